This design comes from an exercise in tuning for small area, a short achievable clock period and few clock cycles per item on the open sky130 flow, not from production work.
Where RTL was checked, it was by simulation tests only, not by an equivalence proof against the original.
Order is by start time. A run may have started before the one above it ended, and the first run may already hold edits.
Some runs may be left out. An edit can pass the tests and still lose a function that they never use.
For runs 2, 6, 8, 10 to 14, 16, 17, 21 to 24 and 28, only the layout was checked, not whether the RTL still works.

File: flow/design.v
module pla_ctrl #(
    parameter int ROOT_STEPS = 17,
    parameter int STEP_W     = $clog2(ROOT_STEPS)
) (
    input  logic i_clk,
    input  logic i_rst_n,
    input  logic i_in_valid,
    output logic o_in_stall,
    input  logic i_have_prev,
    input  logic i_last,
    input  logic i_out_free,
    output logic o_load,
    output logic o_sq_x,
    output logic o_sq_y,
    output logic o_step,
    output logic o_acc,
    output logic o_emit
);
    localparam logic [2:0] S_IDLE = 3'd0;
    localparam logic [2:0] S_SQX  = 3'd1;
    localparam logic [2:0] S_SQY  = 3'd2;
    localparam logic [2:0] S_ROOT = 3'd3;
    localparam logic [2:0] S_ACC  = 3'd4;
    localparam logic [2:0] S_FIN  = 3'd5;
    logic [2:0]        r_state, n_state;
    logic [STEP_W-1:0] r_step, n_step;
    always_comb begin
        n_state = r_state;
        n_step  = r_step;
        o_load  = 1'b0;
        o_sq_x  = 1'b0;
        o_sq_y  = 1'b0;
        o_step  = 1'b0;
        o_acc   = 1'b0;
        o_emit  = 1'b0;
        case (r_state)
            S_IDLE: begin
                if (i_in_valid) begin
                    o_load = 1'b1;
                    n_state = i_have_prev ? S_SQX : S_FIN;
                end
            end
            S_SQX: begin
                o_sq_x  = 1'b1;
                n_state = S_SQY;
            end
            S_SQY: begin
                o_sq_y  = 1'b1;
                n_step  = STEP_W'(ROOT_STEPS - 1);
                n_state = S_ROOT;
            end
            S_ROOT: begin
                o_step = 1'b1;
                if (r_step == '0) begin
                    n_state = S_ACC;
                end else begin
                    n_step = r_step - STEP_W'(1);
                end
            end
            S_ACC: begin
                o_acc   = 1'b1;
                n_state = S_FIN;
            end
            S_FIN: begin
                if (!i_last) begin
                    n_state = S_IDLE;
                end else if (i_out_free) begin
                    o_emit  = 1'b1;
                    n_state = S_IDLE;
                end
            end
            default: begin
                n_state = S_IDLE;
            end
        endcase
    end
    always_ff @(posedge i_clk) begin
        if (!i_rst_n) begin
            r_state <= S_IDLE;
            r_step  <= '0;
        end else begin
            r_state <= n_state;
            r_step  <= n_step;
        end
    end
    assign o_in_stall = (r_state != S_IDLE);
endmodule
module pla_dp #(
    parameter int COORD_W    = 16,
    parameter int LEN_W      = 32,
    parameter int CNT_W      = 16,
    parameter int MAG_W      = COORD_W + 1,
    parameter int ROOT_STEPS = MAG_W,
    parameter int RAD_W      = 2 * ROOT_STEPS,
    parameter int REM_W      = ROOT_STEPS + 1
) (
    input  logic               i_clk,
    input  logic               i_rst_n,
    input  logic               i_load,
    input  logic               i_sq_x,
    input  logic               i_sq_y,
    input  logic               i_step,
    input  logic               i_acc,
    input  logic               i_emit,
    output logic               o_have_prev,
    output logic               o_last,
    output logic               o_out_free,
    input  logic [COORD_W-1:0] i_in_x,
    input  logic [COORD_W-1:0] i_in_y,
    input  logic               i_in_last,
    output logic               o_out_valid,
    input  logic               i_out_stall,
    output logic [LEN_W-1:0]   o_out_length,
    output logic [CNT_W-1:0]   o_out_count
);
    logic signed [COORD_W-1:0] r_prev_x, r_prev_y;
    logic                      r_have_prev;
    logic                      r_last;
    logic [MAG_W-1:0]          r_dx, r_dy;
    logic [RAD_W-1:0]          r_rad;
    logic [REM_W-1:0]          r_rem;
    logic [ROOT_STEPS-1:0]     r_root;
    logic [LEN_W-1:0]          r_sum;
    logic [CNT_W-1:0]          r_cnt;
    logic                      r_out_valid;
    logic [LEN_W-1:0]          r_out_length;
    logic [CNT_W-1:0]          r_out_count;
    logic signed [MAG_W-1:0] diff_x, diff_y;
    logic [MAG_W-1:0]        mag_x, mag_y;
    logic [MAG_W-1:0]        mul_op;
    logic [RAD_W-1:0]        product;
    logic [REM_W+1:0]        rem_sh, trial, rem_sub;
    logic [LEN_W:0]          sum_ext;
    always_comb begin
        diff_x = MAG_W'($signed(i_in_x)) - MAG_W'(r_prev_x);
        diff_y = MAG_W'($signed(i_in_y)) - MAG_W'(r_prev_y);
        mag_x  = diff_x[MAG_W-1] ? MAG_W'(-diff_x) : MAG_W'(diff_x);
        mag_y  = diff_y[MAG_W-1] ? MAG_W'(-diff_y) : MAG_W'(diff_y);
        mul_op  = i_sq_x ? r_dx : r_dy;
        product = RAD_W'(mul_op) * RAD_W'(mul_op);
        rem_sh  = {r_rem, r_rad[RAD_W-1 -: 2]};
        trial   = (REM_W+2)'({r_root, 2'b01});
        rem_sub = rem_sh - trial;
        sum_ext = (LEN_W+1)'(r_sum) + (LEN_W+1)'(r_root);
    end
    always_ff @(posedge i_clk) begin
        if (!i_rst_n) begin
            r_prev_x    <= '0;
            r_prev_y    <= '0;
            r_have_prev <= 1'b0;
            r_last      <= 1'b0;
            r_sum       <= '0;
            r_cnt       <= '0;
            r_out_valid <= 1'b0;
        end else begin
            if (i_load) begin
                r_dx        <= mag_x;
                r_dy        <= mag_y;
                r_prev_x    <= i_in_x;
                r_prev_y    <= i_in_y;
                r_last      <= i_in_last;
                r_have_prev <= 1'b1;
            end
            if (i_sq_x) begin
                r_rad <= product;
            end
            if (i_sq_y) begin
                r_rad  <= r_rad + product;
                r_rem  <= '0;
                r_root <= '0;
            end
            if (i_step) begin
                r_rad <= {r_rad[RAD_W-3:0], 2'b00};
                if (rem_sh >= trial) begin
                    r_rem  <= rem_sub[REM_W-1:0];
                    r_root <= {r_root[ROOT_STEPS-2:0], 1'b1};
                end else begin
                    r_rem  <= rem_sh[REM_W-1:0];
                    r_root <= {r_root[ROOT_STEPS-2:0], 1'b0};
                end
            end
            if (i_acc) begin
                r_sum <= sum_ext[LEN_W] ? '1 : sum_ext[LEN_W-1:0];
                if (r_cnt != '1) begin
                    r_cnt <= r_cnt + CNT_W'(1);
                end
            end
            if (i_emit) begin
                r_out_length <= r_sum;
                r_out_count  <= r_cnt;
                r_out_valid  <= 1'b1;
                r_sum       <= '0;
                r_cnt       <= '0;
                r_prev_x    <= '0;
                r_prev_y    <= '0;
                r_have_prev <= 1'b0;
            end else if (r_out_valid && !i_out_stall) begin
                r_out_valid <= 1'b0;
            end
        end
    end
    assign o_have_prev  = r_have_prev;
    assign o_last       = r_last;
    assign o_out_free   = !r_out_valid || !i_out_stall;
    assign o_out_valid  = r_out_valid;
    assign o_out_length = r_out_length;
    assign o_out_count  = r_out_count;
endmodule
module polyline_length_accumulator_core (
    input  logic        i_clk,
    input  logic        i_rst_n,
    input  logic        i_in_valid,
    output logic        o_in_stall,
    input  logic [15:0] i_in_x,
    input  logic [15:0] i_in_y,
    input  logic        i_in_last,
    output logic        o_out_valid,
    input  logic        i_out_stall,
    output logic [31:0] o_out_length,
    output logic [15:0] o_out_count
);
    logic load, sq_x, sq_y, step, acc, emit;
    logic have_prev, last, out_free;
    pla_ctrl u_ctrl (
        .i_clk       (i_clk),
        .i_rst_n     (i_rst_n),
        .i_in_valid  (i_in_valid),
        .o_in_stall  (o_in_stall),
        .i_have_prev (have_prev),
        .i_last      (last),
        .i_out_free  (out_free),
        .o_load      (load),
        .o_sq_x      (sq_x),
        .o_sq_y      (sq_y),
        .o_step      (step),
        .o_acc       (acc),
        .o_emit      (emit)
    );
    pla_dp u_dp (
        .i_clk        (i_clk),
        .i_rst_n      (i_rst_n),
        .i_load       (load),
        .i_sq_x       (sq_x),
        .i_sq_y       (sq_y),
        .i_step       (step),
        .i_acc        (acc),
        .i_emit       (emit),
        .o_have_prev  (have_prev),
        .o_last       (last),
        .o_out_free   (out_free),
        .i_in_x       (i_in_x),
        .i_in_y       (i_in_y),
        .i_in_last    (i_in_last),
        .o_out_valid  (o_out_valid),
        .i_out_stall  (i_out_stall),
        .o_out_length (o_out_length),
        .o_out_count  (o_out_count)
    );
endmodule
File: flow/run.sh
#!/bin/bash
# synth_recipe.tcl (not shown) runs the flow's synth.tcl, then flattens the netlist and writes it again
# the make line also repeats each setting of config.mk as NAME=value (left out here)
make -C /OpenROAD-flow-scripts/flow DESIGN_CONFIG=/design/flow/config.mk WORK_HOME=/design/flow/orfs CLKGATE_MAP_FILE= SYNTH_SCRIPT=/design/flow/synth_recipe.tcl finish
File: flow/config.mk
export PLATFORM = sky130hd
export DESIGN_NAME = polyline_length_accumulator_core
export DESIGN_NICKNAME = polyline_length_accumulator_core
export VERILOG_FILES = /design/flow/design.v
export SDC_FILE = /design/flow/constraint.sdc
export NUM_CORES = 4
export LEC_CHECK = 0
export CAP_MARGIN = 20
export CORE_MARGIN = 2
export CORE_UTILIZATION = 40
export SLEW_MARGIN = 20
File: flow/constraint.sdc
create_clock -name core_clock -period 10.0 [get_ports {i_clk}]
set_input_delay 2.0000 -clock core_clock [delete_from_list [all_inputs] [get_ports {i_clk}]]
set_output_delay 2.0000 -clock core_clock [all_outputs]
set_load 0.01 [all_outputs]
==> reports/metrics.csv, run 1 <==
metric;value;unit
status;finished clean;
finalCritPeriodShare;94.3;%
grt_use_total;18.3;%
critPathArrivalTime;9.74;ns
rsz0062_at_grt;false;
placementRows;87;
drtPass1Iterations;5;
netlist_area;22800;um2
synth_comb_area_leader;adder cells;
worst_pin_slew;1.04;ns
post_cts_buffers;0;
timing.setup.tns;0;ns
pre_cts_ws;0.588;ns
critPathMaxFanout;20;
synthMuxAreaShare;1.92;%
synth_fa_ha_area_share;28.8;%
nNetsFinal;3029;
critPathLaunchType;flop;
num_vias;17500;
clkSinkCount;242;
hold_buffers;0;
final_max_slew_viol_count;0;
grt_pass1_wl;89200;um
max_freq;0.106;GHz
cts_max_level;1;
die_w;243;um
async_reset_ff_share;0;%
ys_seq_area_share;27.9;%
ant_nets;0;
syn-instance-count;2509;
drt_iter0_drc;1050;
die_h;243;um
wl_per_cell;16.0;um
initial_core_util;40.4;%
cts_root_buf;clkbuf_16;
synth_area_per_cell;9.07;um2
grt_overflow;0;
fin_ws;0.570;ns
crit_family;adder cells;
synth-edff-count;151;
synthXorXnorAreaFrac;6.27;%
max-cap-violations;0;
ys_warn_count;2;
cts_buffers;31;
syn_nets;2952;
relSlewSlack;30.1;%
crit_path_top_delay_cell;fa_1;
route.detailed.drc;0;
antenna_found_initial;1;
period_needed;9.43;ns
critPathBufInv;6;
crit_path_max_incr_delay;0.55;ns
clk_latency;0.60;ns
skew;0.00927;ns
via_per_inst;5.21;
hpwl;42500;um
gp_congestion;0.896;
hold_viol_final;0;
r2r_slack;0.57;ns
crit_top_cell;fa_1;
critPathKind;flop to flop;
post-route-util;45.6;%
grt_pass1_vias;17600;
setup_viol;0;
layout-drive-gt1-share;4.63;%
cp-end-kind;flop;
grt_max_degree;66;
path_clk_slew;0.06;ns
fill_cells;5362;
wl;54000;um
yosys.area_share.simple;13.5;%
pin_count;87;
synth_cell_types;85;
synth_compound_area_share;14.2;%
synthToLayoutAreaGrowth;12.7;%
ctsLongestPathBuffers;3;
placement.io_buffers;86;
synth_seq_cells;242;
die_area;58800;um2
required;10.32;ns
hold_class;flop to flop;
ys.flop_type;edfxtp_1;
num_antenna_cells;0;
cts_tree;done;
core-area;56300;um2
==> worst reg2reg max path: cells and delay by family (launching register included) <==
| kind | cells | cell delay (ns) |
|---|---|---|
| DFF | 1 | 0.43 |
| adders and majority gates | 8 | 3.74 |
| and+or+nand+nor | 2 | 0.41 |
| AOI/OAI and AO/OA | 12 | 2.57 |
| buffers and inverters | 6 | 0.97 |
| muxes | 2 | 0.68 |
| xor gates and xnor gates | 2 | 0.34 |
==> per-stage QoR <==
stage / instance area [um2] / hold WS [ns] / cells
2_1_floorplan: 22800 / 0.431 / 2509
3_3_place_gp: 24500 / 0.443 / 3309
3_5_place_dp: 24500 / 0.447 / 3309
4_1_cts: 25600 / 0.454 / 3367
5_1_grt: 25600 / 0.469 / 3367
6_report: 25600 / 0.452 / 3367
==> cells by family after synthesis <==
logic type      Yosys count
mux                      42
buf+inv                 450
compound gates          511
simple gates            695
flops                   242
xor+xnor                163
fa+ha+maj               406
==> layout make-up <==
| class | count | area [um2] | area share, % |
|---|---|---|---|
| Sequential cell | 242 | 6360 | 24.8 |
| Clock inverter | 13 | 159 | 0.620 |
| Multi-Input combinational cell | 1817 | 14800 | 57.5 |
| Tap cell | 756 | 946 | 3.69 |
| Inverter | 382 | 1430 | 5.59 |
| Clock buffer | 45 | 943 | 3.68 |
| Timing Repair Buffer | 112 | 1060 | 4.12 |
==> synth_stat cells (all sizes together) (33+ instances only) <==
library cell | instances | share of area [%]
a31oi | 33 | 0.96
nand2 | 251 | 4.1
edfxtp | 151 | 20
inv | 377 | 6.2
a21o | 53 | 1.7
dfxtp | 91 | 8.0
o21ai | 101 | 2.2
a21oi | 180 | 4.0
clkbuf | 52 | 0.86
xor2 | 71 | 2.7
nor2 | 257 | 4.2
ha | 211 | 12
xnor2 | 92 | 3.5
nand3 | 33 | 0.75
fa | 195 | 17
==> metal layers <==
layer	GRT usage, %	vias up	share of wire [%]
met5	0	-	0
met4	4.25	0	1.9
met3	3.58	78	5.9
met2	30.1	366	46
met1	24.8	8503	46
li1	-	8598	-
==> flip-flops by register name, indices dropped and copies added, names as in the netlist, 17 cells and up <==
signal,count
u_dp.r_rad,34
u_dp.r_rem,18
u_dp.r_out_length,32
u_dp.r_sum,32
u_dp.r_root,17
u_dp.r_dy,17
u_dp.r_dx,17
==> final timing paths <==
check,start,end,cells after the start
min reg2reg,u_dp.r_prev_y[4]$_SDFFE_PP0P_,u_dp.r_prev_y[4]$_SDFFE_PP0P_,2
min,u_dp.r_prev_y[4]$_SDFFE_PP0P_,u_dp.r_prev_y[4]$_SDFFE_PP0P_,2
max,u_ctrl.r_state[2]$_SDFFE_PN0P_,u_dp.r_rad[33]$_DFFE_PP_,32
max reg2reg,u_ctrl.r_state[2]$_SDFFE_PN0P_,u_dp.r_rad[33]$_DFFE_PP_,32
==> placed cells by master, fill, tap and decap left out, types with 31 or more instances in the layout <==
master           synthesis  routed
o21ai_0                 69      69
a21o_1                  53      53
a21oi_1                180     180
nand2_1                251     250
fa_1                   195     195
clkbuf_16                0      35
edfxtp_1               151     151
dfxtp_1                 91      91
nor2_1                 257     254
inv_1                  373     373
clkdlybuf4s50_1          0      86
xnor2_1                 92      92
nand3_1                 32      32
mux2i_1                 31      31
o21ai_1                 32      31
ha_1                   211     211
xor2_1                  71      71
==> timing repair <==
action,in CTS,in global routing
resized for setup,0,1
endpoints found under the setup margin,0,1
endpoints found under the hold margin,0,0
Testbench counts, summed over its fixed seeds: cycles 140,050, points 6,831.
Power of run 1 is left out: the tool's default activity adds up to more than one toggle a clock period on the data nets, which glitch-free logic cannot reach.
==> inputs of run 2 (changes only) <==
==> flow/design.v (replaced) <==
module pla_ctrl #(
    parameter int M = 4
) (
    input  logic        i_clk,
    input  logic        i_rst_n,
    input  logic        i_in_valid,
    input  logic        i_in_last,
    output logic        o_in_stall,
    output logic        o_xfer,
    input  logic [16:0] i_root,
    input  logic        i_seg,
    input  logic        i_last,
    output logic        o_out_valid,
    input  logic        i_out_stall,
    output logic [31:0] o_out_length,
    output logic [15:0] o_out_count
);
    logic [M-1:0]  r_pend;      
    logic [16:0]   r_lo;
    logic          r_c;
    logic [14:0]   r_hi;
    logic          r_sat;
    logic [15:0]   r_cnt;
    logic          r_clr, r_ld;
    logic [15:0]   hi_inc;
    logic          ovf;
    logic [16:0]   base_lo;
    logic [17:0]   add_lo;
    logic [15:0]   base_cnt;
    logic          inc, pop, push;
    logic [47:0]   res;
    logic [47:0]   r_e [M];      
    logic [M-1:0]  r_v;          
    assign o_xfer = i_in_valid && !r_pend[M-1] && i_rst_n;
    assign inc    = o_xfer && i_in_last;
    assign pop    = r_v[0] && !i_out_stall;
    assign hi_inc   = {1'b0, r_hi} + 16'(r_c);
    assign ovf      = r_sat || hi_inc[15];
    assign base_lo  = r_clr ? 17'd0 : r_lo;
    assign add_lo   = {1'b0, base_lo} + {1'b0, i_seg ? i_root : 17'd0};
    assign base_cnt = r_clr ? 16'd0 : r_cnt;
    assign push = r_ld;
    assign res  = {ovf ? 32'hFFFF_FFFF : {hi_inc[14:0], r_lo}, r_cnt};
    always_ff @(posedge i_clk) begin
        if (!i_rst_n) begin
            r_pend <= '0;
            r_ld   <= 1'b0;
            r_clr  <= 1'b1;
            r_v    <= '0;
        end else begin
            for (int k = 0; k < M; k++) begin
                if (inc && !pop) begin
                    r_pend[k] <= (k == 0) ? 1'b1 : r_pend[k-1];
                end else if (pop && !inc) begin
                    r_pend[k] <= (k == M - 1) ? 1'b0 : r_pend[k+1];
                end
                if (push && !pop) begin
                    r_v[k] <= (k == 0) ? 1'b1 : r_v[k-1];
                end else if (pop && !push) begin
                    r_v[k] <= (k == M - 1) ? 1'b0 : r_v[k+1];
                end
            end
            r_ld  <= i_last;
            r_clr <= i_last;
        end
        r_lo  <= add_lo[16:0];
        r_c   <= add_lo[17];
        r_hi  <= r_clr ? 15'd0 : hi_inc[14:0];
        r_sat <= r_clr ? 1'b0 : ovf;
        r_cnt <= base_cnt + 16'(i_seg && base_cnt != 16'hFFFF);
        for (int k = 0; k < M; k++) begin
            if (pop) begin
                r_e[k] <= (k < M - 1 && r_v[(k < M - 1) ? k + 1 : k]) ? r_e[(k < M - 1) ? k + 1 : k] : res;
            end else if (!r_v[k]) begin
                r_e[k] <= res;
            end
        end
    end
    assign o_in_stall   = r_pend[M-1];
    assign o_out_valid  = r_v[0];
    assign o_out_length = r_e[0][47:16];
    assign o_out_count  = r_e[0][15:0];
endmodule
module pla_dp (
    input  logic        i_clk,
    input  logic        i_rst_n,
    input  logic        i_xfer,
    input  logic [15:0] i_in_x,
    input  logic [15:0] i_in_y,
    input  logic        i_in_last,
    output logic [16:0] o_root,
    output logic        o_seg,
    output logic        o_last
);
    logic        r_have_prev;
    logic [15:0] r_lp_x, r_lp_y;
    logic [16:0] b_dx, b_dy;
    logic        b_seg, b_last;
    logic [15:0] cx, cy;
    logic        cv, cseg, clast;
    logic pp1;
    logic pp2;
    logic pp3;
    logic pp4;
    logic pp5;
    logic pp6;
    logic pp7;
    logic pp8;
    logic pp9;
    logic pp10;
    logic pp11;
    logic pp12;
    logic pp13;
    logic pp14;
    logic pp15;
    logic pp16;
    logic pp17;
    logic pp18;
    logic pp19;
    logic pp20;
    logic pp21;
    logic pp22;
    logic pp23;
    logic pp24;
    logic pp25;
    logic pp26;
    logic pp27;
    logic pp28;
    logic pp29;
    logic pp30;
    logic pp31;
    logic pp32;
    logic pp33;
    logic pp34;
    logic pp35;
    logic pp36;
    logic pp37;
    logic pp38;
    logic pp39;
    logic pp40;
    logic pp41;
    logic pp42;
    logic pp43;
    logic pp44;
    logic pp45;
    logic pp46;
    logic pp47;
    logic pp48;
    logic pp49;
    logic pp50;
    logic pp51;
    logic pp52;
    logic pp53;
    logic pp54;
    logic pp55;
    logic pp56;
    logic pp57;
    logic pp58;
    logic pp59;
    logic pp60;
    logic pp61;
    logic pp62;
    logic pp63;
    logic pp64;
    logic pp65;
    logic pp66;
    logic pp67;
    logic pp68;
    logic pp69;
    logic pp70;
    logic pp71;
    logic pp72;
    logic pp73;
    logic pp74;
    logic pp75;
    logic pp76;
    logic pp77;
    logic pp78;
    logic pp79;
    logic pp80;
    logic pp81;
    logic pp82;
    logic pp83;
    logic pp84;
    logic pp85;
    logic pp86;
    logic pp87;
    logic pp88;
    logic pp89;
    logic pp90;
    logic pp91;
    logic pp92;
    logic pp93;
    logic pp94;
    logic pp95;
    logic pp96;
    logic pp97;
    logic pp98;
    logic pp99;
    logic pp100;
    logic pp101;
    logic pp102;
    logic pp103;
    logic pp104;
    logic pp105;
    logic pp106;
    logic pp107;
    logic pp108;
    logic pp109;
    logic pp110;
    logic pp111;
    logic pp112;
    logic pp113;
    logic pp114;
    logic pp115;
    logic pp116;
    logic pp117;
    logic pp118;
    logic pp119;
    logic pp120;
    logic pn121;
    logic pn122;
    logic pn123;
    logic pn124;
    logic pn125;
    logic pn126;
    logic pn127;
    logic pn128;
    logic pn129;
    logic pn130;
    logic pn131;
    logic pn132;
    logic pn133;
    logic pn134;
    logic pn135;
    logic pn136;
    logic pp137;
    logic pp138;
    logic pp139;
    logic pp140;
    logic pp141;
    logic pp142;
    logic pp143;
    logic pp144;
    logic pp145;
    logic pp146;
    logic pp147;
    logic pp148;
    logic pp149;
    logic pp150;
    logic pp151;
    logic pp152;
    logic pp153;
    logic pp154;
    logic pp155;
    logic pp156;
    logic pp157;
    logic pp158;
    logic pp159;
    logic pp160;
    logic pp161;
    logic pp162;
    logic pp163;
    logic pp164;
    logic pp165;
    logic pp166;
    logic pp167;
    logic pp168;
    logic pp169;
    logic pp170;
    logic pp171;
    logic pp172;
    logic pp173;
    logic pp174;
    logic pp175;
    logic pp176;
    logic pp177;
    logic pp178;
    logic pp179;
    logic pp180;
    logic pp181;
    logic pp182;
    logic pp183;
    logic pp184;
    logic pp185;
    logic pp186;
    logic pp187;
    logic pp188;
    logic pp189;
    logic pp190;
    logic pp191;
    logic pp192;
    logic pp193;
    logic pp194;
    logic pp195;
    logic pp196;
    logic pp197;
    logic pp198;
    logic pp199;
    logic pp200;
    logic pp201;
    logic pp202;
    logic pp203;
    logic pp204;
    logic pp205;
    logic pp206;
    logic pp207;
    logic pp208;
    logic pp209;
    logic pp210;
    logic pp211;
    logic pp212;
    logic pp213;
    logic pp214;
    logic pp215;
    logic pp216;
    logic pp217;
    logic pp218;
    logic pp219;
    logic pp220;
    logic pp221;
    logic pp222;
    logic pp223;
    logic pp224;
    logic pp225;
    logic pp226;
    logic pp227;
    logic pp228;
    logic pp229;
    logic pp230;
    logic pp231;
    logic pp232;
    logic pp233;
    logic pp234;
    logic pp235;
    logic pp236;
    logic pp237;
    logic pp238;
    logic pp239;
    logic pp240;
    logic pp241;
    logic pp242;
    logic pp243;
    logic pp244;
    logic pp245;
    logic pp246;
    logic pp247;
    logic pp248;
    logic pp249;
    logic pp250;
    logic pp251;
    logic pp252;
    logic pp253;
    logic pp254;
    logic pp255;
    logic pp256;
    logic pn257;
    logic pn258;
    logic pn259;
    logic pn260;
    logic pn261;
    logic pn262;
    logic pn263;
    logic pn264;
    logic pn265;
    logic pn266;
    logic pn267;
    logic pn268;
    logic pn269;
    logic pn270;
    logic pn271;
    logic pn272;
    logic hs273;
    logic hc274;
    logic fs275;
    logic fc276;
    logic hs277;
    logic hc278;
    logic fs279;
    logic fc280;
    logic hs281;
    logic hc282;
    logic fs283;
    logic fc284;
    logic fs285;
    logic fc286;
    logic fs287;
    logic fc288;
    logic hs289;
    logic hc290;
    logic fs291;
    logic fc292;
    logic fs293;
    logic fc294;
    logic fs295;
    logic fc296;
    logic hs297;
    logic hc298;
    logic fs299;
    logic fc300;
    logic fs301;
    logic fc302;
    logic fs303;
    logic fc304;
    logic fs305;
    logic fc306;
    logic fs307;
    logic fc308;
    logic fs309;
    logic fc310;
    logic fs311;
    logic fc312;
    logic fs313;
    logic fc314;
    logic fs315;
    logic fc316;
    logic fs317;
    logic fc318;
    logic fs319;
    logic fc320;
    logic fs321;
    logic fc322;
    logic fs323;
    logic fc324;
    logic hs325;
    logic hc326;
    logic fs327;
    logic fc328;
    logic hs329;
    logic hc330;
    logic fs331;
    logic fc332;
    logic hs333;
    logic hc334;
    logic fs335;
    logic fc336;
    logic fs337;
    logic fc338;
    logic fs339;
    logic fc340;
    logic fs341;
    logic fc342;
    logic fs343;
    logic fc344;
    logic fs345;
    logic fc346;
    logic hs347;
    logic hc348;
    logic fs349;
    logic fc350;
    logic fs351;
    logic fc352;
    logic fs353;
    logic fc354;
    logic fs355;
    logic fc356;
    logic fs357;
    logic fc358;
    logic fs359;
    logic fc360;
    logic fs361;
    logic fc362;
    logic fs363;
    logic fc364;
    logic fs365;
    logic fc366;
    logic fs367;
    logic fc368;
    logic fs369;
    logic fc370;
    logic fs371;
    logic fc372;
    logic fs373;
    logic fc374;
    logic fs375;
    logic fc376;
    logic fs377;
    logic fc378;
    logic fs379;
    logic fc380;
    logic fs381;
    logic fc382;
    logic fs383;
    logic fc384;
    logic fs385;
    logic fc386;
    logic fs387;
    logic fc388;
    logic fs389;
    logic fc390;
    logic fs391;
    logic fc392;
    logic fs393;
    logic fc394;
    logic fs395;
    logic fc396;
    logic fs397;
    logic fc398;
    logic fs399;
    logic fc400;
    logic fs401;
    logic fc402;
    logic fs403;
    logic fc404;
    logic fs405;
    logic fc406;
    logic fs407;
    logic fc408;
    logic fs409;
    logic fc410;
    logic fs411;
    logic fc412;
    logic fs413;
    logic fc414;
    logic fs415;
    logic fc416;
    logic fs417;
    logic fc418;
    logic fs419;
    logic fc420;
    logic fs421;
    logic fc422;
    logic fs423;
    logic fc424;
    logic fs425;
    logic fc426;
    logic fs427;
    logic fc428;
    logic fs429;
    logic fc430;
    logic fs431;
    logic fc432;
    logic fs433;
    logic fc434;
    logic fs435;
    logic fc436;
    logic fs437;
    logic fc438;
    logic hs439;
    logic hc440;
    logic fs441;
    logic fc442;
    logic fs443;
    logic fc444;
    logic fs445;
    logic fc446;
    logic fs447;
    logic fc448;
    logic hs449;
    logic hc450;
    logic fs451;
    logic fc452;
    logic fs453;
    logic fc454;
    logic fs455;
    logic fc456;
    logic fs457;
    logic fc458;
    logic fs459;
    logic fc460;
    logic fs461;
    logic fc462;
    logic fs463;
    logic fc464;
    logic fs465;
    logic fc466;
    logic fs467;
    logic fc468;
    logic fs469;
    logic fc470;
    logic fs471;
    logic fc472;
    logic fs473;
    logic fc474;
    logic fs475;
    logic fc476;
    logic fs477;
    logic fc478;
    logic fs479;
    logic fc480;
    logic fs481;
    logic fc482;
    logic fs483;
    logic fc484;
    logic fs485;
    logic fc486;
    logic fs487;
    logic fc488;
    logic fs489;
    logic fc490;
    logic fs491;
    logic fc492;
    logic fs493;
    logic fc494;
    logic fs495;
    logic fc496;
    logic fs497;
    logic fc498;
    logic fs499;
    logic fc500;
    logic fs501;
    logic fc502;
    logic fs503;
    logic fc504;
    logic fs505;
    logic fc506;
    logic fs507;
    logic fc508;
    logic fs509;
    logic fc510;
    logic fs511;
    logic fc512;
    logic fs513;
    logic fc514;
    logic fs515;
    logic fc516;
    logic fs517;
    logic fc518;
    logic fs519;
    logic fc520;
    logic fs521;
    logic fc522;
    logic fs523;
    logic fc524;
    logic fs525;
    logic fc526;
    logic fs527;
    logic fc528;
    logic fs529;
    logic fc530;
    logic fs531;
    logic fc532;
    logic fs533;
    logic fc534;
    logic fs535;
    logic fc536;
    logic fs537;
    logic fc538;
    logic fs539;
    logic fc540;
    logic fs541;
    logic fc542;
    logic fs543;
    logic fc544;
    logic fs545;
    logic fc546;
    logic fs547;
    logic fc548;
    logic fs549;
    logic fc550;
    logic fs551;
    logic fc552;
    logic fs553;
    logic fc554;
    logic fs555;
    logic fc556;
    logic fs557;
    logic fc558;
    logic fs559;
    logic fc560;
    logic fs561;
    logic fc562;
    logic hs563;
    logic hc564;
    logic fs565;
    logic fc566;
    logic hs567;
    logic hc568;
    logic fs569;
    logic fc570;
    logic fs571;
    logic fc572;
    logic fs573;
    logic fc574;
    logic fs575;
    logic fc576;
    logic fs577;
    logic fc578;
    logic fs579;
    logic fc580;
    logic fs581;
    logic fc582;
    logic fs583;
    logic fc584;
    logic fs585;
    logic fc586;
    logic fs587;
    logic fc588;
    logic fs589;
    logic fc590;
    logic fs591;
    logic fc592;
    logic fs593;
    logic fc594;
    logic fs595;
    logic fc596;
    logic fs597;
    logic fc598;
    logic fs599;
    logic fc600;
    logic fs601;
    logic fc602;
    logic fs603;
    logic fc604;
    logic fs605;
    logic fc606;
    logic fs607;
    logic fc608;
    logic fs609;
    logic fc610;
    logic fs611;
    logic fc612;
    logic fs613;
    logic fc614;
    logic fs615;
    logic fc616;
    logic fs617;
    logic fc618;
    logic fs619;
    logic fc620;
    logic fs621;
    logic fc622;
    logic fs623;
    logic fc624;
    logic fs625;
    logic fc626;
    logic fs627;
    logic fc628;
    logic fs629;
    logic fc630;
    logic fs631;
    logic fc632;
    logic fs633;
    logic fc634;
    logic fs635;
    logic fc636;
    logic fs637;
    logic fc638;
    logic fs639;
    logic fc640;
    logic fs641;
    logic fc642;
    logic fs643;
    logic fc644;
    logic fs645;
    logic fc646;
    logic fs647;
    logic fc648;
    logic fs649;
    logic fc650;
    logic fs651;
    logic fc652;
    logic fs653;
    logic fc654;
    logic fs655;
    logic fc656;
    logic fs657;
    logic fc658;
    logic fs659;
    logic fc660;
    logic fs661;
    logic fc662;
    logic fs663;
    logic fc664;
    logic t_c0_0;
    logic t_c0_1;
    logic t_c2_0;
    logic t_c2_1;
    logic t_c2_2;
    logic t_c2_3;
    logic t_c3_0;
    logic t_c3_1;
    logic t_c4_0;
    logic t_c4_1;
    logic t_c4_2;
    logic t_c4_3;
    logic t_c5_0;
    logic t_c5_1;
    logic t_c5_2;
    logic t_c5_3;
    logic t_c6_0;
    logic t_c6_1;
    logic t_c6_2;
    logic t_c6_3;
    logic t_c7_0;
    logic t_c7_1;
    logic t_c7_2;
    logic t_c7_3;
    logic t_c8_0;
    logic t_c8_1;
    logic t_c8_2;
    logic t_c8_3;
    logic t_c9_0;
    logic t_c9_1;
    logic t_c9_2;
    logic t_c9_3;
    logic t_c10_0;
    logic t_c10_1;
    logic t_c10_2;
    logic t_c10_3;
    logic t_c11_0;
    logic t_c11_1;
    logic t_c11_2;
    logic t_c11_3;
    logic t_c12_0;
    logic t_c12_1;
    logic t_c12_2;
    logic t_c12_3;
    logic t_c13_0;
    logic t_c13_1;
    logic t_c13_2;
    logic t_c13_3;
    logic t_c14_0;
    logic t_c14_1;
    logic t_c14_2;
    logic t_c14_3;
    logic t_c15_0;
    logic t_c15_1;
    logic t_c15_2;
    logic t_c15_3;
    logic t_c16_0;
    logic t_c16_1;
    logic t_c16_2;
    logic t_c16_3;
    logic t_c17_0;
    logic t_c17_1;
    logic t_c17_2;
    logic t_c17_3;
    logic t_c18_0;
    logic t_c18_1;
    logic t_c18_2;
    logic t_c18_3;
    logic t_c19_0;
    logic t_c19_1;
    logic t_c19_2;
    logic t_c19_3;
    logic t_c20_0;
    logic t_c20_1;
    logic t_c20_2;
    logic t_c20_3;
    logic t_c21_0;
    logic t_c21_1;
    logic t_c21_2;
    logic t_c21_3;
    logic t_c22_0;
    logic t_c22_1;
    logic t_c22_2;
    logic t_c22_3;
    logic t_c23_0;
    logic t_c23_1;
    logic t_c23_2;
    logic t_c23_3;
    logic t_c24_0;
    logic t_c24_1;
    logic t_c24_2;
    logic t_c24_3;
    logic t_c25_0;
    logic t_c25_1;
    logic t_c25_2;
    logic t_c25_3;
    logic t_c26_0;
    logic t_c26_1;
    logic t_c26_2;
    logic t_c26_3;
    logic t_c27_0;
    logic t_c27_1;
    logic t_c27_2;
    logic t_c27_3;
    logic t_c28_0;
    logic t_c28_1;
    logic t_c28_2;
    logic t_c28_3;
    logic t_c29_0;
    logic t_c29_1;
    logic t_c29_2;
    logic t_c29_3;
    logic t_c30_0;
    logic t_c30_1;
    logic t_c30_2;
    logic t_c30_3;
    logic t_c31_0;
    logic t_c31_1;
    logic t_c31_2;
    logic t_c31_3;
    logic t_c32_0;
    logic t_c32_1;
    logic t_c32_2;
    logic t_c32_3;
    logic t_seg;
    logic t_last;
    logic hs665;
    logic hc666;
    logic hs667;
    logic hc668;
    logic fs669;
    logic fc670;
    logic fs671;
    logic fc672;
    logic fs673;
    logic fc674;
    logic fs675;
    logic fc676;
    logic fs677;
    logic fc678;
    logic fs679;
    logic fc680;
    logic fs681;
    logic fc682;
    logic fs683;
    logic fc684;
    logic fs685;
    logic fc686;
    logic fs687;
    logic fc688;
    logic fs689;
    logic fc690;
    logic fs691;
    logic fc692;
    logic fs693;
    logic fc694;
    logic fs695;
    logic fc696;
    logic fs697;
    logic fc698;
    logic fs699;
    logic fc700;
    logic fs701;
    logic fc702;
    logic fs703;
    logic fc704;
    logic fs705;
    logic fc706;
    logic fs707;
    logic fc708;
    logic fs709;
    logic fc710;
    logic fs711;
    logic fc712;
    logic fs713;
    logic fc714;
    logic fs715;
    logic fc716;
    logic fs717;
    logic fc718;
    logic fs719;
    logic fc720;
    logic fs721;
    logic fc722;
    logic fs723;
    logic fc724;
    logic hs725;
    logic hc726;
    logic fs727;
    logic fc728;
    logic fs729;
    logic fc730;
    logic fs731;
    logic fc732;
    logic fs733;
    logic fc734;
    logic fs735;
    logic fc736;
    logic fs737;
    logic fc738;
    logic fs739;
    logic fc740;
    logic fs741;
    logic fc742;
    logic fs743;
    logic fc744;
    logic fs745;
    logic fc746;
    logic fs747;
    logic fc748;
    logic fs749;
    logic fc750;
    logic fs751;
    logic fc752;
    logic fs753;
    logic fc754;
    logic fs755;
    logic fc756;
    logic fs757;
    logic fc758;
    logic fs759;
    logic fc760;
    logic fs761;
    logic fc762;
    logic fs763;
    logic fc764;
    logic fs765;
    logic fc766;
    logic fs767;
    logic fc768;
    logic fs769;
    logic fc770;
    logic fs771;
    logic fc772;
    logic fs773;
    logic fc774;
    logic fs775;
    logic fc776;
    logic fs777;
    logic fc778;
    logic fs779;
    logic fc780;
    logic fs781;
    logic fc782;
    logic fs783;
    logic fc784;
    logic fs785;
    logic fc786;
    logic [33:0] row_a;
    logic [33:0] row_b;
    logic [33:0] rad;
    logic [32:0] s_rad;
    logic s_seg;
    logic s_last;
    logic [2:0] r787;
    logic q788;
    logic [3:0] r789;
    logic [1:0] q790;
    logic [4:0] r791;
    logic [2:0] q792;
    logic [2:0] q1_q;
    logic [4:0] q1_r;
    logic [27:0] q1_rad;
    logic q1_seg;
    logic q1_last;
    logic [5:0] r793;
    logic [3:0] q794;
    logic [6:0] r795;
    logic [4:0] q796;
    logic [4:0] q2_q;
    logic [6:0] q2_r;
    logic [23:0] q2_rad;
    logic q2_seg;
    logic q2_last;
    logic [7:0] r797;
    logic [5:0] q798;
    logic [8:0] r799;
    logic [6:0] q800;
    logic [6:0] q3_q;
    logic [8:0] q3_r;
    logic [19:0] q3_rad;
    logic q3_seg;
    logic q3_last;
    logic [9:0] r801;
    logic [7:0] q802;
    logic [10:0] r803;
    logic [8:0] q804;
    logic [8:0] q4_q;
    logic [10:0] q4_r;
    logic [15:0] q4_rad;
    logic q4_seg;
    logic q4_last;
    logic [11:0] r805;
    logic [9:0] q806;
    logic [12:0] r807;
    logic [10:0] q808;
    logic [10:0] q5_q;
    logic [12:0] q5_r;
    logic [11:0] q5_rad;
    logic q5_seg;
    logic q5_last;
    logic [13:0] r809;
    logic [11:0] q810;
    logic [14:0] r811;
    logic [12:0] q812;
    logic [12:0] q6_q;
    logic [14:0] q6_r;
    logic [7:0] q6_rad;
    logic q6_seg;
    logic q6_last;
    logic [15:0] r813;
    logic [13:0] q814;
    logic [16:0] r815;
    logic [14:0] q816;
    logic [14:0] q7_q;
    logic [16:0] q7_r;
    logic [3:0] q7_rad;
    logic q7_seg;
    logic q7_last;
    logic [17:0] r817;
    logic [15:0] q818;
    logic [18:0] r819;
    logic [16:0] q820;
    logic [16:0] q8_q;
    logic q8_seg;
    logic q8_last;
    assign cx = i_in_x;
    assign cy = i_in_y;
    assign cv = i_xfer;
    assign pp1 = b_dx[0] & b_dx[1];
    assign pp2 = b_dx[0] & b_dx[2];
    assign pp3 = b_dx[0] & b_dx[3];
    assign pp4 = b_dx[0] & b_dx[4];
    assign pp5 = b_dx[0] & b_dx[5];
    assign pp6 = b_dx[0] & b_dx[6];
    assign pp7 = b_dx[0] & b_dx[7];
    assign pp8 = b_dx[0] & b_dx[8];
    assign pp9 = b_dx[0] & b_dx[9];
    assign pp10 = b_dx[0] & b_dx[10];
    assign pp11 = b_dx[0] & b_dx[11];
    assign pp12 = b_dx[0] & b_dx[12];
    assign pp13 = b_dx[0] & b_dx[13];
    assign pp14 = b_dx[0] & b_dx[14];
    assign pp15 = b_dx[0] & b_dx[15];
    assign pp16 = b_dx[1] & b_dx[2];
    assign pp17 = b_dx[1] & b_dx[3];
    assign pp18 = b_dx[1] & b_dx[4];
    assign pp19 = b_dx[1] & b_dx[5];
    assign pp20 = b_dx[1] & b_dx[6];
    assign pp21 = b_dx[1] & b_dx[7];
    assign pp22 = b_dx[1] & b_dx[8];
    assign pp23 = b_dx[1] & b_dx[9];
    assign pp24 = b_dx[1] & b_dx[10];
    assign pp25 = b_dx[1] & b_dx[11];
    assign pp26 = b_dx[1] & b_dx[12];
    assign pp27 = b_dx[1] & b_dx[13];
    assign pp28 = b_dx[1] & b_dx[14];
    assign pp29 = b_dx[1] & b_dx[15];
    assign pp30 = b_dx[2] & b_dx[3];
    assign pp31 = b_dx[2] & b_dx[4];
    assign pp32 = b_dx[2] & b_dx[5];
    assign pp33 = b_dx[2] & b_dx[6];
    assign pp34 = b_dx[2] & b_dx[7];
    assign pp35 = b_dx[2] & b_dx[8];
    assign pp36 = b_dx[2] & b_dx[9];
    assign pp37 = b_dx[2] & b_dx[10];
    assign pp38 = b_dx[2] & b_dx[11];
    assign pp39 = b_dx[2] & b_dx[12];
    assign pp40 = b_dx[2] & b_dx[13];
    assign pp41 = b_dx[2] & b_dx[14];
    assign pp42 = b_dx[2] & b_dx[15];
    assign pp43 = b_dx[3] & b_dx[4];
    assign pp44 = b_dx[3] & b_dx[5];
    assign pp45 = b_dx[3] & b_dx[6];
    assign pp46 = b_dx[3] & b_dx[7];
    assign pp47 = b_dx[3] & b_dx[8];
    assign pp48 = b_dx[3] & b_dx[9];
    assign pp49 = b_dx[3] & b_dx[10];
    assign pp50 = b_dx[3] & b_dx[11];
    assign pp51 = b_dx[3] & b_dx[12];
    assign pp52 = b_dx[3] & b_dx[13];
    assign pp53 = b_dx[3] & b_dx[14];
    assign pp54 = b_dx[3] & b_dx[15];
    assign pp55 = b_dx[4] & b_dx[5];
    assign pp56 = b_dx[4] & b_dx[6];
    assign pp57 = b_dx[4] & b_dx[7];
    assign pp58 = b_dx[4] & b_dx[8];
    assign pp59 = b_dx[4] & b_dx[9];
    assign pp60 = b_dx[4] & b_dx[10];
    assign pp61 = b_dx[4] & b_dx[11];
    assign pp62 = b_dx[4] & b_dx[12];
    assign pp63 = b_dx[4] & b_dx[13];
    assign pp64 = b_dx[4] & b_dx[14];
    assign pp65 = b_dx[4] & b_dx[15];
    assign pp66 = b_dx[5] & b_dx[6];
    assign pp67 = b_dx[5] & b_dx[7];
    assign pp68 = b_dx[5] & b_dx[8];
    assign pp69 = b_dx[5] & b_dx[9];
    assign pp70 = b_dx[5] & b_dx[10];
    assign pp71 = b_dx[5] & b_dx[11];
    assign pp72 = b_dx[5] & b_dx[12];
    assign pp73 = b_dx[5] & b_dx[13];
    assign pp74 = b_dx[5] & b_dx[14];
    assign pp75 = b_dx[5] & b_dx[15];
    assign pp76 = b_dx[6] & b_dx[7];
    assign pp77 = b_dx[6] & b_dx[8];
    assign pp78 = b_dx[6] & b_dx[9];
    assign pp79 = b_dx[6] & b_dx[10];
    assign pp80 = b_dx[6] & b_dx[11];
    assign pp81 = b_dx[6] & b_dx[12];
    assign pp82 = b_dx[6] & b_dx[13];
    assign pp83 = b_dx[6] & b_dx[14];
    assign pp84 = b_dx[6] & b_dx[15];
    assign pp85 = b_dx[7] & b_dx[8];
    assign pp86 = b_dx[7] & b_dx[9];
    assign pp87 = b_dx[7] & b_dx[10];
    assign pp88 = b_dx[7] & b_dx[11];
    assign pp89 = b_dx[7] & b_dx[12];
    assign pp90 = b_dx[7] & b_dx[13];
    assign pp91 = b_dx[7] & b_dx[14];
    assign pp92 = b_dx[7] & b_dx[15];
    assign pp93 = b_dx[8] & b_dx[9];
    assign pp94 = b_dx[8] & b_dx[10];
    assign pp95 = b_dx[8] & b_dx[11];
    assign pp96 = b_dx[8] & b_dx[12];
    assign pp97 = b_dx[8] & b_dx[13];
    assign pp98 = b_dx[8] & b_dx[14];
    assign pp99 = b_dx[8] & b_dx[15];
    assign pp100 = b_dx[9] & b_dx[10];
    assign pp101 = b_dx[9] & b_dx[11];
    assign pp102 = b_dx[9] & b_dx[12];
    assign pp103 = b_dx[9] & b_dx[13];
    assign pp104 = b_dx[9] & b_dx[14];
    assign pp105 = b_dx[9] & b_dx[15];
    assign pp106 = b_dx[10] & b_dx[11];
    assign pp107 = b_dx[10] & b_dx[12];
    assign pp108 = b_dx[10] & b_dx[13];
    assign pp109 = b_dx[10] & b_dx[14];
    assign pp110 = b_dx[10] & b_dx[15];
    assign pp111 = b_dx[11] & b_dx[12];
    assign pp112 = b_dx[11] & b_dx[13];
    assign pp113 = b_dx[11] & b_dx[14];
    assign pp114 = b_dx[11] & b_dx[15];
    assign pp115 = b_dx[12] & b_dx[13];
    assign pp116 = b_dx[12] & b_dx[14];
    assign pp117 = b_dx[12] & b_dx[15];
    assign pp118 = b_dx[13] & b_dx[14];
    assign pp119 = b_dx[13] & b_dx[15];
    assign pp120 = b_dx[14] & b_dx[15];
    assign pn121 = ~(b_dx[16] & b_dx[0]);
    assign pn122 = ~(b_dx[16] & b_dx[1]);
    assign pn123 = ~(b_dx[16] & b_dx[2]);
    assign pn124 = ~(b_dx[16] & b_dx[3]);
    assign pn125 = ~(b_dx[16] & b_dx[4]);
    assign pn126 = ~(b_dx[16] & b_dx[5]);
    assign pn127 = ~(b_dx[16] & b_dx[6]);
    assign pn128 = ~(b_dx[16] & b_dx[7]);
    assign pn129 = ~(b_dx[16] & b_dx[8]);
    assign pn130 = ~(b_dx[16] & b_dx[9]);
    assign pn131 = ~(b_dx[16] & b_dx[10]);
    assign pn132 = ~(b_dx[16] & b_dx[11]);
    assign pn133 = ~(b_dx[16] & b_dx[12]);
    assign pn134 = ~(b_dx[16] & b_dx[13]);
    assign pn135 = ~(b_dx[16] & b_dx[14]);
    assign pn136 = ~(b_dx[16] & b_dx[15]);
    assign pp137 = b_dy[0] & b_dy[1];
    assign pp138 = b_dy[0] & b_dy[2];
    assign pp139 = b_dy[0] & b_dy[3];
    assign pp140 = b_dy[0] & b_dy[4];
    assign pp141 = b_dy[0] & b_dy[5];
    assign pp142 = b_dy[0] & b_dy[6];
    assign pp143 = b_dy[0] & b_dy[7];
    assign pp144 = b_dy[0] & b_dy[8];
    assign pp145 = b_dy[0] & b_dy[9];
    assign pp146 = b_dy[0] & b_dy[10];
    assign pp147 = b_dy[0] & b_dy[11];
    assign pp148 = b_dy[0] & b_dy[12];
    assign pp149 = b_dy[0] & b_dy[13];
    assign pp150 = b_dy[0] & b_dy[14];
    assign pp151 = b_dy[0] & b_dy[15];
    assign pp152 = b_dy[1] & b_dy[2];
    assign pp153 = b_dy[1] & b_dy[3];
    assign pp154 = b_dy[1] & b_dy[4];
    assign pp155 = b_dy[1] & b_dy[5];
    assign pp156 = b_dy[1] & b_dy[6];
    assign pp157 = b_dy[1] & b_dy[7];
    assign pp158 = b_dy[1] & b_dy[8];
    assign pp159 = b_dy[1] & b_dy[9];
    assign pp160 = b_dy[1] & b_dy[10];
    assign pp161 = b_dy[1] & b_dy[11];
    assign pp162 = b_dy[1] & b_dy[12];
    assign pp163 = b_dy[1] & b_dy[13];
    assign pp164 = b_dy[1] & b_dy[14];
    assign pp165 = b_dy[1] & b_dy[15];
    assign pp166 = b_dy[2] & b_dy[3];
    assign pp167 = b_dy[2] & b_dy[4];
    assign pp168 = b_dy[2] & b_dy[5];
    assign pp169 = b_dy[2] & b_dy[6];
    assign pp170 = b_dy[2] & b_dy[7];
    assign pp171 = b_dy[2] & b_dy[8];
    assign pp172 = b_dy[2] & b_dy[9];
    assign pp173 = b_dy[2] & b_dy[10];
    assign pp174 = b_dy[2] & b_dy[11];
    assign pp175 = b_dy[2] & b_dy[12];
    assign pp176 = b_dy[2] & b_dy[13];
    assign pp177 = b_dy[2] & b_dy[14];
    assign pp178 = b_dy[2] & b_dy[15];
    assign pp179 = b_dy[3] & b_dy[4];
    assign pp180 = b_dy[3] & b_dy[5];
    assign pp181 = b_dy[3] & b_dy[6];
    assign pp182 = b_dy[3] & b_dy[7];
    assign pp183 = b_dy[3] & b_dy[8];
    assign pp184 = b_dy[3] & b_dy[9];
    assign pp185 = b_dy[3] & b_dy[10];
    assign pp186 = b_dy[3] & b_dy[11];
    assign pp187 = b_dy[3] & b_dy[12];
    assign pp188 = b_dy[3] & b_dy[13];
    assign pp189 = b_dy[3] & b_dy[14];
    assign pp190 = b_dy[3] & b_dy[15];
    assign pp191 = b_dy[4] & b_dy[5];
    assign pp192 = b_dy[4] & b_dy[6];
    assign pp193 = b_dy[4] & b_dy[7];
    assign pp194 = b_dy[4] & b_dy[8];
    assign pp195 = b_dy[4] & b_dy[9];
    assign pp196 = b_dy[4] & b_dy[10];
    assign pp197 = b_dy[4] & b_dy[11];
    assign pp198 = b_dy[4] & b_dy[12];
    assign pp199 = b_dy[4] & b_dy[13];
    assign pp200 = b_dy[4] & b_dy[14];
    assign pp201 = b_dy[4] & b_dy[15];
    assign pp202 = b_dy[5] & b_dy[6];
    assign pp203 = b_dy[5] & b_dy[7];
    assign pp204 = b_dy[5] & b_dy[8];
    assign pp205 = b_dy[5] & b_dy[9];
    assign pp206 = b_dy[5] & b_dy[10];
    assign pp207 = b_dy[5] & b_dy[11];
    assign pp208 = b_dy[5] & b_dy[12];
    assign pp209 = b_dy[5] & b_dy[13];
    assign pp210 = b_dy[5] & b_dy[14];
    assign pp211 = b_dy[5] & b_dy[15];
    assign pp212 = b_dy[6] & b_dy[7];
    assign pp213 = b_dy[6] & b_dy[8];
    assign pp214 = b_dy[6] & b_dy[9];
    assign pp215 = b_dy[6] & b_dy[10];
    assign pp216 = b_dy[6] & b_dy[11];
    assign pp217 = b_dy[6] & b_dy[12];
    assign pp218 = b_dy[6] & b_dy[13];
    assign pp219 = b_dy[6] & b_dy[14];
    assign pp220 = b_dy[6] & b_dy[15];
    assign pp221 = b_dy[7] & b_dy[8];
    assign pp222 = b_dy[7] & b_dy[9];
    assign pp223 = b_dy[7] & b_dy[10];
    assign pp224 = b_dy[7] & b_dy[11];
    assign pp225 = b_dy[7] & b_dy[12];
    assign pp226 = b_dy[7] & b_dy[13];
    assign pp227 = b_dy[7] & b_dy[14];
    assign pp228 = b_dy[7] & b_dy[15];
    assign pp229 = b_dy[8] & b_dy[9];
    assign pp230 = b_dy[8] & b_dy[10];
    assign pp231 = b_dy[8] & b_dy[11];
    assign pp232 = b_dy[8] & b_dy[12];
    assign pp233 = b_dy[8] & b_dy[13];
    assign pp234 = b_dy[8] & b_dy[14];
    assign pp235 = b_dy[8] & b_dy[15];
    assign pp236 = b_dy[9] & b_dy[10];
    assign pp237 = b_dy[9] & b_dy[11];
    assign pp238 = b_dy[9] & b_dy[12];
    assign pp239 = b_dy[9] & b_dy[13];
    assign pp240 = b_dy[9] & b_dy[14];
    assign pp241 = b_dy[9] & b_dy[15];
    assign pp242 = b_dy[10] & b_dy[11];
    assign pp243 = b_dy[10] & b_dy[12];
    assign pp244 = b_dy[10] & b_dy[13];
    assign pp245 = b_dy[10] & b_dy[14];
    assign pp246 = b_dy[10] & b_dy[15];
    assign pp247 = b_dy[11] & b_dy[12];
    assign pp248 = b_dy[11] & b_dy[13];
    assign pp249 = b_dy[11] & b_dy[14];
    assign pp250 = b_dy[11] & b_dy[15];
    assign pp251 = b_dy[12] & b_dy[13];
    assign pp252 = b_dy[12] & b_dy[14];
    assign pp253 = b_dy[12] & b_dy[15];
    assign pp254 = b_dy[13] & b_dy[14];
    assign pp255 = b_dy[13] & b_dy[15];
    assign pp256 = b_dy[14] & b_dy[15];
    assign pn257 = ~(b_dy[16] & b_dy[0]);
    assign pn258 = ~(b_dy[16] & b_dy[1]);
    assign pn259 = ~(b_dy[16] & b_dy[2]);
    assign pn260 = ~(b_dy[16] & b_dy[3]);
    assign pn261 = ~(b_dy[16] & b_dy[4]);
    assign pn262 = ~(b_dy[16] & b_dy[5]);
    assign pn263 = ~(b_dy[16] & b_dy[6]);
    assign pn264 = ~(b_dy[16] & b_dy[7]);
    assign pn265 = ~(b_dy[16] & b_dy[8]);
    assign pn266 = ~(b_dy[16] & b_dy[9]);
    assign pn267 = ~(b_dy[16] & b_dy[10]);
    assign pn268 = ~(b_dy[16] & b_dy[11]);
    assign pn269 = ~(b_dy[16] & b_dy[12]);
    assign pn270 = ~(b_dy[16] & b_dy[13]);
    assign pn271 = ~(b_dy[16] & b_dy[14]);
    assign pn272 = ~(b_dy[16] & b_dy[15]);
    assign hs273 = pp11 ^ pp24;
    assign hc274 = pp11 & pp24;
    assign fs275 = pp13 ^ pp26 ^ pp38;
    assign fc276 = (pp13 & pp26) | (pp13 & pp38) | (pp26 & pp38);
    assign hs277 = pp49 ^ pp59;
    assign hc278 = pp49 & pp59;
    assign fs279 = pp14 ^ pp27 ^ pp39;
    assign fc280 = (pp14 & pp27) | (pp14 & pp39) | (pp27 & pp39);
    assign hs281 = pp50 ^ pp60;
    assign hc282 = pp50 & pp60;
    assign fs283 = pp15 ^ pp28 ^ pp40;
    assign fc284 = (pp15 & pp28) | (pp15 & pp40) | (pp28 & pp40);
    assign fs285 = pp51 ^ pp61 ^ pp70;
    assign fc286 = (pp51 & pp61) | (pp51 & pp70) | (pp61 & pp70);
    assign fs287 = pp78 ^ pp85 ^ b_dx[8];
    assign fc288 = (pp78 & pp85) | (pp78 & b_dx[8]) | (pp85 & b_dx[8]);
    assign hs289 = pp151 ^ pp164;
    assign hc290 = pp151 & pp164;
    assign fs291 = pp29 ^ pp41 ^ pp52;
    assign fc292 = (pp29 & pp41) | (pp29 & pp52) | (pp41 & pp52);
    assign fs293 = pp62 ^ pp71 ^ pp79;
    assign fc294 = (pp62 & pp71) | (pp62 & pp79) | (pp71 & pp79);
    assign fs295 = pp86 ^ pn121 ^ pp165;
    assign fc296 = (pp86 & pn121) | (pp86 & pp165) | (pn121 & pp165);
    assign hs297 = pp177 ^ pp188;
    assign hc298 = pp177 & pp188;
    assign fs299 = pp42 ^ pp53 ^ pp63;
    assign fc300 = (pp42 & pp53) | (pp42 & pp63) | (pp53 & pp63);
    assign fs301 = pp72 ^ pp80 ^ pp87;
    assign fc302 = (pp72 & pp80) | (pp72 & pp87) | (pp80 & pp87);
    assign fs303 = pp93 ^ b_dx[9] ^ pn122;
    assign fc304 = (pp93 & b_dx[9]) | (pp93 & pn122) | (b_dx[9] & pn122);
    assign fs305 = pp178 ^ pp189 ^ pp199;
    assign fc306 = (pp178 & pp189) | (pp178 & pp199) | (pp189 & pp199);
    assign fs307 = pp208 ^ pp216 ^ pp223;
    assign fc308 = (pp208 & pp216) | (pp208 & pp223) | (pp216 & pp223);
    assign fs309 = pp54 ^ pp64 ^ pp73;
    assign fc310 = (pp54 & pp64) | (pp54 & pp73) | (pp64 & pp73);
    assign fs311 = pp81 ^ pp88 ^ pp94;
    assign fc312 = (pp81 & pp88) | (pp81 & pp94) | (pp88 & pp94);
    assign fs313 = pn123 ^ pp190 ^ pp200;
    assign fc314 = (pn123 & pp190) | (pn123 & pp200) | (pp190 & pp200);
    assign fs315 = pp65 ^ pp74 ^ pp82;
    assign fc316 = (pp65 & pp74) | (pp65 & pp82) | (pp74 & pp82);
    assign fs317 = pp89 ^ pp95 ^ pp100;
    assign fc318 = (pp89 & pp95) | (pp89 & pp100) | (pp95 & pp100);
    assign fs319 = b_dx[10] ^ pn124 ^ pp201;
    assign fc320 = (b_dx[10] & pn124) | (b_dx[10] & pp201) | (pn124 & pp201);
    assign fs321 = pp75 ^ pp83 ^ pp90;
    assign fc322 = (pp75 & pp83) | (pp75 & pp90) | (pp83 & pp90);
    assign fs323 = pp84 ^ pp91 ^ pp97;
    assign fc324 = (pp84 & pp91) | (pp84 & pp97) | (pp91 & pp97);
    assign hs325 = pp7 ^ pp20;
    assign hc326 = pp7 & pp20;
    assign fs327 = pp9 ^ pp22 ^ pp34;
    assign fc328 = (pp9 & pp22) | (pp9 & pp34) | (pp22 & pp34);
    assign hs329 = pp45 ^ pp55;
    assign hc330 = pp45 & pp55;
    assign fs331 = pp10 ^ pp23 ^ pp35;
    assign fc332 = (pp10 & pp23) | (pp10 & pp35) | (pp23 & pp35);
    assign hs333 = pp46 ^ pp56;
    assign hc334 = pp46 & pp56;
    assign fs335 = hs273 ^ pp36 ^ pp47;
    assign fc336 = (hs273 & pp36) | (hs273 & pp47) | (pp36 & pp47);
    assign fs337 = pp57 ^ pp66 ^ b_dx[6];
    assign fc338 = (pp57 & pp66) | (pp57 & b_dx[6]) | (pp66 & b_dx[6]);
    assign fs339 = pp147 ^ pp160 ^ pp172;
    assign fc340 = (pp147 & pp160) | (pp147 & pp172) | (pp160 & pp172);
    assign fs341 = pp12 ^ pp25 ^ pp37;
    assign fc342 = (pp12 & pp25) | (pp12 & pp37) | (pp25 & pp37);
    assign fs343 = pp48 ^ pp58 ^ pp67;
    assign fc344 = (pp48 & pp58) | (pp48 & pp67) | (pp58 & pp67);
    assign fs345 = pp148 ^ pp161 ^ pp173;
    assign fc346 = (pp148 & pp161) | (pp148 & pp173) | (pp161 & pp173);
    assign hs347 = pp184 ^ pp194;
    assign hc348 = pp184 & pp194;
    assign fs349 = fs275 ^ hs277 ^ pp68;
    assign fc350 = (fs275 & hs277) | (fs275 & pp68) | (hs277 & pp68);
    assign fs351 = pp76 ^ b_dx[7] ^ pp149;
    assign fc352 = (pp76 & b_dx[7]) | (pp76 & pp149) | (b_dx[7] & pp149);
    assign fs353 = pp162 ^ pp174 ^ pp185;
    assign fc354 = (pp162 & pp174) | (pp162 & pp185) | (pp174 & pp185);
    assign fs355 = pp195 ^ pp204 ^ pp212;
    assign fc356 = (pp195 & pp204) | (pp195 & pp212) | (pp204 & pp212);
    assign fs357 = fs279 ^ hs281 ^ pp69;
    assign fc358 = (fs279 & hs281) | (fs279 & pp69) | (hs281 & pp69);
    assign fs359 = pp77 ^ pp150 ^ pp163;
    assign fc360 = (pp77 & pp150) | (pp77 & pp163) | (pp150 & pp163);
    assign fs361 = pp175 ^ pp186 ^ pp196;
    assign fc362 = (pp175 & pp186) | (pp175 & pp196) | (pp186 & pp196);
    assign fs363 = pp205 ^ pp213 ^ fc276;
    assign fc364 = (pp205 & pp213) | (pp205 & fc276) | (pp213 & fc276);
    assign fs365 = fs283 ^ fs285 ^ fs287;
    assign fc366 = (fs283 & fs285) | (fs283 & fs287) | (fs285 & fs287);
    assign fs367 = hs289 ^ pp176 ^ pp187;
    assign fc368 = (hs289 & pp176) | (hs289 & pp187) | (pp176 & pp187);
    assign fs369 = pp197 ^ pp206 ^ pp214;
    assign fc370 = (pp197 & pp206) | (pp197 & pp214) | (pp206 & pp214);
    assign fs371 = pp221 ^ b_dy[8] ^ fc280;
    assign fc372 = (pp221 & b_dy[8]) | (pp221 & fc280) | (b_dy[8] & fc280);
    assign fs373 = fs291 ^ fs293 ^ fs295;
    assign fc374 = (fs291 & fs293) | (fs291 & fs295) | (fs293 & fs295);
    assign fs375 = hs297 ^ pp198 ^ pp207;
    assign fc376 = (hs297 & pp198) | (hs297 & pp207) | (pp198 & pp207);
    assign fs377 = pp215 ^ pp222 ^ pn257;
    assign fc378 = (pp215 & pp222) | (pp215 & pn257) | (pp222 & pn257);
    assign fs379 = fc284 ^ fc286 ^ fc288;
    assign fc380 = (fc284 & fc286) | (fc284 & fc288) | (fc286 & fc288);
    assign fs381 = fs299 ^ fs301 ^ fs303;
    assign fc382 = (fs299 & fs301) | (fs299 & fs303) | (fs301 & fs303);
    assign fs383 = fs305 ^ fs307 ^ pp229;
    assign fc384 = (fs305 & fs307) | (fs305 & pp229) | (fs307 & pp229);
    assign fs385 = b_dy[9] ^ pn258 ^ 1'b1;
    assign fc386 = (b_dy[9] & pn258) | (b_dy[9] & 1'b1) | (pn258 & 1'b1);
    assign fs387 = fc292 ^ fc294 ^ fc296;
    assign fc388 = (fc292 & fc294) | (fc292 & fc296) | (fc294 & fc296);
    assign fs389 = fs309 ^ fs311 ^ fs313;
    assign fc390 = (fs309 & fs311) | (fs309 & fs313) | (fs311 & fs313);
    assign fs391 = pp209 ^ pp217 ^ pp224;
    assign fc392 = (pp209 & pp217) | (pp209 & pp224) | (pp217 & pp224);
    assign fs393 = pp230 ^ pn259 ^ fc300;
    assign fc394 = (pp230 & pn259) | (pp230 & fc300) | (pn259 & fc300);
    assign fs395 = fc302 ^ fc304 ^ fc306;
    assign fc396 = (fc302 & fc304) | (fc302 & fc306) | (fc304 & fc306);
    assign fs397 = fs315 ^ fs317 ^ fs319;
    assign fc398 = (fs315 & fs317) | (fs315 & fs319) | (fs317 & fs319);
    assign fs399 = pp210 ^ pp218 ^ pp225;
    assign fc400 = (pp210 & pp218) | (pp210 & pp225) | (pp218 & pp225);
    assign fs401 = pp231 ^ pp236 ^ b_dy[10];
    assign fc402 = (pp231 & pp236) | (pp231 & b_dy[10]) | (pp236 & b_dy[10]);
    assign fs403 = pn260 ^ fc310 ^ fc312;
    assign fc404 = (pn260 & fc310) | (pn260 & fc312) | (fc310 & fc312);
    assign fs405 = fs321 ^ pp96 ^ pp101;
    assign fc406 = (fs321 & pp96) | (fs321 & pp101) | (pp96 & pp101);
    assign fs407 = pn125 ^ pp211 ^ pp219;
    assign fc408 = (pn125 & pp211) | (pn125 & pp219) | (pp211 & pp219);
    assign fs409 = pp226 ^ pp232 ^ pp237;
    assign fc410 = (pp226 & pp232) | (pp226 & pp237) | (pp232 & pp237);
    assign fs411 = pn261 ^ fc316 ^ fc318;
    assign fc412 = (pn261 & fc316) | (pn261 & fc318) | (fc316 & fc318);
    assign fs413 = fs323 ^ pp102 ^ pp106;
    assign fc414 = (fs323 & pp102) | (fs323 & pp106) | (pp102 & pp106);
    assign fs415 = b_dx[11] ^ pn126 ^ pp220;
    assign fc416 = (b_dx[11] & pn126) | (b_dx[11] & pp220) | (pn126 & pp220);
    assign fs417 = pp227 ^ pp233 ^ pp238;
    assign fc418 = (pp227 & pp233) | (pp227 & pp238) | (pp233 & pp238);
    assign fs419 = pp242 ^ b_dy[11] ^ pn262;
    assign fc420 = (pp242 & b_dy[11]) | (pp242 & pn262) | (b_dy[11] & pn262);
    assign fs421 = pp92 ^ pp98 ^ pp103;
    assign fc422 = (pp92 & pp98) | (pp92 & pp103) | (pp98 & pp103);
    assign fs423 = pp107 ^ pn127 ^ pp228;
    assign fc424 = (pp107 & pn127) | (pp107 & pp228) | (pn127 & pp228);
    assign fs425 = pp234 ^ pp239 ^ pp243;
    assign fc426 = (pp234 & pp239) | (pp234 & pp243) | (pp239 & pp243);
    assign fs427 = pp99 ^ pp104 ^ pp108;
    assign fc428 = (pp99 & pp104) | (pp99 & pp108) | (pp104 & pp108);
    assign fs429 = pp111 ^ b_dx[12] ^ pn128;
    assign fc430 = (pp111 & b_dx[12]) | (pp111 & pn128) | (b_dx[12] & pn128);
    assign fs431 = pp235 ^ pp240 ^ pp244;
    assign fc432 = (pp235 & pp240) | (pp235 & pp244) | (pp240 & pp244);
    assign fs433 = pp105 ^ pp109 ^ pp112;
    assign fc434 = (pp105 & pp109) | (pp105 & pp112) | (pp109 & pp112);
    assign fs435 = pp110 ^ pp113 ^ pp115;
    assign fc436 = (pp110 & pp113) | (pp110 & pp115) | (pp113 & pp115);
    assign fs437 = pp5 ^ pp18 ^ pp30;
    assign fc438 = (pp5 & pp18) | (pp5 & pp30) | (pp18 & pp30);
    assign hs439 = pp6 ^ pp19;
    assign hc440 = pp6 & pp19;
    assign fs441 = hs325 ^ pp32 ^ pp43;
    assign fc442 = (hs325 & pp32) | (hs325 & pp43) | (pp32 & pp43);
    assign fs443 = b_dx[4] ^ pp143 ^ pp156;
    assign fc444 = (b_dx[4] & pp143) | (b_dx[4] & pp156) | (pp143 & pp156);
    assign fs445 = pp8 ^ pp21 ^ pp33;
    assign fc446 = (pp8 & pp21) | (pp8 & pp33) | (pp21 & pp33);
    assign fs447 = pp44 ^ pp144 ^ pp157;
    assign fc448 = (pp44 & pp144) | (pp44 & pp157) | (pp144 & pp157);
    assign hs449 = pp169 ^ pp180;
    assign hc450 = pp169 & pp180;
    assign fs451 = fs327 ^ hs329 ^ b_dx[5];
    assign fc452 = (fs327 & hs329) | (fs327 & b_dx[5]) | (hs329 & b_dx[5]);
    assign fs453 = pp145 ^ pp158 ^ pp170;
    assign fc454 = (pp145 & pp158) | (pp145 & pp170) | (pp158 & pp170);
    assign fs455 = pp181 ^ pp191 ^ b_dy[5];
    assign fc456 = (pp181 & pp191) | (pp181 & b_dy[5]) | (pp191 & b_dy[5]);
    assign fs457 = fs331 ^ hs333 ^ pp146;
    assign fc458 = (fs331 & hs333) | (fs331 & pp146) | (hs333 & pp146);
    assign fs459 = pp159 ^ pp171 ^ pp182;
    assign fc460 = (pp159 & pp171) | (pp159 & pp182) | (pp171 & pp182);
    assign fs461 = pp192 ^ fc328 ^ hc330;
    assign fc462 = (pp192 & fc328) | (pp192 & hc330) | (fc328 & hc330);
    assign fs463 = fs335 ^ fs337 ^ fs339;
    assign fc464 = (fs335 & fs337) | (fs335 & fs339) | (fs337 & fs339);
    assign fs465 = pp183 ^ pp193 ^ pp202;
    assign fc466 = (pp183 & pp193) | (pp183 & pp202) | (pp193 & pp202);
    assign fs467 = b_dy[6] ^ fc332 ^ hc334;
    assign fc468 = (b_dy[6] & fc332) | (b_dy[6] & hc334) | (fc332 & hc334);
    assign fs469 = fs341 ^ fs343 ^ fs345;
    assign fc470 = (fs341 & fs343) | (fs341 & fs345) | (fs343 & fs345);
    assign fs471 = hs347 ^ pp203 ^ hc274;
    assign fc472 = (hs347 & pp203) | (hs347 & hc274) | (pp203 & hc274);
    assign fs473 = fc336 ^ fc338 ^ fc340;
    assign fc474 = (fc336 & fc338) | (fc336 & fc340) | (fc338 & fc340);
    assign fs475 = fs349 ^ fs351 ^ fs353;
    assign fc476 = (fs349 & fs351) | (fs349 & fs353) | (fs351 & fs353);
    assign fs477 = fs355 ^ b_dy[7] ^ fc342;
    assign fc478 = (fs355 & b_dy[7]) | (fs355 & fc342) | (b_dy[7] & fc342);
    assign fs479 = fc344 ^ fc346 ^ hc348;
    assign fc480 = (fc344 & fc346) | (fc344 & hc348) | (fc346 & hc348);
    assign fs481 = fs357 ^ fs359 ^ fs361;
    assign fc482 = (fs357 & fs359) | (fs357 & fs361) | (fs359 & fs361);
    assign fs483 = fs363 ^ hc278 ^ fc350;
    assign fc484 = (fs363 & hc278) | (fs363 & fc350) | (hc278 & fc350);
    assign fs485 = fc352 ^ fc354 ^ fc356;
    assign fc486 = (fc352 & fc354) | (fc352 & fc356) | (fc354 & fc356);
    assign fs487 = fs365 ^ fs367 ^ fs369;
    assign fc488 = (fs365 & fs367) | (fs365 & fs369) | (fs367 & fs369);
    assign fs489 = fs371 ^ hc282 ^ fc358;
    assign fc490 = (fs371 & hc282) | (fs371 & fc358) | (hc282 & fc358);
    assign fs491 = fc360 ^ fc362 ^ fc364;
    assign fc492 = (fc360 & fc362) | (fc360 & fc364) | (fc362 & fc364);
    assign fs493 = fs373 ^ fs375 ^ fs377;
    assign fc494 = (fs373 & fs375) | (fs373 & fs377) | (fs375 & fs377);
    assign fs495 = fs379 ^ hc290 ^ fc366;
    assign fc496 = (fs379 & hc290) | (fs379 & fc366) | (hc290 & fc366);
    assign fs497 = fc368 ^ fc370 ^ fc372;
    assign fc498 = (fc368 & fc370) | (fc368 & fc372) | (fc370 & fc372);
    assign fs499 = fs381 ^ fs383 ^ fs385;
    assign fc500 = (fs381 & fs383) | (fs381 & fs385) | (fs383 & fs385);
    assign fs501 = fs387 ^ hc298 ^ fc374;
    assign fc502 = (fs387 & hc298) | (fs387 & fc374) | (hc298 & fc374);
    assign fs503 = fc376 ^ fc378 ^ fc380;
    assign fc504 = (fc376 & fc378) | (fc376 & fc380) | (fc378 & fc380);
    assign fs505 = fs389 ^ fs391 ^ fs393;
    assign fc506 = (fs389 & fs391) | (fs389 & fs393) | (fs391 & fs393);
    assign fs507 = fs395 ^ fc308 ^ fc382;
    assign fc508 = (fs395 & fc308) | (fs395 & fc382) | (fc308 & fc382);
    assign fs509 = fc384 ^ fc386 ^ fc388;
    assign fc510 = (fc384 & fc386) | (fc384 & fc388) | (fc386 & fc388);
    assign fs511 = fs397 ^ fs399 ^ fs401;
    assign fc512 = (fs397 & fs399) | (fs397 & fs401) | (fs399 & fs401);
    assign fs513 = fs403 ^ fc314 ^ fc390;
    assign fc514 = (fs403 & fc314) | (fs403 & fc390) | (fc314 & fc390);
    assign fs515 = fc392 ^ fc394 ^ fc396;
    assign fc516 = (fc392 & fc394) | (fc392 & fc396) | (fc394 & fc396);
    assign fs517 = fs405 ^ fs407 ^ fs409;
    assign fc518 = (fs405 & fs407) | (fs405 & fs409) | (fs407 & fs409);
    assign fs519 = fs411 ^ fc320 ^ fc398;
    assign fc520 = (fs411 & fc320) | (fs411 & fc398) | (fc320 & fc398);
    assign fs521 = fc400 ^ fc402 ^ fc404;
    assign fc522 = (fc400 & fc402) | (fc400 & fc404) | (fc402 & fc404);
    assign fs523 = fs413 ^ fs415 ^ fs417;
    assign fc524 = (fs413 & fs415) | (fs413 & fs417) | (fs415 & fs417);
    assign fs525 = fs419 ^ fc322 ^ fc406;
    assign fc526 = (fs419 & fc322) | (fs419 & fc406) | (fc322 & fc406);
    assign fs527 = fc408 ^ fc410 ^ fc412;
    assign fc528 = (fc408 & fc410) | (fc408 & fc412) | (fc410 & fc412);
    assign fs529 = fs421 ^ fs423 ^ fs425;
    assign fc530 = (fs421 & fs423) | (fs421 & fs425) | (fs423 & fs425);
    assign fs531 = pn263 ^ fc324 ^ fc414;
    assign fc532 = (pn263 & fc324) | (pn263 & fc414) | (fc324 & fc414);
    assign fs533 = fc416 ^ fc418 ^ fc420;
    assign fc534 = (fc416 & fc418) | (fc416 & fc420) | (fc418 & fc420);
    assign fs535 = fs427 ^ fs429 ^ fs431;
    assign fc536 = (fs427 & fs429) | (fs427 & fs431) | (fs429 & fs431);
    assign fs537 = pp247 ^ b_dy[12] ^ pn264;
    assign fc538 = (pp247 & b_dy[12]) | (pp247 & pn264) | (b_dy[12] & pn264);
    assign fs539 = fc422 ^ fc424 ^ fc426;
    assign fc540 = (fc422 & fc424) | (fc422 & fc426) | (fc424 & fc426);
    assign fs541 = fs433 ^ pn129 ^ pp241;
    assign fc542 = (fs433 & pn129) | (fs433 & pp241) | (pn129 & pp241);
    assign fs543 = pp245 ^ pp248 ^ pn265;
    assign fc544 = (pp245 & pp248) | (pp245 & pn265) | (pp248 & pn265);
    assign fs545 = fc428 ^ fc430 ^ fc432;
    assign fc546 = (fc428 & fc430) | (fc428 & fc432) | (fc430 & fc432);
    assign fs547 = fs435 ^ b_dx[13] ^ pn130;
    assign fc548 = (fs435 & b_dx[13]) | (fs435 & pn130) | (b_dx[13] & pn130);
    assign fs549 = pp246 ^ pp249 ^ pp251;
    assign fc550 = (pp246 & pp249) | (pp246 & pp251) | (pp249 & pp251);
    assign fs551 = b_dy[13] ^ pn266 ^ fc434;
    assign fc552 = (b_dy[13] & pn266) | (b_dy[13] & fc434) | (pn266 & fc434);
    assign fs553 = pp114 ^ pp116 ^ pn131;
    assign fc554 = (pp114 & pp116) | (pp114 & pn131) | (pp116 & pn131);
    assign fs555 = pp250 ^ pp252 ^ pn267;
    assign fc556 = (pp250 & pp252) | (pp250 & pn267) | (pp252 & pn267);
    assign fs557 = pp117 ^ pp118 ^ b_dx[14];
    assign fc558 = (pp117 & pp118) | (pp117 & b_dx[14]) | (pp118 & b_dx[14]);
    assign fs559 = pn132 ^ pp253 ^ pp254;
    assign fc560 = (pn132 & pp253) | (pn132 & pp254) | (pp253 & pp254);
    assign fs561 = pp3 ^ pp16 ^ b_dx[2];
    assign fc562 = (pp3 & pp16) | (pp3 & b_dx[2]) | (pp16 & b_dx[2]);
    assign hs563 = pp4 ^ pp17;
    assign hc564 = pp4 & pp17;
    assign fs565 = fs437 ^ b_dx[3] ^ pp141;
    assign fc566 = (fs437 & b_dx[3]) | (fs437 & pp141) | (b_dx[3] & pp141);
    assign hs567 = pp154 ^ pp166;
    assign hc568 = pp154 & pp166;
    assign fs569 = hs439 ^ pp31 ^ pp142;
    assign fc570 = (hs439 & pp31) | (hs439 & pp142) | (pp31 & pp142);
    assign fs571 = pp155 ^ pp167 ^ fc438;
    assign fc572 = (pp155 & pp167) | (pp155 & fc438) | (pp167 & fc438);
    assign fs573 = fs441 ^ fs443 ^ pp168;
    assign fc574 = (fs441 & fs443) | (fs441 & pp168) | (fs443 & pp168);
    assign fs575 = pp179 ^ b_dy[4] ^ hc440;
    assign fc576 = (pp179 & b_dy[4]) | (pp179 & hc440) | (b_dy[4] & hc440);
    assign fs577 = fs445 ^ fs447 ^ hs449;
    assign fc578 = (fs445 & fs447) | (fs445 & hs449) | (fs447 & hs449);
    assign fs579 = hc326 ^ fc442 ^ fc444;
    assign fc580 = (hc326 & fc442) | (hc326 & fc444) | (fc442 & fc444);
    assign fs581 = fs451 ^ fs453 ^ fs455;
    assign fc582 = (fs451 & fs453) | (fs451 & fs455) | (fs453 & fs455);
    assign fs583 = fc446 ^ fc448 ^ hc450;
    assign fc584 = (fc446 & fc448) | (fc446 & hc450) | (fc448 & hc450);
    assign fs585 = fs457 ^ fs459 ^ fs461;
    assign fc586 = (fs457 & fs459) | (fs457 & fs461) | (fs459 & fs461);
    assign fs587 = fc452 ^ fc454 ^ fc456;
    assign fc588 = (fc452 & fc454) | (fc452 & fc456) | (fc454 & fc456);
    assign fs589 = fs463 ^ fs465 ^ fs467;
    assign fc590 = (fs463 & fs465) | (fs463 & fs467) | (fs465 & fs467);
    assign fs591 = fc458 ^ fc460 ^ fc462;
    assign fc592 = (fc458 & fc460) | (fc458 & fc462) | (fc460 & fc462);
    assign fs593 = fs469 ^ fs471 ^ fs473;
    assign fc594 = (fs469 & fs471) | (fs469 & fs473) | (fs471 & fs473);
    assign fs595 = fc464 ^ fc466 ^ fc468;
    assign fc596 = (fc464 & fc466) | (fc464 & fc468) | (fc466 & fc468);
    assign fs597 = fs475 ^ fs477 ^ fs479;
    assign fc598 = (fs475 & fs477) | (fs475 & fs479) | (fs477 & fs479);
    assign fs599 = fc470 ^ fc472 ^ fc474;
    assign fc600 = (fc470 & fc472) | (fc470 & fc474) | (fc472 & fc474);
    assign fs601 = fs481 ^ fs483 ^ fs485;
    assign fc602 = (fs481 & fs483) | (fs481 & fs485) | (fs483 & fs485);
    assign fs603 = fc476 ^ fc478 ^ fc480;
    assign fc604 = (fc476 & fc478) | (fc476 & fc480) | (fc478 & fc480);
    assign fs605 = fs487 ^ fs489 ^ fs491;
    assign fc606 = (fs487 & fs489) | (fs487 & fs491) | (fs489 & fs491);
    assign fs607 = fc482 ^ fc484 ^ fc486;
    assign fc608 = (fc482 & fc484) | (fc482 & fc486) | (fc484 & fc486);
    assign fs609 = fs493 ^ fs495 ^ fs497;
    assign fc610 = (fs493 & fs495) | (fs493 & fs497) | (fs495 & fs497);
    assign fs611 = fc488 ^ fc490 ^ fc492;
    assign fc612 = (fc488 & fc490) | (fc488 & fc492) | (fc490 & fc492);
    assign fs613 = fs499 ^ fs501 ^ fs503;
    assign fc614 = (fs499 & fs501) | (fs499 & fs503) | (fs501 & fs503);
    assign fs615 = fc494 ^ fc496 ^ fc498;
    assign fc616 = (fc494 & fc496) | (fc494 & fc498) | (fc496 & fc498);
    assign fs617 = fs505 ^ fs507 ^ fs509;
    assign fc618 = (fs505 & fs507) | (fs505 & fs509) | (fs507 & fs509);
    assign fs619 = fc500 ^ fc502 ^ fc504;
    assign fc620 = (fc500 & fc502) | (fc500 & fc504) | (fc502 & fc504);
    assign fs621 = fs511 ^ fs513 ^ fs515;
    assign fc622 = (fs511 & fs513) | (fs511 & fs515) | (fs513 & fs515);
    assign fs623 = fc506 ^ fc508 ^ fc510;
    assign fc624 = (fc506 & fc508) | (fc506 & fc510) | (fc508 & fc510);
    assign fs625 = fs517 ^ fs519 ^ fs521;
    assign fc626 = (fs517 & fs519) | (fs517 & fs521) | (fs519 & fs521);
    assign fs627 = fc512 ^ fc514 ^ fc516;
    assign fc628 = (fc512 & fc514) | (fc512 & fc516) | (fc514 & fc516);
    assign fs629 = fs523 ^ fs525 ^ fs527;
    assign fc630 = (fs523 & fs525) | (fs523 & fs527) | (fs525 & fs527);
    assign fs631 = fc518 ^ fc520 ^ fc522;
    assign fc632 = (fc518 & fc520) | (fc518 & fc522) | (fc520 & fc522);
    assign fs633 = fs529 ^ fs531 ^ fs533;
    assign fc634 = (fs529 & fs531) | (fs529 & fs533) | (fs531 & fs533);
    assign fs635 = fc524 ^ fc526 ^ fc528;
    assign fc636 = (fc524 & fc526) | (fc524 & fc528) | (fc526 & fc528);
    assign fs637 = fs535 ^ fs537 ^ fs539;
    assign fc638 = (fs535 & fs537) | (fs535 & fs539) | (fs537 & fs539);
    assign fs639 = fc530 ^ fc532 ^ fc534;
    assign fc640 = (fc530 & fc532) | (fc530 & fc534) | (fc532 & fc534);
    assign fs641 = fs541 ^ fs543 ^ fs545;
    assign fc642 = (fs541 & fs543) | (fs541 & fs545) | (fs543 & fs545);
    assign fs643 = fc536 ^ fc538 ^ fc540;
    assign fc644 = (fc536 & fc538) | (fc536 & fc540) | (fc538 & fc540);
    assign fs645 = fs547 ^ fs549 ^ fs551;
    assign fc646 = (fs547 & fs549) | (fs547 & fs551) | (fs549 & fs551);
    assign fs647 = fc542 ^ fc544 ^ fc546;
    assign fc648 = (fc542 & fc544) | (fc542 & fc546) | (fc544 & fc546);
    assign fs649 = fs553 ^ fs555 ^ fc436;
    assign fc650 = (fs553 & fs555) | (fs553 & fc436) | (fs555 & fc436);
    assign fs651 = fc548 ^ fc550 ^ fc552;
    assign fc652 = (fc548 & fc550) | (fc548 & fc552) | (fc550 & fc552);
    assign fs653 = fs557 ^ fs559 ^ b_dy[14];
    assign fc654 = (fs557 & fs559) | (fs557 & b_dy[14]) | (fs559 & b_dy[14]);
    assign fs655 = pn268 ^ fc554 ^ fc556;
    assign fc656 = (pn268 & fc554) | (pn268 & fc556) | (fc554 & fc556);
    assign fs657 = pp119 ^ pn133 ^ pp255;
    assign fc658 = (pp119 & pn133) | (pp119 & pp255) | (pn133 & pp255);
    assign fs659 = pn269 ^ fc558 ^ fc560;
    assign fc660 = (pn269 & fc558) | (pn269 & fc560) | (fc558 & fc560);
    assign fs661 = pp120 ^ b_dx[15] ^ pn134;
    assign fc662 = (pp120 & b_dx[15]) | (pp120 & pn134) | (b_dx[15] & pn134);
    assign fs663 = pp256 ^ b_dy[15] ^ pn270;
    assign fc664 = (pp256 & b_dy[15]) | (pp256 & pn270) | (b_dy[15] & pn270);
    assign hs665 = t_c2_0 ^ t_c2_1;
    assign hc666 = t_c2_0 & t_c2_1;
    assign hs667 = t_c4_0 ^ t_c4_1;
    assign hc668 = t_c4_0 & t_c4_1;
    assign fs669 = t_c5_0 ^ t_c5_1 ^ t_c5_2;
    assign fc670 = (t_c5_0 & t_c5_1) | (t_c5_0 & t_c5_2) | (t_c5_1 & t_c5_2);
    assign fs671 = t_c6_0 ^ t_c6_1 ^ t_c6_2;
    assign fc672 = (t_c6_0 & t_c6_1) | (t_c6_0 & t_c6_2) | (t_c6_1 & t_c6_2);
    assign fs673 = t_c7_0 ^ t_c7_1 ^ t_c7_2;
    assign fc674 = (t_c7_0 & t_c7_1) | (t_c7_0 & t_c7_2) | (t_c7_1 & t_c7_2);
    assign fs675 = t_c8_0 ^ t_c8_1 ^ t_c8_2;
    assign fc676 = (t_c8_0 & t_c8_1) | (t_c8_0 & t_c8_2) | (t_c8_1 & t_c8_2);
    assign fs677 = t_c9_0 ^ t_c9_1 ^ t_c9_2;
    assign fc678 = (t_c9_0 & t_c9_1) | (t_c9_0 & t_c9_2) | (t_c9_1 & t_c9_2);
    assign fs679 = t_c10_0 ^ t_c10_1 ^ t_c10_2;
    assign fc680 = (t_c10_0 & t_c10_1) | (t_c10_0 & t_c10_2) | (t_c10_1 & t_c10_2);
    assign fs681 = t_c11_0 ^ t_c11_1 ^ t_c11_2;
    assign fc682 = (t_c11_0 & t_c11_1) | (t_c11_0 & t_c11_2) | (t_c11_1 & t_c11_2);
    assign fs683 = t_c12_0 ^ t_c12_1 ^ t_c12_2;
    assign fc684 = (t_c12_0 & t_c12_1) | (t_c12_0 & t_c12_2) | (t_c12_1 & t_c12_2);
    assign fs685 = t_c13_0 ^ t_c13_1 ^ t_c13_2;
    assign fc686 = (t_c13_0 & t_c13_1) | (t_c13_0 & t_c13_2) | (t_c13_1 & t_c13_2);
    assign fs687 = t_c14_0 ^ t_c14_1 ^ t_c14_2;
    assign fc688 = (t_c14_0 & t_c14_1) | (t_c14_0 & t_c14_2) | (t_c14_1 & t_c14_2);
    assign fs689 = t_c15_0 ^ t_c15_1 ^ t_c15_2;
    assign fc690 = (t_c15_0 & t_c15_1) | (t_c15_0 & t_c15_2) | (t_c15_1 & t_c15_2);
    assign fs691 = t_c16_0 ^ t_c16_1 ^ t_c16_2;
    assign fc692 = (t_c16_0 & t_c16_1) | (t_c16_0 & t_c16_2) | (t_c16_1 & t_c16_2);
    assign fs693 = t_c17_0 ^ t_c17_1 ^ t_c17_2;
    assign fc694 = (t_c17_0 & t_c17_1) | (t_c17_0 & t_c17_2) | (t_c17_1 & t_c17_2);
    assign fs695 = t_c18_0 ^ t_c18_1 ^ t_c18_2;
    assign fc696 = (t_c18_0 & t_c18_1) | (t_c18_0 & t_c18_2) | (t_c18_1 & t_c18_2);
    assign fs697 = t_c19_0 ^ t_c19_1 ^ t_c19_2;
    assign fc698 = (t_c19_0 & t_c19_1) | (t_c19_0 & t_c19_2) | (t_c19_1 & t_c19_2);
    assign fs699 = t_c20_0 ^ t_c20_1 ^ t_c20_2;
    assign fc700 = (t_c20_0 & t_c20_1) | (t_c20_0 & t_c20_2) | (t_c20_1 & t_c20_2);
    assign fs701 = t_c21_0 ^ t_c21_1 ^ t_c21_2;
    assign fc702 = (t_c21_0 & t_c21_1) | (t_c21_0 & t_c21_2) | (t_c21_1 & t_c21_2);
    assign fs703 = t_c22_0 ^ t_c22_1 ^ t_c22_2;
    assign fc704 = (t_c22_0 & t_c22_1) | (t_c22_0 & t_c22_2) | (t_c22_1 & t_c22_2);
    assign fs705 = t_c23_0 ^ t_c23_1 ^ t_c23_2;
    assign fc706 = (t_c23_0 & t_c23_1) | (t_c23_0 & t_c23_2) | (t_c23_1 & t_c23_2);
    assign fs707 = t_c24_0 ^ t_c24_1 ^ t_c24_2;
    assign fc708 = (t_c24_0 & t_c24_1) | (t_c24_0 & t_c24_2) | (t_c24_1 & t_c24_2);
    assign fs709 = t_c25_0 ^ t_c25_1 ^ t_c25_2;
    assign fc710 = (t_c25_0 & t_c25_1) | (t_c25_0 & t_c25_2) | (t_c25_1 & t_c25_2);
    assign fs711 = t_c26_0 ^ t_c26_1 ^ t_c26_2;
    assign fc712 = (t_c26_0 & t_c26_1) | (t_c26_0 & t_c26_2) | (t_c26_1 & t_c26_2);
    assign fs713 = t_c27_0 ^ t_c27_1 ^ t_c27_2;
    assign fc714 = (t_c27_0 & t_c27_1) | (t_c27_0 & t_c27_2) | (t_c27_1 & t_c27_2);
    assign fs715 = t_c28_0 ^ t_c28_1 ^ t_c28_2;
    assign fc716 = (t_c28_0 & t_c28_1) | (t_c28_0 & t_c28_2) | (t_c28_1 & t_c28_2);
    assign fs717 = t_c29_0 ^ t_c29_1 ^ t_c29_2;
    assign fc718 = (t_c29_0 & t_c29_1) | (t_c29_0 & t_c29_2) | (t_c29_1 & t_c29_2);
    assign fs719 = t_c30_0 ^ t_c30_1 ^ t_c30_2;
    assign fc720 = (t_c30_0 & t_c30_1) | (t_c30_0 & t_c30_2) | (t_c30_1 & t_c30_2);
    assign fs721 = t_c31_0 ^ t_c31_1 ^ t_c31_2;
    assign fc722 = (t_c31_0 & t_c31_1) | (t_c31_0 & t_c31_2) | (t_c31_1 & t_c31_2);
    assign fs723 = t_c32_0 ^ t_c32_1 ^ t_c32_2;
    assign fc724 = (t_c32_0 & t_c32_1) | (t_c32_0 & t_c32_2) | (t_c32_1 & t_c32_2);
    assign hs725 = hs665 ^ t_c2_2;
    assign hc726 = hs665 & t_c2_2;
    assign fs727 = t_c3_0 ^ t_c3_1 ^ hc666;
    assign fc728 = (t_c3_0 & t_c3_1) | (t_c3_0 & hc666) | (t_c3_1 & hc666);
    assign fs729 = hs667 ^ t_c4_2 ^ t_c4_3;
    assign fc730 = (hs667 & t_c4_2) | (hs667 & t_c4_3) | (t_c4_2 & t_c4_3);
    assign fs731 = fs669 ^ t_c5_3 ^ hc668;
    assign fc732 = (fs669 & t_c5_3) | (fs669 & hc668) | (t_c5_3 & hc668);
    assign fs733 = fs671 ^ t_c6_3 ^ fc670;
    assign fc734 = (fs671 & t_c6_3) | (fs671 & fc670) | (t_c6_3 & fc670);
    assign fs735 = fs673 ^ t_c7_3 ^ fc672;
    assign fc736 = (fs673 & t_c7_3) | (fs673 & fc672) | (t_c7_3 & fc672);
    assign fs737 = fs675 ^ t_c8_3 ^ fc674;
    assign fc738 = (fs675 & t_c8_3) | (fs675 & fc674) | (t_c8_3 & fc674);
    assign fs739 = fs677 ^ t_c9_3 ^ fc676;
    assign fc740 = (fs677 & t_c9_3) | (fs677 & fc676) | (t_c9_3 & fc676);
    assign fs741 = fs679 ^ t_c10_3 ^ fc678;
    assign fc742 = (fs679 & t_c10_3) | (fs679 & fc678) | (t_c10_3 & fc678);
    assign fs743 = fs681 ^ t_c11_3 ^ fc680;
    assign fc744 = (fs681 & t_c11_3) | (fs681 & fc680) | (t_c11_3 & fc680);
    assign fs745 = fs683 ^ t_c12_3 ^ fc682;
    assign fc746 = (fs683 & t_c12_3) | (fs683 & fc682) | (t_c12_3 & fc682);
    assign fs747 = fs685 ^ t_c13_3 ^ fc684;
    assign fc748 = (fs685 & t_c13_3) | (fs685 & fc684) | (t_c13_3 & fc684);
    assign fs749 = fs687 ^ t_c14_3 ^ fc686;
    assign fc750 = (fs687 & t_c14_3) | (fs687 & fc686) | (t_c14_3 & fc686);
    assign fs751 = fs689 ^ t_c15_3 ^ fc688;
    assign fc752 = (fs689 & t_c15_3) | (fs689 & fc688) | (t_c15_3 & fc688);
    assign fs753 = fs691 ^ t_c16_3 ^ fc690;
    assign fc754 = (fs691 & t_c16_3) | (fs691 & fc690) | (t_c16_3 & fc690);
    assign fs755 = fs693 ^ t_c17_3 ^ fc692;
    assign fc756 = (fs693 & t_c17_3) | (fs693 & fc692) | (t_c17_3 & fc692);
    assign fs757 = fs695 ^ t_c18_3 ^ fc694;
    assign fc758 = (fs695 & t_c18_3) | (fs695 & fc694) | (t_c18_3 & fc694);
    assign fs759 = fs697 ^ t_c19_3 ^ fc696;
    assign fc760 = (fs697 & t_c19_3) | (fs697 & fc696) | (t_c19_3 & fc696);
    assign fs761 = fs699 ^ t_c20_3 ^ fc698;
    assign fc762 = (fs699 & t_c20_3) | (fs699 & fc698) | (t_c20_3 & fc698);
    assign fs763 = fs701 ^ t_c21_3 ^ fc700;
    assign fc764 = (fs701 & t_c21_3) | (fs701 & fc700) | (t_c21_3 & fc700);
    assign fs765 = fs703 ^ t_c22_3 ^ fc702;
    assign fc766 = (fs703 & t_c22_3) | (fs703 & fc702) | (t_c22_3 & fc702);
    assign fs767 = fs705 ^ t_c23_3 ^ fc704;
    assign fc768 = (fs705 & t_c23_3) | (fs705 & fc704) | (t_c23_3 & fc704);
    assign fs769 = fs707 ^ t_c24_3 ^ fc706;
    assign fc770 = (fs707 & t_c24_3) | (fs707 & fc706) | (t_c24_3 & fc706);
    assign fs771 = fs709 ^ t_c25_3 ^ fc708;
    assign fc772 = (fs709 & t_c25_3) | (fs709 & fc708) | (t_c25_3 & fc708);
    assign fs773 = fs711 ^ t_c26_3 ^ fc710;
    assign fc774 = (fs711 & t_c26_3) | (fs711 & fc710) | (t_c26_3 & fc710);
    assign fs775 = fs713 ^ t_c27_3 ^ fc712;
    assign fc776 = (fs713 & t_c27_3) | (fs713 & fc712) | (t_c27_3 & fc712);
    assign fs777 = fs715 ^ t_c28_3 ^ fc714;
    assign fc778 = (fs715 & t_c28_3) | (fs715 & fc714) | (t_c28_3 & fc714);
    assign fs779 = fs717 ^ t_c29_3 ^ fc716;
    assign fc780 = (fs717 & t_c29_3) | (fs717 & fc716) | (t_c29_3 & fc716);
    assign fs781 = fs719 ^ t_c30_3 ^ fc718;
    assign fc782 = (fs719 & t_c30_3) | (fs719 & fc718) | (t_c30_3 & fc718);
    assign fs783 = fs721 ^ t_c31_3 ^ fc720;
    assign fc784 = (fs721 & t_c31_3) | (fs721 & fc720) | (t_c31_3 & fc720);
    assign fs785 = fs723 ^ t_c32_3 ^ fc722;
    assign fc786 = (fs723 & t_c32_3) | (fs723 & fc722) | (t_c32_3 & fc722);
    assign row_a = {fc724, fs785, fs783, fs781, fs779, fs777, fs775, fs773, fs771, fs769, fs767, fs765, fs763, fs761, fs759, fs757, fs755, fs753, fs751, fs749, fs747, fs745, fs743, fs741, fs739, fs737, fs735, fs733, fs731, fs729, fs727, hs725, 1'b0, t_c0_0};
    assign row_b = {fc786, fc784, fc782, fc780, fc778, fc776, fc774, fc772, fc770, fc768, fc766, fc764, fc762, fc760, fc758, fc756, fc754, fc752, fc750, fc748, fc746, fc744, fc742, fc740, fc738, fc736, fc734, fc732, fc730, fc728, hc726, t_c2_3, 1'b0, t_c0_1};
    assign rad = row_a + row_b;
    assign r787 = {1'b0, 1'b0, s_rad[32]} + 3'b111;
    assign q788 = ~r787[2];
    assign r789 = {r787[1:0], s_rad[31], s_rad[30]} + {~r787[2], q788 ^ {1{~r787[2]}}, 2'b11};
    assign q790 = {q788, ~r789[3]};
    assign r791 = {r789[2:0], s_rad[29], s_rad[28]} + {~r789[3], q790 ^ {2{~r789[3]}}, 2'b11};
    assign q792 = {q790, ~r791[4]};
    assign r793 = {q1_r[3:0], q1_rad[27], q1_rad[26]} + {~q1_r[4], q1_q ^ {3{~q1_r[4]}}, 2'b11};
    assign q794 = {q1_q, ~r793[5]};
    assign r795 = {r793[4:0], q1_rad[25], q1_rad[24]} + {~r793[5], q794 ^ {4{~r793[5]}}, 2'b11};
    assign q796 = {q794, ~r795[6]};
    assign r797 = {q2_r[5:0], q2_rad[23], q2_rad[22]} + {~q2_r[6], q2_q ^ {5{~q2_r[6]}}, 2'b11};
    assign q798 = {q2_q, ~r797[7]};
    assign r799 = {r797[6:0], q2_rad[21], q2_rad[20]} + {~r797[7], q798 ^ {6{~r797[7]}}, 2'b11};
    assign q800 = {q798, ~r799[8]};
    assign r801 = {q3_r[7:0], q3_rad[19], q3_rad[18]} + {~q3_r[8], q3_q ^ {7{~q3_r[8]}}, 2'b11};
    assign q802 = {q3_q, ~r801[9]};
    assign r803 = {r801[8:0], q3_rad[17], q3_rad[16]} + {~r801[9], q802 ^ {8{~r801[9]}}, 2'b11};
    assign q804 = {q802, ~r803[10]};
    assign r805 = {q4_r[9:0], q4_rad[15], q4_rad[14]} + {~q4_r[10], q4_q ^ {9{~q4_r[10]}}, 2'b11};
    assign q806 = {q4_q, ~r805[11]};
    assign r807 = {r805[10:0], q4_rad[13], q4_rad[12]} + {~r805[11], q806 ^ {10{~r805[11]}}, 2'b11};
    assign q808 = {q806, ~r807[12]};
    assign r809 = {q5_r[11:0], q5_rad[11], q5_rad[10]} + {~q5_r[12], q5_q ^ {11{~q5_r[12]}}, 2'b11};
    assign q810 = {q5_q, ~r809[13]};
    assign r811 = {r809[12:0], q5_rad[9], q5_rad[8]} + {~r809[13], q810 ^ {12{~r809[13]}}, 2'b11};
    assign q812 = {q810, ~r811[14]};
    assign r813 = {q6_r[13:0], q6_rad[7], q6_rad[6]} + {~q6_r[14], q6_q ^ {13{~q6_r[14]}}, 2'b11};
    assign q814 = {q6_q, ~r813[15]};
    assign r815 = {r813[14:0], q6_rad[5], q6_rad[4]} + {~r813[15], q814 ^ {14{~r813[15]}}, 2'b11};
    assign q816 = {q814, ~r815[16]};
    assign r817 = {q7_r[15:0], q7_rad[3], q7_rad[2]} + {~q7_r[16], q7_q ^ {15{~q7_r[16]}}, 2'b11};
    assign q818 = {q7_q, ~r817[17]};
    assign r819 = {r817[16:0], q7_rad[1], q7_rad[0]} + {~r817[17], q818 ^ {16{~r817[17]}}, 2'b11};
    assign q820 = {q818, ~r819[18]};
    always_ff @(posedge i_clk) begin
        if (cv) begin
            r_lp_x <= cx;
            r_lp_y <= cy;
        end
        b_dx <= {cx[15], cx} - {r_lp_x[15], r_lp_x};
        b_dy <= {cy[15], cy} - {r_lp_y[15], r_lp_y};
        t_c0_0 <= b_dx[0];
        t_c0_1 <= b_dy[0];
        t_c2_0 <= pp1;
        t_c2_1 <= b_dx[1];
        t_c2_2 <= pp137;
        t_c2_3 <= b_dy[1];
        t_c3_0 <= pp2;
        t_c3_1 <= pp138;
        t_c4_0 <= fs561;
        t_c4_1 <= pp139;
        t_c4_2 <= pp152;
        t_c4_3 <= b_dy[2];
        t_c5_0 <= hs563;
        t_c5_1 <= pp140;
        t_c5_2 <= pp153;
        t_c5_3 <= fc562;
        t_c6_0 <= fs565;
        t_c6_1 <= hs567;
        t_c6_2 <= b_dy[3];
        t_c6_3 <= hc564;
        t_c7_0 <= fs569;
        t_c7_1 <= fs571;
        t_c7_2 <= fc566;
        t_c7_3 <= hc568;
        t_c8_0 <= fs573;
        t_c8_1 <= fs575;
        t_c8_2 <= fc570;
        t_c8_3 <= fc572;
        t_c9_0 <= fs577;
        t_c9_1 <= fs579;
        t_c9_2 <= fc574;
        t_c9_3 <= fc576;
        t_c10_0 <= fs581;
        t_c10_1 <= fs583;
        t_c10_2 <= fc578;
        t_c10_3 <= fc580;
        t_c11_0 <= fs585;
        t_c11_1 <= fs587;
        t_c11_2 <= fc582;
        t_c11_3 <= fc584;
        t_c12_0 <= fs589;
        t_c12_1 <= fs591;
        t_c12_2 <= fc586;
        t_c12_3 <= fc588;
        t_c13_0 <= fs593;
        t_c13_1 <= fs595;
        t_c13_2 <= fc590;
        t_c13_3 <= fc592;
        t_c14_0 <= fs597;
        t_c14_1 <= fs599;
        t_c14_2 <= fc594;
        t_c14_3 <= fc596;
        t_c15_0 <= fs601;
        t_c15_1 <= fs603;
        t_c15_2 <= fc598;
        t_c15_3 <= fc600;
        t_c16_0 <= fs605;
        t_c16_1 <= fs607;
        t_c16_2 <= fc602;
        t_c16_3 <= fc604;
        t_c17_0 <= fs609;
        t_c17_1 <= fs611;
        t_c17_2 <= fc606;
        t_c17_3 <= fc608;
        t_c18_0 <= fs613;
        t_c18_1 <= fs615;
        t_c18_2 <= fc610;
        t_c18_3 <= fc612;
        t_c19_0 <= fs617;
        t_c19_1 <= fs619;
        t_c19_2 <= fc614;
        t_c19_3 <= fc616;
        t_c20_0 <= fs621;
        t_c20_1 <= fs623;
        t_c20_2 <= fc618;
        t_c20_3 <= fc620;
        t_c21_0 <= fs625;
        t_c21_1 <= fs627;
        t_c21_2 <= fc622;
        t_c21_3 <= fc624;
        t_c22_0 <= fs629;
        t_c22_1 <= fs631;
        t_c22_2 <= fc626;
        t_c22_3 <= fc628;
        t_c23_0 <= fs633;
        t_c23_1 <= fs635;
        t_c23_2 <= fc630;
        t_c23_3 <= fc632;
        t_c24_0 <= fs637;
        t_c24_1 <= fs639;
        t_c24_2 <= fc634;
        t_c24_3 <= fc636;
        t_c25_0 <= fs641;
        t_c25_1 <= fs643;
        t_c25_2 <= fc638;
        t_c25_3 <= fc640;
        t_c26_0 <= fs645;
        t_c26_1 <= fs647;
        t_c26_2 <= fc642;
        t_c26_3 <= fc644;
        t_c27_0 <= fs649;
        t_c27_1 <= fs651;
        t_c27_2 <= fc646;
        t_c27_3 <= fc648;
        t_c28_0 <= fs653;
        t_c28_1 <= fs655;
        t_c28_2 <= fc650;
        t_c28_3 <= fc652;
        t_c29_0 <= fs657;
        t_c29_1 <= fs659;
        t_c29_2 <= fc654;
        t_c29_3 <= fc656;
        t_c30_0 <= fs661;
        t_c30_1 <= fs663;
        t_c30_2 <= fc658;
        t_c30_3 <= fc660;
        t_c31_0 <= pn135;
        t_c31_1 <= pn271;
        t_c31_2 <= fc662;
        t_c31_3 <= fc664;
        t_c32_0 <= pn136;
        t_c32_1 <= b_dx[16];
        t_c32_2 <= pn272;
        t_c32_3 <= b_dy[16];
        s_rad <= rad[32:0];
        q1_q <= q792;
        q1_r <= r791;
        q1_rad <= s_rad[27:0];
        q2_q <= q796;
        q2_r <= r795;
        q2_rad <= q1_rad[23:0];
        q3_q <= q800;
        q3_r <= r799;
        q3_rad <= q2_rad[19:0];
        q4_q <= q804;
        q4_r <= r803;
        q4_rad <= q3_rad[15:0];
        q5_q <= q808;
        q5_r <= r807;
        q5_rad <= q4_rad[11:0];
        q6_q <= q812;
        q6_r <= r811;
        q6_rad <= q5_rad[7:0];
        q7_q <= q816;
        q7_r <= r815;
        q7_rad <= q6_rad[3:0];
        q8_q <= q820;
        if (!i_rst_n) begin
            r_have_prev <= 1'b0;
            b_seg       <= 1'b0;
            b_last      <= 1'b0;
            t_seg <= 1'b0;
            t_last <= 1'b0;
            s_seg <= 1'b0;
            s_last <= 1'b0;
            q1_seg <= 1'b0;
            q1_last <= 1'b0;
            q2_seg <= 1'b0;
            q2_last <= 1'b0;
            q3_seg <= 1'b0;
            q3_last <= 1'b0;
            q4_seg <= 1'b0;
            q4_last <= 1'b0;
            q5_seg <= 1'b0;
            q5_last <= 1'b0;
            q6_seg <= 1'b0;
            q6_last <= 1'b0;
            q7_seg <= 1'b0;
            q7_last <= 1'b0;
            q8_seg <= 1'b0;
            q8_last <= 1'b0;
        end else begin
            if (i_xfer) r_have_prev <= !i_in_last;
            b_seg  <= i_xfer & r_have_prev;
            b_last <= i_xfer & i_in_last;
            t_seg <= b_seg;
            t_last <= b_last;
            s_seg <= t_seg;
            s_last <= t_last;
            q1_seg <= s_seg;
            q1_last <= s_last;
            q2_seg <= q1_seg;
            q2_last <= q1_last;
            q3_seg <= q2_seg;
            q3_last <= q2_last;
            q4_seg <= q3_seg;
            q4_last <= q3_last;
            q5_seg <= q4_seg;
            q5_last <= q4_last;
            q6_seg <= q5_seg;
            q6_last <= q5_last;
            q7_seg <= q6_seg;
            q7_last <= q6_last;
            q8_seg <= q7_seg;
            q8_last <= q7_last;
        end
    end
    assign o_root = q8_q;
    assign o_seg  = q8_seg;
    assign o_last = q8_last;
endmodule
module polyline_length_accumulator_core (
    input  logic        i_clk,
    input  logic        i_rst_n,
    input  logic        i_in_valid,
    output logic        o_in_stall,
    input  logic [15:0] i_in_x,
    input  logic [15:0] i_in_y,
    input  logic        i_in_last,
    output logic        o_out_valid,
    input  logic        i_out_stall,
    output logic [31:0] o_out_length,
    output logic [15:0] o_out_count
);
    logic        xfer;
    logic [16:0] root;
    logic        seg, last;
    pla_ctrl #(.M(3)) u_ctrl (
        .i_clk        (i_clk),
        .i_rst_n      (i_rst_n),
        .i_in_valid   (i_in_valid),
        .i_in_last    (i_in_last),
        .o_in_stall   (o_in_stall),
        .o_xfer       (xfer),
        .i_root       (root),
        .i_seg        (seg),
        .i_last       (last),
        .o_out_valid  (o_out_valid),
        .i_out_stall  (i_out_stall),
        .o_out_length (o_out_length),
        .o_out_count  (o_out_count)
    );
    pla_dp u_dp (
        .i_clk     (i_clk),
        .i_rst_n   (i_rst_n),
        .i_xfer    (xfer),
        .i_in_x    (i_in_x),
        .i_in_y    (i_in_y),
        .i_in_last (i_in_last),
        .o_root    (root),
        .o_seg     (seg),
        .o_last    (last)
    );
endmodule
==> flow/flow/run.sh (new file) <==
#!/bin/bash
# the standard layout (standard.sh: unchanged synthesis, floorplan,
# placement, clock tree, routing), with its timing repair aimed at a shorter
# period than the clock's: setup repair keeps going until each path has the
# margin below, instead of stopping once the 10 ns clock is met
bash standard.sh SETUP_SLACK_MARGIN=${MARGIN:-6.5} TNS_END_PERCENT=100 finish > standard.log 2>&1
==> flow/standard.sh (new file) <==
#!/bin/bash
# synth_recipe.tcl (not shown) runs the flow's synth.tcl, then flattens the netlist and writes it again
# the make line also repeats each setting of config.mk as NAME=value (left out here)
make -C /OpenROAD-flow-scripts/flow DESIGN_CONFIG=/design/flow/config.mk WORK_HOME=/design/flow/orfs CLKGATE_MAP_FILE= SYNTH_SCRIPT=/design/flow/synth_recipe.tcl "${@:-finish}"
--- a/flow/config.mk
+++ b/flow/config.mk
@@ -7,2 +7,3 @@
 export LEC_CHECK = 0
+export ABC_AREA = 1
 export CAP_MARGIN = 20
removed: flow/run.sh
==> run 2 against run 1 <==
Compared with the run above: setup slack improved by 6.0 ns; synthesized cell count rose by 81%; die area up 71%; core utilization is 0.97 points higher; flip-flop and latch count rose by 475; critical path type unchanged.
==> reports/metrics.csv, run 2 <==
metric;value;unit;change
synth.top_cell.area_share;32.5;%;+13 points
die_h;317;um;+31%
critPathMaxFanout;18;;-10%
regMostFlops;u_ctrl.r_e;;
rsz0062_at_grt;true;;
route.detailed.drc;0;;unchanged
synth_area_per_cell;8.64;um2;-4.8%
cts_root_buf;clkbuf_16;;
final_common_cell;nand2_1;;
grt_pass1_vias;28000;;+59%
die_area;100000;um2;+71%
reg_top3;u_ctrl.r_e x144, u_dp.s_rad x33, u_dp.q1_rad x28;;
syn_nets;5053;;+71%
yosysMostFrequentCell;nand2_1;;
hpwl;59900;um;+41%
worst_pin_slew;1.06;ns;+0.0126 ns
clkSinkCount;717;;+200%
cp-end-kind;flop;;
path_clk_slew;0.06;ns;about the same
grt_use_total;16.8;%;-1.5 points
crit_top_cell;fa_1;;
max-cap-violations;0;;unchanged
hold_viol_final;0;;unchanged
critPathArrivalTime;3.89;ns;-5.85 ns
worstPathCellList;nand2_1, fa_1, inv_1, fa_1, fa_1, fa_1;;
clk_latency;0.63;ns;+0.03 ns
placementRows;114;;+31%
cts_buffers;79;;+150%
synth_cell_types;63;;-26%
netlist_area;39200;um2;+72%
num_antenna_cells;0;;unchanged
synth-edff-count;80;;-47%
ys_warn_count;3;;+1
ys_seq_area_share;38.7;%;+11 points
period_needed;3.41;ns;-6.02 ns
critPathLaunchType;flop;;
num_vias;28200;;+61%
max_freq;0.293;GHz;+180%
ant_nets;0;;unchanged
drtPass1Iterations;5;;unchanged
crit_path_max_incr_delay;0.99;ns;+0.44 ns
synth_commonest_cells;nand2_1, inv_1, dfxtp_1;;
drt_iter0_drc;1502;;+43%
async_reset_ff_share;0;%;unchanged
placement.io_buffers;86;;unchanged
final_max_slew_viol_count;0;;unchanged
hold_class;flop to flop;;
grt_overflow;0;;unchanged
skew;0.0233;ns;+0.0140 ns
pin_count;87;;unchanged
finalCritPeriodShare;34.1;%;-60 points
nNetsFinal;5148;;+70%
status;finished clean;;
cts_max_level;3;;+2
crit_path_top_delay_cell;dfxtp_1;;
required;10.48;ns;+0.16 ns
wl_per_cell;14.0;um;-13%
gp_congestion;0.853;;-4.8%
setup_viol;0;;unchanged
synth_seq_cells;717;;+200%
grt_max_degree;96;;+45%
r2r_cells;6;;-81%
initial_core_util;40.5;%;about the same
yosys.area.top_type;dfxtp_1;;
syn-instance-count;4537;;+81%
grt_pass1_wl;138000;um;+54%
hold_depth;0;;-2
ctsLongestPathBuffers;3;;unchanged
critPathKind;flop to flop;;
die_w;317;um;+31%
fill_cells;9316;;+74%
antenna_found_initial;0;;-1
via_per_inst;4.72;;-9.5%
final_cell_mix;nand2_1, inv_1, dfxtp_1, ha_1, fa_1;;
ys.flop_type;dfxtp_1;;
core-area;96900;um2;+72%
layout-drive-gt1-share;8.96;%;+4.3 points
wl;83600;um;+55%
relSlewSlack;29.5;%;-0.68 points
timing.setup.tns;0;ns;unchanged
ys_top_cells_by_area;dfxtp_1, fa_1, nand2_1, ha_1, inv_1;;
cts_tree;done;;
synthToLayoutAreaGrowth;15.1;%;
largest_reg_flops;144;;+320%
==> run 2: cell types whose count changed in the layout (fill, tap and decap cells not counted), sizes merged, moves of 62 or more <==
cell,change
nand3,+103
o21ai,+226
nand2,+783
nor2,-62
edfxtp,-71
dfxtp,+546
inv,+372
clkbuf,+67
xor2,+138
==> run 2: repair_timing <==
item,in CTS,in global routing
setup buffers,13,39
resized for setup,90,127
setup endpoints to repair,175,110
hold buffers,0,0
pin swaps,6,71
gates cloned,1,2
==> run 2: path summary, 6_finish.rpt <==
kind,slack [ns],to,startpoint
max,6.59,u_dp.t_c19_0$_DFF_P_,u_dp.b_dy[3]$_DFF_P_
max reg2reg,6.59,u_dp.t_c19_0$_DFF_P_,u_dp.b_dy[3]$_DFF_P_
min reg2reg,0.31,u_dp.q2_rad[19]$_DFF_P_,u_dp.q1_rad[19]$_DFF_P_
min,0.31,u_dp.q2_rad[19]$_DFF_P_,u_dp.q1_rad[19]$_DFF_P_
==> run 2: metal layers <==
| metal | vias up | part of all wire [%] | GRT usage, % |
|---|---|---|---|
| met3 | 170 | 3.7 | 2.37 |
| met5 | - | 0 | 0 |
| met4 | 0 | 3.4 | 6.38 |
| li1 | 14400 | - | - |
| met2 | 469 | 49 | 29.9 |
| met1 | 13200 | 44 | 20.5 |
==> run 2: through the flow <==
step | instance area, um2 | hold WS (ns) | util (%) | cells | setup WS, ns
after floorplan | 39200 | 0.310 | - | 4537 | 6.49
after global placement | 41200 | 0.310 | 42.5 | 5772 | 5.52
after detailed placement | 41200 | 0.312 | 42.5 | 5772 | 5.50
after CTS | 44100 | 0.315 | 45.6 | 5933 | 6.49
after global routing | 45100 | 0.319 | 46.5 | 5974 | 6.45
final | 45100 | 0.309 | 46.5 | 5974 | 6.59
==> run 2: layout make-up <==
| cell class | count | area (um2) | area share, % |
|---|---|---|---|
| Clock inverter | 37 | 467 | 1.04 |
| Clock buffer | 110 | 2340 | 5.19 |
| Multi-Input combinational cell | 2933 | 21200 | 47.1 |
| Sequential cell | 717 | 15200 | 33.7 |
| Tap cell | 1276 | 1600 | 3.54 |
| Inverter | 744 | 2800 | 6.21 |
| Timing Repair Buffer | 157 | 1460 | 3.23 |
==> run 2: worst max-delay path, delay by kind of cell, from the launching register on <==
family | cells | cell delay, ns
buf+inv | 1 | 0.05
fa+ha+maj | 4 | 2.05
flops | 1 | 0.99
simple gates | 1 | 0.18
==> run 2: cells by family after synthesis <==
group / after synthesis / synth area share [%]
fa+ha+maj: 479 / 19.6
xor+xnor: 347 / 8.29
flops: 717 / 38.7
simple gates: 1465 / 15.6
compound gates: 639 / 8.99
buf+inv: 890 / 8.80
Power of run 2 is left out for the same reason.
==> inputs of run 3 (changes only) <==
--- a/flow/design.v
+++ b/flow/design.v
@@ -764,2 +764,62 @@
     logic fc664;
+    logic hs665;
+    logic hc666;
+    logic hs667;
+    logic hc668;
+    logic fs669;
+    logic fc670;
+    logic fs671;
+    logic fc672;
+    logic fs673;
+    logic fc674;
+    logic fs675;
+    logic fc676;
+    logic fs677;
+    logic fc678;
+    logic fs679;
+    logic fc680;
+    logic fs681;
+    logic fc682;
+    logic fs683;
+    logic fc684;
+    logic fs685;
+    logic fc686;
+    logic fs687;
+    logic fc688;
+    logic fs689;
+    logic fc690;
+    logic fs691;
+    logic fc692;
+    logic fs693;
+    logic fc694;
+    logic fs695;
+    logic fc696;
+    logic fs697;
+    logic fc698;
+    logic fs699;
+    logic fc700;
+    logic fs701;
+    logic fc702;
+    logic fs703;
+    logic fc704;
+    logic fs705;
+    logic fc706;
+    logic fs707;
+    logic fc708;
+    logic fs709;
+    logic fc710;
+    logic fs711;
+    logic fc712;
+    logic fs713;
+    logic fc714;
+    logic fs715;
+    logic fc716;
+    logic fs717;
+    logic fc718;
+    logic fs719;
+    logic fc720;
+    logic fs721;
+    logic fc722;
+    logic fs723;
+    logic fc724;
     logic t_c0_0;
@@ -769,5 +829,5 @@
     logic t_c2_2;
-    logic t_c2_3;
     logic t_c3_0;
     logic t_c3_1;
+    logic t_c3_2;
     logic t_c4_0;
@@ -775,3 +835,2 @@
     logic t_c4_2;
-    logic t_c4_3;
     logic t_c5_0;
@@ -779,3 +838,2 @@
     logic t_c5_2;
-    logic t_c5_3;
     logic t_c6_0;
@@ -783,3 +841,2 @@
     logic t_c6_2;
-    logic t_c6_3;
     logic t_c7_0;
@@ -787,3 +844,2 @@
     logic t_c7_2;
-    logic t_c7_3;
     logic t_c8_0;
@@ -791,3 +847,2 @@
     logic t_c8_2;
-    logic t_c8_3;
     logic t_c9_0;
@@ -795,3 +850,2 @@
     logic t_c9_2;
-    logic t_c9_3;
     logic t_c10_0;
@@ -799,3 +853,2 @@
     logic t_c10_2;
-    logic t_c10_3;
     logic t_c11_0;
@@ -803,3 +856,2 @@
     logic t_c11_2;
-    logic t_c11_3;
     logic t_c12_0;
@@ -807,3 +859,2 @@
     logic t_c12_2;
-    logic t_c12_3;
     logic t_c13_0;
@@ -811,3 +862,2 @@
     logic t_c13_2;
-    logic t_c13_3;
     logic t_c14_0;
@@ -815,3 +865,2 @@
     logic t_c14_2;
-    logic t_c14_3;
     logic t_c15_0;
@@ -819,3 +868,2 @@
     logic t_c15_2;
-    logic t_c15_3;
     logic t_c16_0;
@@ -823,3 +871,2 @@
     logic t_c16_2;
-    logic t_c16_3;
     logic t_c17_0;
@@ -827,3 +874,2 @@
     logic t_c17_2;
-    logic t_c17_3;
     logic t_c18_0;
@@ -831,3 +877,2 @@
     logic t_c18_2;
-    logic t_c18_3;
     logic t_c19_0;
@@ -835,3 +880,2 @@
     logic t_c19_2;
-    logic t_c19_3;
     logic t_c20_0;
@@ -839,3 +883,2 @@
     logic t_c20_2;
-    logic t_c20_3;
     logic t_c21_0;
@@ -843,3 +886,2 @@
     logic t_c21_2;
-    logic t_c21_3;
     logic t_c22_0;
@@ -847,3 +889,2 @@
     logic t_c22_2;
-    logic t_c22_3;
     logic t_c23_0;
@@ -851,3 +892,2 @@
     logic t_c23_2;
-    logic t_c23_3;
     logic t_c24_0;
@@ -855,3 +895,2 @@
     logic t_c24_2;
-    logic t_c24_3;
     logic t_c25_0;
@@ -859,3 +898,2 @@
     logic t_c25_2;
-    logic t_c25_3;
     logic t_c26_0;
@@ -863,3 +901,2 @@
     logic t_c26_2;
-    logic t_c26_3;
     logic t_c27_0;
@@ -867,3 +904,2 @@
     logic t_c27_2;
-    logic t_c27_3;
     logic t_c28_0;
@@ -871,3 +907,2 @@
     logic t_c28_2;
-    logic t_c28_3;
     logic t_c29_0;
@@ -875,3 +910,2 @@
     logic t_c29_2;
-    logic t_c29_3;
     logic t_c30_0;
@@ -879,3 +913,2 @@
     logic t_c30_2;
-    logic t_c30_3;
     logic t_c31_0;
@@ -883,3 +916,2 @@
     logic t_c31_2;
-    logic t_c31_3;
     logic t_c32_0;
@@ -887,65 +919,5 @@
     logic t_c32_2;
-    logic t_c32_3;
+    logic t_c33_0;
     logic t_seg;
     logic t_last;
-    logic hs665;
-    logic hc666;
-    logic hs667;
-    logic hc668;
-    logic fs669;
-    logic fc670;
-    logic fs671;
-    logic fc672;
-    logic fs673;
-    logic fc674;
-    logic fs675;
-    logic fc676;
-    logic fs677;
-    logic fc678;
-    logic fs679;
-    logic fc680;
-    logic fs681;
-    logic fc682;
-    logic fs683;
-    logic fc684;
-    logic fs685;
-    logic fc686;
-    logic fs687;
-    logic fc688;
-    logic fs689;
-    logic fc690;
-    logic fs691;
-    logic fc692;
-    logic fs693;
-    logic fc694;
-    logic fs695;
-    logic fc696;
-    logic fs697;
-    logic fc698;
-    logic fs699;
-    logic fc700;
-    logic fs701;
-    logic fc702;
-    logic fs703;
-    logic fc704;
-    logic fs705;
-    logic fc706;
-    logic fs707;
-    logic fc708;
-    logic fs709;
-    logic fc710;
-    logic fs711;
-    logic fc712;
-    logic fs713;
-    logic fc714;
-    logic fs715;
-    logic fc716;
-    logic fs717;
-    logic fc718;
-    logic fs719;
-    logic fc720;
-    logic fs721;
-    logic fc722;
-    logic fs723;
-    logic fc724;
     logic hs725;
@@ -1757,126 +1729,126 @@
     assign fc664 = (pp256 & b_dy[15]) | (pp256 & pn270) | (b_dy[15] & pn270);
-    assign hs665 = t_c2_0 ^ t_c2_1;
-    assign hc666 = t_c2_0 & t_c2_1;
-    assign hs667 = t_c4_0 ^ t_c4_1;
-    assign hc668 = t_c4_0 & t_c4_1;
-    assign fs669 = t_c5_0 ^ t_c5_1 ^ t_c5_2;
-    assign fc670 = (t_c5_0 & t_c5_1) | (t_c5_0 & t_c5_2) | (t_c5_1 & t_c5_2);
-    assign fs671 = t_c6_0 ^ t_c6_1 ^ t_c6_2;
-    assign fc672 = (t_c6_0 & t_c6_1) | (t_c6_0 & t_c6_2) | (t_c6_1 & t_c6_2);
-    assign fs673 = t_c7_0 ^ t_c7_1 ^ t_c7_2;
-    assign fc674 = (t_c7_0 & t_c7_1) | (t_c7_0 & t_c7_2) | (t_c7_1 & t_c7_2);
-    assign fs675 = t_c8_0 ^ t_c8_1 ^ t_c8_2;
-    assign fc676 = (t_c8_0 & t_c8_1) | (t_c8_0 & t_c8_2) | (t_c8_1 & t_c8_2);
-    assign fs677 = t_c9_0 ^ t_c9_1 ^ t_c9_2;
-    assign fc678 = (t_c9_0 & t_c9_1) | (t_c9_0 & t_c9_2) | (t_c9_1 & t_c9_2);
-    assign fs679 = t_c10_0 ^ t_c10_1 ^ t_c10_2;
-    assign fc680 = (t_c10_0 & t_c10_1) | (t_c10_0 & t_c10_2) | (t_c10_1 & t_c10_2);
-    assign fs681 = t_c11_0 ^ t_c11_1 ^ t_c11_2;
-    assign fc682 = (t_c11_0 & t_c11_1) | (t_c11_0 & t_c11_2) | (t_c11_1 & t_c11_2);
-    assign fs683 = t_c12_0 ^ t_c12_1 ^ t_c12_2;
-    assign fc684 = (t_c12_0 & t_c12_1) | (t_c12_0 & t_c12_2) | (t_c12_1 & t_c12_2);
-    assign fs685 = t_c13_0 ^ t_c13_1 ^ t_c13_2;
-    assign fc686 = (t_c13_0 & t_c13_1) | (t_c13_0 & t_c13_2) | (t_c13_1 & t_c13_2);
-    assign fs687 = t_c14_0 ^ t_c14_1 ^ t_c14_2;
-    assign fc688 = (t_c14_0 & t_c14_1) | (t_c14_0 & t_c14_2) | (t_c14_1 & t_c14_2);
-    assign fs689 = t_c15_0 ^ t_c15_1 ^ t_c15_2;
-    assign fc690 = (t_c15_0 & t_c15_1) | (t_c15_0 & t_c15_2) | (t_c15_1 & t_c15_2);
-    assign fs691 = t_c16_0 ^ t_c16_1 ^ t_c16_2;
-    assign fc692 = (t_c16_0 & t_c16_1) | (t_c16_0 & t_c16_2) | (t_c16_1 & t_c16_2);
-    assign fs693 = t_c17_0 ^ t_c17_1 ^ t_c17_2;
-    assign fc694 = (t_c17_0 & t_c17_1) | (t_c17_0 & t_c17_2) | (t_c17_1 & t_c17_2);
-    assign fs695 = t_c18_0 ^ t_c18_1 ^ t_c18_2;
-    assign fc696 = (t_c18_0 & t_c18_1) | (t_c18_0 & t_c18_2) | (t_c18_1 & t_c18_2);
-    assign fs697 = t_c19_0 ^ t_c19_1 ^ t_c19_2;
-    assign fc698 = (t_c19_0 & t_c19_1) | (t_c19_0 & t_c19_2) | (t_c19_1 & t_c19_2);
-    assign fs699 = t_c20_0 ^ t_c20_1 ^ t_c20_2;
-    assign fc700 = (t_c20_0 & t_c20_1) | (t_c20_0 & t_c20_2) | (t_c20_1 & t_c20_2);
-    assign fs701 = t_c21_0 ^ t_c21_1 ^ t_c21_2;
-    assign fc702 = (t_c21_0 & t_c21_1) | (t_c21_0 & t_c21_2) | (t_c21_1 & t_c21_2);
-    assign fs703 = t_c22_0 ^ t_c22_1 ^ t_c22_2;
-    assign fc704 = (t_c22_0 & t_c22_1) | (t_c22_0 & t_c22_2) | (t_c22_1 & t_c22_2);
-    assign fs705 = t_c23_0 ^ t_c23_1 ^ t_c23_2;
-    assign fc706 = (t_c23_0 & t_c23_1) | (t_c23_0 & t_c23_2) | (t_c23_1 & t_c23_2);
-    assign fs707 = t_c24_0 ^ t_c24_1 ^ t_c24_2;
-    assign fc708 = (t_c24_0 & t_c24_1) | (t_c24_0 & t_c24_2) | (t_c24_1 & t_c24_2);
-    assign fs709 = t_c25_0 ^ t_c25_1 ^ t_c25_2;
-    assign fc710 = (t_c25_0 & t_c25_1) | (t_c25_0 & t_c25_2) | (t_c25_1 & t_c25_2);
-    assign fs711 = t_c26_0 ^ t_c26_1 ^ t_c26_2;
-    assign fc712 = (t_c26_0 & t_c26_1) | (t_c26_0 & t_c26_2) | (t_c26_1 & t_c26_2);
-    assign fs713 = t_c27_0 ^ t_c27_1 ^ t_c27_2;
-    assign fc714 = (t_c27_0 & t_c27_1) | (t_c27_0 & t_c27_2) | (t_c27_1 & t_c27_2);
-    assign fs715 = t_c28_0 ^ t_c28_1 ^ t_c28_2;
-    assign fc716 = (t_c28_0 & t_c28_1) | (t_c28_0 & t_c28_2) | (t_c28_1 & t_c28_2);
-    assign fs717 = t_c29_0 ^ t_c29_1 ^ t_c29_2;
-    assign fc718 = (t_c29_0 & t_c29_1) | (t_c29_0 & t_c29_2) | (t_c29_1 & t_c29_2);
-    assign fs719 = t_c30_0 ^ t_c30_1 ^ t_c30_2;
-    assign fc720 = (t_c30_0 & t_c30_1) | (t_c30_0 & t_c30_2) | (t_c30_1 & t_c30_2);
-    assign fs721 = t_c31_0 ^ t_c31_1 ^ t_c31_2;
-    assign fc722 = (t_c31_0 & t_c31_1) | (t_c31_0 & t_c31_2) | (t_c31_1 & t_c31_2);
-    assign fs723 = t_c32_0 ^ t_c32_1 ^ t_c32_2;
-    assign fc724 = (t_c32_0 & t_c32_1) | (t_c32_0 & t_c32_2) | (t_c32_1 & t_c32_2);
-    assign hs725 = hs665 ^ t_c2_2;
-    assign hc726 = hs665 & t_c2_2;
-    assign fs727 = t_c3_0 ^ t_c3_1 ^ hc666;
-    assign fc728 = (t_c3_0 & t_c3_1) | (t_c3_0 & hc666) | (t_c3_1 & hc666);
-    assign fs729 = hs667 ^ t_c4_2 ^ t_c4_3;
-    assign fc730 = (hs667 & t_c4_2) | (hs667 & t_c4_3) | (t_c4_2 & t_c4_3);
-    assign fs731 = fs669 ^ t_c5_3 ^ hc668;
-    assign fc732 = (fs669 & t_c5_3) | (fs669 & hc668) | (t_c5_3 & hc668);
-    assign fs733 = fs671 ^ t_c6_3 ^ fc670;
-    assign fc734 = (fs671 & t_c6_3) | (fs671 & fc670) | (t_c6_3 & fc670);
-    assign fs735 = fs673 ^ t_c7_3 ^ fc672;
-    assign fc736 = (fs673 & t_c7_3) | (fs673 & fc672) | (t_c7_3 & fc672);
-    assign fs737 = fs675 ^ t_c8_3 ^ fc674;
-    assign fc738 = (fs675 & t_c8_3) | (fs675 & fc674) | (t_c8_3 & fc674);
-    assign fs739 = fs677 ^ t_c9_3 ^ fc676;
-    assign fc740 = (fs677 & t_c9_3) | (fs677 & fc676) | (t_c9_3 & fc676);
-    assign fs741 = fs679 ^ t_c10_3 ^ fc678;
-    assign fc742 = (fs679 & t_c10_3) | (fs679 & fc678) | (t_c10_3 & fc678);
-    assign fs743 = fs681 ^ t_c11_3 ^ fc680;
-    assign fc744 = (fs681 & t_c11_3) | (fs681 & fc680) | (t_c11_3 & fc680);
-    assign fs745 = fs683 ^ t_c12_3 ^ fc682;
-    assign fc746 = (fs683 & t_c12_3) | (fs683 & fc682) | (t_c12_3 & fc682);
-    assign fs747 = fs685 ^ t_c13_3 ^ fc684;
-    assign fc748 = (fs685 & t_c13_3) | (fs685 & fc684) | (t_c13_3 & fc684);
-    assign fs749 = fs687 ^ t_c14_3 ^ fc686;
-    assign fc750 = (fs687 & t_c14_3) | (fs687 & fc686) | (t_c14_3 & fc686);
-    assign fs751 = fs689 ^ t_c15_3 ^ fc688;
-    assign fc752 = (fs689 & t_c15_3) | (fs689 & fc688) | (t_c15_3 & fc688);
-    assign fs753 = fs691 ^ t_c16_3 ^ fc690;
-    assign fc754 = (fs691 & t_c16_3) | (fs691 & fc690) | (t_c16_3 & fc690);
-    assign fs755 = fs693 ^ t_c17_3 ^ fc692;
-    assign fc756 = (fs693 & t_c17_3) | (fs693 & fc692) | (t_c17_3 & fc692);
-    assign fs757 = fs695 ^ t_c18_3 ^ fc694;
-    assign fc758 = (fs695 & t_c18_3) | (fs695 & fc694) | (t_c18_3 & fc694);
-    assign fs759 = fs697 ^ t_c19_3 ^ fc696;
-    assign fc760 = (fs697 & t_c19_3) | (fs697 & fc696) | (t_c19_3 & fc696);
-    assign fs761 = fs699 ^ t_c20_3 ^ fc698;
-    assign fc762 = (fs699 & t_c20_3) | (fs699 & fc698) | (t_c20_3 & fc698);
-    assign fs763 = fs701 ^ t_c21_3 ^ fc700;
-    assign fc764 = (fs701 & t_c21_3) | (fs701 & fc700) | (t_c21_3 & fc700);
-    assign fs765 = fs703 ^ t_c22_3 ^ fc702;
-    assign fc766 = (fs703 & t_c22_3) | (fs703 & fc702) | (t_c22_3 & fc702);
-    assign fs767 = fs705 ^ t_c23_3 ^ fc704;
-    assign fc768 = (fs705 & t_c23_3) | (fs705 & fc704) | (t_c23_3 & fc704);
-    assign fs769 = fs707 ^ t_c24_3 ^ fc706;
-    assign fc770 = (fs707 & t_c24_3) | (fs707 & fc706) | (t_c24_3 & fc706);
-    assign fs771 = fs709 ^ t_c25_3 ^ fc708;
-    assign fc772 = (fs709 & t_c25_3) | (fs709 & fc708) | (t_c25_3 & fc708);
-    assign fs773 = fs711 ^ t_c26_3 ^ fc710;
-    assign fc774 = (fs711 & t_c26_3) | (fs711 & fc710) | (t_c26_3 & fc710);
-    assign fs775 = fs713 ^ t_c27_3 ^ fc712;
-    assign fc776 = (fs713 & t_c27_3) | (fs713 & fc712) | (t_c27_3 & fc712);
-    assign fs777 = fs715 ^ t_c28_3 ^ fc714;
-    assign fc778 = (fs715 & t_c28_3) | (fs715 & fc714) | (t_c28_3 & fc714);
-    assign fs779 = fs717 ^ t_c29_3 ^ fc716;
-    assign fc780 = (fs717 & t_c29_3) | (fs717 & fc716) | (t_c29_3 & fc716);
-    assign fs781 = fs719 ^ t_c30_3 ^ fc718;
-    assign fc782 = (fs719 & t_c30_3) | (fs719 & fc718) | (t_c30_3 & fc718);
-    assign fs783 = fs721 ^ t_c31_3 ^ fc720;
-    assign fc784 = (fs721 & t_c31_3) | (fs721 & fc720) | (t_c31_3 & fc720);
-    assign fs785 = fs723 ^ t_c32_3 ^ fc722;
-    assign fc786 = (fs723 & t_c32_3) | (fs723 & fc722) | (t_c32_3 & fc722);
-    assign row_a = {fc724, fs785, fs783, fs781, fs779, fs777, fs775, fs773, fs771, fs769, fs767, fs765, fs763, fs761, fs759, fs757, fs755, fs753, fs751, fs749, fs747, fs745, fs743, fs741, fs739, fs737, fs735, fs733, fs731, fs729, fs727, hs725, 1'b0, t_c0_0};
-    assign row_b = {fc786, fc784, fc782, fc780, fc778, fc776, fc774, fc772, fc770, fc768, fc766, fc764, fc762, fc760, fc758, fc756, fc754, fc752, fc750, fc748, fc746, fc744, fc742, fc740, fc738, fc736, fc734, fc732, fc730, fc728, hc726, t_c2_3, 1'b0, t_c0_1};
+    assign hs665 = pp1 ^ b_dx[1];
+    assign hc666 = pp1 & b_dx[1];
+    assign hs667 = fs561 ^ pp139;
+    assign hc668 = fs561 & pp139;
+    assign fs669 = hs563 ^ pp140 ^ pp153;
+    assign fc670 = (hs563 & pp140) | (hs563 & pp153) | (pp140 & pp153);
+    assign fs671 = fs565 ^ hs567 ^ b_dy[3];
+    assign fc672 = (fs565 & hs567) | (fs565 & b_dy[3]) | (hs567 & b_dy[3]);
+    assign fs673 = fs569 ^ fs571 ^ fc566;
+    assign fc674 = (fs569 & fs571) | (fs569 & fc566) | (fs571 & fc566);
+    assign fs675 = fs573 ^ fs575 ^ fc570;
+    assign fc676 = (fs573 & fs575) | (fs573 & fc570) | (fs575 & fc570);
+    assign fs677 = fs577 ^ fs579 ^ fc574;
+    assign fc678 = (fs577 & fs579) | (fs577 & fc574) | (fs579 & fc574);
+    assign fs679 = fs581 ^ fs583 ^ fc578;
+    assign fc680 = (fs581 & fs583) | (fs581 & fc578) | (fs583 & fc578);
+    assign fs681 = fs585 ^ fs587 ^ fc582;
+    assign fc682 = (fs585 & fs587) | (fs585 & fc582) | (fs587 & fc582);
+    assign fs683 = fs589 ^ fs591 ^ fc586;
+    assign fc684 = (fs589 & fs591) | (fs589 & fc586) | (fs591 & fc586);
+    assign fs685 = fs593 ^ fs595 ^ fc590;
+    assign fc686 = (fs593 & fs595) | (fs593 & fc590) | (fs595 & fc590);
+    assign fs687 = fs597 ^ fs599 ^ fc594;
+    assign fc688 = (fs597 & fs599) | (fs597 & fc594) | (fs599 & fc594);
+    assign fs689 = fs601 ^ fs603 ^ fc598;
+    assign fc690 = (fs601 & fs603) | (fs601 & fc598) | (fs603 & fc598);
+    assign fs691 = fs605 ^ fs607 ^ fc602;
+    assign fc692 = (fs605 & fs607) | (fs605 & fc602) | (fs607 & fc602);
+    assign fs693 = fs609 ^ fs611 ^ fc606;
+    assign fc694 = (fs609 & fs611) | (fs609 & fc606) | (fs611 & fc606);
+    assign fs695 = fs613 ^ fs615 ^ fc610;
+    assign fc696 = (fs613 & fs615) | (fs613 & fc610) | (fs615 & fc610);
+    assign fs697 = fs617 ^ fs619 ^ fc614;
+    assign fc698 = (fs617 & fs619) | (fs617 & fc614) | (fs619 & fc614);
+    assign fs699 = fs621 ^ fs623 ^ fc618;
+    assign fc700 = (fs621 & fs623) | (fs621 & fc618) | (fs623 & fc618);
+    assign fs701 = fs625 ^ fs627 ^ fc622;
+    assign fc702 = (fs625 & fs627) | (fs625 & fc622) | (fs627 & fc622);
+    assign fs703 = fs629 ^ fs631 ^ fc626;
+    assign fc704 = (fs629 & fs631) | (fs629 & fc626) | (fs631 & fc626);
+    assign fs705 = fs633 ^ fs635 ^ fc630;
+    assign fc706 = (fs633 & fs635) | (fs633 & fc630) | (fs635 & fc630);
+    assign fs707 = fs637 ^ fs639 ^ fc634;
+    assign fc708 = (fs637 & fs639) | (fs637 & fc634) | (fs639 & fc634);
+    assign fs709 = fs641 ^ fs643 ^ fc638;
+    assign fc710 = (fs641 & fs643) | (fs641 & fc638) | (fs643 & fc638);
+    assign fs711 = fs645 ^ fs647 ^ fc642;
+    assign fc712 = (fs645 & fs647) | (fs645 & fc642) | (fs647 & fc642);
+    assign fs713 = fs649 ^ fs651 ^ fc646;
+    assign fc714 = (fs649 & fs651) | (fs649 & fc646) | (fs651 & fc646);
+    assign fs715 = fs653 ^ fs655 ^ fc650;
+    assign fc716 = (fs653 & fs655) | (fs653 & fc650) | (fs655 & fc650);
+    assign fs717 = fs657 ^ fs659 ^ fc654;
+    assign fc718 = (fs657 & fs659) | (fs657 & fc654) | (fs659 & fc654);
+    assign fs719 = fs661 ^ fs663 ^ fc658;
+    assign fc720 = (fs661 & fs663) | (fs661 & fc658) | (fs663 & fc658);
+    assign fs721 = pn135 ^ pn271 ^ fc662;
+    assign fc722 = (pn135 & pn271) | (pn135 & fc662) | (pn271 & fc662);
+    assign fs723 = pn136 ^ b_dx[16] ^ pn272;
+    assign fc724 = (pn136 & b_dx[16]) | (pn136 & pn272) | (b_dx[16] & pn272);
+    assign hs725 = t_c2_0 ^ t_c2_1;
+    assign hc726 = t_c2_0 & t_c2_1;
+    assign fs727 = t_c3_0 ^ t_c3_1 ^ t_c3_2;
+    assign fc728 = (t_c3_0 & t_c3_1) | (t_c3_0 & t_c3_2) | (t_c3_1 & t_c3_2);
+    assign fs729 = t_c4_0 ^ t_c4_1 ^ t_c4_2;
+    assign fc730 = (t_c4_0 & t_c4_1) | (t_c4_0 & t_c4_2) | (t_c4_1 & t_c4_2);
+    assign fs731 = t_c5_0 ^ t_c5_1 ^ t_c5_2;
+    assign fc732 = (t_c5_0 & t_c5_1) | (t_c5_0 & t_c5_2) | (t_c5_1 & t_c5_2);
+    assign fs733 = t_c6_0 ^ t_c6_1 ^ t_c6_2;
+    assign fc734 = (t_c6_0 & t_c6_1) | (t_c6_0 & t_c6_2) | (t_c6_1 & t_c6_2);
+    assign fs735 = t_c7_0 ^ t_c7_1 ^ t_c7_2;
+    assign fc736 = (t_c7_0 & t_c7_1) | (t_c7_0 & t_c7_2) | (t_c7_1 & t_c7_2);
+    assign fs737 = t_c8_0 ^ t_c8_1 ^ t_c8_2;
+    assign fc738 = (t_c8_0 & t_c8_1) | (t_c8_0 & t_c8_2) | (t_c8_1 & t_c8_2);
+    assign fs739 = t_c9_0 ^ t_c9_1 ^ t_c9_2;
+    assign fc740 = (t_c9_0 & t_c9_1) | (t_c9_0 & t_c9_2) | (t_c9_1 & t_c9_2);
+    assign fs741 = t_c10_0 ^ t_c10_1 ^ t_c10_2;
+    assign fc742 = (t_c10_0 & t_c10_1) | (t_c10_0 & t_c10_2) | (t_c10_1 & t_c10_2);
+    assign fs743 = t_c11_0 ^ t_c11_1 ^ t_c11_2;
+    assign fc744 = (t_c11_0 & t_c11_1) | (t_c11_0 & t_c11_2) | (t_c11_1 & t_c11_2);
+    assign fs745 = t_c12_0 ^ t_c12_1 ^ t_c12_2;
+    assign fc746 = (t_c12_0 & t_c12_1) | (t_c12_0 & t_c12_2) | (t_c12_1 & t_c12_2);
+    assign fs747 = t_c13_0 ^ t_c13_1 ^ t_c13_2;
+    assign fc748 = (t_c13_0 & t_c13_1) | (t_c13_0 & t_c13_2) | (t_c13_1 & t_c13_2);
+    assign fs749 = t_c14_0 ^ t_c14_1 ^ t_c14_2;
+    assign fc750 = (t_c14_0 & t_c14_1) | (t_c14_0 & t_c14_2) | (t_c14_1 & t_c14_2);
+    assign fs751 = t_c15_0 ^ t_c15_1 ^ t_c15_2;
+    assign fc752 = (t_c15_0 & t_c15_1) | (t_c15_0 & t_c15_2) | (t_c15_1 & t_c15_2);
+    assign fs753 = t_c16_0 ^ t_c16_1 ^ t_c16_2;
+    assign fc754 = (t_c16_0 & t_c16_1) | (t_c16_0 & t_c16_2) | (t_c16_1 & t_c16_2);
+    assign fs755 = t_c17_0 ^ t_c17_1 ^ t_c17_2;
+    assign fc756 = (t_c17_0 & t_c17_1) | (t_c17_0 & t_c17_2) | (t_c17_1 & t_c17_2);
+    assign fs757 = t_c18_0 ^ t_c18_1 ^ t_c18_2;
+    assign fc758 = (t_c18_0 & t_c18_1) | (t_c18_0 & t_c18_2) | (t_c18_1 & t_c18_2);
+    assign fs759 = t_c19_0 ^ t_c19_1 ^ t_c19_2;
+    assign fc760 = (t_c19_0 & t_c19_1) | (t_c19_0 & t_c19_2) | (t_c19_1 & t_c19_2);
+    assign fs761 = t_c20_0 ^ t_c20_1 ^ t_c20_2;
+    assign fc762 = (t_c20_0 & t_c20_1) | (t_c20_0 & t_c20_2) | (t_c20_1 & t_c20_2);
+    assign fs763 = t_c21_0 ^ t_c21_1 ^ t_c21_2;
+    assign fc764 = (t_c21_0 & t_c21_1) | (t_c21_0 & t_c21_2) | (t_c21_1 & t_c21_2);
+    assign fs765 = t_c22_0 ^ t_c22_1 ^ t_c22_2;
+    assign fc766 = (t_c22_0 & t_c22_1) | (t_c22_0 & t_c22_2) | (t_c22_1 & t_c22_2);
+    assign fs767 = t_c23_0 ^ t_c23_1 ^ t_c23_2;
+    assign fc768 = (t_c23_0 & t_c23_1) | (t_c23_0 & t_c23_2) | (t_c23_1 & t_c23_2);
+    assign fs769 = t_c24_0 ^ t_c24_1 ^ t_c24_2;
+    assign fc770 = (t_c24_0 & t_c24_1) | (t_c24_0 & t_c24_2) | (t_c24_1 & t_c24_2);
+    assign fs771 = t_c25_0 ^ t_c25_1 ^ t_c25_2;
+    assign fc772 = (t_c25_0 & t_c25_1) | (t_c25_0 & t_c25_2) | (t_c25_1 & t_c25_2);
+    assign fs773 = t_c26_0 ^ t_c26_1 ^ t_c26_2;
+    assign fc774 = (t_c26_0 & t_c26_1) | (t_c26_0 & t_c26_2) | (t_c26_1 & t_c26_2);
+    assign fs775 = t_c27_0 ^ t_c27_1 ^ t_c27_2;
+    assign fc776 = (t_c27_0 & t_c27_1) | (t_c27_0 & t_c27_2) | (t_c27_1 & t_c27_2);
+    assign fs777 = t_c28_0 ^ t_c28_1 ^ t_c28_2;
+    assign fc778 = (t_c28_0 & t_c28_1) | (t_c28_0 & t_c28_2) | (t_c28_1 & t_c28_2);
+    assign fs779 = t_c29_0 ^ t_c29_1 ^ t_c29_2;
+    assign fc780 = (t_c29_0 & t_c29_1) | (t_c29_0 & t_c29_2) | (t_c29_1 & t_c29_2);
+    assign fs781 = t_c30_0 ^ t_c30_1 ^ t_c30_2;
+    assign fc782 = (t_c30_0 & t_c30_1) | (t_c30_0 & t_c30_2) | (t_c30_1 & t_c30_2);
+    assign fs783 = t_c31_0 ^ t_c31_1 ^ t_c31_2;
+    assign fc784 = (t_c31_0 & t_c31_1) | (t_c31_0 & t_c31_2) | (t_c31_1 & t_c31_2);
+    assign fs785 = t_c32_0 ^ t_c32_1 ^ t_c32_2;
+    assign fc786 = (t_c32_0 & t_c32_1) | (t_c32_0 & t_c32_2) | (t_c32_1 & t_c32_2);
+    assign row_a = {t_c33_0, fs785, fs783, fs781, fs779, fs777, fs775, fs773, fs771, fs769, fs767, fs765, fs763, fs761, fs759, fs757, fs755, fs753, fs751, fs749, fs747, fs745, fs743, fs741, fs739, fs737, fs735, fs733, fs731, fs729, fs727, hs725, 1'b0, t_c0_0};
+    assign row_b = {fc786, fc784, fc782, fc780, fc778, fc776, fc774, fc772, fc770, fc768, fc766, fc764, fc762, fc760, fc758, fc756, fc754, fc752, fc750, fc748, fc746, fc744, fc742, fc740, fc738, fc736, fc734, fc732, fc730, fc728, hc726, t_c2_2, 1'b0, t_c0_1};
     assign rad = row_a + row_b;
@@ -1925,124 +1897,96 @@
         t_c0_1 <= b_dy[0];
-        t_c2_0 <= pp1;
-        t_c2_1 <= b_dx[1];
-        t_c2_2 <= pp137;
-        t_c2_3 <= b_dy[1];
+        t_c2_0 <= hs665;
+        t_c2_1 <= pp137;
+        t_c2_2 <= b_dy[1];
         t_c3_0 <= pp2;
         t_c3_1 <= pp138;
-        t_c4_0 <= fs561;
-        t_c4_1 <= pp139;
-        t_c4_2 <= pp152;
-        t_c4_3 <= b_dy[2];
-        t_c5_0 <= hs563;
-        t_c5_1 <= pp140;
-        t_c5_2 <= pp153;
-        t_c5_3 <= fc562;
-        t_c6_0 <= fs565;
-        t_c6_1 <= hs567;
-        t_c6_2 <= b_dy[3];
-        t_c6_3 <= hc564;
-        t_c7_0 <= fs569;
-        t_c7_1 <= fs571;
-        t_c7_2 <= fc566;
-        t_c7_3 <= hc568;
-        t_c8_0 <= fs573;
-        t_c8_1 <= fs575;
-        t_c8_2 <= fc570;
-        t_c8_3 <= fc572;
-        t_c9_0 <= fs577;
-        t_c9_1 <= fs579;
-        t_c9_2 <= fc574;
-        t_c9_3 <= fc576;
-        t_c10_0 <= fs581;
-        t_c10_1 <= fs583;
-        t_c10_2 <= fc578;
-        t_c10_3 <= fc580;
-        t_c11_0 <= fs585;
-        t_c11_1 <= fs587;
-        t_c11_2 <= fc582;
-        t_c11_3 <= fc584;
-        t_c12_0 <= fs589;
-        t_c12_1 <= fs591;
-        t_c12_2 <= fc586;
-        t_c12_3 <= fc588;
-        t_c13_0 <= fs593;
-        t_c13_1 <= fs595;
-        t_c13_2 <= fc590;
-        t_c13_3 <= fc592;
-        t_c14_0 <= fs597;
-        t_c14_1 <= fs599;
-        t_c14_2 <= fc594;
-        t_c14_3 <= fc596;
-        t_c15_0 <= fs601;
-        t_c15_1 <= fs603;
-        t_c15_2 <= fc598;
-        t_c15_3 <= fc600;
-        t_c16_0 <= fs605;
-        t_c16_1 <= fs607;
-        t_c16_2 <= fc602;
-        t_c16_3 <= fc604;
-        t_c17_0 <= fs609;
-        t_c17_1 <= fs611;
-        t_c17_2 <= fc606;
-        t_c17_3 <= fc608;
-        t_c18_0 <= fs613;
-        t_c18_1 <= fs615;
-        t_c18_2 <= fc610;
-        t_c18_3 <= fc612;
-        t_c19_0 <= fs617;
-        t_c19_1 <= fs619;
-        t_c19_2 <= fc614;
-        t_c19_3 <= fc616;
-        t_c20_0 <= fs621;
-        t_c20_1 <= fs623;
-        t_c20_2 <= fc618;
-        t_c20_3 <= fc620;
-        t_c21_0 <= fs625;
-        t_c21_1 <= fs627;
-        t_c21_2 <= fc622;
-        t_c21_3 <= fc624;
-        t_c22_0 <= fs629;
-        t_c22_1 <= fs631;
-        t_c22_2 <= fc626;
-        t_c22_3 <= fc628;
-        t_c23_0 <= fs633;
-        t_c23_1 <= fs635;
-        t_c23_2 <= fc630;
-        t_c23_3 <= fc632;
-        t_c24_0 <= fs637;
-        t_c24_1 <= fs639;
-        t_c24_2 <= fc634;
-        t_c24_3 <= fc636;
-        t_c25_0 <= fs641;
-        t_c25_1 <= fs643;
-        t_c25_2 <= fc638;
-        t_c25_3 <= fc640;
-        t_c26_0 <= fs645;
-        t_c26_1 <= fs647;
-        t_c26_2 <= fc642;
-        t_c26_3 <= fc644;
-        t_c27_0 <= fs649;
-        t_c27_1 <= fs651;
-        t_c27_2 <= fc646;
-        t_c27_3 <= fc648;
-        t_c28_0 <= fs653;
-        t_c28_1 <= fs655;
-        t_c28_2 <= fc650;
-        t_c28_3 <= fc652;
-        t_c29_0 <= fs657;
-        t_c29_1 <= fs659;
-        t_c29_2 <= fc654;
-        t_c29_3 <= fc656;
-        t_c30_0 <= fs661;
-        t_c30_1 <= fs663;
-        t_c30_2 <= fc658;
-        t_c30_3 <= fc660;
-        t_c31_0 <= pn135;
-        t_c31_1 <= pn271;
-        t_c31_2 <= fc662;
-        t_c31_3 <= fc664;
-        t_c32_0 <= pn136;
-        t_c32_1 <= b_dx[16];
-        t_c32_2 <= pn272;
-        t_c32_3 <= b_dy[16];
+        t_c3_2 <= hc666;
+        t_c4_0 <= hs667;
+        t_c4_1 <= pp152;
+        t_c4_2 <= b_dy[2];
+        t_c5_0 <= fs669;
+        t_c5_1 <= fc562;
+        t_c5_2 <= hc668;
+        t_c6_0 <= fs671;
+        t_c6_1 <= hc564;
+        t_c6_2 <= fc670;
+        t_c7_0 <= fs673;
+        t_c7_1 <= hc568;
+        t_c7_2 <= fc672;
+        t_c8_0 <= fs675;
+        t_c8_1 <= fc572;
+        t_c8_2 <= fc674;
+        t_c9_0 <= fs677;
+        t_c9_1 <= fc576;
+        t_c9_2 <= fc676;
+        t_c10_0 <= fs679;
+        t_c10_1 <= fc580;
+        t_c10_2 <= fc678;
+        t_c11_0 <= fs681;
+        t_c11_1 <= fc584;
+        t_c11_2 <= fc680;
+        t_c12_0 <= fs683;
+        t_c12_1 <= fc588;
+        t_c12_2 <= fc682;
+        t_c13_0 <= fs685;
+        t_c13_1 <= fc592;
+        t_c13_2 <= fc684;
+        t_c14_0 <= fs687;
+        t_c14_1 <= fc596;
+        t_c14_2 <= fc686;
+        t_c15_0 <= fs689;
+        t_c15_1 <= fc600;
+        t_c15_2 <= fc688;
+        t_c16_0 <= fs691;
+        t_c16_1 <= fc604;
+        t_c16_2 <= fc690;
+        t_c17_0 <= fs693;
+        t_c17_1 <= fc608;
+        t_c17_2 <= fc692;
+        t_c18_0 <= fs695;
+        t_c18_1 <= fc612;
+        t_c18_2 <= fc694;
+        t_c19_0 <= fs697;
+        t_c19_1 <= fc616;
+        t_c19_2 <= fc696;
+        t_c20_0 <= fs699;
+        t_c20_1 <= fc620;
+        t_c20_2 <= fc698;
+        t_c21_0 <= fs701;
+        t_c21_1 <= fc624;
+        t_c21_2 <= fc700;
+        t_c22_0 <= fs703;
+        t_c22_1 <= fc628;
+        t_c22_2 <= fc702;
+        t_c23_0 <= fs705;
+        t_c23_1 <= fc632;
+        t_c23_2 <= fc704;
+        t_c24_0 <= fs707;
+        t_c24_1 <= fc636;
+        t_c24_2 <= fc706;
+        t_c25_0 <= fs709;
+        t_c25_1 <= fc640;
+        t_c25_2 <= fc708;
+        t_c26_0 <= fs711;
+        t_c26_1 <= fc644;
+        t_c26_2 <= fc710;
+        t_c27_0 <= fs713;
+        t_c27_1 <= fc648;
+        t_c27_2 <= fc712;
+        t_c28_0 <= fs715;
+        t_c28_1 <= fc652;
+        t_c28_2 <= fc714;
+        t_c29_0 <= fs717;
+        t_c29_1 <= fc656;
+        t_c29_2 <= fc716;
+        t_c30_0 <= fs719;
+        t_c30_1 <= fc660;
+        t_c30_2 <= fc718;
+        t_c31_0 <= fs721;
+        t_c31_1 <= fc664;
+        t_c31_2 <= fc720;
+        t_c32_0 <= fs723;
+        t_c32_1 <= b_dy[16];
+        t_c32_2 <= fc722;
+        t_c33_0 <= fc724;
         s_rad <= rad[32:0];
--- a/flow/flow/run.sh
+++ b/flow/flow/run.sh
@@ -5,2 +5,2 @@
 # margin below, instead of stopping once the 10 ns clock is met
-bash standard.sh SETUP_SLACK_MARGIN=${MARGIN:-6.5} TNS_END_PERCENT=100 finish > standard.log 2>&1
+bash standard.sh SETUP_SLACK_MARGIN=6.8 TNS_END_PERCENT=100 finish > standard.log 2>&1
==> run 3 against run 2 <==
Compared with the run above: synthesized area fell by 1.4%; worst hold slack improved by 0.0076 ns; cell area rose by 5.0%; die area fell by 1.4%; highest routed layer unchanged; flip-flop and latch count fell by 29; clock skew fell by 0.0059 ns; core utilization rose by 3.1 points; synthesized cell count rose by 3.0%.
==> reports/metrics.csv, run 3 <==
metric;value;unit;change
status;finished clean;;
regMostFlops;u_ctrl.r_e;;
ant_nets;0;;unchanged
ctsLongestPathBuffers;3;;unchanged
critPathMaxFanout;8;;-10
core-area;95300;um2;-1.6%
grt_pass1_vias;29400;;+5.0%
ys.flop_type;dfxtp_1;;
relSlewSlack;36.6;%;+7.2 points
pin_count;87;;unchanged
yosys.area.top_type;dfxtp_1;;
largest_reg_flops;144;;unchanged
setup_viol;0;;unchanged
cp-end-kind;flop;;
die_area;99100;um2;-1.4%
via_per_inst;4.72;;about the same
skew;0.0174;ns;-0.00590 ns
hold_buffers;0;;unchanged
netlist_area;38600;um2;-1.4%
grt_overflow;0;;unchanged
hold_viol_final;0;;unchanged
async_reset_ff_share;0;%;unchanged
clkSinkCount;688;;-4.0%
placement.io_buffers;86;;unchanged
placementRows;113;;-0.88%
cts_max_level;3;;unchanged
rsz0062_at_grt;true;;
initial_core_util;40.5;%;+0.074 points
timing.setup.tns;0;ns;unchanged
r2r_cells;17;;+11
synth-edff-count;80;;unchanged
r2r_slack;6.57;ns;-0.02 ns
r2r_end;u_dp.q7_r[11]$_DFF_P_;;
syn_nets;5188;;+2.7%
max_freq;0.292;GHz;-0.47%
route.detailed.drc;0;;unchanged
layout-drive-gt1-share;17.1;%;+8.2 points
finalCritPeriodShare;34.3;%;+0.16 points
ys_top_cells_by_area;dfxtp_1, fa_1, nand2_1, ha_1, inv_1;;
wl;89100;um;+6.6%
ys_seq_area_share;37.7;%;-0.94 points
reg2reg_from;u_dp.q6_r[14]$_DFF_P_;;
antenna_found_initial;0;;unchanged
syn-instance-count;4673;;+3.0%
period_needed;3.43;ns;+0.0162 ns
synth_commonest_cells;nand2_1, inv_1, dfxtp_1;;
ys_warn_count;3;;unchanged
grt_max_degree;73;;-24%
synth_cell_types;50;;-21%
cts_buffers;75;;-5.1%
yosysMostFrequentCell;nand2_1;;
die_w;315;um;-0.71%
gp_congestion;0.870;;+2.1%
final_max_slew_viol_count;0;;unchanged
drt_iter0_drc;1631;;+8.6%
wl_per_cell;14.2;um;+1.7%
num_antenna_cells;0;;unchanged
grt_pass1_wl;144000;um;+4.5%
drtPass1Iterations;5;;unchanged
critPathKind;flop to flop;;
reg_top3;u_ctrl.r_e x144, u_dp.s_rad x33, u_dp.q1_rad x28;;
synth_area_per_cell;8.26;um2;-4.3%
synth.top_cell.area_share;31.5;%;-1.0 points
hold_class;flop to flop;;
cts_tree;done;;
grt_use_total;17.7;%;+0.89 points
crit_end;u_dp.q7_r[11]$_DFF_P_;;
cts_root_buf;clkbuf_16;;
synthToLayoutAreaGrowth;22.5;%;
worst_pin_slew;0.950;ns;-0.107 ns
max-cap-violations;0;;unchanged
critPathLaunchType;flop;;
final_cell_mix;nand2_1, inv_1, dfxtp_1, ha_1, fa_1;;
fill_cells;8832;;-5.2%
num_vias;29500;;+4.8%
die_h;315;um;-0.71%
critPathArrivalTime;3.95;ns;+0.06 ns
path_clk_slew;0.06;ns;about the same
hpwl;60000;um;+0.22%
clk_latency;0.63;ns;about the same
synth_seq_cells;688;;-4.0%
final_common_cell;nand2_1;;
nNetsFinal;5453;;+5.9%
required;10.52;ns;+0.04 ns
crit_start;u_dp.q6_r[14]$_DFF_P_;;
## run 3: cell types whose count changed after synthesis, sizes merged, moves of 14 or more
cell,previous run,this run
nand2,1031,1191
o21ai,327,228
inv,744,834
dfxtp,637,608
o211ai,4,25
xor2,209,188
a21oi,201,182
xnor2,138,154
nand3,136,150
## run 3: critical path, cell delays in order, from the launching register on
cell and delay, ns:
dfxtp_4 0.39, buf_8 0.15, buf_6 0.12, xnor2_4 0.17, ha_4 0.24, a21oi_4 0.16, o21ai_2 0.08, a21oi_2 0.20
nand2_2 0.11, nand2_4 0.11, nand2_8 0.09, xor2_1 0.15, ha_1 0.40, a21o_1 0.25, nand2_1 0.08, nand4_1 0.25
buf_4 0.23, xor2_1 0.13
## run 3: cell families (layout without fill, tap and decap cells)
| group | count (synthesis) | count (layout) | synth area share (%) |
|---|---|---|---|
| AOI/OAI and AO/OA | 542 | 542 | 7.88 |
| xor gates and xnor gates | 342 | 342 | 7.76 |
| adders and majority gates | 478 | 478 | 19.9 |
| buffers and inverters | 983 | 1306 | 9.67 |
| DFF | 688 | 688 | 37.7 |
| and+or+nand+nor | 1640 | 1642 | 17.1 |
## run 3: what timing repair did
action | in CTS | in global routing
setup buffers | 141 | 84
pin swaps | 88 | 185
resized for setup | 419 | 324
endpoints found under the setup margin | 317 | 121
gates cloned | 5 | 2
## run 3: layout make-up
cell class / count / area [um2] / area share (%)
clock buffers: 107 / 2230 / 4.72
repair inverters: 2 / 20.0 / 0.0423
inverters: 835 / 3190 / 6.73
multi-input cells: 3004 / 22300 / 47.2
well taps: 1265 / 1580 / 3.34
flip-flops and latches: 688 / 14700 / 31.1
clock inverters: 30 / 392 / 0.828
repair buffers: 332 / 2860 / 6.05
## run 3: worst min path at each step
stage | from | endpoint | slack (ns) | cells past startpoint
2_1_floorplan | u_dp.s_rad[0]$_DFF_P_ | u_dp.q1_rad[0]$_DFF_P_ | 0.31 | 0
3_3_place_gp | u_dp.q2_rad[15]$_DFF_P_ | u_dp.q3_rad[15]$_DFF_P_ | 0.31 | 0
3_5_place_dp | u_dp.q1_rad[0]$_DFF_P_ | u_dp.q2_rad[0]$_DFF_P_ | 0.31 | 0
4_1_cts | u_dp.s_rad[2]$_DFF_P_ | u_dp.q1_rad[2]$_DFF_P_ | 0.32 | 0
5_1_grt | u_dp.s_rad[20]$_DFF_P_ | u_dp.q1_rad[20]$_DFF_P_ | 0.33 | 0
6_report | u_dp.q1_rad[11]$_DFF_P_ | u_dp.q2_rad[11]$_DFF_P_ | 0.32 | 0
## run 3: through the flow
step	instance area [um2]	cells	util, %	hold WS (ns)	setup WS, ns
floorplan	39500	4673	-	0.310	6.59
global placement	40900	5894	43.0	0.310	4.90
detailed placement	40900	5894	43.0	0.312	4.91
CTS	45200	6177	47.5	0.320	6.67
global route	47300	6263	49.7	0.329	6.44
finish	47300	6263	49.7	0.317	6.57
## run 3: layer usage
metal	GRT usage [%]	up-vias	share of wire [%]
li1	-	15000	-
met1	21.6	13900	43
met2	32.0	489	50
met3	2.57	192	3.3
met4	5.23	0	3.2
met5	0	-	0
Testbench counts for the RTL of run 3, summed over its fixed seeds: cycles 7,066, points 6,831.
Power of run 3 is left out for the same reason.
==> inputs of run 4 (changes only) <==
--- a/flow/flow/run.sh
+++ b/flow/flow/run.sh
@@ -5,2 +5,2 @@
 # margin below, instead of stopping once the 10 ns clock is met
-bash standard.sh SETUP_SLACK_MARGIN=6.8 TNS_END_PERCENT=100 finish > standard.log 2>&1
+bash standard.sh SETUP_SLACK_MARGIN=7.2 TNS_END_PERCENT=100 finish > standard.log 2>&1
==> run 4 against run 3 <==
Compared with the run above: still clean on timing, DRC and antenna; core utilization rose by 2.2 points; global-route usage rose by 0.80 points; first-iteration DRC count fell by 2.8%; synthesized area did not move; setup slack improved by 0.090 ns; fmax rose by 2.7%; non-clock buffer count rose by 119; count of clock-buffer cells in the layout fell by 8; cell count rose by 1.9%.
==> reports/metrics.csv, run 4 <==
metric;value;unit;change
nNetsFinal;5576;;+2.3%
hpwl;60800;um;+1.4%
r2r_cells;24;;+7
hold_viol_final;0;;unchanged
synth_cell_types;50;;unchanged
path_clk_slew;0.06;ns;about the same
wl_per_cell;14.7;um;+3.6%
synth_area_per_cell;8.26;um2;unchanged
ys.flop_type;dfxtp_1;;
num_antenna_cells;0;;unchanged
synth.top_cell.area_share;31.5;%;unchanged
final_cell_mix;nand2_1, inv_1, dfxtp_1, buf_4, ha_1;;
max_freq;0.299;GHz;+2.7%
num_vias;30500;;+3.2%
synthToLayoutAreaGrowth;28.0;%;
required;10.57;ns;+0.05 ns
ctsLongestPathBuffers;3;;unchanged
antenna_found_initial;0;;unchanged
placement.io_buffers;86;;unchanged
ant_nets;0;;unchanged
final_common_cell;nand2_1;;
drt_iter0_drc;1585;;-2.8%
synth-edff-count;80;;unchanged
cts_root_buf;clkbuf_16;;
setup_viol;0;;unchanged
clk_latency;0.64;ns;about the same
synth_commonest_cells;nand2_1, inv_1, dfxtp_1;;
drtPass1Iterations;5;;unchanged
reg2reg_from;u_dp.q5_r[12]$_DFF_P_;;
dp_cells;5896;;+0.034%
regMostFlops;u_ctrl.r_e;;
ys_top_cells_by_area;dfxtp_1, fa_1, nand2_1, ha_1, inv_1;;
layout-drive-gt1-share;22.6;%;+5.4 points
syn-instance-count;4673;;unchanged
initial_core_util;40.5;%;unchanged
cts_buffers;74;;-1.3%
die_h;315;um;unchanged
core-area;95300;um2;unchanged
critPathKind;flop to flop;;
r2r_end;u_dp.q6_q[0]$_DFF_P_;;
route.detailed.drc;0;;unchanged
synth_seq_cells;688;;unchanged
critPathMaxFanout;5;;-3
grt_overflow;0;;unchanged
cts_max_level;3;;unchanged
grt_pass1_wl;150000;um;+4.0%
hold_class;flop to flop;;
r2r_slack;6.66;ns;+0.09 ns
critPathArrivalTime;3.90;ns;-0.05 ns
hold_depth;0;;unchanged
yosysMostFrequentCell;nand2_1;;
rsz0062_at_grt;true;;
period_needed;3.34;ns;-0.0900 ns
grt_pass1_vias;30500;;+3.6%
worst_pin_slew;0.885;ns;-0.0649 ns
grt_max_degree;99;;+36%
instances_no_fill;6383;;+1.9%
clkSinkCount;688;;unchanged
via_per_inst;4.78;;+1.3%
timing.setup.tns;0;ns;unchanged
ys_seq_area_share;37.7;%;unchanged
placementRows;113;;unchanged
finalCritPeriodShare;33.4;%;-0.90 points
netlist_area;38600;um2;unchanged
syn_nets;5188;;unchanged
yosys.area.top_type;dfxtp_1;;
gp_congestion;0.852;;-2.0%
pin_count;87;;unchanged
grt_use_total;18.5;%;+0.80 points
min_from;u_dp.q1_rad[21]$_DFF_P_;;
hold_buffers;0;;unchanged
async_reset_ff_share;0;%;unchanged
die_area;99100;um2;unchanged
wl;94100;um;+5.6%
status;finished clean;;
cts_tree;done;;
largest_reg_flops;144;;unchanged
crit_start;u_dp.q5_r[12]$_DFF_P_;;
max-cap-violations;0;;unchanged
relSlewSlack;40.7;%;+4.0 points
skew;0.0267;ns;+0.00926 ns
ys_warn_count;3;;unchanged
hold_end;u_dp.q2_rad[21]$_DFF_P_;;
die_w;315;um;unchanged
final_max_slew_viol_count;0;;unchanged
reg_top3;u_ctrl.r_e x144, u_dp.s_rad x33, u_dp.q1_rad x28;;
cp-end-kind;flop;;
critPathLaunchType;flop;;
run 4: critical path: stages, from the launching register on:
cell and delay, ns:
dfxtp_4 0.38, buf_6 0.13, xnor2_2 0.13, ha_1 0.36, nand2_2 0.12, inv_2 0.04
nand2_2 0.07, nand2_2 0.06, a21oi_4 0.18, nand2_4 0.11, buf_4 0.14, buf_4 0.13
buf_4 0.13, buf_4 0.13, buf_4 0.12, buf_4 0.12, buf_4 0.12, buf_4 0.12
buf_4 0.12, buf_4 0.12, nand2_1 0.10, nand2_2 0.10, nand2_2 0.09, nand3_2 0.09
nand2_1 0.07
run 4: metal layers:
| layer | track usage (%) | part of all wire, % |
|---|---|---|
| met4 | 6.53 | 3.6 |
| met2 | 32.9 | 50 |
| met3 | 2.77 | 3.8 |
| met5 | 0 | 0 |
| met1 | 22.6 | 43 |
run 4: final cells by class:
class / instances / area, um2
tap: 1265 / 1580
clock buffer: 99 / 2060
multi-input combinational: 3008 / 23400
timing repair buffer: 451 / 4050
sequential: 688 / 14700
clock inverter: 34 / 415
timing repair inverter: 3 / 30.0
fill: 8610 / 45800
inverter: 835 / 3180
run 4: worst max path at each step:
| stage | slack (ns) | to |
|---|---|---|
| final | 6.66 | u_dp.q6_q[0]$_DFF_P_ |
| after global routing | 6.55 | u_dp.q6_q[0]$_DFF_P_ |
| after CTS | 6.66 | u_dp.t_c18_0$_DFF_P_ |
| after detailed placement | 5.08 | u_ctrl.r_v[2]$_SDFFE_PN0P_ |
| after global placement | 5.12 | u_ctrl.r_v[2]$_SDFFE_PN0P_ |
| after floorplan | 6.59 | u_dp.b_dy[16]$_DFF_P_ |
run 4: logic make-up after synthesis:
| family | synth area share, % |
|---|---|
| simple gates | 17.1 |
| fa+ha+maj | 19.9 |
| flops | 37.7 |
| xor+xnor | 7.76 |
| compound gates | 7.88 |
| buf+inv | 9.67 |
run 4: through the flow:
stage	instance area (um2)	util (%)	hold slack, ns	worst slack (ns)
2_1_floorplan	40300	-	0.310	6.59
3_3_place_gp	41600	43.6	0.311	5.12
3_5_place_dp	41600	43.6	0.312	5.08
4_1_cts	47500	49.9	0.311	6.66
5_1_grt	49400	51.9	0.314	6.55
6_report	49400	51.9	0.310	6.66
run 4: repair_timing:
item / 4_1_cts / 5_1_grt
pin swaps: 282 / 267
hold endpoints to repair: 0 / 0
setup endpoints to repair: 408 / 208
gates resized for setup: 707 / 279
setup buffers: 239 / 101
cloned: 11 / 3
Power of run 4 is left out for the same reason.
==> inputs of run 5 (changes only) <==
--- a/flow/flow/run.sh
+++ b/flow/flow/run.sh
@@ -5,2 +5,2 @@
 # margin below, instead of stopping once the 10 ns clock is met
-bash standard.sh SETUP_SLACK_MARGIN=7.2 TNS_END_PERCENT=100 finish > standard.log 2>&1
+bash standard.sh SETUP_SLACK_MARGIN=${MARGIN:-6.5} TNS_END_PERCENT=100 finish > standard.log 2>&1
==> run 5 against run 4 <==
Compared with the run above: still clean on timing, DRC and antenna; routed wire length decreased by 12%; count of clock-buffer cells in the layout increased by 3; cell area fell by 11%; cell count down 4.2%; worst hold slack worse by 0.00061 ns; non-clock buffer count fell by 262; register-to-register slack got worse by 0.095 ns; sequential share of layout area grew 3.4 points.
==> reports/metrics.csv, run 5 <==
metric;value;unit;change
status;finished clean;;
gp_congestion;0.858;;+0.68%
yosysMostFrequentCell;nand2_1;;
final_cell_mix;nand2_1, inv_1, dfxtp_1, ha_1, fa_1;;
timing.hold.ws;0.309;ns;-0.000612 ns
synth_commonest_cells;nand2_1, inv_1, dfxtp_1;;
wl_per_cell;13.5;um;-8.4%
hold_viol_final;0;;unchanged
hold_buffers;0;;unchanged
worst_pin_slew;1.01;ns;+0.129 ns
pre_cts_ws;5.12;ns;+0.0431 ns
syn_nets;5188;;unchanged
hpwl;59400;um;-2.4%
ant_nets;0;;unchanged
skew;0.0304;ns;+0.00373 ns
clk_latency;0.64;ns;about the same
ys_warn_count;3;;unchanged
yosys.area.top_type;dfxtp_1;;
reg_top3;u_ctrl.r_e x144, u_dp.s_rad x33, u_dp.q1_rad x28;;
drt_iter0_drc;1524;;-3.8%
placementRows;113;;unchanged
reg2reg_from;u_dp.b_dx[15]$_DFF_P_;;
nNetsFinal;5307;;-4.8%
cts_buffers;73;;-1.4%
cp-end-kind;flop;;
timing.setup.tns;0;ns;unchanged
crit_start;u_dp.b_dx[15]$_DFF_P_;;
max-cap-violations;0;;unchanged
layout-drive-gt1-share;7.54;%;-15 points
regMostFlops;u_ctrl.r_e;;
max_freq;0.291;GHz;-2.8%
core-area;95300;um2;unchanged
via_per_inst;4.67;;-2.3%
synth.top_cell.area_share;31.5;%;unchanged
min_from;u_dp.s_rad[2]$_DFF_P_;;
wl;82600;um;-12%
synth_area_per_cell;8.26;um2;unchanged
pin_count;87;;unchanged
num_vias;28500;;-6.4%
die_area;99100;um2;unchanged
cts_max_level;3;;unchanged
placement.io_buffers;86;;unchanged
critPathKind;flop to flop;;
grt_max_degree;96;;-3.0%
grt_pass1_wl;136000;um;-9.2%
clkSinkCount;688;;unchanged
antenna_found_initial;0;;unchanged
relSlewSlack;32.4;%;-8.3 points
path_clk_slew;0.06;ns;about the same
ys_top_cells_by_area;dfxtp_1, fa_1, nand2_1, ha_1, inv_1;;
synth_cell_types;50;;unchanged
place_area;40600;um2;-2.2%
fin_ws;6.57;ns;-0.0954 ns
drtPass1Iterations;6;;+1
ctsLongestPathBuffers;3;;unchanged
async_reset_ff_share;0;%;unchanged
ys.flop_type;dfxtp_1;;
netlist_area;38600;um2;unchanged
finalCritPeriodShare;34.3;%;+0.95 points
critPathMaxFanout;8;;+3
die_h;315;um;unchanged
grt_pass1_vias;28000;;-8.0%
final_common_cell;nand2_1;;
setup_viol;0;;unchanged
hold_class;flop to flop;;
synth-edff-count;80;;unchanged
required;10.51;ns;-0.06 ns
critPathLaunchType;flop;;
grt_overflow;0;;unchanged
synthToLayoutAreaGrowth;14.5;%;
rsz0062_at_grt;true;;
grt_use_total;16.6;%;-1.9 points
largest_reg_flops;144;;unchanged
ys_seq_area_share;37.7;%;unchanged
die_w;315;um;unchanged
cts_tree;done;;
synth_seq_cells;688;;unchanged
syn-instance-count;4673;;unchanged
initial_core_util;40.5;%;unchanged
period_needed;3.43;ns;+0.0954 ns
route.detailed.drc;0;;unchanged
final_max_slew_viol_count;0;;unchanged
cts_root_buf;clkbuf_16;;
num_antenna_cells;0;;unchanged
critPathArrivalTime;3.94;ns;+0.04 ns
design_area;44200;um2;-11%
-- run 5: cell count changes in the layout (fill, tap and decap cells not counted), sizes merged --
cell,previous run,this run
clkinv,20,18
bufinv,7,1
dlymetal6s2s,3,0
bufbuf,4,0
clkbuf,109,103
clkdlybuf4s15,5,0
dlygate4sd2,9,50
clkdlybuf4s50,3,35
buf,417,103
clkinvlp,5,8
nand2,1196,1194
nor2,206,205
-- run 5: path summary, 6_finish.rpt --
kind	slack [ns]	cells past startpoint	endpoint
max reg2reg	6.57	9	u_dp.t_c16_0$_DFF_P_
min	0.31	0	u_dp.q1_rad[2]$_DFF_P_
max	6.57	9	u_dp.t_c16_0$_DFF_P_
min reg2reg	0.31	0	u_dp.q1_rad[2]$_DFF_P_
-- run 5: cell type report --
class,count,area [um2]
timing repair buffer,189,1670
inverter,835,3150
multi-input combinational,3005,20700
tap,1265,1580
clock buffer,102,2100
clock inverter,32,317
fill,9278,51100
sequential,688,14700
-- run 5: timing repair --
action,4_1_cts,5_1_grt
setup buffers,16,68
setup endpoints to repair,241,117
pin swaps,6,56
gates resized for setup,127,106
cloned,0,3
-- run 5: through the flow --
| step | std cells | util [%] |
|---|---|---|
| 2_1_floorplan | 4673 | - |
| 3_3_place_gp | 5895 | 42.6 |
| 3_5_place_dp | 5895 | 42.6 |
| 4_1_cts | 6045 | 45.4 |
| 5_1_grt | 6116 | 46.4 |
| 6_report | 6116 | 46.4 |
-- run 5: kinds of logic after synthesis --
family,Yosys count,synth area share (%)
flip-flops,688,37.7
AO/OA/AOI/OAI,542,7.88
buffers and inverters,983,9.67
XOR/XNOR,342,7.76
AND/OR/NAND/NOR,1640,17.1
adder cells (fa/ha/maj),478,19.9
-- run 5: critical path: stages, from the launching register on --
cell and delay, ns:
dfxtp_4 0.43, nand2_1 0.10, fa_1 0.55, inv_1 0.06
fa_1 0.53, inv_1 0.07, fa_1 0.53, inv_1 0.05
fa_1 0.51, fa_1 0.47
-- run 5: layer usage --
| metal | up-vias | wire, um | track usage, % |
|---|---|---|---|
| met5 | - | 0 | 0 |
| met3 | 194 | 2710 | 2.38 |
| li1 | 14700 | - | - |
| met4 | 0 | 2870 | 5.80 |
| met1 | 13200 | 37400 | 20.8 |
| met2 | 478 | 39600 | 29.1 |
Power of run 5 is left out for the same reason.
==> inputs of run 6 (changes only) <==
--- a/flow/design.v
+++ b/flow/design.v
@@ -23,8 +23,8 @@
     logic [15:0]   r_cnt;
-    logic          r_clr, r_ld;
-    logic [15:0]   hi_inc;
-    logic          ovf;
+    logic          r_clr;
+    logic [15:0]   hi_p0, hi_p1;
     logic [16:0]   base_lo;
     logic [17:0]   add_lo;
-    logic [15:0]   base_cnt;
+    logic [15:0]   base_cnt, cnt_n;
+    logic [31:0]   sum_n;
     logic          inc, pop, push;
@@ -36,4 +36,4 @@
     assign pop    = r_v[0] && !i_out_stall;
-    assign hi_inc   = {1'b0, r_hi} + 16'(r_c);
-    assign ovf      = r_sat || hi_inc[15];
+    assign hi_p0    = {1'b0, r_hi} + 16'(r_c);
+    assign hi_p1    = {1'b0, r_hi} + 16'(r_c) + 16'd1;
     assign base_lo  = r_clr ? 17'd0 : r_lo;
@@ -41,4 +41,12 @@
     assign base_cnt = r_clr ? 16'd0 : r_cnt;
-    assign push = r_ld;
-    assign res  = {ovf ? 32'hFFFF_FFFF : {hi_inc[14:0], r_lo}, r_cnt};
+    assign cnt_n    = base_cnt + 16'(i_seg && base_cnt != 16'hFFFF);
+    always_comb begin
+        if (!r_clr && (r_sat || (add_lo[17] ? hi_p1[15] : hi_p0[15]))) begin
+            sum_n = 32'hFFFF_FFFF;
+        end else begin
+            sum_n = {r_clr ? 15'd0 : (add_lo[17] ? hi_p1[14:0] : hi_p0[14:0]), add_lo[16:0]};
+        end
+    end
+    assign push = i_last;
+    assign res  = {sum_n, cnt_n};
     always_ff @(posedge i_clk) begin
@@ -46,3 +54,2 @@
             r_pend <= '0;
-            r_ld   <= 1'b0;
             r_clr  <= 1'b1;
@@ -62,3 +69,2 @@
             end
-            r_ld  <= i_last;
             r_clr <= i_last;
@@ -67,5 +73,5 @@
         r_c   <= add_lo[17];
-        r_hi  <= r_clr ? 15'd0 : hi_inc[14:0];
-        r_sat <= r_clr ? 1'b0 : ovf;
-        r_cnt <= base_cnt + 16'(i_seg && base_cnt != 16'hFFFF);
+        r_hi  <= r_clr ? 15'd0 : hi_p0[14:0];
+        r_sat <= !r_clr && (r_sat || hi_p0[15]);
+        r_cnt <= cnt_n;
         for (int k = 0; k < M; k++) begin
@@ -987,5 +993,2 @@
     logic [33:0] rad;
-    logic [32:0] s_rad;
-    logic s_seg;
-    logic s_last;
     logic [2:0] r787;
@@ -994,9 +997,9 @@
     logic [1:0] q790;
-    logic [4:0] r791;
-    logic [2:0] q792;
-    logic [2:0] q1_q;
-    logic [4:0] q1_r;
-    logic [27:0] q1_rad;
+    logic [1:0] q1_q;
+    logic [3:0] q1_r;
+    logic [29:0] q1_rad;
     logic q1_seg;
     logic q1_last;
+    logic [4:0] r791;
+    logic [2:0] q792;
     logic [5:0] r793;
@@ -1854,10 +1857,10 @@
     assign rad = row_a + row_b;
-    assign r787 = {1'b0, 1'b0, s_rad[32]} + 3'b111;
+    assign r787 = {1'b0, 1'b0, rad[32]} + 3'b111;
     assign q788 = ~r787[2];
-    assign r789 = {r787[1:0], s_rad[31], s_rad[30]} + {~r787[2], q788 ^ {1{~r787[2]}}, 2'b11};
+    assign r789 = {r787[1:0], rad[31], rad[30]} + {~r787[2], q788 ^ {1{~r787[2]}}, 2'b11};
     assign q790 = {q788, ~r789[3]};
-    assign r791 = {r789[2:0], s_rad[29], s_rad[28]} + {~r789[3], q790 ^ {2{~r789[3]}}, 2'b11};
-    assign q792 = {q790, ~r791[4]};
-    assign r793 = {q1_r[3:0], q1_rad[27], q1_rad[26]} + {~q1_r[4], q1_q ^ {3{~q1_r[4]}}, 2'b11};
-    assign q794 = {q1_q, ~r793[5]};
+    assign r791 = {q1_r[2:0], q1_rad[29], q1_rad[28]} + {~q1_r[3], q1_q ^ {2{~q1_r[3]}}, 2'b11};
+    assign q792 = {q1_q, ~r791[4]};
+    assign r793 = {r791[3:0], q1_rad[27], q1_rad[26]} + {~r791[4], q792 ^ {3{~r791[4]}}, 2'b11};
+    assign q794 = {q792, ~r793[5]};
     assign r795 = {r793[4:0], q1_rad[25], q1_rad[24]} + {~r793[5], q794 ^ {4{~r793[5]}}, 2'b11};
@@ -1991,6 +1994,5 @@
         t_c33_0 <= fc724;
-        s_rad <= rad[32:0];
-        q1_q <= q792;
-        q1_r <= r791;
-        q1_rad <= s_rad[27:0];
+        q1_q <= q790;
+        q1_r <= r789;
+        q1_rad <= rad[29:0];
         q2_q <= q796;
@@ -2020,4 +2022,2 @@
             t_last <= 1'b0;
-            s_seg <= 1'b0;
-            s_last <= 1'b0;
             q1_seg <= 1'b0;
@@ -2044,6 +2044,4 @@
             t_last <= b_last;
-            s_seg <= t_seg;
-            s_last <= t_last;
-            q1_seg <= s_seg;
-            q1_last <= s_last;
+            q1_seg <= t_seg;
+            q1_last <= t_last;
             q2_seg <= q1_seg;
==> run 6 against run 5 <==
Compared with the run above: synthesized area decreased by 1.2%; core utilization up 2.2 points; count of clock-buffer cells in the layout grew 1; non-clock buffer count increased by 125; cell count is 0.29% higher; fmax decreased by 6.8%; worst hold slack better by 0.0060 ns; synthesized cell count down 2.2%; cell area up 4.0%; flip-flop and latch count fell by 36; register-to-register slack worse by 0.25 ns.
==> reports/metrics.csv, run 6 <==
metric;value;unit;change
syn-instance-count;4568;;-2.2%
ys_warn_count;3;;unchanged
worstPathCellList;xnor2_2, ha_1, inv_1, o21ai_2, a21oi_2, xor2_4, xnor2_1, inv_1, ha_4, nand2_1, nand2_1, a21oi_2, xor2_2, buf_4, buf_4, xor2_1, ha_1, a21oi_2, xnor2_1, inv_1, xor2_1, inv_1;;
period_needed;3.69;ns;+0.252 ns
pin_count;87;;unchanged
ctsLongestPathBuffers;3;;unchanged
async_reset_ff_share;0;%;unchanged
rsz0062_at_grt;true;;
status;finished clean;;
ys.flop_type;dfxtp_1;;
synth_fa_ha_area_share;20.2;%;+0.28 points
use_met1;20.3;%;-0.45 points
initial_core_util;40.3;%;-0.26 points
via_per_inst;4.71;;+1.0%
syn_nets;5084;;-2.0%
crit_path_top_delay_cell;dfxtp_4;;
hpwl;59100;um;-0.48%
num_vias;28900;;+1.3%
synth_cell_types;50;;unchanged
yosysMostFrequentCell;nand2_1;;
multiInputGateArea;22100;um2;+6.7%
timing.setup.tns;0;ns;unchanged
yosys.area_share.simple;18.6;%;+1.5 points
critPathKind;flop to flop;;
critPathMaxFanout;4;;-4
netlist_area;38100;um2;-1.2%
synth_comb_area_leader;adder cells;;
finalCritPeriodShare;36.9;%;+2.5 points
dp_cells;5786;;-1.8%
placementRows;113;;unchanged
largest_reg_flops;144;;unchanged
hold_end;u_dp.q2_rad[16]$_DFF_P_;;
placement.io_buffers;86;;unchanged
crit_start;u_dp.q1_r[3]$_DFF_P_;;
synthToLayoutAreaGrowth;20.6;%;
synthXorXnorAreaFrac;8.24;%;+0.48 points
reg_top3;u_ctrl.r_e x144, u_dp.q1_rad x30, u_dp.q2_rad x24;;
synthMuxAreaShare;0.184;%;+0.18 points
yosys.area.top_type;dfxtp_1;;
reg2reg_from;u_dp.q1_r[3]$_DFF_P_;;
ant_nets;0;;unchanged
crit_path_max_incr_delay;0.36;ns;-0.19 ns
gp_congestion;0.843;;-1.8%
die_area;97800;um2;-1.2%
instances_no_fill;6134;;+0.29%
relSlewSlack;38.9;%;+6.6 points
ys_top_cells_by_area;dfxtp_1, fa_1, nand2_1, ha_1, inv_1;;
cts_root_buf;clkbuf_16;;
r2r_cells;22;;+13
synth.top_cell.area_share;30.0;%;-1.5 points
final_max_slew_viol_count;0;;unchanged
wl_per_cell;14.0;um;+3.9%
layout-drive-gt1-share;15.1;%;+7.6 points
r2r_end;u_dp.q2_q[0]$_DFF_P_;;
fill_cells;8960;;-3.4%
r2r_slack;6.31;ns;-0.25 ns
grt_max_degree;87;;-9.4%
route.detailed.drc;0;;unchanged
regMostFlops;u_ctrl.r_e;;
clkSinkCount;652;;-5.2%
max-cap-violations;0;;unchanged
drtPass1Iterations;5;;-1
grt_pass1_wl;139000;um;+2.3%
critPathArrivalTime;4.19;ns;+0.25 ns
synth_compound_area_share;6.97;%;-0.91 points
clk_latency;0.63;ns;about the same
required;10.51;ns;about the same
hold_buffers;0;;unchanged
skew;0.0293;ns;-0.00112 ns
max_freq;0.271;GHz;-6.8%
die_w;313;um;-0.61%
cp-end-kind;flop;;
cts_buffers;73;;unchanged
worst_pin_slew;0.915;ns;-0.0986 ns
hold_class;flop to flop;;
cts_tree;done;;
antenna_found_initial;0;;unchanged
critPathLaunchType;flop;;
gr-max-usage-layer;met2;;
setup_viol;0;;unchanged
ys_seq_area_share;36.3;%;-1.4 points
path_clk_slew;0.06;ns;about the same
num_antenna_cells;0;;unchanged
die_h;313;um;-0.61%
synth_area_per_cell;8.35;um2;+1.0%
cts_max_level;3;;unchanged
grtUsageMet2;31.2;%;+2.2 points
globalRouteMet3Util;2.57;%;+0.19 points
wl;86100;um;+4.2%
nNetsFinal;5325;;+0.34%
core-area;94700;um2;-0.59%
crit_top_cell;inv_1;;
synth_commonest_cells;nand2_1, inv_1, dfxtp_1;;
synth_seq_cells;652;;-5.2%
grt_use_total;17.1;%;+0.57 points
grt_pass1_vias;28500;;+1.6%
grt_overflow;0;;unchanged
min_from;u_dp.q1_rad[16]$_DFF_P_;;
synth-edff-count;80;;unchanged
final_cell_mix;nand2_1, inv_1, dfxtp_1, nand3_1, ha_1;;
drt_iter0_drc;1549;;+1.6%
hold_depth;0;;unchanged
final_common_cell;nand2_1;;
seqCellArea;14000;um2;-4.8%
hold_viol_final;0;;unchanged
-- run 6: cells by family (layout without fill, tap and decap cells) --
group,after synthesis,in the layout
AND/OR/NAND/NOR,1650,1654
buffers and inverters,947,1244
flip-flops,652,652
XOR/XNOR,357,357
AO/OA/AOI/OAI,476,476
multiplexers,7,7
adder cells (fa/ha/maj),479,479
-- run 6: final cells by class --
cell class,instances,area share [%]
clock buffers,103,4.65
flip-flops and latches,652,30.4
repair buffers,314,6.07
inverters,795,6.57
well taps,1265,3.44
multi-input cells,2973,48.1
clock inverters,32,0.830
-- run 6: through the flow --
step	hold slack, ns	util, %	worst slack, ns	instance area [um2]
2_1_floorplan	0.310	-	6.31	38500
3_3_place_gp	0.310	42.5	4.94	40300
3_5_place_dp	0.312	42.5	4.91	40300
4_1_cts	0.311	46.3	6.30	43900
5_1_grt	0.322	48.6	6.06	46000
6_report	0.315	48.6	6.31	46000
-- run 6: how the worst max path moves through the flow --
stage	to	slack (ns)	depth (start not counted)
floorplan	u_dp.b_dy[16]$_DFF_P_	6.31	14
global placement	u_ctrl.r_pend[1]$_SDFFE_PN0P_	4.94	9
global route	u_dp.q2_q[0]$_DFF_P_	6.06	24
finish	u_dp.q2_q[0]$_DFF_P_	6.31	22
CTS	u_dp.q2_q[0]$_DFF_P_	6.30	24
detailed placement	u_ctrl.r_v[0]$_SDFFE_PN0P_	4.91	8
-- run 6: what timing repair did --
item                                    in CTS  in global routing
endpoints found under the setup margin     289                169
pin swaps                                   63                154
setup buffers                               76                130
gates cloned                                 3                  4
resized for setup                          197                239
-- run 6: critical path: cells and delay by family (launching register included) --
| family | cells | cell delay (ns) |
|---|---|---|
| adders and majority gates | 3 | 0.83 |
| buffers and inverters | 6 | 0.54 |
| DFF | 1 | 0.36 |
| AOI/OAI and AO/OA | 4 | 0.61 |
| and+or+nand+nor | 2 | 0.11 |
| xor gates and xnor gates | 7 | 1.15 |
-- run 6: metal layers --
layer / vias to the layer above / routed length (um)
met1: 13500 / 36900
li1: 14700 / -
met4: 0 / 2970
met5: - / 0
met2: 485 / 43400
met3: 191 / 2810
Power of run 6 is left out for the same reason.
==> inputs of run 7 (changes only) <==
==> flow/design.v: back to that of run 3 <==
--- a/flow/config.mk
+++ b/flow/config.mk
@@ -11,2 +11,4 @@
 export CORE_UTILIZATION = 40
+export CTS_BUF_LIST = sky130_fd_sc_hd__clkbuf_4 sky130_fd_sc_hd__clkbuf_8
+export CTS_CLUSTER_SIZE = 25
 export SLEW_MARGIN = 20
==> run 7 against run 6 <==
Compared with the run above: via count down 0.25%; synthesized cell count grew 2.3%; register-to-register slack better by 0.24 ns; still clean; routed wire length is 3.3% lower; cell count grew 1.1%; first-iteration DRC count increased by 0.19%.
==> reports/metrics.csv, run 7 <==
metric;value;unit;change
synth-edff-count;80;;unchanged
hpwl;59400;um;+0.48%
ys_warn_count;3;;unchanged
wl_per_cell;13.4;um;-4.4%
required;10.60;ns;+0.09 ns
cts_buffers;109;;+49%
grt_use_total;16.6;%;-0.55 points
critPathMaxFanout;8;;+4
initial_core_util;40.5;%;+0.26 points
crit_path_max_incr_delay;0.40;ns;+0.04 ns
period_needed;3.45;ns;-0.235 ns
final_max_slew_viol_count;0;;unchanged
drtPass1Iterations;5;;unchanged
hold_buffers;0;;unchanged
syn_nets;5188;;+2.0%
cts_tree;done;;
cts_root_buf;clkbuf_8;;
synthToLayoutAreaGrowth;15.1;%;
synth_area_per_cell;8.26;um2;-1.0%
ys_seq_area_share;37.7;%;+1.4 points
status;finished clean;;
grt_overflow;0;;unchanged
crit_path_top_delay_cell;dfxtp_4;;
setup_viol;0;;unchanged
reg_top3;u_ctrl.r_e x144, u_dp.s_rad x33, u_dp.q1_rad x28;;
final_common_cell;nand2_1;;
synth_cell_types;50;;unchanged
wl;83300;um;-3.3%
drt_iter0_drc;1552;;+0.19%
crit_family;adder cells;;
die_h;315;um;+0.62%
cts_max_level;3;;unchanged
route.detailed.drc;0;;unchanged
worstPathCellList;buf_8, xnor2_2, ha_1, a21oi_2, nand2_1, a21oi_2, nand2_2, nand2_2, nand2_4, buf_6, buf_6, xor2_1, ha_1, nand2_2, nand2_2, a21oi_4, o21ai_2, buf_4, nand2_2, nand2_2, xor2_1;;
ant_nets;0;;unchanged
pre_cts_ws;5.12;ns;+0.212 ns
placementRows;113;;unchanged
critPathBufInv;4;;-2
via_per_inst;4.65;;-1.4%
layout-drive-gt1-share;9.92;%;-5.2 points
ys_top_cells_by_area;dfxtp_1, fa_1, nand2_1, ha_1, inv_1;;
hold_viol_final;0;;unchanged
synth_seq_cells;688;;+5.5%
relSlewSlack;32.4;%;-6.5 points
max_freq;0.290;GHz;+6.8%
path_clk_slew;0.06;ns;about the same
grt_pass1_vias;28400;;-0.26%
rsz0062_at_grt;true;;
critPathLaunchType;flop;;
die_area;99100;um2;+1.2%
ctsLongestPathBuffers;3;;unchanged
synth_commonest_cells;nand2_1, inv_1, dfxtp_1;;
cp-end-kind;flop;;
core-area;95300;um2;+0.60%
yosys.area.top_type;dfxtp_1;;
gp_congestion;0.858;;+1.8%
crit_top_cell;nand2_2;;
grt_max_degree;96;;+10%
skew;0.0467;ns;+0.0174 ns
placement.io_buffers;86;;unchanged
fin_ws;6.55;ns;+0.235 ns
yosysMostFrequentCell;nand2_1;;
ys.flop_type;dfxtp_1;;
finalCritPeriodShare;34.5;%;-2.4 points
pin_count;87;;unchanged
clk_latency;0.74;ns;+0.11 ns
async_reset_ff_share;0;%;unchanged
num_vias;28800;;-0.25%
largest_reg_flops;144;;unchanged
regMostFlops;u_ctrl.r_e;;
die_w;315;um;+0.62%
timing.setup.tns;0;ns;unchanged
hold_class;flop to flop;;
clkSinkCount;688;;+5.5%
worst_pin_slew;1.01;ns;+0.0973 ns
final_cell_mix;nand2_1, inv_1, dfxtp_1, ha_1, fa_1;;
max-cap-violations;0;;unchanged
nNetsFinal;5365;;+0.75%
critPathArrivalTime;4.06;ns;-0.13 ns
antenna_found_initial;1;;+1
grt_pass1_wl;136000;um;-2.0%
synth.top_cell.area_share;31.5;%;+1.5 points
netlist_area;38600;um2;+1.3%
critPathKind;flop to flop;;
syn-instance-count;4673;;+2.3%
fill_cells;9248;;+3.2%
run 7: cell count changes after synthesis, sizes merged, moves of 8 or more:
| cell | before | now |
|---|---|---|
| nand3 | 289 | 150 |
| dfxtp | 572 | 608 |
| nor2 | 186 | 205 |
| xor2 | 207 | 188 |
| a21oi | 190 | 182 |
| o21ai | 175 | 228 |
| inv | 793 | 834 |
| o211ai | 4 | 25 |
| o21bai | 18 | 29 |
| nand2 | 1028 | 1191 |
| or2 | 69 | 16 |
run 7: worst register-to-register path: cells and delay by family, from the launching register on:
kind / cells / cell delay (ns)
AND/OR/NAND/NOR: 8 / 0.60
buffers and inverters: 4 / 0.56
AO/OA/AOI/OAI: 4 / 0.65
adder cells (fa/ha/maj): 2 / 0.73
flip-flops: 1 / 0.40
XOR/XNOR: 3 / 0.40
run 7: cell families after synthesis:
| family | count (synthesis) | share of synthesized area (%) |
|---|---|---|
| flops | 688 | 37.7 |
| simple gates | 1640 | 17.1 |
| buf+inv | 983 | 9.67 |
| compound gates | 542 | 7.88 |
| fa+ha+maj | 478 | 19.9 |
| xor+xnor | 342 | 7.76 |
run 7: worst paths after layout:
check	from	endpoint	slack (ns)	cells after the start
max	u_dp.q6_r[14]$_DFF_P_	u_dp.q7_r[10]$_DFF_P_	6.55	21
min	u_dp.q1_rad[20]$_DFF_P_	u_dp.q2_rad[20]$_DFF_P_	0.29	0
max reg2reg	u_dp.q6_r[14]$_DFF_P_	u_dp.q7_r[10]$_DFF_P_	6.55	21
min reg2reg	u_dp.q1_rad[20]$_DFF_P_	u_dp.q2_rad[20]$_DFF_P_	0.29	0
run 7: layout make-up:
class / count / area [um2] / share of cell area [%]
diodes: 1 / 2.50 / 0.00563
multi-input cells: 3004 / 20700 / 46.6
flip-flops and latches: 688 / 14700 / 33.0
repair buffers: 212 / 1870 / 4.20
clock inverters: 29 / 297 / 0.667
well taps: 1265 / 1580 / 3.56
clock buffers: 170 / 2150 / 4.83
inverters: 835 / 3150 / 7.08
run 7: metal layers:
layer	up-vias	share of wire, %	track usage [%]
met5	-	0	0
met4	0	2.9	5.95
met3	175	3.9	2.76
met2	540	48	29.0
met1	13300	45	20.6
li1	14800	-	-
run 7: what timing repair did:
item,4_1_cts,5_1_grt
setup buffers,24,83
pin swaps,7,70
setup endpoints to repair,183,121
gates resized for setup,165,133
cloned,0,2
run 7: through the flow:
| stage | cell area (um2) | std cells | hold WS [ns] | util [%] |
|---|---|---|---|---|
| after floorplan | 38700 | 4673 | 0.310 | - |
| after global placement | 40600 | 5895 | 0.310 | 42.6 |
| after detailed placement | 40600 | 5895 | 0.312 | 42.6 |
| after CTS | 43400 | 6118 | 0.303 | 45.5 |
| after global routing | 44500 | 6204 | 0.325 | 46.6 |
| final | 44500 | 6204 | 0.292 | 46.6 |
Testbench counts for the RTL of run 7, summed over its fixed seeds: cycles 7,066, points 6,831.
Power of run 7 is left out for the same reason.
==> inputs of run 8 (changes only) <==
--- a/flow/design.v
+++ b/flow/design.v
@@ -23,8 +23,8 @@
     logic [15:0]   r_cnt;
-    logic          r_clr, r_ld;
-    logic [15:0]   hi_inc;
-    logic          ovf;
+    logic          r_clr;
+    logic [15:0]   hi_p0, hi_p1;
     logic [16:0]   base_lo;
     logic [17:0]   add_lo;
-    logic [15:0]   base_cnt;
+    logic [15:0]   base_cnt, cnt_n;
+    logic [31:0]   sum_n;
     logic          inc, pop, push;
@@ -36,4 +36,4 @@
     assign pop    = r_v[0] && !i_out_stall;
-    assign hi_inc   = {1'b0, r_hi} + 16'(r_c);
-    assign ovf      = r_sat || hi_inc[15];
+    assign hi_p0    = {1'b0, r_hi} + 16'(r_c);
+    assign hi_p1    = {1'b0, r_hi} + 16'(r_c) + 16'd1;
     assign base_lo  = r_clr ? 17'd0 : r_lo;
@@ -41,4 +41,12 @@
     assign base_cnt = r_clr ? 16'd0 : r_cnt;
-    assign push = r_ld;
-    assign res  = {ovf ? 32'hFFFF_FFFF : {hi_inc[14:0], r_lo}, r_cnt};
+    assign cnt_n    = base_cnt + 16'(i_seg && base_cnt != 16'hFFFF);
+    always_comb begin
+        if (!r_clr && (r_sat || (add_lo[17] ? hi_p1[15] : hi_p0[15]))) begin
+            sum_n = 32'hFFFF_FFFF;
+        end else begin
+            sum_n = {r_clr ? 15'd0 : (add_lo[17] ? hi_p1[14:0] : hi_p0[14:0]), add_lo[16:0]};
+        end
+    end
+    assign push = i_last;
+    assign res  = {sum_n, cnt_n};
     always_ff @(posedge i_clk) begin
@@ -46,3 +54,2 @@
             r_pend <= '0;
-            r_ld   <= 1'b0;
             r_clr  <= 1'b1;
@@ -62,3 +69,2 @@
             end
-            r_ld  <= i_last;
             r_clr <= i_last;
@@ -67,5 +73,5 @@
         r_c   <= add_lo[17];
-        r_hi  <= r_clr ? 15'd0 : hi_inc[14:0];
-        r_sat <= r_clr ? 1'b0 : ovf;
-        r_cnt <= base_cnt + 16'(i_seg && base_cnt != 16'hFFFF);
+        r_hi  <= r_clr ? 15'd0 : hi_p0[14:0];
+        r_sat <= !r_clr && (r_sat || hi_p0[15]);
+        r_cnt <= cnt_n;
         for (int k = 0; k < M; k++) begin
--- a/flow/config.mk
+++ b/flow/config.mk
@@ -11,4 +11,2 @@
 export CORE_UTILIZATION = 40
-export CTS_BUF_LIST = sky130_fd_sc_hd__clkbuf_4 sky130_fd_sc_hd__clkbuf_8
-export CTS_CLUSTER_SIZE = 25
 export SLEW_MARGIN = 20
==> run 8 against run 7 <==
Compared with the run above: still clean; cell area is 4.1% higher; critical path depth is 5 higher; synthesized cell count is 2.7% lower; register-to-register slack worse by 0.12 ns; clock skew is 0.025 ns lower; highest routed layer unchanged.
==> reports/metrics.csv, run 8 <==
metric;value;unit;change
crit_path_top_delay_cell;dfxtp_4;;
grt_overflow;0;;unchanged
syn_nets;5064;;-2.4%
core-area;95300;um2;unchanged
die_area;99000;um2;about the same
grt_use_total;16.5;%;-0.046 points
cts_max_level;3;;unchanged
via_per_inst;4.72;;+1.5%
grt_pass1_vias;27800;;-2.1%
syn-instance-count;4548;;-2.7%
num_vias;28700;;-0.43%
required;10.54;ns;-0.06 ns
placement.io_buffers;86;;unchanged
grt_pass1_wl;136000;um;-0.38%
worst_pin_slew;0.873;ns;-0.139 ns
skew;0.0217;ns;-0.0249 ns
synth_cell_types;45;;-10%
die_w;315;um;about the same
regMostFlops;u_ctrl.r_e;;
layout-drive-gt1-share;14.8;%;+4.9 points
yosys.area.top_type;dfxtp_1;;
crit_family;simple AND/OR/NAND/NOR gates;;
gp_congestion;0.835;;-2.7%
pin_count;87;;unchanged
period_needed;3.57;ns;+0.121 ns
status;finished clean;;
final_max_slew_viol_count;0;;unchanged
antenna_found_initial;0;;-1
grt_max_degree;88;;-8.3%
critPathMaxFanout;8;;unchanged
setup_viol;0;;unchanged
critPathArrivalTime;4.12;ns;+0.06 ns
synth_area_per_cell;8.48;um2;+2.7%
wl_per_cell;13.7;um;+2.4%
async_reset_ff_share;0;%;unchanged
die_h;315;um;about the same
ys_seq_area_share;37.7;%;about the same
num_antenna_cells;0;;-1
drt_iter0_drc;1489;;-4.1%
ant_nets;0;;unchanged
crit_top_cell;nand2_1;;
cts_tree;done;;
largest_reg_flops;144;;unchanged
ctsLongestPathBuffers;3;;unchanged
drtPass1Iterations;7;;+2
placementRows;113;;unchanged
synth_commonest_cells;nand2_1, inv_1, dfxtp_1;;
cts_buffers;75;;-31%
timing.setup.tns;0;ns;unchanged
cp_num_cells;26;;+24%
hold_class;flop to flop;;
path_clk_slew;0.06;ns;about the same
yosysMostFrequentCell;nand2_1;;
max-cap-violations;0;;unchanged
synth_seq_cells;687;;-0.15%
ys_warn_count;3;;unchanged
r2r_cells;26;;+24%
hold_depth;0;;unchanged
crit_path_max_incr_delay;0.40;ns;about the same
route.detailed.drc;0;;unchanged
critPathBufInv;1;;-3
synth-edff-count;80;;unchanged
relSlewSlack;41.2;%;+8.7 points
initial_core_util;40.5;%;about the same
clkSinkCount;687;;-0.15%
final_common_cell;nand2_1;;
hold_buffers;0;;unchanged
cp-end-kind;flop;;
ys.flop_type;dfxtp_1;;
finalCritPeriodShare;35.7;%;+1.2 points
nNetsFinal;5280;;-1.6%
rsz0062_at_grt;true;;
hold_viol_final;0;;unchanged
cts_root_buf;clkbuf_16;;
reg_top3;u_ctrl.r_e x144, u_dp.s_rad x33, u_dp.q1_rad x28;;
final_cell_mix;nand2_1, inv_1, dfxtp_1, nand3_1, ha_1;;
synthToLayoutAreaGrowth;20.0;%;
clk_latency;0.63;ns;-0.11 ns
ys_top_cells_by_area;dfxtp_1, fa_1, nand2_1, ha_1, inv_1;;
hpwl;57800;um;-2.7%
critPathLaunchType;flop;;
wl;83700;um;+0.52%
critPathKind;flop to flop;;
synth.top_cell.area_share;31.5;%;about the same
max_freq;0.280;GHz;-3.4%
netlist_area;38600;um2;about the same
[run 8: cell types whose count changed after synthesis, sizes merged, moves of 11 or more]
cell | before | now
a21oi | 182 | 195
inv | 834 | 790
nand2 | 1191 | 950
nand3 | 150 | 296
nor2 | 205 | 184
o211ai | 25 | 10
o21ai | 228 | 201
o21bai | 29 | 18
or2 | 16 | 69
xnor2 | 154 | 132
xor2 | 188 | 220
[run 8: cell families (layout without fill, tap and decap cells)]
group | Yosys count | in the layout | share of synthesized area (%)
adders and majority gates | 479 | 479 | 19.9
and+or+nand+nor | 1569 | 1572 | 17.5
buffers and inverters | 943 | 1216 | 9.31
xor gates and xnor gates | 352 | 352 | 7.99
muxes | 9 | 9 | 0.233
AOI/OAI and AO/OA | 509 | 509 | 7.35
DFF | 687 | 687 | 37.7
[run 8: metrics by stage]
stage          cells  util, %  area, um2  worst slack [ns]  hold WS [ns]
2_1_floorplan   4548        -      38900              6.31         0.310
3_3_place_gp    5768     42.7      40700              4.90         0.311
3_5_place_dp    5768     42.7      40700              4.90         0.312
4_1_cts         5963     46.4      44300              6.36         0.314
5_1_grt         6089     48.6      46300              6.16         0.325
6_report        6089     48.6      46300              6.43         0.317
[run 8: repair_timing]
item | CTS | global route
pin swaps | 55 | 173
gates resized for setup | 191 | 265
setup buffers | 55 | 121
hold endpoints to repair | 0 | 0
gates cloned | 3 | 5
setup endpoints to repair | 302 | 134
[run 8: routing by layer]
layer	vias up	routed length, um	track usage, %
met5	-	0	0
met4	0	2500	5.40
met3	154	2760	2.41
met2	502	41100	29.1
met1	13400	37400	20.8
li1	14600	-	-
[run 8: layout make-up]
type	count	area, um2
clock inverters	31	464
fillers	8963	49000
clock buffers	106	2260
multi-input cells	2921	21700
flip-flops and latches	687	14700
inverters	790	2990
repair buffers	289	2630
well taps	1265	1580
[run 8: final timing paths]
| path | slack, ns | startpoint | end |
|---|---|---|---|
| setup / recovery | 6.43 | u_dp.q6_r[14]$_DFF_P_ | u_dp.q7_r[14]$_DFF_P_ |
| hold / removal | 0.32 | u_dp.q2_rad[17]$_DFF_P_ | u_dp.q3_rad[17]$_DFF_P_ |
| setup reg to reg | 6.43 | u_dp.q6_r[14]$_DFF_P_ | u_dp.q7_r[14]$_DFF_P_ |
| hold reg to reg | 0.32 | u_dp.q2_rad[17]$_DFF_P_ | u_dp.q3_rad[17]$_DFF_P_ |
Power of run 8 is left out for the same reason.
==> inputs of run 9 (changes only) <==
--- a/flow/design.v
+++ b/flow/design.v
@@ -23,8 +23,8 @@
     logic [15:0]   r_cnt;
-    logic          r_clr;
-    logic [15:0]   hi_p0, hi_p1;
+    logic          r_clr, r_ld;
+    logic [15:0]   hi_inc;
+    logic          ovf;
     logic [16:0]   base_lo;
     logic [17:0]   add_lo;
-    logic [15:0]   base_cnt, cnt_n;
-    logic [31:0]   sum_n;
+    logic [15:0]   base_cnt;
     logic          inc, pop, push;
@@ -36,4 +36,4 @@
     assign pop    = r_v[0] && !i_out_stall;
-    assign hi_p0    = {1'b0, r_hi} + 16'(r_c);
-    assign hi_p1    = {1'b0, r_hi} + 16'(r_c) + 16'd1;
+    assign hi_inc   = {1'b0, r_hi} + 16'(r_c);
+    assign ovf      = r_sat || hi_inc[15];
     assign base_lo  = r_clr ? 17'd0 : r_lo;
@@ -41,12 +41,4 @@
     assign base_cnt = r_clr ? 16'd0 : r_cnt;
-    assign cnt_n    = base_cnt + 16'(i_seg && base_cnt != 16'hFFFF);
-    always_comb begin
-        if (!r_clr && (r_sat || (add_lo[17] ? hi_p1[15] : hi_p0[15]))) begin
-            sum_n = 32'hFFFF_FFFF;
-        end else begin
-            sum_n = {r_clr ? 15'd0 : (add_lo[17] ? hi_p1[14:0] : hi_p0[14:0]), add_lo[16:0]};
-        end
-    end
-    assign push = i_last;
-    assign res  = {sum_n, cnt_n};
+    assign push = r_ld;
+    assign res  = {ovf ? 32'hFFFF_FFFF : {hi_inc[14:0], r_lo}, r_cnt};
     always_ff @(posedge i_clk) begin
@@ -54,2 +46,3 @@
             r_pend <= '0;
+            r_ld   <= 1'b0;
             r_clr  <= 1'b1;
@@ -69,2 +62,3 @@
             end
+            r_ld  <= i_last;
             r_clr <= i_last;
@@ -73,5 +67,5 @@
         r_c   <= add_lo[17];
-        r_hi  <= r_clr ? 15'd0 : hi_p0[14:0];
-        r_sat <= !r_clr && (r_sat || hi_p0[15]);
-        r_cnt <= cnt_n;
+        r_hi  <= r_clr ? 15'd0 : hi_inc[14:0];
+        r_sat <= r_clr ? 1'b0 : ovf;
+        r_cnt <= base_cnt + 16'(i_seg && base_cnt != 16'hFFFF);
         for (int k = 0; k < M; k++) begin
--- a/flow/config.mk
+++ b/flow/config.mk
@@ -11,2 +11,5 @@
 export CORE_UTILIZATION = 40
+export CTS_BUF_LIST = sky130_fd_sc_hd__clkbuf_16
+export CTS_CLUSTER_DIAMETER = 80
+export CTS_CLUSTER_SIZE = 30
 export SLEW_MARGIN = 20
==> run 9 against run 8 <==
Compared with the run above: critical path type is now flop to output port; count of clock-buffer cells in the layout down 69; synthesized area about the same; register-to-register slack better by 0.13 ns; synthesized cell count up 2.7%; critical path depth down 25; cell count down 0.49%; non-clock buffer count down 83; clock skew up 0.0052 ns.
==> reports/metrics.csv, run 9 <==
metric;value;unit;change
worstPathCellList;clkdlybuf4s50_1;;
critPathKind;flop to output port;;
dp_cells;5895;;+2.2%
die_area;99100;um2;about the same
layout-drive-gt1-share;7.18;%;-7.7 points
grt_overflow;0;;unchanged
critPathLaunchType;flop;;
grt_pass1_wl;134000;um;-1.1%
crit_family;buffers and inverters;;
die_w;315;um;about the same
timing.hold.ws;0.321;ns;+0.00373 ns
final_common_cell;nand2_1;;
wl;82000;um;-2.1%
timing.setup.tns;0;ns;unchanged
cts_tree;done;;
ys_warn_count;3;;unchanged
drt_iter0_drc;1586;;+6.5%
final_cell_mix;nand2_1, inv_1, dfxtp_1, ha_1, fa_1;;
finalCritPeriodShare;34.5;%;-1.2 points
hold_viol_final;0;;unchanged
largest_reg_flops;144;;unchanged
fin_ws;6.55;ns;+0.123 ns
hold_buffers;0;;unchanged
synth_seq_cells;688;;+0.15%
drtPass1Iterations;5;;-2
critPathArrivalTime;1.45;ns;-2.67 ns
status;finished clean;;
via_per_inst;4.68;;-0.87%
clkSinkCount;688;;+0.15%
async_reset_ff_share;0;%;unchanged
regMostFlops;u_ctrl.r_e;;
syn_nets;5188;;+2.4%
gp_congestion;0.858;;+2.8%
pre_cts_ws;5.12;ns;+0.221 ns
required;8.00;ns;-2.54 ns
synth_area_per_cell;8.26;um2;-2.6%
netlist_area;38600;um2;about the same
num_antenna_cells;0;;unchanged
grt_use_total;16.3;%;-0.28 points
nNetsFinal;5287;;+0.13%
synthToLayoutAreaGrowth;12.0;%;
die_h;315;um;about the same
antenna_found_initial;0;;unchanged
num_vias;28300;;-1.4%
final_max_slew_viol_count;0;;unchanged
crit_path_max_incr_delay;0.54;ns;+0.14 ns
r2r_slack;6.56;ns;+0.13 ns
grt_pass1_vias;27700;;-0.39%
r2r_end;u_dp.t_c19_0$_DFF_P_;;
clk_latency;0.60;ns;-0.03 ns
cts_root_buf;clkbuf_16;;
skew;0.0270;ns;+0.00523 ns
ys.flop_type;dfxtp_1;;
fill_cells;9366;;+4.5%
syn-instance-count;4673;;+2.7%
r2r_cells;9;;-65%
yosys.area.top_type;dfxtp_1;;
critPathBufInv;1;;unchanged
reg_top3;u_ctrl.r_e x144, u_dp.s_rad x33, u_dp.q1_rad x28;;
reg2reg_from;u_dp.b_dy[14]$_DFF_P_;;
period_needed;3.45;ns;-0.123 ns
max-cap-violations;0;;unchanged
cp-end-kind;output port;;
relSlewSlack;34.4;%;-6.8 points
ctsLongestPathBuffers;3;;unchanged
min_from;u_dp.q1_rad[20]$_DFF_P_;;
placement.io_buffers;86;;unchanged
cts_buffers;36;;-52%
hold_class;flop to flop;;
synth.top_cell.area_share;31.5;%;about the same
instances_no_fill;6059;;-0.49%
grt_max_degree;96;;+9.1%
pin_count;87;;unchanged
core-area;95300;um2;unchanged
placementRows;113;;unchanged
ys_top_cells_by_area;dfxtp_1, fa_1, nand2_1, ha_1, inv_1;;
rsz0062_at_grt;true;;
route.detailed.drc;0;;unchanged
hold_end;u_dp.q2_rad[20]$_DFF_P_;;
ys_seq_area_share;37.7;%;about the same
synth_commonest_cells;nand2_1, inv_1, dfxtp_1;;
worst_pin_slew;0.983;ns;+0.110 ns
hpwl;59400;um;+2.8%
setup_viol;0;;unchanged
ant_nets;0;;unchanged
hold_depth;0;;unchanged
max_freq;0.290;GHz;+3.6%
synth-edff-count;80;;unchanged
cts_max_level;2;;-1
crit_path_top_delay_cell;clkdlybuf4s50_1;;
synth_cell_types;50;;+11%
yosysMostFrequentCell;nand2_1;;
wl_per_cell;13.5;um;-1.6%
initial_core_util;40.5;%;about the same
path_clk_slew;0.10;ns;+0.04 ns
critPathMaxFanout;1;;-7
[run 9: cell types whose count changed in the layout (fill, tap and decap cells not counted), sizes merged, moves of 11 or more]
| cell | previous run | this run |
|---|---|---|
| o211ai | 10 | 25 |
| nand3 | 297 | 150 |
| xor2 | 220 | 188 |
| o21bai | 18 | 29 |
| clkbuf | 109 | 38 |
| nor2 | 184 | 205 |
| or2 | 69 | 16 |
| o21ai | 201 | 228 |
| buf | 198 | 120 |
| nand2 | 952 | 1194 |
| a21oi | 195 | 182 |
| inv | 796 | 849 |
| xnor2 | 132 | 154 |
[run 9: layout make-up]
cell class / instances / area, um2 / area share [%]
tap: 1265 / 1580 / 3.66
inverter: 835 / 3150 / 7.28
clock buffer: 37 / 926 / 2.14
multi-input combinational: 3005 / 20800 / 48.1
timing repair buffer: 206 / 1810 / 4.18
clock inverter: 23 / 308 / 0.711
sequential: 688 / 14700 / 33.9
[run 9: worst max path at each step]
stage	depth (start not counted)	to	start
2_1_floorplan	10	u_dp.b_dy[16]$_DFF_P_	i_in_y[0]
3_3_place_gp	6	u_ctrl.r_e[0][2]$_DFFE_PP_	i_out_stall
3_5_place_dp	6	u_ctrl.r_e[0][0]$_DFFE_PP_	i_out_stall
4_1_cts	1	o_out_count[6]	u_ctrl.r_e[0][6]$_DFFE_PP_
5_1_grt	20	u_dp.q8_q[0]$_DFF_P_	u_dp.q7_r[16]$_DFF_P_
6_report	1	o_out_count[6]	u_ctrl.r_e[0][6]$_DFFE_PP_
[run 9: kinds of logic after synthesis]
logic type,share of synthesized area (%)
buffers and inverters,9.67
xor gates and xnor gates,7.76
AOI/OAI and AO/OA,7.88
and+or+nand+nor,17.1
DFF,37.7
adders and majority gates,19.9
[run 9: layer usage]
layer	vias to the layer above	GRT usage (%)	routed length, um
met1	13100	20.7	37500
li1	14600	-	-
met5	-	0	0
met2	429	28.9	39600
met4	0	4.87	2310
met3	142	1.78	2580
[run 9: what timing repair did]
item	4_1_cts	5_1_grt
setup endpoints to repair	245	125
gates cloned	0	3
gates resized for setup	125	137
setup buffers	22	79
hold endpoints to repair	0	0
pin swaps	7	71
[run 9: through the flow]
step	utilization, %	cell area [um2]
3_3_place_gp	42.6	40600
3_5_place_dp	42.6	40600
2_1_floorplan	-	38700
4_1_cts	44.2	42200
5_1_grt	45.4	43300
6_report	45.4	43300
Testbench counts for the RTL of run 9, summed over its fixed seeds: cycles 7,066, points 6,831.
Power of run 9 is left out for the same reason.
==> inputs of run 10 (changes only) <==
--- a/flow/design.v
+++ b/flow/design.v
@@ -23,8 +23,8 @@
     logic [15:0]   r_cnt;
-    logic          r_clr, r_ld;
-    logic [15:0]   hi_inc;
-    logic          ovf;
+    logic          r_clr;
+    logic [15:0]   hi_p0, hi_p1;
     logic [16:0]   base_lo;
     logic [17:0]   add_lo;
-    logic [15:0]   base_cnt;
+    logic [15:0]   base_cnt, cnt_n;
+    logic [31:0]   sum_n;
     logic          inc, pop, push;
@@ -36,4 +36,4 @@
     assign pop    = r_v[0] && !i_out_stall;
-    assign hi_inc   = {1'b0, r_hi} + 16'(r_c);
-    assign ovf      = r_sat || hi_inc[15];
+    assign hi_p0    = {1'b0, r_hi} + 16'(r_c);
+    assign hi_p1    = {1'b0, r_hi} + 16'(r_c) + 16'd1;
     assign base_lo  = r_clr ? 17'd0 : r_lo;
@@ -41,4 +41,12 @@
     assign base_cnt = r_clr ? 16'd0 : r_cnt;
-    assign push = r_ld;
-    assign res  = {ovf ? 32'hFFFF_FFFF : {hi_inc[14:0], r_lo}, r_cnt};
+    assign cnt_n    = base_cnt + 16'(i_seg && base_cnt != 16'hFFFF);
+    always_comb begin
+        if (!r_clr && (r_sat || (add_lo[17] ? hi_p1[15] : hi_p0[15]))) begin
+            sum_n = 32'hFFFF_FFFF;
+        end else begin
+            sum_n = {r_clr ? 15'd0 : (add_lo[17] ? hi_p1[14:0] : hi_p0[14:0]), add_lo[16:0]};
+        end
+    end
+    assign push = i_last;
+    assign res  = {sum_n, cnt_n};
     always_ff @(posedge i_clk) begin
@@ -46,3 +54,2 @@
             r_pend <= '0;
-            r_ld   <= 1'b0;
             r_clr  <= 1'b1;
@@ -62,3 +69,2 @@
             end
-            r_ld  <= i_last;
             r_clr <= i_last;
@@ -67,5 +73,5 @@
         r_c   <= add_lo[17];
-        r_hi  <= r_clr ? 15'd0 : hi_inc[14:0];
-        r_sat <= r_clr ? 1'b0 : ovf;
-        r_cnt <= base_cnt + 16'(i_seg && base_cnt != 16'hFFFF);
+        r_hi  <= r_clr ? 15'd0 : hi_p0[14:0];
+        r_sat <= !r_clr && (r_sat || hi_p0[15]);
+        r_cnt <= cnt_n;
         for (int k = 0; k < M; k++) begin
==> run 10 against run 9 <==
Compared with the run above: clock skew is 0.015 ns higher; non-clock buffer count is 97 higher; sequential share of layout area is 1.6 points lower; count of clock-buffer cells in the layout is 2 higher; synthesized area hardly changed; global-route usage hardly changed; worst hold slack better by 0.012 ns; first-iteration DRC count is 2.8% higher; register-to-register slack worse by 0.12 ns.
==> reports/metrics.csv, run 10 <==
metric;value;unit;change
status;finished clean;;
synth_area_per_cell;8.48;um2;+2.7%
die_w;315;um;about the same
grt_max_degree;88;;-8.3%
synth_compound_area_share;7.35;%;-0.53 points
syn_nets;5064;;-2.4%
worst_pin_slew;0.830;ns;-0.153 ns
required;10.54;ns;+2.54 ns
placementRows;113;;unchanged
synthXorXnorAreaFrac;7.99;%;+0.23 points
relSlewSlack;44.1;%;+9.7 points
via_per_inst;4.72;;+0.99%
die_area;99000;um2;about the same
hold_buffers;0;;unchanged
core-area;95300;um2;unchanged
gp_congestion;0.835;;-2.7%
final_max_slew_viol_count;0;;unchanged
synth_fa_ha_area_share;19.9;%;+0.048 points
cp-end-kind;flop;;
placement.io_buffers;86;;unchanged
netlist_area;38600;um2;about the same
cts_tree;done;;
grt_pass1_vias;27400;;-1.1%
synthToLayoutAreaGrowth;17.4;%;
ys_top_cells_by_area;dfxtp_1, fa_1, nand2_1, ha_1, inv_1;;
wl_per_cell;13.8;um;+2.4%
initial_core_util;40.5;%;about the same
timing.setup.tns;0;ns;unchanged
num_antenna_cells;0;;unchanged
ys_seq_area_share;37.7;%;about the same
die_h;315;um;about the same
critPathArrivalTime;4.10;ns;+2.65 ns
hold_viol_final;0;;unchanged
synthMuxAreaShare;0.233;%;+0.23 points
reg_top3;u_ctrl.r_e x144, u_dp.s_rad x33, u_dp.q1_rad x28;;
yosysMostFrequentCell;nand2_1;;
critPathMaxFanout;6;;+5
hold_class;flop to flop;;
cts_root_buf;clkbuf_16;;
route.detailed.drc;0;;unchanged
synth_cell_types;45;;-10%
period_needed;3.56;ns;+0.109 ns
skew;0.0416;ns;+0.0146 ns
yosys.area_share.simple;17.5;%;+0.39 points
pin_count;87;;unchanged
finalCritPeriodShare;35.6;%;+1.1 points
yosys.area.top_type;dfxtp_1;;
hpwl;57800;um;-2.7%
ctsLongestPathBuffers;3;;unchanged
rsz0062_at_grt;true;;
ys.flop_type;dfxtp_1;;
setup_viol;0;;unchanged
final_cell_mix;nand2_1, inv_1, dfxtp_1, nand3_1, ha_1;;
drt_iter0_drc;1630;;+2.8%
antenna_found_initial;0;;unchanged
cts_max_level;2;;unchanged
async_reset_ff_share;0;%;unchanged
grt_use_total;16.2;%;-0.045 points
regMostFlops;u_ctrl.r_e;;
max-cap-violations;0;;unchanged
nNetsFinal;5257;;-0.57%
crit_path_max_incr_delay;0.37;ns;-0.17 ns
wl;83500;um;+1.9%
clkSinkCount;687;;-0.15%
grt_overflow;0;;unchanged
max_freq;0.281;GHz;-3.1%
synth_commonest_cells;nand2_1, inv_1, dfxtp_1;;
fill_cells;9077;;-3.1%
num_vias;28500;;+0.54%
critPathLaunchType;flop;;
crit_path_top_delay_cell;dfxtp_4;;
cts_buffers;39;;+8.3%
synth_comb_area_leader;adder cells;;
syn-instance-count;4548;;-2.7%
clk_latency;0.61;ns;about the same
synth-edff-count;80;;unchanged
synth_seq_cells;687;;-0.15%
layout-drive-gt1-share;14.6;%;+7.4 points
final_common_cell;nand2_1;;
path_clk_slew;0.10;ns;about the same
drtPass1Iterations;5;;unchanged
largest_reg_flops;144;;unchanged
grt_pass1_wl;134000;um;-0.41%
ys_warn_count;3;;unchanged
synth.top_cell.area_share;31.5;%;about the same
ant_nets;0;;unchanged
critPathKind;flop to flop;;
## run 10: changes by cell type in the layout (fill, tap and decap cells not counted), sizes merged, moves of 13 or more
| cell | before | now |
|---|---|---|
| a21oi | 182 | 195 |
| buf | 120 | 211 |
| inv | 849 | 806 |
| nand2 | 1194 | 951 |
| nand3 | 150 | 297 |
| nor2 | 205 | 184 |
| o211ai | 25 | 10 |
| o21ai | 228 | 201 |
| or2 | 16 | 69 |
| xnor2 | 154 | 132 |
| xor2 | 188 | 220 |
## run 10: final timing paths
kind	start	to	slack, ns	depth (start not counted)
max	u_dp.q6_r[14]$_DFF_P_	u_dp.q7_r[14]$_DFF_P_	6.44	26
min	u_dp.q5_rad[3]$_DFF_P_	u_dp.q6_rad[3]$_DFF_P_	0.33	0
max reg2reg	u_dp.q6_r[14]$_DFF_P_	u_dp.q7_r[14]$_DFF_P_	6.44	26
min reg2reg	u_dp.q5_rad[3]$_DFF_P_	u_dp.q6_rad[3]$_DFF_P_	0.33	0
## run 10: timing repair
action	CTS	global route
gates resized for setup	190	295
endpoints found under the setup margin	300	138
pin swaps	46	180
setup buffers	55	134
cloned	2	6
endpoints found under the hold margin	0	0
## run 10: cell type report
class	count	area, um2	share of cell area, %
repair buffers	303	2800	6.18
well taps	1265	1580	3.49
multi-input cells	2920	21800	48.2
clock inverters	28	443	0.977
clock buffers	39	976	2.15
inverters	790	3000	6.61
flip-flops and latches	687	14700	32.4
## run 10: per-layer routing
layer	global-route usage, %	wire, um	vias to the layer above	share of wire [%]
li1	-	-	14500	-
met1	20.6	37400	13400	45
met2	28.9	41300	439	49
met3	1.71	2560	125	3.1
met4	4.86	2230	0	2.7
met5	0	0	-	0
## run 10: per-stage QoR
| step | hold WS, ns | setup slack (ns) | cell area (um2) | instances | util, % |
|---|---|---|---|---|---|
| after global routing | 0.336 | 6.18 | 45300 | 6032 | 47.6 |
| after global placement | 0.311 | 4.90 | 40700 | 5768 | 42.7 |
| after CTS | 0.336 | 6.49 | 43000 | 5892 | 45.1 |
| final | 0.333 | 6.44 | 45300 | 6032 | 47.6 |
| after detailed placement | 0.312 | 4.90 | 40700 | 5768 | 42.7 |
| after floorplan | 0.310 | 6.31 | 38900 | 4548 | - |
## run 10: logic make-up after synthesis
| group | Yosys count |
|---|---|
| multiplexers | 9 |
| XOR/XNOR | 352 |
| flip-flops | 687 |
| buffers and inverters | 943 |
| AO/OA/AOI/OAI | 509 |
| adder cells (fa/ha/maj) | 479 |
| AND/OR/NAND/NOR | 1569 |
## run 10: worst max-delay path, delay by kind of cell (launching register included)
kind | cells | cell delay [ns]
DFF | 1 | 0.37
AOI/OAI and AO/OA | 4 | 0.71
and+or+nand+nor | 16 | 1.21
adders and majority gates | 2 | 0.63
xor gates and xnor gates | 3 | 0.42
buffers and inverters | 1 | 0.14
Power of run 10 is left out for the same reason.
==> inputs of run 11 (changes only) <==
--- a/flow/config.mk
+++ b/flow/config.mk
@@ -12,4 +12,4 @@
 export CTS_BUF_LIST = sky130_fd_sc_hd__clkbuf_16
-export CTS_CLUSTER_DIAMETER = 80
-export CTS_CLUSTER_SIZE = 30
+export CTS_CLUSTER_DIAMETER = 60
+export CTS_CLUSTER_SIZE = 25
 export SLEW_MARGIN = 20
==> run 11 against run 10 <==
Compared with the run above: sequential share of layout area down 0.097 points; worst hold slack worse by 0.037 ns; largest cell class unchanged; first-iteration DRC count down 9.6%; critical path type unchanged; still clean on timing, DRC and antenna; cell count up 0.22%; highest routed layer unchanged.
==> reports/metrics.csv, run 11 <==
metric;value;unit;change
min_from;u_dp.q3_rad[9]$_DFF_P_;;
synth.top_cell.area_share;31.5;%;unchanged
yosys.area.top_type;dfxtp_1;;
yosysMostFrequentCell;nand2_1;;
core-area;95300;um2;unchanged
status;finished clean;;
cts_root_buf;clkbuf_16;;
reg_top3;u_ctrl.r_e x144, u_dp.s_rad x33, u_dp.q1_rad x28;;
hold_viol_final;0;;unchanged
antenna_found_initial;0;;unchanged
critPathKind;flop to flop;;
cts_max_level;2;;unchanged
fin_ws;6.52;ns;+0.0749 ns
hold_class;flop to flop;;
relSlewSlack;45.9;%;+1.9 points
nNetsFinal;5255;;-0.038%
num_vias;28600;;+0.49%
drt_iter0_drc;1474;;-9.6%
wl;83000;um;-0.58%
cts_buffers;51;;+31%
setup_viol;0;;unchanged
via_per_inst;4.73;;+0.27%
grt_overflow;0;;unchanged
critPathMaxFanout;6;;unchanged
gp_congestion;0.835;;unchanged
initial_core_util;40.5;%;unchanged
critPathArrivalTime;4.01;ns;-0.09 ns
die_area;99000;um2;unchanged
finalCritPeriodShare;34.8;%;-0.75 points
ctsLongestPathBuffers;3;;unchanged
netlist_area;38600;um2;unchanged
required;10.52;ns;-0.02 ns
grt_use_total;16.3;%;+0.051 points
final_cell_mix;nand2_1, inv_1, dfxtp_1, nand3_1, ha_1;;
crit_start;u_dp.q5_r[12]$_DFF_P_;;
fill_cells;9033;;-0.48%
layout-drive-gt1-share;14.1;%;-0.52 points
cts_tree;done;;
final_common_cell;nand2_1;;
path_clk_slew;0.09;ns;about the same
die_w;315;um;unchanged
max_freq;0.287;GHz;+2.2%
async_reset_ff_share;0;%;unchanged
placement.io_buffers;86;;unchanged
grt_pass1_wl;134000;um;+0.52%
crit_path_max_incr_delay;0.39;ns;+0.02 ns
reg2reg_from;u_dp.q5_r[12]$_DFF_P_;;
crit_family;compound AO/OA/AOI/OAI gates;;
max-cap-violations;0;;unchanged
syn_nets;5064;;unchanged
grt_max_degree;88;;unchanged
drtPass1Iterations;5;;unchanged
r2r_cells;19;;-27%
multiInputGateArea;21700;um2;-0.78%
final_max_slew_viol_count;0;;unchanged
dp_cells;5768;;unchanged
rsz0062_at_grt;true;;
period_needed;3.48;ns;-0.0749 ns
synth_cell_types;45;;unchanged
synth_seq_cells;687;;unchanged
die_h;315;um;unchanged
ys_seq_area_share;37.7;%;unchanged
largest_reg_flops;144;;unchanged
instances_no_fill;6045;;+0.22%
cp_num_cells;19;;-27%
pin_count;87;;unchanged
ys_warn_count;3;;unchanged
ys_top_cells_by_area;dfxtp_1, fa_1, nand2_1, ha_1, inv_1;;
synth_area_per_cell;8.48;um2;unchanged
crit_path_top_delay_cell;dfxtp_4;;
num_antenna_cells;0;;unchanged
r2r_end;u_dp.q6_r[12]$_DFF_P_;;
grt_pass1_vias;27600;;+0.79%
ant_nets;0;;unchanged
worst_pin_slew;0.802;ns;-0.0277 ns
regMostFlops;u_ctrl.r_e;;
wl_per_cell;13.7;um;-0.79%
clk_latency;0.64;ns;+0.03 ns
critPathBufInv;3;;+2
crit_end;u_dp.q6_r[12]$_DFF_P_;;
hpwl;57800;um;unchanged
pre_cts_ws;4.90;ns;unchanged
post-route-util;47.7;%;+0.12 points
route.detailed.drc;0;;unchanged
hold_depth;0;;unchanged
clkSinkCount;687;;unchanged
cp-end-kind;flop;;
syn-instance-count;4548;;unchanged
skew;0.0358;ns;-0.00575 ns
critPathLaunchType;flop;;
placementRows;113;;unchanged
synthToLayoutAreaGrowth;17.7;%;
synth-edff-count;80;;unchanged
worstPathCellList;buf_8, xnor2_2, ha_4, a21oi_4, o31ai_4, a21oi_2, a21o_1, nand2_2, xor2_1, ha_1, inv_2, nor2_4, nand3_2, o211ai_1, buf_4, a21boi_4, o21ai_2, a21oi_2, xor2_1;;
ys.flop_type;dfxtp_1;;
seqCellArea;14700;um2;about the same
timing.setup.tns;0;ns;unchanged
synth_commonest_cells;nand2_1, inv_1, dfxtp_1;;
r2r_slack;6.52;ns;+0.07 ns
run 11: cell counts after synthesis:
Identical to the previous run, type by type.
run 11: what timing repair did:
action,4_1_cts,5_1_grt
setup buffers,53,123
cloned,2,5
gates resized for setup,189,252
hold buffers,0,0
setup endpoints to repair,302,130
pin swaps,36,154
run 11: cell type report:
cell class              count  area share [%]
clock buffers              52            2.86
clock inverters            42            1.31
inverters                 790            6.59
multi-input cells        2920            47.7
flip-flops and latches    687            32.3
well taps                1265            3.48
repair buffers            289            5.78
run 11: logic make-up (layout without fill, tap and decap cells):
family | after synthesis | count (layout) | share of synthesized area, %
and+or+nand+nor | 1569 | 1571 | 17.5
muxes | 9 | 9 | 0.233
AOI/OAI and AO/OA | 509 | 509 | 7.35
xor gates and xnor gates | 352 | 352 | 7.99
DFF | 687 | 687 | 37.7
buffers and inverters | 943 | 1173 | 9.31
adders and majority gates | 479 | 479 | 19.9
run 11: how the worst min path moves through the flow:
stage | end
final | u_dp.q4_rad[9]$_DFF_P_
after CTS | u_dp.q4_rad[9]$_DFF_P_
after detailed placement | u_dp.q2_rad[10]$_DFF_P_
after global placement | u_dp.q4_rad[13]$_DFF_P_
after global routing | u_dp.q4_rad[9]$_DFF_P_
after floorplan | u_dp.q1_rad[0]$_DFF_P_
run 11: metrics by stage:
stage | area, um2 | hold WS, ns
floorplan | 38900 | 0.310
global placement | 40700 | 0.311
CTS | 43400 | 0.297
detailed placement | 40700 | 0.312
finish | 45400 | 0.296
global route | 45400 | 0.303
run 11: per-layer routing:
metal  share of wire (%)  global-route usage, %  up-vias
li1                    -                      -    14600
met1                  45                   20.6    13400
met2                  49                   29.0      490
met3                 3.2                   1.73      157
met4                 3.2                   5.03        0
met5                   0                      0        -
Power of run 11 is left out for the same reason.
==> inputs of run 12 (changes only) <==
--- a/flow/design.v
+++ b/flow/design.v
@@ -104,2 +104,4 @@
     logic        b_seg, b_last;
+    logic [15:0] a_x, a_y;
+    logic        a_v, a_seg, a_last;
     logic [15:0] cx, cy;
@@ -1068,5 +1070,5 @@
     logic q8_last;
-    assign cx = i_in_x;
-    assign cy = i_in_y;
-    assign cv = i_xfer;
+    assign cx = a_x;
+    assign cy = a_y;
+    assign cv = a_v;
     assign pp1 = b_dx[0] & b_dx[1];
@@ -1895,2 +1897,4 @@
     always_ff @(posedge i_clk) begin
+        a_x <= i_in_x;
+        a_y <= i_in_y;
         if (cv) begin
@@ -2021,2 +2025,5 @@
         if (!i_rst_n) begin
+            a_v         <= 1'b0;
+            a_seg       <= 1'b0;
+            a_last      <= 1'b0;
             r_have_prev <= 1'b0;
@@ -2046,4 +2053,7 @@
             if (i_xfer) r_have_prev <= !i_in_last;
-            b_seg  <= i_xfer & r_have_prev;
-            b_last <= i_xfer & i_in_last;
+            a_v    <= i_xfer;
+            a_seg  <= i_xfer & r_have_prev;
+            a_last <= i_xfer & i_in_last;
+            b_seg  <= a_seg;
+            b_last <= a_last;
             t_seg <= b_seg;
--- a/flow/config.mk
+++ b/flow/config.mk
@@ -12,4 +12,4 @@
 export CTS_BUF_LIST = sky130_fd_sc_hd__clkbuf_16
-export CTS_CLUSTER_DIAMETER = 60
-export CTS_CLUSTER_SIZE = 25
+export CTS_CLUSTER_DIAMETER = 80
+export CTS_CLUSTER_SIZE = 30
 export SLEW_MARGIN = 20
==> run 12 against run 11 <==
Compared with the run above: still clean on timing, DRC and antenna; register-to-register slack worse by 0.08 ns; cell count increased by 0.94%; first-iteration DRC count shrank 0.95%; cell area grew 1.1%; non-clock buffer count grew 13; critical path depth is 5 higher; synthesized cell count up 1.1%; setup slack got worse by 0.082 ns; critical path type unchanged; highest routed layer unchanged.
==> reports/metrics.csv, run 12 <==
metric;value;unit;change
status;finished clean;;
synth_area_per_cell;8.54;um2;+0.61%
grt_use_total;15.9;%;-0.39 points
die_w;317;um;+0.87%
layout-drive-gt1-share;13.6;%;-0.47 points
synth_cell_types;46;;+2.2%
async_reset_ff_share;0;%;unchanged
crit_path_top_delay_cell;dfxtp_4;;
clkSinkCount;722;;+5.1%
crit_path_max_incr_delay;0.40;ns;about the same
yosysMostFrequentCell;nand2_1;;
initial_core_util;40.5;%;about the same
skew;0.0300;ns;-0.00586 ns
required;10.55;ns;+0.03 ns
finalCritPeriodShare;35.7;%;+0.82 points
pin_count;87;;unchanged
gp_congestion;0.835;;about the same
hpwl;56800;um;-1.6%
placement.io_buffers;86;;unchanged
drt_iter0_drc;1460;;-0.95%
final_common_cell;nand2_1;;
core-area;97000;um2;+1.8%
grt_max_degree;93;;+5.7%
die_h;317;um;+0.87%
final_max_slew_viol_count;0;;unchanged
critPathBufInv;2;;-1
final_cell_mix;nand2_1, inv_1, dfxtp_1, nand3_1, fa_1;;
cts_buffers;38;;-25%
ant_nets;0;;unchanged
grt_overflow;0;;unchanged
max_freq;0.280;GHz;-2.3%
period_needed;3.57;ns;+0.0816 ns
grt_pass1_wl;132000;um;-1.4%
ys.flop_type;dfxtp_1;;
cp-end-kind;flop;;
path_clk_slew;0.11;ns;+0.02 ns
ctsLongestPathBuffers;3;;unchanged
clk_latency;0.63;ns;about the same
reg_top3;u_ctrl.r_e x144, u_dp.s_rad x33, u_dp.q1_rad x28;;
critPathKind;flop to flop;;
hold_viol_final;0;;unchanged
timing.hold.ws;0.324;ns;+0.0280 ns
r2r_slack;6.43;ns;-0.08 ns
placementRows;114;;+0.88%
via_per_inst;4.74;;about the same
num_antenna_cells;0;;unchanged
regMostFlops;u_ctrl.r_e;;
ys_seq_area_share;38.8;%;+1.1 points
hold_class;flop to flop;;
syn-instance-count;4600;;+1.1%
largest_reg_flops;144;;unchanged
relSlewSlack;40.1;%;-5.8 points
yosys.area.top_type;dfxtp_1;;
num_vias;28900;;+1.0%
synth.top_cell.area_share;32.7;%;+1.2 points
cts_max_level;2;;unchanged
route.detailed.drc;0;;unchanged
fill_cells;9236;;+2.2%
crit_top_cell;nand2_1;;
cts_tree;done;;
grt_pass1_vias;27600;;-0.16%
max-cap-violations;0;;unchanged
synthToLayoutAreaGrowth;17.0;%;
critPathLaunchType;flop;;
hold_buffers;0;;unchanged
die_area;101000;um2;+1.7%
wl;84400;um;+1.7%
setup_viol;0;;unchanged
worst_pin_slew;0.897;ns;+0.0950 ns
ys_top_cells_by_area;dfxtp_1, fa_1, nand2_1, ha_1, inv_1;;
drtPass1Iterations;7;;+2
ys_warn_count;3;;unchanged
syn_nets;5116;;+1.0%
antenna_found_initial;0;;unchanged
synth-edff-count;80;;unchanged
synth_commonest_cells;nand2_1, inv_1, dfxtp_1;;
critPathArrivalTime;4.12;ns;+0.11 ns
nNetsFinal;5316;;+1.2%
rsz0062_at_grt;true;;
critPathMaxFanout;6;;unchanged
synth_seq_cells;722;;+5.1%
wl_per_cell;13.8;um;+0.74%
netlist_area;39300;um2;+1.8%
timing.setup.tns;0;ns;unchanged
crit_family;simple AND/OR/NAND/NOR gates;;
cts_root_buf;clkbuf_16;;
worstPathCellList;clkbuf_16, xnor2_4, ha_4, a21oi_4, o21a_1, o21ai_2, a21oi_2, nand2_1, nand2_2, nand2_4, xor2_1, ha_1, nand2_1, o21ai_2, nand2_1, a21oi_2, nand2_1, nand2_2, nand2_1, nand2_1, nand2_1, nand2_2, buf_4, xor2_1;;
-- run 12: cell types whose count changed after synthesis, sizes merged, moves of 6 or more --
cell    delta
xnor2     +10
buf        -6
a21oi      +6
o21ai     -36
clkbuf     +7
dfxtp     +35
nand3      +6
inv       +13
xor2      -10
nand2     +47
nor2      -15
-- run 12: kinds of logic (layout without fill, tap and decap cells) --
kind of cell               count (synthesis)  in the layout  synth area share, %
and+or+nand+nor                         1604           1615                 17.4
buffers and inverters                    958           1173                 9.30
DFF                                      722            722                 38.8
adders and majority gates                479            479                 19.6
AOI/OAI and AO/OA                        473            473                 6.68
xor gates and xnor gates                 352            352                 7.87
muxes                                     12             12                0.306
-- run 12: through the flow --
stage	std cells	instance area, um2	worst slack [ns]	util, %
3_5_place_dp	5827	41300	4.77	42.6
3_3_place_gp	5827	41300	4.76	42.6
4_1_cts	5951	43500	6.46	44.9
5_1_grt	6102	46000	6.20	47.4
6_report	6102	46000	6.43	47.4
2_1_floorplan	4600	39500	6.46	-
-- run 12: final timing paths --
kind,start,endpoint,cells past startpoint
worst max-delay path,u_dp.q6_r[14]$_DFF_P_,u_dp.q7_r[12]$_DFF_P_,24
worst min-delay path,u_dp.q1_rad[3]$_DFF_P_,u_dp.q2_rad[3]$_DFF_P_,0
worst max register to register,u_dp.q6_r[14]$_DFF_P_,u_dp.q7_r[12]$_DFF_P_,24
worst min register to register,u_dp.q1_rad[3]$_DFF_P_,u_dp.q2_rad[3]$_DFF_P_,0
-- run 12: what timing repair did --
action	CTS	global route
pin swaps	33	176
endpoints found under the hold margin	0	0
setup endpoints to repair	261	170
gates resized for setup	168	273
setup buffers	53	141
gates cloned	5	10
-- run 12: routing by layer --
metal	wire [um]	up-vias	part of all wire (%)	global-route usage, %
met4	2230	0	2.6	4.63
met1	36700	13500	43	19.5
met2	42300	536	50	29.1
met5	0	-	0	0
met3	3240	139	3.8	1.73
li1	-	14700	-	-
-- run 12: layout make-up --
cell class                      instances  area [um2]  share of cell area (%)
Tap cell                             1276        1600                    3.47
Multi-Input combinational cell       2931       21900                    47.6
Timing Repair Buffer                  302        2690                    5.85
Timing Repair inverter                  1        8.76                  0.0191
Sequential cell                       722       15400                    33.5
Clock buffer                           42        1050                    2.29
Inverter                              804        3030                    6.59
Clock inverter                         24         332                   0.722
Power of run 12 is left out for the same reason.
==> inputs of run 13 (changes only) <==
--- a/flow/design.v
+++ b/flow/design.v
@@ -104,4 +104,2 @@
     logic        b_seg, b_last;
-    logic [15:0] a_x, a_y;
-    logic        a_v, a_seg, a_last;
     logic [15:0] cx, cy;
@@ -772,62 +770,2 @@
     logic fc664;
-    logic hs665;
-    logic hc666;
-    logic hs667;
-    logic hc668;
-    logic fs669;
-    logic fc670;
-    logic fs671;
-    logic fc672;
-    logic fs673;
-    logic fc674;
-    logic fs675;
-    logic fc676;
-    logic fs677;
-    logic fc678;
-    logic fs679;
-    logic fc680;
-    logic fs681;
-    logic fc682;
-    logic fs683;
-    logic fc684;
-    logic fs685;
-    logic fc686;
-    logic fs687;
-    logic fc688;
-    logic fs689;
-    logic fc690;
-    logic fs691;
-    logic fc692;
-    logic fs693;
-    logic fc694;
-    logic fs695;
-    logic fc696;
-    logic fs697;
-    logic fc698;
-    logic fs699;
-    logic fc700;
-    logic fs701;
-    logic fc702;
-    logic fs703;
-    logic fc704;
-    logic fs705;
-    logic fc706;
-    logic fs707;
-    logic fc708;
-    logic fs709;
-    logic fc710;
-    logic fs711;
-    logic fc712;
-    logic fs713;
-    logic fc714;
-    logic fs715;
-    logic fc716;
-    logic fs717;
-    logic fc718;
-    logic fs719;
-    logic fc720;
-    logic fs721;
-    logic fc722;
-    logic fs723;
-    logic fc724;
     logic t_c0_0;
@@ -837,5 +775,5 @@
     logic t_c2_2;
+    logic t_c2_3;
     logic t_c3_0;
     logic t_c3_1;
-    logic t_c3_2;
     logic t_c4_0;
@@ -843,2 +781,3 @@
     logic t_c4_2;
+    logic t_c4_3;
     logic t_c5_0;
@@ -846,2 +785,3 @@
     logic t_c5_2;
+    logic t_c5_3;
     logic t_c6_0;
@@ -849,2 +789,3 @@
     logic t_c6_2;
+    logic t_c6_3;
     logic t_c7_0;
@@ -852,2 +793,3 @@
     logic t_c7_2;
+    logic t_c7_3;
     logic t_c8_0;
@@ -855,2 +797,3 @@
     logic t_c8_2;
+    logic t_c8_3;
     logic t_c9_0;
@@ -858,2 +801,3 @@
     logic t_c9_2;
+    logic t_c9_3;
     logic t_c10_0;
@@ -861,2 +805,3 @@
     logic t_c10_2;
+    logic t_c10_3;
     logic t_c11_0;
@@ -864,2 +809,3 @@
     logic t_c11_2;
+    logic t_c11_3;
     logic t_c12_0;
@@ -867,2 +813,3 @@
     logic t_c12_2;
+    logic t_c12_3;
     logic t_c13_0;
@@ -870,2 +817,3 @@
     logic t_c13_2;
+    logic t_c13_3;
     logic t_c14_0;
@@ -873,2 +821,3 @@
     logic t_c14_2;
+    logic t_c14_3;
     logic t_c15_0;
@@ -876,2 +825,3 @@
     logic t_c15_2;
+    logic t_c15_3;
     logic t_c16_0;
@@ -879,2 +829,3 @@
     logic t_c16_2;
+    logic t_c16_3;
     logic t_c17_0;
@@ -882,2 +833,3 @@
     logic t_c17_2;
+    logic t_c17_3;
     logic t_c18_0;
@@ -885,2 +837,3 @@
     logic t_c18_2;
+    logic t_c18_3;
     logic t_c19_0;
@@ -888,2 +841,3 @@
     logic t_c19_2;
+    logic t_c19_3;
     logic t_c20_0;
@@ -891,2 +845,3 @@
     logic t_c20_2;
+    logic t_c20_3;
     logic t_c21_0;
@@ -894,2 +849,3 @@
     logic t_c21_2;
+    logic t_c21_3;
     logic t_c22_0;
@@ -897,2 +853,3 @@
     logic t_c22_2;
+    logic t_c22_3;
     logic t_c23_0;
@@ -900,2 +857,3 @@
     logic t_c23_2;
+    logic t_c23_3;
     logic t_c24_0;
@@ -903,2 +861,3 @@
     logic t_c24_2;
+    logic t_c24_3;
     logic t_c25_0;
@@ -906,2 +865,3 @@
     logic t_c25_2;
+    logic t_c25_3;
     logic t_c26_0;
@@ -909,2 +869,3 @@
     logic t_c26_2;
+    logic t_c26_3;
     logic t_c27_0;
@@ -912,2 +873,3 @@
     logic t_c27_2;
+    logic t_c27_3;
     logic t_c28_0;
@@ -915,2 +877,3 @@
     logic t_c28_2;
+    logic t_c28_3;
     logic t_c29_0;
@@ -918,2 +881,3 @@
     logic t_c29_2;
+    logic t_c29_3;
     logic t_c30_0;
@@ -921,2 +885,3 @@
     logic t_c30_2;
+    logic t_c30_3;
     logic t_c31_0;
@@ -924,2 +889,3 @@
     logic t_c31_2;
+    logic t_c31_3;
     logic t_c32_0;
@@ -927,5 +893,65 @@
     logic t_c32_2;
-    logic t_c33_0;
+    logic t_c32_3;
     logic t_seg;
     logic t_last;
+    logic hs665;
+    logic hc666;
+    logic hs667;
+    logic hc668;
+    logic fs669;
+    logic fc670;
+    logic fs671;
+    logic fc672;
+    logic fs673;
+    logic fc674;
+    logic fs675;
+    logic fc676;
+    logic fs677;
+    logic fc678;
+    logic fs679;
+    logic fc680;
+    logic fs681;
+    logic fc682;
+    logic fs683;
+    logic fc684;
+    logic fs685;
+    logic fc686;
+    logic fs687;
+    logic fc688;
+    logic fs689;
+    logic fc690;
+    logic fs691;
+    logic fc692;
+    logic fs693;
+    logic fc694;
+    logic fs695;
+    logic fc696;
+    logic fs697;
+    logic fc698;
+    logic fs699;
+    logic fc700;
+    logic fs701;
+    logic fc702;
+    logic fs703;
+    logic fc704;
+    logic fs705;
+    logic fc706;
+    logic fs707;
+    logic fc708;
+    logic fs709;
+    logic fc710;
+    logic fs711;
+    logic fc712;
+    logic fs713;
+    logic fc714;
+    logic fs715;
+    logic fc716;
+    logic fs717;
+    logic fc718;
+    logic fs719;
+    logic fc720;
+    logic fs721;
+    logic fc722;
+    logic fs723;
+    logic fc724;
     logic hs725;
@@ -1070,5 +1096,5 @@
     logic q8_last;
-    assign cx = a_x;
-    assign cy = a_y;
-    assign cv = a_v;
+    assign cx = i_in_x;
+    assign cy = i_in_y;
+    assign cv = i_xfer;
     assign pp1 = b_dx[0] & b_dx[1];
@@ -1737,126 +1763,126 @@
     assign fc664 = (pp256 & b_dy[15]) | (pp256 & pn270) | (b_dy[15] & pn270);
-    assign hs665 = pp1 ^ b_dx[1];
-    assign hc666 = pp1 & b_dx[1];
-    assign hs667 = fs561 ^ pp139;
-    assign hc668 = fs561 & pp139;
-    assign fs669 = hs563 ^ pp140 ^ pp153;
-    assign fc670 = (hs563 & pp140) | (hs563 & pp153) | (pp140 & pp153);
-    assign fs671 = fs565 ^ hs567 ^ b_dy[3];
-    assign fc672 = (fs565 & hs567) | (fs565 & b_dy[3]) | (hs567 & b_dy[3]);
-    assign fs673 = fs569 ^ fs571 ^ fc566;
-    assign fc674 = (fs569 & fs571) | (fs569 & fc566) | (fs571 & fc566);
-    assign fs675 = fs573 ^ fs575 ^ fc570;
-    assign fc676 = (fs573 & fs575) | (fs573 & fc570) | (fs575 & fc570);
-    assign fs677 = fs577 ^ fs579 ^ fc574;
-    assign fc678 = (fs577 & fs579) | (fs577 & fc574) | (fs579 & fc574);
-    assign fs679 = fs581 ^ fs583 ^ fc578;
-    assign fc680 = (fs581 & fs583) | (fs581 & fc578) | (fs583 & fc578);
-    assign fs681 = fs585 ^ fs587 ^ fc582;
-    assign fc682 = (fs585 & fs587) | (fs585 & fc582) | (fs587 & fc582);
-    assign fs683 = fs589 ^ fs591 ^ fc586;
-    assign fc684 = (fs589 & fs591) | (fs589 & fc586) | (fs591 & fc586);
-    assign fs685 = fs593 ^ fs595 ^ fc590;
-    assign fc686 = (fs593 & fs595) | (fs593 & fc590) | (fs595 & fc590);
-    assign fs687 = fs597 ^ fs599 ^ fc594;
-    assign fc688 = (fs597 & fs599) | (fs597 & fc594) | (fs599 & fc594);
-    assign fs689 = fs601 ^ fs603 ^ fc598;
-    assign fc690 = (fs601 & fs603) | (fs601 & fc598) | (fs603 & fc598);
-    assign fs691 = fs605 ^ fs607 ^ fc602;
-    assign fc692 = (fs605 & fs607) | (fs605 & fc602) | (fs607 & fc602);
-    assign fs693 = fs609 ^ fs611 ^ fc606;
-    assign fc694 = (fs609 & fs611) | (fs609 & fc606) | (fs611 & fc606);
-    assign fs695 = fs613 ^ fs615 ^ fc610;
-    assign fc696 = (fs613 & fs615) | (fs613 & fc610) | (fs615 & fc610);
-    assign fs697 = fs617 ^ fs619 ^ fc614;
-    assign fc698 = (fs617 & fs619) | (fs617 & fc614) | (fs619 & fc614);
-    assign fs699 = fs621 ^ fs623 ^ fc618;
-    assign fc700 = (fs621 & fs623) | (fs621 & fc618) | (fs623 & fc618);
-    assign fs701 = fs625 ^ fs627 ^ fc622;
-    assign fc702 = (fs625 & fs627) | (fs625 & fc622) | (fs627 & fc622);
-    assign fs703 = fs629 ^ fs631 ^ fc626;
-    assign fc704 = (fs629 & fs631) | (fs629 & fc626) | (fs631 & fc626);
-    assign fs705 = fs633 ^ fs635 ^ fc630;
-    assign fc706 = (fs633 & fs635) | (fs633 & fc630) | (fs635 & fc630);
-    assign fs707 = fs637 ^ fs639 ^ fc634;
-    assign fc708 = (fs637 & fs639) | (fs637 & fc634) | (fs639 & fc634);
-    assign fs709 = fs641 ^ fs643 ^ fc638;
-    assign fc710 = (fs641 & fs643) | (fs641 & fc638) | (fs643 & fc638);
-    assign fs711 = fs645 ^ fs647 ^ fc642;
-    assign fc712 = (fs645 & fs647) | (fs645 & fc642) | (fs647 & fc642);
-    assign fs713 = fs649 ^ fs651 ^ fc646;
-    assign fc714 = (fs649 & fs651) | (fs649 & fc646) | (fs651 & fc646);
-    assign fs715 = fs653 ^ fs655 ^ fc650;
-    assign fc716 = (fs653 & fs655) | (fs653 & fc650) | (fs655 & fc650);
-    assign fs717 = fs657 ^ fs659 ^ fc654;
-    assign fc718 = (fs657 & fs659) | (fs657 & fc654) | (fs659 & fc654);
-    assign fs719 = fs661 ^ fs663 ^ fc658;
-    assign fc720 = (fs661 & fs663) | (fs661 & fc658) | (fs663 & fc658);
-    assign fs721 = pn135 ^ pn271 ^ fc662;
-    assign fc722 = (pn135 & pn271) | (pn135 & fc662) | (pn271 & fc662);
-    assign fs723 = pn136 ^ b_dx[16] ^ pn272;
-    assign fc724 = (pn136 & b_dx[16]) | (pn136 & pn272) | (b_dx[16] & pn272);
-    assign hs725 = t_c2_0 ^ t_c2_1;
-    assign hc726 = t_c2_0 & t_c2_1;
-    assign fs727 = t_c3_0 ^ t_c3_1 ^ t_c3_2;
-    assign fc728 = (t_c3_0 & t_c3_1) | (t_c3_0 & t_c3_2) | (t_c3_1 & t_c3_2);
-    assign fs729 = t_c4_0 ^ t_c4_1 ^ t_c4_2;
-    assign fc730 = (t_c4_0 & t_c4_1) | (t_c4_0 & t_c4_2) | (t_c4_1 & t_c4_2);
-    assign fs731 = t_c5_0 ^ t_c5_1 ^ t_c5_2;
-    assign fc732 = (t_c5_0 & t_c5_1) | (t_c5_0 & t_c5_2) | (t_c5_1 & t_c5_2);
-    assign fs733 = t_c6_0 ^ t_c6_1 ^ t_c6_2;
-    assign fc734 = (t_c6_0 & t_c6_1) | (t_c6_0 & t_c6_2) | (t_c6_1 & t_c6_2);
-    assign fs735 = t_c7_0 ^ t_c7_1 ^ t_c7_2;
-    assign fc736 = (t_c7_0 & t_c7_1) | (t_c7_0 & t_c7_2) | (t_c7_1 & t_c7_2);
-    assign fs737 = t_c8_0 ^ t_c8_1 ^ t_c8_2;
-    assign fc738 = (t_c8_0 & t_c8_1) | (t_c8_0 & t_c8_2) | (t_c8_1 & t_c8_2);
-    assign fs739 = t_c9_0 ^ t_c9_1 ^ t_c9_2;
-    assign fc740 = (t_c9_0 & t_c9_1) | (t_c9_0 & t_c9_2) | (t_c9_1 & t_c9_2);
-    assign fs741 = t_c10_0 ^ t_c10_1 ^ t_c10_2;
-    assign fc742 = (t_c10_0 & t_c10_1) | (t_c10_0 & t_c10_2) | (t_c10_1 & t_c10_2);
-    assign fs743 = t_c11_0 ^ t_c11_1 ^ t_c11_2;
-    assign fc744 = (t_c11_0 & t_c11_1) | (t_c11_0 & t_c11_2) | (t_c11_1 & t_c11_2);
-    assign fs745 = t_c12_0 ^ t_c12_1 ^ t_c12_2;
-    assign fc746 = (t_c12_0 & t_c12_1) | (t_c12_0 & t_c12_2) | (t_c12_1 & t_c12_2);
-    assign fs747 = t_c13_0 ^ t_c13_1 ^ t_c13_2;
-    assign fc748 = (t_c13_0 & t_c13_1) | (t_c13_0 & t_c13_2) | (t_c13_1 & t_c13_2);
-    assign fs749 = t_c14_0 ^ t_c14_1 ^ t_c14_2;
-    assign fc750 = (t_c14_0 & t_c14_1) | (t_c14_0 & t_c14_2) | (t_c14_1 & t_c14_2);
-    assign fs751 = t_c15_0 ^ t_c15_1 ^ t_c15_2;
-    assign fc752 = (t_c15_0 & t_c15_1) | (t_c15_0 & t_c15_2) | (t_c15_1 & t_c15_2);
-    assign fs753 = t_c16_0 ^ t_c16_1 ^ t_c16_2;
-    assign fc754 = (t_c16_0 & t_c16_1) | (t_c16_0 & t_c16_2) | (t_c16_1 & t_c16_2);
-    assign fs755 = t_c17_0 ^ t_c17_1 ^ t_c17_2;
-    assign fc756 = (t_c17_0 & t_c17_1) | (t_c17_0 & t_c17_2) | (t_c17_1 & t_c17_2);
-    assign fs757 = t_c18_0 ^ t_c18_1 ^ t_c18_2;
-    assign fc758 = (t_c18_0 & t_c18_1) | (t_c18_0 & t_c18_2) | (t_c18_1 & t_c18_2);
-    assign fs759 = t_c19_0 ^ t_c19_1 ^ t_c19_2;
-    assign fc760 = (t_c19_0 & t_c19_1) | (t_c19_0 & t_c19_2) | (t_c19_1 & t_c19_2);
-    assign fs761 = t_c20_0 ^ t_c20_1 ^ t_c20_2;
-    assign fc762 = (t_c20_0 & t_c20_1) | (t_c20_0 & t_c20_2) | (t_c20_1 & t_c20_2);
-    assign fs763 = t_c21_0 ^ t_c21_1 ^ t_c21_2;
-    assign fc764 = (t_c21_0 & t_c21_1) | (t_c21_0 & t_c21_2) | (t_c21_1 & t_c21_2);
-    assign fs765 = t_c22_0 ^ t_c22_1 ^ t_c22_2;
-    assign fc766 = (t_c22_0 & t_c22_1) | (t_c22_0 & t_c22_2) | (t_c22_1 & t_c22_2);
-    assign fs767 = t_c23_0 ^ t_c23_1 ^ t_c23_2;
-    assign fc768 = (t_c23_0 & t_c23_1) | (t_c23_0 & t_c23_2) | (t_c23_1 & t_c23_2);
-    assign fs769 = t_c24_0 ^ t_c24_1 ^ t_c24_2;
-    assign fc770 = (t_c24_0 & t_c24_1) | (t_c24_0 & t_c24_2) | (t_c24_1 & t_c24_2);
-    assign fs771 = t_c25_0 ^ t_c25_1 ^ t_c25_2;
-    assign fc772 = (t_c25_0 & t_c25_1) | (t_c25_0 & t_c25_2) | (t_c25_1 & t_c25_2);
-    assign fs773 = t_c26_0 ^ t_c26_1 ^ t_c26_2;
-    assign fc774 = (t_c26_0 & t_c26_1) | (t_c26_0 & t_c26_2) | (t_c26_1 & t_c26_2);
-    assign fs775 = t_c27_0 ^ t_c27_1 ^ t_c27_2;
-    assign fc776 = (t_c27_0 & t_c27_1) | (t_c27_0 & t_c27_2) | (t_c27_1 & t_c27_2);
-    assign fs777 = t_c28_0 ^ t_c28_1 ^ t_c28_2;
-    assign fc778 = (t_c28_0 & t_c28_1) | (t_c28_0 & t_c28_2) | (t_c28_1 & t_c28_2);
-    assign fs779 = t_c29_0 ^ t_c29_1 ^ t_c29_2;
-    assign fc780 = (t_c29_0 & t_c29_1) | (t_c29_0 & t_c29_2) | (t_c29_1 & t_c29_2);
-    assign fs781 = t_c30_0 ^ t_c30_1 ^ t_c30_2;
-    assign fc782 = (t_c30_0 & t_c30_1) | (t_c30_0 & t_c30_2) | (t_c30_1 & t_c30_2);
-    assign fs783 = t_c31_0 ^ t_c31_1 ^ t_c31_2;
-    assign fc784 = (t_c31_0 & t_c31_1) | (t_c31_0 & t_c31_2) | (t_c31_1 & t_c31_2);
-    assign fs785 = t_c32_0 ^ t_c32_1 ^ t_c32_2;
-    assign fc786 = (t_c32_0 & t_c32_1) | (t_c32_0 & t_c32_2) | (t_c32_1 & t_c32_2);
-    assign row_a = {t_c33_0, fs785, fs783, fs781, fs779, fs777, fs775, fs773, fs771, fs769, fs767, fs765, fs763, fs761, fs759, fs757, fs755, fs753, fs751, fs749, fs747, fs745, fs743, fs741, fs739, fs737, fs735, fs733, fs731, fs729, fs727, hs725, 1'b0, t_c0_0};
-    assign row_b = {fc786, fc784, fc782, fc780, fc778, fc776, fc774, fc772, fc770, fc768, fc766, fc764, fc762, fc760, fc758, fc756, fc754, fc752, fc750, fc748, fc746, fc744, fc742, fc740, fc738, fc736, fc734, fc732, fc730, fc728, hc726, t_c2_2, 1'b0, t_c0_1};
+    assign hs665 = t_c2_0 ^ t_c2_1;
+    assign hc666 = t_c2_0 & t_c2_1;
+    assign hs667 = t_c4_0 ^ t_c4_1;
+    assign hc668 = t_c4_0 & t_c4_1;
+    assign fs669 = t_c5_0 ^ t_c5_1 ^ t_c5_2;
+    assign fc670 = (t_c5_0 & t_c5_1) | (t_c5_0 & t_c5_2) | (t_c5_1 & t_c5_2);
+    assign fs671 = t_c6_0 ^ t_c6_1 ^ t_c6_2;
+    assign fc672 = (t_c6_0 & t_c6_1) | (t_c6_0 & t_c6_2) | (t_c6_1 & t_c6_2);
+    assign fs673 = t_c7_0 ^ t_c7_1 ^ t_c7_2;
+    assign fc674 = (t_c7_0 & t_c7_1) | (t_c7_0 & t_c7_2) | (t_c7_1 & t_c7_2);
+    assign fs675 = t_c8_0 ^ t_c8_1 ^ t_c8_2;
+    assign fc676 = (t_c8_0 & t_c8_1) | (t_c8_0 & t_c8_2) | (t_c8_1 & t_c8_2);
+    assign fs677 = t_c9_0 ^ t_c9_1 ^ t_c9_2;
+    assign fc678 = (t_c9_0 & t_c9_1) | (t_c9_0 & t_c9_2) | (t_c9_1 & t_c9_2);
+    assign fs679 = t_c10_0 ^ t_c10_1 ^ t_c10_2;
+    assign fc680 = (t_c10_0 & t_c10_1) | (t_c10_0 & t_c10_2) | (t_c10_1 & t_c10_2);
+    assign fs681 = t_c11_0 ^ t_c11_1 ^ t_c11_2;
+    assign fc682 = (t_c11_0 & t_c11_1) | (t_c11_0 & t_c11_2) | (t_c11_1 & t_c11_2);
+    assign fs683 = t_c12_0 ^ t_c12_1 ^ t_c12_2;
+    assign fc684 = (t_c12_0 & t_c12_1) | (t_c12_0 & t_c12_2) | (t_c12_1 & t_c12_2);
+    assign fs685 = t_c13_0 ^ t_c13_1 ^ t_c13_2;
+    assign fc686 = (t_c13_0 & t_c13_1) | (t_c13_0 & t_c13_2) | (t_c13_1 & t_c13_2);
+    assign fs687 = t_c14_0 ^ t_c14_1 ^ t_c14_2;
+    assign fc688 = (t_c14_0 & t_c14_1) | (t_c14_0 & t_c14_2) | (t_c14_1 & t_c14_2);
+    assign fs689 = t_c15_0 ^ t_c15_1 ^ t_c15_2;
+    assign fc690 = (t_c15_0 & t_c15_1) | (t_c15_0 & t_c15_2) | (t_c15_1 & t_c15_2);
+    assign fs691 = t_c16_0 ^ t_c16_1 ^ t_c16_2;
+    assign fc692 = (t_c16_0 & t_c16_1) | (t_c16_0 & t_c16_2) | (t_c16_1 & t_c16_2);
+    assign fs693 = t_c17_0 ^ t_c17_1 ^ t_c17_2;
+    assign fc694 = (t_c17_0 & t_c17_1) | (t_c17_0 & t_c17_2) | (t_c17_1 & t_c17_2);
+    assign fs695 = t_c18_0 ^ t_c18_1 ^ t_c18_2;
+    assign fc696 = (t_c18_0 & t_c18_1) | (t_c18_0 & t_c18_2) | (t_c18_1 & t_c18_2);
+    assign fs697 = t_c19_0 ^ t_c19_1 ^ t_c19_2;
+    assign fc698 = (t_c19_0 & t_c19_1) | (t_c19_0 & t_c19_2) | (t_c19_1 & t_c19_2);
+    assign fs699 = t_c20_0 ^ t_c20_1 ^ t_c20_2;
+    assign fc700 = (t_c20_0 & t_c20_1) | (t_c20_0 & t_c20_2) | (t_c20_1 & t_c20_2);
+    assign fs701 = t_c21_0 ^ t_c21_1 ^ t_c21_2;
+    assign fc702 = (t_c21_0 & t_c21_1) | (t_c21_0 & t_c21_2) | (t_c21_1 & t_c21_2);
+    assign fs703 = t_c22_0 ^ t_c22_1 ^ t_c22_2;
+    assign fc704 = (t_c22_0 & t_c22_1) | (t_c22_0 & t_c22_2) | (t_c22_1 & t_c22_2);
+    assign fs705 = t_c23_0 ^ t_c23_1 ^ t_c23_2;
+    assign fc706 = (t_c23_0 & t_c23_1) | (t_c23_0 & t_c23_2) | (t_c23_1 & t_c23_2);
+    assign fs707 = t_c24_0 ^ t_c24_1 ^ t_c24_2;
+    assign fc708 = (t_c24_0 & t_c24_1) | (t_c24_0 & t_c24_2) | (t_c24_1 & t_c24_2);
+    assign fs709 = t_c25_0 ^ t_c25_1 ^ t_c25_2;
+    assign fc710 = (t_c25_0 & t_c25_1) | (t_c25_0 & t_c25_2) | (t_c25_1 & t_c25_2);
+    assign fs711 = t_c26_0 ^ t_c26_1 ^ t_c26_2;
+    assign fc712 = (t_c26_0 & t_c26_1) | (t_c26_0 & t_c26_2) | (t_c26_1 & t_c26_2);
+    assign fs713 = t_c27_0 ^ t_c27_1 ^ t_c27_2;
+    assign fc714 = (t_c27_0 & t_c27_1) | (t_c27_0 & t_c27_2) | (t_c27_1 & t_c27_2);
+    assign fs715 = t_c28_0 ^ t_c28_1 ^ t_c28_2;
+    assign fc716 = (t_c28_0 & t_c28_1) | (t_c28_0 & t_c28_2) | (t_c28_1 & t_c28_2);
+    assign fs717 = t_c29_0 ^ t_c29_1 ^ t_c29_2;
+    assign fc718 = (t_c29_0 & t_c29_1) | (t_c29_0 & t_c29_2) | (t_c29_1 & t_c29_2);
+    assign fs719 = t_c30_0 ^ t_c30_1 ^ t_c30_2;
+    assign fc720 = (t_c30_0 & t_c30_1) | (t_c30_0 & t_c30_2) | (t_c30_1 & t_c30_2);
+    assign fs721 = t_c31_0 ^ t_c31_1 ^ t_c31_2;
+    assign fc722 = (t_c31_0 & t_c31_1) | (t_c31_0 & t_c31_2) | (t_c31_1 & t_c31_2);
+    assign fs723 = t_c32_0 ^ t_c32_1 ^ t_c32_2;
+    assign fc724 = (t_c32_0 & t_c32_1) | (t_c32_0 & t_c32_2) | (t_c32_1 & t_c32_2);
+    assign hs725 = hs665 ^ t_c2_2;
+    assign hc726 = hs665 & t_c2_2;
+    assign fs727 = t_c3_0 ^ t_c3_1 ^ hc666;
+    assign fc728 = (t_c3_0 & t_c3_1) | (t_c3_0 & hc666) | (t_c3_1 & hc666);
+    assign fs729 = hs667 ^ t_c4_2 ^ t_c4_3;
+    assign fc730 = (hs667 & t_c4_2) | (hs667 & t_c4_3) | (t_c4_2 & t_c4_3);
+    assign fs731 = fs669 ^ t_c5_3 ^ hc668;
+    assign fc732 = (fs669 & t_c5_3) | (fs669 & hc668) | (t_c5_3 & hc668);
+    assign fs733 = fs671 ^ t_c6_3 ^ fc670;
+    assign fc734 = (fs671 & t_c6_3) | (fs671 & fc670) | (t_c6_3 & fc670);
+    assign fs735 = fs673 ^ t_c7_3 ^ fc672;
+    assign fc736 = (fs673 & t_c7_3) | (fs673 & fc672) | (t_c7_3 & fc672);
+    assign fs737 = fs675 ^ t_c8_3 ^ fc674;
+    assign fc738 = (fs675 & t_c8_3) | (fs675 & fc674) | (t_c8_3 & fc674);
+    assign fs739 = fs677 ^ t_c9_3 ^ fc676;
+    assign fc740 = (fs677 & t_c9_3) | (fs677 & fc676) | (t_c9_3 & fc676);
+    assign fs741 = fs679 ^ t_c10_3 ^ fc678;
+    assign fc742 = (fs679 & t_c10_3) | (fs679 & fc678) | (t_c10_3 & fc678);
+    assign fs743 = fs681 ^ t_c11_3 ^ fc680;
+    assign fc744 = (fs681 & t_c11_3) | (fs681 & fc680) | (t_c11_3 & fc680);
+    assign fs745 = fs683 ^ t_c12_3 ^ fc682;
+    assign fc746 = (fs683 & t_c12_3) | (fs683 & fc682) | (t_c12_3 & fc682);
+    assign fs747 = fs685 ^ t_c13_3 ^ fc684;
+    assign fc748 = (fs685 & t_c13_3) | (fs685 & fc684) | (t_c13_3 & fc684);
+    assign fs749 = fs687 ^ t_c14_3 ^ fc686;
+    assign fc750 = (fs687 & t_c14_3) | (fs687 & fc686) | (t_c14_3 & fc686);
+    assign fs751 = fs689 ^ t_c15_3 ^ fc688;
+    assign fc752 = (fs689 & t_c15_3) | (fs689 & fc688) | (t_c15_3 & fc688);
+    assign fs753 = fs691 ^ t_c16_3 ^ fc690;
+    assign fc754 = (fs691 & t_c16_3) | (fs691 & fc690) | (t_c16_3 & fc690);
+    assign fs755 = fs693 ^ t_c17_3 ^ fc692;
+    assign fc756 = (fs693 & t_c17_3) | (fs693 & fc692) | (t_c17_3 & fc692);
+    assign fs757 = fs695 ^ t_c18_3 ^ fc694;
+    assign fc758 = (fs695 & t_c18_3) | (fs695 & fc694) | (t_c18_3 & fc694);
+    assign fs759 = fs697 ^ t_c19_3 ^ fc696;
+    assign fc760 = (fs697 & t_c19_3) | (fs697 & fc696) | (t_c19_3 & fc696);
+    assign fs761 = fs699 ^ t_c20_3 ^ fc698;
+    assign fc762 = (fs699 & t_c20_3) | (fs699 & fc698) | (t_c20_3 & fc698);
+    assign fs763 = fs701 ^ t_c21_3 ^ fc700;
+    assign fc764 = (fs701 & t_c21_3) | (fs701 & fc700) | (t_c21_3 & fc700);
+    assign fs765 = fs703 ^ t_c22_3 ^ fc702;
+    assign fc766 = (fs703 & t_c22_3) | (fs703 & fc702) | (t_c22_3 & fc702);
+    assign fs767 = fs705 ^ t_c23_3 ^ fc704;
+    assign fc768 = (fs705 & t_c23_3) | (fs705 & fc704) | (t_c23_3 & fc704);
+    assign fs769 = fs707 ^ t_c24_3 ^ fc706;
+    assign fc770 = (fs707 & t_c24_3) | (fs707 & fc706) | (t_c24_3 & fc706);
+    assign fs771 = fs709 ^ t_c25_3 ^ fc708;
+    assign fc772 = (fs709 & t_c25_3) | (fs709 & fc708) | (t_c25_3 & fc708);
+    assign fs773 = fs711 ^ t_c26_3 ^ fc710;
+    assign fc774 = (fs711 & t_c26_3) | (fs711 & fc710) | (t_c26_3 & fc710);
+    assign fs775 = fs713 ^ t_c27_3 ^ fc712;
+    assign fc776 = (fs713 & t_c27_3) | (fs713 & fc712) | (t_c27_3 & fc712);
+    assign fs777 = fs715 ^ t_c28_3 ^ fc714;
+    assign fc778 = (fs715 & t_c28_3) | (fs715 & fc714) | (t_c28_3 & fc714);
+    assign fs779 = fs717 ^ t_c29_3 ^ fc716;
+    assign fc780 = (fs717 & t_c29_3) | (fs717 & fc716) | (t_c29_3 & fc716);
+    assign fs781 = fs719 ^ t_c30_3 ^ fc718;
+    assign fc782 = (fs719 & t_c30_3) | (fs719 & fc718) | (t_c30_3 & fc718);
+    assign fs783 = fs721 ^ t_c31_3 ^ fc720;
+    assign fc784 = (fs721 & t_c31_3) | (fs721 & fc720) | (t_c31_3 & fc720);
+    assign fs785 = fs723 ^ t_c32_3 ^ fc722;
+    assign fc786 = (fs723 & t_c32_3) | (fs723 & fc722) | (t_c32_3 & fc722);
+    assign row_a = {fc724, fs785, fs783, fs781, fs779, fs777, fs775, fs773, fs771, fs769, fs767, fs765, fs763, fs761, fs759, fs757, fs755, fs753, fs751, fs749, fs747, fs745, fs743, fs741, fs739, fs737, fs735, fs733, fs731, fs729, fs727, hs725, 1'b0, t_c0_0};
+    assign row_b = {fc786, fc784, fc782, fc780, fc778, fc776, fc774, fc772, fc770, fc768, fc766, fc764, fc762, fc760, fc758, fc756, fc754, fc752, fc750, fc748, fc746, fc744, fc742, fc740, fc738, fc736, fc734, fc732, fc730, fc728, hc726, t_c2_3, 1'b0, t_c0_1};
     assign rad = row_a + row_b;
@@ -1897,4 +1923,2 @@
     always_ff @(posedge i_clk) begin
-        a_x <= i_in_x;
-        a_y <= i_in_y;
         if (cv) begin
@@ -1907,96 +1931,124 @@
         t_c0_1 <= b_dy[0];
-        t_c2_0 <= hs665;
-        t_c2_1 <= pp137;
-        t_c2_2 <= b_dy[1];
+        t_c2_0 <= pp1;
+        t_c2_1 <= b_dx[1];
+        t_c2_2 <= pp137;
+        t_c2_3 <= b_dy[1];
         t_c3_0 <= pp2;
         t_c3_1 <= pp138;
-        t_c3_2 <= hc666;
-        t_c4_0 <= hs667;
-        t_c4_1 <= pp152;
-        t_c4_2 <= b_dy[2];
-        t_c5_0 <= fs669;
-        t_c5_1 <= fc562;
-        t_c5_2 <= hc668;
-        t_c6_0 <= fs671;
-        t_c6_1 <= hc564;
-        t_c6_2 <= fc670;
-        t_c7_0 <= fs673;
-        t_c7_1 <= hc568;
-        t_c7_2 <= fc672;
-        t_c8_0 <= fs675;
-        t_c8_1 <= fc572;
-        t_c8_2 <= fc674;
-        t_c9_0 <= fs677;
-        t_c9_1 <= fc576;
-        t_c9_2 <= fc676;
-        t_c10_0 <= fs679;
-        t_c10_1 <= fc580;
-        t_c10_2 <= fc678;
-        t_c11_0 <= fs681;
-        t_c11_1 <= fc584;
-        t_c11_2 <= fc680;
-        t_c12_0 <= fs683;
-        t_c12_1 <= fc588;
-        t_c12_2 <= fc682;
-        t_c13_0 <= fs685;
-        t_c13_1 <= fc592;
-        t_c13_2 <= fc684;
-        t_c14_0 <= fs687;
-        t_c14_1 <= fc596;
-        t_c14_2 <= fc686;
-        t_c15_0 <= fs689;
-        t_c15_1 <= fc600;
-        t_c15_2 <= fc688;
-        t_c16_0 <= fs691;
-        t_c16_1 <= fc604;
-        t_c16_2 <= fc690;
-        t_c17_0 <= fs693;
-        t_c17_1 <= fc608;
-        t_c17_2 <= fc692;
-        t_c18_0 <= fs695;
-        t_c18_1 <= fc612;
-        t_c18_2 <= fc694;
-        t_c19_0 <= fs697;
-        t_c19_1 <= fc616;
-        t_c19_2 <= fc696;
-        t_c20_0 <= fs699;
-        t_c20_1 <= fc620;
-        t_c20_2 <= fc698;
-        t_c21_0 <= fs701;
-        t_c21_1 <= fc624;
-        t_c21_2 <= fc700;
-        t_c22_0 <= fs703;
-        t_c22_1 <= fc628;
-        t_c22_2 <= fc702;
-        t_c23_0 <= fs705;
-        t_c23_1 <= fc632;
-        t_c23_2 <= fc704;
-        t_c24_0 <= fs707;
-        t_c24_1 <= fc636;
-        t_c24_2 <= fc706;
-        t_c25_0 <= fs709;
-        t_c25_1 <= fc640;
-        t_c25_2 <= fc708;
-        t_c26_0 <= fs711;
-        t_c26_1 <= fc644;
-        t_c26_2 <= fc710;
-        t_c27_0 <= fs713;
-        t_c27_1 <= fc648;
-        t_c27_2 <= fc712;
-        t_c28_0 <= fs715;
-        t_c28_1 <= fc652;
-        t_c28_2 <= fc714;
-        t_c29_0 <= fs717;
-        t_c29_1 <= fc656;
-        t_c29_2 <= fc716;
-        t_c30_0 <= fs719;
-        t_c30_1 <= fc660;
-        t_c30_2 <= fc718;
-        t_c31_0 <= fs721;
-        t_c31_1 <= fc664;
-        t_c31_2 <= fc720;
-        t_c32_0 <= fs723;
-        t_c32_1 <= b_dy[16];
-        t_c32_2 <= fc722;
-        t_c33_0 <= fc724;
+        t_c4_0 <= fs561;
+        t_c4_1 <= pp139;
+        t_c4_2 <= pp152;
+        t_c4_3 <= b_dy[2];
+        t_c5_0 <= hs563;
+        t_c5_1 <= pp140;
+        t_c5_2 <= pp153;
+        t_c5_3 <= fc562;
+        t_c6_0 <= fs565;
+        t_c6_1 <= hs567;
+        t_c6_2 <= b_dy[3];
+        t_c6_3 <= hc564;
+        t_c7_0 <= fs569;
+        t_c7_1 <= fs571;
+        t_c7_2 <= fc566;
+        t_c7_3 <= hc568;
+        t_c8_0 <= fs573;
+        t_c8_1 <= fs575;
+        t_c8_2 <= fc570;
+        t_c8_3 <= fc572;
+        t_c9_0 <= fs577;
+        t_c9_1 <= fs579;
+        t_c9_2 <= fc574;
+        t_c9_3 <= fc576;
+        t_c10_0 <= fs581;
+        t_c10_1 <= fs583;
+        t_c10_2 <= fc578;
+        t_c10_3 <= fc580;
+        t_c11_0 <= fs585;
+        t_c11_1 <= fs587;
+        t_c11_2 <= fc582;
+        t_c11_3 <= fc584;
+        t_c12_0 <= fs589;
+        t_c12_1 <= fs591;
+        t_c12_2 <= fc586;
+        t_c12_3 <= fc588;
+        t_c13_0 <= fs593;
+        t_c13_1 <= fs595;
+        t_c13_2 <= fc590;
+        t_c13_3 <= fc592;
+        t_c14_0 <= fs597;
+        t_c14_1 <= fs599;
+        t_c14_2 <= fc594;
+        t_c14_3 <= fc596;
+        t_c15_0 <= fs601;
+        t_c15_1 <= fs603;
+        t_c15_2 <= fc598;
+        t_c15_3 <= fc600;
+        t_c16_0 <= fs605;
+        t_c16_1 <= fs607;
+        t_c16_2 <= fc602;
+        t_c16_3 <= fc604;
+        t_c17_0 <= fs609;
+        t_c17_1 <= fs611;
+        t_c17_2 <= fc606;
+        t_c17_3 <= fc608;
+        t_c18_0 <= fs613;
+        t_c18_1 <= fs615;
+        t_c18_2 <= fc610;
+        t_c18_3 <= fc612;
+        t_c19_0 <= fs617;
+        t_c19_1 <= fs619;
+        t_c19_2 <= fc614;
+        t_c19_3 <= fc616;
+        t_c20_0 <= fs621;
+        t_c20_1 <= fs623;
+        t_c20_2 <= fc618;
+        t_c20_3 <= fc620;
+        t_c21_0 <= fs625;
+        t_c21_1 <= fs627;
+        t_c21_2 <= fc622;
+        t_c21_3 <= fc624;
+        t_c22_0 <= fs629;
+        t_c22_1 <= fs631;
+        t_c22_2 <= fc626;
+        t_c22_3 <= fc628;
+        t_c23_0 <= fs633;
+        t_c23_1 <= fs635;
+        t_c23_2 <= fc630;
+        t_c23_3 <= fc632;
+        t_c24_0 <= fs637;
+        t_c24_1 <= fs639;
+        t_c24_2 <= fc634;
+        t_c24_3 <= fc636;
+        t_c25_0 <= fs641;
+        t_c25_1 <= fs643;
+        t_c25_2 <= fc638;
+        t_c25_3 <= fc640;
+        t_c26_0 <= fs645;
+        t_c26_1 <= fs647;
+        t_c26_2 <= fc642;
+        t_c26_3 <= fc644;
+        t_c27_0 <= fs649;
+        t_c27_1 <= fs651;
+        t_c27_2 <= fc646;
+        t_c27_3 <= fc648;
+        t_c28_0 <= fs653;
+        t_c28_1 <= fs655;
+        t_c28_2 <= fc650;
+        t_c28_3 <= fc652;
+        t_c29_0 <= fs657;
+        t_c29_1 <= fs659;
+        t_c29_2 <= fc654;
+        t_c29_3 <= fc656;
+        t_c30_0 <= fs661;
+        t_c30_1 <= fs663;
+        t_c30_2 <= fc658;
+        t_c30_3 <= fc660;
+        t_c31_0 <= pn135;
+        t_c31_1 <= pn271;
+        t_c31_2 <= fc662;
+        t_c31_3 <= fc664;
+        t_c32_0 <= pn136;
+        t_c32_1 <= b_dx[16];
+        t_c32_2 <= pn272;
+        t_c32_3 <= b_dy[16];
         s_rad <= rad[32:0];
@@ -2025,5 +2077,2 @@
         if (!i_rst_n) begin
-            a_v         <= 1'b0;
-            a_seg       <= 1'b0;
-            a_last      <= 1'b0;
             r_have_prev <= 1'b0;
@@ -2053,7 +2102,4 @@
             if (i_xfer) r_have_prev <= !i_in_last;
-            a_v    <= i_xfer;
-            a_seg  <= i_xfer & r_have_prev;
-            a_last <= i_xfer & i_in_last;
-            b_seg  <= a_seg;
-            b_last <= a_last;
+            b_seg  <= i_xfer & r_have_prev;
+            b_last <= i_xfer & i_in_last;
             t_seg <= b_seg;
==> flow/flow/run.sh (replaced) <==
#!/bin/bash
# the standard layout (standard.sh: unchanged synthesis, floorplan,
# placement, clock tree, routing) with two changes to how it is made:
# - every input and output port still gets its buffer, but a plain buf_2
#   instead of the delay-cell buffer that buffer_ports picks by itself
# - timing repair aims at a shorter period than the clock's: setup repair
#   keeps going until each path has the margin below, instead of stopping
#   once the 10 ns clock is met
bash standard.sh SETUP_SLACK_MARGIN=6.5 TNS_END_PERCENT=100 \
    "BUFFER_PORTS_ARGS=-buffer_cell sky130_fd_sc_hd__buf_2" finish > standard.log 2>&1
==> run 13 against run 12 <==
Compared with the run above: critical path depth shrank 2; cell area down 2.3%; critical endpoint is now u_dp.q8_q[0]$_DFF_P_; cell count decreased by 0.66%; critical path type unchanged; fmax fell by 3.3%; synthesized area hardly changed; die area barely moved; largest cell class unchanged; still clean; sequential share of layout area up 0.35 points; routed wire length up 0.73%.
==> reports/metrics.csv, run 13 <==
metric;value;unit;change
required;10.51;ns;-0.04 ns
r2r_slack;6.31;ns;-0.12 ns
grt_use_total;16.5;%;+0.61 points
max_freq;0.271;GHz;-3.3%
fill_cells;9352;;+1.3%
reg_top3;u_ctrl.r_e x144, u_dp.s_rad x33, u_dp.q1_rad x28;;
crit_path_max_incr_delay;0.39;ns;about the same
syn-instance-count;4619;;+0.41%
crit_top_cell;nand2_1;;
critPathArrivalTime;4.19;ns;+0.07 ns
final_common_cell;nand2_1;;
ys_warn_count;3;;unchanged
regMostFlops;u_ctrl.r_e;;
die_w;317;um;about the same
placementRows;114;;unchanged
period_needed;3.69;ns;+0.120 ns
synth_commonest_cells;nand2_1, inv_1, dfxtp_1;;
die_h;317;um;about the same
layout-drive-gt1-share;13.9;%;+0.28 points
worst_pin_slew;1.15;ns;+0.252 ns
num_vias;28800;;-0.27%
wl_per_cell;14.0;um;+1.4%
ant_nets;0;;unchanged
hpwl;59600;um;+4.8%
drtPass1Iterations;6;;-1
clkSinkCount;716;;-0.83%
placement.io_buffers;86;;unchanged
max-cap-violations;0;;unchanged
cts_tree;done;;
synth_cell_types;48;;+4.3%
timing.setup.tns;0;ns;unchanged
status;finished clean;;
num_antenna_cells;0;;unchanged
core-area;97000;um2;unchanged
syn_nets;5136;;+0.39%
async_reset_ff_share;0;%;unchanged
ys_top_cells_by_area;dfxtp_1, fa_1, nand2_1, ha_1, inv_1;;
path_clk_slew;0.11;ns;about the same
hold_viol_final;0;;unchanged
synth.top_cell.area_share;32.4;%;-0.29 points
instances_no_fill;6062;;-0.66%
final_cell_mix;nand2_1, inv_1, dfxtp_1, nand3_1, fa_1;;
wl;85100;um;+0.73%
antenna_found_initial;0;;unchanged
critPathKind;flop to flop;;
critPathLaunchType;flop;;
netlist_area;39200;um2;about the same
clk_latency;0.63;ns;about the same
cp-end-kind;flop;;
yosysMostFrequentCell;nand2_1;;
nNetsFinal;5277;;-0.73%
ys.flop_type;dfxtp_1;;
cts_root_buf;clkbuf_16;;
synth_seq_cells;716;;-0.83%
synth-edff-count;80;;unchanged
ctsLongestPathBuffers;3;;unchanged
drt_iter0_drc;1433;;-1.8%
initial_core_util;40.5;%;about the same
skew;0.0400;ns;+0.0101 ns
relSlewSlack;23.3;%;-17 points
cts_max_level;2;;unchanged
finalCritPeriodShare;36.9;%;+1.2 points
pin_count;87;;unchanged
grt_overflow;0;;unchanged
setup_viol;0;;unchanged
die_area;101000;um2;about the same
final_max_slew_viol_count;0;;unchanged
grt_max_degree;98;;+5.4%
crit_path_top_delay_cell;dfxtp_4;;
critPathMaxFanout;7;;+1
grt_pass1_wl;137000;um;+3.4%
yosys.area.top_type;dfxtp_1;;
worstPathCellList;buf_12, xnor2_2, ha_1, a21oi_2, o21ai_2, a211oi_2, nand3_1, nand2_2, nand2_4, buf_12, buf_16, xor2_1, ha_1, nand4_1, nor2_2, o2111ai_2, nand3_1, nand2_2, nand2_1, nand2_1, nand3b_1, nand2_1;;
route.detailed.drc;0;;unchanged
rsz0062_at_grt;true;;
synthToLayoutAreaGrowth;14.4;%;
dp_cells;5854;;+0.46%
synth_area_per_cell;8.50;um2;-0.47%
ys_seq_area_share;38.6;%;-0.28 points
hold_class;flop to flop;;
gp_congestion;0.846;;+1.3%
via_per_inst;4.76;;+0.39%
hold_buffers;0;;unchanged
cts_buffers;38;;unchanged
grt_pass1_vias;28000;;+1.7%
largest_reg_flops;144;;unchanged
-- run 13: worst max-delay path: cells and delay by family (launching register included) --
family,cells,cell delay (ns)
simple gates,11,1.08
flops,1,0.39
compound gates,4,0.75
xor+xnor,2,0.27
buf+inv,3,0.42
fa+ha+maj,2,0.64
-- run 13: cell families (layout without fill, tap and decap cells) --
logic type	Yosys count	after routing	synth area share, %
compound gates	488	488	6.94
xor+xnor	347	347	7.74
fa+ha+maj	480	480	19.6
buf+inv	923	1088	8.96
flops	716	716	38.6
mux	7	7	0.179
simple gates	1658	1660	18.0
-- run 13: stage by stage --
step                setup slack, ns  hold WS, ns  utilization [%]  area [um2]
floorplan                      6.29        0.310                -       39400
global placement               5.24        0.310             42.2       41000
detailed placement             5.23        0.312             42.2       41000
CTS                            6.47        0.295             44.5       43200
global route                   6.08        0.309             46.3       44900
finish                         6.31        0.293             46.3       44900
-- run 13: area by class of cell --
cell class,count,area [um2],share of cell area [%]
clock buffer,38,951,2.12
clock inverter,28,385,0.858
inverter,770,2920,6.50
multi-input combinational,2982,22000,48.9
sequential,716,15200,33.8
tap,1276,1600,3.55
timing repair buffer,251,1890,4.21
timing repair inverter,1,5.00,0.0111
-- run 13: worst paths after layout --
kind,from,end,cells past startpoint
worst max-delay path,u_dp.q7_r[16]$_DFF_P_,u_dp.q8_q[0]$_DFF_P_,22
worst min-delay path,u_dp.q1_rad[19]$_DFF_P_,u_dp.q2_rad[19]$_DFF_P_,0
worst max register to register,u_dp.q7_r[16]$_DFF_P_,u_dp.q8_q[0]$_DFF_P_,22
worst min register to register,u_dp.q1_rad[19]$_DFF_P_,u_dp.q2_rad[19]$_DFF_P_,0
-- run 13: repair_timing --
item | 4_1_cts | 5_1_grt
setup buffers | 46 | 90
gates cloned | 3 | 3
resized for setup | 110 | 225
endpoints found under the setup margin | 195 | 145
endpoints found under the hold margin | 0 | 0
pin swaps | 53 | 146
-- run 13: metal layers --
| metal | vias to the layer above | track usage (%) | wire length (um) |
|---|---|---|---|
| li1 | 14700 | - | - |
| met1 | 13500 | 20.8 | 37500 |
| met2 | 514 | 29.5 | 42100 |
| met3 | 159 | 1.75 | 2900 |
| met4 | 0 | 5.25 | 2520 |
| met5 | - | 0 | 0 |
Power of run 13 is left out for the same reason.
==> inputs of run 14 (changes only) <==
--- a/flow/design.v
+++ b/flow/design.v
@@ -1091,7 +1091,12 @@
     logic [15:0] q818;
-    logic [18:0] r819;
-    logic [16:0] q820;
-    logic [16:0] q8_q;
+    logic [15:0] q8_q;
+    logic [17:0] q8_r;
+    logic [1:0] q8_rad;
     logic q8_seg;
     logic q8_last;
+    logic [18:0] r819;
+    logic [16:0] q820;
+    logic [16:0] q9_q;
+    logic q9_seg;
+    logic q9_last;
     assign cx = i_in_x;
@@ -1920,4 +1925,4 @@
     assign q818 = {q7_q, ~r817[17]};
-    assign r819 = {r817[16:0], q7_rad[1], q7_rad[0]} + {~r817[17], q818 ^ {16{~r817[17]}}, 2'b11};
-    assign q820 = {q818, ~r819[18]};
+    assign r819 = {q8_r[16:0], q8_rad[1], q8_rad[0]} + {~q8_r[17], q8_q ^ {16{~q8_r[17]}}, 2'b11};
+    assign q820 = {q8_q, ~r819[18]};
     always_ff @(posedge i_clk) begin
@@ -2075,3 +2080,6 @@
         q7_rad <= q6_rad[3:0];
-        q8_q <= q820;
+        q8_q <= q818;
+        q8_r <= r817;
+        q8_rad <= q7_rad[1:0];
+        q9_q <= q820;
         if (!i_rst_n) begin
@@ -2100,2 +2108,4 @@
             q8_last <= 1'b0;
+            q9_seg <= 1'b0;
+            q9_last <= 1'b0;
         end else begin
@@ -2124,7 +2134,9 @@
             q8_last <= q7_last;
+            q9_seg <= q8_seg;
+            q9_last <= q8_last;
         end
     end
-    assign o_root = q8_q;
-    assign o_seg  = q8_seg;
-    assign o_last = q8_last;
+    assign o_root = q9_q;
+    assign o_seg  = q9_seg;
+    assign o_last = q9_last;
 endmodule
==> run 14 against run 13 <==
Compared with the run above: clock skew grew 0.0024 ns; cell area grew 0.18%; critical path depth shrank 2; highest routed layer is now met5; register-to-register slack gained 0.17 ns; still clean on timing, DRC and antenna; via count shrank 0.90%; core utilization shrank 1.2 points; worst hold slack gained 0.016 ns; setup slack gained 0.17 ns; non-clock buffer count shrank 43.
==> reports/metrics.csv, run 14 <==
metric;value;unit;change
status;finished clean;;
die_w;321;um;+1.0%
critPathArrivalTime;4.06;ns;-0.13 ns
grt_pass1_wl;136000;um;-0.67%
synth_seq_cells;754;;+5.3%
cts_root_buf;clkbuf_16;;
grt_max_degree;110;;+12%
ys_warn_count;3;;unchanged
critPathLaunchType;flop;;
period_needed;3.52;ns;-0.169 ns
ys_top_cells_by_area;dfxtp_1, fa_1, nand2_1, ha_1, inv_1;;
ys.flop_type;dfxtp_1;;
antenna_found_initial;2;;+2
grt_use_total;15.9;%;-0.56 points
cp-end-kind;flop;;
async_reset_ff_share;0;%;unchanged
grt_overflow;0;;unchanged
ant_nets;0;;unchanged
hold_viol_final;0;;unchanged
die_h;321;um;+1.0%
timing.setup.tns;0;ns;unchanged
cts_buffers;40;;+5.3%
skew;0.0425;ns;+0.00243 ns
syn-instance-count;4642;;+0.50%
yosysMostFrequentCell;nand2_1;;
wl_per_cell;13.7;um;-2.1%
final_max_slew_viol_count;0;;unchanged
max-cap-violations;0;;unchanged
synth_cell_types;49;;+2.1%
cts_max_level;2;;unchanged
pre_cts_ws;5.61;ns;+0.377 ns
max_freq;0.284;GHz;+4.8%
nNetsFinal;5259;;-0.34%
finalCritPeriodShare;35.2;%;-1.7 points
ys_seq_area_share;39.7;%;+1.1 points
reg_top3;u_ctrl.r_e x144, u_dp.s_rad x33, u_dp.q1_rad x28;;
drt_iter0_drc;1390;;-3.0%
path_clk_slew;0.10;ns;about the same
crit_path_top_delay_cell;dfxtp_4;;
fin_ws;6.48;ns;+0.169 ns
placement.io_buffers;86;;unchanged
synth-edff-count;80;;unchanged
netlist_area;40100;um2;+2.1%
drtPass1Iterations;5;;-1
synthToLayoutAreaGrowth;12.2;%;
post-route-util;45.1;%;-1.2 points
regMostFlops;u_ctrl.r_e;;
core-area;99700;um2;+2.8%
required;10.54;ns;+0.03 ns
hold_class;flop to flop;;
setup_viol;0;;unchanged
initial_core_util;40.2;%;-0.26 points
synth_commonest_cells;nand2_1, inv_1, dfxtp_1;;
critPathMaxFanout;8;;+1
rsz0062_at_grt;true;;
grt_pass1_vias;27800;;-0.82%
critPathKind;flop to flop;;
clkSinkCount;754;;+5.3%
synth_area_per_cell;8.64;um2;+1.6%
gp_congestion;0.845;;-0.12%
final_cell_mix;nand2_1, inv_1, dfxtp_1, nand3_1, ha_1;;
hpwl;59500;um;about the same
critPathBufInv;3;;unchanged
yosys.area.top_type;dfxtp_1;;
die_area;103000;um2;+2.1%
layout-drive-gt1-share;12.1;%;-1.8 points
num_vias;28600;;-0.90%
hold_buffers;0;;unchanged
crit_family;compound AO/OA/AOI/OAI gates;;
cts_tree;done;;
clk_latency;0.65;ns;+0.02 ns
wl;83400;um;-2.0%
synth.top_cell.area_share;33.7;%;+1.2 points
pin_count;87;;unchanged
placementRows;116;;+1.8%
via_per_inst;4.71;;-0.97%
relSlewSlack;31.6;%;+8.4 points
worst_pin_slew;1.02;ns;-0.126 ns
ctsLongestPathBuffers;3;;unchanged
route.detailed.drc;0;;unchanged
fill_cells;9533;;+1.9%
final_common_cell;nand2_1;;
num_antenna_cells;0;;unchanged
worstPathCellList;buf_6, xnor2_1, ha_1, a21oi_1, o21ai_2, a221oi_2, buf_4, nand3_2, nand2_4, buf_6, xor2_1, ha_1, nand2_2, nor2_2, nand2_1, o2111ai_2, a21oi_1, nor2_1, nor2_1, xnor2_1;;
largest_reg_flops;144;;unchanged
syn_nets;5162;;+0.51%
crit_path_max_incr_delay;0.45;ns;+0.06 ns
==> run 14: cell count changes after synthesis, sizes merged, moves of 12 or more <==
| cell | before | now |
|---|---|---|
| a21oi | 196 | 210 |
| dfxtp | 636 | 674 |
| inv | 769 | 807 |
| nand2 | 1026 | 976 |
| nand4 | 34 | 22 |
| nor2 | 188 | 173 |
| nor3 | 20 | 34 |
==> run 14: what timing repair did <==
item                       CTS  global route
setup buffers               25            70
pin swaps                   25           121
gates resized for setup     66           169
gates cloned                 1             3
setup endpoints to repair  145           124
hold endpoints to repair     0             0
==> run 14: cell type report <==
class	count	area [um2]	share of cell area, %
clock buffers	40	1000	2.22
flip-flops and latches	754	15900	35.4
clock inverters	31	425	0.945
multi-input cells	2927	21500	47.8
well taps	1298	1620	3.61
inverters	808	3050	6.79
repair buffers	208	1480	3.28
==> run 14: through the flow <==
step / cells / hold slack (ns) / cell area (um2)
after floorplan: 4642 / 0.310 / 40200
after global placement: 5896 / 0.310 / 41800
after detailed placement: 5896 / 0.312 / 41800
after CTS: 5993 / 0.312 / 43700
after global routing: 6066 / 0.328 / 45000
final: 6066 / 0.309 / 45000
==> run 14: worst reg2reg max path: stages, from the launching register on <==
cell       delay (ns)
dfxtp_4          0.45
buf_6            0.16
xnor2_1          0.08
ha_1             0.21
a21oi_1          0.23
o21ai_2          0.10
a221oi_2         0.28
buf_4            0.16
nand3_2          0.09
nand2_4          0.13
buf_6            0.16
xor2_1           0.16
ha_1             0.31
nand2_2          0.13
nor2_2           0.05
nand2_1          0.07
o2111ai_2        0.17
a21oi_1          0.19
nor2_1           0.06
nor2_1           0.12
xnor2_1          0.13
==> run 14: cells by family (layout without fill, tap and decap cells) <==
group                    after synthesis  count (layout)  share of synthesized area [%]
AND/OR/NAND/NOR                     1584            1586                           17.0
buffers and inverters                963            1087                           9.18
flip-flops                           754             754                           39.7
AO/OA/AOI/OAI                        496             496                           6.90
XOR/XNOR                             357             357                           7.80
adder cells (fa/ha/maj)              483             483                           19.3
multiplexers                           5               5                          0.125
==> run 14: routing by layer <==
| metal | global-route usage, % | up-vias | routed length (um) |
|---|---|---|---|
| met5 | 0 | - | 10 |
| met4 | 4.96 | 2 | 2380 |
| met3 | 1.92 | 131 | 2690 |
| met2 | 28.4 | 450 | 40700 |
| met1 | 20.1 | 13400 | 37600 |
| li1 | - | 14600 | - |
==> run 14: path summary, 6_finish.rpt <==
check                                             start                 endpoint  slack (ns)  depth (start not counted)
worst max-delay path              u_dp.q6_r[14]$_DFF_P_    u_dp.q7_r[15]$_DFF_P_        6.48                         20
worst min-delay path            u_dp.q1_rad[20]$_DFF_P_  u_dp.q2_rad[20]$_DFF_P_        0.31                          0
worst max register to register    u_dp.q6_r[14]$_DFF_P_    u_dp.q7_r[15]$_DFF_P_        6.48                         20
worst min register to register  u_dp.q1_rad[20]$_DFF_P_  u_dp.q2_rad[20]$_DFF_P_        0.31                          0
Power of run 14 is left out for the same reason.
==> inputs of run 15 (changes only) <==
==> flow/design.v: back to that of run 3 <==
==> run 15 against run 14 <==
Compared with the run above: clock skew is 0.015 ns lower; critical path type unchanged; via count is 1.6% lower; non-clock buffer count is 29 lower.
==> reports/metrics.csv, run 15 <==
metric;value;unit;change
status;finished clean;;
via_per_inst;4.66;;-1.1%
critPathMaxFanout;6;;-2
core-area;95300;um2;-4.4%
drt_iter0_drc;1614;;+16%
ctsLongestPathBuffers;3;;unchanged
antenna_found_initial;0;;-2
critPathKind;flop to flop;;
final_max_slew_viol_count;0;;unchanged
period_needed;3.41;ns;-0.111 ns
worst_pin_slew;0.969;ns;-0.0548 ns
grt_pass1_wl;133000;um;-1.9%
finalCritPeriodShare;34.1;%;-1.1 points
cts_buffers;36;;-10%
wl_per_cell;13.4;um;-2.5%
hpwl;59500;um;about the same
relSlewSlack;35.3;%;+3.7 points
synth_area_per_cell;8.26;um2;-4.3%
synth.top_cell.area_share;31.5;%;-2.1 points
max_freq;0.294;GHz;+3.3%
final_cell_mix;nand2_1, inv_1, dfxtp_1, ha_1, fa_1;;
reg_top3;u_ctrl.r_e x144, u_dp.s_rad x33, u_dp.q1_rad x28;;
die_w;315;um;-1.8%
ys_seq_area_share;37.7;%;-1.9 points
placementRows;113;;-2.6%
grt_use_total;16.3;%;+0.34 points
drtPass1Iterations;5;;unchanged
clkSinkCount;688;;-8.8%
die_area;99100;um2;-3.6%
gp_congestion;0.861;;+1.9%
yosysMostFrequentCell;nand2_1;;
skew;0.0276;ns;-0.0148 ns
async_reset_ff_share;0;%;unchanged
ys_top_cells_by_area;dfxtp_1, fa_1, nand2_1, ha_1, inv_1;;
placement.io_buffers;86;;unchanged
grt_pass1_vias;27400;;-1.4%
synth_cell_types;50;;+2.0%
yosys.area.top_type;dfxtp_1;;
route.detailed.drc;0;;unchanged
initial_core_util;40.5;%;+0.32 points
pin_count;87;;unchanged
ys_warn_count;3;;unchanged
crit_path_top_delay_cell;fa_1;;
rsz0062_at_grt;true;;
wl;80900;um;-3.0%
largest_reg_flops;144;;unchanged
worstPathCellList;clkbuf_4, nand2_1, inv_1, fa_1, inv_1, fa_1, fa_1, inv_1, fa_1, fa_1;;
num_vias;28100;;-1.6%
max-cap-violations;0;;unchanged
cp-end-kind;flop;;
synth_commonest_cells;nand2_1, inv_1, dfxtp_1;;
regMostFlops;u_ctrl.r_e;;
cts_root_buf;clkbuf_16;;
synthToLayoutAreaGrowth;10.5;%;
crit_path_max_incr_delay;0.55;ns;+0.10 ns
setup_viol;0;;unchanged
ys.flop_type;dfxtp_1;;
final_common_cell;nand2_1;;
path_clk_slew;0.10;ns;about the same
num_antenna_cells;0;;unchanged
grt_overflow;0;;unchanged
hold_class;flop to flop;;
cts_max_level;2;;unchanged
netlist_area;38600;um2;-3.7%
clk_latency;0.61;ns;-0.04 ns
synth_seq_cells;688;;-8.8%
hold_buffers;0;;unchanged
crit_top_cell;fa_1;;
crit_family;adder cells;;
grt_max_degree;95;;-14%
timing.setup.tns;0;ns;unchanged
synth-edff-count;80;;unchanged
die_h;315;um;-1.8%
layout-drive-gt1-share;7.92;%;-4.2 points
syn-instance-count;4673;;+0.67%
critPathBufInv;4;;+1
required;10.55;ns;about the same
nNetsFinal;5261;;+0.038%
critPathArrivalTime;3.96;ns;-0.10 ns
critPathLaunchType;flop;;
ant_nets;0;;unchanged
cts_tree;done;;
syn_nets;5188;;+0.50%
hold_viol_final;0;;unchanged
run 15: changes by cell type after synthesis, moves of 29 or more:
cell	previous run	this run
nor2_1	162	203
inv_1	802	831
nand2_1	960	1188
nand3_1	276	149
dfxtp_1	674	608
or2_2	71	16
o21ai_0	161	220
run 15: final cells by class:
type                    count  area, um2
fillers                  9416      52600
multi-input cells        3006      20700
flip-flops and latches    688      14700
inverters                 835       3140
well taps                1265       1580
repair buffers            179       1240
clock buffers              38        951
clock inverters            25        335
run 15: cells by family after synthesis:
logic type	after synthesis	share of synthesized area (%)
and+or+nand+nor	1640	17.1
buffers and inverters	983	9.67
DFF	688	37.7
AOI/OAI and AO/OA	542	7.88
adders and majority gates	478	19.9
xor gates and xnor gates	342	7.76
run 15: path summary, 6_finish.rpt:
path / from / end / slack, ns / cells after the start
setup / recovery: u_dp.b_dx[14]$_DFF_P_ / u_dp.t_c15_0$_DFF_P_ / 6.59 / 10
hold / removal: u_dp.s_rad[16]$_DFF_P_ / u_dp.q1_rad[16]$_DFF_P_ / 0.32 / 0
setup reg to reg: u_dp.b_dx[14]$_DFF_P_ / u_dp.t_c15_0$_DFF_P_ / 6.59 / 10
hold reg to reg: u_dp.s_rad[16]$_DFF_P_ / u_dp.q1_rad[16]$_DFF_P_ / 0.32 / 0
run 15: stage by stage:
step                      hold slack (ns)  std cells  cell area, um2  setup WS [ns]  util (%)
after floorplan                     0.310       4673           38700           6.50         -
after global placement              0.310       5897           40200           5.49      42.2
after detailed placement            0.312       5897           40200           5.49      42.2
after CTS                           0.314       5973           41800           6.49      43.8
after global routing                0.324       6036           42700           6.33      44.8
final                               0.317       6036           42700           6.59      44.8
run 15: worst register-to-register path: stages, from the launching register on:
cell      delay [ns]
dfxtp_4         0.39
clkbuf_4        0.20
nand2_1         0.08
inv_1           0.05
fa_1            0.53
inv_1           0.05
fa_1            0.47
fa_1            0.55
inv_1           0.05
fa_1            0.47
fa_1            0.54
run 15: per-layer routing:
layer | GRT usage [%] | part of all wire, %
met5 | 0 | 0
met4 | 4.78 | 2.6
met3 | 2.03 | 3.5
met2 | 28.6 | 48
met1 | 20.9 | 46
run 15: what timing repair did:
action,in CTS,in global routing
cloned,1,3
pin swaps,3,46
setup buffers,12,60
resized for setup,68,110
endpoints found under the setup margin,152,66
Testbench counts for the RTL of run 15, summed over its fixed seeds: cycles 7,066, points 6,831.
Power of run 15 is left out for the same reason.
==> inputs of run 16 (changes only) <==
--- a/flow/design.v
+++ b/flow/design.v
@@ -996,16 +996,11 @@
     logic [2:0] q792;
-    logic [2:0] q1_q;
-    logic [4:0] q1_r;
-    logic [27:0] q1_rad;
-    logic q1_seg;
-    logic q1_last;
     logic [5:0] r793;
     logic [3:0] q794;
+    logic [3:0] q1_q;
+    logic [5:0] q1_r;
+    logic [25:0] q1_rad;
+    logic q1_seg;
+    logic q1_last;
     logic [6:0] r795;
     logic [4:0] q796;
-    logic [4:0] q2_q;
-    logic [6:0] q2_r;
-    logic [23:0] q2_rad;
-    logic q2_seg;
-    logic q2_last;
     logic [7:0] r797;
@@ -1014,7 +1009,7 @@
     logic [6:0] q800;
-    logic [6:0] q3_q;
-    logic [8:0] q3_r;
-    logic [19:0] q3_rad;
-    logic q3_seg;
-    logic q3_last;
+    logic [6:0] q2_q;
+    logic [8:0] q2_r;
+    logic [19:0] q2_rad;
+    logic q2_seg;
+    logic q2_last;
     logic [9:0] r801;
@@ -1023,7 +1018,7 @@
     logic [8:0] q804;
-    logic [8:0] q4_q;
-    logic [10:0] q4_r;
-    logic [15:0] q4_rad;
-    logic q4_seg;
-    logic q4_last;
+    logic [8:0] q3_q;
+    logic [10:0] q3_r;
+    logic [15:0] q3_rad;
+    logic q3_seg;
+    logic q3_last;
     logic [11:0] r805;
@@ -1032,7 +1027,7 @@
     logic [10:0] q808;
-    logic [10:0] q5_q;
-    logic [12:0] q5_r;
-    logic [11:0] q5_rad;
-    logic q5_seg;
-    logic q5_last;
+    logic [10:0] q4_q;
+    logic [12:0] q4_r;
+    logic [11:0] q4_rad;
+    logic q4_seg;
+    logic q4_last;
     logic [13:0] r809;
@@ -1041,7 +1036,7 @@
     logic [12:0] q812;
-    logic [12:0] q6_q;
-    logic [14:0] q6_r;
-    logic [7:0] q6_rad;
-    logic q6_seg;
-    logic q6_last;
+    logic [12:0] q5_q;
+    logic [14:0] q5_r;
+    logic [7:0] q5_rad;
+    logic q5_seg;
+    logic q5_last;
     logic [15:0] r813;
@@ -1050,7 +1045,7 @@
     logic [14:0] q816;
-    logic [14:0] q7_q;
-    logic [16:0] q7_r;
-    logic [3:0] q7_rad;
-    logic q7_seg;
-    logic q7_last;
+    logic [14:0] q6_q;
+    logic [16:0] q6_r;
+    logic [3:0] q6_rad;
+    logic q6_seg;
+    logic q6_last;
     logic [17:0] r817;
@@ -1059,5 +1054,5 @@
     logic [16:0] q820;
-    logic [16:0] q8_q;
-    logic q8_seg;
-    logic q8_last;
+    logic [16:0] q7_q;
+    logic q7_seg;
+    logic q7_last;
     assign cx = i_in_x;
@@ -1860,29 +1855,29 @@
     assign q792 = {q790, ~r791[4]};
-    assign r793 = {q1_r[3:0], q1_rad[27], q1_rad[26]} + {~q1_r[4], q1_q ^ {3{~q1_r[4]}}, 2'b11};
-    assign q794 = {q1_q, ~r793[5]};
-    assign r795 = {r793[4:0], q1_rad[25], q1_rad[24]} + {~r793[5], q794 ^ {4{~r793[5]}}, 2'b11};
-    assign q796 = {q794, ~r795[6]};
-    assign r797 = {q2_r[5:0], q2_rad[23], q2_rad[22]} + {~q2_r[6], q2_q ^ {5{~q2_r[6]}}, 2'b11};
-    assign q798 = {q2_q, ~r797[7]};
-    assign r799 = {r797[6:0], q2_rad[21], q2_rad[20]} + {~r797[7], q798 ^ {6{~r797[7]}}, 2'b11};
+    assign r793 = {r791[3:0], s_rad[27], s_rad[26]} + {~r791[4], q792 ^ {3{~r791[4]}}, 2'b11};
+    assign q794 = {q792, ~r793[5]};
+    assign r795 = {q1_r[4:0], q1_rad[25], q1_rad[24]} + {~q1_r[5], q1_q ^ {4{~q1_r[5]}}, 2'b11};
+    assign q796 = {q1_q, ~r795[6]};
+    assign r797 = {r795[5:0], q1_rad[23], q1_rad[22]} + {~r795[6], q796 ^ {5{~r795[6]}}, 2'b11};
+    assign q798 = {q796, ~r797[7]};
+    assign r799 = {r797[6:0], q1_rad[21], q1_rad[20]} + {~r797[7], q798 ^ {6{~r797[7]}}, 2'b11};
     assign q800 = {q798, ~r799[8]};
-    assign r801 = {q3_r[7:0], q3_rad[19], q3_rad[18]} + {~q3_r[8], q3_q ^ {7{~q3_r[8]}}, 2'b11};
-    assign q802 = {q3_q, ~r801[9]};
-    assign r803 = {r801[8:0], q3_rad[17], q3_rad[16]} + {~r801[9], q802 ^ {8{~r801[9]}}, 2'b11};
+    assign r801 = {q2_r[7:0], q2_rad[19], q2_rad[18]} + {~q2_r[8], q2_q ^ {7{~q2_r[8]}}, 2'b11};
+    assign q802 = {q2_q, ~r801[9]};
+    assign r803 = {r801[8:0], q2_rad[17], q2_rad[16]} + {~r801[9], q802 ^ {8{~r801[9]}}, 2'b11};
     assign q804 = {q802, ~r803[10]};
-    assign r805 = {q4_r[9:0], q4_rad[15], q4_rad[14]} + {~q4_r[10], q4_q ^ {9{~q4_r[10]}}, 2'b11};
-    assign q806 = {q4_q, ~r805[11]};
-    assign r807 = {r805[10:0], q4_rad[13], q4_rad[12]} + {~r805[11], q806 ^ {10{~r805[11]}}, 2'b11};
+    assign r805 = {q3_r[9:0], q3_rad[15], q3_rad[14]} + {~q3_r[10], q3_q ^ {9{~q3_r[10]}}, 2'b11};
+    assign q806 = {q3_q, ~r805[11]};
+    assign r807 = {r805[10:0], q3_rad[13], q3_rad[12]} + {~r805[11], q806 ^ {10{~r805[11]}}, 2'b11};
     assign q808 = {q806, ~r807[12]};
-    assign r809 = {q5_r[11:0], q5_rad[11], q5_rad[10]} + {~q5_r[12], q5_q ^ {11{~q5_r[12]}}, 2'b11};
-    assign q810 = {q5_q, ~r809[13]};
-    assign r811 = {r809[12:0], q5_rad[9], q5_rad[8]} + {~r809[13], q810 ^ {12{~r809[13]}}, 2'b11};
+    assign r809 = {q4_r[11:0], q4_rad[11], q4_rad[10]} + {~q4_r[12], q4_q ^ {11{~q4_r[12]}}, 2'b11};
+    assign q810 = {q4_q, ~r809[13]};
+    assign r811 = {r809[12:0], q4_rad[9], q4_rad[8]} + {~r809[13], q810 ^ {12{~r809[13]}}, 2'b11};
     assign q812 = {q810, ~r811[14]};
-    assign r813 = {q6_r[13:0], q6_rad[7], q6_rad[6]} + {~q6_r[14], q6_q ^ {13{~q6_r[14]}}, 2'b11};
-    assign q814 = {q6_q, ~r813[15]};
-    assign r815 = {r813[14:0], q6_rad[5], q6_rad[4]} + {~r813[15], q814 ^ {14{~r813[15]}}, 2'b11};
+    assign r813 = {q5_r[13:0], q5_rad[7], q5_rad[6]} + {~q5_r[14], q5_q ^ {13{~q5_r[14]}}, 2'b11};
+    assign q814 = {q5_q, ~r813[15]};
+    assign r815 = {r813[14:0], q5_rad[5], q5_rad[4]} + {~r813[15], q814 ^ {14{~r813[15]}}, 2'b11};
     assign q816 = {q814, ~r815[16]};
-    assign r817 = {q7_r[15:0], q7_rad[3], q7_rad[2]} + {~q7_r[16], q7_q ^ {15{~q7_r[16]}}, 2'b11};
-    assign q818 = {q7_q, ~r817[17]};
-    assign r819 = {r817[16:0], q7_rad[1], q7_rad[0]} + {~r817[17], q818 ^ {16{~r817[17]}}, 2'b11};
+    assign r817 = {q6_r[15:0], q6_rad[3], q6_rad[2]} + {~q6_r[16], q6_q ^ {15{~q6_r[16]}}, 2'b11};
+    assign q818 = {q6_q, ~r817[17]};
+    assign r819 = {r817[16:0], q6_rad[1], q6_rad[0]} + {~r817[17], q818 ^ {16{~r817[17]}}, 2'b11};
     assign q820 = {q818, ~r819[18]};
@@ -1992,24 +1987,21 @@
         s_rad <= rad[32:0];
-        q1_q <= q792;
-        q1_r <= r791;
-        q1_rad <= s_rad[27:0];
-        q2_q <= q796;
-        q2_r <= r795;
-        q2_rad <= q1_rad[23:0];
-        q3_q <= q800;
-        q3_r <= r799;
-        q3_rad <= q2_rad[19:0];
-        q4_q <= q804;
-        q4_r <= r803;
-        q4_rad <= q3_rad[15:0];
-        q5_q <= q808;
-        q5_r <= r807;
-        q5_rad <= q4_rad[11:0];
-        q6_q <= q812;
-        q6_r <= r811;
-        q6_rad <= q5_rad[7:0];
-        q7_q <= q816;
-        q7_r <= r815;
-        q7_rad <= q6_rad[3:0];
-        q8_q <= q820;
+        q1_q <= q794;
+        q1_r <= r793;
+        q1_rad <= s_rad[25:0];
+        q2_q <= q800;
+        q2_r <= r799;
+        q2_rad <= q1_rad[19:0];
+        q3_q <= q804;
+        q3_r <= r803;
+        q3_rad <= q2_rad[15:0];
+        q4_q <= q808;
+        q4_r <= r807;
+        q4_rad <= q3_rad[11:0];
+        q5_q <= q812;
+        q5_r <= r811;
+        q5_rad <= q4_rad[7:0];
+        q6_q <= q816;
+        q6_r <= r815;
+        q6_rad <= q5_rad[3:0];
+        q7_q <= q820;
         if (!i_rst_n) begin
@@ -2036,4 +2028,2 @@
             q7_last <= 1'b0;
-            q8_seg <= 1'b0;
-            q8_last <= 1'b0;
         end else begin
@@ -2060,9 +2050,7 @@
             q7_last <= q6_last;
-            q8_seg <= q7_seg;
-            q8_last <= q7_last;
         end
     end
-    assign o_root = q8_q;
-    assign o_seg  = q8_seg;
-    assign o_last = q8_last;
+    assign o_root = q7_q;
+    assign o_seg  = q7_seg;
+    assign o_last = q7_last;
 endmodule
--- a/flow/config.mk
+++ b/flow/config.mk
@@ -12,4 +12,4 @@
 export CTS_BUF_LIST = sky130_fd_sc_hd__clkbuf_16
-export CTS_CLUSTER_DIAMETER = 80
-export CTS_CLUSTER_SIZE = 30
+export CTS_CLUSTER_DIAMETER = 60
+export CTS_CLUSTER_SIZE = 25
 export SLEW_MARGIN = 20
==> run 16 against run 15 <==
Compared with the run above: clock skew rose by 0.016 ns; largest cell class unchanged; via count rose by 0.22%; non-clock buffer count rose by 98; sequential share of layout area fell by 2.5 points; worst hold slack got worse by 0.026 ns; flip-flop and latch count fell by 38; first-iteration DRC count fell by 5.2%; still clean; global-route usage rose by 0.76 points.
==> reports/metrics.csv, run 16 <==
metric;value;unit;change
max-cap-violations;0;;unchanged
final_max_slew_viol_count;0;;unchanged
antenna_found_initial;0;;unchanged
synth_commonest_cells;nand2_1, inv_1, dfxtp_1;;
synth.top_cell.area_share;30.6;%;-0.95 points
via_per_inst;4.75;;+1.8%
largest_reg_flops;144;;unchanged
yosysMostFrequentCell;nand2_1;;
grt_overflow;0;;unchanged
cts_tree;done;;
gp_congestion;0.847;;-1.5%
synth_area_per_cell;8.41;um2;+1.7%
syn_nets;4955;;-4.5%
grt_pass1_wl;134000;um;+0.59%
timing.setup.tns;0;ns;unchanged
die_area;95800;um2;-3.3%
cts_max_level;2;;unchanged
grt_max_degree;93;;-2.1%
critPathArrivalTime;4.34;ns;+0.38 ns
grt_use_total;17.0;%;+0.76 points
synth_cell_types;54;;+8.0%
worst_pin_slew;1.04;ns;+0.0737 ns
placementRows;112;;-0.88%
yosys.area.top_type;dfxtp_1;;
pre_cts_ws;5.60;ns;+0.112 ns
synthToLayoutAreaGrowth;16.7;%;
drt_iter0_drc;1530;;-5.2%
critPathLaunchType;flop;;
skew;0.0434;ns;+0.0158 ns
ys_seq_area_share;37.0;%;-0.74 points
status;finished clean;;
route.detailed.drc;0;;unchanged
required;10.55;ns;about the same
cts_root_buf;clkbuf_16;;
initial_core_util;40.2;%;-0.34 points
num_vias;28200;;+0.22%
critPathMaxFanout;6;;unchanged
pin_count;87;;unchanged
path_clk_slew;0.08;ns;-0.02 ns
period_needed;3.79;ns;+0.383 ns
netlist_area;37300;um2;-3.3%
setup_viol;0;;unchanged
ctsLongestPathBuffers;3;;unchanged
nNetsFinal;5150;;-2.1%
hold_class;flop to flop;;
ys.flop_type;dfxtp_1;;
syn-instance-count;4442;;-4.9%
hpwl;58100;um;-2.3%
regMostFlops;u_ctrl.r_e;;
cp-end-kind;flop;;
reg_top3;u_ctrl.r_e x144, u_dp.s_rad x33, u_dp.q1_rad x26;;
critPathKind;flop to flop;;
ys_top_cells_by_area;dfxtp_1, fa_1, nand2_1, ha_1, inv_1;;
hold_depth;0;;unchanged
layout-drive-gt1-share;14.4;%;+6.5 points
final_common_cell;nand2_1;;
relSlewSlack;30.4;%;-4.9 points
clkSinkCount;650;;-5.5%
cts_buffers;57;;+58%
num_antenna_cells;0;;unchanged
hold_buffers;0;;unchanged
wl_per_cell;14.0;um;+4.3%
die_w;310;um;-1.7%
grt_pass1_vias;27400;;-0.30%
ant_nets;0;;unchanged
synth-edff-count;80;;unchanged
r2r_cells;26;;+16
wl;83000;um;+2.6%
core-area;92900;um2;-2.5%
hold_viol_final;0;;unchanged
ys_warn_count;3;;unchanged
placement.io_buffers;86;;unchanged
final_cell_mix;nand2_1, inv_1, dfxtp_1, nand3_1, ha_1;;
finalCritPeriodShare;37.9;%;+3.8 points
max_freq;0.264;GHz;-10%
synth_seq_cells;650;;-5.5%
clk_latency;0.69;ns;+0.08 ns
rsz0062_at_grt;true;;
fin_ws;6.21;ns;-0.383 ns
drtPass1Iterations;5;;unchanged
die_h;310;um;-1.7%
async_reset_ff_share;0;%;unchanged
==> run 16: cell types whose count changed after synthesis, moves of 9 or more <==
| cell | previous run | this run |
|---|---|---|
| a21oi_1 | 182 | 192 |
| dfxtp_1 | 608 | 570 |
| inv_1 | 831 | 752 |
| nand2_1 | 1188 | 932 |
| nand3_1 | 149 | 255 |
| nor2_1 | 203 | 186 |
| o211ai_1 | 25 | 4 |
| o21ai_1 | 4 | 20 |
| o21bai_1 | 29 | 20 |
| or2_2 | 16 | 67 |
| xnor2_1 | 154 | 127 |
| xor2_1 | 188 | 217 |
==> run 16: repair_timing <==
item                                   4_1_cts  5_1_grt
endpoints found under the hold margin        0        0
setup buffers                               58      108
gates cloned                                 0        2
gates resized for setup                     93      201
setup endpoints to repair                   81       75
pin swaps                                   32      124
==> run 16: layer usage <==
metal	track usage (%)	part of all wire [%]	vias to the layer above
li1	-	-	14300
met5	0	0	-
met3	2.34	3.9	146
met1	20.8	43	13300
met4	5.58	2.8	0
met2	30.8	50	480
==> run 16: layout make-up <==
class | count | area, um2
Timing Repair Buffer | 277 | 2020
Tap cell | 1254 | 1570
Sequential cell | 650 | 13900
Multi-Input combinational cell | 2893 | 21000
Fill cell | 8824 | 49400
Inverter | 758 | 2850
Clock inverter | 48 | 698
Clock buffer | 60 | 1500
==> run 16: worst paths after layout <==
path                                        startpoint                       to  slack (ns)
worst max-delay path              u_dp.q1_r[5]$_DFF_P_     u_dp.q2_q[0]$_DFF_P_        6.21
worst min-delay path            u_dp.s_rad[16]$_DFF_P_  u_dp.q1_rad[16]$_DFF_P_        0.29
worst max register to register    u_dp.q1_r[5]$_DFF_P_     u_dp.q2_q[0]$_DFF_P_        6.21
worst min register to register  u_dp.s_rad[16]$_DFF_P_  u_dp.q1_rad[16]$_DFF_P_        0.29
==> run 16: stage by stage <==
| step | hold WS (ns) | utilization (%) | cells | cell area, um2 |
|---|---|---|---|---|
| after floorplan | 0.310 | - | 4442 | 37500 |
| after global placement | 0.309 | 42.0 | 5664 | 39000 |
| after detailed placement | 0.312 | 42.0 | 5664 | 39000 |
| after CTS | 0.280 | 45.1 | 5830 | 41900 |
| after global routing | 0.292 | 46.9 | 5940 | 43600 |
| final | 0.291 | 46.9 | 5940 | 43600 |
==> run 16: logic make-up after synthesis <==
group | Yosys count | synth area share [%]
AND/OR/NAND/NOR | 1528 | 17.2
buffers and inverters | 901 | 9.16
flip-flops | 650 | 37.0
AO/OA/AOI/OAI | 542 | 7.99
adder cells (fa/ha/maj) | 476 | 20.5
XOR/XNOR | 345 | 8.11
==> run 16: worst max-delay path: stages (launching register included) <==
cell and delay (ns):
dfxtp_4 0.39, xnor2_2 0.14, ha_1 0.29, nand2_1 0.09, inv_1 0.07, nand2_1 0.08
nand3_2 0.08, nand2_2 0.08, nand2_4 0.09, xor2_1 0.17, ha_1 0.33, nand2_1 0.09
nand2_2 0.07, nand3_2 0.06, nand2_2 0.06, nor2_4 0.15, inv_2 0.07, nand3_4 0.11
nand2_8 0.08, xor2_1 0.15, ha_1 0.32, inv_2 0.10, o21ai_2 0.07, a221oi_4 0.33
inv_1 0.09, nand3_1 0.08, nand2_1 0.05
Power of run 16 is left out for the same reason.
==> inputs of run 17 (changes only) <==
==> flow/design.v: back to that of run 2 <==
==> run 17 against run 16 <==
Compared with the run above: fmax increased by 12%; via count fell by 0.33%; count of clock-buffer cells in the layout up 1; synthesized area increased by 4.9%; setup slack better by 0.40 ns; routed wire length is 0.43% lower; global-route usage decreased by 0.62 points; critical path type is now input port to flop; critical endpoint is now u_ctrl.r_pend[1]$_SDFFE_PN0P_; highest routed layer unchanged.
==> reports/metrics.csv, run 17 <==
metric;value;unit;change
status;finished clean;;
gp_congestion;0.855;;+0.91%
grt_use_total;16.4;%;-0.62 points
initial_core_util;40.5;%;+0.27 points
hpwl;59600;um;+2.6%
topRoutingLayerUsed;met4;;
critPathArrivalTime;4.01;ns;-0.33 ns
antenna_found_initial;0;;unchanged
core-area;96900;um2;+4.2%
period_needed;3.39;ns;-0.402 ns
num_antenna_cells;0;;unchanged
cts_root_buf;clkbuf_16;;
synth-edff-count;80;;unchanged
nNetsFinal;5129;;-0.41%
critPathMaxFanout;126;;+120
required;10.62;ns;+0.07 ns
final_common_cell;nand2_1;;
ys_warn_count;3;;unchanged
reg_top3;u_ctrl.r_e x144, u_dp.s_rad x33, u_dp.q1_rad x28;;
relSlewSlack;33.4;%;+3.1 points
synth.top_cell.area_share;32.5;%;+2.0 points
grt_pass1_wl;136000;um;+1.1%
clkSinkCount;717;;+10%
hold_viol_final;0;;unchanged
wl;82600;um;-0.43%
netlist_area;39200;um2;+4.9%
grt_pass1_vias;27700;;+1.2%
num_vias;28100;;-0.33%
wl_met3;3080;um;-3.6%
ys_top_cells_by_area;dfxtp_1, fa_1, nand2_1, ha_1, inv_1;;
clk_latency;0.68;ns;about the same
cts_buffers;61;;+7.0%
finalCritPeriodShare;33.9;%;-4.0 points
route.detailed.drc;0;;unchanged
cts_tree;done;;
synth_commonest_cells;nand2_1, inv_1, dfxtp_1;;
final_cell_mix;nand2_1, inv_1, dfxtp_1, ha_1, fa_1;;
synth_cell_types;63;;+17%
skew;0.0288;ns;-0.0146 ns
drtPass1Iterations;5;;unchanged
max-cap-violations;0;;unchanged
synth_seq_cells;717;;+10%
syn-instance-count;4537;;+2.1%
worst_pin_slew;0.997;ns;-0.0457 ns
wl_per_cell;13.9;um;-0.45%
rsz0062_at_grt;true;;
met1_length;36300;um;+1.8%
ant_nets;0;;unchanged
wl_met2;40900;um;-2.2%
cp-end-kind;flop;;
max_freq;0.295;GHz;+12%
pin_count;87;;unchanged
regMostFlops;u_ctrl.r_e;;
largest_reg_flops;144;;unchanged
ys.flop_type;dfxtp_1;;
drt_iter0_drc;1552;;+1.4%
syn_nets;5053;;+2.0%
hold_class;flop to flop;;
setup_viol;0;;unchanged
via_per_inst;4.73;;-0.35%
async_reset_ff_share;0;%;unchanged
critPathLaunchType;input port;;
synthToLayoutAreaGrowth;12.6;%;
ctsLongestPathBuffers;3;;unchanged
placement.io_buffers;86;;unchanged
critPathKind;input port to flop;;
layout-drive-gt1-share;10.1;%;-4.3 points
die_area;100000;um2;+4.9%
placementRows;114;;+1.8%
ys_seq_area_share;38.7;%;+1.7 points
path_clk_slew;0.09;ns;about the same
yosysMostFrequentCell;nand2_1;;
die_w;317;um;+2.4%
grt_max_degree;127;;+37%
die_h;317;um;+2.4%
grt_overflow;0;;unchanged
final_max_slew_viol_count;0;;unchanged
hold_buffers;0;;unchanged
synth_area_per_cell;8.64;um2;+2.7%
timing.setup.tns;0;ns;unchanged
yosys.area.top_type;dfxtp_1;;
cts_max_level;2;;unchanged
==> run 17: through the flow <==
stage                     setup WS (ns)  util [%]  instance area (um2)  hold WS [ns]  cells
after floorplan                    6.49         -                39200         0.310   4537
after global placement             5.28      42.0                40700         0.310   5770
after detailed placement           5.25      42.0                40700         0.312   5770
after CTS                          6.50      44.5                43100         0.297   5888
after global routing               6.43      45.6                44100         0.301   5941
final                              6.61      45.6                44100         0.300   5941
==> run 17: timing repair <==
item | CTS | global route
setup buffers | 3 | 49
cloned | 0 | 4
setup endpoints to repair | 60 | 47
pin swaps | 2 | 56
resized for setup | 28 | 121
==> run 17: logic make-up (layout without fill, tap and decap cells) <==
logic type | count (synthesis) | count (layout) | share of synthesized area, %
simple gates | 1465 | 1469 | 15.6
buf+inv | 890 | 1014 | 8.80
flops | 717 | 717 | 38.7
compound gates | 639 | 639 | 8.99
fa+ha+maj | 479 | 479 | 19.6
xor+xnor | 347 | 347 | 8.29
==> run 17: final cells by class <==
class                   count  area, um2
well taps                1276       1600
clock buffers              61       1530
fillers                  9280      52700
clock inverters            54        752
multi-input cells        2934      21300
repair buffers            155       1000
flip-flops and latches    717      15200
inverters                 744       2810
==> run 17: metal layers <==
| metal | global-route usage [%] | up-vias |
|---|---|---|
| met4 | 5.17 | 0 |
| li1 | - | 14300 |
| met3 | 1.98 | 146 |
| met2 | 29.5 | 456 |
| met5 | 0 | - |
| met1 | 20.4 | 13200 |
==> run 17: path summary, 6_finish.rpt <==
check / cells past startpoint / start / slack [ns] / endpoint
max reg2reg: 18 / u_dp.q5_r[12]$_DFF_P_ / 6.63 / u_dp.q6_q[0]$_DFF_P_
min: 0 / u_dp.s_rad[19]$_DFF_P_ / 0.30 / u_dp.q1_rad[19]$_DFF_P_
max: 9 / i_out_stall / 6.61 / u_ctrl.r_pend[1]$_SDFFE_PN0P_
min reg2reg: 0 / u_dp.s_rad[19]$_DFF_P_ / 0.30 / u_dp.q1_rad[19]$_DFF_P_
==> run 17: worst max-delay path, cell delays in order <==
cell and delay [ns]:
buf_2 0.12, nor2_4 0.09, buf_4 0.41, inv_16 0.24, buf_6 0.32, ha_1 0.41, a21oi_1 0.17, o21ai_0 0.11
inv_1 0.06
Power of run 17 is left out for the same reason.
==> inputs of run 18 (changes only) <==
==> flow/design.v: back to that of run 3 <==
--- a/flow/config.mk
+++ b/flow/config.mk
@@ -7,3 +7,2 @@
 export LEC_CHECK = 0
-export ABC_AREA = 1
 export CAP_MARGIN = 20
@@ -12,4 +11,4 @@
 export CTS_BUF_LIST = sky130_fd_sc_hd__clkbuf_16
-export CTS_CLUSTER_DIAMETER = 60
-export CTS_CLUSTER_SIZE = 25
+export CTS_CLUSTER_DIAMETER = 80
+export CTS_CLUSTER_SIZE = 30
 export SLEW_MARGIN = 20
==> run 18 against run 17 <==
Compared with the run above: via count fell by 12%; critical path depth grew 11; global-route usage fell by 0.24 points; still clean; first-iteration DRC count fell by 27%; largest cell class unchanged; synthesized area fell by 6.7%; cell count shrank 16%; setup slack lost 0.91 ns; sequential share of layout area increased by 0.52 points; register-to-register slack got worse by 0.93 ns; highest routed layer unchanged; non-clock buffer count rose by 111; clock skew grew 0.039 ns.
==> reports/metrics.csv, run 18 <==
metric;value;unit;change
status;finished clean;;
die_h;306;um;-3.4%
ys.flop_type;dfxtp_1;;
grt_pass1_vias;24900;;-9.9%
hpwl;52500;um;-12%
grt_max_degree;68;;-46%
clk_latency;0.62;ns;-0.06 ns
num_vias;24800;;-12%
clkSinkCount;688;;-4.0%
globalRouteMet3Util;2.14;%;+0.15 points
synth_seq_cells;688;;-4.0%
grt_pass1_wl;125000;um;-8.2%
cp-end-kind;flop;;
r2r_cells;20;;+2
grt_use_total;16.2;%;-0.24 points
min_from;u_dp.q3_rad[14]$_DFF_P_;;
cts_max_level;2;;unchanged
synth.top_cell.area_share;33.3;%;+0.77 points
gp_congestion;0.827;;-3.3%
synth_cell_types;79;;+25%
async_reset_ff_share;0;%;unchanged
critPathMaxFanout;3;;-98%
r2r_slack;5.70;ns;-0.93 ns
pin_count;87;;unchanged
placement.io_buffers;86;;unchanged
drt_iter0_drc;1128;;-27%
relSlewSlack;33.7;%;+0.30 points
netlist_area;36500;um2;-6.7%
layout-drive-gt1-share;15.5;%;+5.4 points
yosysMostFrequentCell;dfxtp_1;;
hold_end;u_dp.q4_rad[14]$_DFF_P_;;
num_antenna_cells;0;;unchanged
grt_overflow;0;;unchanged
cts_buffers;39;;-36%
ys_seq_area_share;39.9;%;+1.2 points
skew;0.0683;ns;+0.0395 ns
yosys.area.top_type;dfxtp_1;;
drtPass1Iterations;5;;unchanged
wl;75800;um;-8.2%
period_needed;4.30;ns;+0.915 ns
grtUsageMet2;29.5;%;-0.038 points
gr-max-usage-layer;met2;;
setup_viol;0;;unchanged
path_clk_slew;0.10;ns;about the same
r2r_end;u_dp.q6_r[14]$_DFF_P_;;
timing.hold.ws;0.293;ns;-0.00707 ns
hold_depth;0;;unchanged
seqCellArea;14700;um2;-3.2%
ys_warn_count;3;;unchanged
required;10.49;ns;-0.13 ns
ctsLongestPathBuffers;3;;unchanged
cts_root_buf;clkbuf_16;;
hold_buffers;0;;unchanged
ant_nets;0;;unchanged
initial_core_util;40.5;%;about the same
die_w;306;um;-3.4%
final_common_cell;dfxtp_1;;
synth_commonest_cells;dfxtp_1, inv_1, nor2_1, xnor2_1, ha_1;;
regMostFlops;u_ctrl.r_e;;
reg2reg_from;u_dp.q5_r[12]$_DFF_P_;;
worst_pin_slew;0.994;ns;-0.00310 ns
cts_tree;done;;
route.detailed.drc;0;;unchanged
critPathKind;flop to flop;;
hold_viol_final;0;;unchanged
syn_nets;4135;;-18%
core-area;90300;um2;-6.8%
largest_reg_flops;144;;unchanged
fill_cells;8485;;-8.6%
final_cell_mix;dfxtp_1, inv_1, nor2_1, xnor2_1;;
synth-edff-count;80;;unchanged
reg_top3;u_ctrl.r_e x144, u_dp.s_rad x33, u_dp.q1_rad x28;;
die_area;93800;um2;-6.7%
syn-instance-count;3620;;-20%
rsz0062_at_grt;true;;
finalCritPeriodShare;43.0;%;+9.1 points
multiInputGateArea;21200;um2;about the same
max_freq;0.233;GHz;-21%
max-cap-violations;0;;unchanged
ys_top_cells_by_area;dfxtp_1, fa_1, ha_1, edfxtp_1, xnor2_1;;
placementRows;110;;-3.5%
hold_class;flop to flop;;
synth_area_per_cell;10.1;um2;+17%
final_max_slew_viol_count;0;;unchanged
nNetsFinal;4324;;-16%
antenna_found_initial;0;;unchanged
synthToLayoutAreaGrowth;15.2;%;
use_met1;19.9;%;-0.48 points
via_per_inst;4.94;;+4.5%
critPathArrivalTime;4.79;ns;+0.78 ns
critPathLaunchType;flop;;
wl_per_cell;15.1;um;+8.7%
timing.setup.tns;0;ns;unchanged
-- run 18: cell types whose count changed in the layout (fill, tap and decap cells not counted), sizes merged, moves of 38 or more --
cell,delta
a21o,+38
and2,+231
buf,+110
inv,-440
nand2,-839
nand2b,+74
nand3,-107
nor2,+65
nor2b,+54
o21a,+55
o21ai,-179
xnor2,+124
xor2,-111
-- run 18: how the worst max path moves through the flow --
stage / startpoint / to / slack (ns) / depth (start not counted)
finish: u_dp.q5_r[12]$_DFF_P_ / u_dp.q6_r[14]$_DFF_P_ / 5.70 / 20
global route: u_dp.q5_r[12]$_DFF_P_ / u_dp.q6_r[14]$_DFF_P_ / 5.46 / 20
CTS: u_dp.q5_r[12]$_DFF_P_ / u_dp.q6_r[14]$_DFF_P_ / 5.77 / 20
detailed placement: u_dp.q6_r[14]$_DFF_P_ / u_dp.q7_q[0]$_DFF_P_ / 5.07 / 18
global placement: u_dp.q6_r[14]$_DFF_P_ / u_dp.q7_q[0]$_DFF_P_ / 5.17 / 18
floorplan: u_dp.q5_r[12]$_DFF_P_ / u_dp.q6_r[14]$_DFF_P_ / 5.68 / 20
-- run 18: area by class of cell --
| class | count | area share, % |
|---|---|---|
| multi-input cells | 2490 | 50.5 |
| flip-flops and latches | 688 | 34.9 |
| repair buffers | 266 | 4.60 |
| well taps | 1176 | 3.50 |
| inverters | 324 | 2.93 |
| clock buffers | 40 | 2.38 |
| clock inverters | 31 | 1.21 |
-- run 18: metrics by stage --
step           utilization, %  worst slack (ns)  std cells  instance area [um2]
5_1_grt                  46.6              5.46       5015                42100
6_report                 46.6              5.70       5015                42100
3_5_place_dp             42.6              5.07       4783                38400
3_3_place_gp             42.6              5.17       4783                38400
2_1_floorplan               -              5.68       3620                37000
4_1_cts                  45.7              5.77       4966                41200
-- run 18: routing by layer --
metal	part of all wire (%)	vias up
met3	3.4	98
li1	-	12300
met4	2.5	0
met5	0	-
met2	50	354
met1	44	12000
-- run 18: kinds of logic after synthesis --
logic type / Yosys count / share of synthesized area, %
AND/OR/NAND/NOR: 950 / 13.1
flip-flops: 688 / 39.9
AO/OA/AOI/OAI: 663 / 11.3
adder cells (fa/ha/maj): 478 / 21.0
buffers and inverters: 443 / 4.62
XOR/XNOR: 361 / 8.97
multiplexers: 37 / 1.12
-- run 18: what timing repair did --
action / in CTS / in global routing
setup endpoints to repair: 104 / 100
gates cloned: 1 / 0
gates resized for setup: 128 / 112
pin swaps: 78 / 86
setup buffers: 111 / 49
-- run 18: worst max-delay path, stage by stage (launching register included) --
cell	delay, ns
dfxtp_4	0.38
xnor2_2	0.13
ha_1	0.29
o21a_1	0.13
o21a_1	0.19
o21a_1	0.22
o2111ai_2	0.23
a21oi_1	0.10
a41o_1	0.23
a2111oi_4	0.21
buf_6	0.17
xor2_2	0.14
ha_1	0.26
nor3b_1	0.16
o211ai_1	0.27
a21boi_2	0.10
o31ai_2	0.27
a31oi_1	0.14
xor2_1	0.27
xnor2_2	0.12
xor2_1	0.16
Testbench counts for the RTL of run 18, summed over its fixed seeds: cycles 7,066, points 6,831.
Power of run 18 is left out for the same reason.
==> inputs of run 19 (changes only) <==
--- a/flow/flow/run.sh
+++ b/flow/flow/run.sh
@@ -8,3 +8,3 @@
 #   once the 10 ns clock is met
-bash standard.sh SETUP_SLACK_MARGIN=6.5 TNS_END_PERCENT=100 \
+bash standard.sh SETUP_SLACK_MARGIN=6.3 TNS_END_PERCENT=100 \
     "BUFFER_PORTS_ARGS=-buffer_cell sky130_fd_sc_hd__buf_2" finish > standard.log 2>&1
--- a/flow/config.mk
+++ b/flow/config.mk
@@ -7,2 +7,3 @@
 export LEC_CHECK = 0
+export ABC_AREA = 1
 export CAP_MARGIN = 20
==> run 19 against run 18 <==
Compared with the run above: non-clock buffer count is 133 lower; still clean; synthesized cell count increased by 29%; register-to-register slack improved by 0.75 ns; global-route usage grew 0.26 points.
==> reports/metrics.csv, run 19 <==
metric;value;unit;change
crit_path_top_delay_cell;dfxtp_2;;
via_per_inst;4.68;;-5.3%
largest_reg_flops;144;;unchanged
setup_viol;0;;unchanged
num_antenna_cells;0;;unchanged
syn-instance-count;4673;;+29%
hold_end;u_dp.q2_rad[21]$_DFF_P_;;
die_h;315;um;+2.8%
syn_nets;5188;;+25%
reg2reg_from;u_dp.b_dx[12]$_DFF_P_;;
min_from;u_dp.q1_rad[21]$_DFF_P_;;
hold_class;flop to flop;;
final_common_cell;nand2_1;;
cts_tree;done;;
synth.top_cell.area_share;31.5;%;-1.8 points
yosys.area.top_type;dfxtp_1;;
regMostFlops;u_ctrl.r_e;;
pre_cts_ws;5.01;ns;-0.0636 ns
critPathKind;flop to flop;;
crit_top_cell;fa_1;;
final_max_slew_viol_count;0;;unchanged
status;finished clean;;
netlist_area;38600;um2;+5.7%
r2r_cells;7;;-65%
initial_core_util;40.5;%;+0.060 points
hpwl;60100;um;+15%
worstPathCellList;nand2_1, fa_1, inv_1, fa_1, fa_1, fa_1, fa_1;;
r2r_slack;6.44;ns;+0.75 ns
gp_congestion;0.888;;+7.4%
cp-end-kind;flop;;
layout-drive-gt1-share;5.79;%;-9.7 points
ys.flop_type;dfxtp_1;;
synth_area_per_cell;8.26;um2;-18%
max-cap-violations;0;;unchanged
die_area;99100;um2;+5.6%
clkSinkCount;688;;unchanged
pin_count;87;;unchanged
synth_cell_types;50;;-37%
hold_depth;0;;unchanged
timing.hold.ws;0.314;ns;+0.0211 ns
path_clk_slew;0.11;ns;about the same
cts_max_level;2;;unchanged
ys_seq_area_share;37.7;%;-2.2 points
nNetsFinal;5211;;+21%
placementRows;113;;+2.7%
ys_warn_count;3;;unchanged
grt_max_degree;101;;+49%
crit_path_max_incr_delay;0.62;ns;+0.24 ns
ys_top_cells_by_area;dfxtp_1, fa_1, nand2_1, ha_1, inv_1;;
synth-edff-count;80;;unchanged
synth_seq_cells;688;;unchanged
clk_latency;0.61;ns;about the same
period_needed;3.56;ns;-0.746 ns
relSlewSlack;31.3;%;-2.4 points
seqCellArea;14700;um2;-0.32%
r2r_end;u_dp.t_c18_0$_DFF_P_;;
core-area;95300;um2;+5.5%
drt_iter0_drc;1510;;+34%
yosysMostFrequentCell;nand2_1;;
critPathLaunchType;flop;;
timing.setup.tns;0;ns;unchanged
final_cell_mix;nand2_1, inv_1, dfxtp_1, ha_1, fa_1;;
max_freq;0.281;GHz;+21%
antenna_found_initial;0;;unchanged
drtPass1Iterations;7;;+2
required;10.55;ns;+0.06 ns
grt_pass1_wl;135000;um;+8.5%
critPathMaxFanout;17;;+14
worst_pin_slew;1.03;ns;+0.0355 ns
num_vias;28000;;+13%
async_reset_ff_share;0;%;unchanged
ant_nets;0;;unchanged
wl;80200;um;+5.8%
ctsLongestPathBuffers;3;;unchanged
die_w;315;um;+2.8%
synthToLayoutAreaGrowth;8.15;%;
grt_overflow;0;;unchanged
cts_root_buf;clkbuf_16;;
route.detailed.drc;0;;unchanged
grt_pass1_vias;27900;;+12%
fill_cells;9477;;+12%
hold_buffers;0;;unchanged
critPathArrivalTime;4.10;ns;-0.69 ns
grt_use_total;16.4;%;+0.26 points
skew;0.0390;ns;-0.0293 ns
rsz0062_at_grt;false;;
multiInputGateArea;20500;um2;-3.7%
fin_ws;6.44;ns;+0.746 ns
wl_per_cell;13.4;um;-11%
finalCritPeriodShare;35.6;%;-7.5 points
hold_viol_final;0;;unchanged
placement.io_buffers;86;;unchanged
reg_top3;u_ctrl.r_e x144, u_dp.s_rad x33, u_dp.q1_rad x28;;
synth_commonest_cells;nand2_1, inv_1, dfxtp_1;;
cts_buffers;34;;-13%
[run 19: worst max-delay path by stage]
stage	start	end	cells after the start
finish	u_dp.b_dx[12]$_DFF_P_	u_dp.t_c18_0$_DFF_P_	7
global route	u_dp.q6_r[14]$_DFF_P_	u_dp.q7_r[14]$_DFF_P_	17
CTS	u_dp.q3_r[8]$_DFF_P_	u_dp.q4_r[7]$_DFF_P_	16
detailed placement	i_out_stall	u_ctrl.r_pend[0]$_SDFFE_PN0P_	8
global placement	i_out_stall	u_ctrl.r_v[1]$_SDFFE_PN0P_	9
floorplan	u_dp.b_dx[15]$_DFF_P_	u_dp.t_c16_0$_DFF_P_	11
[run 19: logic make-up (layout without fill, tap and decap cells)]
kind of cell               Yosys count  after routing  share of synthesized area [%]
AOI/OAI and AO/OA                  542            542                           7.88
buffers and inverters              983           1024                           9.67
adders and majority gates          478            478                           19.9
and+or+nand+nor                   1640           1642                           17.1
DFF                                688            688                           37.7
xor gates and xnor gates           342            342                           7.76
[run 19: per-stage QoR]
step,cell area [um2],util (%),instances
finish,41800,43.8,5981
global placement,40200,42.2,5898
floorplan,38600,-,4673
global route,41800,43.8,5981
detailed placement,40200,42.2,5898
CTS,41400,43.5,5956
[run 19: area by class of cell]
cell class	count	area share [%]
clock inverter	21	0.638
clock buffer	35	2.10
tap	1265	3.79
inverter	835	7.51
sequential	688	35.1
timing repair buffer	133	1.89
multi-input combinational	3004	49.0
[run 19: worst max-delay path, delay by kind of cell (launching register included)]
kind | cells | cell delay (ns)
fa+ha+maj | 5 | 2.66
buf+inv | 1 | 0.06
flops | 1 | 0.62
simple gates | 1 | 0.17
[run 19: repair_timing]
item / in CTS / in global routing
setup buffers: 0 / 25
setup endpoints to repair: 143 / 52
gates cloned: 2 / 0
pin swaps: 1 / 9
gates resized for setup: 31 / 55
[run 19: routing by layer]
metal / up-vias / share of wire (%) / global-route usage, %
met2: 445 / 49 / 29.7
met3: 166 / 3.5 / 1.91
li1: 14400 / - / -
met1: 13000 / 44 / 20.3
met4: 0 / 3.4 / 5.36
met5: - / 0 / 0
Power of run 19 is left out for the same reason.
==> inputs of run 20 (changes only) <==
--- a/flow/flow/run.sh
+++ b/flow/flow/run.sh
@@ -8,3 +8,3 @@
 #   once the 10 ns clock is met
-bash standard.sh SETUP_SLACK_MARGIN=6.3 TNS_END_PERCENT=100 \
+bash standard.sh SETUP_SLACK_MARGIN=6.7 TNS_END_PERCENT=100 \
     "BUFFER_PORTS_ARGS=-buffer_cell sky130_fd_sc_hd__buf_2" finish > standard.log 2>&1
==> run 20 against run 19 <==
Compared with the run above: register-to-register slack better by 0.24 ns; still clean on timing, DRC and antenna; synthesized area unchanged; critical endpoint is now u_dp.t_c17_0$_DFF_P_; sequential share of layout area shrank 2.1 points; first-iteration DRC count up 14%; die area did not move; via count is 3.4% higher; setup slack improved by 0.24 ns; global-route usage up 0.36 points; worst hold slack about the same; clock skew is 0.0066 ns lower; non-clock buffer count increased by 143.
==> reports/metrics.csv, run 20 <==
metric;value;unit;change
status;finished clean;;
timing.setup.tns;0;ns;unchanged
timing.hold.ws;0.313;ns;-0.000494 ns
finalCritPeriodShare;33.1;%;-2.4 points
drtPass1Iterations;6;;-1
ys_top_cells_by_area;dfxtp_1, fa_1, nand2_1, ha_1, inv_1;;
layout-drive-gt1-share;13.8;%;+8.0 points
cts_max_level;2;;unchanged
place_area;40300;um2;+0.34%
rsz0062_at_grt;true;;
netlist_area;38600;um2;unchanged
synth_comb_area_leader;adder cells;;
grt_overflow;0;;unchanged
ys_warn_count;3;;unchanged
critPathLaunchType;flop;;
synth_cell_types;50;;unchanged
required;10.55;ns;about the same
die_h;315;um;unchanged
min_from;u_dp.s_rad[25]$_DFF_P_;;
route.detailed.drc;0;;unchanged
async_reset_ff_share;0;%;unchanged
r2r_cells;10;;+3
hpwl;59600;um;-0.84%
cts_buffers;36;;+5.9%
synth-edff-count;80;;unchanged
gp_congestion;0.870;;-2.1%
reg2reg_from;u_dp.b_dy[1]$_DFF_P_;;
syn-instance-count;4673;;unchanged
final_max_slew_viol_count;0;;unchanged
synth_fa_ha_area_share;19.9;%;unchanged
die_area;99100;um2;unchanged
yosysMostFrequentCell;nand2_1;;
grt_pass1_vias;27900;;-0.029%
critPathMaxFanout;2;;-15
die_w;315;um;unchanged
ys.flop_type;dfxtp_1;;
synthToLayoutAreaGrowth;15.6;%;
hold_viol_final;0;;unchanged
yosys.area_share.simple;17.1;%;unchanged
r2r_slack;6.69;ns;+0.24 ns
regMostFlops;u_ctrl.r_e;;
ctsLongestPathBuffers;3;;unchanged
synth_seq_cells;688;;unchanged
grt_max_degree;83;;-18%
num_vias;28900;;+3.4%
largest_reg_flops;144;;unchanged
synth_compound_area_share;7.88;%;unchanged
max_freq;0.302;GHz;+7.4%
fill_cells;9191;;-3.0%
nNetsFinal;5360;;+2.9%
placement.io_buffers;86;;unchanged
core-area;95300;um2;unchanged
worst_pin_slew;0.960;ns;-0.0697 ns
syn_nets;5188;;unchanged
yosys.area.top_type;dfxtp_1;;
clk_latency;0.61;ns;about the same
synth_area_per_cell;8.26;um2;unchanged
grt_use_total;16.8;%;+0.36 points
max-cap-violations;0;;unchanged
initial_core_util;40.5;%;unchanged
ant_nets;0;;unchanged
hold_depth;0;;unchanged
placementRows;113;;unchanged
synthXorXnorAreaFrac;7.76;%;unchanged
final_cell_mix;nand2_1, inv_1, dfxtp_1, ha_1, fa_1;;
setup_viol;0;;unchanged
critPathArrivalTime;3.87;ns;-0.23 ns
clkSinkCount;688;;unchanged
path_clk_slew;0.11;ns;about the same
skew;0.0324;ns;-0.00664 ns
cts_root_buf;clkbuf_16;;
hold_end;u_dp.q1_rad[25]$_DFF_P_;;
pin_count;87;;unchanged
antenna_found_initial;0;;unchanged
final_common_cell;nand2_1;;
cp-end-kind;flop;;
cts_tree;done;;
drt_iter0_drc;1722;;+14%
synth.top_cell.area_share;31.5;%;unchanged
reg_top3;u_ctrl.r_e x144, u_dp.s_rad x33, u_dp.q1_rad x28;;
hold_class;flop to flop;;
wl_per_cell;13.9;um;+3.6%
critPathKind;flop to flop;;
via_per_inst;4.71;;+0.75%
design_area;44600;um2;+6.9%
num_antenna_cells;0;;unchanged
pre_cts_ws;5.05;ns;+0.0386 ns
fin_ws;6.69;ns;+0.244 ns
ys_seq_area_share;37.7;%;unchanged
hold_buffers;0;;unchanged
synth_commonest_cells;nand2_1, inv_1, dfxtp_1;;
r2r_end;u_dp.t_c17_0$_DFF_P_;;
relSlewSlack;35.9;%;+4.7 points
wl;85300;um;+6.3%
synthMuxAreaShare;0;%;unchanged
period_needed;3.31;ns;-0.244 ns
grt_pass1_wl;137000;um;+1.6%
## run 20: cell counts after synthesis
No cell type changed its count.
## run 20: per-layer routing
layer / wire length [um] / track usage (%)
met3: 3300 / 1.88
met5: 0 / 0
met4: 2300 / 4.58
met1: 37800 / 21.4
met2: 41900 / 30.0
## run 20: worst max path at each step
stage                          start                         end  slack, ns  cells past startpoint
2_1_floorplan              i_in_y[0]       u_dp.b_dy[16]$_DFF_P_       6.59                     10
3_3_place_gp             i_out_stall  u_ctrl.r_v[1]$_SDFFE_PN0P_       5.09                      9
3_5_place_dp             i_out_stall  u_ctrl.r_v[0]$_SDFFE_PN0P_       5.05                      7
4_1_cts        u_dp.q4_r[10]$_DFF_P_       u_dp.q5_r[10]$_DFF_P_       6.65                     17
5_1_grt        u_dp.q7_r[16]$_DFF_P_        u_dp.q8_q[0]$_DFF_P_       6.46                     23
6_report        u_dp.b_dy[1]$_DFF_P_        u_dp.t_c17_0$_DFF_P_       6.69                     10
## run 20: repair_timing
item / CTS / global route
setup endpoints to repair: 187 / 66
setup buffers: 98 / 72
cloned: 4 / 2
gates resized for setup: 160 / 246
pin swaps: 53 / 165
## run 20: cells by family after synthesis
kind of cell    count (synthesis)
compound gates                542
xor+xnor                      342
fa+ha+maj                     478
buf+inv                       983
flops                         688
simple gates                 1640
## run 20: stage by stage
step / util [%] / instances
after floorplan: - / 4673
after global placement: 42.3 / 5896
after detailed placement: 42.3 / 5896
after CTS: 45.0 / 6062
after global routing: 46.8 / 6136
final: 46.8 / 6136
## run 20: final cells by class
cell class | instances | area (um2) | area share [%]
clock inverter | 27 | 332 | 0.743
inverter | 835 | 3160 | 7.07
clock buffer | 37 | 926 | 2.07
timing repair buffer | 276 | 2130 | 4.77
multi-input combinational | 3008 | 21800 | 48.8
tap | 1265 | 1580 | 3.55
sequential | 688 | 14700 | 33.0
## run 20: critical path, stage by stage (launching register included)
cell     delay, ns
dfxtp_2       0.35
buf_12        0.10
nand2_2       0.05
fa_1          0.51
inv_2         0.04
fa_1          0.55
inv_2         0.05
fa_2          0.53
inv_1         0.05
fa_1          0.47
fa_2          0.57
Power of run 20 is left out for the same reason.
==> run 21: too many edits to list; what changed since run 20 <==
flow/design.v: 2111 -> 2059 lines; modules unchanged: 2
  pla_dp: edited, 1985 -> 1933 lines, shown in part
==> module pla_dp, changes in run 21, first 98 of 1660 lines <==
@@ -289,12 +289,12 @@
     logic pn272;
-    logic hs273;
-    logic hc274;
+    logic fs273;
+    logic fc274;
     logic fs275;
     logic fc276;
-    logic hs277;
-    logic hc278;
+    logic fs277;
+    logic fc278;
     logic fs279;
     logic fc280;
-    logic hs281;
-    logic hc282;
+    logic fs281;
+    logic fc282;
     logic fs283;
@@ -305,4 +305,4 @@
     logic fc288;
-    logic hs289;
-    logic hc290;
+    logic fs289;
+    logic fc290;
     logic fs291;
@@ -313,4 +313,4 @@
     logic fc296;
-    logic hs297;
-    logic hc298;
+    logic fs297;
+    logic fc298;
     logic fs299;
@@ -341,12 +341,12 @@
     logic fc324;
-    logic hs325;
-    logic hc326;
+    logic fs325;
+    logic fc326;
     logic fs327;
     logic fc328;
-    logic hs329;
-    logic hc330;
+    logic fs329;
+    logic fc330;
     logic fs331;
     logic fc332;
-    logic hs333;
-    logic hc334;
+    logic fs333;
+    logic fc334;
     logic fs335;
@@ -363,4 +363,4 @@
     logic fc346;
-    logic hs347;
-    logic hc348;
+    logic fs347;
+    logic fc348;
     logic fs349;
@@ -455,4 +455,4 @@
     logic fc438;
-    logic hs439;
-    logic hc440;
+    logic fs439;
+    logic fc440;
     logic fs441;
@@ -465,4 +465,4 @@
     logic fc448;
-    logic hs449;
-    logic hc450;
+    logic fs449;
+    logic fc450;
     logic fs451;
@@ -579,8 +579,8 @@
     logic fc562;
-    logic hs563;
-    logic hc564;
+    logic fs563;
+    logic fc564;
     logic fs565;
     logic fc566;
-    logic hs567;
-    logic hc568;
+    logic fs567;
+    logic fc568;
     logic fs569;
@@ -681,6 +681,6 @@
     logic fc664;
-    logic hs665;
-    logic hc666;
-    logic hs667;
-    logic hc668;
+    logic fs665;
+    logic fc666;
+    logic fs667;
+    logic fc668;
     logic fs669;
@@ -741,2 +741,20 @@
--- a/flow/flow/run.sh
+++ b/flow/flow/run.sh
@@ -8,3 +8,3 @@
 #   once the 10 ns clock is met
-bash standard.sh SETUP_SLACK_MARGIN=6.7 TNS_END_PERCENT=100 \
+bash standard.sh SETUP_SLACK_MARGIN=6.5 TNS_END_PERCENT=100 \
     "BUFFER_PORTS_ARGS=-buffer_cell sky130_fd_sc_hd__buf_2" finish > standard.log 2>&1
==> run 21 against run 20 <==
Compared with the run above: still clean on timing, DRC and antenna; count of clock-buffer cells in the layout up 6; first-iteration DRC count down 23%; core utilization down 1.1 points; worst hold slack worse by 0.012 ns; register-to-register slack worse by 0.097 ns; synthesized area down 2.1%; synthesized cell count down 3.6%; via count down 3.6%; global-route usage down 0.23 points; clock skew up 0.010 ns; critical path depth up 12; sequential share of layout area up 0.27 points; critical path type unchanged; critical endpoint is now u_dp.q7_r[16]$_DFF_P_; largest cell class unchanged.
==> reports/metrics.csv, run 21 <==
metric;value;unit;change
hold_buffers;0;;unchanged
num_vias;27900;;-3.6%
die_w;311;um;-1.0%
wl;81200;um;-4.8%
grt_pass1_wl;134000;um;-2.6%
die_h;311;um;-1.0%
yosysMostFrequentCell;nand2_1;;
via_per_inst;4.74;;+0.51%
path_clk_slew;0.10;ns;about the same
synth-edff-count;80;;unchanged
hold_class;flop to flop;;
ys_seq_area_share;37.2;%;-0.53 points
synth_commonest_cells;nand2_1, inv_1, dfxtp_1;;
cts_root_buf;clkbuf_16;;
critPathLaunchType;flop;;
ys_top_cells_by_area;dfxtp_1, fa_1, nand2_1, ha_1, inv_1;;
cts_max_level;2;;unchanged
yosys.area.top_type;dfxtp_1;;
critPathKind;flop to flop;;
regMostFlops;u_ctrl.r_e;;
cts_tree;done;;
finalCritPeriodShare;34.1;%;+0.97 points
critPathMaxFanout;8;;+6
pin_count;87;;unchanged
required;10.53;ns;-0.02 ns
status;finished clean;;
initial_core_util;40.5;%;-0.064 points
final_max_slew_viol_count;0;;unchanged
skew;0.0428;ns;+0.0104 ns
cp-end-kind;flop;;
reg_top3;u_ctrl.r_e x144, u_dp.s_rad x33, u_dp.q1_rad x28;;
synth_cell_types;45;;-10%
final_common_cell;nand2_1;;
synth.top_cell.area_share;30.9;%;-0.66 points
drtPass1Iterations;7;;+1
layout-drive-gt1-share;10.1;%;-3.7 points
hold_depth;0;;unchanged
synth_area_per_cell;8.39;um2;+1.6%
netlist_area;37800;um2;-2.1%
ctsLongestPathBuffers;3;;unchanged
grt_use_total;16.6;%;-0.23 points
ys_warn_count;3;;unchanged
grt_max_degree;119;;+43%
worst_pin_slew;0.799;ns;-0.161 ns
synth_seq_cells;663;;-3.6%
hold_viol_final;0;;unchanged
nNetsFinal;5109;;-4.7%
largest_reg_flops;144;;unchanged
syn-instance-count;4506;;-3.6%
grt_pass1_vias;27300;;-2.1%
gp_congestion;0.856;;-1.6%
core-area;93500;um2;-1.9%
fill_cells;9170;;-0.23%
antenna_found_initial;0;;unchanged
final_cell_mix;nand2_1, inv_1, dfxtp_1, o21ai_0, ha_1;;
max-cap-violations;0;;unchanged
ant_nets;0;;unchanged
clkSinkCount;663;;-3.6%
rsz0062_at_grt;true;;
drt_iter0_drc;1330;;-23%
route.detailed.drc;0;;unchanged
max_freq;0.293;GHz;-2.8%
cts_buffers;42;;+17%
period_needed;3.41;ns;+0.0968 ns
hpwl;58100;um;-2.6%
clk_latency;0.64;ns;+0.03 ns
relSlewSlack;46.7;%;+11 points
placementRows;112;;-0.88%
synthToLayoutAreaGrowth;13.0;%;
async_reset_ff_share;0;%;unchanged
critPathArrivalTime;3.94;ns;+0.07 ns
timing.setup.tns;0;ns;unchanged
r2r_cells;22;;+12
num_antenna_cells;0;;unchanged
ys.flop_type;dfxtp_1;;
die_area;97000;um2;-2.0%
wl_per_cell;13.8;um;-0.71%
grt_overflow;0;;unchanged
placement.io_buffers;86;;unchanged
setup_viol;0;;unchanged
syn_nets;5017;;-3.3%
## run 21: cell count changes after synthesis, sizes merged, moves of 6 or more
| cell | previous run | this run |
|---|---|---|
| o21ai | 228 | 311 |
| nand2 | 1191 | 969 |
| a31oi | 20 | 29 |
| dfxtp | 608 | 583 |
| nand3 | 150 | 174 |
| buf | 32 | 50 |
| nor2 | 205 | 188 |
| a21oi | 182 | 193 |
| clkbuf | 116 | 105 |
| nor4 | 4 | 10 |
| xor2 | 188 | 205 |
| inv | 834 | 779 |
## run 21: final cells by class
cell class / count / area, um2 / area share (%)
sequential: 663 / 14200 / 33.2
clock buffer: 43 / 1080 / 2.52
multi-input combinational: 2912 / 21000 / 49.0
timing repair buffer: 200 / 1400 / 3.29
clock inverter: 34 / 589 / 1.38
inverter: 779 / 2940 / 6.87
tap: 1254 / 1570 / 3.67
## run 21: per-stage QoR
stage          hold WS, ns  worst slack [ns]  utilization (%)  instances  instance area [um2]
6_report             0.301              6.59             45.7       5885                42700
5_1_grt              0.314              6.38             45.7       5885                42700
3_5_place_dp         0.312              4.88             42.1       5709                39300
4_1_cts              0.312              6.50             44.2       5803                41300
2_1_floorplan        0.310              6.50                -       4506                37900
3_3_place_gp         0.310              4.96             42.1       5709                39300
## run 21: final timing paths
path | to | from | slack [ns]
min reg2reg | u_dp.q4_rad[10]$_DFF_P_ | u_dp.q3_rad[10]$_DFF_P_ | 0.30
max reg2reg | u_dp.q7_r[16]$_DFF_P_ | u_dp.q6_r[14]$_DFF_P_ | 6.59
min | u_dp.q4_rad[10]$_DFF_P_ | u_dp.q3_rad[10]$_DFF_P_ | 0.30
max | u_dp.q7_r[16]$_DFF_P_ | u_dp.q6_r[14]$_DFF_P_ | 6.59
## run 21: cells by family (layout without fill, tap and decap cells)
| kind of cell | count (synthesis) | count (layout) | synth area share, % |
|---|---|---|---|
| buffers and inverters | 934 | 1056 | 9.51 |
| AOI/OAI and AO/OA | 641 | 641 | 9.33 |
| adders and majority gates | 474 | 474 | 20.1 |
| xor gates and xnor gates | 358 | 358 | 8.29 |
| and+or+nand+nor | 1436 | 1439 | 15.5 |
| DFF | 663 | 663 | 37.2 |
## run 21: critical path, cell delays in order (launching register included)
cell and delay (ns):
dfxtp_4 0.45, buf_8 0.17, xnor2_1 0.08, ha_1 0.37, nand2_1 0.08, nor2_1 0.10, nand2_1 0.07, nand2_2 0.11
nand2_4 0.08, nand2_2 0.10, nand2_4 0.10, nand2_8 0.11, buf_12 0.14, xor2_1 0.20, ha_1 0.32, nand2_2 0.13
nor2_1 0.05, nand2_1 0.08, nand2_2 0.07, a21oi_4 0.18, nand3_2 0.13, nand3_1 0.12, nand2_1 0.05
## run 21: what timing repair did
item | 4_1_cts | 5_1_grt
pin swaps | 8 | 74
gates cloned | 2 | 1
resized for setup | 74 | 175
endpoints found under the setup margin | 146 | 56
setup buffers | 15 | 81
hold endpoints to repair | 0 | 0
## run 21: per-layer routing
layer  up-vias  global-route usage, %  part of all wire [%]
met3       113                   2.34                   3.9
li1      14300                      -                     -
met1     13100                   20.4                    44
met5         -                      0                     0
met4         0                   4.85                   2.3
met2       421                   29.9                    50
Power of run 21 is left out for the same reason.
==> inputs of run 22 (changes only) <==
--- a/flow/design.v
+++ b/flow/design.v
@@ -23,8 +23,8 @@
     logic [15:0]   r_cnt;
-    logic          r_clr, r_ld;
-    logic [15:0]   hi_inc;
-    logic          ovf;
+    logic          r_clr;
+    logic [15:0]   hi_p0, hi_p1;
     logic [16:0]   base_lo;
     logic [17:0]   add_lo;
-    logic [15:0]   base_cnt;
+    logic [15:0]   base_cnt, cnt_n;
+    logic [31:0]   sum_n;
     logic          inc, pop, push;
@@ -36,4 +36,4 @@
     assign pop    = r_v[0] && !i_out_stall;
-    assign hi_inc   = {1'b0, r_hi} + 16'(r_c);
-    assign ovf      = r_sat || hi_inc[15];
+    assign hi_p0    = {1'b0, r_hi} + 16'(r_c);
+    assign hi_p1    = {1'b0, r_hi} + 16'(r_c) + 16'd1;
     assign base_lo  = r_clr ? 17'd0 : r_lo;
@@ -41,4 +41,12 @@
     assign base_cnt = r_clr ? 16'd0 : r_cnt;
-    assign push = r_ld;
-    assign res  = {ovf ? 32'hFFFF_FFFF : {hi_inc[14:0], r_lo}, r_cnt};
+    assign cnt_n    = base_cnt + 16'(i_seg && base_cnt != 16'hFFFF);
+    always_comb begin
+        if (!r_clr && (r_sat || (add_lo[17] ? hi_p1[15] : hi_p0[15]))) begin
+            sum_n = 32'hFFFF_FFFF;
+        end else begin
+            sum_n = {r_clr ? 15'd0 : (add_lo[17] ? hi_p1[14:0] : hi_p0[14:0]), add_lo[16:0]};
+        end
+    end
+    assign push = i_last;
+    assign res  = {sum_n, cnt_n};
     always_ff @(posedge i_clk) begin
@@ -46,3 +54,2 @@
             r_pend <= '0;
-            r_ld   <= 1'b0;
             r_clr  <= 1'b1;
@@ -62,3 +69,2 @@
             end
-            r_ld  <= i_last;
             r_clr <= i_last;
@@ -67,5 +73,5 @@
         r_c   <= add_lo[17];
-        r_hi  <= r_clr ? 15'd0 : hi_inc[14:0];
-        r_sat <= r_clr ? 1'b0 : ovf;
-        r_cnt <= base_cnt + 16'(i_seg && base_cnt != 16'hFFFF);
+        r_hi  <= r_clr ? 15'd0 : hi_p0[14:0];
+        r_sat <= !r_clr && (r_sat || hi_p0[15]);
+        r_cnt <= cnt_n;
         for (int k = 0; k < M; k++) begin
==> run 22 against run 21 <==
Compared with the run above: via count rose by 2.3%; still clean; count of clock-buffer cells in the layout fell by 6; highest routed layer unchanged; critical endpoint is now u_dp.q8_q[0]$_DFF_P_; sequential share of layout area fell by 1.0 points; synthesized cell count rose by 1.4%; routed wire length rose by 3.4%.
==> reports/metrics.csv, run 22 <==
metric;value;unit;change
synth.top_cell.area_share;30.4;%;-0.42 points
fill_cells;9124;;-0.50%
ys.flop_type;dfxtp_1;;
cts_tree;done;;
num_vias;28500;;+2.3%
synth_comb_area_leader;adder cells;;
hold_viol_final;0;;unchanged
drtPass1Iterations;7;;unchanged
grt_pass1_vias;27800;;+1.6%
worst_pin_slew;0.905;ns;+0.106 ns
route.detailed.drc;0;;unchanged
grtUsageMet2;31.1;%;+1.2 points
core-area;94900;um2;+1.5%
gr-max-usage-layer;met2;;
r2r_cells;23;;+4.5%
regMostFlops;u_ctrl.r_e;;
place_area;40000;um2;+1.9%
die_area;98200;um2;+1.2%
reg_top3;u_ctrl.r_e x144, u_dp.s_rad x33, u_dp.q1_rad x28;;
max-cap-violations;0;;unchanged
final_cell_mix;nand2_1, inv_1, dfxtp_1, nand3_1, fa_1;;
cp-end-kind;flop;;
ys_top_cells_by_area;dfxtp_1, fa_1, nand2_1, ha_1, inv_1;;
clk_latency;0.63;ns;about the same
pre_cts_ws;5.44;ns;+0.555 ns
syn_nets;5080;;+1.3%
yosys.area_share.simple;18.3;%;+2.8 points
critPathArrivalTime;4.24;ns;+0.30 ns
wl_per_cell;14.0;um;+1.5%
ctsLongestPathBuffers;3;;unchanged
hold_buffers;0;;unchanged
grt_use_total;16.7;%;+0.12 points
fin_ws;6.23;ns;-0.361 ns
setup_viol;0;;unchanged
synthMuxAreaShare;0.288;%;+0.29 points
hold_class;flop to flop;;
synthToLayoutAreaGrowth;15.0;%;
ys_seq_area_share;36.7;%;-0.50 points
largest_reg_flops;144;;unchanged
finalCritPeriodShare;37.7;%;+3.6 points
design_area;44000;um2;+3.0%
grt_max_degree;109;;-8.4%
period_needed;3.77;ns;+0.361 ns
syn-instance-count;4568;;+1.4%
path_clk_slew;0.11;ns;about the same
cts_root_buf;clkbuf_16;;
hpwl;58300;um;+0.34%
async_reset_ff_share;0;%;unchanged
drt_iter0_drc;1458;;+9.6%
antenna_found_initial;0;;unchanged
nNetsFinal;5214;;+2.1%
netlist_area;38300;um2;+1.2%
synthXorXnorAreaFrac;8.09;%;-0.20 points
timing.hold.ws;0.324;ns;+0.0228 ns
relSlewSlack;39.7;%;-7.1 points
grt_overflow;0;;unchanged
critPathKind;flop to flop;;
skew;0.0585;ns;+0.0157 ns
synth_fa_ha_area_share;19.9;%;-0.21 points
ant_nets;0;;unchanged
synth_commonest_cells;nand2_1, inv_1, dfxtp_1;;
synth-edff-count;80;;unchanged
placement.io_buffers;86;;unchanged
rsz0062_at_grt;true;;
hold_depth;0;;unchanged
placementRows;113;;+0.89%
critPathLaunchType;flop;;
synth_cell_types;52;;+16%
via_per_inst;4.76;;+0.43%
use_met1;20.3;%;-0.15 points
cts_buffers;36;;-14%
pin_count;87;;unchanged
ys_warn_count;3;;unchanged
timing.setup.tns;0;ns;unchanged
yosys.area.top_type;dfxtp_1;;
grt_pass1_wl;136000;um;+1.6%
layout-drive-gt1-share;14.9;%;+4.8 points
critPathMaxFanout;7;;-1
initial_core_util;40.3;%;-0.11 points
yosysMostFrequentCell;nand2_1;;
wl;83900;um;+3.4%
final_common_cell;nand2_1;;
synth_area_per_cell;8.38;um2;-0.16%
cts_max_level;2;;unchanged
required;10.47;ns;-0.06 ns
final_max_slew_viol_count;0;;unchanged
num_antenna_cells;0;;unchanged
die_h;313;um;+0.60%
gp_congestion;0.849;;-0.86%
synth_compound_area_share;7.01;%;-2.3 points
status;finished clean;;
synth_seq_cells;662;;-0.15%
die_w;313;um;+0.60%
globalRouteMet3Util;1.81;%;-0.52 points
max_freq;0.265;GHz;-9.6%
clkSinkCount;662;;-0.15%
## run 22: cell count changes after synthesis, sizes merged, moves of 8 or more
cell	delta
nor2	+14
or2	+59
a31oi	-8
buf	-9
o211ai	-10
nor3	-12
o21bai	-12
nand3	+127
nor4	-8
xnor2	-9
a211oi	+10
mux2i	+11
o21ai	-141
inv	+34
## run 22: metrics by stage
stage / std cells / util [%]
final: 5992 / 46.4
after global routing: 5992 / 46.4
after CTS: 5917 / 44.7
after detailed placement: 5784 / 42.2
after global placement: 5784 / 42.2
after floorplan: 4568 / -
## run 22: area by class of cell
| class | count | area, um2 | area share [%] |
|---|---|---|---|
| Multi-Input combinational cell | 2947 | 22000 | 50.0 |
| Sequential cell | 662 | 14200 | 32.2 |
| Inverter | 813 | 3070 | 6.97 |
| Timing Repair Buffer | 242 | 1830 | 4.15 |
| Tap cell | 1265 | 1580 | 3.60 |
| Clock buffer | 37 | 926 | 2.10 |
| Clock inverter | 26 | 418 | 0.950 |
## run 22: critical path, cell delays in order (launching register included)
cell,delay [ns]
dfxtp_4,0.38
buf_12,0.16
xnor2_4,0.19
ha_4,0.23
nand2_1,0.09
nand2_2,0.08
a21oi_2,0.13
nor2_1,0.06
a211oi_2,0.23
nand3_2,0.14
xor2_4,0.18
buf_12,0.16
buf_8,0.13
xor2_1,0.15
ha_1,0.33
nand4_1,0.15
nor2_2,0.21
o2111ai_2,0.15
nand4_1,0.16
nand2_2,0.06
nand3b_1,0.11
nand2_1,0.06
nand2_1,0.06
nand2_1,0.04
## run 22: per-layer routing
metal | share of wire (%) | vias up
li1 | - | 14500
met1 | 43 | 13500
met2 | 51 | 441
met3 | 3.2 | 128
met4 | 2.7 | 0
met5 | 0 | -
## run 22: cell families after synthesis
logic type | Yosys count
and+or+nand+nor | 1625
muxes | 11
adders and majority gates | 475
DFF | 662
xor gates and xnor gates | 352
buffers and inverters | 965
AOI/OAI and AO/OA | 478
## run 22: path summary, 6_finish.rpt
path	start	endpoint	slack [ns]
setup / recovery	u_dp.q7_r[16]$_DFF_P_	u_dp.q8_q[0]$_DFF_P_	6.23
hold / removal	u_dp.s_rad[26]$_DFF_P_	u_dp.q1_rad[26]$_DFF_P_	0.32
setup reg to reg	u_dp.q7_r[16]$_DFF_P_	u_dp.q8_q[0]$_DFF_P_	6.23
hold reg to reg	u_dp.s_rad[26]$_DFF_P_	u_dp.q1_rad[26]$_DFF_P_	0.32
## run 22: repair_timing
item,in CTS,in global routing
setup endpoints to repair,203,180
resized for setup,133,227
setup buffers,66,72
cloned,4,3
pin swaps,64,126
Power of run 22 is left out for the same reason.
==> inputs of run 23 (changes only) <==
--- a/flow/design.v
+++ b/flow/design.v
@@ -17,2 +17,4 @@
 );
+    localparam int QN = (M > 1) ? M - 1 : 1;
+    localparam int PW = (QN > 1) ? $clog2(QN) : 1;
     logic [M-1:0]  r_pend;      
@@ -23,17 +25,31 @@
     logic [15:0]   r_cnt;
-    logic          r_clr;
-    logic [15:0]   hi_p0, hi_p1;
+    logic          r_clr, r_ld;
+    logic [15:0]   hi_inc;
+    logic          ovf;
     logic [16:0]   base_lo;
     logic [17:0]   add_lo;
-    logic [15:0]   base_cnt, cnt_n;
-    logic [31:0]   sum_n;
+    logic [15:0]   base_cnt;
     logic          inc, pop, push;
     logic [47:0]   res;
-    logic [47:0]   r_e [M];      
-    logic [M-1:0]  r_v;          
+    logic [47:0]   r_out;        
+    logic          r_ov;
+    logic [47:0]   r_q [QN];     
+    logic [PW-1:0] r_rd, r_wr;
+    logic [QN-1:0] r_qv;         
+    logic          free, take, direct, push_q;
+    logic [M-1:0]  pend_up, pend_dn;
+    logic [QN-1:0] qv_up, qv_dn;
     assign o_xfer = i_in_valid && !r_pend[M-1] && i_rst_n;
     assign inc    = o_xfer && i_in_last;
-    assign pop    = r_v[0] && !i_out_stall;
-    assign hi_p0    = {1'b0, r_hi} + 16'(r_c);
-    assign hi_p1    = {1'b0, r_hi} + 16'(r_c) + 16'd1;
+    assign pop    = r_ov && !i_out_stall;
+    assign free   = !r_ov || pop;
+    assign take   = free && r_qv[0];
+    assign direct = free && !r_qv[0] && push;
+    assign push_q = push && !direct;
+    assign pend_up = {r_pend[M-2:0], 1'b1};
+    assign pend_dn = {1'b0, r_pend[M-1:1]};
+    assign qv_up   = (QN > 1) ? {r_qv[QN-2:0], 1'b1} : 1'b1;
+    assign qv_dn   = (QN > 1) ? {1'b0, r_qv[QN-1:1]} : 1'b0;
+    assign hi_inc   = {1'b0, r_hi} + 16'(r_c);
+    assign ovf      = r_sat || hi_inc[15];
     assign base_lo  = r_clr ? 17'd0 : r_lo;
@@ -41,12 +57,4 @@
     assign base_cnt = r_clr ? 16'd0 : r_cnt;
-    assign cnt_n    = base_cnt + 16'(i_seg && base_cnt != 16'hFFFF);
-    always_comb begin
-        if (!r_clr && (r_sat || (add_lo[17] ? hi_p1[15] : hi_p0[15]))) begin
-            sum_n = 32'hFFFF_FFFF;
-        end else begin
-            sum_n = {r_clr ? 15'd0 : (add_lo[17] ? hi_p1[14:0] : hi_p0[14:0]), add_lo[16:0]};
-        end
-    end
-    assign push = i_last;
-    assign res  = {sum_n, cnt_n};
+    assign push = r_ld;
+    assign res  = {ovf ? 32'hFFFF_FFFF : {hi_inc[14:0], r_lo}, r_cnt};
     always_ff @(posedge i_clk) begin
@@ -54,17 +62,15 @@
             r_pend <= '0;
+            r_ld   <= 1'b0;
             r_clr  <= 1'b1;
-            r_v    <= '0;
+            r_ov   <= 1'b0;
+            r_qv   <= '0;
+            r_rd   <= '0;
+            r_wr   <= '0;
         end else begin
-            for (int k = 0; k < M; k++) begin
-                if (inc && !pop) begin
-                    r_pend[k] <= (k == 0) ? 1'b1 : r_pend[k-1];
-                end else if (pop && !inc) begin
-                    r_pend[k] <= (k == M - 1) ? 1'b0 : r_pend[k+1];
-                end
-                if (push && !pop) begin
-                    r_v[k] <= (k == 0) ? 1'b1 : r_v[k-1];
-                end else if (pop && !push) begin
-                    r_v[k] <= (k == M - 1) ? 1'b0 : r_v[k+1];
-                end
-            end
+            r_pend <= pop ? (inc ? r_pend : pend_dn) : (inc ? pend_up : r_pend);
+            r_qv   <= take ? (push_q ? r_qv : qv_dn) : (push_q ? qv_up : r_qv);
+            if (free) r_ov <= take || push;
+            if (take) r_rd <= (r_rd == PW'(QN - 1)) ? '0 : r_rd + PW'(1);
+            if (push_q) r_wr <= (r_wr == PW'(QN - 1)) ? '0 : r_wr + PW'(1);
+            r_ld  <= i_last;
             r_clr <= i_last;
@@ -73,17 +79,12 @@
         r_c   <= add_lo[17];
-        r_hi  <= r_clr ? 15'd0 : hi_p0[14:0];
-        r_sat <= !r_clr && (r_sat || hi_p0[15]);
-        r_cnt <= cnt_n;
-        for (int k = 0; k < M; k++) begin
-            if (pop) begin
-                r_e[k] <= (k < M - 1 && r_v[(k < M - 1) ? k + 1 : k]) ? r_e[(k < M - 1) ? k + 1 : k] : res;
-            end else if (!r_v[k]) begin
-                r_e[k] <= res;
-            end
-        end
+        r_hi  <= r_clr ? 15'd0 : hi_inc[14:0];
+        r_sat <= r_clr ? 1'b0 : ovf;
+        r_cnt <= base_cnt + 16'(i_seg && base_cnt != 16'hFFFF);
+        if (free) r_out <= r_qv[0] ? r_q[r_rd] : res;
+        if (push) r_q[r_wr] <= res;
     end
     assign o_in_stall   = r_pend[M-1];
-    assign o_out_valid  = r_v[0];
-    assign o_out_length = r_e[0][47:16];
-    assign o_out_count  = r_e[0][15:0];
+    assign o_out_valid  = r_ov;
+    assign o_out_length = r_out[47:16];
+    assign o_out_count  = r_out[15:0];
 endmodule
==> run 23 against run 22 <==
Compared with the run above: critical path depth shrank 15; flip-flop and latch count increased by 4; non-clock buffer count decreased by 67; cell area fell by 4.2%; cell count fell by 8.0%; routed wire length shrank 9.1%.
==> reports/metrics.csv, run 23 <==
metric;value;unit;change
status;finished clean;;
ant_nets;0;;unchanged
max_freq;0.293;GHz;+11%
final_max_slew_viol_count;0;;unchanged
antenna_found_initial;0;;unchanged
final_cell_mix;nand2_1, inv_1, dfxtp_1, fa_1, ha_1;;
wl_met2;38400;um;-10%
cts_tree;done;;
grt_use_total;15.6;%;-1.1 points
path_clk_slew;0.11;ns;about the same
route.detailed.drc;0;;unchanged
instances_no_fill;5511;;-8.0%
drt_iter0_drc;1463;;+0.34%
min_from;u_dp.q3_rad[10]$_DFF_P_;;
synth-edff-count;176;;+120%
cp-end-kind;flop;;
worst_pin_slew;0.910;ns;+0.00470 ns
grt_overflow;0;;unchanged
reg2reg_from;u_dp.b_dx[11]$_DFF_P_;;
synth_seq_cells;666;;+0.60%
dp_cells;5370;;-7.2%
reg_top3;u_ctrl.r_q x96, u_ctrl.r_out x48, u_dp.s_rad x33;;
r2r_end;u_dp.t_c15_1$_DFF_P_;;
core-area;93600;um2;-1.3%
drtPass1Iterations;5;;-2
nNetsFinal;4737;;-9.1%
cts_max_level;2;;unchanged
finalCritPeriodShare;34.1;%;-3.6 points
die_area;97100;um2;-1.1%
relSlewSlack;39.4;%;-0.31 points
final_common_cell;nand2_1;;
period_needed;3.41;ns;-0.362 ns
synth_commonest_cells;nand2_1, inv_1, dfxtp_1;;
hold_viol_final;0;;unchanged
syn-instance-count;4124;;-9.7%
r2r_cells;9;;-61%
largest_reg_flops;96;;-33%
syn_nets;4633;;-8.8%
grt_max_degree;63;;-42%
critPathLaunchType;input port;;
ys_seq_area_share;39.9;%;+3.2 points
wl_per_cell;13.9;um;-1.1%
die_h;312;um;-0.55%
timing.setup.tns;0;ns;unchanged
ys_warn_count;2;;-1
max-cap-violations;0;;unchanged
synthToLayoutAreaGrowth;11.4;%;
ys.flop_type;dfxtp_1;;
synth_cell_types;63;;+21%
initial_core_util;40.4;%;+0.093 points
placement.io_buffers;86;;unchanged
layout-drive-gt1-share;12.3;%;-2.6 points
async_reset_ff_share;0;%;unchanged
pin_count;87;;unchanged
synth_area_per_cell;9.18;um2;+9.5%
cts_root_buf;clkbuf_16;;
met1_length;33300;um;-8.1%
clk_latency;0.63;ns;about the same
critPathMaxFanout;33;;+26
num_vias;25700;;-9.7%
synth.top_cell.area_share;25.9;%;-4.5 points
grt_pass1_vias;25600;;-7.7%
rsz0062_at_grt;true;;
cts_buffers;39;;+8.3%
clkSinkCount;666;;+0.60%
topRoutingLayerUsed;met4;;
hpwl;55700;um;-4.5%
required;10.54;ns;+0.07 ns
ctsLongestPathBuffers;3;;unchanged
gp_congestion;0.860;;+1.4%
regMostFlops;u_ctrl.r_q;;
grt_pass1_wl;126000;um;-7.6%
placementRows;112;;-0.88%
hold_buffers;0;;unchanged
wl;76300;um;-9.1%
via_per_inst;4.67;;-1.9%
hold_depth;0;;unchanged
fill_cells;9023;;-1.1%
ys_top_cells_by_area;dfxtp_1, edfxtp_1, fa_1, ha_1, nand2_1;;
die_w;312;um;-0.55%
r2r_slack;6.60;ns;+0.37 ns
hold_end;u_dp.q4_rad[10]$_DFF_P_;;
critPathKind;input port to flop;;
yosys.area.top_type;dfxtp_1;;
num_antenna_cells;0;;unchanged
wl_met3;2760;um;+3.2%
hold_class;flop to flop;;
setup_viol;0;;unchanged
critPathArrivalTime;3.95;ns;-0.29 ns
netlist_area;37900;um2;-1.1%
skew;0.0663;ns;+0.00778 ns
yosysMostFrequentCell;nand2_1;;
[run 23: cell types whose count changed after synthesis, sizes merged, moves of 9 or more]
cell | previous run | this run
nand3 | 301 | 121
nand2 | 972 | 843
edfxtp | 80 | 176
dfxtp | 582 | 490
or2 | 73 | 5
inv | 813 | 752
clkbuf | 111 | 83
nor2 | 202 | 227
mux2i | 11 | 0
o22ai | 2 | 13
a211oi | 22 | 12
buf | 41 | 31
o21ai | 170 | 179
[run 23: routing by layer]
layer	up-vias	GRT usage, %
li1	13000	-
met1	12100	19.5
met2	436	28.2
met3	117	1.90
met4	0	4.26
met5	-	0
[run 23: worst max-delay path: stages]
cell	delay (ns)
buf_2	0.25
nand3_1	0.24
clkinvlp_4	0.71
nand2_1	0.34
nor2_1	0.11
inv_1	0.09
nand3_1	0.07
a21oi_1	0.14
[run 23: how the worst max path moves through the flow]
stage,start,endpoint,slack [ns]
after floorplan,u_dp.b_dy[5]$_DFF_P_,u_dp.t_c21_1$_DFF_P_,6.50
after global placement,i_rst_n,u_ctrl.r_pend[1]$_SDFFE_PN0P_,5.89
after detailed placement,i_rst_n,u_ctrl.r_pend[0]$_SDFFE_PN0P_,5.90
after CTS,u_dp.q6_r[14]$_DFF_P_,u_dp.q7_r[15]$_DFF_P_,6.49
after global routing,i_rst_n,u_ctrl.r_pend[1]$_SDFFE_PN0P_,6.41
final,i_rst_n,u_ctrl.r_pend[1]$_SDFFE_PN0P_,6.59
[run 23: repair_timing]
| action | 4_1_cts | 5_1_grt |
|---|---|---|
| endpoints found under the setup margin | 64 | 60 |
| setup buffers | 3 | 66 |
| pin swaps | 2 | 58 |
| resized for setup | 53 | 144 |
| cloned | 0 | 2 |
[run 23: metrics by stage]
step           util [%]  cell area [um2]  hold WS, ns  setup WS, ns
5_1_grt            45.0            42200        0.316          6.41
6_report           45.0            42200        0.310          6.59
3_5_place_dp       42.1            39400        0.312          5.90
4_1_cts            43.8            41000        0.314          6.49
2_1_floorplan         -            37900        0.310          6.50
3_3_place_gp       42.1            39400        0.310          5.89
[run 23: logic make-up after synthesis]
group / after synthesis / synth area share, %
AO/OA/AOI/OAI: 496 / 7.69
XOR/XNOR: 357 / 8.81
adder cells (fa/ha/maj): 472 / 20.1
buffers and inverters: 866 / 9.00
flip-flops: 666 / 39.9
AND/OR/NAND/NOR: 1267 / 14.6
[run 23: layout make-up]
cell class	instances	area, um2	area share [%]
clock buffer	39	976	2.31
sequential	666	15200	36.1
clock inverter	31	424	1.01
tap	1254	1570	3.72
inverter	752	2830	6.71
multi-input combinational	2594	20000	47.3
timing repair buffer	175	1200	2.85
Power of run 23 is left out for the same reason.
==> inputs of run 24 (changes only) <==
--- a/flow/design.v
+++ b/flow/design.v
@@ -41,3 +41,3 @@
     logic [QN-1:0] qv_up, qv_dn;
-    assign o_xfer = i_in_valid && !r_pend[M-1] && i_rst_n;
+    assign o_xfer = i_in_valid && !r_pend[M-1];
     assign inc    = o_xfer && i_in_last;
==> run 24 against run 23 <==
Compared with the run above: setup slack got worse by 0.045 ns; largest cell class unchanged; clock skew fell by 0.016 ns; synthesized area decreased by 1.2%; flip-flop and latch count is the same; sequential share of layout area increased by 0.13 points; critical path type is now flop to flop; synthesized cell count up 0.51%.
==> reports/metrics.csv, run 24 <==
metric;value;unit;change
layout-drive-gt1-share;10.6;%;-1.7 points
yosys.area.top_type;dfxtp_1;;
crit_path_top_delay_cell;dfxtp_4;;
placement.io_buffers;86;;unchanged
initial_core_util;40.2;%;-0.20 points
cts_max_level;2;;unchanged
syn_nets;4654;;+0.45%
synthToLayoutAreaGrowth;12.4;%;
worstPathCellList;buf_12, xnor2_1, ha_1, nand2_2, a21oi_1, nor2_1, nand3_4, nand2_4, nand2_2, nand2_4, nand2_8, xor2_1, ha_1, nand2_1, inv_1, o21ai_0, a21oi_1, nor2_1, nand2_1, nor2_2, inv_1, nand2_1, nand2_1;;
status;finished clean;;
synth_area_per_cell;9.02;um2;-1.7%
relSlewSlack;35.3;%;-4.1 points
worst_pin_slew;0.971;ns;+0.0609 ns
yosysMostFrequentCell;nand2_1;;
final_cell_mix;nand2_1, inv_1, dfxtp_1, nor2_1, fa_1;;
cts_buffers;38;;-2.6%
use_met1;20.0;%;+0.58 points
max-cap-violations;0;;unchanged
ys.flop_type;dfxtp_1;;
path_clk_slew;0.10;ns;about the same
critPathLaunchType;flop;;
netlist_area;37400;um2;-1.2%
critPathMaxFanout;8;;-76%
rsz0062_at_grt;true;;
hpwl;57000;um;+2.4%
gr-max-usage-layer;met2;;
route.detailed.drc;0;;unchanged
grt_pass1_wl;128000;um;+1.8%
max_freq;0.290;GHz;-1.3%
grt_pass1_vias;26000;;+1.6%
synth-edff-count;176;;unchanged
die_area;95900;um2;-1.2%
ant_nets;0;;unchanged
placementRows;112;;unchanged
grtUsageMet2;29.7;%;+1.6 points
cts_tree;done;;
instances_no_fill;5541;;+0.54%
gp_congestion;0.866;;+0.70%
die_h;310;um;-0.62%
ys_warn_count;2;;unchanged
regMostFlops;u_ctrl.r_q;;
num_vias;26100;;+1.4%
hold_viol_final;0;;unchanged
core-area;92900;um2;-0.75%
synth.top_cell.area_share;26.2;%;+0.33 points
ys_top_cells_by_area;dfxtp_1, edfxtp_1, fa_1, nand2_1, ha_1;;
timing.setup.tns;0;ns;unchanged
setup_viol;0;;unchanged
post-route-util;45.2;%;+0.18 points
synth_commonest_cells;nand2_1, inv_1, dfxtp_1;;
nNetsFinal;4768;;+0.65%
synth_cell_types;62;;-1.6%
wl;78900;um;+3.3%
drt_iter0_drc;1343;;-8.2%
timing.hold.ws;0.311;ns;+0.00160 ns
async_reset_ff_share;0;%;unchanged
reg_top3;u_ctrl.r_q x96, u_ctrl.r_out x48, u_dp.s_rad x33;;
cts_root_buf;clkbuf_16;;
hold_buffers;0;;unchanged
grt_overflow;0;;unchanged
crit_path_max_incr_delay;0.40;ns;-0.31 ns
drtPass1Iterations;6;;+1
critPathArrivalTime;3.93;ns;-0.02 ns
num_antenna_cells;0;;unchanged
cp-end-kind;flop;;
syn-instance-count;4145;;+0.51%
wl_per_cell;14.2;um;+2.8%
required;10.48;ns;-0.06 ns
crit_top_cell;nand2_1;;
synth_seq_cells;666;;unchanged
die_w;310;um;-0.62%
pin_count;87;;unchanged
hold_class;flop to flop;;
ys_seq_area_share;40.4;%;+0.50 points
finalCritPeriodShare;34.5;%;+0.45 points
via_per_inst;4.71;;+0.90%
final_common_cell;nand2_1;;
clk_latency;0.63;ns;about the same
grt_use_total;16.3;%;+0.76 points
clkSinkCount;666;;unchanged
antenna_found_initial;0;;unchanged
fill_cells;8886;;-1.5%
crit_family;simple AND/OR/NAND/NOR gates;;
skew;0.0503;ns;-0.0159 ns
critPathBufInv;3;;unchanged
critPathKind;flop to flop;;
largest_reg_flops;96;;unchanged
dp_cells;5390;;+0.37%
period_needed;3.45;ns;+0.0454 ns
globalRouteMet3Util;1.92;%;+0.016 points
ctsLongestPathBuffers;3;;unchanged
final_max_slew_viol_count;0;;unchanged
grt_max_degree;63;;unchanged
[run 24: path summary, 6_finish.rpt]
check                                 end  slack (ns)                     from  cells after the start
setup / recovery     u_dp.q8_q[0]$_DFF_P_        6.55    u_dp.q7_r[16]$_DFF_P_                     23
hold / removal    u_dp.q3_rad[13]$_DFF_P_        0.31  u_dp.q2_rad[13]$_DFF_P_                      0
setup reg to reg     u_dp.q8_q[0]$_DFF_P_        6.55    u_dp.q7_r[16]$_DFF_P_                     23
hold reg to reg   u_dp.q3_rad[13]$_DFF_P_        0.31  u_dp.q2_rad[13]$_DFF_P_                      0
[run 24: timing repair]
action                                  4_1_cts  5_1_grt
endpoints found under the setup margin       63       62
gates resized for setup                      57      152
setup buffers                                12       67
gates cloned                                  0        3
pin swaps                                     6       80
[run 24: worst register-to-register path, cell delays in order (launching register included)]
cell and delay, ns:
dfxtp_4 0.40, buf_12 0.15, xnor2_1 0.19, ha_1 0.31
nand2_2 0.12, a21oi_1 0.05, nor2_1 0.23, nand3_4 0.15
nand2_4 0.11, nand2_2 0.07, nand2_4 0.15, nand2_8 0.10
xor2_1 0.17, ha_1 0.34, nand2_1 0.08, inv_1 0.04
o21ai_0 0.15, a21oi_1 0.08, nor2_1 0.11, nand2_1 0.08
nor2_2 0.09, inv_1 0.05, nand2_1 0.05, nand2_1 0.05
[run 24: layout make-up]
cell class	instances	area, um2	share of cell area (%)
flip-flops and latches	666	15200	36.2
clock buffers	39	976	2.32
well taps	1254	1570	3.73
inverters	760	2850	6.79
clock inverters	29	418	0.994
repair buffers	185	1340	3.19
multi-input cells	2608	19700	46.8
[run 24: cell families (layout without fill, tap and decap cells)]
kind of cell / count (synthesis) / after routing / synth area share (%)
AND/OR/NAND/NOR: 1288 / 1290 / 14.3
flip-flops: 666 / 666 / 40.4
buffers and inverters: 873 / 1013 / 8.94
AO/OA/AOI/OAI: 490 / 490 / 7.36
adder cells (fa/ha/maj): 472 / 472 / 20.3
XOR/XNOR: 356 / 356 / 8.72
[run 24: through the flow]
stage	setup slack, ns	area (um2)
final	6.55	42000
after global routing	6.34	42000
after CTS	6.47	40700
after detailed placement	5.90	39000
after global placement	5.96	39000
after floorplan	6.50	37400
[run 24: per-layer routing]
| layer | share of wire, % | up-vias |
|---|---|---|
| met5 | 0 | - |
| met2 | 50 | 471 |
| met1 | 43 | 12400 |
| met3 | 3.7 | 143 |
| li1 | - | 13100 |
| met4 | 2.8 | 0 |
Power of run 24 is left out for the same reason.
==> inputs of run 25 (changes only) <==
--- a/flow/design.v
+++ b/flow/design.v
@@ -968,5 +968,2 @@
     logic [33:0] rad;
-    logic [32:0] s_rad;
-    logic s_seg;
-    logic s_last;
     logic [2:0] r785;
@@ -975,9 +972,9 @@
     logic [1:0] q788;
-    logic [4:0] r789;
-    logic [2:0] q790;
-    logic [2:0] q1_q;
-    logic [4:0] q1_r;
-    logic [27:0] q1_rad;
+    logic [1:0] q1_q;
+    logic [3:0] q1_r;
+    logic [29:0] q1_rad;
     logic q1_seg;
     logic q1_last;
+    logic [4:0] r789;
+    logic [2:0] q790;
     logic [5:0] r791;
@@ -1833,10 +1830,10 @@
     assign rad = row_a + row_b;
-    assign r785 = {1'b0, 1'b0, s_rad[32]} + 3'b111;
+    assign r785 = {1'b0, 1'b0, rad[32]} + 3'b111;
     assign q786 = ~r785[2];
-    assign r787 = {r785[1:0], s_rad[31], s_rad[30]} + {~r785[2], q786 ^ {1{~r785[2]}}, 2'b11};
+    assign r787 = {r785[1:0], rad[31], rad[30]} + {~r785[2], q786 ^ {1{~r785[2]}}, 2'b11};
     assign q788 = {q786, ~r787[3]};
-    assign r789 = {r787[2:0], s_rad[29], s_rad[28]} + {~r787[3], q788 ^ {2{~r787[3]}}, 2'b11};
-    assign q790 = {q788, ~r789[4]};
-    assign r791 = {q1_r[3:0], q1_rad[27], q1_rad[26]} + {~q1_r[4], q1_q ^ {3{~q1_r[4]}}, 2'b11};
-    assign q792 = {q1_q, ~r791[5]};
+    assign r789 = {q1_r[2:0], q1_rad[29], q1_rad[28]} + {~q1_r[3], q1_q ^ {2{~q1_r[3]}}, 2'b11};
+    assign q790 = {q1_q, ~r789[4]};
+    assign r791 = {r789[3:0], q1_rad[27], q1_rad[26]} + {~r789[4], q790 ^ {3{~r789[4]}}, 2'b11};
+    assign q792 = {q790, ~r791[5]};
     assign r793 = {r791[4:0], q1_rad[25], q1_rad[24]} + {~r791[5], q792 ^ {4{~r791[5]}}, 2'b11};
@@ -1946,6 +1943,5 @@
         t_c33_1 <= fc454;
-        s_rad <= rad[32:0];
-        q1_q <= q790;
-        q1_r <= r789;
-        q1_rad <= s_rad[27:0];
+        q1_q <= q788;
+        q1_r <= r787;
+        q1_rad <= rad[29:0];
         q2_q <= q794;
@@ -1975,4 +1971,2 @@
             t_last <= 1'b0;
-            s_seg <= 1'b0;
-            s_last <= 1'b0;
             q1_seg <= 1'b0;
@@ -1999,6 +1993,4 @@
             t_last <= b_last;
-            s_seg <= t_seg;
-            s_last <= t_last;
-            q1_seg <= s_seg;
-            q1_last <= s_last;
+            q1_seg <= t_seg;
+            q1_last <= t_last;
             q2_seg <= q1_seg;
==> run 25 against run 24 <==
Compared with the run above: flip-flop and latch count down 35; sequential share of layout area fell by 0.63 points; fmax rose by 2.0%; clock skew grew 0.0069 ns; cell count is 1.5% lower; core utilization barely moved; via count down 1.8%.
==> reports/metrics.csv, run 25 <==
metric;value;unit;change
status;finished clean;;
synth_cell_types;52;;-16%
r2r_end;u_dp.q6_r[11]$_DFF_P_;;
ys_warn_count;2;;unchanged
yosysMostFrequentCell;nand2_1;;
via_per_inst;4.70;;-0.30%
gr-max-usage-layer;met2;;
cp-end-kind;flop;;
drt_iter0_drc;1278;;-4.8%
worstPathCellList;buf_4, xnor2_1, ha_1, buf_4, nand4_1, nand3_2, nand2_1, nand2_1, nand2_2, nand2_4, clkbuf_4, xor2_2, ha_1, a21oi_2, o21ai_2, inv_1, nor2_1, o21a_1, nand2_1, nand2_1, nand2_1, nand2_1;;
min_from;u_dp.q4_rad[8]$_DFF_P_;;
wl;77200;um;-2.1%
wl_per_cell;14.1;um;-0.65%
cts_buffers;37;;-2.6%
num_vias;25600;;-1.8%
seqCellArea;14500;um2;-4.6%
die_w;306;um;-1.2%
relSlewSlack;40.5;%;+5.2 points
grt_pass1_vias;25800;;-0.75%
async_reset_ff_share;0;%;unchanged
num_antenna_cells;0;;unchanged
initial_core_util;40.4;%;+0.21 points
synth.top_cell.area_share;25.0;%;-1.3 points
max_freq;0.295;GHz;+2.0%
synth_area_per_cell;8.80;um2;-2.4%
use_met1;21.1;%;+1.0 points
placementRows;110;;-1.8%
hold_class;flop to flop;;
critPathMaxFanout;6;;-2
largest_reg_flops;96;;unchanged
synth-edff-count;176;;unchanged
critPathBufInv;4;;+1
pin_count;87;;unchanged
route.detailed.drc;0;;unchanged
syn_nets;4650;;-0.086%
r2r_slack;6.62;ns;+0.07 ns
hpwl;56800;um;-0.40%
cts_root_buf;clkbuf_16;;
ys_seq_area_share;39.5;%;-0.90 points
grt_overflow;0;;unchanged
worst_pin_slew;0.893;ns;-0.0780 ns
grtUsageMet2;28.8;%;-0.95 points
crit_family;simple AND/OR/NAND/NOR gates;;
grt_use_total;16.4;%;+0.099 points
crit_path_max_incr_delay;0.40;ns;about the same
fill_cells;8641;;-2.8%
final_cell_mix;nand2_1, inv_1, dfxtp_1, ha_1, fa_1;;
crit_path_top_delay_cell;dfxtp_4;;
grt_max_degree;62;;-1.6%
hold_viol_final;0;;unchanged
regMostFlops;u_ctrl.r_q;;
die_h;306;um;-1.2%
syn-instance-count;4141;;-0.097%
ctsLongestPathBuffers;3;;unchanged
required;10.48;ns;about the same
hold_depth;0;;unchanged
placement.io_buffers;86;;unchanged
yosys.area.top_type;dfxtp_1;;
ys.flop_type;dfxtp_1;;
max-cap-violations;0;;unchanged
antenna_found_initial;1;;+1
nNetsFinal;4762;;-0.13%
synth_commonest_cells;nand2_1, inv_1, dfxtp_1;;
setup_viol;0;;unchanged
final_common_cell;nand2_1;;
globalRouteMet3Util;2.03;%;+0.11 points
drtPass1Iterations;5;;-1
final_max_slew_viol_count;0;;unchanged
ys_top_cells_by_area;dfxtp_1, edfxtp_1, fa_1, nand2_1, ha_1;;
core-area;90100;um2;-3.0%
ant_nets;0;;unchanged
netlist_area;36500;um2;-2.5%
clkSinkCount;631;;-5.3%
timing.setup.tns;0;ns;unchanged
path_clk_slew;0.10;ns;about the same
cts_max_level;2;;unchanged
grt_pass1_wl;127000;um;-0.46%
hold_buffers;0;;unchanged
period_needed;3.38;ns;-0.0688 ns
reg2reg_from;u_dp.q5_r[12]$_DFF_P_;;
crit_top_cell;nand2_1;;
synthToLayoutAreaGrowth;11.9;%;
critPathKind;flop to flop;;
critPathArrivalTime;3.87;ns;-0.06 ns
synth_seq_cells;631;;-5.3%
skew;0.0572;ns;+0.00689 ns
reg_top3;u_ctrl.r_q x96, u_ctrl.r_out x48, u_dp.q1_rad x30;;
die_area;93600;um2;-2.4%
gp_congestion;0.861;;-0.65%
finalCritPeriodShare;33.8;%;-0.69 points
multiInputGateArea;19300;um2;-2.0%
clk_latency;0.62;ns;about the same
critPathLaunchType;flop;;
cts_tree;done;;
r2r_cells;22;;-4.3%
rsz0062_at_grt;true;;
hold_end;u_dp.q5_rad[8]$_DFF_P_;;
layout-drive-gt1-share;9.41;%;-1.2 points
==> run 25: what timing repair did <==
item,4_1_cts,5_1_grt
gates cloned,0,2
setup buffers,6,73
pin swaps,3,78
setup endpoints to repair,69,57
gates resized for setup,51,146
==> run 25: kinds of logic (layout without fill, tap and decap cells) <==
group / Yosys count / in the layout / share of synthesized area [%]
AND/OR/NAND/NOR: 1311 / 1313 / 14.6
XOR/XNOR: 350 / 350 / 8.43
buffers and inverters: 892 / 1031 / 9.26
flip-flops: 631 / 631 / 39.5
adder cells (fa/ha/maj): 472 / 472 / 20.8
AO/OA/AOI/OAI: 485 / 485 / 7.42
==> run 25: metrics by stage <==
step                      cell area (um2)  util (%)  instances  hold slack [ns]  worst slack, ns
final                               40800      45.2       5458            0.306             6.62
after CTS                           39600      43.9       5383            0.304             6.45
after floorplan                     36500         -       4141            0.310             6.48
after global routing                40800      45.2       5458            0.302             6.38
after detailed placement            38100      42.2       5309            0.312             5.92
after global placement              38100      42.2       5309            0.310             6.01
==> run 25: final cells by class <==
type,instances,share of cell area (%)
well taps,1176,3.61
clock inverters,30,1.02
multi-input cells,2620,47.2
inverters,777,7.15
clock buffers,38,2.33
repair buffers,186,3.11
flip-flops and latches,631,35.6
==> run 25: worst max path at each step <==
stage / slack [ns] / depth (start not counted) / start / end
global placement: 6.01 / 17 / u_dp.q5_r[12]$_DFF_P_ / u_dp.q6_r[12]$_DFF_P_
finish: 6.62 / 22 / u_dp.q5_r[12]$_DFF_P_ / u_dp.q6_r[11]$_DFF_P_
detailed placement: 5.92 / 17 / u_dp.q5_r[12]$_DFF_P_ / u_dp.q6_r[12]$_DFF_P_
floorplan: 6.48 / 24 / u_dp.q6_r[14]$_DFF_P_ / u_dp.q7_r[16]$_DFF_P_
global route: 6.38 / 22 / u_dp.q5_r[12]$_DFF_P_ / u_dp.q6_r[11]$_DFF_P_
CTS: 6.45 / 17 / u_dp.q5_r[12]$_DFF_P_ / u_dp.q6_r[12]$_DFF_P_
==> run 25: metal layers <==
layer  vias to the layer above  wire, um
met5                         -         0
met4                         0      2220
met3                       136      2730
met2                       393     37400
met1                     12000     34900
li1                      13100         -
Testbench counts for the RTL of run 25, summed over its fixed seeds: cycles 7,029, points 6,831.
Power of run 25 is left out for the same reason.
==> inputs of run 26 (changes only) <==
--- a/flow/config.mk
+++ b/flow/config.mk
@@ -14,2 +14,3 @@
 export CTS_CLUSTER_SIZE = 30
+export PLACE_DENSITY = 0.75
 export SLEW_MARGIN = 20
==> run 26 against run 25 <==
Compared with the run above: still clean on timing, DRC and antenna; setup slack got worse by 0.080 ns; cell count down 0.15%; sequential share of layout area up 0.25 points; non-clock buffer count shrank 7; flip-flop and latch count is the same; cell area is 0.50% lower; register-to-register slack worse by 0.08 ns; clock skew is 0.0035 ns higher; count of clock-buffer cells in the layout fell by 1; worst hold slack lost 0.011 ns; core utilization is 0.23 points lower; highest routed layer unchanged.
==> reports/metrics.csv, run 26 <==
metric;value;unit;change
status;finished clean;;
antenna_found_initial;1;;unchanged
grt_pass1_vias;26600;;+3.0%
synth_commonest_cells;nand2_1, inv_1, dfxtp_1;;
num_antenna_cells;0;;unchanged
rsz0062_at_grt;true;;
grt_overflow;0;;unchanged
gp_congestion;0.923;;+7.3%
yosys.area.top_type;dfxtp_1;;
async_reset_ff_share;0;%;unchanged
nNetsFinal;4755;;-0.15%
drtPass1Iterations;5;;unchanged
critPathArrivalTime;3.96;ns;+0.09 ns
grt_pass1_wl;124000;um;-2.7%
pin_count;87;;unchanged
syn-instance-count;4141;;unchanged
synthToLayoutAreaGrowth;11.3;%;
largest_reg_flops;96;;unchanged
regMostFlops;u_ctrl.r_q;;
crit_path_top_delay_cell;dfxtp_4;;
worst_pin_slew;0.962;ns;+0.0690 ns
wl;74900;um;-3.0%
synth_cell_types;52;;unchanged
hpwl;54500;um;-4.0%
placement.io_buffers;86;;unchanged
period_needed;3.46;ns;+0.0799 ns
relSlewSlack;35.8;%;-4.7 points
cts_max_level;2;;unchanged
cp-end-kind;flop;;
die_w;306;um;unchanged
hold_viol_final;0;;unchanged
hold_buffers;0;;unchanged
wl_per_cell;13.7;um;-2.9%
crit_top_cell;nand2_1;;
post-route-util;45.0;%;-0.23 points
instances_no_fill;5450;;-0.15%
yosysMostFrequentCell;nand2_1;;
hold_class;flop to flop;;
critPathKind;flop to flop;;
critPathLaunchType;flop;;
final_max_slew_viol_count;0;;unchanged
final_common_cell;nand2_1;;
via_per_inst;4.82;;+2.6%
ys_seq_area_share;39.5;%;unchanged
worstPathCellList;xnor2_1, ha_1, a21oi_2, nand2_1, xor2_2, xor2_1, ha_1, nand2_1, nand2_1, a21oi_2, buf_4, nand2_4, nand2_4, nand2_2, nand2_2, ha_4, a21oi_2, nand2_1, o21bai_4, xor2_1, nand3b_1, nand2_2, inv_2;;
dp_cells;5298;;-0.21%
cts_buffers;37;;unchanged
core-area;90100;um2;unchanged
synth.top_cell.area_share;25.0;%;unchanged
synth_area_per_cell;8.80;um2;unchanged
setup_viol;0;;unchanged
cts_tree;done;;
route.detailed.drc;0;;unchanged
grt_use_total;15.8;%;-0.61 points
synth-edff-count;176;;unchanged
ys_warn_count;2;;unchanged
skew;0.0607;ns;+0.00350 ns
critPathMaxFanout;4;;-2
max_freq;0.289;GHz;-2.3%
die_h;306;um;unchanged
layout-drive-gt1-share;8.94;%;-0.47 points
die_area;93600;um2;unchanged
num_vias;26300;;+2.5%
cts_root_buf;clkbuf_16;;
timing.setup.tns;0;ns;unchanged
ctsLongestPathBuffers;3;;unchanged
reg_top3;u_ctrl.r_q x96, u_ctrl.r_out x48, u_dp.q1_rad x30;;
clk_latency;0.62;ns;about the same
clkSinkCount;631;;unchanged
crit_path_max_incr_delay;0.36;ns;-0.04 ns
grt_max_degree;63;;+1.6%
placementRows;110;;unchanged
drt_iter0_drc;1588;;+24%
syn_nets;4650;;unchanged
finalCritPeriodShare;34.6;%;+0.80 points
synth_seq_cells;631;;unchanged
max-cap-violations;0;;unchanged
netlist_area;36500;um2;unchanged
path_clk_slew;0.11;ns;about the same
ys.flop_type;dfxtp_1;;
required;10.49;ns;about the same
final_cell_mix;nand2_1, inv_1, dfxtp_1, ha_1, fa_1;;
ant_nets;0;;unchanged
ys_top_cells_by_area;dfxtp_1, edfxtp_1, fa_1, nand2_1, ha_1;;
initial_core_util;40.4;%;unchanged
-- run 26: cell types whose count changed in the layout (fill, tap and decap cells not counted), moves of 5 or more --
| cell | previous run | this run |
|---|---|---|
| dfxtp_1 | 421 | 413 |
| dfxtp_4 | 27 | 34 |
| a21oi_1 | 160 | 166 |
| a21oi_2 | 25 | 19 |
| xnor2_1 | 133 | 139 |
| buf_6 | 9 | 4 |
| ha_4 | 7 | 2 |
| xnor2_2 | 6 | 1 |
-- run 26: layout make-up --
type	instances	area, um2
clock buffers	37	926
clock inverters	30	498
fillers	8372	49600
inverters	777	2920
multi-input cells	2620	19100
flip-flops and latches	631	14500
well taps	1176	1470
repair buffers	179	1180
-- run 26: cells by family (layout without fill, tap and decap cells) --
kind of cell | Yosys count | after routing | synth area share, %
compound gates | 485 | 485 | 7.42
xor+xnor | 350 | 350 | 8.43
fa+ha+maj | 472 | 472 | 20.8
buf+inv | 892 | 1023 | 9.26
flops | 631 | 631 | 39.5
simple gates | 1311 | 1313 | 14.6
-- run 26: timing repair --
item | CTS | global route
gates resized for setup | 64 | 107
setup buffers | 13 | 70
endpoints found under the hold margin | 0 | 0
pin swaps | 10 | 62
setup endpoints to repair | 71 | 59
cloned | 0 | 2
-- run 26: routing by layer --
layer	GRT usage (%)	share of wire, %	vias to the layer above
li1	-	-	13100
met1	18.7	42	12400
met2	29.0	50	648
met3	2.39	5.1	184
met4	5.54	3.3	0
met5	0	0	-
-- run 26: worst paths after layout --
kind / startpoint / slack (ns) / end / depth (start not counted)
max: u_dp.q1_q[1]$_DFF_P_ / 6.54 / u_dp.q2_q[0]$_DFF_P_ / 23
min: u_dp.q1_rad[7]$_DFF_P_ / 0.30 / u_dp.q2_rad[7]$_DFF_P_ / 0
max reg2reg: u_dp.q1_q[1]$_DFF_P_ / 6.54 / u_dp.q2_q[0]$_DFF_P_ / 23
min reg2reg: u_dp.q1_rad[7]$_DFF_P_ / 0.30 / u_dp.q2_rad[7]$_DFF_P_ / 0
-- run 26: worst max-delay path, delay by kind of cell, from the launching register on --
family	cells	cell delay, ns
fa+ha+maj	3	0.84
simple gates	10	0.78
xor+xnor	4	0.63
compound gates	4	0.58
flops	1	0.36
buf+inv	2	0.18
-- run 26: per-stage QoR --
stage | setup slack [ns] | area, um2 | hold WS (ns)
3_3_place_gp | 5.99 | 38000 | 0.310
5_1_grt | 6.28 | 40600 | 0.311
3_5_place_dp | 5.87 | 38000 | 0.312
4_1_cts | 6.50 | 39700 | 0.293
6_report | 6.54 | 40600 | 0.295
2_1_floorplan | 6.48 | 36500 | 0.310
Power of run 26 is left out for the same reason.
==> inputs of run 27 (changes only) <==
--- a/flow/flow/run.sh
+++ b/flow/flow/run.sh
@@ -8,3 +8,3 @@
 #   once the 10 ns clock is met
-bash standard.sh SETUP_SLACK_MARGIN=6.5 TNS_END_PERCENT=100 \
+bash standard.sh SETUP_SLACK_MARGIN=6.6 TNS_END_PERCENT=100 \
     "BUFFER_PORTS_ARGS=-buffer_cell sky130_fd_sc_hd__buf_2" finish > standard.log 2>&1
--- a/flow/config.mk
+++ b/flow/config.mk
@@ -14,3 +14,2 @@
 export CTS_CLUSTER_SIZE = 30
-export PLACE_DENSITY = 0.75
 export SLEW_MARGIN = 20
==> run 27 against run 26 <==
Compared with the run above: still clean on timing, DRC and antenna; die area did not move; cell area rose by 2.8%; global-route usage grew 0.69 points; count of clock-buffer cells in the layout shrank 1; routed wire length is 4.9% higher; non-clock buffer count is 74 higher; clock skew decreased by 0.017 ns; fmax shrank 1.3%; flip-flop and latch count did not move; synthesized cell count is the same; synthesized area did not move; critical path type unchanged.
==> reports/metrics.csv, run 27 <==
metric;value;unit;change
grt_pass1_vias;25700;;-3.6%
layout-drive-gt1-share;12.0;%;+3.1 points
syn_nets;4650;;unchanged
cts_buffers;36;;-2.7%
antenna_found_initial;1;;unchanged
synth_commonest_cells;nand2_1, inv_1, dfxtp_1;;
nNetsFinal;4827;;+1.5%
ys_warn_count;2;;unchanged
ys.flop_type;dfxtp_1;;
synth_area_per_cell;8.80;um2;unchanged
regMostFlops;u_ctrl.r_q;;
clk_latency;0.60;ns;-0.02 ns
max_freq;0.285;GHz;-1.3%
synth-edff-count;176;;unchanged
yosysMostFrequentCell;nand2_1;;
critPathLaunchType;flop;;
worstPathCellList;xnor2_2, ha_1, a21oi_1, nand2_1, xor2_2, buf_4, xor2_1, ha_1, a21oi_2, nand3b_4, nand2_4, nand2_2, nand2_2, ha_4, a21oi_2, nand2_1, o21bai_1, xor2_1, nand3b_1, nand2_2, inv_2;;
clkSinkCount;631;;unchanged
die_w;306;um;unchanged
ctsLongestPathBuffers;3;;unchanged
cts_tree;done;;
die_h;306;um;unchanged
grt_overflow;0;;unchanged
r2r_end;u_dp.q2_q[0]$_DFF_P_;;
r2r_cells;21;;-8.7%
wl_per_cell;14.2;um;+3.6%
finalCritPeriodShare;35.1;%;+0.47 points
hold_viol_final;0;;unchanged
cts_root_buf;clkbuf_16;;
initial_core_util;40.4;%;unchanged
cts_max_level;2;;unchanged
crit_path_top_delay_cell;dfxtp_4;;
drt_iter0_drc;1380;;-13%
final_common_cell;nand2_1;;
path_clk_slew;0.11;ns;about the same
status;finished clean;;
route.detailed.drc;0;;unchanged
wl;78600;um;+4.9%
hpwl;56100;um;+2.8%
pin_count;87;;unchanged
synth_seq_cells;631;;unchanged
placement.io_buffers;86;;unchanged
synthToLayoutAreaGrowth;14.5;%;
largest_reg_flops;96;;unchanged
r2r_slack;6.49;ns;-0.05 ns
period_needed;3.51;ns;+0.0471 ns
netlist_area;36500;um2;unchanged
ys_seq_area_share;39.5;%;unchanged
core-area;90100;um2;unchanged
rsz0062_at_grt;true;;
ant_nets;0;;unchanged
drtPass1Iterations;5;;unchanged
final_max_slew_viol_count;0;;unchanged
timing.setup.tns;0;ns;unchanged
gp_congestion;0.859;;-7.0%
fill_cells;8635;;+3.1%
grt_use_total;16.5;%;+0.69 points
worst_pin_slew;0.936;ns;-0.0259 ns
reg_top3;u_ctrl.r_q x96, u_ctrl.r_out x48, u_dp.q1_rad x30;;
crit_start;u_dp.q1_q[1]$_DFF_P_;;
placementRows;110;;unchanged
num_vias;26000;;-1.1%
critPathArrivalTime;3.99;ns;+0.03 ns
final_cell_mix;nand2_1, inv_1, dfxtp_1, ha_1, nor2_1;;
async_reset_ff_share;0;%;unchanged
setup_viol;0;;unchanged
synth_cell_types;52;;unchanged
ys_top_cells_by_area;dfxtp_1, edfxtp_1, fa_1, nand2_1, ha_1;;
num_antenna_cells;0;;unchanged
hold_buffers;0;;unchanged
crit_end;u_dp.q2_q[0]$_DFF_P_;;
grt_max_degree;62;;-1.6%
via_per_inst;4.71;;-2.4%
skew;0.0441;ns;-0.0167 ns
yosys.area.top_type;dfxtp_1;;
max-cap-violations;0;;unchanged
critPathKind;flop to flop;;
cp-end-kind;flop;;
critPathMaxFanout;4;;unchanged
crit_top_cell;nand2_2;;
synth.top_cell.area_share;25.0;%;unchanged
relSlewSlack;37.6;%;+1.8 points
hold_class;flop to flop;;
required;10.48;ns;about the same
grt_pass1_wl;128000;um;+3.2%
hold_depth;0;;unchanged
die_area;93600;um2;unchanged
syn-instance-count;4141;;unchanged
crit_path_max_incr_delay;0.37;ns;about the same
reg2reg_from;u_dp.q1_q[1]$_DFF_P_;;
## run 27: cell types whose count changed in the layout (fill, tap and decap cells not counted), sizes merged
| cell | change |
|---|---|
| clkinvlp | +2 |
| nand2 | -1 |
| clkinv | -4 |
| buf | +75 |
| clkbuf | -2 |
## run 27: layout make-up
class / count / area (um2) / area share, %
clock buffers: 36 / 901 / 2.16
clock inverters: 28 / 377 / 0.902
inverters: 777 / 2920 / 7.00
multi-input cells: 2619 / 19600 / 46.9
flip-flops and latches: 631 / 14500 / 34.8
well taps: 1176 / 1470 / 3.53
repair buffers: 253 / 1980 / 4.75
## run 27: per-stage QoR
step | instances | area (um2) | setup slack (ns) | hold slack (ns) | utilization (%)
6_report | 5520 | 41700 | 6.49 | 0.304 | 46.3
5_1_grt | 5520 | 41700 | 6.19 | 0.316 | 46.3
4_1_cts | 5395 | 39800 | 6.44 | 0.304 | 44.2
3_5_place_dp | 5308 | 38100 | 5.88 | 0.312 | 42.3
3_3_place_gp | 5308 | 38100 | 5.96 | 0.310 | 42.3
2_1_floorplan | 4141 | 36600 | 6.59 | 0.310 | -
## run 27: cells by family (layout without fill, tap and decap cells)
| logic type | Yosys count | count (layout) | synth area share [%] |
|---|---|---|---|
| buffers and inverters | 892 | 1094 | 9.26 |
| XOR/XNOR | 350 | 350 | 8.43 |
| AO/OA/AOI/OAI | 485 | 485 | 7.42 |
| flip-flops | 631 | 631 | 39.5 |
| adder cells (fa/ha/maj) | 472 | 472 | 20.8 |
| AND/OR/NAND/NOR | 1311 | 1312 | 14.6 |
## run 27: worst min path at each step
stage	endpoint	start	slack, ns
detailed placement	u_dp.q2_rad[1]$_DFF_P_	u_dp.q1_rad[1]$_DFF_P_	0.31
global route	u_dp.q4_rad[8]$_DFF_P_	u_dp.q3_rad[8]$_DFF_P_	0.32
global placement	u_dp.q3_rad[18]$_DFF_P_	u_dp.q2_rad[18]$_DFF_P_	0.31
floorplan	u_dp.q2_rad[0]$_DFF_P_	u_dp.q1_rad[0]$_DFF_P_	0.31
finish	u_dp.q5_rad[6]$_DFF_P_	u_dp.q4_rad[6]$_DFF_P_	0.30
CTS	u_dp.q5_rad[6]$_DFF_P_	u_dp.q4_rad[6]$_DFF_P_	0.30
## run 27: worst max-delay path: cells and delay by family, from the launching register on
family                   cells  cell delay (ns)
AO/OA/AOI/OAI                4             0.63
adder cells (fa/ha/maj)      3             0.83
flip-flops                   1             0.37
XOR/XNOR                     4             0.59
buffers and inverters        2             0.18
AND/OR/NAND/NOR              8             0.78
## run 27: metal layers
metal,part of all wire (%),wire length (um),GRT usage (%),up-vias
met5,0,0,0,-
met2,49,38700,29.3,389
met4,2.5,1960,4.26,0
met3,3.3,2610,1.83,116
met1,45,35300,21.4,12300
li1,-,-,-,13200
## run 27: timing repair
action,4_1_cts,5_1_grt
setup buffers,22,125
gates resized for setup,86,199
endpoints found under the setup margin,76,61
cloned,1,0
hold endpoints to repair,0,0
pin swaps,23,107
Power of run 27 is left out for the same reason.
--- run 28: outline of the changes from run 27 ---
flow/design.v: 2058 -> 3226 lines; modules unchanged: 2
  pla_dp: edited, 1925 -> 3093 lines, shown in part
==> module pla_dp, changes in run 28, first 89 of 1360 lines <==
@@ -881,3 +881,10 @@
     logic [3:0] r787;
-    logic [1:0] q788;
+    logic [3:0] aa788;
+    logic [3:0] ab789;
+    logic [3:0] p790;
+    logic [3:0] g791;
+    logic G792;
+    logic P793;
+    logic G794;
+    logic [1:0] q795;
     logic [1:0] q1_q;
@@ -887,8 +894,49 @@
     logic q1_last;
-    logic [4:0] r789;
-    logic [2:0] q790;
-    logic [5:0] r791;
-    logic [3:0] q792;
-    logic [6:0] r793;
-    logic [4:0] q794;
+    logic [4:0] r796;
+    logic [4:0] aa797;
+    logic [4:0] ab798;
+    logic [4:0] p799;
+    logic [4:0] g800;
+    logic G801;
+    logic P802;
+    logic G803;
+    logic P804;
+    logic G805;
+    logic P806;
+    logic G807;
+    logic P808;
+    logic [2:0] q809;
+    logic [5:0] r810;
+    logic [5:0] aa811;
+    logic [5:0] ab812;
+    logic [5:0] p813;
+    logic [5:0] g814;
+    logic G815;
+    logic P816;
+    logic G817;
+    logic P818;
+    logic G819;
+    logic P820;
+    logic G821;
+    logic P822;
+    logic G823;
+    logic [3:0] q824;
+    logic [6:0] r825;
+    logic [6:0] aa826;
+    logic [6:0] ab827;
+    logic [6:0] p828;
+    logic [6:0] g829;
+    logic G830;
+    logic P831;
+    logic G832;
+    logic P833;
+    logic G834;
+    logic P835;
+    logic G836;
+    logic P837;
+    logic G838;
+    logic P839;
+    logic G840;
+    logic G841;
+    logic [4:0] q842;
     logic [4:0] q2_q;
@@ -898,6 +946,53 @@
     logic q2_last;
-    logic [7:0] r795;
-    logic [5:0] q796;
-    logic [8:0] r797;
-    logic [6:0] q798;
+    logic [7:0] r843;
+    logic [7:0] aa844;
+    logic [7:0] ab845;
+    logic [7:0] p846;
+    logic [7:0] g847;
+    logic G848;
+    logic P849;
+    logic G850;
+    logic P851;
+    logic G852;
+    logic P853;
+    logic G854;
+    logic P855;
+    logic G856;
+    logic P857;
--- a/flow/flow/run.sh
+++ b/flow/flow/run.sh
@@ -8,3 +8,3 @@
 #   once the 10 ns clock is met
-bash standard.sh SETUP_SLACK_MARGIN=6.6 TNS_END_PERCENT=100 \
+bash standard.sh SETUP_SLACK_MARGIN=6.5 TNS_END_PERCENT=100 \
     "BUFFER_PORTS_ARGS=-buffer_cell sky130_fd_sc_hd__buf_2" finish > standard.log 2>&1
==> run 28 against run 27 <==
Compared with the run above: still clean on timing, DRC and antenna; non-clock buffer count down 24; setup slack worse by 0.47 ns; die area down 2.6%; cell area down 2.2%; register-to-register slack worse by 0.47 ns; count of clock-buffer cells in the layout unchanged; clock skew up 0.0046 ns; routed wire length down 8.7%; core utilization about the same; worst hold slack better by 0.0080 ns; critical endpoint is now u_dp.q2_r[6]$_DFF_P_; largest cell class unchanged.
==> reports/metrics.csv, run 28 <==
metric;value;unit;change
status;finished clean;;
cts_buffers;35;;-2.8%
ys.flop_type;dfxtp_1;;
yosysMostFrequentCell;inv_1;;
period_needed;3.98;ns;+0.473 ns
rsz0062_at_grt;true;;
critPathMaxFanout;3;;-1
synth_commonest_cells;inv_1, nand2_1, dfxtp_1;;
worst_pin_slew;0.914;ns;-0.0217 ns
relSlewSlack;38.9;%;+1.3 points
core-area;88200;um2;-2.1%
initial_core_util;40.2;%;-0.19 points
required;10.48;ns;about the same
timing.hold.ws;0.312;ns;+0.00795 ns
drt_iter0_drc;1071;;-22%
grt_overflow;0;;unchanged
hold_viol_final;0;;unchanged
path_clk_slew;0.10;ns;about the same
syn_nets;4353;;-6.4%
ant_nets;0;;unchanged
synth_cell_types;50;;-3.8%
ys_warn_count;2;;unchanged
critPathBufInv;3;;+1
wl_per_cell;13.9;um;-2.3%
synth.top_cell.area_share;25.6;%;+0.66 points
pre_cts_ws;5.02;ns;-0.868 ns
wl;71700;um;-8.7%
largest_reg_flops;96;;unchanged
worstPathCellList;xnor2_4, ha_4, a21oi_2, nand2_2, xnor2_4, xor2_2, inv_2, ha_4, a31oi_4, fa_2, xnor2_2, xnor2_2, buf_6, xor2_4, xor2_1, ha_1, a21oi_2, o21ai_2, xnor2_1, xnor2_1, inv_1;;
grt_pass1_wl;117000;um;-8.3%
yosys.area.top_type;dfxtp_1;;
nNetsFinal;4508;;-6.6%
critPathLaunchType;flop;;
ctsLongestPathBuffers;3;;unchanged
ys_seq_area_share;40.5;%;+1.1 points
cts_tree;done;;
antenna_found_initial;0;;-1
gp_congestion;0.871;;+1.5%
cts_root_buf;clkbuf_16;;
async_reset_ff_share;0;%;unchanged
max-cap-violations;0;;unchanged
grt_use_total;15.6;%;-0.87 points
cts_max_level;2;;unchanged
clk_latency;0.61;ns;about the same
critPathKind;flop to flop;;
timing.setup.tns;0;ns;unchanged
crit_family;XOR/XNOR gates;;
setup_viol;0;;unchanged
num_antenna_cells;0;;unchanged
syn-instance-count;3810;;-8.0%
ys_top_cells_by_area;dfxtp_1, edfxtp_1, fa_1, ha_1, inv_1;;
placement.io_buffers;86;;unchanged
placementRows;109;;-0.91%
route.detailed.drc;0;;unchanged
drtPass1Iterations;5;;unchanged
via_per_inst;4.68;;-0.61%
fill_cells;8290;;-4.0%
grt_pass1_vias;24500;;-4.7%
grt_max_degree;62;;unchanged
num_vias;24100;;-7.2%
reg_top3;u_ctrl.r_q x96, u_ctrl.r_out x48, u_dp.q1_rad x30;;
synth-edff-count;176;;unchanged
cp-end-kind;flop;;
regMostFlops;u_ctrl.r_q;;
hpwl;51300;um;-8.4%
pin_count;87;;unchanged
final_common_cell;inv_1;;
finalCritPeriodShare;39.8;%;+4.7 points
crit_path_top_delay_cell;dfxtp_4;;
netlist_area;35500;um2;-2.6%
hold_class;flop to flop;;
hold_buffers;0;;unchanged
critPathArrivalTime;4.46;ns;+0.47 ns
synth_area_per_cell;9.32;um2;+5.9%
synthToLayoutAreaGrowth;14.9;%;
max_freq;0.251;GHz;-12%
die_area;91200;um2;-2.6%
final_cell_mix;inv_1, nand2_1, dfxtp_1, fa_1, ha_1;;
crit_path_max_incr_delay;0.37;ns;about the same
skew;0.0487;ns;+0.00464 ns
layout-drive-gt1-share;13.4;%;+1.4 points
clkSinkCount;631;;unchanged
synth_seq_cells;631;;unchanged
final_max_slew_viol_count;0;;unchanged
die_w;302;um;-1.3%
fin_ws;6.02;ns;-0.473 ns
die_h;302;um;-1.3%
## run 28: cell count changes in the layout (fill, tap and decap cells not counted), sizes merged, moves of 8 or more
cell   delta
nor2     -41
nand2   -144
buf      -24
inv      -41
a31oi     -8
a21oi    -17
fa       +30
xor2     -42
xnor2    +18
nand4    -11
o21ai    -27
nand3    -24
## run 28: cells by family after synthesis
kind of cell / count (synthesis) / share of synthesized area (%)
compound gates: 421 / 6.64
xor+xnor: 326 / 8.26
fa+ha+maj: 506 / 23.2
buf+inv: 849 / 9.17
flops: 631 / 40.5
simple gates: 1077 / 12.2
## run 28: worst reg2reg max path, stage by stage, from the launching register on
cell,delay (ns)
dfxtp_4,0.37
xnor2_4,0.18
ha_4,0.23
a21oi_2,0.14
nand2_2,0.10
xnor2_4,0.18
xor2_2,0.20
inv_2,0.07
ha_4,0.28
a31oi_4,0.07
fa_2,0.36
xnor2_2,0.15
xnor2_2,0.14
buf_6,0.14
xor2_4,0.18
xor2_1,0.14
ha_1,0.33
a21oi_2,0.17
o21ai_2,0.08
xnor2_1,0.16
xnor2_1,0.16
inv_1,0.06
## run 28: worst paths after layout
| path | startpoint | to | slack, ns | cells past startpoint |
|---|---|---|---|---|
| setup / recovery | u_dp.q1_q[1]$_DFF_P_ | u_dp.q2_r[6]$_DFF_P_ | 6.02 | 21 |
| hold / removal | u_dp.q1_rad[9]$_DFF_P_ | u_dp.q2_rad[9]$_DFF_P_ | 0.31 | 0 |
| setup reg to reg | u_dp.q1_q[1]$_DFF_P_ | u_dp.q2_r[6]$_DFF_P_ | 6.02 | 21 |
| hold reg to reg | u_dp.q1_rad[9]$_DFF_P_ | u_dp.q2_rad[9]$_DFF_P_ | 0.31 | 0 |
## run 28: layout make-up
| cell class | count | area [um2] | share of cell area (%) |
|---|---|---|---|
| Multi-Input combinational cell | 2332 | 19100 | 46.9 |
| Sequential cell | 631 | 14500 | 35.6 |
| Inverter | 736 | 2770 | 6.78 |
| Timing Repair Buffer | 229 | 1710 | 4.18 |
| Tap cell | 1165 | 1460 | 3.57 |
| Clock buffer | 36 | 901 | 2.21 |
| Clock inverter | 26 | 327 | 0.800 |
## run 28: repair_timing
item                                    in CTS  in global routing
resized for setup                          112                198
setup buffers                               57                 65
gates cloned                                 0                  2
endpoints found under the setup margin      83                 63
pin swaps                                   42                 89
## run 28: layer usage
layer | wire length [um] | global-route usage (%)
met4 | 1770 | 4.11
met3 | 2110 | 1.84
met5 | 0 | 0
met2 | 37400 | 29.6
met1 | 30400 | 18.6
## run 28: through the flow
| step | utilization [%] | instances | cell area (um2) |
|---|---|---|---|
| after floorplan | - | 3810 | 35800 |
| after global placement | 42.2 | 4969 | 37300 |
| after detailed placement | 42.2 | 4969 | 37300 |
| after CTS | 44.6 | 5088 | 39300 |
| after global routing | 46.3 | 5155 | 40800 |
| final | 46.3 | 5155 | 40800 |
Power of run 28 is left out for the same reason.
==> inputs of run 29 (changes only) <==
==> flow/design.v: back to that of run 25 <==
--- a/flow/config.mk
+++ b/flow/config.mk
@@ -14,2 +14,3 @@
 export CTS_CLUSTER_SIZE = 30
+export GPL_ROUTABILITY_DRIVEN = 0
 export SLEW_MARGIN = 20
==> run 29 against run 28 <==
Compared with the run above: synthesized cell count grew 8.7%; non-clock buffer count shrank 43; cell count rose by 5.9%; setup slack better by 0.44 ns; die area rose by 2.6%; still clean; worst hold slack improved by 0.018 ns; global-route usage up 1.1 points; critical path type unchanged.
==> reports/metrics.csv, run 29 <==
metric;value;unit;change
status;finished clean;;
cts_tree;done;;
regMostFlops;u_ctrl.r_q;;
syn_nets;4650;;+6.8%
placement.io_buffers;86;;unchanged
timing.setup.tns;0;ns;unchanged
finalCritPeriodShare;35.5;%;-4.4 points
synth_comb_area_leader;adder cells;;
die_h;306;um;+1.3%
grt_overflow;0;;unchanged
final_common_cell;nand2_1;;
placementRows;110;;+0.92%
netlist_area;36500;um2;+2.7%
via_per_inst;4.73;;+1.2%
synthMuxAreaShare;0;%;unchanged
antenna_found_initial;2;;+2
hold_class;flop to flop;;
die_w;306;um;+1.3%
grt_pass1_wl;129000;um;+10%
synth_cell_types;52;;+4.0%
cts_root_buf;clkbuf_16;;
synth_compound_area_share;7.42;%;+0.79 points
synth_area_per_cell;8.80;um2;-5.5%
synthToLayoutAreaGrowth;11.5;%;
max-cap-violations;0;;unchanged
required;10.51;ns;+0.03 ns
synth_commonest_cells;nand2_1, inv_1, dfxtp_1;;
yosys.area_share.simple;14.6;%;+2.4 points
ctsLongestPathBuffers;3;;unchanged
r2r_cells;21;;unchanged
core-area;90100;um2;+2.2%
final_max_slew_viol_count;0;;unchanged
yosysMostFrequentCell;nand2_1;;
drt_iter0_drc;1158;;+8.1%
wl;78400;um;+9.4%
r2r_end;u_dp.q2_q[0]$_DFF_P_;;
final_cell_mix;nand2_1, inv_1, dfxtp_1, ha_1, fa_1;;
async_reset_ff_share;0;%;unchanged
critPathMaxFanout;4;;+1
crit_end;u_dp.q2_q[0]$_DFF_P_;;
ys_seq_area_share;39.5;%;-1.1 points
initial_core_util;40.4;%;+0.19 points
ys.flop_type;dfxtp_1;;
layout-drive-gt1-share;9.18;%;-4.2 points
reg_top3;u_ctrl.r_q x96, u_ctrl.r_out x48, u_dp.q1_rad x30;;
hold_buffers;0;;unchanged
ant_nets;0;;unchanged
yosys.area.top_type;dfxtp_1;;
rsz0062_at_grt;true;;
crit_start;u_dp.q1_q[1]$_DFF_P_;;
r2r_slack;6.45;ns;+0.44 ns
grt_use_total;16.7;%;+1.1 points
synth_fa_ha_area_share;20.8;%;-2.4 points
clk_latency;0.61;ns;about the same
synth_seq_cells;631;;unchanged
setup_viol;0;;unchanged
die_area;93600;um2;+2.6%
worst_pin_slew;0.912;ns;-0.00209 ns
syn-instance-count;4141;;+8.7%
synth.top_cell.area_share;25.0;%;-0.66 points
pin_count;87;;unchanged
critPathKind;flop to flop;;
skew;0.0486;ns;-0.000136 ns
grt_pass1_vias;26000;;+6.3%
clkSinkCount;631;;unchanged
hold_viol_final;0;;unchanged
hpwl;56900;um;+11%
period_needed;3.55;ns;-0.438 ns
fill_cells;8635;;+4.2%
cts_max_level;2;;unchanged
route.detailed.drc;0;;unchanged
min_from;u_dp.q2_rad[16]$_DFF_P_;;
relSlewSlack;39.2;%;+0.27 points
cp-end-kind;flop;;
num_vias;25800;;+7.2%
max_freq;0.282;GHz;+12%
nNetsFinal;4763;;+5.7%
ys_warn_count;2;;unchanged
critPathLaunchType;flop;;
cts_buffers;37;;+5.7%
grt_max_degree;62;;unchanged
wl_per_cell;14.4;um;+3.3%
ys_top_cells_by_area;dfxtp_1, edfxtp_1, fa_1, nand2_1, ha_1;;
path_clk_slew;0.10;ns;about the same
drtPass1Iterations;5;;unchanged
critPathArrivalTime;4.05;ns;-0.41 ns
reg2reg_from;u_dp.q1_q[1]$_DFF_P_;;
largest_reg_flops;96;;unchanged
synth-edff-count;176;;unchanged
synthXorXnorAreaFrac;8.43;%;+0.17 points
==> run 29: logic make-up (layout without fill, tap and decap cells) <==
logic type / after synthesis / count (layout)
AOI/OAI and AO/OA: 485 / 485
buffers and inverters: 892 / 1031
xor gates and xnor gates: 350 / 350
and+or+nand+nor: 1311 / 1314
other: 0 / 1
adders and majority gates: 472 / 472
DFF: 631 / 631
==> run 29: area by class of cell <==
cell class / instances / area (um2) / share of cell area (%)
well taps: 1176 / 1470 / 3.62
diodes: 1 / 2.50 / 0.00615
inverters: 777 / 2920 / 7.17
repair buffers: 186 / 1290 / 3.18
multi-input cells: 2621 / 19200 / 47.2
flip-flops and latches: 631 / 14500 / 35.6
clock buffers: 38 / 951 / 2.34
clock inverters: 30 / 355 / 0.874
==> run 29: worst min-delay path by stage <==
stage	slack [ns]	cells past startpoint	to
3_3_place_gp	0.31	0	u_dp.q4_rad[7]$_DFF_P_
3_5_place_dp	0.31	0	u_dp.q2_rad[17]$_DFF_P_
4_1_cts	0.33	0	u_dp.q5_rad[11]$_DFF_P_
5_1_grt	0.33	0	u_dp.q5_rad[11]$_DFF_P_
2_1_floorplan	0.31	0	u_dp.q2_rad[0]$_DFF_P_
6_report	0.33	0	u_dp.q3_rad[16]$_DFF_P_
==> run 29: worst max-delay path, stage by stage (launching register included) <==
cell	delay, ns
dfxtp_4	0.36
xnor2_2	0.18
ha_4	0.23
a21oi_1	0.17
nand2_1	0.10
xor2_2	0.16
xor2_1	0.17
ha_1	0.30
nand2_1	0.06
nand2_1	0.09
a21oi_2	0.06
buf_4	0.14
buf_4	0.13
xor2_1	0.15
ha_1	0.36
nand4_1	0.18
o21bai_4	0.19
xor2_2	0.15
buf_4	0.12
nand2_2	0.04
nand2_2	0.06
inv_2	0.03
==> run 29: through the flow <==
stage | worst slack (ns) | hold slack (ns) | util, % | instance area, um2 | instances
finish | 6.45 | 0.330 | 45.1 | 40700 | 5460
global route | 6.25 | 0.332 | 45.1 | 40700 | 5459
CTS | 6.50 | 0.331 | 44.0 | 39600 | 5393
detailed placement | 5.91 | 0.312 | 42.3 | 38100 | 5314
global placement | 6.03 | 0.310 | 42.3 | 38100 | 5314
floorplan | 6.48 | 0.310 | - | 36500 | 4141
==> run 29: timing repair <==
action	in CTS	in global routing
gates resized for setup	45	144
endpoints found under the setup margin	69	60
pin swaps	11	68
cloned	0	3
setup buffers	11	63
==> run 29: layer usage <==
metal / vias to the layer above / track usage [%] / part of all wire [%]
met5: - / 0 / 0
met4: 0 / 4.14 / 2.2
met3: 121 / 1.98 / 3.9
met2: 487 / 29.9 / 49
met1: 12100 / 21.4 / 45
li1: 13100 / - / -
Testbench counts for the RTL of run 29, summed over its fixed seeds: cycles 7,029, points 6,831.
Power of run 29 is left out for the same reason.
==> inputs of run 30 (changes only) <==
--- a/flow/config.mk
+++ b/flow/config.mk
@@ -10,3 +10,3 @@
 export CORE_MARGIN = 2
-export CORE_UTILIZATION = 40
+export CORE_UTILIZATION = 50
 export CTS_BUF_LIST = sky130_fd_sc_hd__clkbuf_16
@@ -14,3 +14,2 @@
 export CTS_CLUSTER_SIZE = 30
-export GPL_ROUTABILITY_DRIVEN = 0
 export SLEW_MARGIN = 20
==> run 30 against run 29 <==
Compared with the run above: critical path depth increased by 2; global-route usage increased by 3.8 points; synthesized area unchanged; die area decreased by 20%; fmax increased by 4.2%; sequential share of layout area increased by 0.14 points; synthesized cell count unchanged; non-clock buffer count increased by 9; setup slack improved by 0.14 ns; count of clock-buffer cells in the layout increased by 1; largest cell class unchanged; highest routed layer unchanged.
==> reports/metrics.csv, run 30 <==
metric;value;unit;change
status;finished clean;;
yosys.area.top_type;dfxtp_1;;
critPathLaunchType;flop;;
grt_pass1_vias;25400;;-2.3%
fill_cells;6672;;-23%
max-cap-violations;0;;unchanged
hpwl;56200;um;-1.3%
drtPass1Iterations;5;;unchanged
clk_latency;0.61;ns;about the same
final_max_slew_viol_count;0;;unchanged
drt_iter0_drc;1290;;+11%
ys_top_cells_by_area;dfxtp_1, edfxtp_1, fa_1, nand2_1, ha_1;;
final_cell_mix;nand2_1, inv_1, dfxtp_1, ha_1, fa_1;;
grt_max_degree;63;;+1.6%
async_reset_ff_share;0;%;unchanged
reg_top3;u_ctrl.r_q x96, u_ctrl.r_out x48, u_dp.q1_rad x30;;
hold_viol_final;0;;unchanged
grt_pass1_wl;126000;um;-2.8%
timing.setup.tns;0;ns;unchanged
path_clk_slew;0.10;ns;about the same
largest_reg_flops;96;;unchanged
num_antenna_cells;0;;-1
netlist_area;36500;um2;unchanged
cts_max_level;2;;unchanged
die_w;274;um;-10%
cts_tree;done;;
regMostFlops;u_ctrl.r_q;;
rsz0062_at_grt;true;;
ant_nets;0;;unchanged
pin_count;87;;unchanged
hold_class;flop to flop;;
setup_viol;0;;unchanged
relSlewSlack;39.0;%;-0.18 points
synth_seq_cells;631;;unchanged
syn-instance-count;4141;;unchanged
wl;76200;um;-2.9%
synth_commonest_cells;nand2_1, inv_1, dfxtp_1;;
required;10.52;ns;about the same
grt_use_total;20.5;%;+3.8 points
ys_warn_count;2;;unchanged
core-area;72600;um2;-19%
wl_per_cell;14.5;um;+0.98%
placementRows;99;;-10%
critPathKind;flop to flop;;
skew;0.0578;ns;+0.00917 ns
antenna_found_initial;0;;-2
placement.io_buffers;86;;unchanged
yosysMostFrequentCell;nand2_1;;
synthToLayoutAreaGrowth;11.2;%;
ys.flop_type;dfxtp_1;;
initial_core_util;50.2;%;+9.8 points
syn_nets;4650;;unchanged
num_vias;25600;;-0.86%
worst_pin_slew;0.908;ns;-0.00426 ns
layout-drive-gt1-share;9.23;%;+0.051 points
synth_area_per_cell;8.80;um2;unchanged
via_per_inst;4.88;;+3.1%
critPathArrivalTime;3.92;ns;-0.13 ns
synth.top_cell.area_share;25.0;%;unchanged
die_h;274;um;-10%
clkSinkCount;631;;unchanged
post-route-util;55.8;%;+11 points
ys_seq_area_share;39.5;%;unchanged
grt_overflow;0;;unchanged
cp-end-kind;flop;;
cts_buffers;38;;+2.7%
gp_congestion;0.877;;
nNetsFinal;4772;;+0.19%
finalCritPeriodShare;34.0;%;-1.4 points
critPathMaxFanout;4;;unchanged
period_needed;3.40;ns;-0.143 ns
cts_root_buf;clkbuf_16;;
synth_cell_types;52;;unchanged
ctsLongestPathBuffers;3;;unchanged
route.detailed.drc;0;;unchanged
max_freq;0.294;GHz;+4.2%
final_common_cell;nand2_1;;
synth-edff-count;176;;unchanged
die_area;75100;um2;-20%
## run 30: cell counts after synthesis
Identical to the previous run, type by type.
## run 30: kinds of logic after synthesis
group / synth area share, %
simple gates: 14.6
buf+inv: 9.26
flops: 39.5
compound gates: 7.42
fa+ha+maj: 20.8
xor+xnor: 8.43
## run 30: worst max-delay path: stages (launching register included)
cell and delay, ns:
dfxtp_4 0.36, xnor2_2 0.19, ha_4 0.23, a21oi_2 0.15, nand2_2 0.08, xor2_2 0.16, xor2_1 0.18, ha_1 0.29
nand2_1 0.07, nand2_1 0.06, a21oi_2 0.17, buf_4 0.15, nand2_4 0.06, nand2_4 0.08, nand2_2 0.05, nand2_2 0.07
ha_4 0.21, a21oi_2 0.12, nand2_1 0.07, o21bai_4 0.17, xor2_2 0.15, nand3b_1 0.17, nand2_2 0.08, inv_2 0.03
## run 30: area by class of cell
class | instances | area, um2 | share of cell area (%)
multi-input cells | 2620 | 19100 | 47.1
flip-flops and latches | 631 | 14500 | 35.8
inverters | 777 | 2920 | 7.20
repair buffers | 195 | 1390 | 3.42
well taps | 959 | 1200 | 2.96
clock buffers | 39 | 976 | 2.41
clock inverters | 30 | 459 | 1.13
## run 30: per-layer routing
metal / vias to the layer above / track usage, % / routed length, um
met1: 12100 / 26.5 / 34300
met2: 330 / 36.6 / 37800
li1: 13100 / - / -
met4: 0 / 5.72 / 2000
met3: 97 / 2.03 / 2100
met5: - / 0 / 0
## run 30: path summary, 6_finish.rpt
| check | startpoint | to | slack (ns) | cells after the start |
|---|---|---|---|---|
| max reg2reg | u_dp.q1_q[1]$_DFF_P_ | u_dp.q2_q[0]$_DFF_P_ | 6.60 | 23 |
| min | u_dp.q3_rad[2]$_DFF_P_ | u_dp.q4_rad[2]$_DFF_P_ | 0.29 | 0 |
| max | u_dp.q1_q[1]$_DFF_P_ | u_dp.q2_q[0]$_DFF_P_ | 6.60 | 23 |
| min reg2reg | u_dp.q3_rad[2]$_DFF_P_ | u_dp.q4_rad[2]$_DFF_P_ | 0.29 | 0 |
## run 30: what timing repair did
item	4_1_cts	5_1_grt
pin swaps	4	57
gates resized for setup	47	133
hold buffers	0	0
setup endpoints to repair	70	63
cloned	0	2
setup buffers	8	75
## run 30: through the flow
stage                     area, um2  std cells  setup WS (ns)  hold WS, ns
final                         40500       5251           6.60        0.288
after global routing          40500       5251           6.37        0.289
after CTS                     39500       5174           6.50        0.278
after detailed placement      37900       5097           5.87        0.312
after global placement        37900       5097           5.98        0.310
after floorplan               36500       4141           6.48        0.310
Power of run 30 is left out for the same reason.
==> inputs of run 31 (changes only) <==
--- a/flow/config.mk
+++ b/flow/config.mk
@@ -7,6 +7,5 @@
 export LEC_CHECK = 0
-export ABC_AREA = 1
 export CAP_MARGIN = 20
 export CORE_MARGIN = 2
-export CORE_UTILIZATION = 50
+export CORE_UTILIZATION = 40
 export CTS_BUF_LIST = sky130_fd_sc_hd__clkbuf_16
==> run 31 against run 30 <==
Compared with the run above: still clean; die area up 19%; non-clock buffer count up 51; count of clock-buffer cells in the layout down 2; routed wire length down 13%; clock skew down 0.021 ns; synthesized area down 4.3%.
==> reports/metrics.csv, run 31 <==
metric;value;unit;change
initial_core_util;40.3;%;-10 points
synth_commonest_cells;dfxtp_1, inv_1, xnor2_1;;
core-area;86600;um2;+19%
hold_viol_final;0;;unchanged
syn_nets;3836;;-18%
synth-edff-count;176;;unchanged
hold_class;flop to flop;;
gr-max-usage-layer;met2;;
final_cell_mix;dfxtp_1, inv_1, xnor2_1, ha_1, fa_1;;
place_area;36800;um2;-2.8%
grtUsageMet2;28.0;%;-8.6 points
r2r_end;u_dp.q6_q[0]$_DFF_P_;;
critPathKind;flop to flop;;
die_w;299;um;+9.2%
num_vias;22300;;-13%
worst_pin_slew;0.986;ns;+0.0784 ns
die_area;89600;um2;+19%
pre_cts_ws;4.07;ns;-1.80 ns
syn-instance-count;3327;;-20%
design_area;40000;um2;-1.2%
netlist_area;34900;um2;-4.3%
critPathArrivalTime;5.23;ns;+1.31 ns
async_reset_ff_share;0;%;unchanged
layout-drive-gt1-share;14.2;%;+5.0 points
cts_max_level;2;;unchanged
ys_top_cells_by_area;dfxtp_1, edfxtp_1, fa_1, ha_1, xnor2_1;;
ant_nets;0;;unchanged
synth_area_per_cell;10.5;um2;+19%
yosys.area_share.simple;13.0;%;-1.6 points
synth_comb_area_leader;adder cells;;
fill_cells;8031;;+20%
timing.hold.ws;0.317;ns;+0.0295 ns
path_clk_slew;0.10;ns;about the same
reg2reg_from;u_dp.q5_r[12]$_DFF_P_;;
setup_viol;0;;unchanged
cts_tree;done;;
synthMuxAreaShare;1.49;%;+1.5 points
via_per_inst;4.74;;-3.0%
yosys.area.top_type;dfxtp_1;;
largest_reg_flops;96;;unchanged
hold_end;u_dp.q3_rad[17]$_DFF_P_;;
synth_cell_types;75;;+44%
skew;0.0364;ns;-0.0214 ns
grt_pass1_vias;22700;;-11%
r2r_slack;5.25;ns;-1.35 ns
fin_ws;5.25;ns;-1.35 ns
grt_use_total;15.0;%;-5.6 points
clk_latency;0.60;ns;about the same
timing.setup.tns;0;ns;unchanged
hold_depth;0;;unchanged
use_met1;18.0;%;-8.4 points
ys_warn_count;2;;unchanged
period_needed;4.75;ns;+1.35 ns
max-cap-violations;0;;unchanged
min_from;u_dp.q2_rad[17]$_DFF_P_;;
grt_max_degree;98;;+56%
r2r_cells;22;;-4.3%
drtPass1Iterations;5;;unchanged
wl_per_cell;14.2;um;-2.2%
clkSinkCount;631;;unchanged
final_common_cell;dfxtp_1;;
nNetsFinal;4026;;-16%
critPathMaxFanout;3;;-1
grt_overflow;0;;unchanged
synth_seq_cells;631;;unchanged
ctsLongestPathBuffers;3;;unchanged
finalCritPeriodShare;47.5;%;+13 points
drt_iter0_drc;733;;-43%
cp-end-kind;flop;;
gp_congestion;0.819;;-6.6%
pin_count;87;;unchanged
synth_compound_area_share;8.30;%;+0.87 points
synth.top_cell.area_share;26.1;%;+1.1 points
synth_fa_ha_area_share;21.8;%;+0.94 points
num_antenna_cells;0;;unchanged
relSlewSlack;34.3;%;-4.8 points
globalRouteMet3Util;1.96;%;-0.075 points
yosysMostFrequentCell;dfxtp_1;;
placementRows;108;;+9.1%
placement.io_buffers;86;;unchanged
cts_root_buf;clkbuf_16;;
status;finished clean;;
wl;66600;um;-13%
critPathLaunchType;flop;;
final_max_slew_viol_count;0;;unchanged
regMostFlops;u_ctrl.r_q;;
ys.flop_type;dfxtp_1;;
antenna_found_initial;0;;unchanged
die_h;299;um;+9.2%
required;10.48;ns;-0.04 ns
route.detailed.drc;0;;unchanged
max_freq;0.211;GHz;-28%
synthXorXnorAreaFrac;9.21;%;+0.79 points
synthToLayoutAreaGrowth;14.7;%;
cts_buffers;37;;-2.6%
rsz0062_at_grt;true;;
ys_seq_area_share;41.3;%;+1.8 points
reg_top3;u_ctrl.r_q x96, u_ctrl.r_out x48, u_dp.q1_rad x30;;
hpwl;46600;um;-17%
grt_pass1_wl;111000;um;-12%
-- run 31: metrics by stage --
| stage | std cells | util (%) |
|---|---|---|
| finish | 4700 | 46.2 |
| global route | 4700 | 46.2 |
| CTS | 4647 | 45.3 |
| detailed placement | 4486 | 42.5 |
| global placement | 4486 | 42.5 |
| floorplan | 3327 | - |
-- run 31: worst max-delay path by stage --
stage                     startpoint                   end  slack (ns)
4_1_cts        u_dp.q5_r[12]$_DFF_P_  u_dp.q6_q[0]$_DFF_P_        5.22
6_report       u_dp.q5_r[12]$_DFF_P_  u_dp.q6_q[0]$_DFF_P_        5.25
3_3_place_gp   u_dp.q7_r[16]$_DFF_P_  u_dp.q8_q[0]$_DFF_P_        4.06
5_1_grt        u_dp.q5_r[12]$_DFF_P_  u_dp.q6_q[0]$_DFF_P_        5.01
2_1_floorplan  u_dp.q5_r[12]$_DFF_P_  u_dp.q6_q[0]$_DFF_P_        5.30
3_5_place_dp   u_dp.q7_r[16]$_DFF_P_  u_dp.q8_q[0]$_DFF_P_        4.07
-- run 31: kinds of logic (layout without fill, tap and decap cells) --
| family | after synthesis | count (layout) |
|---|---|---|
| simple gates | 903 | 903 |
| flops | 631 | 631 |
| fa+ha+maj | 472 | 472 |
| compound gates | 455 | 455 |
| buf+inv | 452 | 670 |
| xor+xnor | 362 | 362 |
| mux | 52 | 52 |
-- run 31: area by class of cell --
cell class	instances	area [um2]	area share, %
clock buffer	37	926	2.31
clock inverter	30	438	1.09
inverter	357	1360	3.39
multi-input combinational	2244	19500	48.7
sequential	631	14600	36.3
tap	1155	1450	3.61
timing repair buffer	246	1820	4.55
-- run 31: what timing repair did --
item	4_1_cts	5_1_grt
setup buffers	94	53
setup endpoints to repair	91	80
gates resized for setup	103	95
pin swaps	85	75
hold buffers	0	0
-- run 31: worst max-delay path, stage by stage (launching register included) --
cell      delay [ns]
dfxtp_4         0.38
xnor2_2         0.14
ha_1            0.29
o21a_1          0.13
o21a_1          0.20
o21a_1          0.19
o211ai_1        0.25
a21oi_2         0.14
a211o_1         0.28
a21oi_2         0.16
xnor2_2         0.13
buf_6           0.14
xor2_2          0.13
ha_1            0.25
nor3b_1         0.15
o21a_1          0.19
or2_4           0.24
a41o_1          0.23
o41ai_4         0.42
o21a_1          0.19
o21ai_2         0.07
xnor2_2         0.15
xor2_1          0.17
-- run 31: layer usage --
layer	vias up	part of all wire, %	wire length [um]
met5	-	0	0
met4	0	1.8	1210
met3	84	3.3	2180
met2	306	51	33900
met1	10600	44	29300
li1	11300	-	-
Power of run 31 is left out for the same reason.

[what the ideal ports hide]
In the flow no input, the clock included, has a driving cell. The finished layouts below were timed again as built, in two steps. Step 1, drivers: a clkbuf_16 drives i_clk and a buf_2 each remaining input, both assumed. Step 2 times the ports against the registers' clock, not the clock port: input delays grow and output delays shrink by t, the midpoint of the rising clock arrivals with the driver on. a / b / c = no drivers / after step 1 / after step 2; a / b = the first two.
run	shift t [ns]	setup WS [ns]	hold slack, ns	worst setup path after step 2
run 1	0.659	0.570 / 0.570 / 0.570	0.452 / 0.452 / 0.452	register to register
run 2	0.680	6.587 / 6.528 / 5.963	0.309 / 0.309 / 0.309	input to register
run 3	0.681	6.571 / 6.571 / 6.175	0.317 / 0.317 / 0.317	input to register
run 4	0.695	6.661 / 6.661 / 6.407	0.310 / 0.310 / 0.310	input to register
run 5	0.685	6.565 / 6.539 / 5.976	0.309 / 0.309 / 0.309	input to register
run 6	0.678	6.314 / 6.314 / 5.934	0.315 / 0.315 / 0.315	input to register
run 7	0.780	6.549 / 6.521 / 5.873	0.292 / 0.292 / 0.292	input to register
run 8	0.686	6.428 / 6.428 / 5.979	0.317 / 0.317 / 0.317	input to register
run 9	0.652	6.551 / 6.487 / 6.000	0.321 / 0.321 / 0.321	input to register
run 10	0.655	6.441 / 6.441 / 5.983	0.333 / 0.333 / 0.333	input to register
run 11	0.675	6.516 / 6.516 / 5.942	0.296 / 0.296 / 0.296	input to register
run 12	0.670	6.435 / 6.435 / 6.241	0.324 / 0.324 / 0.324	input to register
run 13	0.678	6.314 / 6.314 / 6.001	0.293 / 0.293 / 0.293	input to register
run 14	0.698	6.483 / 6.483 / 5.945	0.309 / 0.309 / 0.309	input to register
run 15	0.658	6.594 / 6.594 / 6.163	0.317 / 0.317 / 0.317	input to register
run 16	0.735	6.211 / 6.211 / 6.002	0.291 / 0.291 / 0.291	input to register
run 17	0.728	6.614 / 6.617 / 5.928	0.300 / 0.300 / 0.300	input to register
run 18	0.656	5.699 / 5.699 / 5.699	0.293 / 0.293 / 0.293	register to register
run 19	0.649	6.445 / 6.445 / 5.812	0.314 / 0.314 / 0.314	input to register
run 20	0.657	6.689 / 6.689 / 6.213	0.313 / 0.313 / 0.313	input to register
run 21	0.683	6.592 / 6.592 / 6.018	0.301 / 0.301 / 0.301	input to register
run 22	0.665	6.230 / 6.230 / 6.012	0.324 / 0.324 / 0.324	input to register
run 23	0.654	6.592 / 6.603 / 5.981	0.310 / 0.310 / 0.310	input to register
run 24	0.663	6.547 / 6.547 / 6.243	0.311 / 0.311 / 0.311	input to register
run 25	0.655	6.616 / 6.616 / 6.142	0.306 / 0.306 / 0.306	input to register
run 26	0.653	6.536 / 6.536 / 6.125	0.295 / 0.295 / 0.295	input to register
run 27	0.640	6.489 / 6.489 / 6.188	0.304 / 0.304 / 0.304	input to register
run 28	0.649	6.016 / 6.016 / 6.016	0.312 / 0.312 / 0.312	register to register
run 29	0.645	6.454 / 6.454 / 6.182	0.330 / 0.330 / 0.330	input to register
run 30	0.645	6.597 / 6.597 / 6.164	0.288 / 0.288 / 0.288	input to register
run 31	0.651	5.251 / 5.251 / 5.251	0.317 / 0.317 / 0.317	register to register
After both steps setup and hold are still met in every run listed. For run 17, which loses most, drivers alone change the setup slack by +0.003 ns; drivers and shift together by -0.686 ns.
